Context: an optimization exercise on an open-source flow, tuned for small area and a short achievable clock period. The choices shown serve that exercise and are no tape-out recipe. At most, simulation tests tie the RTL to the original design; equivalence was not proved. Order is by start time. A run may have started before the one above it ended, and the first run may already hold edits. Some runs may be left out. An edit can pass the tests and still lose a function that they never use. No functional check of the RTL was part of runs 2 to 5, 8 to 12, 14, 17, 20 and 22. Power and IR drop assume default switching activity.

[config.mk]
export PLATFORM = sky130hd
export DESIGN_NAME = worley_field_pipe
export DESIGN_NICKNAME = worley_field_pipe
export VERILOG_FILES = /design/flow/design.v
export SDC_FILE = /design/flow/constraint.sdc
export NUM_CORES = 4
export LEC_CHECK = 0
export CAP_MARGIN = 20
export CORE_MARGIN = 2
export CORE_UTILIZATION = 40
export SLEW_MARGIN = 20
[constraint.sdc]
create_clock -name core_clock -period 8.0 [get_ports {clk}]
set_input_delay 1.6000 -clock core_clock [delete_from_list [all_inputs] [get_ports {clk}]]
set_output_delay 1.6000 -clock core_clock [all_outputs]
set_load 0.01 [all_outputs]
[design.v]
module worley_field_pipe #(
  parameter int NUM_PTS    = 4,
  parameter int COORD_W    = 10,
  parameter int H_ACTIVE   = 640,
  parameter int V_ACTIVE   = 480,
  parameter int DIST_SHIFT = 8,
  parameter int OUT_W      = 8
) (
  input  logic               clk,
  input  logic               rst_n,
  input  logic               frame_start,
  input  logic               pix_valid,
  input  logic [COORD_W-1:0] x,
  input  logic [COORD_W-1:0] y,
  output logic               noise_valid,
  output logic [OUT_W-1:0]   noise,
  output logic [2:0]         cell_id,
  output logic               busy
);
  localparam int DW = 2*COORD_W+1;
  localparam int NW = COORD_W+2;
  typedef enum logic [1:0] {IDLE, UPD, COMMIT} state_t;
  state_t state, next_state;
  logic [2:0] idx, next_idx;
  logic [COORD_W-1:0] px_w[NUM_PTS], py_w[NUM_PTS], px_a[NUM_PTS], py_a[NUM_PTS];
  logic signed [3:0] vx[NUM_PTS], vy[NUM_PTS];
  logic [COORD_W:0] sx[NUM_PTS], sy[NUM_PTS];
  logic [COORD_W-1:0] dx[NUM_PTS], dy[NUM_PTS];
  logic [DW-1:0] d[NUM_PTS];
  logic v1, v2;
  logic [DW-1:0] best;
  logic [2:0] bi;
  logic [OUT_W-1:0] shade;
  function automatic logic [COORD_W-1:0] seed_p(input int bound, input int i);
    seed_p = COORD_W'((bound/(NUM_PTS+1))*(i+1));
  endfunction
  function automatic logic signed [3:0] seed_vx(input int i);
    seed_vx = 4'((i%2 == 0) ? (i%3)+1 : -((i%3)+1));
  endfunction
  function automatic logic signed [3:0] seed_vy(input int i);
    seed_vy = 4'((i%2 == 0) ? -(((i+1)%2)+1) : ((i+1)%2)+1);
  endfunction
  function automatic logic [COORD_W:0] step(input logic [COORD_W-1:0] p, input logic signed [3:0] v, input int bound);
    logic signed [NW-1:0] n;
    n = $signed({2'b00, p}) + $signed({{(NW-4){v[3]}}, v});
    step = n < 0 ? {1'b1, COORD_W'(0)} : n > NW'(bound-1) ? {1'b1, COORD_W'(bound-1)} : {1'b0, n[COORD_W-1:0]};
  endfunction
  function automatic logic [OUT_W-1:0] sat(input logic [DW-1:0] v);
    logic [DW-1:0] s;
    s = v >> DIST_SHIFT;
    sat = s > DW'((1 << OUT_W) - 1) ? '1 : s[OUT_W-1:0];
  endfunction
  assign busy = state != IDLE;
  always_ff @(posedge clk)
    if (!rst_n) begin
      state <= IDLE;
      idx   <= '0;
    end else begin
      state <= next_state;
      idx   <= next_idx;
    end
  always_comb begin
    next_state = state == IDLE ? (frame_start ? UPD : IDLE) :
                 state == UPD  ? (idx == 3'(NUM_PTS-1) ? COMMIT : UPD) : IDLE;
    next_idx   = state == UPD ? idx + 3'd1 : '0;
  end
  always_comb
    for (int i = 0; i < NUM_PTS; i++) begin
      sx[i] = step(px_w[i], vx[i], H_ACTIVE);
      sy[i] = step(py_w[i], vy[i], V_ACTIVE);
    end
  always_ff @(posedge clk)
    if (!rst_n)
      for (int i = 0; i < NUM_PTS; i++) begin
        px_w[i] <= seed_p(H_ACTIVE, i);
        py_w[i] <= seed_p(V_ACTIVE, i);
        px_a[i] <= seed_p(H_ACTIVE, i);
        py_a[i] <= seed_p(V_ACTIVE, i);
        vx[i]   <= seed_vx(i);
        vy[i]   <= seed_vy(i);
      end
    else
      for (int i = 0; i < NUM_PTS; i++) begin
        if (state == UPD && idx == 3'(i)) begin
          px_w[i] <= sx[i][COORD_W-1:0];
          py_w[i] <= sy[i][COORD_W-1:0];
          if (sx[i][COORD_W]) vx[i] <= -vx[i];
          if (sy[i][COORD_W]) vy[i] <= -vy[i];
        end
        if (state == COMMIT) begin
          px_a[i] <= px_w[i];
          py_a[i] <= py_w[i];
        end
      end
  always_ff @(posedge clk)
    for (int i = 0; i < NUM_PTS; i++) begin
      dx[i] <= x >= px_a[i] ? x - px_a[i] : px_a[i] - x;
      dy[i] <= y >= py_a[i] ? y - py_a[i] : py_a[i] - y;
      d[i]  <= DW'(dx[i]) * DW'(dx[i]) + DW'(dy[i]) * DW'(dy[i]);
    end
  always_comb begin
    best = d[0];
    bi   = '0;
    for (int i = 1; i < NUM_PTS; i++) begin
      if (d[i] < best) begin
        best = d[i];
        bi   = 3'(i);
      end
    end
    shade = ~sat(best);
  end
  always_ff @(posedge clk)
    if (!rst_n) begin
      v1          <= 1'b0;
      v2          <= 1'b0;
      noise_valid <= 1'b0;
      noise       <= '0;
      cell_id     <= '0;
    end else begin
      v1          <= pix_valid;
      v2          <= v1;
      noise_valid <= v2;
      if (v2) begin
        noise   <= shade;
        cell_id <= bi;
      end
    end
endmodule
[run.sh]
#!/bin/bash
# synth_recipe.tcl (not shown) runs the flow's synth.tcl, then flattens the netlist and writes it again
# the make line also repeats each setting of config.mk as NAME=value (left out here)
make -C /OpenROAD-flow-scripts/flow DESIGN_CONFIG=/design/flow/config.mk WORK_HOME=/design/flow/orfs CLKGATE_MAP_FILE= SYNTH_SCRIPT=/design/flow/synth_recipe.tcl finish
==> results.yml, run 1 <==
synthesis:
  syn_area_um2: 43800
  synth_area_leaders: "fa_1 (25%), ha_1 (18%), dfxtp_1 (17%)"
  async_reset_ff_share_pct: 0
  synth_top_area_share_pct: 24.6
  yosysUniqueCellTypes: 81
  synth_top_area_cell: "fa_1"
  synth_xor_area_share_pct: 4.68
  synth_edf_count: 0
  yosys.area_share.simple_pct: 13.4
  ys.flop_type: "dfxtp_1"
  ys_ff_latch: 363
  ys_seq_area_share_pct: 16.6
  synth_compound_area_share_pct: 11.3
  yosys_warnings: 12
  syn-mean-instance-area_um2: 8.84
  syn_nets: 6150
  syn_inst: 4955
  synthAdderAreaFrac_pct: 42.7
  synthMuxAreaShare_pct: 2.40
  synth_comb_area_leader: "adder cells"
finish:
  layout_commonest_cell: "inv_1"
  area_delta_synth_final_pct: 7.49
  layout_common_cells: "inv_1 (910), ha_1 (633), nand2_1 (570)"
  drive_above_1_share_pct: 3.41
  utilization_pct: 43.3
  nNetsFinal: 6110
clock_tree:
  cts_root_buf: "clkbuf_16"
  cts_tree: "built"
  cts-hold-fix-buffers: 0
  cts_buffers: 43
  htreeDepth: 2
  clkTransAtPathRegs_ps: 60
  post-cts-setup-buffer-count: 0
  clock-sinks: 363
  insertion_delay_ps: 610
  cts_buffer_depth: 3
  post_cts_resized: 0
worst_setup_path:
  worstReg2RegStart: "d[0][19]"
  startpoint: "d[0][19]"
  required_ps: 8510
  r2r_cells: 28
  crit_path_max_incr_delay_ps: 790
  worstSetupPathType: "reg -> reg"
  crit_fanout: 45
  critPathMostFrequentCell: "a21o_1"
  critPathArrivalTime_ps: 7510
  endpoint: "noise[2]"
  end_kind: "register"
  timing.rr.end: "noise[2]"
  cp-start-kind: "register"
  rrSetupSlack_ps: 1000
  slowest_stage: "or4_1"
place:
  place_congestion: 0.944
  place_ws_ps: 1050
  dp_hpwl_um: 90700
  port_buffers: 35
floorplan:
  dieArea_um2: 112000
  die_y_um: 335
  initial_utilization_pct: 40.3
  die_w_um: 335
  rows: 121
  core_area_um2: 109000
  ioPinCount: 37
drt:
  vias: 31858
  wl_per_cell_um: 16.9
  route.detailed.drc: 0
  dr.pass1.iters: 5
  drtAntennaViolNets: 0
  vias_per_cell: 5.01
  drt_wl_total_um: 107000
  drt_iter0_markers: 1815
global_routing:
  grt_overflow: 0
  antenna_found_initial: 13
  grt_max_degree: 94
  grt_pass1_vias: 32725
  grt_usage_pct: 19.4
  grt_pass1_wl_um: 175000
sta:
  holdWs_ps: 441
  slew_headroom_pct: 34.2
  maxSlewViolCount: 0
  tns_ps: 0
  timing.final.crit_share_pct: 87.5
  rsz0062_at_grt: "false"
  clock_skew_ps: 29.1
  hold_violations: 0
  fmax_mhz: 143
  fin_crit_ps: 7000
  setup_viol: 0
  worst_pin_slew_ps: 987
  finalWorstSetupSlack_ps: 999
run:
  cap_violations: 0
status:
  status: "complete, no violations"
hold_path:
  min-delay-path-class: "reg -> reg"
==> cells by family (layout without fill, tap and decap cells) <==
kind of cell / count (synthesis) / in the layout
fa+ha+maj: 1171 / 1171
compound gates: 785 / 785
simple gates: 1249 / 1249
buf+inv: 1050 / 1045
xor+xnor: 234 / 234
flops: 363 / 363
other cells: 1 / 2
mux: 102 / 102
==> metal layers <==
layer  global-route usage (%)  share of wire [%]  vias to the layer above  wire length (um)
met1                     26.1                 47                    15470             50400
met4                     3.45                1.7                       22              1820
met2                     33.3                 48                      403             51100
met5                        0               0.13                        -               142
met3                     2.72                3.6                      122              3870
li1                         -                  -                    15841                 -
==> layout make-up <==
type | count | area, um^2
antenna | 1 | 2.50
clock buffer | 56 | 1160
clock inverter | 24 | 340
fill | 10699 | 61600
inverter | 911 | 3420
multi-input combinational | 3542 | 32600
sequential | 363 | 7270
tap | 1414 | 1770
timing repair buffer | 54 | 488
==> flip-flops by register name, summed over array words and instances, names as in the netlist, 11 cells and up <==
name	cells
d	84
dx	40
dy	40
px_a	40
px_w	40
py_a	40
py_w	40
vx	11
==> worst max-delay path: cells and delay by family, from the launching register on <==
kind | cells | cell delay (ps)
AOI/OAI and AO/OA | 15 | 3390
adders and majority gates | 3 | 880
buffers and inverters | 2 | 100
DFF | 1 | 350
muxes | 1 | 330
and+or+nand+nor | 7 | 1830
==> cell usage after synthesis, types with 7 or more instances <==
cell / count
buf_1: 8
o31ai_1: 11
and2_1: 197
a21oi_1: 282
a21o_1: 79
and3_1: 29
nand3b_1: 8
o21ai_1: 7
o21a_1: 15
fa_1: 538
nand2_1: 570
xnor2_1: 149
nor3_1: 49
nand4_1: 33
o31a_1: 8
or2_2: 11
nor2_1: 188
inv_1: 911
clkbuf_1: 124
o21bai_1: 25
o41ai_1: 11
mux2_2: 24
dfxtp_1: 363
nand3_1: 40
a211oi_1: 11
mux2i_1: 78
a31oi_1: 25
o211ai_1: 31
ha_1: 633
xor2_1: 85
a2111oi_0: 8
nor2b_1: 56
nand2b_1: 41
a31o_2: 8
o21ai_0: 176
==> metrics by stage <==
step           instance area (um^2)  cells
6_report                      47100   6365
4_1_cts                       47100   6364
5_1_grt                       47100   6364
3_5_place_dp                  45600   6284
2_1_floorplan                 43800   4955
3_3_place_gp                  45600   6284
==> how the worst min path moves through the flow <==
stage          cells after the start  startpoint          to
3_3_place_gp                       1          v1          v2
5_1_grt                            1          v1          v2
2_1_floorplan                      1          v1          v2
3_5_place_dp                       1          v1          v2
4_1_cts                            2  py_w[2][0]  py_a[2][0]
6_report                           1          v1          v2
Power of run 1 is not shown: default switching activity piles up to over one toggle a cycle in this logic, so the estimate is an artifact.
## Run 2: large edit since run 1, in outline
design.v: 128 -> 3697 lines; modules unchanged: 0
  worley_field_pipe: edited, 128 -> 3678 lines, shown in part
  wl_fa: new, 10 lines
  wl_ha: new, 9 lines
==> module worley_field_pipe as of run 2, first 52 of 3678 lines <==
module worley_field_pipe #(
  parameter int NUM_PTS    = 4,
  parameter int COORD_W    = 10,
  parameter int H_ACTIVE   = 640,
  parameter int V_ACTIVE   = 480,
  parameter int DIST_SHIFT = 8,
  parameter int OUT_W      = 8
) (
  input  logic               clk,
  input  logic               rst_n,
  input  logic               frame_start,
  input  logic               pix_valid,
  input  logic [COORD_W-1:0] x,
  input  logic [COORD_W-1:0] y,
  output logic               noise_valid,
  output logic [OUT_W-1:0]   noise,
  output logic [2:0]         cell_id,
  output logic               busy
);
  logic [2:0] cnt;
  logic       commit;
  always_ff @(posedge clk)
    if (!rst_n)               cnt <= 3'd0;
    else if (cnt == 3'd0)     cnt <= {2'b00, frame_start};
    else if (cnt == 3'd5)     cnt <= 3'd0;
    else                      cnt <= cnt + 3'd1;
  assign busy   = cnt != 3'd0;
  assign commit = cnt == 3'd5;
  logic [0:0] commit_d;
  always_ff @(posedge clk)
    if (!rst_n) commit_d <= '0;
    else        commit_d <= {commit_d, commit};
  logic upd;
  assign upd = commit_d[0];
  logic [9:0] px [4];
  logic [9:0] py [4];
  logic [3:0] vxn, vyn;
  logic [9:0] ux0_c;   
  assign ux0_c[0] = upd;
  assign ux0_c[1] = ux0_c[0] & (px[0][0] ^ vxn[0]);
  assign ux0_c[2] = ux0_c[1] & (px[0][1] ^ vxn[0]);
  assign ux0_c[3] = ux0_c[2] & (px[0][2] ^ vxn[0]);
  assign ux0_c[4] = ux0_c[3] & (px[0][3] ^ vxn[0]);
  assign ux0_c[5] = ux0_c[4] & (px[0][4] ^ vxn[0]);
  assign ux0_c[6] = ux0_c[5] & (px[0][5] ^ vxn[0]);
  assign ux0_c[7] = ux0_c[6] & (px[0][6] ^ vxn[0]);
  assign ux0_c[8] = ux0_c[7] & (px[0][7] ^ vxn[0]);
  assign ux0_c[9] = ux0_c[8] & (px[0][8] ^ vxn[0]);
  logic ux0_z;
  assign ux0_z = ux0_c[9] & (px[0][9] ^ vxn[0]);
  logic ux0_t;
  assign ux0_t = px[0][9:0] == 10'd639;
==> module wl_fa as of run 2 <==
module wl_fa (
  input  logic a,
  input  logic b,
  input  logic c,
  output logic s,
  output logic co
);
  assign s  = a ^ b ^ c;
  assign co = (a & b) | (c & (a ^ b));
endmodule
==> module wl_ha as of run 2 <==
module wl_ha (
  input  logic a,
  input  logic b,
  output logic s,
  output logic co
);
  assign s  = a ^ b;
  assign co = a & b;
endmodule
--- a/config.mk
+++ b/config.mk
@@ -9,3 +9,5 @@
 export CORE_MARGIN = 2
 export CORE_UTILIZATION = 40
 export SLEW_MARGIN = 20
+export SYNTH_HIERARCHICAL = 1
+export SYNTH_MINIMUM_KEEP_SIZE = 0
==> results.yml, run 2 <==
worst_setup_path:
  crit_cells: 4
  crit_buf_inv: 2
  end_kind: "primary output"
  crit_family: "buffers and inverters"
  cp-start-kind: "register"
  crit_chain: "inv_1 -> ha_1 -> nand2b_1 -> clkdlybuf4s50_1"
  critPathArrivalTime_ps: 2000
  required_ps: 6400
  r2r_cells: 6
  worstSetupPathType: "reg -> out"
  crit_path_max_incr_delay_ps: 550
  slowest_stage: "clkdlybuf4s50_1"
  crit_fanout: 5
sta:
  tns_ps: 0
  hold_violations: 0
  fmax_mhz: 277
  slew_headroom_pct: 44.9
  maxSlewViolCount: 0
  clock_skew_ps: 29.2
  fin_crit_ps: 3600
  rsz0062_at_grt: "false"
  worst_pin_slew_ps: 819
  setup_viol: 0
  timing.final.crit_share_pct: 45.1
power_and_ir_drop:
  vdd_drop_max_mv: 0.188
  p_leak_nw: 14.3
  powerDensity_nw_per_um2: 371
  power_mw: 12.5
status:
  status: "complete, no violations"
floorplan:
  dieArea_um2: 78200
  initial_utilization_pct: 40.2
  rows: 101
  die_y_um: 280
  core_area_um2: 75600
  die_w_um: 280
  ioPinCount: 37
run:
  cap_violations: 0
synthesis:
  ys_seq_area_share_pct: 32.2
  synth_top_area_cell: "dfxtp_1"
  synth_area_leaders: "dfxtp_1 (32%), fa_1 (24%), and2_1 (7.9%)"
  ys.flop_type: "dfxtp_1"
  syn_inst: 2802
  post-synth-top-count-cell: "dfxtp_1"
  yosys_warnings: 9
  yosysUniqueCellTypes: 78
  syn_nets: 3379
  syn_area_um2: 30400
  ys_top_cells_by_count: "dfxtp_1 (488), and2_1 (384), fa_1 (364), inv_1 (210), ha_1 (189)"
  synth_top_area_share_pct: 32.2
  synth_edf_count: 0
  syn-mean-instance-area_um2: 10.8
  ys_ff_latch: 488
  async_reset_ff_share_pct: 0
drt:
  drt_wl_total_um: 65800
  vias_per_cell: 5.04
  vias: 19554
  route.detailed.drc: 0
  drt_iter0_markers: 973
  wl_per_cell_um: 16.9
  dr.pass1.iters: 5
  drtAntennaViolNets: 0
finish:
  reg.largest.list: "px: 40 flops, py: 40 flops"
  design_area_um2: 33600
  layout_common_cells: "dfxtp_1 (487), and2_1 (384), fa_1 (364)"
  area_delta_synth_final_pct: 10.7
  layout_commonest_cell: "dfxtp_1"
  nNetsFinal: 3438
  drive_above_1_share_pct: 6.13
global_routing:
  grt_pass1_wl_um: 109000
  grt_pass1_vias: 21042
  antenna_found_initial: 1
  grt_max_degree: 50
  grt_overflow: 0
  grt_usage_pct: 17.2
place:
  post_dp_cell_area_um2: 31800
  port_buffers: 35
  dp_hpwl_um: 52300
  place_congestion: 0.841
clock_tree:
  clock-sinks: 488
  clkTransAtPathRegs_ps: 60
  post-cts-setup-buffer-count: 0
  htreeDepth: 2
  post_cts_resized: 0
  cts_buffers: 54
  cts-hold-fix-buffers: 0
  cts_root_buf: "clkbuf_16"
  cts_buffer_depth: 3
  cts_tree: "built"
  insertion_delay_ps: 620
hold_path:
  min-delay-path-class: "reg -> reg"
  hold_depth: 1
## run 2: cell count changes after synthesis, sizes merged, moves of 174 or more
cell   before  now
nand2     570  130
ha        633  189
a21oi     283  109
fa        538  364
inv       911  210
and2      197  384
## run 2: layout make-up
type	instances	area, um^2
Fill cell	6994	41900
Multi-Input combinational cell	2069	19700
Sequential cell	488	9770
Clock buffer	72	1490
Tap cell	978	1220
Inverter	210	788
Timing Repair Buffer	38	373
Clock inverter	27	318
Antenna cell	1	2.50
## run 2: stage by stage
step                      setup WS [ps]  util (%)  instances  hold WS (ps)
after global routing               4290      44.5       3882           447
after global placement             4300      42.1       3783           422
after CTS                          4360      44.5       3882           435
final                              4400      44.5       3883           430
after detailed placement           4290      42.1       3783           426
after floorplan                    4940         -       2802           397
## run 2: worst paths after layout
| kind | startpoint | to | slack [ps] |
|---|---|---|---|
| max reg2reg | ax1[1] | rb1[11] | 4640 |
| min reg2reg | rb3[0] | d3[0] | 430 |
| max | cnt[0] | busy | 4400 |
| min | rb3[0] | d3[0] | 430 |
## run 2: worst reg2reg max path: stages, from the launching register on
cell and delay, ps:
dfxtp_1 560, and2_1 220, fa_1 450, fa_1 530, fa_1 470, fa_1 560
fa_1 430
## run 2: power by group
| part | internal (mW) | switching, mW |
|---|---|---|
| clock | 1.48 | 1.04 |
| sequential | 3.36 | 0.684 |
| combinational | 2.94 | 2.96 |
## run 2: metal layers
| layer | global-route usage [%] | part of all wire [%] | routed length, um | up-vias |
|---|---|---|---|---|
| li1 | - | - | - | 9415 |
| met1 | 22.5 | 45 | 29900 | 9699 |
| met2 | 30.1 | 49 | 32200 | 335 |
| met3 | 1.83 | 3.0 | 2000 | 105 |
| met4 | 5.17 | 2.6 | 1710 | 0 |
| met5 | 0 | 0 | 0 | - |
## run 2: modules after synthesis, one instance, submodules excluded
module             copies in the design  flip-flops and latches
worley_field_pipe                     1                     488
wl_ha                                40                       0
wl_fa                               288                       0
## run 2: kinds of logic (layout without fill, tap and decap cells)
kind of cell | after synthesis | after routing | share of synthesized area (%)
AO/OA/AOI/OAI | 395 | 395 | 8.52
XOR/XNOR | 214 | 214 | 6.17
adder cells (fa/ha/maj) | 571 | 571 | 32.4
buffers and inverters | 245 | 347 | 3.15
flip-flops | 488 | 488 | 32.2
multiplexers | 48 | 48 | 2.15
other | 1 | 2 | 0.0123
AND/OR/NAND/NOR | 840 | 840 | 15.5
==> run 3, diff against run 2 <==
--- a/design.v
+++ b/design.v
@@ -26,12 +26,8 @@
     else                      cnt <= cnt + 3'd1;
   assign busy   = cnt != 3'd0;
   assign commit = cnt == 3'd5;
-  logic [0:0] commit_d;
-  always_ff @(posedge clk)
-    if (!rst_n) commit_d <= '0;
-    else        commit_d <= {commit_d, commit};
   logic upd;
-  assign upd = commit_d[0];
+  assign upd = commit;
   logic [9:0] px [4];
   logic [9:0] py [4];
   logic [3:0] vxn, vyn;
@@ -214,15 +210,13 @@
       vyn[3] <= vyn[3] ^ (uy3_lo | uy3_hi);
     end
   logic [9:0] xs, ys;
-  always_ff @(posedge clk) begin
-    xs <= x;
-    ys <= y;
-  end
-  logic [5:0] vld;
+  assign xs = x;
+  assign ys = y;
+  logic [4:0] vld;
   always_ff @(posedge clk)
     if (!rst_n) vld <= '0;
     else        vld <= {vld, pix_valid};
-  assign noise_valid = vld[5];
+  assign noise_valid = vld[4];
   logic sx0_0;
   logic sx0_1;
   logic sx0_2;
@@ -287,6 +281,10 @@
   logic sx0_61;
   logic sx0_62;
   logic sx0_63;
+  logic sx0_64;
+  logic sx0_65;
+  logic sx0_66;
+  logic sx0_67;
   assign sx0_0 = xs[0] ^ ~px[0][0];
   assign sx0_1 = xs[0] & ~px[0][0];
   assign sx0_2 = xs[1] ^ ~px[0][1];
@@ -320,39 +318,43 @@
   assign sx0_30 = sx0_14 & sx0_12;
   assign sx0_31 = sx0_19 | (sx0_18 & sx0_17);
   assign sx0_32 = sx0_18 & sx0_16;
-  assign sx0_33 = sx0_25 | (sx0_26 & sx0_23);
-  assign sx0_34 = sx0_26 & sx0_24;
-  assign sx0_35 = sx0_29 | (sx0_30 & sx0_27);
-  assign sx0_36 = sx0_30 & sx0_28;
-  assign sx0_37 = sx0_35 | (sx0_36 & sx0_33);
-  assign sx0_38 = sx0_36 & sx0_34;
-  assign sx0_39 = sx0_27 | (sx0_28 & sx0_33);
-  assign sx0_40 = sx0_28 & sx0_34;
-  assign sx0_41 = sx0_31 | (sx0_32 & sx0_37);
-  assign sx0_42 = sx0_32 & sx0_38;
-  assign sx0_43 = sx0_5 | (sx0_4 & sx0_23);
-  assign sx0_44 = sx0_4 & sx0_24;
-  assign sx0_45 = sx0_9 | (sx0_8 & sx0_33);
-  assign sx0_46 = sx0_8 & sx0_34;
-  assign sx0_47 = sx0_13 | (sx0_12 & sx0_39);
-  assign sx0_48 = sx0_12 & sx0_40;
-  assign sx0_49 = sx0_17 | (sx0_16 & sx0_37);
-  assign sx0_50 = sx0_16 & sx0_38;
-  assign sx0_51 = sx0_21 | (sx0_20 & sx0_41);
-  assign sx0_52 = sx0_20 & sx0_42;
-  assign sx0_53 = sx0_0 ^ 1'b1;
-  assign sx0_54 = sx0_2 ^ sx0_22;
-  assign sx0_55 = sx0_4 ^ sx0_23;
-  assign sx0_56 = sx0_6 ^ sx0_43;
-  assign sx0_57 = sx0_8 ^ sx0_33;
-  assign sx0_58 = sx0_10 ^ sx0_45;
-  assign sx0_59 = sx0_12 ^ sx0_39;
-  assign sx0_60 = sx0_14 ^ sx0_47;
-  assign sx0_61 = sx0_16 ^ sx0_37;
-  assign sx0_62 = sx0_18 ^ sx0_49;
-  assign sx0_63 = sx0_20 ^ sx0_41;
+  assign sx0_33 = sx0_5 | (sx0_4 & sx0_23);
+  assign sx0_34 = sx0_4 & sx0_24;
+  assign sx0_35 = sx0_25 | (sx0_26 & sx0_23);
+  assign sx0_36 = sx0_26 & sx0_24;
+  assign sx0_37 = sx0_13 | (sx0_12 & sx0_27);
+  assign sx0_38 = sx0_12 & sx0_28;
+  assign sx0_39 = sx0_29 | (sx0_30 & sx0_27);
+  assign sx0_40 = sx0_30 & sx0_28;
+  assign sx0_41 = sx0_21 | (sx0_20 & sx0_31);
+  assign sx0_42 = sx0_20 & sx0_32;
+  assign sx0_43 = sx0_9 | (sx0_8 & sx0_35);
+  assign sx0_44 = sx0_8 & sx0_36;
+  assign sx0_45 = sx0_27 | (sx0_28 & sx0_35);
+  assign sx0_46 = sx0_28 & sx0_36;
+  assign sx0_47 = sx0_37 | (sx0_38 & sx0_35);
+  assign sx0_48 = sx0_38 & sx0_36;
+  assign sx0_49 = sx0_39 | (sx0_40 & sx0_35);
+  assign sx0_50 = sx0_40 & sx0_36;
+  assign sx0_51 = sx0_17 | (sx0_16 & sx0_49);
+  assign sx0_52 = sx0_16 & sx0_50;
+  assign sx0_53 = sx0_31 | (sx0_32 & sx0_49);
+  assign sx0_54 = sx0_32 & sx0_50;
+  assign sx0_55 = sx0_41 | (sx0_42 & sx0_49);
+  assign sx0_56 = sx0_42 & sx0_50;
+  assign sx0_57 = sx0_0 ^ 1'b1;
+  assign sx0_58 = sx0_2 ^ sx0_22;
+  assign sx0_59 = sx0_4 ^ sx0_23;
+  assign sx0_60 = sx0_6 ^ sx0_33;
+  assign sx0_61 = sx0_8 ^ sx0_35;
+  assign sx0_62 = sx0_10 ^ sx0_43;
+  assign sx0_63 = sx0_12 ^ sx0_45;
+  assign sx0_64 = sx0_14 ^ sx0_47;
+  assign sx0_65 = sx0_16 ^ sx0_49;
+  assign sx0_66 = sx0_18 ^ sx0_51;
+  assign sx0_67 = sx0_20 ^ sx0_53;
   logic [10:0] dfx0;
-  assign dfx0 = {sx0_63, sx0_62, sx0_61, sx0_60, sx0_59, sx0_58, sx0_57, sx0_56, sx0_55, sx0_54, sx0_53};
+  assign dfx0 = {sx0_67, sx0_66, sx0_65, sx0_64, sx0_63, sx0_62, sx0_61, sx0_60, sx0_59, sx0_58, sx0_57};
   logic ox0_0;
   logic ox0_1;
   logic ox0_2;
@@ -435,6 +437,10 @@
   logic sy0_61;
   logic sy0_62;
   logic sy0_63;
+  logic sy0_64;
+  logic sy0_65;
+  logic sy0_66;
+  logic sy0_67;
   assign sy0_0 = ys[0] ^ ~py[0][0];
   assign sy0_1 = ys[0] & ~py[0][0];
   assign sy0_2 = ys[1] ^ ~py[0][1];
@@ -468,39 +474,43 @@
   assign sy0_30 = sy0_14 & sy0_12;
   assign sy0_31 = sy0_19 | (sy0_18 & sy0_17);
   assign sy0_32 = sy0_18 & sy0_16;
-  assign sy0_33 = sy0_25 | (sy0_26 & sy0_23);
-  assign sy0_34 = sy0_26 & sy0_24;
-  assign sy0_35 = sy0_29 | (sy0_30 & sy0_27);
-  assign sy0_36 = sy0_30 & sy0_28;
-  assign sy0_37 = sy0_35 | (sy0_36 & sy0_33);
-  assign sy0_38 = sy0_36 & sy0_34;
-  assign sy0_39 = sy0_27 | (sy0_28 & sy0_33);
-  assign sy0_40 = sy0_28 & sy0_34;
-  assign sy0_41 = sy0_31 | (sy0_32 & sy0_37);
-  assign sy0_42 = sy0_32 & sy0_38;
-  assign sy0_43 = sy0_5 | (sy0_4 & sy0_23);
-  assign sy0_44 = sy0_4 & sy0_24;
-  assign sy0_45 = sy0_9 | (sy0_8 & sy0_33);
-  assign sy0_46 = sy0_8 & sy0_34;
-  assign sy0_47 = sy0_13 | (sy0_12 & sy0_39);
-  assign sy0_48 = sy0_12 & sy0_40;
-  assign sy0_49 = sy0_17 | (sy0_16 & sy0_37);
-  assign sy0_50 = sy0_16 & sy0_38;
-  assign sy0_51 = sy0_21 | (sy0_20 & sy0_41);
-  assign sy0_52 = sy0_20 & sy0_42;
-  assign sy0_53 = sy0_0 ^ 1'b1;
-  assign sy0_54 = sy0_2 ^ sy0_22;
-  assign sy0_55 = sy0_4 ^ sy0_23;
-  assign sy0_56 = sy0_6 ^ sy0_43;
-  assign sy0_57 = sy0_8 ^ sy0_33;
-  assign sy0_58 = sy0_10 ^ sy0_45;
-  assign sy0_59 = sy0_12 ^ sy0_39;
-  assign sy0_60 = sy0_14 ^ sy0_47;
-  assign sy0_61 = sy0_16 ^ sy0_37;
-  assign sy0_62 = sy0_18 ^ sy0_49;
-  assign sy0_63 = sy0_20 ^ sy0_41;
+  assign sy0_33 = sy0_5 | (sy0_4 & sy0_23);
+  assign sy0_34 = sy0_4 & sy0_24;
+  assign sy0_35 = sy0_25 | (sy0_26 & sy0_23);
+  assign sy0_36 = sy0_26 & sy0_24;
+  assign sy0_37 = sy0_13 | (sy0_12 & sy0_27);
+  assign sy0_38 = sy0_12 & sy0_28;
+  assign sy0_39 = sy0_29 | (sy0_30 & sy0_27);
+  assign sy0_40 = sy0_30 & sy0_28;
+  assign sy0_41 = sy0_21 | (sy0_20 & sy0_31);
+  assign sy0_42 = sy0_20 & sy0_32;
+  assign sy0_43 = sy0_9 | (sy0_8 & sy0_35);
+  assign sy0_44 = sy0_8 & sy0_36;
+  assign sy0_45 = sy0_27 | (sy0_28 & sy0_35);
+  assign sy0_46 = sy0_28 & sy0_36;
+  assign sy0_47 = sy0_37 | (sy0_38 & sy0_35);
+  assign sy0_48 = sy0_38 & sy0_36;
+  assign sy0_49 = sy0_39 | (sy0_40 & sy0_35);
+  assign sy0_50 = sy0_40 & sy0_36;
+  assign sy0_51 = sy0_17 | (sy0_16 & sy0_49);
+  assign sy0_52 = sy0_16 & sy0_50;
+  assign sy0_53 = sy0_31 | (sy0_32 & sy0_49);
+  assign sy0_54 = sy0_32 & sy0_50;
+  assign sy0_55 = sy0_41 | (sy0_42 & sy0_49);
+  assign sy0_56 = sy0_42 & sy0_50;
+  assign sy0_57 = sy0_0 ^ 1'b1;
+  assign sy0_58 = sy0_2 ^ sy0_22;
+  assign sy0_59 = sy0_4 ^ sy0_23;
+  assign sy0_60 = sy0_6 ^ sy0_33;
+  assign sy0_61 = sy0_8 ^ sy0_35;
+  assign sy0_62 = sy0_10 ^ sy0_43;
+  assign sy0_63 = sy0_12 ^ sy0_45;
+  assign sy0_64 = sy0_14 ^ sy0_47;
+  assign sy0_65 = sy0_16 ^ sy0_49;
+  assign sy0_66 = sy0_18 ^ sy0_51;
+  assign sy0_67 = sy0_20 ^ sy0_53;
   logic [10:0] dfy0;
-  assign dfy0 = {sy0_63, sy0_62, sy0_61, sy0_60, sy0_59, sy0_58, sy0_57, sy0_56, sy0_55, sy0_54, sy0_53};
+  assign dfy0 = {sy0_67, sy0_66, sy0_65, sy0_64, sy0_63, sy0_62, sy0_61, sy0_60, sy0_59, sy0_58, sy0_57};
   logic oy0_0;
   logic oy0_1;
   logic oy0_2;
@@ -583,6 +593,10 @@
   logic sx1_61;
   logic sx1_62;
   logic sx1_63;
+  logic sx1_64;
+  logic sx1_65;
+  logic sx1_66;
+  logic sx1_67;
   assign sx1_0 = xs[0] ^ ~px[1][0];
   assign sx1_1 = xs[0] & ~px[1][0];
   assign sx1_2 = xs[1] ^ ~px[1][1];
@@ -616,39 +630,43 @@
   assign sx1_30 = sx1_14 & sx1_12;
   assign sx1_31 = sx1_19 | (sx1_18 & sx1_17);
   assign sx1_32 = sx1_18 & sx1_16;
-  assign sx1_33 = sx1_25 | (sx1_26 & sx1_23);
-  assign sx1_34 = sx1_26 & sx1_24;
-  assign sx1_35 = sx1_29 | (sx1_30 & sx1_27);
-  assign sx1_36 = sx1_30 & sx1_28;
-  assign sx1_37 = sx1_35 | (sx1_36 & sx1_33);
-  assign sx1_38 = sx1_36 & sx1_34;
-  assign sx1_39 = sx1_27 | (sx1_28 & sx1_33);
-  assign sx1_40 = sx1_28 & sx1_34;
-  assign sx1_41 = sx1_31 | (sx1_32 & sx1_37);
-  assign sx1_42 = sx1_32 & sx1_38;
-  assign sx1_43 = sx1_5 | (sx1_4 & sx1_23);
-  assign sx1_44 = sx1_4 & sx1_24;
-  assign sx1_45 = sx1_9 | (sx1_8 & sx1_33);
-  assign sx1_46 = sx1_8 & sx1_34;
-  assign sx1_47 = sx1_13 | (sx1_12 & sx1_39);
-  assign sx1_48 = sx1_12 & sx1_40;
-  assign sx1_49 = sx1_17 | (sx1_16 & sx1_37);
-  assign sx1_50 = sx1_16 & sx1_38;
-  assign sx1_51 = sx1_21 | (sx1_20 & sx1_41);
-  assign sx1_52 = sx1_20 & sx1_42;
-  assign sx1_53 = sx1_0 ^ 1'b1;
-  assign sx1_54 = sx1_2 ^ sx1_22;
-  assign sx1_55 = sx1_4 ^ sx1_23;
-  assign sx1_56 = sx1_6 ^ sx1_43;
-  assign sx1_57 = sx1_8 ^ sx1_33;
-  assign sx1_58 = sx1_10 ^ sx1_45;
-  assign sx1_59 = sx1_12 ^ sx1_39;
-  assign sx1_60 = sx1_14 ^ sx1_47;
-  assign sx1_61 = sx1_16 ^ sx1_37;
-  assign sx1_62 = sx1_18 ^ sx1_49;
-  assign sx1_63 = sx1_20 ^ sx1_41;
+  assign sx1_33 = sx1_5 | (sx1_4 & sx1_23);
+  assign sx1_34 = sx1_4 & sx1_24;
+  assign sx1_35 = sx1_25 | (sx1_26 & sx1_23);
+  assign sx1_36 = sx1_26 & sx1_24;
+  assign sx1_37 = sx1_13 | (sx1_12 & sx1_27);
+  assign sx1_38 = sx1_12 & sx1_28;
+  assign sx1_39 = sx1_29 | (sx1_30 & sx1_27);
+  assign sx1_40 = sx1_30 & sx1_28;
+  assign sx1_41 = sx1_21 | (sx1_20 & sx1_31);
+  assign sx1_42 = sx1_20 & sx1_32;
+  assign sx1_43 = sx1_9 | (sx1_8 & sx1_35);
+  assign sx1_44 = sx1_8 & sx1_36;
+  assign sx1_45 = sx1_27 | (sx1_28 & sx1_35);
+  assign sx1_46 = sx1_28 & sx1_36;
+  assign sx1_47 = sx1_37 | (sx1_38 & sx1_35);
+  assign sx1_48 = sx1_38 & sx1_36;
+  assign sx1_49 = sx1_39 | (sx1_40 & sx1_35);
+  assign sx1_50 = sx1_40 & sx1_36;
+  assign sx1_51 = sx1_17 | (sx1_16 & sx1_49);
+  assign sx1_52 = sx1_16 & sx1_50;
+  assign sx1_53 = sx1_31 | (sx1_32 & sx1_49);
+  assign sx1_54 = sx1_32 & sx1_50;
+  assign sx1_55 = sx1_41 | (sx1_42 & sx1_49);
+  assign sx1_56 = sx1_42 & sx1_50;
+  assign sx1_57 = sx1_0 ^ 1'b1;
+  assign sx1_58 = sx1_2 ^ sx1_22;
+  assign sx1_59 = sx1_4 ^ sx1_23;
+  assign sx1_60 = sx1_6 ^ sx1_33;
+  assign sx1_61 = sx1_8 ^ sx1_35;
+  assign sx1_62 = sx1_10 ^ sx1_43;
+  assign sx1_63 = sx1_12 ^ sx1_45;
+  assign sx1_64 = sx1_14 ^ sx1_47;
+  assign sx1_65 = sx1_16 ^ sx1_49;
+  assign sx1_66 = sx1_18 ^ sx1_51;
+  assign sx1_67 = sx1_20 ^ sx1_53;
   logic [10:0] dfx1;
-  assign dfx1 = {sx1_63, sx1_62, sx1_61, sx1_60, sx1_59, sx1_58, sx1_57, sx1_56, sx1_55, sx1_54, sx1_53};
+  assign dfx1 = {sx1_67, sx1_66, sx1_65, sx1_64, sx1_63, sx1_62, sx1_61, sx1_60, sx1_59, sx1_58, sx1_57};
   logic ox1_0;
   logic ox1_1;
   logic ox1_2;
@@ -731,6 +749,10 @@
   logic sy1_61;
   logic sy1_62;
   logic sy1_63;
+  logic sy1_64;
+  logic sy1_65;
+  logic sy1_66;
+  logic sy1_67;
   assign sy1_0 = ys[0] ^ ~py[1][0];
   assign sy1_1 = ys[0] & ~py[1][0];
   assign sy1_2 = ys[1] ^ ~py[1][1];
@@ -764,39 +786,43 @@
   assign sy1_30 = sy1_14 & sy1_12;
   assign sy1_31 = sy1_19 | (sy1_18 & sy1_17);
   assign sy1_32 = sy1_18 & sy1_16;
-  assign sy1_33 = sy1_25 | (sy1_26 & sy1_23);
-  assign sy1_34 = sy1_26 & sy1_24;
-  assign sy1_35 = sy1_29 | (sy1_30 & sy1_27);
-  assign sy1_36 = sy1_30 & sy1_28;
-  assign sy1_37 = sy1_35 | (sy1_36 & sy1_33);
-  assign sy1_38 = sy1_36 & sy1_34;
-  assign sy1_39 = sy1_27 | (sy1_28 & sy1_33);
-  assign sy1_40 = sy1_28 & sy1_34;
-  assign sy1_41 = sy1_31 | (sy1_32 & sy1_37);
-  assign sy1_42 = sy1_32 & sy1_38;
-  assign sy1_43 = sy1_5 | (sy1_4 & sy1_23);
-  assign sy1_44 = sy1_4 & sy1_24;
-  assign sy1_45 = sy1_9 | (sy1_8 & sy1_33);
-  assign sy1_46 = sy1_8 & sy1_34;
-  assign sy1_47 = sy1_13 | (sy1_12 & sy1_39);
-  assign sy1_48 = sy1_12 & sy1_40;
-  assign sy1_49 = sy1_17 | (sy1_16 & sy1_37);
-  assign sy1_50 = sy1_16 & sy1_38;
-  assign sy1_51 = sy1_21 | (sy1_20 & sy1_41);
-  assign sy1_52 = sy1_20 & sy1_42;
-  assign sy1_53 = sy1_0 ^ 1'b1;
-  assign sy1_54 = sy1_2 ^ sy1_22;
-  assign sy1_55 = sy1_4 ^ sy1_23;
-  assign sy1_56 = sy1_6 ^ sy1_43;
-  assign sy1_57 = sy1_8 ^ sy1_33;
-  assign sy1_58 = sy1_10 ^ sy1_45;
-  assign sy1_59 = sy1_12 ^ sy1_39;
-  assign sy1_60 = sy1_14 ^ sy1_47;
-  assign sy1_61 = sy1_16 ^ sy1_37;
-  assign sy1_62 = sy1_18 ^ sy1_49;
-  assign sy1_63 = sy1_20 ^ sy1_41;
+  assign sy1_33 = sy1_5 | (sy1_4 & sy1_23);
+  assign sy1_34 = sy1_4 & sy1_24;
+  assign sy1_35 = sy1_25 | (sy1_26 & sy1_23);
+  assign sy1_36 = sy1_26 & sy1_24;
+  assign sy1_37 = sy1_13 | (sy1_12 & sy1_27);
+  assign sy1_38 = sy1_12 & sy1_28;
+  assign sy1_39 = sy1_29 | (sy1_30 & sy1_27);
+  assign sy1_40 = sy1_30 & sy1_28;
+  assign sy1_41 = sy1_21 | (sy1_20 & sy1_31);
+  assign sy1_42 = sy1_20 & sy1_32;
+  assign sy1_43 = sy1_9 | (sy1_8 & sy1_35);
+  assign sy1_44 = sy1_8 & sy1_36;
+  assign sy1_45 = sy1_27 | (sy1_28 & sy1_35);
+  assign sy1_46 = sy1_28 & sy1_36;
+  assign sy1_47 = sy1_37 | (sy1_38 & sy1_35);
+  assign sy1_48 = sy1_38 & sy1_36;
+  assign sy1_49 = sy1_39 | (sy1_40 & sy1_35);
+  assign sy1_50 = sy1_40 & sy1_36;
+  assign sy1_51 = sy1_17 | (sy1_16 & sy1_49);
+  assign sy1_52 = sy1_16 & sy1_50;
+  assign sy1_53 = sy1_31 | (sy1_32 & sy1_49);
+  assign sy1_54 = sy1_32 & sy1_50;
+  assign sy1_55 = sy1_41 | (sy1_42 & sy1_49);
+  assign sy1_56 = sy1_42 & sy1_50;
+  assign sy1_57 = sy1_0 ^ 1'b1;
+  assign sy1_58 = sy1_2 ^ sy1_22;
+  assign sy1_59 = sy1_4 ^ sy1_23;
+  assign sy1_60 = sy1_6 ^ sy1_33;
+  assign sy1_61 = sy1_8 ^ sy1_35;
+  assign sy1_62 = sy1_10 ^ sy1_43;
+  assign sy1_63 = sy1_12 ^ sy1_45;
+  assign sy1_64 = sy1_14 ^ sy1_47;
+  assign sy1_65 = sy1_16 ^ sy1_49;
+  assign sy1_66 = sy1_18 ^ sy1_51;
+  assign sy1_67 = sy1_20 ^ sy1_53;
   logic [10:0] dfy1;
-  assign dfy1 = {sy1_63, sy1_62, sy1_61, sy1_60, sy1_59, sy1_58, sy1_57, sy1_56, sy1_55, sy1_54, sy1_53};
+  assign dfy1 = {sy1_67, sy1_66, sy1_65, sy1_64, sy1_63, sy1_62, sy1_61, sy1_60, sy1_59, sy1_58, sy1_57};
   logic oy1_0;
   logic oy1_1;
   logic oy1_2;
@@ -879,6 +905,10 @@
   logic sx2_61;
   logic sx2_62;
   logic sx2_63;
+  logic sx2_64;
+  logic sx2_65;
+  logic sx2_66;
+  logic sx2_67;
   assign sx2_0 = xs[0] ^ ~px[2][0];
   assign sx2_1 = xs[0] & ~px[2][0];
   assign sx2_2 = xs[1] ^ ~px[2][1];
@@ -912,39 +942,43 @@
   assign sx2_30 = sx2_14 & sx2_12;
   assign sx2_31 = sx2_19 | (sx2_18 & sx2_17);
   assign sx2_32 = sx2_18 & sx2_16;
-  assign sx2_33 = sx2_25 | (sx2_26 & sx2_23);
-  assign sx2_34 = sx2_26 & sx2_24;
-  assign sx2_35 = sx2_29 | (sx2_30 & sx2_27);
-  assign sx2_36 = sx2_30 & sx2_28;
-  assign sx2_37 = sx2_35 | (sx2_36 & sx2_33);
-  assign sx2_38 = sx2_36 & sx2_34;
-  assign sx2_39 = sx2_27 | (sx2_28 & sx2_33);
-  assign sx2_40 = sx2_28 & sx2_34;
-  assign sx2_41 = sx2_31 | (sx2_32 & sx2_37);
-  assign sx2_42 = sx2_32 & sx2_38;
-  assign sx2_43 = sx2_5 | (sx2_4 & sx2_23);
-  assign sx2_44 = sx2_4 & sx2_24;
-  assign sx2_45 = sx2_9 | (sx2_8 & sx2_33);
-  assign sx2_46 = sx2_8 & sx2_34;
-  assign sx2_47 = sx2_13 | (sx2_12 & sx2_39);
-  assign sx2_48 = sx2_12 & sx2_40;
-  assign sx2_49 = sx2_17 | (sx2_16 & sx2_37);
-  assign sx2_50 = sx2_16 & sx2_38;
-  assign sx2_51 = sx2_21 | (sx2_20 & sx2_41);
-  assign sx2_52 = sx2_20 & sx2_42;
-  assign sx2_53 = sx2_0 ^ 1'b1;
-  assign sx2_54 = sx2_2 ^ sx2_22;
-  assign sx2_55 = sx2_4 ^ sx2_23;
-  assign sx2_56 = sx2_6 ^ sx2_43;
-  assign sx2_57 = sx2_8 ^ sx2_33;
-  assign sx2_58 = sx2_10 ^ sx2_45;
-  assign sx2_59 = sx2_12 ^ sx2_39;
-  assign sx2_60 = sx2_14 ^ sx2_47;
-  assign sx2_61 = sx2_16 ^ sx2_37;
-  assign sx2_62 = sx2_18 ^ sx2_49;
-  assign sx2_63 = sx2_20 ^ sx2_41;
+  assign sx2_33 = sx2_5 | (sx2_4 & sx2_23);
+  assign sx2_34 = sx2_4 & sx2_24;
+  assign sx2_35 = sx2_25 | (sx2_26 & sx2_23);
+  assign sx2_36 = sx2_26 & sx2_24;
+  assign sx2_37 = sx2_13 | (sx2_12 & sx2_27);
+  assign sx2_38 = sx2_12 & sx2_28;
+  assign sx2_39 = sx2_29 | (sx2_30 & sx2_27);
+  assign sx2_40 = sx2_30 & sx2_28;
+  assign sx2_41 = sx2_21 | (sx2_20 & sx2_31);
+  assign sx2_42 = sx2_20 & sx2_32;
+  assign sx2_43 = sx2_9 | (sx2_8 & sx2_35);
+  assign sx2_44 = sx2_8 & sx2_36;
+  assign sx2_45 = sx2_27 | (sx2_28 & sx2_35);
+  assign sx2_46 = sx2_28 & sx2_36;
+  assign sx2_47 = sx2_37 | (sx2_38 & sx2_35);
+  assign sx2_48 = sx2_38 & sx2_36;
+  assign sx2_49 = sx2_39 | (sx2_40 & sx2_35);
+  assign sx2_50 = sx2_40 & sx2_36;
+  assign sx2_51 = sx2_17 | (sx2_16 & sx2_49);
+  assign sx2_52 = sx2_16 & sx2_50;
+  assign sx2_53 = sx2_31 | (sx2_32 & sx2_49);
+  assign sx2_54 = sx2_32 & sx2_50;
+  assign sx2_55 = sx2_41 | (sx2_42 & sx2_49);
+  assign sx2_56 = sx2_42 & sx2_50;
+  assign sx2_57 = sx2_0 ^ 1'b1;
+  assign sx2_58 = sx2_2 ^ sx2_22;
+  assign sx2_59 = sx2_4 ^ sx2_23;
+  assign sx2_60 = sx2_6 ^ sx2_33;
+  assign sx2_61 = sx2_8 ^ sx2_35;
+  assign sx2_62 = sx2_10 ^ sx2_43;
+  assign sx2_63 = sx2_12 ^ sx2_45;
+  assign sx2_64 = sx2_14 ^ sx2_47;
+  assign sx2_65 = sx2_16 ^ sx2_49;
+  assign sx2_66 = sx2_18 ^ sx2_51;
+  assign sx2_67 = sx2_20 ^ sx2_53;
   logic [10:0] dfx2;
-  assign dfx2 = {sx2_63, sx2_62, sx2_61, sx2_60, sx2_59, sx2_58, sx2_57, sx2_56, sx2_55, sx2_54, sx2_53};
+  assign dfx2 = {sx2_67, sx2_66, sx2_65, sx2_64, sx2_63, sx2_62, sx2_61, sx2_60, sx2_59, sx2_58, sx2_57};
   logic ox2_0;
   logic ox2_1;
   logic ox2_2;
@@ -1027,6 +1061,10 @@
   logic sy2_61;
   logic sy2_62;
   logic sy2_63;
+  logic sy2_64;
+  logic sy2_65;
+  logic sy2_66;
+  logic sy2_67;
   assign sy2_0 = ys[0] ^ ~py[2][0];
   assign sy2_1 = ys[0] & ~py[2][0];
   assign sy2_2 = ys[1] ^ ~py[2][1];
@@ -1060,39 +1098,43 @@
   assign sy2_30 = sy2_14 & sy2_12;
   assign sy2_31 = sy2_19 | (sy2_18 & sy2_17);
   assign sy2_32 = sy2_18 & sy2_16;
-  assign sy2_33 = sy2_25 | (sy2_26 & sy2_23);
-  assign sy2_34 = sy2_26 & sy2_24;
-  assign sy2_35 = sy2_29 | (sy2_30 & sy2_27);
-  assign sy2_36 = sy2_30 & sy2_28;
-  assign sy2_37 = sy2_35 | (sy2_36 & sy2_33);
-  assign sy2_38 = sy2_36 & sy2_34;
-  assign sy2_39 = sy2_27 | (sy2_28 & sy2_33);
-  assign sy2_40 = sy2_28 & sy2_34;
-  assign sy2_41 = sy2_31 | (sy2_32 & sy2_37);
-  assign sy2_42 = sy2_32 & sy2_38;
-  assign sy2_43 = sy2_5 | (sy2_4 & sy2_23);
-  assign sy2_44 = sy2_4 & sy2_24;
-  assign sy2_45 = sy2_9 | (sy2_8 & sy2_33);
-  assign sy2_46 = sy2_8 & sy2_34;
-  assign sy2_47 = sy2_13 | (sy2_12 & sy2_39);
-  assign sy2_48 = sy2_12 & sy2_40;
-  assign sy2_49 = sy2_17 | (sy2_16 & sy2_37);
-  assign sy2_50 = sy2_16 & sy2_38;
-  assign sy2_51 = sy2_21 | (sy2_20 & sy2_41);
-  assign sy2_52 = sy2_20 & sy2_42;
-  assign sy2_53 = sy2_0 ^ 1'b1;
-  assign sy2_54 = sy2_2 ^ sy2_22;
-  assign sy2_55 = sy2_4 ^ sy2_23;
-  assign sy2_56 = sy2_6 ^ sy2_43;
-  assign sy2_57 = sy2_8 ^ sy2_33;
-  assign sy2_58 = sy2_10 ^ sy2_45;
-  assign sy2_59 = sy2_12 ^ sy2_39;
-  assign sy2_60 = sy2_14 ^ sy2_47;
-  assign sy2_61 = sy2_16 ^ sy2_37;
-  assign sy2_62 = sy2_18 ^ sy2_49;
-  assign sy2_63 = sy2_20 ^ sy2_41;
+  assign sy2_33 = sy2_5 | (sy2_4 & sy2_23);
+  assign sy2_34 = sy2_4 & sy2_24;
+  assign sy2_35 = sy2_25 | (sy2_26 & sy2_23);
+  assign sy2_36 = sy2_26 & sy2_24;
+  assign sy2_37 = sy2_13 | (sy2_12 & sy2_27);
+  assign sy2_38 = sy2_12 & sy2_28;
+  assign sy2_39 = sy2_29 | (sy2_30 & sy2_27);
+  assign sy2_40 = sy2_30 & sy2_28;
+  assign sy2_41 = sy2_21 | (sy2_20 & sy2_31);
+  assign sy2_42 = sy2_20 & sy2_32;
+  assign sy2_43 = sy2_9 | (sy2_8 & sy2_35);
+  assign sy2_44 = sy2_8 & sy2_36;
+  assign sy2_45 = sy2_27 | (sy2_28 & sy2_35);
+  assign sy2_46 = sy2_28 & sy2_36;
+  assign sy2_47 = sy2_37 | (sy2_38 & sy2_35);
+  assign sy2_48 = sy2_38 & sy2_36;
+  assign sy2_49 = sy2_39 | (sy2_40 & sy2_35);
+  assign sy2_50 = sy2_40 & sy2_36;
+  assign sy2_51 = sy2_17 | (sy2_16 & sy2_49);
+  assign sy2_52 = sy2_16 & sy2_50;
+  assign sy2_53 = sy2_31 | (sy2_32 & sy2_49);
+  assign sy2_54 = sy2_32 & sy2_50;
+  assign sy2_55 = sy2_41 | (sy2_42 & sy2_49);
+  assign sy2_56 = sy2_42 & sy2_50;
+  assign sy2_57 = sy2_0 ^ 1'b1;
+  assign sy2_58 = sy2_2 ^ sy2_22;
+  assign sy2_59 = sy2_4 ^ sy2_23;
+  assign sy2_60 = sy2_6 ^ sy2_33;
+  assign sy2_61 = sy2_8 ^ sy2_35;
+  assign sy2_62 = sy2_10 ^ sy2_43;
+  assign sy2_63 = sy2_12 ^ sy2_45;
+  assign sy2_64 = sy2_14 ^ sy2_47;
+  assign sy2_65 = sy2_16 ^ sy2_49;
+  assign sy2_66 = sy2_18 ^ sy2_51;
+  assign sy2_67 = sy2_20 ^ sy2_53;
   logic [10:0] dfy2;
-  assign dfy2 = {sy2_63, sy2_62, sy2_61, sy2_60, sy2_59, sy2_58, sy2_57, sy2_56, sy2_55, sy2_54, sy2_53};
+  assign dfy2 = {sy2_67, sy2_66, sy2_65, sy2_64, sy2_63, sy2_62, sy2_61, sy2_60, sy2_59, sy2_58, sy2_57};
   logic oy2_0;
   logic oy2_1;
   logic oy2_2;
@@ -1175,6 +1217,10 @@
   logic sx3_61;
   logic sx3_62;
   logic sx3_63;
+  logic sx3_64;
+  logic sx3_65;
+  logic sx3_66;
+  logic sx3_67;
   assign sx3_0 = xs[0] ^ ~px[3][0];
   assign sx3_1 = xs[0] & ~px[3][0];
   assign sx3_2 = xs[1] ^ ~px[3][1];
@@ -1208,39 +1254,43 @@
   assign sx3_30 = sx3_14 & sx3_12;
   assign sx3_31 = sx3_19 | (sx3_18 & sx3_17);
   assign sx3_32 = sx3_18 & sx3_16;
-  assign sx3_33 = sx3_25 | (sx3_26 & sx3_23);
-  assign sx3_34 = sx3_26 & sx3_24;
-  assign sx3_35 = sx3_29 | (sx3_30 & sx3_27);
-  assign sx3_36 = sx3_30 & sx3_28;
-  assign sx3_37 = sx3_35 | (sx3_36 & sx3_33);
-  assign sx3_38 = sx3_36 & sx3_34;
-  assign sx3_39 = sx3_27 | (sx3_28 & sx3_33);
-  assign sx3_40 = sx3_28 & sx3_34;
-  assign sx3_41 = sx3_31 | (sx3_32 & sx3_37);
-  assign sx3_42 = sx3_32 & sx3_38;
-  assign sx3_43 = sx3_5 | (sx3_4 & sx3_23);
-  assign sx3_44 = sx3_4 & sx3_24;
-  assign sx3_45 = sx3_9 | (sx3_8 & sx3_33);
-  assign sx3_46 = sx3_8 & sx3_34;
-  assign sx3_47 = sx3_13 | (sx3_12 & sx3_39);
-  assign sx3_48 = sx3_12 & sx3_40;
-  assign sx3_49 = sx3_17 | (sx3_16 & sx3_37);
-  assign sx3_50 = sx3_16 & sx3_38;
-  assign sx3_51 = sx3_21 | (sx3_20 & sx3_41);
-  assign sx3_52 = sx3_20 & sx3_42;
-  assign sx3_53 = sx3_0 ^ 1'b1;
-  assign sx3_54 = sx3_2 ^ sx3_22;
-  assign sx3_55 = sx3_4 ^ sx3_23;
-  assign sx3_56 = sx3_6 ^ sx3_43;
-  assign sx3_57 = sx3_8 ^ sx3_33;
-  assign sx3_58 = sx3_10 ^ sx3_45;
-  assign sx3_59 = sx3_12 ^ sx3_39;
-  assign sx3_60 = sx3_14 ^ sx3_47;
-  assign sx3_61 = sx3_16 ^ sx3_37;
-  assign sx3_62 = sx3_18 ^ sx3_49;
-  assign sx3_63 = sx3_20 ^ sx3_41;
+  assign sx3_33 = sx3_5 | (sx3_4 & sx3_23);
+  assign sx3_34 = sx3_4 & sx3_24;
+  assign sx3_35 = sx3_25 | (sx3_26 & sx3_23);
+  assign sx3_36 = sx3_26 & sx3_24;
+  assign sx3_37 = sx3_13 | (sx3_12 & sx3_27);
+  assign sx3_38 = sx3_12 & sx3_28;
+  assign sx3_39 = sx3_29 | (sx3_30 & sx3_27);
+  assign sx3_40 = sx3_30 & sx3_28;
+  assign sx3_41 = sx3_21 | (sx3_20 & sx3_31);
+  assign sx3_42 = sx3_20 & sx3_32;
+  assign sx3_43 = sx3_9 | (sx3_8 & sx3_35);
+  assign sx3_44 = sx3_8 & sx3_36;
+  assign sx3_45 = sx3_27 | (sx3_28 & sx3_35);
+  assign sx3_46 = sx3_28 & sx3_36;
+  assign sx3_47 = sx3_37 | (sx3_38 & sx3_35);
+  assign sx3_48 = sx3_38 & sx3_36;
+  assign sx3_49 = sx3_39 | (sx3_40 & sx3_35);
+  assign sx3_50 = sx3_40 & sx3_36;
+  assign sx3_51 = sx3_17 | (sx3_16 & sx3_49);
+  assign sx3_52 = sx3_16 & sx3_50;
+  assign sx3_53 = sx3_31 | (sx3_32 & sx3_49);
+  assign sx3_54 = sx3_32 & sx3_50;
+  assign sx3_55 = sx3_41 | (sx3_42 & sx3_49);
+  assign sx3_56 = sx3_42 & sx3_50;
+  assign sx3_57 = sx3_0 ^ 1'b1;
+  assign sx3_58 = sx3_2 ^ sx3_22;
+  assign sx3_59 = sx3_4 ^ sx3_23;
+  assign sx3_60 = sx3_6 ^ sx3_33;
+  assign sx3_61 = sx3_8 ^ sx3_35;
+  assign sx3_62 = sx3_10 ^ sx3_43;
+  assign sx3_63 = sx3_12 ^ sx3_45;
+  assign sx3_64 = sx3_14 ^ sx3_47;
+  assign sx3_65 = sx3_16 ^ sx3_49;
+  assign sx3_66 = sx3_18 ^ sx3_51;
+  assign sx3_67 = sx3_20 ^ sx3_53;
   logic [10:0] dfx3;
-  assign dfx3 = {sx3_63, sx3_62, sx3_61, sx3_60, sx3_59, sx3_58, sx3_57, sx3_56, sx3_55, sx3_54, sx3_53};
+  assign dfx3 = {sx3_67, sx3_66, sx3_65, sx3_64, sx3_63, sx3_62, sx3_61, sx3_60, sx3_59, sx3_58, sx3_57};
   logic ox3_0;
   logic ox3_1;
   logic ox3_2;
@@ -1323,6 +1373,10 @@
   logic sy3_61;
   logic sy3_62;
   logic sy3_63;
+  logic sy3_64;
+  logic sy3_65;
+  logic sy3_66;
+  logic sy3_67;
   assign sy3_0 = ys[0] ^ ~py[3][0];
   assign sy3_1 = ys[0] & ~py[3][0];
   assign sy3_2 = ys[1] ^ ~py[3][1];
@@ -1356,39 +1410,43 @@
   assign sy3_30 = sy3_14 & sy3_12;
   assign sy3_31 = sy3_19 | (sy3_18 & sy3_17);
   assign sy3_32 = sy3_18 & sy3_16;
-  assign sy3_33 = sy3_25 | (sy3_26 & sy3_23);
-  assign sy3_34 = sy3_26 & sy3_24;
-  assign sy3_35 = sy3_29 | (sy3_30 & sy3_27);
-  assign sy3_36 = sy3_30 & sy3_28;
-  assign sy3_37 = sy3_35 | (sy3_36 & sy3_33);
-  assign sy3_38 = sy3_36 & sy3_34;
-  assign sy3_39 = sy3_27 | (sy3_28 & sy3_33);
-  assign sy3_40 = sy3_28 & sy3_34;
-  assign sy3_41 = sy3_31 | (sy3_32 & sy3_37);
-  assign sy3_42 = sy3_32 & sy3_38;
-  assign sy3_43 = sy3_5 | (sy3_4 & sy3_23);
-  assign sy3_44 = sy3_4 & sy3_24;
-  assign sy3_45 = sy3_9 | (sy3_8 & sy3_33);
-  assign sy3_46 = sy3_8 & sy3_34;
-  assign sy3_47 = sy3_13 | (sy3_12 & sy3_39);
-  assign sy3_48 = sy3_12 & sy3_40;
-  assign sy3_49 = sy3_17 | (sy3_16 & sy3_37);
-  assign sy3_50 = sy3_16 & sy3_38;
-  assign sy3_51 = sy3_21 | (sy3_20 & sy3_41);
-  assign sy3_52 = sy3_20 & sy3_42;
-  assign sy3_53 = sy3_0 ^ 1'b1;
-  assign sy3_54 = sy3_2 ^ sy3_22;
-  assign sy3_55 = sy3_4 ^ sy3_23;
-  assign sy3_56 = sy3_6 ^ sy3_43;
-  assign sy3_57 = sy3_8 ^ sy3_33;
-  assign sy3_58 = sy3_10 ^ sy3_45;
-  assign sy3_59 = sy3_12 ^ sy3_39;
-  assign sy3_60 = sy3_14 ^ sy3_47;
-  assign sy3_61 = sy3_16 ^ sy3_37;
-  assign sy3_62 = sy3_18 ^ sy3_49;
-  assign sy3_63 = sy3_20 ^ sy3_41;
+  assign sy3_33 = sy3_5 | (sy3_4 & sy3_23);
+  assign sy3_34 = sy3_4 & sy3_24;
+  assign sy3_35 = sy3_25 | (sy3_26 & sy3_23);
+  assign sy3_36 = sy3_26 & sy3_24;
+  assign sy3_37 = sy3_13 | (sy3_12 & sy3_27);
+  assign sy3_38 = sy3_12 & sy3_28;
+  assign sy3_39 = sy3_29 | (sy3_30 & sy3_27);
+  assign sy3_40 = sy3_30 & sy3_28;
+  assign sy3_41 = sy3_21 | (sy3_20 & sy3_31);
+  assign sy3_42 = sy3_20 & sy3_32;
+  assign sy3_43 = sy3_9 | (sy3_8 & sy3_35);
+  assign sy3_44 = sy3_8 & sy3_36;
+  assign sy3_45 = sy3_27 | (sy3_28 & sy3_35);
+  assign sy3_46 = sy3_28 & sy3_36;
+  assign sy3_47 = sy3_37 | (sy3_38 & sy3_35);
+  assign sy3_48 = sy3_38 & sy3_36;
+  assign sy3_49 = sy3_39 | (sy3_40 & sy3_35);
+  assign sy3_50 = sy3_40 & sy3_36;
+  assign sy3_51 = sy3_17 | (sy3_16 & sy3_49);
+  assign sy3_52 = sy3_16 & sy3_50;
+  assign sy3_53 = sy3_31 | (sy3_32 & sy3_49);
+  assign sy3_54 = sy3_32 & sy3_50;
+  assign sy3_55 = sy3_41 | (sy3_42 & sy3_49);
+  assign sy3_56 = sy3_42 & sy3_50;
+  assign sy3_57 = sy3_0 ^ 1'b1;
+  assign sy3_58 = sy3_2 ^ sy3_22;
+  assign sy3_59 = sy3_4 ^ sy3_23;
+  assign sy3_60 = sy3_6 ^ sy3_33;
+  assign sy3_61 = sy3_8 ^ sy3_35;
+  assign sy3_62 = sy3_10 ^ sy3_43;
+  assign sy3_63 = sy3_12 ^ sy3_45;
+  assign sy3_64 = sy3_14 ^ sy3_47;
+  assign sy3_65 = sy3_16 ^ sy3_49;
+  assign sy3_66 = sy3_18 ^ sy3_51;
+  assign sy3_67 = sy3_20 ^ sy3_53;
   logic [10:0] dfy3;
-  assign dfy3 = {sy3_63, sy3_62, sy3_61, sy3_60, sy3_59, sy3_58, sy3_57, sy3_56, sy3_55, sy3_54, sy3_53};
+  assign dfy3 = {sy3_67, sy3_66, sy3_65, sy3_64, sy3_63, sy3_62, sy3_61, sy3_60, sy3_59, sy3_58, sy3_57};
   logic oy3_0;
   logic oy3_1;
   logic oy3_2;
--- a/config.mk
+++ b/config.mk
@@ -8,6 +8,7 @@
 export CAP_MARGIN = 20
 export CORE_MARGIN = 2
 export CORE_UTILIZATION = 40
+export SETUP_SLACK_MARGIN = 4.8
 export SLEW_MARGIN = 20
 export SYNTH_HIERARCHICAL = 1
 export SYNTH_MINIMUM_KEEP_SIZE = 0
==> results.yml, run 3 <==
drt:
  drt_wl_total_um: 71000
  route.detailed.drc: 0
  wl_per_cell_um: 17.6
  dr.pass1.iters: 5
  highest_layer: "met4"
  m1WireLength_um: 31200
  wl_met3_um: 2220
  drtAntennaViolNets: 0
  vias: 20410
  drt_iter0_markers: 861
  wl_met2_um: 35400
  vias_per_cell: 5.07
worst_setup_path:
  end_kind: "register"
  required_ps: 8540
  rrSetupSlack_ps: 4600
  worstSetupPathType: "in -> reg"
  cp-start-kind: "input pin"
  crit_fanout: 4
  critPathArrivalTime_ps: 4110
place:
  dp_hpwl_um: 55200
  port_buffers: 35
  dp.cells: 3856
  post_dp_cell_area_um2: 32000
  place_congestion: 0.886
global_routing:
  grt_pass1_wl_um: 115000
  antenna_found_initial: 0
  grt_pass1_vias: 21778
  grt_usage_pct: 18.5
  grt_max_degree: 33
  grt_overflow: 0
synthesis:
  ys.flop_type: "dfxtp_1"
  syn_inst: 2875
  syn_area_um2: 30200
  post-synth-top-count-cell: "dfxtp_1"
  ys_ff_latch: 466
  synth_top_area_cell: "dfxtp_1"
  synth_top_area_share_pct: 30.9
  synth_edf_count: 0
  async_reset_ff_share_pct: 0
  synth_area_leaders: "dfxtp_1 (31%), fa_1 (24%), ha_1 (7.8%)"
  ys_top_cells_by_count: "dfxtp_1 (466), and2_1 (376), fa_1 (356), inv_1 (222), ha_1 (189)"
  syn_nets: 3444
  ys_seq_area_share_pct: 30.9
  yosys_warnings: 9
  yosysUniqueCellTypes: 81
  syn-mean-instance-area_um2: 10.5
clock_tree:
  cts_buffers: 53
  cts_tree: "built"
  cts_buffer_depth: 3
  clock-sinks: 466
  cts_root_buf: "clkbuf_16"
  htreeDepth: 2
  clkTransAtPathRegs_ps: 60
  insertion_delay_ps: 620
finish:
  reg.largest.list: "px: 40 flops, py: 40 flops"
  nNetsFinal: 3582
  layout_common_cells: "dfxtp_1 (433), and2_1 (372), fa_1 (332)"
  design_area_um2: 35300
  drive_above_1_share_pct: 14.6
  utilization_pct: 47.4
  layout_commonest_cell: "dfxtp_1"
  area_delta_synth_final_pct: 17.1
  final_cells: 4027
sta:
  rsz0062_at_grt: "true"
  maxSlewViolCount: 0
  setup_viol: 0
  timing.final.crit_share_pct: 44.6
  fin_crit_ps: 3570
  fmax_mhz: 280
  slew_headroom_pct: 32.7
  clock_skew_ps: 24.5
  worst_pin_slew_ps: 1010
  tns_ps: 0
  hold_violations: 0
power_and_ir_drop:
  p_leak_nw: 14.8
  seq_power_share_pct: 31.6
  pwr-share-clk_pct: 20.4
  p_sw_mw: 4.88
  powerDensity_nw_per_um2: 359
  swShare_pct: 38.5
  pwr-share-comb_pct: 47.9
  vdd_drop_max_mv: 0.190
  p_int_mw: 7.79
floorplan:
  die_y_um: 279
  initial_utilization_pct: 40.4
  core_area_um2: 74600
  rows: 100
  dieArea_um2: 77600
  ioPinCount: 37
  die_w_um: 279
run:
  cap_violations: 0
status:
  status: "complete, no violations"
hold_path:
  min-delay-path-class: "reg -> reg"
## run 3: cell count changes after synthesis, sizes merged, moves of 10 or more
| cell | previous run | this run |
|---|---|---|
| inv | 210 | 222 |
| nand2 | 130 | 105 |
| o21ai | 94 | 82 |
| or4 | 11 | 0 |
| a31o | 10 | 0 |
| clkbuf | 25 | 12 |
| a21oi | 109 | 127 |
| xnor2 | 149 | 176 |
| dfxtp | 488 | 466 |
| nand3 | 36 | 51 |
| nor2 | 76 | 158 |
| o31a | 0 | 10 |
| o21a | 41 | 28 |
## run 3: worst max-delay path: stages
cell        delay (ps)
buf_6               80
clkinvlp_4         120
buf_6              140
fa_2               380
nand2b_4           160
nand2b_4            60
a21oi_2             50
fa_2               370
nor2b_4            170
a22oi_2             70
o22ai_1            170
nor3b_4            260
o2111ai_2          160
o21ai_2            160
xnor2_1            140
## run 3: layer usage
layer | GRT usage [%] | up-vias
met5 | 0 | -
met4 | 5.57 | 0
met3 | 2.18 | 118
met2 | 33.1 | 330
met1 | 23.3 | 10143
li1 | - | 9819
## run 3: area by class of cell
class	count	area (um^2)
Timing Repair Buffer	110	1000
Fill cell	6793	39300
Tap cell	969	1210
Antenna cell	1	2.50
Sequential cell	466	9410
Clock buffer	70	1490
Multi-Input combinational cell	2160	20900
Inverter	222	870
Clock inverter	29	394
## run 3: what timing repair did
item	in CTS	in global routing
resized for setup	160	112
gates cloned	0	1
hold buffers	0	0
pin swaps	82	70
setup buffers	45	25
endpoints found under the setup margin	119	114
## run 3: logic make-up after synthesis
family	synth area share, %
and+or+nand+nor	16.7
muxes	1.49
DFF	30.9
AOI/OAI and AO/OA	8.76
buffers and inverters	3.22
adders and majority gates	32.0
xor gates and xnor gates	6.80
other	0.0124
## run 3: per-stage QoR
stage | worst slack, ps | hold slack, ps | power [mW]
after floorplan | 4130 | 397 | 8.23
after global placement | 3080 | 419 | 9.90
after detailed placement | 3080 | 420 | 10.1
after CTS | 4520 | 435 | 12.8
after global routing | 4350 | 459 | 13.9
final | 4430 | 431 | 12.7
## run 3: path summary, 6_finish.rpt
kind                  end  depth (start not counted)    from
setup / recovery   ax2[9]                         15    x[1]
hold / removal     vld[4]                          1  vld[3]
setup reg to reg  rb2[14]                          6  ax2[9]
hold reg to reg    vld[4]                          1  vld[3]
## run 3: Yosys stat by module (local to each module, per instance)
module             area, um^2  cells inside  times used
worley_field_pipe       23900          2547           1
wl_ha                    12.5             1          40
wl_fa                    20.0             1         288
## run 3: power groups by stage
stage	combinational (mW)	sequential [mW]	clock (mW)
after CTS	6.12	4.02	2.66
after global placement	5.86	4.04	0
after global routing	7.03	4.11	2.76
final	6.07	4.01	2.59
after detailed placement	6.04	4.06	0
after floorplan	4.53	3.70	0
==> run 4, diff against run 3 <==
==> design.v: back to that of run 2 <==
==> results.yml, run 4 <==
clock_tree:
  cts_buffer_depth: 3
  cts_buffers: 54
  clock-sinks: 488
  insertion_delay_ps: 620
  htreeDepth: 2
  cts_tree: "built"
  clkTransAtPathRegs_ps: 60
  cts_root_buf: "clkbuf_16"
global_routing:
  grtUsageMet1_pct: 22.5
  grt_pass1_vias: 21025
  use_met3_pct: 1.83
  grt_busiest_layer: "met2"
  grt_util_met2_pct: 30.1
  grt_usage_pct: 17.2
  grt_pass1_wl_um: 109000
  grt_max_degree: 50
  grt_overflow: 0
  antenna_found_initial: 1
floorplan:
  die_y_um: 280
  die_w_um: 280
  initial_utilization_pct: 40.2
  core_area_um2: 75600
  dieArea_um2: 78200
  rows: 101
  ioPinCount: 37
worst_setup_path:
  critPathArrivalTime_ps: 3600
  worstSetupPathType: "reg -> reg"
  crit_path_max_incr_delay_ps: 570
  crit_chain: "and2_1 -> fa_1 -> fa_1 -> fa_1 -> fa_1 -> fa_1"
  cp-start-kind: "register"
  required_ps: 8470
  slowest_stage: "fa_1"
  crit_cells: 6
  r2r_cells: 6
  crit_family: "adder cells"
  end_kind: "register"
  critPathMostFrequentCell: "fa_1"
  crit_fanout: 10
  crit_buf_inv: 0
  rrSetupSlack_ps: 4880
run:
  cap_violations: 0
place:
  dp.cells: 3783
  port_buffers: 35
  dp_hpwl_um: 52300
  place_congestion: 0.841
  place_ws_ps: 4290
synthesis:
  syn_inst: 2802
  syn_nets: 3379
  syn_area_um2: 30400
  yosys_warnings: 9
  post-synth-top-count-cell: "dfxtp_1"
  synth_top_area_share_pct: 32.2
  syn-mean-instance-area_um2: 10.8
  async_reset_ff_share_pct: 0
  ys.flop_type: "dfxtp_1"
  ys_top_cells_by_count: "dfxtp_1 (488), and2_1 (384), fa_1 (364), inv_1 (210), ha_1 (189)"
  ys_ff_latch: 488
  synth_top_area_cell: "dfxtp_1"
  ys_seq_area_share_pct: 32.2
  yosysUniqueCellTypes: 78
  synth_edf_count: 0
  synth_area_leaders: "dfxtp_1 (32%), fa_1 (24%), and2_1 (7.9%)"
drt:
  drtAntennaViolNets: 0
  wl_per_cell_um: 17.0
  vias: 19515
  dr.pass1.iters: 6
  drt_iter0_markers: 1048
  route.detailed.drc: 0
  drt_wl_total_um: 66000
  vias_per_cell: 5.03
sta:
  setup_viol: 0
  tns_ps: 0
  hold_violations: 0
  worst_pin_slew_ps: 829
  rsz0062_at_grt: "true"
  clock_skew_ps: 28.8
  maxSlewViolCount: 0
  holdWs_ps: 430
  fmax_mhz: 320
  finalWorstSetupSlack_ps: 4880
  fin_crit_ps: 3120
  timing.final.crit_share_pct: 39.1
  slew_headroom_pct: 44.3
finish:
  layout_commonest_cell: "dfxtp_1"
  final_cells: 3882
  num_antenna_cells: 0
  drive_above_1_share_pct: 8.37
  area_delta_synth_final_pct: 11.3
  utilization_pct: 44.7
  layout_common_cells: "dfxtp_1 (447), and2_1 (384), fa_1 (352)"
  reg.largest.list: "px: 40 flops, py: 40 flops"
  nNetsFinal: 3438
power_and_ir_drop:
  p_leak_nw: 14.3
  vdd_drop_max_mv: 0.188
  powerDensity_nw_per_um2: 370
status:
  status: "complete, no violations"
hold_path:
  hold_depth: 1
  min-delay-path-class: "reg -> reg"
## run 4: logic make-up after synthesis
family	after synthesis	synth area share, %
AO/OA/AOI/OAI	395	8.52
XOR/XNOR	214	6.17
adder cells (fa/ha/maj)	571	32.4
buffers and inverters	245	3.15
flip-flops	488	32.2
multiplexers	48	2.15
other	1	0.0123
AND/OR/NAND/NOR	840	15.5
## run 4: power by group
part           internal, mW  total, mW  switching (mW)
sequential             3.37       4.06           0.684
clock                  1.48       2.52            1.05
combinational          2.96       5.93            2.96
## run 4: what timing repair did
action,in CTS,in global routing
endpoints found under the setup margin,33,40
gates resized for setup,42,43
setup buffers,0,0
pin swaps,1,7
hold buffers,0,0
## run 4: per-stage QoR
step	power [mW]	area (um^2)
floorplan	8.35	30400
global placement	9.94	31800
detailed placement	10.1	31800
CTS	12.7	33700
global route	13.7	33800
finish	12.5	33800
## run 4: modules after synthesis, one instance, submodules excluded
module | cell area [um^2] | flip-flops and latches | copies in the design
wl_ha | 12.5 | 0 | 40
worley_field_pipe | 24100 | 488 | 1
wl_fa | 20.0 | 0 | 288
## run 4: worst register-to-register path: cells and delay by family, from the launching register on
| family | cells | cell delay (ps) |
|---|---|---|
| DFF | 1 | 370 |
| adders and majority gates | 5 | 2430 |
| and+or+nand+nor | 1 | 190 |
## run 4: final timing paths
check	start	to
hold reg to reg	rb3[0]	d3[0]
setup reg to reg	ax3[9]	rb3[11]
setup / recovery	ax3[9]	rb3[11]
hold / removal	rb3[0]	d3[0]
## run 4: area by class of cell
type	count	area (um^2)
timing repair buffer	38	368
tap	978	1220
fill	6975	41800
clock buffer	72	1490
multi-input combinational	2069	19800
inverter	210	788
sequential	488	9860
clock inverter	27	318
## run 4: routing by layer
| metal | vias up | share of wire [%] |
|---|---|---|
| li1 | 9405 | - |
| met4 | 0 | 2.5 |
| met5 | - | 0 |
| met3 | 100 | 2.7 |
| met2 | 298 | 49 |
| met1 | 9712 | 46 |
==> run 5, diff against run 4 <==
--- a/config.mk
+++ b/config.mk
@@ -7,7 +7,7 @@
 export LEC_CHECK = 0
 export CAP_MARGIN = 20
 export CORE_MARGIN = 2
-export CORE_UTILIZATION = 40
+export CORE_UTILIZATION = 60
 export SETUP_SLACK_MARGIN = 4.8
 export SLEW_MARGIN = 20
 export SYNTH_HIERARCHICAL = 1
==> results.yml, run 5 <==
status:
  status: "complete, no violations"
global_routing:
  antenna_found_initial: 1
  grt_usage_pct: 24.7
  grt_pass1_wl_um: 105000
  grt_pass1_vias: 20791
  grt_overflow: 0
  grt_max_degree: 50
finish:
  reg.largest.list: "px: 40 flops, py: 40 flops"
  layout_common_cells: "dfxtp_1 (447), and2_1 (384), fa_1 (354)"
  nNetsFinal: 3437
  num_antenna_cells: 0
  utilization_pct: 66.7
  fillers: 4047
  area_delta_synth_final_pct: 9.83
  seq_area_um2: 9860
  layout_commonest_cell: "dfxtp_1"
  drive_above_1_share_pct: 7.97
  multi_input_area_um2: 19700
place:
  dp_hpwl_um: 50000
  port_buffers: 35
  place_congestion: 0.843
power_and_ir_drop:
  power_mw: 12.3
  powerDensity_nw_per_um2: 369
  vdd_drop_max_mv: 0.220
  p_leak_nw: 14.3
clock_tree:
  clkTransAtPathRegs_ps: 60
  cts_root_buf: "clkbuf_16"
  htreeDepth: 2
  insertion_delay_ps: 600
  clock-sinks: 488
  cts_buffers: 53
  cts_tree: "built"
  cts-hold-fix-buffers: 0
  post-cts-setup-buffer-count: 0
  cts_buffer_depth: 3
synthesis:
  synth_edf_count: 0
  yosys_warnings: 9
  async_reset_ff_share_pct: 0
  ys_seq_area_share_pct: 32.2
  syn_area_um2: 30400
  ys_ff_latch: 488
  yosysUniqueCellTypes: 78
  syn-mean-instance-area_um2: 10.8
  synth_top_area_share_pct: 32.2
  syn_inst: 2802
  syn_nets: 3379
  ys_top_cells_by_count: "dfxtp_1 (488), and2_1 (384), fa_1 (364), inv_1 (210), ha_1 (189)"
  synth_top_area_cell: "dfxtp_1"
  ys.flop_type: "dfxtp_1"
  post-synth-top-count-cell: "dfxtp_1"
  synth_area_leaders: "dfxtp_1 (32%), fa_1 (24%), and2_1 (7.9%)"
drt:
  wl_per_cell_um: 17.4
  drt_wl_total_um: 62300
  drtAntennaViolNets: 0
  dr.pass1.iters: 5
  drt_iter0_markers: 1075
  vias: 19551
  vias_per_cell: 5.48
  route.detailed.drc: 0
sta:
  fmax_mhz: 317
  fin_crit_ps: 3160
  setup_viol: 0
  tns_ps: 0
  slew_headroom_pct: 45.7
  clock_skew_ps: 25.2
  timing.final.crit_share_pct: 39.4
  worst_pin_slew_ps: 808
  maxSlewViolCount: 0
  rsz0062_at_grt: "true"
  hold_violations: 0
  holdWs_ps: 424
hold_path:
  min-delay-path-class: "reg -> reg"
floorplan:
  dieArea_um2: 52500
  ioPinCount: 37
  die_y_um: 229
  die_w_um: 229
  rows: 82
  initial_utilization_pct: 60.7
  core_area_um2: 50100
worst_setup_path:
  rrSetupSlack_ps: 4840
  worstSetupPathType: "reg -> reg"
  critPathArrivalTime_ps: 3630
  crit_fanout: 10
  end_kind: "register"
  required_ps: 8480
  cp-start-kind: "register"
run:
  cap_violations: 0
==> run 5: cell counts after synthesis <==
Identical to the previous run, type by type.
==> run 5: where the power goes <==
part | switching, mW | internal (mW)
Combinational | 2.88 | 2.92
Clock | 0.981 | 1.52
Sequential | 0.656 | 3.37
Total | 4.51 | 7.81
==> run 5: cell type report <==
type                    count  area share [%]
multi-input cells        2069            59.1
flip-flops and latches    488            29.5
clock buffers              72            4.56
well taps                 672            2.52
inverters                 210            2.36
repair buffers             38            1.10
clock inverters            20           0.806
==> run 5: path summary, 6_finish.rpt <==
check / from / end / cells past startpoint
worst max-delay path: ax2[7] / rb2[11] / 6
worst min-delay path: ax3[0] / ra3[0] / 0
worst max register to register: ax2[7] / rb2[11] / 6
worst min register to register: ax3[0] / ra3[0] / 0
==> run 5: cells by family after synthesis <==
logic type,count (synthesis),synth area share (%)
buf+inv,245,3.15
simple gates,840,15.5
fa+ha+maj,571,32.4
other cells,1,0.0123
compound gates,395,8.52
mux,48,2.15
flops,488,32.2
xor+xnor,214,6.17
==> run 5: critical path, cell delays in order, from the launching register on <==
cell	delay, ps
dfxtp_2	460
and2_1	190
fa_1	440
fa_1	530
fa_1	460
fa_1	540
fa_1	410
==> run 5: through the flow <==
step | setup WS (ps) | instance area (um^2) | std cells
2_1_floorplan | 4940 | 30400 | 2802
3_3_place_gp | 4470 | 31400 | 3477
3_5_place_dp | 4470 | 31400 | 3477
4_1_cts | 4760 | 33300 | 3569
5_1_grt | 4690 | 33400 | 3569
6_report | 4840 | 33400 | 3569
==> run 5: layer usage <==
metal	share of wire [%]	global-route usage, %	wire [um]	vias to the layer above
met5	0	0	0	-
met4	2.6	6.72	1610	0
met3	3.4	2.68	2140	113
met2	49	42.7	30300	361
met1	45	33.2	28200	9682
li1	-	-	-	9395
==> run 5: timing repair <==
item | CTS | global route
gates resized for setup | 34 | 43
endpoints found under the hold margin | 0 | 0
setup endpoints to repair | 24 | 50
pin swaps | 0 | 7
==> run 5: per-module statistics from Yosys, one instance, submodules excluded <==
module / copies in the design / cells / flip-flops and latches / cell area, um^2
worley_field_pipe: 1 / 2474 / 488 / 24100
wl_fa: 288 / 1 / 0 / 20.0
wl_ha: 40 / 1 / 0 / 12.5
--- run 6: outline of the changes from run 5 ---
design.v: 3697 -> 3933 lines; modules unchanged: 2
  worley_field_pipe: edited, 3678 -> 3914 lines, shown in part
==> module worley_field_pipe, changes in run 6, first 51 of 3207 lines <==
@@ -18,14 +18,21 @@
   output logic               busy
 );
   logic [2:0] cnt;
+  logic       busy_q;
   logic       commit;
   always_ff @(posedge clk)
-    if (!rst_n)               cnt <= 3'd0;
-    else if (cnt == 3'd0)     cnt <= {2'b00, frame_start};
-    else if (cnt == 3'd5)     cnt <= 3'd0;
-    else                      cnt <= cnt + 3'd1;
-  assign busy   = cnt != 3'd0;
-  assign commit = cnt == 3'd5;
+    if (!rst_n) begin
+      cnt    <= 3'd0;
+      busy_q <= 1'b0;
+    end else if (!busy_q) begin
+      cnt    <= 3'd1;
+      busy_q <= frame_start;
+    end else begin
+      cnt    <= cnt + 3'd1;
+      busy_q <= !commit;
+    end
+  assign busy   = busy_q;
+  assign commit = busy_q && cnt == 3'd5;
   logic [0:0] commit_d;
   always_ff @(posedge clk)
     if (!rst_n) commit_d <= '0;
@@ -218,11 +225,11 @@
     xs <= x;
     ys <= y;
   end
-  logic [5:0] vld;
+  logic [4:0] vld;
   always_ff @(posedge clk)
     if (!rst_n) vld <= '0;
     else        vld <= {vld, pix_valid};
-  assign noise_valid = vld[5];
+  assign noise_valid = vld[4];
   logic sx0_0;
   logic sx0_1;
   logic sx0_2;
@@ -1505,92 +1512,104 @@
   logic t0_158, t0_159;
   logic t0_160, t0_161;
   logic t0_162, t0_163;
-  wl_ha t0_0_ha (.a((ax0[0] & ax0[7])), .b((ax0[1] & ax0[6])), .s(t0_0), .co(t0_1));
-  wl_fa t0_2_fa (.a((ax0[0] & ax0[9])), .b((ax0[1] & ax0[8])), .c((ax0[2] & ax0[7])), .s(t0_2), .co(t0_3));
-  wl_ha t0_4_ha (.a((ax0[3] & ax0[6])), .b((ax0[4] & ax0[5])), .s(t0_4), .co(t0_5));
-  wl_ha t0_6_ha (.a((ax0[1] & ax0[9])), .b((ax0[2] & ax0[8])), .s(t0_6), .co(t0_7));
-  wl_fa t0_8_fa (.a((ax0[2] & ax0[9])), .b((ax0[3] & ax0[8])), .c((ax0[4] & ax0[7])), .s(t0_8), .co(t0_9));
--- a/config.mk
+++ b/config.mk
@@ -7,8 +7,8 @@
 export LEC_CHECK = 0
 export CAP_MARGIN = 20
 export CORE_MARGIN = 2
-export CORE_UTILIZATION = 60
-export SETUP_SLACK_MARGIN = 4.8
+export CORE_UTILIZATION = 40
+export SETUP_SLACK_MARGIN = 5.0
 export SLEW_MARGIN = 20
 export SYNTH_HIERARCHICAL = 1
 export SYNTH_MINIMUM_KEEP_SIZE = 0
==> results.yml, run 6 <==
status:
  status: "complete, no violations"
worst_setup_path:
  worstSetupPathType: "reg -> reg"
  critPathArrivalTime_ps: 3480
  end_kind: "register"
  required_ps: 8470
  cp-start-kind: "register"
  crit_fanout: 10
global_routing:
  grt_max_degree: 42
  grt_overflow: 0
  antenna_found_initial: 3
  grt_pass1_wl_um: 115000
  grt_pass1_vias: 21401
  grt_usage_pct: 19.7
synthesis:
  ys.flop_type: "dfxtp_1"
  ys_ff_latch: 432
  synth_edf_count: 0
  syn_nets: 3322
  yosys_warnings: 9
  syn_inst: 2758
  post-synth-top-count-cell: "dfxtp_1"
  syn_area_um2: 28900
  ys_seq_area_share_pct: 30.0
  synth_top_area_cell: "dfxtp_1"
  synth_area_leaders: "dfxtp_1 (30%), fa_1 (26%), and2_1 (7.9%)"
  synth_top_area_share_pct: 30.0
  yosysUniqueCellTypes: 74
  async_reset_ff_share_pct: 0
  ys_top_cells_by_count: "dfxtp_1 (432), fa_1 (372), and2_1 (366), inv_1 (186), ha_1 (168)"
  syn-mean-instance-area_um2: 10.5
floorplan:
  die_w_um: 273
  rows: 98
  initial_utilization_pct: 40.4
  die_y_um: 273
  ioPinCount: 37
  core_area_um2: 71500
  dieArea_um2: 74300
drt:
  wl_per_cell_um: 18.9
  drt_iter0_markers: 1122
  drt_wl_total_um: 73000
  vias: 20092
  vias_per_cell: 5.19
  drtAntennaViolNets: 0
  dr.pass1.iters: 5
  route.detailed.drc: 0
clock_tree:
  cts-hold-fix-buffers: 0
  cts_root_buf: "clkbuf_16"
  cts_tree: "built"
  cts_buffers: 50
  cts_buffer_depth: 3
  clock-sinks: 432
  insertion_delay_ps: 620
  clkTransAtPathRegs_ps: 60
  htreeDepth: 2
power_and_ir_drop:
  power_mw: 13.2
  seq_power_share_pct: 28.5
  pwr-share-clk_pct: 18.1
  powerDensity_nw_per_um2: 393
  swShare_pct: 41.0
  p_leak_nw: 13.9
  vdd_drop_max_mv: 0.218
  p_int_mw: 7.79
  p_sw_mw: 5.41
  pwr-share-comb_pct: 53.5
sta:
  setup_viol: 0
  worst_pin_slew_ps: 738
  fin_crit_ps: 3010
  slew_headroom_pct: 50.4
  maxSlewViolCount: 0
  tns_ps: 0
  finalWorstSetupSlack_ps: 4990
  hold_violations: 0
  timing.final.crit_share_pct: 37.6
  fmax_mhz: 333
  holdWs_ps: 323
  rsz0062_at_grt: "true"
  clock_skew_ps: 39.6
finish:
  design_area_um2: 33600
  layout_common_cells: "and2_1 (361), dfxtp_1 (332), fa_1 (307)"
  drive_above_1_share_pct: 15.9
  reg.largest.list: "px: 40 flops, py: 40 flops"
  nNetsFinal: 3447
  num_antenna_cells: 0
  layout_commonest_cell: "and2_1"
  final_cells: 3872
  area_delta_synth_final_pct: 16.4
  utilization_pct: 47.0
hold_path:
  min-delay-path-class: "reg -> reg"
place:
  dp.cells: 3714
  dp_hpwl_um: 57500
  post_dp_cell_area_um2: 30300
  port_buffers: 35
  place_congestion: 0.910
  place_ws_ps: 4480
run:
  cap_violations: 0
## run 6: changes by cell type after synthesis, moves of 14 or more
cell     delta
dfxtp_1    -56
nor2_1     +45
inv_1      -24
mux2_4     -32
xnor2_1    +14
nand2_1    +32
nor3_1     +19
and2_1     -18
ha_1       -21
xor2_1     -16
## run 6: worst paths after layout
path	start	end	slack, ps	cells after the start
setup / recovery	ay0[7]	ra0[6]	4990	6
hold / removal	rl0[1]	d0[1]	320	0
setup reg to reg	ay0[7]	ra0[6]	4990	6
hold reg to reg	rl0[1]	d0[1]	320	0
## run 6: per-layer routing
layer,up-vias,track usage [%],share of wire [%]
li1,9444,-,-
met1,10082,25.3,44
met2,454,33.8,49
met3,112,2.88,4.1
met4,0,6.46,3.0
met5,-,0,0
## run 6: area by class of cell
type	count	area, um^2
clock buffer	66	1420
sequential	432	8940
tap	950	1190
clock inverter	25	328
timing repair buffer	105	887
fill	6471	37900
inverter	187	709
multi-input combinational	2107	20100
## run 6: worst max-delay path, stage by stage, from the launching register on
cell and delay, ps:
dfxtp_4 380, and2_1 190, fa_2 610, fa_2 440, fa_2 360, fa_2 400
fa_1 500
## run 6: logic make-up after synthesis
logic type      synth area share [%]
other cells                   0.0130
mux                            0.178
compound gates                  8.65
simple gates                    17.7
xor+xnor                        6.43
flops                           30.0
fa+ha+maj                       34.2
buf+inv                         2.89
## run 6: power by group through the flow
| stage | registers, mW | logic (mW) | clock network (mW) |
|---|---|---|---|
| final | 3.76 | 7.06 | 2.38 |
| after CTS | 3.76 | 6.62 | 2.44 |
| after floorplan | 3.42 | 4.27 | 0 |
| after global placement | 3.78 | 6.06 | 0 |
| after global routing | 3.84 | 7.89 | 2.53 |
| after detailed placement | 3.79 | 6.24 | 0 |
## run 6: modules after synthesis (local to each module, per instance)
module	times used	cells inside	cell area (um^2)	flip-flops and latches
wl_fa	300	1	20.0	0
worley_field_pipe	1	2414	22300	432
wl_ha	44	1	12.5	0
## run 6: what timing repair did
item	CTS	global route
endpoints found under the setup margin	85	76
pin swaps	55	70
setup buffers	24	43
gates resized for setup	232	151
endpoints found under the hold margin	0	0
==> run 7, diff against run 6 <==
--- a/config.mk
+++ b/config.mk
@@ -7,7 +7,7 @@
 export LEC_CHECK = 0
 export CAP_MARGIN = 20
 export CORE_MARGIN = 2
-export CORE_UTILIZATION = 40
+export CORE_UTILIZATION = 50
 export SETUP_SLACK_MARGIN = 5.0
 export SLEW_MARGIN = 20
 export SYNTH_HIERARCHICAL = 1
==> results.yml, run 7 <==
status:
  status: "complete, no violations"
synthesis:
  yosys_warnings: 9
  post-synth-top-count-cell: "dfxtp_1"
  syn_nets: 3322
  synth_edf_count: 0
  synth_top_area_share_pct: 30.0
  ys_top_cells_by_count: "dfxtp_1 (432), fa_1 (372), and2_1 (366), inv_1 (186), ha_1 (168)"
  synth_top_area_cell: "dfxtp_1"
  ys_seq_area_share_pct: 30.0
  synth_area_leaders: "dfxtp_1 (30%), fa_1 (26%), and2_1 (7.9%)"
  syn_inst: 2758
  ys.flop_type: "dfxtp_1"
  async_reset_ff_share_pct: 0
  syn_area_um2: 28900
  yosysUniqueCellTypes: 74
  syn-mean-instance-area_um2: 10.5
  ys_ff_latch: 432
power_and_ir_drop:
  powerDensity_nw_per_um2: 384
  p_leak_nw: 13.9
  vdd_drop_max_mv: 0.192
  power_mw: 12.8
drt:
  drt_wl_total_um: 70800
  vias: 19849
  highest_layer: "met4"
  route.detailed.drc: 0
  dr.pass1.iters: 5
  wl_per_cell_um: 19.1
  drtAntennaViolNets: 0
  wl_met3_um: 2890
  wl_met2_um: 34000
  drt_iter0_markers: 990
  m1WireLength_um: 31600
  vias_per_cell: 5.36
global_routing:
  grt_pass1_vias: 20611
  grt_pass1_wl_um: 112000
  antenna_found_initial: 1
  grt_max_degree: 42
  grt_usage_pct: 23.8
  grt_overflow: 0
sta:
  rsz0062_at_grt: "true"
  slew_headroom_pct: 52.0
  hold_violations: 0
  clock_skew_ps: 16.0
  finalWorstSetupSlack_ps: 5040
  timing.final.crit_share_pct: 37.0
  setup_viol: 0
  tns_ps: 0
  fmax_mhz: 338
  maxSlewViolCount: 0
  fin_crit_ps: 2960
  worst_pin_slew_ps: 709
finish:
  reg.largest.list: "px: 40 flops, py: 40 flops"
  fillers: 4838
  layout_commonest_cell: "and2_1"
  drive_above_1_share_pct: 15.7
  nNetsFinal: 3461
  layout_common_cells: "and2_1 (363), dfxtp_1 (337), fa_1 (310)"
  utilization_pct: 58.2
  area_delta_synth_final_pct: 15.7
hold_path:
  min-delay-path-class: "reg -> reg"
  hold_depth: 0
floorplan:
  die_y_um: 244
  initial_utilization_pct: 50.3
  ioPinCount: 37
  rows: 88
  dieArea_um2: 59700
  die_w_um: 244
  core_area_um2: 57400
place:
  place_congestion: 0.964
  dp_hpwl_um: 55700
  place_ws_ps: 4510
  port_buffers: 35
worst_setup_path:
  crit_chain: "inv_2 -> fa_1 -> inv_1 -> fa_2 -> a21o_1 -> a21o_1 -> a21o_1 -> a21o_1 -> a21oi_2 -> nand2b_4 -> a21oi_2 -> nor4_4 -> nor3_2 -> fa_2 -> xor2_2"
  worstSetupPathType: "reg -> reg"
  cp-start-kind: "register"
  crit_fanout: 2
  critPathMostFrequentCell: "a21o_1"
  endpoint: "d1[19]"
  r2r_cells: 15
  startpoint: "rc1"
  timing.rr.end: "d1[19]"
  critPathArrivalTime_ps: 3440
  slowest_stage: "fa_2"
  worstReg2RegStart: "rc1"
  crit_path_max_incr_delay_ps: 380
  rrSetupSlack_ps: 5040
  end_kind: "register"
  required_ps: 8480
clock_tree:
  htreeDepth: 2
  cts_root_buf: "clkbuf_16"
  cts_tree: "built"
  cts_buffers: 50
  clock-sinks: 432
  insertion_delay_ps: 590
  clkTransAtPathRegs_ps: 60
  cts_buffer_depth: 3
run:
  cap_violations: 0
## run 7: cell counts after synthesis
No cell type changed its count.
## run 7: timing repair
item / in CTS / in global routing
endpoints found under the setup margin: 81 / 73
hold buffers: 0 / 0
gates resized for setup: 225 / 143
setup buffers: 22 / 59
pin swaps: 57 / 86
## run 7: report_power, final
part,total (mW),switching [mW],internal [mW]
clock,2.43,0.963,1.47
sequential,3.76,0.781,2.98
combinational,6.62,3.43,3.19
## run 7: cells by family (layout without fill, tap and decap cells)
logic type | Yosys count | after routing | share of synthesized area [%]
buffers and inverters | 219 | 398 | 2.89
AO/OA/AOI/OAI | 379 | 379 | 8.65
AND/OR/NAND/NOR | 940 | 940 | 17.7
multiplexers | 5 | 5 | 0.178
adder cells (fa/ha/maj) | 570 | 570 | 34.2
XOR/XNOR | 212 | 212 | 6.43
flip-flops | 432 | 432 | 30.0
other | 1 | 3 | 0.0130
## run 7: layout make-up
class / instances / area (um^2) / area share (%)
diodes: 2 / 5.00 / 0.0150
clock inverters: 30 / 360 / 1.08
clock buffers: 62 / 1420 / 4.25
flip-flops and latches: 432 / 8940 / 26.8
inverters: 187 / 702 / 2.10
multi-input cells: 2107 / 20000 / 60.0
repair buffers: 119 / 957 / 2.87
well taps: 765 / 957 / 2.87
## run 7: Yosys stat by module, one instance, submodules excluded
module,cell area [um^2],cells inside
worley_field_pipe,22300,2414
wl_fa,20.0,1
wl_ha,12.5,1
## run 7: layer usage
metal  vias to the layer above  track usage, %
li1                       9474               -
met1                      9850            31.8
met2                       413            39.9
met3                       112            3.13
met4                         0            8.50
met5                         -               0
## run 7: critical path: cells and delay by family (launching register included)
| family | cells | cell delay [ps] |
|---|---|---|
| DFF | 1 | 320 |
| and+or+nand+nor | 3 | 430 |
| xor gates and xnor gates | 1 | 150 |
| AOI/OAI and AO/OA | 6 | 960 |
| adders and majority gates | 3 | 900 |
| buffers and inverters | 2 | 100 |
## run 7: worst min-delay path by stage
stage           start     to  slack, ps
5_1_grt        rl0[1]  d0[1]        320
3_5_place_dp   rl3[0]  d3[0]        310
2_1_floorplan  rl0[0]  d0[0]        310
6_report       rl0[1]  d0[1]        320
3_3_place_gp   rl1[5]  d1[5]        310
4_1_cts        rl1[0]  d1[0]        320
## run 7: stage by stage
step,instance area [um^2],hold WS [ps],instances
after floorplan,28900,310,2758
after global placement,30100,312,3529
after detailed placement,30100,312,3529
after CTS,32500,323,3643
after global routing,33400,325,3702
final,33400,322,3704
==> run 8, diff against run 7 <==
--- a/design.v
+++ b/design.v
@@ -222,8 +222,8 @@
     end
   logic [9:0] xs, ys;
   always_ff @(posedge clk) begin
-    xs <= x;
-    ys <= y;
+    xs <= ~x;
+    ys <= ~y;
   end
   logic [4:0] vld;
   always_ff @(posedge clk)
@@ -294,26 +294,26 @@
   logic sx0_61;
   logic sx0_62;
   logic sx0_63;
-  assign sx0_0 = xs[0] ^ ~px[0][0];
-  assign sx0_1 = xs[0] & ~px[0][0];
-  assign sx0_2 = xs[1] ^ ~px[0][1];
-  assign sx0_3 = xs[1] & ~px[0][1];
-  assign sx0_4 = xs[2] ^ ~px[0][2];
-  assign sx0_5 = xs[2] & ~px[0][2];
-  assign sx0_6 = xs[3] ^ ~px[0][3];
-  assign sx0_7 = xs[3] & ~px[0][3];
-  assign sx0_8 = xs[4] ^ ~px[0][4];
-  assign sx0_9 = xs[4] & ~px[0][4];
-  assign sx0_10 = xs[5] ^ ~px[0][5];
-  assign sx0_11 = xs[5] & ~px[0][5];
-  assign sx0_12 = xs[6] ^ ~px[0][6];
-  assign sx0_13 = xs[6] & ~px[0][6];
-  assign sx0_14 = xs[7] ^ ~px[0][7];
-  assign sx0_15 = xs[7] & ~px[0][7];
-  assign sx0_16 = xs[8] ^ ~px[0][8];
-  assign sx0_17 = xs[8] & ~px[0][8];
-  assign sx0_18 = xs[9] ^ ~px[0][9];
-  assign sx0_19 = xs[9] & ~px[0][9];
+  assign sx0_0 = px[0][0] ^ xs[0];
+  assign sx0_1 = px[0][0] & xs[0];
+  assign sx0_2 = px[0][1] ^ xs[1];
+  assign sx0_3 = px[0][1] & xs[1];
+  assign sx0_4 = px[0][2] ^ xs[2];
+  assign sx0_5 = px[0][2] & xs[2];
+  assign sx0_6 = px[0][3] ^ xs[3];
+  assign sx0_7 = px[0][3] & xs[3];
+  assign sx0_8 = px[0][4] ^ xs[4];
+  assign sx0_9 = px[0][4] & xs[4];
+  assign sx0_10 = px[0][5] ^ xs[5];
+  assign sx0_11 = px[0][5] & xs[5];
+  assign sx0_12 = px[0][6] ^ xs[6];
+  assign sx0_13 = px[0][6] & xs[6];
+  assign sx0_14 = px[0][7] ^ xs[7];
+  assign sx0_15 = px[0][7] & xs[7];
+  assign sx0_16 = px[0][8] ^ xs[8];
+  assign sx0_17 = px[0][8] & xs[8];
+  assign sx0_18 = px[0][9] ^ xs[9];
+  assign sx0_19 = px[0][9] & xs[9];
   assign sx0_20 = 1'b0 ^ 1'b1;
   assign sx0_21 = 1'b0 & 1'b1;
   assign sx0_22 = sx0_1 | (sx0_0 & 1'b1);
@@ -442,26 +442,26 @@
   logic sy0_61;
   logic sy0_62;
   logic sy0_63;
-  assign sy0_0 = ys[0] ^ ~py[0][0];
-  assign sy0_1 = ys[0] & ~py[0][0];
-  assign sy0_2 = ys[1] ^ ~py[0][1];
-  assign sy0_3 = ys[1] & ~py[0][1];
-  assign sy0_4 = ys[2] ^ ~py[0][2];
-  assign sy0_5 = ys[2] & ~py[0][2];
-  assign sy0_6 = ys[3] ^ ~py[0][3];
-  assign sy0_7 = ys[3] & ~py[0][3];
-  assign sy0_8 = ys[4] ^ ~py[0][4];
-  assign sy0_9 = ys[4] & ~py[0][4];
-  assign sy0_10 = ys[5] ^ ~py[0][5];
-  assign sy0_11 = ys[5] & ~py[0][5];
-  assign sy0_12 = ys[6] ^ ~py[0][6];
-  assign sy0_13 = ys[6] & ~py[0][6];
-  assign sy0_14 = ys[7] ^ ~py[0][7];
-  assign sy0_15 = ys[7] & ~py[0][7];
-  assign sy0_16 = ys[8] ^ ~py[0][8];
-  assign sy0_17 = ys[8] & ~py[0][8];
-  assign sy0_18 = ys[9] ^ ~py[0][9];
-  assign sy0_19 = ys[9] & ~py[0][9];
+  assign sy0_0 = py[0][0] ^ ys[0];
+  assign sy0_1 = py[0][0] & ys[0];
+  assign sy0_2 = py[0][1] ^ ys[1];
+  assign sy0_3 = py[0][1] & ys[1];
+  assign sy0_4 = py[0][2] ^ ys[2];
+  assign sy0_5 = py[0][2] & ys[2];
+  assign sy0_6 = py[0][3] ^ ys[3];
+  assign sy0_7 = py[0][3] & ys[3];
+  assign sy0_8 = py[0][4] ^ ys[4];
+  assign sy0_9 = py[0][4] & ys[4];
+  assign sy0_10 = py[0][5] ^ ys[5];
+  assign sy0_11 = py[0][5] & ys[5];
+  assign sy0_12 = py[0][6] ^ ys[6];
+  assign sy0_13 = py[0][6] & ys[6];
+  assign sy0_14 = py[0][7] ^ ys[7];
+  assign sy0_15 = py[0][7] & ys[7];
+  assign sy0_16 = py[0][8] ^ ys[8];
+  assign sy0_17 = py[0][8] & ys[8];
+  assign sy0_18 = py[0][9] ^ ys[9];
+  assign sy0_19 = py[0][9] & ys[9];
   assign sy0_20 = 1'b0 ^ 1'b1;
   assign sy0_21 = 1'b0 & 1'b1;
   assign sy0_22 = sy0_1 | (sy0_0 & 1'b1);
@@ -590,26 +590,26 @@
   logic sx1_61;
   logic sx1_62;
   logic sx1_63;
-  assign sx1_0 = xs[0] ^ ~px[1][0];
-  assign sx1_1 = xs[0] & ~px[1][0];
-  assign sx1_2 = xs[1] ^ ~px[1][1];
-  assign sx1_3 = xs[1] & ~px[1][1];
-  assign sx1_4 = xs[2] ^ ~px[1][2];
-  assign sx1_5 = xs[2] & ~px[1][2];
-  assign sx1_6 = xs[3] ^ ~px[1][3];
-  assign sx1_7 = xs[3] & ~px[1][3];
-  assign sx1_8 = xs[4] ^ ~px[1][4];
-  assign sx1_9 = xs[4] & ~px[1][4];
-  assign sx1_10 = xs[5] ^ ~px[1][5];
-  assign sx1_11 = xs[5] & ~px[1][5];
-  assign sx1_12 = xs[6] ^ ~px[1][6];
-  assign sx1_13 = xs[6] & ~px[1][6];
-  assign sx1_14 = xs[7] ^ ~px[1][7];
-  assign sx1_15 = xs[7] & ~px[1][7];
-  assign sx1_16 = xs[8] ^ ~px[1][8];
-  assign sx1_17 = xs[8] & ~px[1][8];
-  assign sx1_18 = xs[9] ^ ~px[1][9];
-  assign sx1_19 = xs[9] & ~px[1][9];
+  assign sx1_0 = px[1][0] ^ xs[0];
+  assign sx1_1 = px[1][0] & xs[0];
+  assign sx1_2 = px[1][1] ^ xs[1];
+  assign sx1_3 = px[1][1] & xs[1];
+  assign sx1_4 = px[1][2] ^ xs[2];
+  assign sx1_5 = px[1][2] & xs[2];
+  assign sx1_6 = px[1][3] ^ xs[3];
+  assign sx1_7 = px[1][3] & xs[3];
+  assign sx1_8 = px[1][4] ^ xs[4];
+  assign sx1_9 = px[1][4] & xs[4];
+  assign sx1_10 = px[1][5] ^ xs[5];
+  assign sx1_11 = px[1][5] & xs[5];
+  assign sx1_12 = px[1][6] ^ xs[6];
+  assign sx1_13 = px[1][6] & xs[6];
+  assign sx1_14 = px[1][7] ^ xs[7];
+  assign sx1_15 = px[1][7] & xs[7];
+  assign sx1_16 = px[1][8] ^ xs[8];
+  assign sx1_17 = px[1][8] & xs[8];
+  assign sx1_18 = px[1][9] ^ xs[9];
+  assign sx1_19 = px[1][9] & xs[9];
   assign sx1_20 = 1'b0 ^ 1'b1;
   assign sx1_21 = 1'b0 & 1'b1;
   assign sx1_22 = sx1_1 | (sx1_0 & 1'b1);
@@ -738,26 +738,26 @@
   logic sy1_61;
   logic sy1_62;
   logic sy1_63;
-  assign sy1_0 = ys[0] ^ ~py[1][0];
-  assign sy1_1 = ys[0] & ~py[1][0];
-  assign sy1_2 = ys[1] ^ ~py[1][1];
-  assign sy1_3 = ys[1] & ~py[1][1];
-  assign sy1_4 = ys[2] ^ ~py[1][2];
-  assign sy1_5 = ys[2] & ~py[1][2];
-  assign sy1_6 = ys[3] ^ ~py[1][3];
-  assign sy1_7 = ys[3] & ~py[1][3];
-  assign sy1_8 = ys[4] ^ ~py[1][4];
-  assign sy1_9 = ys[4] & ~py[1][4];
-  assign sy1_10 = ys[5] ^ ~py[1][5];
-  assign sy1_11 = ys[5] & ~py[1][5];
-  assign sy1_12 = ys[6] ^ ~py[1][6];
-  assign sy1_13 = ys[6] & ~py[1][6];
-  assign sy1_14 = ys[7] ^ ~py[1][7];
-  assign sy1_15 = ys[7] & ~py[1][7];
-  assign sy1_16 = ys[8] ^ ~py[1][8];
-  assign sy1_17 = ys[8] & ~py[1][8];
-  assign sy1_18 = ys[9] ^ ~py[1][9];
-  assign sy1_19 = ys[9] & ~py[1][9];
+  assign sy1_0 = py[1][0] ^ ys[0];
+  assign sy1_1 = py[1][0] & ys[0];
+  assign sy1_2 = py[1][1] ^ ys[1];
+  assign sy1_3 = py[1][1] & ys[1];
+  assign sy1_4 = py[1][2] ^ ys[2];
+  assign sy1_5 = py[1][2] & ys[2];
+  assign sy1_6 = py[1][3] ^ ys[3];
+  assign sy1_7 = py[1][3] & ys[3];
+  assign sy1_8 = py[1][4] ^ ys[4];
+  assign sy1_9 = py[1][4] & ys[4];
+  assign sy1_10 = py[1][5] ^ ys[5];
+  assign sy1_11 = py[1][5] & ys[5];
+  assign sy1_12 = py[1][6] ^ ys[6];
+  assign sy1_13 = py[1][6] & ys[6];
+  assign sy1_14 = py[1][7] ^ ys[7];
+  assign sy1_15 = py[1][7] & ys[7];
+  assign sy1_16 = py[1][8] ^ ys[8];
+  assign sy1_17 = py[1][8] & ys[8];
+  assign sy1_18 = py[1][9] ^ ys[9];
+  assign sy1_19 = py[1][9] & ys[9];
   assign sy1_20 = 1'b0 ^ 1'b1;
   assign sy1_21 = 1'b0 & 1'b1;
   assign sy1_22 = sy1_1 | (sy1_0 & 1'b1);
@@ -886,26 +886,26 @@
   logic sx2_61;
   logic sx2_62;
   logic sx2_63;
-  assign sx2_0 = xs[0] ^ ~px[2][0];
-  assign sx2_1 = xs[0] & ~px[2][0];
-  assign sx2_2 = xs[1] ^ ~px[2][1];
-  assign sx2_3 = xs[1] & ~px[2][1];
-  assign sx2_4 = xs[2] ^ ~px[2][2];
-  assign sx2_5 = xs[2] & ~px[2][2];
-  assign sx2_6 = xs[3] ^ ~px[2][3];
-  assign sx2_7 = xs[3] & ~px[2][3];
-  assign sx2_8 = xs[4] ^ ~px[2][4];
-  assign sx2_9 = xs[4] & ~px[2][4];
-  assign sx2_10 = xs[5] ^ ~px[2][5];
-  assign sx2_11 = xs[5] & ~px[2][5];
-  assign sx2_12 = xs[6] ^ ~px[2][6];
-  assign sx2_13 = xs[6] & ~px[2][6];
-  assign sx2_14 = xs[7] ^ ~px[2][7];
-  assign sx2_15 = xs[7] & ~px[2][7];
-  assign sx2_16 = xs[8] ^ ~px[2][8];
-  assign sx2_17 = xs[8] & ~px[2][8];
-  assign sx2_18 = xs[9] ^ ~px[2][9];
-  assign sx2_19 = xs[9] & ~px[2][9];
+  assign sx2_0 = px[2][0] ^ xs[0];
+  assign sx2_1 = px[2][0] & xs[0];
+  assign sx2_2 = px[2][1] ^ xs[1];
+  assign sx2_3 = px[2][1] & xs[1];
+  assign sx2_4 = px[2][2] ^ xs[2];
+  assign sx2_5 = px[2][2] & xs[2];
+  assign sx2_6 = px[2][3] ^ xs[3];
+  assign sx2_7 = px[2][3] & xs[3];
+  assign sx2_8 = px[2][4] ^ xs[4];
+  assign sx2_9 = px[2][4] & xs[4];
+  assign sx2_10 = px[2][5] ^ xs[5];
+  assign sx2_11 = px[2][5] & xs[5];
+  assign sx2_12 = px[2][6] ^ xs[6];
+  assign sx2_13 = px[2][6] & xs[6];
+  assign sx2_14 = px[2][7] ^ xs[7];
+  assign sx2_15 = px[2][7] & xs[7];
+  assign sx2_16 = px[2][8] ^ xs[8];
+  assign sx2_17 = px[2][8] & xs[8];
+  assign sx2_18 = px[2][9] ^ xs[9];
+  assign sx2_19 = px[2][9] & xs[9];
   assign sx2_20 = 1'b0 ^ 1'b1;
   assign sx2_21 = 1'b0 & 1'b1;
   assign sx2_22 = sx2_1 | (sx2_0 & 1'b1);
@@ -1034,26 +1034,26 @@
   logic sy2_61;
   logic sy2_62;
   logic sy2_63;
-  assign sy2_0 = ys[0] ^ ~py[2][0];
-  assign sy2_1 = ys[0] & ~py[2][0];
-  assign sy2_2 = ys[1] ^ ~py[2][1];
-  assign sy2_3 = ys[1] & ~py[2][1];
-  assign sy2_4 = ys[2] ^ ~py[2][2];
-  assign sy2_5 = ys[2] & ~py[2][2];
-  assign sy2_6 = ys[3] ^ ~py[2][3];
-  assign sy2_7 = ys[3] & ~py[2][3];
-  assign sy2_8 = ys[4] ^ ~py[2][4];
-  assign sy2_9 = ys[4] & ~py[2][4];
-  assign sy2_10 = ys[5] ^ ~py[2][5];
-  assign sy2_11 = ys[5] & ~py[2][5];
-  assign sy2_12 = ys[6] ^ ~py[2][6];
-  assign sy2_13 = ys[6] & ~py[2][6];
-  assign sy2_14 = ys[7] ^ ~py[2][7];
-  assign sy2_15 = ys[7] & ~py[2][7];
-  assign sy2_16 = ys[8] ^ ~py[2][8];
-  assign sy2_17 = ys[8] & ~py[2][8];
-  assign sy2_18 = ys[9] ^ ~py[2][9];
-  assign sy2_19 = ys[9] & ~py[2][9];
+  assign sy2_0 = py[2][0] ^ ys[0];
+  assign sy2_1 = py[2][0] & ys[0];
+  assign sy2_2 = py[2][1] ^ ys[1];
+  assign sy2_3 = py[2][1] & ys[1];
+  assign sy2_4 = py[2][2] ^ ys[2];
+  assign sy2_5 = py[2][2] & ys[2];
+  assign sy2_6 = py[2][3] ^ ys[3];
+  assign sy2_7 = py[2][3] & ys[3];
+  assign sy2_8 = py[2][4] ^ ys[4];
+  assign sy2_9 = py[2][4] & ys[4];
+  assign sy2_10 = py[2][5] ^ ys[5];
+  assign sy2_11 = py[2][5] & ys[5];
+  assign sy2_12 = py[2][6] ^ ys[6];
+  assign sy2_13 = py[2][6] & ys[6];
+  assign sy2_14 = py[2][7] ^ ys[7];
+  assign sy2_15 = py[2][7] & ys[7];
+  assign sy2_16 = py[2][8] ^ ys[8];
+  assign sy2_17 = py[2][8] & ys[8];
+  assign sy2_18 = py[2][9] ^ ys[9];
+  assign sy2_19 = py[2][9] & ys[9];
   assign sy2_20 = 1'b0 ^ 1'b1;
   assign sy2_21 = 1'b0 & 1'b1;
   assign sy2_22 = sy2_1 | (sy2_0 & 1'b1);
@@ -1182,26 +1182,26 @@
   logic sx3_61;
   logic sx3_62;
   logic sx3_63;
-  assign sx3_0 = xs[0] ^ ~px[3][0];
-  assign sx3_1 = xs[0] & ~px[3][0];
-  assign sx3_2 = xs[1] ^ ~px[3][1];
-  assign sx3_3 = xs[1] & ~px[3][1];
-  assign sx3_4 = xs[2] ^ ~px[3][2];
-  assign sx3_5 = xs[2] & ~px[3][2];
-  assign sx3_6 = xs[3] ^ ~px[3][3];
-  assign sx3_7 = xs[3] & ~px[3][3];
-  assign sx3_8 = xs[4] ^ ~px[3][4];
-  assign sx3_9 = xs[4] & ~px[3][4];
-  assign sx3_10 = xs[5] ^ ~px[3][5];
-  assign sx3_11 = xs[5] & ~px[3][5];
-  assign sx3_12 = xs[6] ^ ~px[3][6];
-  assign sx3_13 = xs[6] & ~px[3][6];
-  assign sx3_14 = xs[7] ^ ~px[3][7];
-  assign sx3_15 = xs[7] & ~px[3][7];
-  assign sx3_16 = xs[8] ^ ~px[3][8];
-  assign sx3_17 = xs[8] & ~px[3][8];
-  assign sx3_18 = xs[9] ^ ~px[3][9];
-  assign sx3_19 = xs[9] & ~px[3][9];
+  assign sx3_0 = px[3][0] ^ xs[0];
+  assign sx3_1 = px[3][0] & xs[0];
+  assign sx3_2 = px[3][1] ^ xs[1];
+  assign sx3_3 = px[3][1] & xs[1];
+  assign sx3_4 = px[3][2] ^ xs[2];
+  assign sx3_5 = px[3][2] & xs[2];
+  assign sx3_6 = px[3][3] ^ xs[3];
+  assign sx3_7 = px[3][3] & xs[3];
+  assign sx3_8 = px[3][4] ^ xs[4];
+  assign sx3_9 = px[3][4] & xs[4];
+  assign sx3_10 = px[3][5] ^ xs[5];
+  assign sx3_11 = px[3][5] & xs[5];
+  assign sx3_12 = px[3][6] ^ xs[6];
+  assign sx3_13 = px[3][6] & xs[6];
+  assign sx3_14 = px[3][7] ^ xs[7];
+  assign sx3_15 = px[3][7] & xs[7];
+  assign sx3_16 = px[3][8] ^ xs[8];
+  assign sx3_17 = px[3][8] & xs[8];
+  assign sx3_18 = px[3][9] ^ xs[9];
+  assign sx3_19 = px[3][9] & xs[9];
   assign sx3_20 = 1'b0 ^ 1'b1;
   assign sx3_21 = 1'b0 & 1'b1;
   assign sx3_22 = sx3_1 | (sx3_0 & 1'b1);
@@ -1330,26 +1330,26 @@
   logic sy3_61;
   logic sy3_62;
   logic sy3_63;
-  assign sy3_0 = ys[0] ^ ~py[3][0];
-  assign sy3_1 = ys[0] & ~py[3][0];
-  assign sy3_2 = ys[1] ^ ~py[3][1];
-  assign sy3_3 = ys[1] & ~py[3][1];
-  assign sy3_4 = ys[2] ^ ~py[3][2];
-  assign sy3_5 = ys[2] & ~py[3][2];
-  assign sy3_6 = ys[3] ^ ~py[3][3];
-  assign sy3_7 = ys[3] & ~py[3][3];
-  assign sy3_8 = ys[4] ^ ~py[3][4];
-  assign sy3_9 = ys[4] & ~py[3][4];
-  assign sy3_10 = ys[5] ^ ~py[3][5];
-  assign sy3_11 = ys[5] & ~py[3][5];
-  assign sy3_12 = ys[6] ^ ~py[3][6];
-  assign sy3_13 = ys[6] & ~py[3][6];
-  assign sy3_14 = ys[7] ^ ~py[3][7];
-  assign sy3_15 = ys[7] & ~py[3][7];
-  assign sy3_16 = ys[8] ^ ~py[3][8];
-  assign sy3_17 = ys[8] & ~py[3][8];
-  assign sy3_18 = ys[9] ^ ~py[3][9];
-  assign sy3_19 = ys[9] & ~py[3][9];
+  assign sy3_0 = py[3][0] ^ ys[0];
+  assign sy3_1 = py[3][0] & ys[0];
+  assign sy3_2 = py[3][1] ^ ys[1];
+  assign sy3_3 = py[3][1] & ys[1];
+  assign sy3_4 = py[3][2] ^ ys[2];
+  assign sy3_5 = py[3][2] & ys[2];
+  assign sy3_6 = py[3][3] ^ ys[3];
+  assign sy3_7 = py[3][3] & ys[3];
+  assign sy3_8 = py[3][4] ^ ys[4];
+  assign sy3_9 = py[3][4] & ys[4];
+  assign sy3_10 = py[3][5] ^ ys[5];
+  assign sy3_11 = py[3][5] & ys[5];
+  assign sy3_12 = py[3][6] ^ ys[6];
+  assign sy3_13 = py[3][6] & ys[6];
+  assign sy3_14 = py[3][7] ^ ys[7];
+  assign sy3_15 = py[3][7] & ys[7];
+  assign sy3_16 = py[3][8] ^ ys[8];
+  assign sy3_17 = py[3][8] & ys[8];
+  assign sy3_18 = py[3][9] ^ ys[9];
+  assign sy3_19 = py[3][9] & ys[9];
   assign sy3_20 = 1'b0 ^ 1'b1;
   assign sy3_21 = 1'b0 & 1'b1;
   assign sy3_22 = sy3_1 | (sy3_0 & 1'b1);
==> flow/run.sh (new file) <==
#!/bin/bash
set -euo pipefail
export SETUP_SLACK_MARGIN=5.6
bash standard.sh synth > synth.log 2>&1
bash standard.sh > layout.log 2>&1
==> standard.sh (new file) <==
#!/bin/bash
# synth_recipe.tcl (not shown) runs the flow's synth.tcl, then flattens the netlist and writes it again
# the make line also repeats each setting of config.mk as NAME=value (left out here)
make -C /OpenROAD-flow-scripts/flow DESIGN_CONFIG=/design/flow/config.mk WORK_HOME=/design/flow/orfs CLKGATE_MAP_FILE= SYNTH_SCRIPT=/design/flow/synth_recipe.tcl "${@:-finish}"
--- a/config.mk
+++ b/config.mk
@@ -8,7 +8,6 @@
 export CAP_MARGIN = 20
 export CORE_MARGIN = 2
 export CORE_UTILIZATION = 50
-export SETUP_SLACK_MARGIN = 5.0
 export SLEW_MARGIN = 20
 export SYNTH_HIERARCHICAL = 1
 export SYNTH_MINIMUM_KEEP_SIZE = 0
removed: run.sh
==> results.yml, run 8 <==
drt:
  drt_iter0_markers: 918
  drt_wl_total_um: 77300
  vias_per_cell: 5.43
  dr.pass1.iters: 7
  vias: 20726
  drtAntennaViolNets: 0
  route.detailed.drc: 0
  wl_per_cell_um: 20.3
floorplan:
  dieArea_um2: 59300
  die_y_um: 243
  die_w_um: 243
  core_area_um2: 56500
  ioPinCount: 37
  rows: 87
  initial_utilization_pct: 50.8
power_and_ir_drop:
  pwr-share-clk_pct: 16.2
  p_int_mw: 8.22
  powerDensity_nw_per_um2: 372
  swShare_pct: 40.7
  pwr-share-comb_pct: 56.5
  p_leak_nw: 15.6
  p_sw_mw: 5.63
  vdd_drop_max_mv: 0.521
  seq_power_share_pct: 27.4
sta:
  fmax_mhz: 321
  maxSlewViolCount: 0
  rsz0062_at_grt: "true"
  hold_violations: 0
  fin_crit_ps: 3120
  worst_pin_slew_ps: 663
  slew_headroom_pct: 55.7
  tns_ps: 0
  setup_viol: 0
  clock_skew_ps: 25.2
  timing.final.crit_share_pct: 39.0
hold_path:
  min-delay-path-class: "reg -> reg"
synthesis:
  yosys_warnings: 9
  syn_area_um2: 28700
  ys.flop_type: "dfxtp_1"
  syn_inst: 2712
  ys_top_cells_by_count: "dfxtp_1 (432), and2_1 (376), fa_1 (372), ha_1 (168), nand2_1 (159)"
  synth_area_leaders: "dfxtp_1 (30%), fa_1 (26%), and2_1 (8.2%)"
  synth_xor_area_share_pct: 6.38
  async_reset_ff_share_pct: 0
  synth_top_area_share_pct: 30.2
  syn-mean-instance-area_um2: 10.6
  yosys.area_share.simple_pct: 17.3
  post-synth-top-count-cell: "dfxtp_1"
  ys_seq_area_share_pct: 30.2
  synth_comb_area_leader: "adder cells"
  ys_ff_latch: 432
  synth_top_area_cell: "dfxtp_1"
  yosysUniqueCellTypes: 73
  syn_nets: 3276
  synth_compound_area_share_pct: 9.70
  synthAdderAreaFrac_pct: 34.0
  synthMuxAreaShare_pct: 0.0698
  synth_edf_count: 0
worst_setup_path:
  crit_fanout: 3
  required_ps: 8500
  worstSetupPathType: "reg -> reg"
  r2r_cells: 14
  timing.rr.end: "ay0[8]"
  end_kind: "register"
  worstReg2RegStart: "ys[0]"
  startpoint: "ys[0]"
  cp-start-kind: "register"
  endpoint: "ay0[8]"
  rrSetupSlack_ps: 4880
  critPathArrivalTime_ps: 3620
clock_tree:
  cts-hold-fix-buffers: 0
  insertion_delay_ps: 600
  cts_buffer_depth: 3
  cts_tree: "built"
  cts_root_buf: "clkbuf_16"
  cts_buffers: 48
  htreeDepth: 2
  clkTransAtPathRegs_ps: 60
  clock-sinks: 432
global_routing:
  grt_overflow: 0
  grt_usage_pct: 26.0
  antenna_found_initial: 1
  grt_pass1_wl_um: 121000
  grt_max_degree: 44
  grt_pass1_vias: 22136
finish:
  seq_area_um2: 9020
  utilization_pct: 65.9
  multi_input_area_um2: 22300
  reg.largest.list: "px: 40 flops, py: 40 flops"
  nNetsFinal: 3589
  area_delta_synth_final_pct: 29.7
  layout_common_cells: "dfxtp_1 (303), and2_1 (293), fa_2 (218)"
  layout_commonest_cell: "dfxtp_1"
  drive_above_1_share_pct: 36.4
  fillers: 4259
status:
  status: "complete, no violations"
place:
  place_congestion: 0.944
  dp_hpwl_um: 56000
  port_buffers: 35
run:
  cap_violations: 0
==> run 8: changes by cell type in the layout (fill, tap and decap cells not counted), moves of 70 or more <==
| cell | change |
|---|---|
| buf_6 | +91 |
| and2_1 | -70 |
| xnor2_1 | -74 |
| fa_1 | -156 |
| fa_2 | +156 |
| buf_4 | +84 |
| and2_4 | +80 |
==> run 8: per-module statistics from Yosys (local to each module, per instance) <==
module | flip-flops and latches | cells | times used | area, um^2
worley_field_pipe | 432 | 2368 | 1 | 22100
wl_fa | 0 | 1 | 300 | 20.0
wl_ha | 0 | 1 | 44 | 12.5
==> run 8: logic make-up (layout without fill, tap and decap cells) <==
family          after synthesis  in the layout
simple gates                901            901
compound gates              427            427
buf+inv                     179            525
other cells                   1              2
flops                       432            432
xor+xnor                    209            209
fa+ha+maj                   561            561
mux                           2              2
==> run 8: power groups by stage <==
| stage | registers (mW) | clock network (mW) | logic (mW) |
|---|---|---|---|
| 6_report | 3.79 | 2.24 | 7.83 |
| 5_1_grt | 3.86 | 2.38 | 8.75 |
| 4_1_cts | 3.78 | 2.30 | 7.25 |
| 3_5_place_dp | 3.86 | 0 | 5.95 |
| 3_3_place_gp | 3.85 | 0 | 5.83 |
| 2_1_floorplan | 3.44 | 0 | 4.36 |
==> run 8: worst min-delay path by stage <==
stage          slack, ps  endpoint  depth (start not counted)   start
2_1_floorplan        310     d0[0]                          0  rl0[0]
3_3_place_gp         310     d3[2]                          0  rl3[2]
3_5_place_dp         310     d0[0]                          0  rl0[0]
4_1_cts              320     d1[0]                          0  rl1[0]
5_1_grt              330     d1[4]                          0  rl1[4]
6_report             320     d1[0]                          0  rl1[0]
==> run 8: per-stage QoR <==
stage | instances | setup WS, ps | area, um^2 | total power, mW | hold WS (ps)
finish | 3815 | 4880 | 37200 | 13.9 | 318
global route | 3814 | 4800 | 37200 | 15.0 | 332
CTS | 3749 | 4980 | 35900 | 13.3 | 320
detailed placement | 3475 | 4590 | 31100 | 9.81 | 312
global placement | 3475 | 4610 | 31100 | 9.68 | 311
floorplan | 2712 | 5170 | 29900 | 7.80 | 310
==> run 8: critical path: stages, from the launching register on <==
cell     delay, ps
dfxtp_2        320
inv_4           60
buf_6          110
ha_4           120
inv_2           30
fa_2           330
buf_4          150
fa_2           480
nor2_1         180
nand2_2        120
or3_4          390
or2_4          290
buf_6          120
o21ai_4        130
xor2_1         180
==> run 8: what timing repair did <==
action	CTS	global route
hold endpoints to repair	0	0
pin swaps	229	142
setup endpoints to repair	267	287
setup buffers	190	65
gates cloned	1	0
gates resized for setup	516	200
==> run 8: per-layer routing <==
| layer | wire, um | global-route usage [%] | vias to the layer above |
|---|---|---|---|
| li1 | - | - | 9699 |
| met1 | 33900 | 34.1 | 10480 |
| met2 | 37700 | 43.7 | 418 |
| met3 | 3030 | 3.58 | 129 |
| met4 | 2640 | 9.95 | 0 |
| met5 | 0 | 0 | - |
==> run 8: area by class of cell <==
cell class,count,share of cell area (%)
tap,756,2.54
inverter,146,1.52
timing repair buffer,296,7.49
sequential,432,24.3
multi-input combinational,2101,59.9
clock buffer,67,3.72
clock inverter,16,0.531
antenna,1,0.00673
==> run 9, diff against run 8 <==
==> flow/run.sh (replaced) <==
#!/bin/bash
set -euo pipefail
export SETUP_SLACK_MARGIN=5.3
bash standard.sh synth > synth.log 2>&1
bash standard.sh > layout.log 2>&1
==> results.yml, run 9 <==
status:
  status: "complete, no violations"
clock_tree:
  insertion_delay_ps: 620
  htreeDepth: 2
  cts_tree: "built"
  cts_root_buf: "clkbuf_16"
  cts-hold-fix-buffers: 0
  clkTransAtPathRegs_ps: 60
  clock-sinks: 432
  cts_buffers: 49
  cts_buffer_depth: 3
drt:
  route.detailed.drc: 0
  drtAntennaViolNets: 0
  dr.pass1.iters: 7
  wl_per_cell_um: 19.9
  drt_wl_total_um: 76100
  drt_iter0_markers: 1026
  vias: 20539
  vias_per_cell: 5.38
sta:
  slew_headroom_pct: 56.6
  hold_violations: 0
  rsz0062_at_grt: "true"
  timing.final.crit_share_pct: 37.6
  setup_viol: 0
  worst_pin_slew_ps: 650
  clock_skew_ps: 30.1
  tns_ps: 0
  maxSlewViolCount: 0
  fin_crit_ps: 3010
  fmax_mhz: 332
worst_setup_path:
  required_ps: 8530
  worstSetupPathType: "reg -> reg"
  slowest_stage: "or3_4"
  cp-start-kind: "register"
  end_kind: "register"
  crit_path_max_incr_delay_ps: 390
  rrSetupSlack_ps: 4990
  critPathArrivalTime_ps: 3540
  crit_chain: "inv_4 -> buf_6 -> ha_4 -> inv_2 -> fa_2 -> a21o_1 -> a21o_1 -> fa_2 -> xor2_2 -> or3_4 -> or2_4 -> nor2_2 -> nand2_1 -> nand2_1 -> xnor2_1"
  crit_fanout: 4
synthesis:
  synth_top_area_cell: "dfxtp_1"
  ys.flop_type: "dfxtp_1"
  post-synth-top-count-cell: "dfxtp_1"
  syn_nets: 3276
  yosys_warnings: 9
  ys_ff_latch: 432
  syn_inst: 2712
  synth_edf_count: 0
  syn-mean-instance-area_um2: 10.6
  synth_area_leaders: "dfxtp_1 (30%), fa_1 (26%), and2_1 (8.2%)"
  synth_top_area_share_pct: 30.2
  yosysUniqueCellTypes: 73
  async_reset_ff_share_pct: 0
  ys_top_cells_by_count: "dfxtp_1 (432), and2_1 (376), fa_1 (372), ha_1 (168), nand2_1 (159)"
  ys_seq_area_share_pct: 30.2
  syn_area_um2: 28700
floorplan:
  ioPinCount: 37
  initial_utilization_pct: 50.8
  die_w_um: 243
  die_y_um: 243
  core_area_um2: 56500
  rows: 87
  dieArea_um2: 59300
finish:
  reg.largest.list: "px: 40 flops, py: 40 flops"
  layout_commonest_cell: "dfxtp_1"
  area_delta_synth_final_pct: 27.5
  fillers: 4430
  nNetsFinal: 3589
  utilization_pct: 64.7
  layout_common_cells: "dfxtp_1 (311), and2_1 (310), fa_1 (200)"
  multi_input_area_um2: 21700
  num_antenna_cells: 0
  seq_area_um2: 9010
  drive_above_1_share_pct: 33.2
hold_path:
  min-delay-path-class: "reg -> reg"
global_routing:
  grt_usage_pct: 25.9
  grt_overflow: 0
  grt_pass1_vias: 21836
  grt_pass1_wl_um: 120000
  antenna_found_initial: 0
  grt_max_degree: 44
place:
  place_congestion: 0.943
  dp_hpwl_um: 55500
  port_buffers: 35
power_and_ir_drop:
  p_sw_mw: 5.77
  p_int_mw: 8.37
  pwr-share-comb_pct: 57.3
  p_leak_nw: 15.5
  swShare_pct: 40.8
  pwr-share-clk_pct: 16.3
  vdd_drop_max_mv: 0.269
  powerDensity_nw_per_um2: 387
  seq_power_share_pct: 26.4
run:
  cap_violations: 0
==> run 9: cell counts after synthesis <==
Identical to the previous run, type by type.
==> run 9: timing repair <==
action	in CTS	in global routing
pin swaps	231	243
endpoints found under the setup margin	192	233
cloned	1	0
gates resized for setup	478	284
setup buffers	178	79
==> run 9: power by group through the flow <==
stage / Combinational (mW) / Sequential (mW) / Clock [mW]
global placement: 5.86 / 3.77 / 0
CTS: 7.29 / 3.71 / 2.36
finish: 8.10 / 3.73 / 2.31
global route: 8.98 / 3.81 / 2.45
detailed placement: 5.94 / 3.79 / 0
floorplan: 4.08 / 3.42 / 0
==> run 9: Yosys stat by module, one instance, submodules excluded <==
| module | flops+latches | area [um^2] |
|---|---|---|
| wl_fa | 0 | 20.0 |
| worley_field_pipe | 432 | 22100 |
| wl_ha | 0 | 12.5 |
==> run 9: through the flow <==
stage          worst slack (ps)  cells  total power [mW]  hold slack (ps)  instance area, um^2
2_1_floorplan              5170   2712              7.51              310                29200
3_3_place_gp               4670   3472              9.64              311                30300
3_5_place_dp               4610   3472              9.73              312                30300
4_1_cts                    5020   3741              13.4              324                34800
5_1_grt                    4890   3820              15.2              329                36600
6_report                   4990   3820              14.1              322                36600
==> run 9: final timing paths <==
kind	start	end	cells after the start
worst max-delay path	xs[0]	ax2[9]	15
worst min-delay path	rl0[5]	d0[5]	0
worst max register to register	xs[0]	ax2[9]	15
worst min register to register	rl0[5]	d0[5]	0
==> run 9: final cells by class <==
cell class              instances  area share (%)
well taps                     756            2.59
repair inverters                1          0.0103
clock inverters                24           0.712
inverters                     146            1.57
repair buffers                294            7.19
multi-input cells            2101            59.4
clock buffers                  66            3.86
flip-flops and latches        432            24.7
==> run 9: cells by family after synthesis <==
logic type / after synthesis / share of synthesized area, %
buffers and inverters: 179 / 2.38
XOR/XNOR: 209 / 6.38
multiplexers: 2 / 0.0698
flip-flops: 432 / 30.2
AO/OA/AOI/OAI: 427 / 9.70
adder cells (fa/ha/maj): 561 / 34.0
other: 1 / 0.0131
AND/OR/NAND/NOR: 901 / 17.3
==> run 9: worst max-delay path: cells and delay by family, from the launching register on <==
kind | cells | cell delay [ps]
DFF | 1 | 330
xor gates and xnor gates | 2 | 300
adders and majority gates | 3 | 840
AOI/OAI and AO/OA | 2 | 380
and+or+nand+nor | 5 | 870
buffers and inverters | 3 | 210
==> run 9: metal layers <==
layer  global-route usage [%]  part of all wire, %  vias up  wire length [um]
met4                     7.37                  2.4        0              1830
met5                        0                    0        -                 0
met3                     3.45                  4.1      104              3160
li1                         -                    -     9683                 -
met1                     34.2                   44    10328             33400
met2                     44.5                   50      424             37700
==> run 10, diff against run 9 <==
--- a/design.v
+++ b/design.v
@@ -33,14 +33,10 @@
     end
   assign busy   = busy_q;
   assign commit = busy_q && cnt == 3'd5;
-  logic [0:0] commit_d;
-  always_ff @(posedge clk)
-    if (!rst_n) commit_d <= '0;
-    else        commit_d <= {commit_d, commit};
   logic upd;
-  assign upd = commit_d[0];
+  assign upd = commit;
   logic [9:0] px [4];
-  logic [9:0] py [4];
+  logic [8:0] py [4];
   logic [3:0] vxn, vyn;
   logic [9:0] ux0_c;   
   assign ux0_c[0] = upd;
@@ -62,7 +58,7 @@
   logic ux0_lo, ux0_hi;
   assign ux0_lo = upd & vxn[0] & ux0_z;
   assign ux0_hi = upd & !vxn[0] & ux0_t;
-  logic [9:0] uy0_c;   
+  logic [8:0] uy0_c;   
   assign uy0_c[1] = upd;
   assign uy0_c[2] = uy0_c[1] & (py[0][1] ^ vyn[0]);
   assign uy0_c[3] = uy0_c[2] & (py[0][2] ^ vyn[0]);
@@ -71,13 +67,12 @@
   assign uy0_c[6] = uy0_c[5] & (py[0][5] ^ vyn[0]);
   assign uy0_c[7] = uy0_c[6] & (py[0][6] ^ vyn[0]);
   assign uy0_c[8] = uy0_c[7] & (py[0][7] ^ vyn[0]);
-  assign uy0_c[9] = uy0_c[8] & (py[0][8] ^ vyn[0]);
   assign uy0_c[0] = 1'b0;
   logic uy0_z;
-  assign uy0_z = uy0_c[9] & (py[0][9] ^ vyn[0]);
+  assign uy0_z = uy0_c[8] & (py[0][8] ^ vyn[0]);
   logic uy0_t;
-  assign uy0_t = py[0][9:1] == 9'd239;
-  logic [9:0] uy0_n;
+  assign uy0_t = py[0][8:1] == 8'd239;
+  logic [8:0] uy0_n;
   assign uy0_n = py[0] ^ uy0_c;
   logic uy0_lo, uy0_hi;
   assign uy0_lo = upd & vyn[0] & uy0_z;
@@ -102,7 +97,7 @@
   logic ux1_lo, ux1_hi;
   assign ux1_lo = upd & vxn[1] & ux1_z;
   assign ux1_hi = upd & !vxn[1] & ux1_t;
-  logic [9:0] uy1_c;   
+  logic [8:0] uy1_c;   
   assign uy1_c[0] = upd;
   assign uy1_c[1] = uy1_c[0] & (py[1][0] ^ vyn[1]);
   assign uy1_c[2] = uy1_c[1] & (py[1][1] ^ vyn[1]);
@@ -112,12 +107,11 @@
   assign uy1_c[6] = uy1_c[5] & (py[1][5] ^ vyn[1]);
   assign uy1_c[7] = uy1_c[6] & (py[1][6] ^ vyn[1]);
   assign uy1_c[8] = uy1_c[7] & (py[1][7] ^ vyn[1]);
-  assign uy1_c[9] = uy1_c[8] & (py[1][8] ^ vyn[1]);
   logic uy1_z;
-  assign uy1_z = uy1_c[9] & (py[1][9] ^ vyn[1]);
+  assign uy1_z = uy1_c[8] & (py[1][8] ^ vyn[1]);
   logic uy1_t;
-  assign uy1_t = py[1][9:0] == 10'd479;
-  logic [9:0] uy1_n;
+  assign uy1_t = py[1][8:0] == 9'd479;
+  logic [8:0] uy1_n;
   assign uy1_n = py[1] ^ uy1_c;
   logic uy1_lo, uy1_hi;
   assign uy1_lo = upd & vyn[1] & uy1_z;
@@ -130,7 +124,7 @@
   logic ux2_lo, ux2_hi;
   assign ux2_lo = upd & vxn[2] & ux2_z;
   assign ux2_hi = upd & !vxn[2] & ux2_t;
-  logic [9:0] uy2_c;   
+  logic [8:0] uy2_c;   
   assign uy2_c[1] = upd;
   assign uy2_c[2] = uy2_c[1] & (py[2][1] ^ vyn[2]);
   assign uy2_c[3] = uy2_c[2] & (py[2][2] ^ vyn[2]);
@@ -139,13 +133,12 @@
   assign uy2_c[6] = uy2_c[5] & (py[2][5] ^ vyn[2]);
   assign uy2_c[7] = uy2_c[6] & (py[2][6] ^ vyn[2]);
   assign uy2_c[8] = uy2_c[7] & (py[2][7] ^ vyn[2]);
-  assign uy2_c[9] = uy2_c[8] & (py[2][8] ^ vyn[2]);
   assign uy2_c[0] = 1'b0;
   logic uy2_z;
-  assign uy2_z = uy2_c[9] & (py[2][9] ^ vyn[2]);
+  assign uy2_z = uy2_c[8] & (py[2][8] ^ vyn[2]);
   logic uy2_t;
-  assign uy2_t = py[2][9:1] == 9'd239;
-  logic [9:0] uy2_n;
+  assign uy2_t = py[2][8:1] == 8'd239;
+  logic [8:0] uy2_n;
   assign uy2_n = py[2] ^ uy2_c;
   logic uy2_lo, uy2_hi;
   assign uy2_lo = upd & vyn[2] & uy2_z;
@@ -170,7 +163,7 @@
   logic ux3_lo, ux3_hi;
   assign ux3_lo = upd & vxn[3] & ux3_z;
   assign ux3_hi = upd & !vxn[3] & ux3_t;
-  logic [9:0] uy3_c;   
+  logic [8:0] uy3_c;   
   assign uy3_c[0] = upd;
   assign uy3_c[1] = uy3_c[0] & (py[3][0] ^ vyn[3]);
   assign uy3_c[2] = uy3_c[1] & (py[3][1] ^ vyn[3]);
@@ -180,12 +173,11 @@
   assign uy3_c[6] = uy3_c[5] & (py[3][5] ^ vyn[3]);
   assign uy3_c[7] = uy3_c[6] & (py[3][6] ^ vyn[3]);
   assign uy3_c[8] = uy3_c[7] & (py[3][7] ^ vyn[3]);
-  assign uy3_c[9] = uy3_c[8] & (py[3][8] ^ vyn[3]);
   logic uy3_z;
-  assign uy3_z = uy3_c[9] & (py[3][9] ^ vyn[3]);
+  assign uy3_z = uy3_c[8] & (py[3][8] ^ vyn[3]);
   logic uy3_t;
-  assign uy3_t = py[3][9:0] == 10'd479;
-  logic [9:0] uy3_n;
+  assign uy3_t = py[3][8:0] == 9'd479;
+  logic [8:0] uy3_n;
   assign uy3_n = py[3] ^ uy3_c;
   logic uy3_lo, uy3_hi;
   assign uy3_lo = upd & vyn[3] & uy3_z;
@@ -193,43 +185,41 @@
   always_ff @(posedge clk)
     if (!rst_n) begin
       px[0] <= 10'd128;
-      py[0] <= 10'd96;
+      py[0] <= 9'd96;
       px[1] <= 10'd256;
-      py[1] <= 10'd192;
+      py[1] <= 9'd192;
       px[2] <= 10'd384;
-      py[2] <= 10'd288;
+      py[2] <= 9'd288;
       px[3] <= 10'd512;
-      py[3] <= 10'd384;
+      py[3] <= 9'd384;
       vxn <= 4'b1010;
       vyn <= 4'b0101;
     end else begin
       px[0] <= ux0_lo ? 10'd0 : ux0_hi ? 10'd639 : ux0_n;
       vxn[0] <= vxn[0] ^ (ux0_lo | ux0_hi);
-      py[0] <= uy0_lo ? 10'd0 : uy0_hi ? 10'd479 : uy0_n;
+      py[0] <= uy0_lo ? 9'd0 : uy0_hi ? 9'd479 : uy0_n;
       vyn[0] <= vyn[0] ^ (uy0_lo | uy0_hi);
       px[1] <= ux1_lo ? 10'd0 : ux1_hi ? 10'd639 : ux1_n;
       vxn[1] <= vxn[1] ^ (ux1_lo | ux1_hi);
-      py[1] <= uy1_lo ? 10'd0 : uy1_hi ? 10'd479 : uy1_n;
+      py[1] <= uy1_lo ? 9'd0 : uy1_hi ? 9'd479 : uy1_n;
       vyn[1] <= vyn[1] ^ (uy1_lo | uy1_hi);
       px[2] <= ux2_lo ? 10'd0 : ux2_hi ? 10'd639 : ux2_n;
       vxn[2] <= vxn[2] ^ (ux2_lo | ux2_hi);
-      py[2] <= uy2_lo ? 10'd0 : uy2_hi ? 10'd479 : uy2_n;
+      py[2] <= uy2_lo ? 9'd0 : uy2_hi ? 9'd479 : uy2_n;
       vyn[2] <= vyn[2] ^ (uy2_lo | uy2_hi);
       px[3] <= ux3_lo ? 10'd0 : ux3_hi ? 10'd639 : ux3_n;
       vxn[3] <= vxn[3] ^ (ux3_lo | ux3_hi);
-      py[3] <= uy3_lo ? 10'd0 : uy3_hi ? 10'd479 : uy3_n;
+      py[3] <= uy3_lo ? 9'd0 : uy3_hi ? 9'd479 : uy3_n;
       vyn[3] <= vyn[3] ^ (uy3_lo | uy3_hi);
     end
   logic [9:0] xs, ys;
-  always_ff @(posedge clk) begin
-    xs <= ~x;
-    ys <= ~y;
-  end
-  logic [4:0] vld;
+  assign xs = x;
+  assign ys = y;
+  logic [3:0] vld;
   always_ff @(posedge clk)
     if (!rst_n) vld <= '0;
-    else        vld <= {vld, pix_valid};
-  assign noise_valid = vld[4];
+    else        vld <= {vld[2:0], pix_valid};
+  assign noise_valid = vld[3];
   logic sx0_0;
   logic sx0_1;
   logic sx0_2;
@@ -294,26 +284,26 @@
   logic sx0_61;
   logic sx0_62;
   logic sx0_63;
-  assign sx0_0 = px[0][0] ^ xs[0];
-  assign sx0_1 = px[0][0] & xs[0];
-  assign sx0_2 = px[0][1] ^ xs[1];
-  assign sx0_3 = px[0][1] & xs[1];
-  assign sx0_4 = px[0][2] ^ xs[2];
-  assign sx0_5 = px[0][2] & xs[2];
-  assign sx0_6 = px[0][3] ^ xs[3];
-  assign sx0_7 = px[0][3] & xs[3];
-  assign sx0_8 = px[0][4] ^ xs[4];
-  assign sx0_9 = px[0][4] & xs[4];
-  assign sx0_10 = px[0][5] ^ xs[5];
-  assign sx0_11 = px[0][5] & xs[5];
-  assign sx0_12 = px[0][6] ^ xs[6];
-  assign sx0_13 = px[0][6] & xs[6];
-  assign sx0_14 = px[0][7] ^ xs[7];
-  assign sx0_15 = px[0][7] & xs[7];
-  assign sx0_16 = px[0][8] ^ xs[8];
-  assign sx0_17 = px[0][8] & xs[8];
-  assign sx0_18 = px[0][9] ^ xs[9];
-  assign sx0_19 = px[0][9] & xs[9];
+  assign sx0_0 = xs[0] ^ ~px[0][0];
+  assign sx0_1 = xs[0] & ~px[0][0];
+  assign sx0_2 = xs[1] ^ ~px[0][1];
+  assign sx0_3 = xs[1] & ~px[0][1];
+  assign sx0_4 = xs[2] ^ ~px[0][2];
+  assign sx0_5 = xs[2] & ~px[0][2];
+  assign sx0_6 = xs[3] ^ ~px[0][3];
+  assign sx0_7 = xs[3] & ~px[0][3];
+  assign sx0_8 = xs[4] ^ ~px[0][4];
+  assign sx0_9 = xs[4] & ~px[0][4];
+  assign sx0_10 = xs[5] ^ ~px[0][5];
+  assign sx0_11 = xs[5] & ~px[0][5];
+  assign sx0_12 = xs[6] ^ ~px[0][6];
+  assign sx0_13 = xs[6] & ~px[0][6];
+  assign sx0_14 = xs[7] ^ ~px[0][7];
+  assign sx0_15 = xs[7] & ~px[0][7];
+  assign sx0_16 = xs[8] ^ ~px[0][8];
+  assign sx0_17 = xs[8] & ~px[0][8];
+  assign sx0_18 = xs[9] ^ ~px[0][9];
+  assign sx0_19 = xs[9] & ~px[0][9];
   assign sx0_20 = 1'b0 ^ 1'b1;
   assign sx0_21 = 1'b0 & 1'b1;
   assign sx0_22 = sx0_1 | (sx0_0 & 1'b1);
@@ -360,24 +350,8 @@
   assign sx0_63 = sx0_20 ^ sx0_41;
   logic [10:0] dfx0;
   assign dfx0 = {sx0_63, sx0_62, sx0_61, sx0_60, sx0_59, sx0_58, sx0_57, sx0_56, sx0_55, sx0_54, sx0_53};
-  logic ox0_0;
-  logic ox0_1;
-  logic ox0_2;
-  logic ox0_3;
-  logic ox0_4;
-  logic ox0_5;
-  logic ox0_6;
-  logic ox0_7;
-  assign ox0_0 = dfx0[0] | dfx0[1];
-  assign ox0_1 = ox0_0 | dfx0[2];
-  assign ox0_2 = ox0_1 | dfx0[3];
-  assign ox0_3 = ox0_2 | dfx0[4];
-  assign ox0_4 = ox0_3 | dfx0[5];
-  assign ox0_5 = ox0_4 | dfx0[6];
-  assign ox0_6 = ox0_5 | dfx0[7];
-  assign ox0_7 = ox0_6 | dfx0[8];
   logic [9:0] aax0;
-  assign aax0 = {dfx0[9] ^ (dfx0[10] & ox0_7), dfx0[8] ^ (dfx0[10] & ox0_6), dfx0[7] ^ (dfx0[10] & ox0_5), dfx0[6] ^ (dfx0[10] & ox0_4), dfx0[5] ^ (dfx0[10] & ox0_3), dfx0[4] ^ (dfx0[10] & ox0_2), dfx0[3] ^ (dfx0[10] & ox0_1), dfx0[2] ^ (dfx0[10] & ox0_0), dfx0[1] ^ (dfx0[10] & dfx0[0]), dfx0[0]};
+  assign aax0 = {dfx0[9] ^ (dfx0[10] & ~sx0_50), dfx0[8] ^ (dfx0[10] & ~sx0_38), dfx0[7] ^ (dfx0[10] & ~sx0_48), dfx0[6] ^ (dfx0[10] & ~sx0_40), dfx0[5] ^ (dfx0[10] & ~sx0_46), dfx0[4] ^ (dfx0[10] & ~sx0_34), dfx0[3] ^ (dfx0[10] & ~sx0_44), dfx0[2] ^ (dfx0[10] & ~sx0_24), dfx0[1] ^ (dfx0[10] & ~sx0_0), dfx0[0]};
   logic sy0_0;
   logic sy0_1;
   logic sy0_2;
@@ -442,26 +416,26 @@
   logic sy0_61;
   logic sy0_62;
   logic sy0_63;
-  assign sy0_0 = py[0][0] ^ ys[0];
-  assign sy0_1 = py[0][0] & ys[0];
-  assign sy0_2 = py[0][1] ^ ys[1];
-  assign sy0_3 = py[0][1] & ys[1];
-  assign sy0_4 = py[0][2] ^ ys[2];
-  assign sy0_5 = py[0][2] & ys[2];
-  assign sy0_6 = py[0][3] ^ ys[3];
-  assign sy0_7 = py[0][3] & ys[3];
-  assign sy0_8 = py[0][4] ^ ys[4];
-  assign sy0_9 = py[0][4] & ys[4];
-  assign sy0_10 = py[0][5] ^ ys[5];
-  assign sy0_11 = py[0][5] & ys[5];
-  assign sy0_12 = py[0][6] ^ ys[6];
-  assign sy0_13 = py[0][6] & ys[6];
-  assign sy0_14 = py[0][7] ^ ys[7];
-  assign sy0_15 = py[0][7] & ys[7];
-  assign sy0_16 = py[0][8] ^ ys[8];
-  assign sy0_17 = py[0][8] & ys[8];
-  assign sy0_18 = py[0][9] ^ ys[9];
-  assign sy0_19 = py[0][9] & ys[9];
+  assign sy0_0 = ys[0] ^ ~py[0][0];
+  assign sy0_1 = ys[0] & ~py[0][0];
+  assign sy0_2 = ys[1] ^ ~py[0][1];
+  assign sy0_3 = ys[1] & ~py[0][1];
+  assign sy0_4 = ys[2] ^ ~py[0][2];
+  assign sy0_5 = ys[2] & ~py[0][2];
+  assign sy0_6 = ys[3] ^ ~py[0][3];
+  assign sy0_7 = ys[3] & ~py[0][3];
+  assign sy0_8 = ys[4] ^ ~py[0][4];
+  assign sy0_9 = ys[4] & ~py[0][4];
+  assign sy0_10 = ys[5] ^ ~py[0][5];
+  assign sy0_11 = ys[5] & ~py[0][5];
+  assign sy0_12 = ys[6] ^ ~py[0][6];
+  assign sy0_13 = ys[6] & ~py[0][6];
+  assign sy0_14 = ys[7] ^ ~py[0][7];
+  assign sy0_15 = ys[7] & ~py[0][7];
+  assign sy0_16 = ys[8] ^ ~py[0][8];
+  assign sy0_17 = ys[8] & ~py[0][8];
+  assign sy0_18 = ys[9] ^ 1'b1;
+  assign sy0_19 = ys[9] & 1'b1;
   assign sy0_20 = 1'b0 ^ 1'b1;
   assign sy0_21 = 1'b0 & 1'b1;
   assign sy0_22 = sy0_1 | (sy0_0 & 1'b1);
@@ -508,24 +482,8 @@
   assign sy0_63 = sy0_20 ^ sy0_41;
   logic [10:0] dfy0;
   assign dfy0 = {sy0_63, sy0_62, sy0_61, sy0_60, sy0_59, sy0_58, sy0_57, sy0_56, sy0_55, sy0_54, sy0_53};
-  logic oy0_0;
-  logic oy0_1;
-  logic oy0_2;
-  logic oy0_3;
-  logic oy0_4;
-  logic oy0_5;
-  logic oy0_6;
-  logic oy0_7;
-  assign oy0_0 = dfy0[0] | dfy0[1];
-  assign oy0_1 = oy0_0 | dfy0[2];
-  assign oy0_2 = oy0_1 | dfy0[3];
-  assign oy0_3 = oy0_2 | dfy0[4];
-  assign oy0_4 = oy0_3 | dfy0[5];
-  assign oy0_5 = oy0_4 | dfy0[6];
-  assign oy0_6 = oy0_5 | dfy0[7];
-  assign oy0_7 = oy0_6 | dfy0[8];
   logic [9:0] aay0;
-  assign aay0 = {dfy0[9] ^ (dfy0[10] & oy0_7), dfy0[8] ^ (dfy0[10] & oy0_6), dfy0[7] ^ (dfy0[10] & oy0_5), dfy0[6] ^ (dfy0[10] & oy0_4), dfy0[5] ^ (dfy0[10] & oy0_3), dfy0[4] ^ (dfy0[10] & oy0_2), dfy0[3] ^ (dfy0[10] & oy0_1), dfy0[2] ^ (dfy0[10] & oy0_0), dfy0[1] ^ (dfy0[10] & dfy0[0]), dfy0[0]};
+  assign aay0 = {dfy0[9] ^ (dfy0[10] & ~sy0_50), dfy0[8] ^ (dfy0[10] & ~sy0_38), dfy0[7] ^ (dfy0[10] & ~sy0_48), dfy0[6] ^ (dfy0[10] & ~sy0_40), dfy0[5] ^ (dfy0[10] & ~sy0_46), dfy0[4] ^ (dfy0[10] & ~sy0_34), dfy0[3] ^ (dfy0[10] & ~sy0_44), dfy0[2] ^ (dfy0[10] & ~sy0_24), dfy0[1] ^ (dfy0[10] & ~sy0_0), dfy0[0]};
   logic sx1_0;
   logic sx1_1;
   logic sx1_2;
@@ -590,26 +548,26 @@
   logic sx1_61;
   logic sx1_62;
   logic sx1_63;
-  assign sx1_0 = px[1][0] ^ xs[0];
-  assign sx1_1 = px[1][0] & xs[0];
-  assign sx1_2 = px[1][1] ^ xs[1];
-  assign sx1_3 = px[1][1] & xs[1];
-  assign sx1_4 = px[1][2] ^ xs[2];
-  assign sx1_5 = px[1][2] & xs[2];
-  assign sx1_6 = px[1][3] ^ xs[3];
-  assign sx1_7 = px[1][3] & xs[3];
-  assign sx1_8 = px[1][4] ^ xs[4];
-  assign sx1_9 = px[1][4] & xs[4];
-  assign sx1_10 = px[1][5] ^ xs[5];
-  assign sx1_11 = px[1][5] & xs[5];
-  assign sx1_12 = px[1][6] ^ xs[6];
-  assign sx1_13 = px[1][6] & xs[6];
-  assign sx1_14 = px[1][7] ^ xs[7];
-  assign sx1_15 = px[1][7] & xs[7];
-  assign sx1_16 = px[1][8] ^ xs[8];
-  assign sx1_17 = px[1][8] & xs[8];
-  assign sx1_18 = px[1][9] ^ xs[9];
-  assign sx1_19 = px[1][9] & xs[9];
+  assign sx1_0 = xs[0] ^ ~px[1][0];
+  assign sx1_1 = xs[0] & ~px[1][0];
+  assign sx1_2 = xs[1] ^ ~px[1][1];
+  assign sx1_3 = xs[1] & ~px[1][1];
+  assign sx1_4 = xs[2] ^ ~px[1][2];
+  assign sx1_5 = xs[2] & ~px[1][2];
+  assign sx1_6 = xs[3] ^ ~px[1][3];
+  assign sx1_7 = xs[3] & ~px[1][3];
+  assign sx1_8 = xs[4] ^ ~px[1][4];
+  assign sx1_9 = xs[4] & ~px[1][4];
+  assign sx1_10 = xs[5] ^ ~px[1][5];
+  assign sx1_11 = xs[5] & ~px[1][5];
+  assign sx1_12 = xs[6] ^ ~px[1][6];
+  assign sx1_13 = xs[6] & ~px[1][6];
+  assign sx1_14 = xs[7] ^ ~px[1][7];
+  assign sx1_15 = xs[7] & ~px[1][7];
+  assign sx1_16 = xs[8] ^ ~px[1][8];
+  assign sx1_17 = xs[8] & ~px[1][8];
+  assign sx1_18 = xs[9] ^ ~px[1][9];
+  assign sx1_19 = xs[9] & ~px[1][9];
   assign sx1_20 = 1'b0 ^ 1'b1;
   assign sx1_21 = 1'b0 & 1'b1;
   assign sx1_22 = sx1_1 | (sx1_0 & 1'b1);
@@ -656,24 +614,8 @@
   assign sx1_63 = sx1_20 ^ sx1_41;
   logic [10:0] dfx1;
   assign dfx1 = {sx1_63, sx1_62, sx1_61, sx1_60, sx1_59, sx1_58, sx1_57, sx1_56, sx1_55, sx1_54, sx1_53};
-  logic ox1_0;
-  logic ox1_1;
-  logic ox1_2;
-  logic ox1_3;
-  logic ox1_4;
-  logic ox1_5;
-  logic ox1_6;
-  logic ox1_7;
-  assign ox1_0 = dfx1[0] | dfx1[1];
-  assign ox1_1 = ox1_0 | dfx1[2];
-  assign ox1_2 = ox1_1 | dfx1[3];
-  assign ox1_3 = ox1_2 | dfx1[4];
-  assign ox1_4 = ox1_3 | dfx1[5];
-  assign ox1_5 = ox1_4 | dfx1[6];
-  assign ox1_6 = ox1_5 | dfx1[7];
-  assign ox1_7 = ox1_6 | dfx1[8];
   logic [9:0] aax1;
-  assign aax1 = {dfx1[9] ^ (dfx1[10] & ox1_7), dfx1[8] ^ (dfx1[10] & ox1_6), dfx1[7] ^ (dfx1[10] & ox1_5), dfx1[6] ^ (dfx1[10] & ox1_4), dfx1[5] ^ (dfx1[10] & ox1_3), dfx1[4] ^ (dfx1[10] & ox1_2), dfx1[3] ^ (dfx1[10] & ox1_1), dfx1[2] ^ (dfx1[10] & ox1_0), dfx1[1] ^ (dfx1[10] & dfx1[0]), dfx1[0]};
+  assign aax1 = {dfx1[9] ^ (dfx1[10] & ~sx1_50), dfx1[8] ^ (dfx1[10] & ~sx1_38), dfx1[7] ^ (dfx1[10] & ~sx1_48), dfx1[6] ^ (dfx1[10] & ~sx1_40), dfx1[5] ^ (dfx1[10] & ~sx1_46), dfx1[4] ^ (dfx1[10] & ~sx1_34), dfx1[3] ^ (dfx1[10] & ~sx1_44), dfx1[2] ^ (dfx1[10] & ~sx1_24), dfx1[1] ^ (dfx1[10] & ~sx1_0), dfx1[0]};
   logic sy1_0;
   logic sy1_1;
   logic sy1_2;
@@ -738,26 +680,26 @@
   logic sy1_61;
   logic sy1_62;
   logic sy1_63;
-  assign sy1_0 = py[1][0] ^ ys[0];
-  assign sy1_1 = py[1][0] & ys[0];
-  assign sy1_2 = py[1][1] ^ ys[1];
-  assign sy1_3 = py[1][1] & ys[1];
-  assign sy1_4 = py[1][2] ^ ys[2];
-  assign sy1_5 = py[1][2] & ys[2];
-  assign sy1_6 = py[1][3] ^ ys[3];
-  assign sy1_7 = py[1][3] & ys[3];
-  assign sy1_8 = py[1][4] ^ ys[4];
-  assign sy1_9 = py[1][4] & ys[4];
-  assign sy1_10 = py[1][5] ^ ys[5];
-  assign sy1_11 = py[1][5] & ys[5];
-  assign sy1_12 = py[1][6] ^ ys[6];
-  assign sy1_13 = py[1][6] & ys[6];
-  assign sy1_14 = py[1][7] ^ ys[7];
-  assign sy1_15 = py[1][7] & ys[7];
-  assign sy1_16 = py[1][8] ^ ys[8];
-  assign sy1_17 = py[1][8] & ys[8];
-  assign sy1_18 = py[1][9] ^ ys[9];
-  assign sy1_19 = py[1][9] & ys[9];
+  assign sy1_0 = ys[0] ^ ~py[1][0];
+  assign sy1_1 = ys[0] & ~py[1][0];
+  assign sy1_2 = ys[1] ^ ~py[1][1];
+  assign sy1_3 = ys[1] & ~py[1][1];
+  assign sy1_4 = ys[2] ^ ~py[1][2];
+  assign sy1_5 = ys[2] & ~py[1][2];
+  assign sy1_6 = ys[3] ^ ~py[1][3];
+  assign sy1_7 = ys[3] & ~py[1][3];
+  assign sy1_8 = ys[4] ^ ~py[1][4];
+  assign sy1_9 = ys[4] & ~py[1][4];
+  assign sy1_10 = ys[5] ^ ~py[1][5];
+  assign sy1_11 = ys[5] & ~py[1][5];
+  assign sy1_12 = ys[6] ^ ~py[1][6];
+  assign sy1_13 = ys[6] & ~py[1][6];
+  assign sy1_14 = ys[7] ^ ~py[1][7];
+  assign sy1_15 = ys[7] & ~py[1][7];
+  assign sy1_16 = ys[8] ^ ~py[1][8];
+  assign sy1_17 = ys[8] & ~py[1][8];
+  assign sy1_18 = ys[9] ^ 1'b1;
+  assign sy1_19 = ys[9] & 1'b1;
   assign sy1_20 = 1'b0 ^ 1'b1;
   assign sy1_21 = 1'b0 & 1'b1;
   assign sy1_22 = sy1_1 | (sy1_0 & 1'b1);
@@ -804,24 +746,8 @@
   assign sy1_63 = sy1_20 ^ sy1_41;
   logic [10:0] dfy1;
   assign dfy1 = {sy1_63, sy1_62, sy1_61, sy1_60, sy1_59, sy1_58, sy1_57, sy1_56, sy1_55, sy1_54, sy1_53};
-  logic oy1_0;
-  logic oy1_1;
-  logic oy1_2;
-  logic oy1_3;
-  logic oy1_4;
-  logic oy1_5;
-  logic oy1_6;
-  logic oy1_7;
-  assign oy1_0 = dfy1[0] | dfy1[1];
-  assign oy1_1 = oy1_0 | dfy1[2];
-  assign oy1_2 = oy1_1 | dfy1[3];
-  assign oy1_3 = oy1_2 | dfy1[4];
-  assign oy1_4 = oy1_3 | dfy1[5];
-  assign oy1_5 = oy1_4 | dfy1[6];
-  assign oy1_6 = oy1_5 | dfy1[7];
-  assign oy1_7 = oy1_6 | dfy1[8];
   logic [9:0] aay1;
-  assign aay1 = {dfy1[9] ^ (dfy1[10] & oy1_7), dfy1[8] ^ (dfy1[10] & oy1_6), dfy1[7] ^ (dfy1[10] & oy1_5), dfy1[6] ^ (dfy1[10] & oy1_4), dfy1[5] ^ (dfy1[10] & oy1_3), dfy1[4] ^ (dfy1[10] & oy1_2), dfy1[3] ^ (dfy1[10] & oy1_1), dfy1[2] ^ (dfy1[10] & oy1_0), dfy1[1] ^ (dfy1[10] & dfy1[0]), dfy1[0]};
+  assign aay1 = {dfy1[9] ^ (dfy1[10] & ~sy1_50), dfy1[8] ^ (dfy1[10] & ~sy1_38), dfy1[7] ^ (dfy1[10] & ~sy1_48), dfy1[6] ^ (dfy1[10] & ~sy1_40), dfy1[5] ^ (dfy1[10] & ~sy1_46), dfy1[4] ^ (dfy1[10] & ~sy1_34), dfy1[3] ^ (dfy1[10] & ~sy1_44), dfy1[2] ^ (dfy1[10] & ~sy1_24), dfy1[1] ^ (dfy1[10] & ~sy1_0), dfy1[0]};
   logic sx2_0;
   logic sx2_1;
   logic sx2_2;
@@ -886,26 +812,26 @@
   logic sx2_61;
   logic sx2_62;
   logic sx2_63;
-  assign sx2_0 = px[2][0] ^ xs[0];
-  assign sx2_1 = px[2][0] & xs[0];
-  assign sx2_2 = px[2][1] ^ xs[1];
-  assign sx2_3 = px[2][1] & xs[1];
-  assign sx2_4 = px[2][2] ^ xs[2];
-  assign sx2_5 = px[2][2] & xs[2];
-  assign sx2_6 = px[2][3] ^ xs[3];
-  assign sx2_7 = px[2][3] & xs[3];
-  assign sx2_8 = px[2][4] ^ xs[4];
-  assign sx2_9 = px[2][4] & xs[4];
-  assign sx2_10 = px[2][5] ^ xs[5];
-  assign sx2_11 = px[2][5] & xs[5];
-  assign sx2_12 = px[2][6] ^ xs[6];
-  assign sx2_13 = px[2][6] & xs[6];
-  assign sx2_14 = px[2][7] ^ xs[7];
-  assign sx2_15 = px[2][7] & xs[7];
-  assign sx2_16 = px[2][8] ^ xs[8];
-  assign sx2_17 = px[2][8] & xs[8];
-  assign sx2_18 = px[2][9] ^ xs[9];
-  assign sx2_19 = px[2][9] & xs[9];
+  assign sx2_0 = xs[0] ^ ~px[2][0];
+  assign sx2_1 = xs[0] & ~px[2][0];
+  assign sx2_2 = xs[1] ^ ~px[2][1];
+  assign sx2_3 = xs[1] & ~px[2][1];
+  assign sx2_4 = xs[2] ^ ~px[2][2];
+  assign sx2_5 = xs[2] & ~px[2][2];
+  assign sx2_6 = xs[3] ^ ~px[2][3];
+  assign sx2_7 = xs[3] & ~px[2][3];
+  assign sx2_8 = xs[4] ^ ~px[2][4];
+  assign sx2_9 = xs[4] & ~px[2][4];
+  assign sx2_10 = xs[5] ^ ~px[2][5];
+  assign sx2_11 = xs[5] & ~px[2][5];
+  assign sx2_12 = xs[6] ^ ~px[2][6];
+  assign sx2_13 = xs[6] & ~px[2][6];
+  assign sx2_14 = xs[7] ^ ~px[2][7];
+  assign sx2_15 = xs[7] & ~px[2][7];
+  assign sx2_16 = xs[8] ^ ~px[2][8];
+  assign sx2_17 = xs[8] & ~px[2][8];
+  assign sx2_18 = xs[9] ^ ~px[2][9];
+  assign sx2_19 = xs[9] & ~px[2][9];
   assign sx2_20 = 1'b0 ^ 1'b1;
   assign sx2_21 = 1'b0 & 1'b1;
   assign sx2_22 = sx2_1 | (sx2_0 & 1'b1);
@@ -952,24 +878,8 @@
   assign sx2_63 = sx2_20 ^ sx2_41;
   logic [10:0] dfx2;
   assign dfx2 = {sx2_63, sx2_62, sx2_61, sx2_60, sx2_59, sx2_58, sx2_57, sx2_56, sx2_55, sx2_54, sx2_53};
-  logic ox2_0;
-  logic ox2_1;
-  logic ox2_2;
-  logic ox2_3;
-  logic ox2_4;
-  logic ox2_5;
-  logic ox2_6;
-  logic ox2_7;
-  assign ox2_0 = dfx2[0] | dfx2[1];
-  assign ox2_1 = ox2_0 | dfx2[2];
-  assign ox2_2 = ox2_1 | dfx2[3];
-  assign ox2_3 = ox2_2 | dfx2[4];
-  assign ox2_4 = ox2_3 | dfx2[5];
-  assign ox2_5 = ox2_4 | dfx2[6];
-  assign ox2_6 = ox2_5 | dfx2[7];
-  assign ox2_7 = ox2_6 | dfx2[8];
   logic [9:0] aax2;
-  assign aax2 = {dfx2[9] ^ (dfx2[10] & ox2_7), dfx2[8] ^ (dfx2[10] & ox2_6), dfx2[7] ^ (dfx2[10] & ox2_5), dfx2[6] ^ (dfx2[10] & ox2_4), dfx2[5] ^ (dfx2[10] & ox2_3), dfx2[4] ^ (dfx2[10] & ox2_2), dfx2[3] ^ (dfx2[10] & ox2_1), dfx2[2] ^ (dfx2[10] & ox2_0), dfx2[1] ^ (dfx2[10] & dfx2[0]), dfx2[0]};
+  assign aax2 = {dfx2[9] ^ (dfx2[10] & ~sx2_50), dfx2[8] ^ (dfx2[10] & ~sx2_38), dfx2[7] ^ (dfx2[10] & ~sx2_48), dfx2[6] ^ (dfx2[10] & ~sx2_40), dfx2[5] ^ (dfx2[10] & ~sx2_46), dfx2[4] ^ (dfx2[10] & ~sx2_34), dfx2[3] ^ (dfx2[10] & ~sx2_44), dfx2[2] ^ (dfx2[10] & ~sx2_24), dfx2[1] ^ (dfx2[10] & ~sx2_0), dfx2[0]};
   logic sy2_0;
   logic sy2_1;
   logic sy2_2;
@@ -1034,26 +944,26 @@
   logic sy2_61;
   logic sy2_62;
   logic sy2_63;
-  assign sy2_0 = py[2][0] ^ ys[0];
-  assign sy2_1 = py[2][0] & ys[0];
-  assign sy2_2 = py[2][1] ^ ys[1];
-  assign sy2_3 = py[2][1] & ys[1];
-  assign sy2_4 = py[2][2] ^ ys[2];
-  assign sy2_5 = py[2][2] & ys[2];
-  assign sy2_6 = py[2][3] ^ ys[3];
-  assign sy2_7 = py[2][3] & ys[3];
-  assign sy2_8 = py[2][4] ^ ys[4];
-  assign sy2_9 = py[2][4] & ys[4];
-  assign sy2_10 = py[2][5] ^ ys[5];
-  assign sy2_11 = py[2][5] & ys[5];
-  assign sy2_12 = py[2][6] ^ ys[6];
-  assign sy2_13 = py[2][6] & ys[6];
-  assign sy2_14 = py[2][7] ^ ys[7];
-  assign sy2_15 = py[2][7] & ys[7];
-  assign sy2_16 = py[2][8] ^ ys[8];
-  assign sy2_17 = py[2][8] & ys[8];
-  assign sy2_18 = py[2][9] ^ ys[9];
-  assign sy2_19 = py[2][9] & ys[9];
+  assign sy2_0 = ys[0] ^ ~py[2][0];
+  assign sy2_1 = ys[0] & ~py[2][0];
+  assign sy2_2 = ys[1] ^ ~py[2][1];
+  assign sy2_3 = ys[1] & ~py[2][1];
+  assign sy2_4 = ys[2] ^ ~py[2][2];
+  assign sy2_5 = ys[2] & ~py[2][2];
+  assign sy2_6 = ys[3] ^ ~py[2][3];
+  assign sy2_7 = ys[3] & ~py[2][3];
+  assign sy2_8 = ys[4] ^ ~py[2][4];
+  assign sy2_9 = ys[4] & ~py[2][4];
+  assign sy2_10 = ys[5] ^ ~py[2][5];
+  assign sy2_11 = ys[5] & ~py[2][5];
+  assign sy2_12 = ys[6] ^ ~py[2][6];
+  assign sy2_13 = ys[6] & ~py[2][6];
+  assign sy2_14 = ys[7] ^ ~py[2][7];
+  assign sy2_15 = ys[7] & ~py[2][7];
+  assign sy2_16 = ys[8] ^ ~py[2][8];
+  assign sy2_17 = ys[8] & ~py[2][8];
+  assign sy2_18 = ys[9] ^ 1'b1;
+  assign sy2_19 = ys[9] & 1'b1;
   assign sy2_20 = 1'b0 ^ 1'b1;
   assign sy2_21 = 1'b0 & 1'b1;
   assign sy2_22 = sy2_1 | (sy2_0 & 1'b1);
@@ -1100,24 +1010,8 @@
   assign sy2_63 = sy2_20 ^ sy2_41;
   logic [10:0] dfy2;
   assign dfy2 = {sy2_63, sy2_62, sy2_61, sy2_60, sy2_59, sy2_58, sy2_57, sy2_56, sy2_55, sy2_54, sy2_53};
-  logic oy2_0;
-  logic oy2_1;
-  logic oy2_2;
-  logic oy2_3;
-  logic oy2_4;
-  logic oy2_5;
-  logic oy2_6;
-  logic oy2_7;
-  assign oy2_0 = dfy2[0] | dfy2[1];
-  assign oy2_1 = oy2_0 | dfy2[2];
-  assign oy2_2 = oy2_1 | dfy2[3];
-  assign oy2_3 = oy2_2 | dfy2[4];
-  assign oy2_4 = oy2_3 | dfy2[5];
-  assign oy2_5 = oy2_4 | dfy2[6];
-  assign oy2_6 = oy2_5 | dfy2[7];
-  assign oy2_7 = oy2_6 | dfy2[8];
   logic [9:0] aay2;
-  assign aay2 = {dfy2[9] ^ (dfy2[10] & oy2_7), dfy2[8] ^ (dfy2[10] & oy2_6), dfy2[7] ^ (dfy2[10] & oy2_5), dfy2[6] ^ (dfy2[10] & oy2_4), dfy2[5] ^ (dfy2[10] & oy2_3), dfy2[4] ^ (dfy2[10] & oy2_2), dfy2[3] ^ (dfy2[10] & oy2_1), dfy2[2] ^ (dfy2[10] & oy2_0), dfy2[1] ^ (dfy2[10] & dfy2[0]), dfy2[0]};
+  assign aay2 = {dfy2[9] ^ (dfy2[10] & ~sy2_50), dfy2[8] ^ (dfy2[10] & ~sy2_38), dfy2[7] ^ (dfy2[10] & ~sy2_48), dfy2[6] ^ (dfy2[10] & ~sy2_40), dfy2[5] ^ (dfy2[10] & ~sy2_46), dfy2[4] ^ (dfy2[10] & ~sy2_34), dfy2[3] ^ (dfy2[10] & ~sy2_44), dfy2[2] ^ (dfy2[10] & ~sy2_24), dfy2[1] ^ (dfy2[10] & ~sy2_0), dfy2[0]};
   logic sx3_0;
   logic sx3_1;
   logic sx3_2;
@@ -1182,26 +1076,26 @@
   logic sx3_61;
   logic sx3_62;
   logic sx3_63;
-  assign sx3_0 = px[3][0] ^ xs[0];
-  assign sx3_1 = px[3][0] & xs[0];
-  assign sx3_2 = px[3][1] ^ xs[1];
-  assign sx3_3 = px[3][1] & xs[1];
-  assign sx3_4 = px[3][2] ^ xs[2];
-  assign sx3_5 = px[3][2] & xs[2];
-  assign sx3_6 = px[3][3] ^ xs[3];
-  assign sx3_7 = px[3][3] & xs[3];
-  assign sx3_8 = px[3][4] ^ xs[4];
-  assign sx3_9 = px[3][4] & xs[4];
-  assign sx3_10 = px[3][5] ^ xs[5];
-  assign sx3_11 = px[3][5] & xs[5];
-  assign sx3_12 = px[3][6] ^ xs[6];
-  assign sx3_13 = px[3][6] & xs[6];
-  assign sx3_14 = px[3][7] ^ xs[7];
-  assign sx3_15 = px[3][7] & xs[7];
-  assign sx3_16 = px[3][8] ^ xs[8];
-  assign sx3_17 = px[3][8] & xs[8];
-  assign sx3_18 = px[3][9] ^ xs[9];
-  assign sx3_19 = px[3][9] & xs[9];
+  assign sx3_0 = xs[0] ^ ~px[3][0];
+  assign sx3_1 = xs[0] & ~px[3][0];
+  assign sx3_2 = xs[1] ^ ~px[3][1];
+  assign sx3_3 = xs[1] & ~px[3][1];
+  assign sx3_4 = xs[2] ^ ~px[3][2];
+  assign sx3_5 = xs[2] & ~px[3][2];
+  assign sx3_6 = xs[3] ^ ~px[3][3];
+  assign sx3_7 = xs[3] & ~px[3][3];
+  assign sx3_8 = xs[4] ^ ~px[3][4];
+  assign sx3_9 = xs[4] & ~px[3][4];
+  assign sx3_10 = xs[5] ^ ~px[3][5];
+  assign sx3_11 = xs[5] & ~px[3][5];
+  assign sx3_12 = xs[6] ^ ~px[3][6];
+  assign sx3_13 = xs[6] & ~px[3][6];
+  assign sx3_14 = xs[7] ^ ~px[3][7];
+  assign sx3_15 = xs[7] & ~px[3][7];
+  assign sx3_16 = xs[8] ^ ~px[3][8];
+  assign sx3_17 = xs[8] & ~px[3][8];
+  assign sx3_18 = xs[9] ^ ~px[3][9];
+  assign sx3_19 = xs[9] & ~px[3][9];
   assign sx3_20 = 1'b0 ^ 1'b1;
   assign sx3_21 = 1'b0 & 1'b1;
   assign sx3_22 = sx3_1 | (sx3_0 & 1'b1);
@@ -1248,24 +1142,8 @@
   assign sx3_63 = sx3_20 ^ sx3_41;
   logic [10:0] dfx3;
   assign dfx3 = {sx3_63, sx3_62, sx3_61, sx3_60, sx3_59, sx3_58, sx3_57, sx3_56, sx3_55, sx3_54, sx3_53};
-  logic ox3_0;
-  logic ox3_1;
-  logic ox3_2;
-  logic ox3_3;
-  logic ox3_4;
-  logic ox3_5;
-  logic ox3_6;
-  logic ox3_7;
-  assign ox3_0 = dfx3[0] | dfx3[1];
-  assign ox3_1 = ox3_0 | dfx3[2];
-  assign ox3_2 = ox3_1 | dfx3[3];
-  assign ox3_3 = ox3_2 | dfx3[4];
-  assign ox3_4 = ox3_3 | dfx3[5];
-  assign ox3_5 = ox3_4 | dfx3[6];
-  assign ox3_6 = ox3_5 | dfx3[7];
-  assign ox3_7 = ox3_6 | dfx3[8];
   logic [9:0] aax3;
-  assign aax3 = {dfx3[9] ^ (dfx3[10] & ox3_7), dfx3[8] ^ (dfx3[10] & ox3_6), dfx3[7] ^ (dfx3[10] & ox3_5), dfx3[6] ^ (dfx3[10] & ox3_4), dfx3[5] ^ (dfx3[10] & ox3_3), dfx3[4] ^ (dfx3[10] & ox3_2), dfx3[3] ^ (dfx3[10] & ox3_1), dfx3[2] ^ (dfx3[10] & ox3_0), dfx3[1] ^ (dfx3[10] & dfx3[0]), dfx3[0]};
+  assign aax3 = {dfx3[9] ^ (dfx3[10] & ~sx3_50), dfx3[8] ^ (dfx3[10] & ~sx3_38), dfx3[7] ^ (dfx3[10] & ~sx3_48), dfx3[6] ^ (dfx3[10] & ~sx3_40), dfx3[5] ^ (dfx3[10] & ~sx3_46), dfx3[4] ^ (dfx3[10] & ~sx3_34), dfx3[3] ^ (dfx3[10] & ~sx3_44), dfx3[2] ^ (dfx3[10] & ~sx3_24), dfx3[1] ^ (dfx3[10] & ~sx3_0), dfx3[0]};
   logic sy3_0;
   logic sy3_1;
   logic sy3_2;
@@ -1330,26 +1208,26 @@
   logic sy3_61;
   logic sy3_62;
   logic sy3_63;
-  assign sy3_0 = py[3][0] ^ ys[0];
-  assign sy3_1 = py[3][0] & ys[0];
-  assign sy3_2 = py[3][1] ^ ys[1];
-  assign sy3_3 = py[3][1] & ys[1];
-  assign sy3_4 = py[3][2] ^ ys[2];
-  assign sy3_5 = py[3][2] & ys[2];
-  assign sy3_6 = py[3][3] ^ ys[3];
-  assign sy3_7 = py[3][3] & ys[3];
-  assign sy3_8 = py[3][4] ^ ys[4];
-  assign sy3_9 = py[3][4] & ys[4];
-  assign sy3_10 = py[3][5] ^ ys[5];
-  assign sy3_11 = py[3][5] & ys[5];
-  assign sy3_12 = py[3][6] ^ ys[6];
-  assign sy3_13 = py[3][6] & ys[6];
-  assign sy3_14 = py[3][7] ^ ys[7];
-  assign sy3_15 = py[3][7] & ys[7];
-  assign sy3_16 = py[3][8] ^ ys[8];
-  assign sy3_17 = py[3][8] & ys[8];
-  assign sy3_18 = py[3][9] ^ ys[9];
-  assign sy3_19 = py[3][9] & ys[9];
+  assign sy3_0 = ys[0] ^ ~py[3][0];
+  assign sy3_1 = ys[0] & ~py[3][0];
+  assign sy3_2 = ys[1] ^ ~py[3][1];
+  assign sy3_3 = ys[1] & ~py[3][1];
+  assign sy3_4 = ys[2] ^ ~py[3][2];
+  assign sy3_5 = ys[2] & ~py[3][2];
+  assign sy3_6 = ys[3] ^ ~py[3][3];
+  assign sy3_7 = ys[3] & ~py[3][3];
+  assign sy3_8 = ys[4] ^ ~py[3][4];
+  assign sy3_9 = ys[4] & ~py[3][4];
+  assign sy3_10 = ys[5] ^ ~py[3][5];
+  assign sy3_11 = ys[5] & ~py[3][5];
+  assign sy3_12 = ys[6] ^ ~py[3][6];
+  assign sy3_13 = ys[6] & ~py[3][6];
+  assign sy3_14 = ys[7] ^ ~py[3][7];
+  assign sy3_15 = ys[7] & ~py[3][7];
+  assign sy3_16 = ys[8] ^ ~py[3][8];
+  assign sy3_17 = ys[8] & ~py[3][8];
+  assign sy3_18 = ys[9] ^ 1'b1;
+  assign sy3_19 = ys[9] & 1'b1;
   assign sy3_20 = 1'b0 ^ 1'b1;
   assign sy3_21 = 1'b0 & 1'b1;
   assign sy3_22 = sy3_1 | (sy3_0 & 1'b1);
@@ -1396,24 +1274,8 @@
   assign sy3_63 = sy3_20 ^ sy3_41;
   logic [10:0] dfy3;
   assign dfy3 = {sy3_63, sy3_62, sy3_61, sy3_60, sy3_59, sy3_58, sy3_57, sy3_56, sy3_55, sy3_54, sy3_53};
-  logic oy3_0;
-  logic oy3_1;
-  logic oy3_2;
-  logic oy3_3;
-  logic oy3_4;
-  logic oy3_5;
-  logic oy3_6;
-  logic oy3_7;
-  assign oy3_0 = dfy3[0] | dfy3[1];
-  assign oy3_1 = oy3_0 | dfy3[2];
-  assign oy3_2 = oy3_1 | dfy3[3];
-  assign oy3_3 = oy3_2 | dfy3[4];
-  assign oy3_4 = oy3_3 | dfy3[5];
-  assign oy3_5 = oy3_4 | dfy3[6];
-  assign oy3_6 = oy3_5 | dfy3[7];
-  assign oy3_7 = oy3_6 | dfy3[8];
   logic [9:0] aay3;
-  assign aay3 = {dfy3[9] ^ (dfy3[10] & oy3_7), dfy3[8] ^ (dfy3[10] & oy3_6), dfy3[7] ^ (dfy3[10] & oy3_5), dfy3[6] ^ (dfy3[10] & oy3_4), dfy3[5] ^ (dfy3[10] & oy3_3), dfy3[4] ^ (dfy3[10] & oy3_2), dfy3[3] ^ (dfy3[10] & oy3_1), dfy3[2] ^ (dfy3[10] & oy3_0), dfy3[1] ^ (dfy3[10] & dfy3[0]), dfy3[0]};
+  assign aay3 = {dfy3[9] ^ (dfy3[10] & ~sy3_50), dfy3[8] ^ (dfy3[10] & ~sy3_38), dfy3[7] ^ (dfy3[10] & ~sy3_48), dfy3[6] ^ (dfy3[10] & ~sy3_40), dfy3[5] ^ (dfy3[10] & ~sy3_46), dfy3[4] ^ (dfy3[10] & ~sy3_34), dfy3[3] ^ (dfy3[10] & ~sy3_44), dfy3[2] ^ (dfy3[10] & ~sy3_24), dfy3[1] ^ (dfy3[10] & ~sy3_0), dfy3[0]};
   logic [9:0] ax0;
   always_ff @(posedge clk) ax0 <= aax0;
   logic [9:0] ay0;
==> run.sh (new file) <==
#!/bin/bash
# synth_recipe.tcl (not shown) runs the flow's synth.tcl, then flattens the netlist and writes it again
# the make line also repeats each setting of config.mk as NAME=value (left out here)
make -C /OpenROAD-flow-scripts/flow DESIGN_CONFIG=/design/flow/config.mk WORK_HOME=/design/flow/orfs CLKGATE_MAP_FILE= SYNTH_SCRIPT=/design/flow/synth_recipe.tcl finish
--- a/config.mk
+++ b/config.mk
@@ -8,6 +8,7 @@
 export CAP_MARGIN = 20
 export CORE_MARGIN = 2
 export CORE_UTILIZATION = 50
+export SETUP_SLACK_MARGIN = 5.0
 export SLEW_MARGIN = 20
 export SYNTH_HIERARCHICAL = 1
 export SYNTH_MINIMUM_KEEP_SIZE = 0
removed: flow/run.sh
removed: standard.sh
==> results.yml, run 10 <==
worst_setup_path:
  crit_family: "adder cells"
  crit_path_max_incr_delay_ps: 530
  crit_fanout: 4
  crit_chain: "buf_12 -> inv_12 -> ha_4 -> fa_2 -> nor2b_1 -> o21ai_1 -> a21oi_1 -> o21ai_1 -> a21boi_1 -> or2_4 -> a21oi_2 -> fa_2 -> xor2_1"
  end_kind: "register"
  slowest_stage: "fa_2"
  crit_cells: 13
  r2r_cells: 6
  critPathArrivalTime_ps: 3750
  required_ps: 8520
  cp-start-kind: "input pin"
  crit_buf_inv: 2
  worstSetupPathType: "in -> reg"
floorplan:
  core_area_um2: 56300
  initial_utilization_pct: 50.5
  dieArea_um2: 58700
  die_w_um: 242
  ioPinCount: 37
  die_y_um: 242
  rows: 87
clock_tree:
  insertion_delay_ps: 590
  cts_tree: "built"
  cts_buffers: 47
  clock-sinks: 406
  clkTransAtPathRegs_ps: 60
  cts_root_buf: "clkbuf_16"
  cts_buffer_depth: 3
  htreeDepth: 2
synthesis:
  post-synth-top-count-cell: "dfxtp_1"
  ys.flop_type: "dfxtp_1"
  syn-mean-instance-area_um2: 10.3
  syn_inst: 2750
  ys_top_cells_by_count: "dfxtp_1 (406), and2_1 (378), fa_1 (372), inv_1 (216), nand2_1 (177)"
  synth_top_area_cell: "dfxtp_1"
  yosys_warnings: 9
  synth_top_area_share_pct: 28.6
  synth_area_leaders: "dfxtp_1 (29%), fa_1 (26%), and2_1 (8.3%)"
  synth_edf_count: 0
  ys_seq_area_share_pct: 28.6
  syn_area_um2: 28400
  yosysUniqueCellTypes: 77
  syn_nets: 3318
  ys_ff_latch: 406
  async_reset_ff_share_pct: 0
run:
  cap_violations: 0
finish:
  largest_reg_flops: 40
  num_antenna_cells: 0
  regMostFlops: "px"
  final_cells: 3696
  layout_commonest_cell: "and2_1"
  area_delta_synth_final_pct: 18.5
  nNetsFinal: 3471
  reg.largest.list: "px: 40 flops, py: 36 flops"
  drive_above_1_share_pct: 18.4
  layout_common_cells: "and2_1 (372), fa_1 (312), dfxtp_1 (310)"
drt:
  drt_iter0_markers: 1159
  wl_per_cell_um: 19.8
  route.detailed.drc: 0
  vias: 19926
  dr.pass1.iters: 5
  vias_per_cell: 5.39
  drtAntennaViolNets: 0
  drt_wl_total_um: 73300
sta:
  setup_viol: 0
  hold_violations: 0
  holdWs_ps: 323
  tns_ps: 0
  fin_crit_ps: 3240
  clock_skew_ps: 12.3
  fmax_mhz: 309
  worst_pin_slew_ps: 757
  maxSlewViolCount: 0
  timing.final.crit_share_pct: 40.4
  slew_headroom_pct: 49.2
  rsz0062_at_grt: "true"
place:
  port_buffers: 35
  dp.cells: 3515
  dp_hpwl_um: 56900
  place_congestion: 0.932
global_routing:
  grt_pass1_wl_um: 116000
  grt_pass1_vias: 20940
  antenna_found_initial: 0
  grt_usage_pct: 25.1
  grt_overflow: 0
  grt_max_degree: 34
power_and_ir_drop:
  powerDensity_nw_per_um2: 376
  p_leak_nw: 14.1
  vdd_drop_max_mv: 0.244
  power_mw: 12.6
hold_path:
  hold_depth: 0
  min-delay-path-class: "reg -> reg"
status:
  status: "complete, no violations"
[run 10: cell count changes after synthesis, sizes merged, moves of 13 or more]
cell	change
a21o	-29
nand4	+15
nor3	+13
inv	+73
nand2	+17
o21ai	-16
nand2b	-24
o31ai	-22
dfxtp	-26
[run 10: cell type report]
| class | instances | area [um^2] |
|---|---|---|
| Timing Repair Buffer | 133 | 1150 |
| Clock buffer | 55 | 1240 |
| Tap cell | 756 | 946 |
| Clock inverter | 31 | 427 |
| Fill cell | 4805 | 22600 |
| Multi-Input combinational cell | 2098 | 20700 |
| Inverter | 217 | 847 |
| Sequential cell | 406 | 8370 |
[run 10: routing by layer]
layer | vias to the layer above | share of wire (%) | track usage [%]
met5 | - | 0 | 0
met4 | 0 | 2.5 | 7.52
met3 | 100 | 4.2 | 3.01
met2 | 430 | 48 | 41.6
met1 | 9975 | 46 | 34.6
li1 | 9421 | - | -
[run 10: power by group]
part | internal, mW | switching [mW]
registers | 2.82 | 0.820
logic | 3.28 | 3.43
clock network | 1.38 | 0.910
[run 10: cell families after synthesis]
group	after synthesis	share of synthesized area, %
AO/OA/AOI/OAI	388	9.15
XOR/XNOR	207	6.38
adder cells (fa/ha/maj)	576	34.9
buffers and inverters	247	3.28
flip-flops	406	28.6
multiplexers	2	0.0749
other	1	0.0132
AND/OR/NAND/NOR	923	17.5
[run 10: what timing repair did]
action	in CTS	in global routing
hold endpoints to repair	0	0
setup buffers	61	33
gates resized for setup	317	154
pin swaps	130	123
cloned	0	1
hold buffers	0	0
endpoints found under the setup margin	147	122
[run 10: modules after synthesis (local to each module, per instance)]
module,area (um^2),flip-flops and latches,times used,cells
wl_fa,20.0,0,300,1
worley_field_pipe,21800,406,1,2406
wl_ha,12.5,0,44,1
[run 10: metrics by stage]
step / cell area, um^2 / util, % / worst slack, ps
after global routing: 33600 / 59.8 / 4630
after floorplan: 28600 / - / 4400
after CTS: 32700 / 58.2 / 4760
final: 33600 / 59.8 / 4760
after detailed placement: 29800 / 53.0 / 3470
after global placement: 29800 / 53.0 / 3490
[run 10: final timing paths]
kind / start / endpoint / slack (ps)
worst min-delay path: rl0[2] / d0[2] / 320
worst min register to register: rl0[2] / d0[2] / 320
worst max-delay path: y[0] / ay3[8] / 4760
worst max register to register: ay1[8] / ra1[6] / 4820
==> run 11, diff against run 10 <==
--- a/design.v
+++ b/design.v
@@ -33,8 +33,12 @@
     end
   assign busy   = busy_q;
   assign commit = busy_q && cnt == 3'd5;
+  logic [0:0] commit_d;
+  always_ff @(posedge clk)
+    if (!rst_n) commit_d <= '0;
+    else        commit_d <= commit;
   logic upd;
-  assign upd = commit;
+  assign upd = commit_d[0];
   logic [9:0] px [4];
   logic [8:0] py [4];
   logic [3:0] vxn, vyn;
@@ -213,13 +217,15 @@
       vyn[3] <= vyn[3] ^ (uy3_lo | uy3_hi);
     end
   logic [9:0] xs, ys;
-  assign xs = x;
-  assign ys = y;
-  logic [3:0] vld;
+  always_ff @(posedge clk) begin
+    xs <= ~x;
+    ys <= ~y;
+  end
+  logic [4:0] vld;
   always_ff @(posedge clk)
     if (!rst_n) vld <= '0;
-    else        vld <= {vld[2:0], pix_valid};
-  assign noise_valid = vld[3];
+    else        vld <= {vld[3:0], pix_valid};
+  assign noise_valid = vld[4];
   logic sx0_0;
   logic sx0_1;
   logic sx0_2;
@@ -284,26 +290,26 @@
   logic sx0_61;
   logic sx0_62;
   logic sx0_63;
-  assign sx0_0 = xs[0] ^ ~px[0][0];
-  assign sx0_1 = xs[0] & ~px[0][0];
-  assign sx0_2 = xs[1] ^ ~px[0][1];
-  assign sx0_3 = xs[1] & ~px[0][1];
-  assign sx0_4 = xs[2] ^ ~px[0][2];
-  assign sx0_5 = xs[2] & ~px[0][2];
-  assign sx0_6 = xs[3] ^ ~px[0][3];
-  assign sx0_7 = xs[3] & ~px[0][3];
-  assign sx0_8 = xs[4] ^ ~px[0][4];
-  assign sx0_9 = xs[4] & ~px[0][4];
-  assign sx0_10 = xs[5] ^ ~px[0][5];
-  assign sx0_11 = xs[5] & ~px[0][5];
-  assign sx0_12 = xs[6] ^ ~px[0][6];
-  assign sx0_13 = xs[6] & ~px[0][6];
-  assign sx0_14 = xs[7] ^ ~px[0][7];
-  assign sx0_15 = xs[7] & ~px[0][7];
-  assign sx0_16 = xs[8] ^ ~px[0][8];
-  assign sx0_17 = xs[8] & ~px[0][8];
-  assign sx0_18 = xs[9] ^ ~px[0][9];
-  assign sx0_19 = xs[9] & ~px[0][9];
+  assign sx0_0 = px[0][0] ^ xs[0];
+  assign sx0_1 = px[0][0] & xs[0];
+  assign sx0_2 = px[0][1] ^ xs[1];
+  assign sx0_3 = px[0][1] & xs[1];
+  assign sx0_4 = px[0][2] ^ xs[2];
+  assign sx0_5 = px[0][2] & xs[2];
+  assign sx0_6 = px[0][3] ^ xs[3];
+  assign sx0_7 = px[0][3] & xs[3];
+  assign sx0_8 = px[0][4] ^ xs[4];
+  assign sx0_9 = px[0][4] & xs[4];
+  assign sx0_10 = px[0][5] ^ xs[5];
+  assign sx0_11 = px[0][5] & xs[5];
+  assign sx0_12 = px[0][6] ^ xs[6];
+  assign sx0_13 = px[0][6] & xs[6];
+  assign sx0_14 = px[0][7] ^ xs[7];
+  assign sx0_15 = px[0][7] & xs[7];
+  assign sx0_16 = px[0][8] ^ xs[8];
+  assign sx0_17 = px[0][8] & xs[8];
+  assign sx0_18 = px[0][9] ^ xs[9];
+  assign sx0_19 = px[0][9] & xs[9];
   assign sx0_20 = 1'b0 ^ 1'b1;
   assign sx0_21 = 1'b0 & 1'b1;
   assign sx0_22 = sx0_1 | (sx0_0 & 1'b1);
@@ -416,26 +422,26 @@
   logic sy0_61;
   logic sy0_62;
   logic sy0_63;
-  assign sy0_0 = ys[0] ^ ~py[0][0];
-  assign sy0_1 = ys[0] & ~py[0][0];
-  assign sy0_2 = ys[1] ^ ~py[0][1];
-  assign sy0_3 = ys[1] & ~py[0][1];
-  assign sy0_4 = ys[2] ^ ~py[0][2];
-  assign sy0_5 = ys[2] & ~py[0][2];
-  assign sy0_6 = ys[3] ^ ~py[0][3];
-  assign sy0_7 = ys[3] & ~py[0][3];
-  assign sy0_8 = ys[4] ^ ~py[0][4];
-  assign sy0_9 = ys[4] & ~py[0][4];
-  assign sy0_10 = ys[5] ^ ~py[0][5];
-  assign sy0_11 = ys[5] & ~py[0][5];
-  assign sy0_12 = ys[6] ^ ~py[0][6];
-  assign sy0_13 = ys[6] & ~py[0][6];
-  assign sy0_14 = ys[7] ^ ~py[0][7];
-  assign sy0_15 = ys[7] & ~py[0][7];
-  assign sy0_16 = ys[8] ^ ~py[0][8];
-  assign sy0_17 = ys[8] & ~py[0][8];
-  assign sy0_18 = ys[9] ^ 1'b1;
-  assign sy0_19 = ys[9] & 1'b1;
+  assign sy0_0 = py[0][0] ^ ys[0];
+  assign sy0_1 = py[0][0] & ys[0];
+  assign sy0_2 = py[0][1] ^ ys[1];
+  assign sy0_3 = py[0][1] & ys[1];
+  assign sy0_4 = py[0][2] ^ ys[2];
+  assign sy0_5 = py[0][2] & ys[2];
+  assign sy0_6 = py[0][3] ^ ys[3];
+  assign sy0_7 = py[0][3] & ys[3];
+  assign sy0_8 = py[0][4] ^ ys[4];
+  assign sy0_9 = py[0][4] & ys[4];
+  assign sy0_10 = py[0][5] ^ ys[5];
+  assign sy0_11 = py[0][5] & ys[5];
+  assign sy0_12 = py[0][6] ^ ys[6];
+  assign sy0_13 = py[0][6] & ys[6];
+  assign sy0_14 = py[0][7] ^ ys[7];
+  assign sy0_15 = py[0][7] & ys[7];
+  assign sy0_16 = py[0][8] ^ ys[8];
+  assign sy0_17 = py[0][8] & ys[8];
+  assign sy0_18 = 1'b0 ^ ys[9];
+  assign sy0_19 = 1'b0 & ys[9];
   assign sy0_20 = 1'b0 ^ 1'b1;
   assign sy0_21 = 1'b0 & 1'b1;
   assign sy0_22 = sy0_1 | (sy0_0 & 1'b1);
@@ -548,26 +554,26 @@
   logic sx1_61;
   logic sx1_62;
   logic sx1_63;
-  assign sx1_0 = xs[0] ^ ~px[1][0];
-  assign sx1_1 = xs[0] & ~px[1][0];
-  assign sx1_2 = xs[1] ^ ~px[1][1];
-  assign sx1_3 = xs[1] & ~px[1][1];
-  assign sx1_4 = xs[2] ^ ~px[1][2];
-  assign sx1_5 = xs[2] & ~px[1][2];
-  assign sx1_6 = xs[3] ^ ~px[1][3];
-  assign sx1_7 = xs[3] & ~px[1][3];
-  assign sx1_8 = xs[4] ^ ~px[1][4];
-  assign sx1_9 = xs[4] & ~px[1][4];
-  assign sx1_10 = xs[5] ^ ~px[1][5];
-  assign sx1_11 = xs[5] & ~px[1][5];
-  assign sx1_12 = xs[6] ^ ~px[1][6];
-  assign sx1_13 = xs[6] & ~px[1][6];
-  assign sx1_14 = xs[7] ^ ~px[1][7];
-  assign sx1_15 = xs[7] & ~px[1][7];
-  assign sx1_16 = xs[8] ^ ~px[1][8];
-  assign sx1_17 = xs[8] & ~px[1][8];
-  assign sx1_18 = xs[9] ^ ~px[1][9];
-  assign sx1_19 = xs[9] & ~px[1][9];
+  assign sx1_0 = px[1][0] ^ xs[0];
+  assign sx1_1 = px[1][0] & xs[0];
+  assign sx1_2 = px[1][1] ^ xs[1];
+  assign sx1_3 = px[1][1] & xs[1];
+  assign sx1_4 = px[1][2] ^ xs[2];
+  assign sx1_5 = px[1][2] & xs[2];
+  assign sx1_6 = px[1][3] ^ xs[3];
+  assign sx1_7 = px[1][3] & xs[3];
+  assign sx1_8 = px[1][4] ^ xs[4];
+  assign sx1_9 = px[1][4] & xs[4];
+  assign sx1_10 = px[1][5] ^ xs[5];
+  assign sx1_11 = px[1][5] & xs[5];
+  assign sx1_12 = px[1][6] ^ xs[6];
+  assign sx1_13 = px[1][6] & xs[6];
+  assign sx1_14 = px[1][7] ^ xs[7];
+  assign sx1_15 = px[1][7] & xs[7];
+  assign sx1_16 = px[1][8] ^ xs[8];
+  assign sx1_17 = px[1][8] & xs[8];
+  assign sx1_18 = px[1][9] ^ xs[9];
+  assign sx1_19 = px[1][9] & xs[9];
   assign sx1_20 = 1'b0 ^ 1'b1;
   assign sx1_21 = 1'b0 & 1'b1;
   assign sx1_22 = sx1_1 | (sx1_0 & 1'b1);
@@ -680,26 +686,26 @@
   logic sy1_61;
   logic sy1_62;
   logic sy1_63;
-  assign sy1_0 = ys[0] ^ ~py[1][0];
-  assign sy1_1 = ys[0] & ~py[1][0];
-  assign sy1_2 = ys[1] ^ ~py[1][1];
-  assign sy1_3 = ys[1] & ~py[1][1];
-  assign sy1_4 = ys[2] ^ ~py[1][2];
-  assign sy1_5 = ys[2] & ~py[1][2];
-  assign sy1_6 = ys[3] ^ ~py[1][3];
-  assign sy1_7 = ys[3] & ~py[1][3];
-  assign sy1_8 = ys[4] ^ ~py[1][4];
-  assign sy1_9 = ys[4] & ~py[1][4];
-  assign sy1_10 = ys[5] ^ ~py[1][5];
-  assign sy1_11 = ys[5] & ~py[1][5];
-  assign sy1_12 = ys[6] ^ ~py[1][6];
-  assign sy1_13 = ys[6] & ~py[1][6];
-  assign sy1_14 = ys[7] ^ ~py[1][7];
-  assign sy1_15 = ys[7] & ~py[1][7];
-  assign sy1_16 = ys[8] ^ ~py[1][8];
-  assign sy1_17 = ys[8] & ~py[1][8];
-  assign sy1_18 = ys[9] ^ 1'b1;
-  assign sy1_19 = ys[9] & 1'b1;
+  assign sy1_0 = py[1][0] ^ ys[0];
+  assign sy1_1 = py[1][0] & ys[0];
+  assign sy1_2 = py[1][1] ^ ys[1];
+  assign sy1_3 = py[1][1] & ys[1];
+  assign sy1_4 = py[1][2] ^ ys[2];
+  assign sy1_5 = py[1][2] & ys[2];
+  assign sy1_6 = py[1][3] ^ ys[3];
+  assign sy1_7 = py[1][3] & ys[3];
+  assign sy1_8 = py[1][4] ^ ys[4];
+  assign sy1_9 = py[1][4] & ys[4];
+  assign sy1_10 = py[1][5] ^ ys[5];
+  assign sy1_11 = py[1][5] & ys[5];
+  assign sy1_12 = py[1][6] ^ ys[6];
+  assign sy1_13 = py[1][6] & ys[6];
+  assign sy1_14 = py[1][7] ^ ys[7];
+  assign sy1_15 = py[1][7] & ys[7];
+  assign sy1_16 = py[1][8] ^ ys[8];
+  assign sy1_17 = py[1][8] & ys[8];
+  assign sy1_18 = 1'b0 ^ ys[9];
+  assign sy1_19 = 1'b0 & ys[9];
   assign sy1_20 = 1'b0 ^ 1'b1;
   assign sy1_21 = 1'b0 & 1'b1;
   assign sy1_22 = sy1_1 | (sy1_0 & 1'b1);
@@ -812,26 +818,26 @@
   logic sx2_61;
   logic sx2_62;
   logic sx2_63;
-  assign sx2_0 = xs[0] ^ ~px[2][0];
-  assign sx2_1 = xs[0] & ~px[2][0];
-  assign sx2_2 = xs[1] ^ ~px[2][1];
-  assign sx2_3 = xs[1] & ~px[2][1];
-  assign sx2_4 = xs[2] ^ ~px[2][2];
-  assign sx2_5 = xs[2] & ~px[2][2];
-  assign sx2_6 = xs[3] ^ ~px[2][3];
-  assign sx2_7 = xs[3] & ~px[2][3];
-  assign sx2_8 = xs[4] ^ ~px[2][4];
-  assign sx2_9 = xs[4] & ~px[2][4];
-  assign sx2_10 = xs[5] ^ ~px[2][5];
-  assign sx2_11 = xs[5] & ~px[2][5];
-  assign sx2_12 = xs[6] ^ ~px[2][6];
-  assign sx2_13 = xs[6] & ~px[2][6];
-  assign sx2_14 = xs[7] ^ ~px[2][7];
-  assign sx2_15 = xs[7] & ~px[2][7];
-  assign sx2_16 = xs[8] ^ ~px[2][8];
-  assign sx2_17 = xs[8] & ~px[2][8];
-  assign sx2_18 = xs[9] ^ ~px[2][9];
-  assign sx2_19 = xs[9] & ~px[2][9];
+  assign sx2_0 = px[2][0] ^ xs[0];
+  assign sx2_1 = px[2][0] & xs[0];
+  assign sx2_2 = px[2][1] ^ xs[1];
+  assign sx2_3 = px[2][1] & xs[1];
+  assign sx2_4 = px[2][2] ^ xs[2];
+  assign sx2_5 = px[2][2] & xs[2];
+  assign sx2_6 = px[2][3] ^ xs[3];
+  assign sx2_7 = px[2][3] & xs[3];
+  assign sx2_8 = px[2][4] ^ xs[4];
+  assign sx2_9 = px[2][4] & xs[4];
+  assign sx2_10 = px[2][5] ^ xs[5];
+  assign sx2_11 = px[2][5] & xs[5];
+  assign sx2_12 = px[2][6] ^ xs[6];
+  assign sx2_13 = px[2][6] & xs[6];
+  assign sx2_14 = px[2][7] ^ xs[7];
+  assign sx2_15 = px[2][7] & xs[7];
+  assign sx2_16 = px[2][8] ^ xs[8];
+  assign sx2_17 = px[2][8] & xs[8];
+  assign sx2_18 = px[2][9] ^ xs[9];
+  assign sx2_19 = px[2][9] & xs[9];
   assign sx2_20 = 1'b0 ^ 1'b1;
   assign sx2_21 = 1'b0 & 1'b1;
   assign sx2_22 = sx2_1 | (sx2_0 & 1'b1);
@@ -944,26 +950,26 @@
   logic sy2_61;
   logic sy2_62;
   logic sy2_63;
-  assign sy2_0 = ys[0] ^ ~py[2][0];
-  assign sy2_1 = ys[0] & ~py[2][0];
-  assign sy2_2 = ys[1] ^ ~py[2][1];
-  assign sy2_3 = ys[1] & ~py[2][1];
-  assign sy2_4 = ys[2] ^ ~py[2][2];
-  assign sy2_5 = ys[2] & ~py[2][2];
-  assign sy2_6 = ys[3] ^ ~py[2][3];
-  assign sy2_7 = ys[3] & ~py[2][3];
-  assign sy2_8 = ys[4] ^ ~py[2][4];
-  assign sy2_9 = ys[4] & ~py[2][4];
-  assign sy2_10 = ys[5] ^ ~py[2][5];
-  assign sy2_11 = ys[5] & ~py[2][5];
-  assign sy2_12 = ys[6] ^ ~py[2][6];
-  assign sy2_13 = ys[6] & ~py[2][6];
-  assign sy2_14 = ys[7] ^ ~py[2][7];
-  assign sy2_15 = ys[7] & ~py[2][7];
-  assign sy2_16 = ys[8] ^ ~py[2][8];
-  assign sy2_17 = ys[8] & ~py[2][8];
-  assign sy2_18 = ys[9] ^ 1'b1;
-  assign sy2_19 = ys[9] & 1'b1;
+  assign sy2_0 = py[2][0] ^ ys[0];
+  assign sy2_1 = py[2][0] & ys[0];
+  assign sy2_2 = py[2][1] ^ ys[1];
+  assign sy2_3 = py[2][1] & ys[1];
+  assign sy2_4 = py[2][2] ^ ys[2];
+  assign sy2_5 = py[2][2] & ys[2];
+  assign sy2_6 = py[2][3] ^ ys[3];
+  assign sy2_7 = py[2][3] & ys[3];
+  assign sy2_8 = py[2][4] ^ ys[4];
+  assign sy2_9 = py[2][4] & ys[4];
+  assign sy2_10 = py[2][5] ^ ys[5];
+  assign sy2_11 = py[2][5] & ys[5];
+  assign sy2_12 = py[2][6] ^ ys[6];
+  assign sy2_13 = py[2][6] & ys[6];
+  assign sy2_14 = py[2][7] ^ ys[7];
+  assign sy2_15 = py[2][7] & ys[7];
+  assign sy2_16 = py[2][8] ^ ys[8];
+  assign sy2_17 = py[2][8] & ys[8];
+  assign sy2_18 = 1'b0 ^ ys[9];
+  assign sy2_19 = 1'b0 & ys[9];
   assign sy2_20 = 1'b0 ^ 1'b1;
   assign sy2_21 = 1'b0 & 1'b1;
   assign sy2_22 = sy2_1 | (sy2_0 & 1'b1);
@@ -1076,26 +1082,26 @@
   logic sx3_61;
   logic sx3_62;
   logic sx3_63;
-  assign sx3_0 = xs[0] ^ ~px[3][0];
-  assign sx3_1 = xs[0] & ~px[3][0];
-  assign sx3_2 = xs[1] ^ ~px[3][1];
-  assign sx3_3 = xs[1] & ~px[3][1];
-  assign sx3_4 = xs[2] ^ ~px[3][2];
-  assign sx3_5 = xs[2] & ~px[3][2];
-  assign sx3_6 = xs[3] ^ ~px[3][3];
-  assign sx3_7 = xs[3] & ~px[3][3];
-  assign sx3_8 = xs[4] ^ ~px[3][4];
-  assign sx3_9 = xs[4] & ~px[3][4];
-  assign sx3_10 = xs[5] ^ ~px[3][5];
-  assign sx3_11 = xs[5] & ~px[3][5];
-  assign sx3_12 = xs[6] ^ ~px[3][6];
-  assign sx3_13 = xs[6] & ~px[3][6];
-  assign sx3_14 = xs[7] ^ ~px[3][7];
-  assign sx3_15 = xs[7] & ~px[3][7];
-  assign sx3_16 = xs[8] ^ ~px[3][8];
-  assign sx3_17 = xs[8] & ~px[3][8];
-  assign sx3_18 = xs[9] ^ ~px[3][9];
-  assign sx3_19 = xs[9] & ~px[3][9];
+  assign sx3_0 = px[3][0] ^ xs[0];
+  assign sx3_1 = px[3][0] & xs[0];
+  assign sx3_2 = px[3][1] ^ xs[1];
+  assign sx3_3 = px[3][1] & xs[1];
+  assign sx3_4 = px[3][2] ^ xs[2];
+  assign sx3_5 = px[3][2] & xs[2];
+  assign sx3_6 = px[3][3] ^ xs[3];
+  assign sx3_7 = px[3][3] & xs[3];
+  assign sx3_8 = px[3][4] ^ xs[4];
+  assign sx3_9 = px[3][4] & xs[4];
+  assign sx3_10 = px[3][5] ^ xs[5];
+  assign sx3_11 = px[3][5] & xs[5];
+  assign sx3_12 = px[3][6] ^ xs[6];
+  assign sx3_13 = px[3][6] & xs[6];
+  assign sx3_14 = px[3][7] ^ xs[7];
+  assign sx3_15 = px[3][7] & xs[7];
+  assign sx3_16 = px[3][8] ^ xs[8];
+  assign sx3_17 = px[3][8] & xs[8];
+  assign sx3_18 = px[3][9] ^ xs[9];
+  assign sx3_19 = px[3][9] & xs[9];
   assign sx3_20 = 1'b0 ^ 1'b1;
   assign sx3_21 = 1'b0 & 1'b1;
   assign sx3_22 = sx3_1 | (sx3_0 & 1'b1);
@@ -1208,26 +1214,26 @@
   logic sy3_61;
   logic sy3_62;
   logic sy3_63;
-  assign sy3_0 = ys[0] ^ ~py[3][0];
-  assign sy3_1 = ys[0] & ~py[3][0];
-  assign sy3_2 = ys[1] ^ ~py[3][1];
-  assign sy3_3 = ys[1] & ~py[3][1];
-  assign sy3_4 = ys[2] ^ ~py[3][2];
-  assign sy3_5 = ys[2] & ~py[3][2];
-  assign sy3_6 = ys[3] ^ ~py[3][3];
-  assign sy3_7 = ys[3] & ~py[3][3];
-  assign sy3_8 = ys[4] ^ ~py[3][4];
-  assign sy3_9 = ys[4] & ~py[3][4];
-  assign sy3_10 = ys[5] ^ ~py[3][5];
-  assign sy3_11 = ys[5] & ~py[3][5];
-  assign sy3_12 = ys[6] ^ ~py[3][6];
-  assign sy3_13 = ys[6] & ~py[3][6];
-  assign sy3_14 = ys[7] ^ ~py[3][7];
-  assign sy3_15 = ys[7] & ~py[3][7];
-  assign sy3_16 = ys[8] ^ ~py[3][8];
-  assign sy3_17 = ys[8] & ~py[3][8];
-  assign sy3_18 = ys[9] ^ 1'b1;
-  assign sy3_19 = ys[9] & 1'b1;
+  assign sy3_0 = py[3][0] ^ ys[0];
+  assign sy3_1 = py[3][0] & ys[0];
+  assign sy3_2 = py[3][1] ^ ys[1];
+  assign sy3_3 = py[3][1] & ys[1];
+  assign sy3_4 = py[3][2] ^ ys[2];
+  assign sy3_5 = py[3][2] & ys[2];
+  assign sy3_6 = py[3][3] ^ ys[3];
+  assign sy3_7 = py[3][3] & ys[3];
+  assign sy3_8 = py[3][4] ^ ys[4];
+  assign sy3_9 = py[3][4] & ys[4];
+  assign sy3_10 = py[3][5] ^ ys[5];
+  assign sy3_11 = py[3][5] & ys[5];
+  assign sy3_12 = py[3][6] ^ ys[6];
+  assign sy3_13 = py[3][6] & ys[6];
+  assign sy3_14 = py[3][7] ^ ys[7];
+  assign sy3_15 = py[3][7] & ys[7];
+  assign sy3_16 = py[3][8] ^ ys[8];
+  assign sy3_17 = py[3][8] & ys[8];
+  assign sy3_18 = 1'b0 ^ ys[9];
+  assign sy3_19 = 1'b0 & ys[9];
   assign sy3_20 = 1'b0 ^ 1'b1;
   assign sy3_21 = 1'b0 & 1'b1;
   assign sy3_22 = sy3_1 | (sy3_0 & 1'b1);
==> results.yml, run 11 <==
place:
  place_congestion: 0.868
  port_buffers: 35
  post_dp_cell_area_um2: 29800
  dp.cells: 3428
  dp_hpwl_um: 54700
  place_ws_ps: 4610
worst_setup_path:
  crit_path_max_incr_delay_ps: 340
  worstSetupPathType: "reg -> reg"
  end_kind: "register"
  crit_family: "compound AO/OA/AOI/OAI gates"
  critPathMostFrequentCell: "a21o_1"
  slowest_stage: "fa_2"
  crit_cells: 14
  crit_buf_inv: 2
  timing.rr.end: "d1[19]"
  required_ps: 8470
  rrSetupSlack_ps: 4920
  r2r_cells: 14
  cp-start-kind: "register"
  crit_chain: "inv_2 -> fa_2 -> inv_2 -> fa_2 -> a21o_1 -> a21o_1 -> a21o_1 -> a21o_1 -> a21o_1 -> a211o_1 -> a21o_1 -> a21o_1 -> fa_2 -> xor2_1"
  crit_fanout: 2
  critPathArrivalTime_ps: 3560
  worstReg2RegStart: "ra1[0]"
global_routing:
  grt_pass1_wl_um: 112000
  grt_usage_pct: 24.0
  grt_pass1_vias: 20498
  grt_max_degree: 39
  grt_overflow: 0
  antenna_found_initial: 2
drt:
  dr.pass1.iters: 7
  vias_per_cell: 5.39
  route.detailed.drc: 0
  vias: 19413
  wl_per_cell_um: 19.5
  drt_iter0_markers: 1099
  drtAntennaViolNets: 0
  drt_wl_total_um: 70100
synthesis:
  ys_seq_area_share_pct: 30.0
  ys_ff_latch: 428
  yosysUniqueCellTypes: 82
  syn-mean-instance-area_um2: 10.7
  synth_top_area_cell: "dfxtp_1"
  async_reset_ff_share_pct: 0
  ys.flop_type: "dfxtp_1"
  syn_area_um2: 28600
  syn_inst: 2668
  yosys_warnings: 9
  synth_edf_count: 0
  syn_nets: 3236
  ys_top_cells_by_count: "dfxtp_1 (428), fa_1 (372), and2_1 (365), ha_1 (172), nand2_1 (148)"
  synth_area_leaders: "dfxtp_1 (30%), fa_1 (26%), and2_1 (8.0%)"
  post-synth-top-count-cell: "dfxtp_1"
  synth_top_area_share_pct: 30.0
floorplan:
  dieArea_um2: 59100
  core_area_um2: 56500
  die_y_um: 243
  die_w_um: 243
  initial_utilization_pct: 50.6
  rows: 87
  ioPinCount: 37
sta:
  fmax_mhz: 324
  slew_headroom_pct: 53.1
  rsz0062_at_grt: "true"
  holdWs_ps: 326
  worst_pin_slew_ps: 699
  fin_crit_ps: 3080
  hold_violations: 0
  maxSlewViolCount: 0
  finalWorstSetupSlack_ps: 4920
  setup_viol: 0
  clock_skew_ps: 12.7
  tns_ps: 0
  timing.final.crit_share_pct: 38.6
clock_tree:
  insertion_delay_ps: 590
  clkTransAtPathRegs_ps: 60
  cts_root_buf: "clkbuf_16"
  clock-sinks: 428
  cts_buffer_depth: 3
  htreeDepth: 2
  cts_buffers: 49
  cts_tree: "built"
hold_path:
  hold_depth: 0
  whs_endpoint: "d1[3]"
  min-delay-start: "rl1[3]"
  min-delay-path-class: "reg -> reg"
finish:
  nNetsFinal: 3371
  drive_above_1_share_pct: 15.4
  layout_common_cells: "and2_1 (358), dfxtp_1 (336), fa_1 (303)"
  area_delta_synth_final_pct: 14.3
  final_cells: 3600
  design_area_um2: 32700
  largest_reg_flops: 40
  layout_commonest_cell: "and2_1"
  reg.largest.list: "px: 40 flops, py: 36 flops"
  regMostFlops: "px"
  utilization_pct: 57.9
run:
  cap_violations: 0
status:
  status: "complete, no violations"
power_and_ir_drop:
  powerDensity_nw_per_um2: 368
  p_leak_nw: 14.4
  power_mw: 12.0
  vdd_drop_max_mv: 0.172
run 11: metal layers:
layer / vias to the layer above / global-route usage [%] / share of wire [%]
met5: - / 0 / 0
met4: 0 / 6.91 / 2.6
met3: 109 / 2.94 / 4.0
met2: 394 / 40.9 / 49
met1: 9718 / 32.1 / 45
li1: 9192 / - / -
run 11: cell families (layout without fill, tap and decap cells):
group,count (synthesis),in the layout,synth area share [%]
other cells,1,2,0.0131
simple gates,845,845,16.2
mux,6,6,0.210
xor+xnor,206,206,6.31
buf+inv,187,362,2.63
flops,428,428,30.0
compound gates,432,432,10.4
fa+ha+maj,563,563,34.3
run 11: worst reg2reg max path: stages (launching register included):
cell	delay, ps
dfxtp_2	310
inv_2	50
fa_2	200
inv_2	40
fa_2	330
a21o_1	180
a21o_1	170
a21o_1	150
a21o_1	210
a21o_1	210
a211o_1	280
a21o_1	160
a21o_1	210
fa_2	340
xor2_1	140
run 11: worst max path at each step:
stage	end	start	slack, ps
after global routing	d2[19]	rc2	4810
after global placement	ra3[6]	ay3[4]	4660
after detailed placement	ra3[6]	ay3[2]	4610
final	d1[19]	ra1[0]	4920
after floorplan	d0[19]	rc0	5010
after CTS	d1[19]	ra1[0]	4850
run 11: Yosys stat by module, one instance, submodules excluded:
module | flip-flops and latches | copies in the design | cells
worley_field_pipe | 428 | 1 | 2324
wl_fa | 0 | 300 | 1
wl_ha | 0 | 44 | 1
run 11: final cells by class:
cell class | instances | area (um^2)
Fill cell | 4820 | 23800
Multi-Input combinational cell | 2053 | 19600
Tap cell | 756 | 946
Inverter | 152 | 571
Sequential cell | 428 | 8870
Antenna cell | 1 | 2.50
Clock buffer | 60 | 1370
Clock inverter | 31 | 337
Timing Repair Buffer | 119 | 983
run 11: power by group:
| group | switching [mW] | internal (mW) | leakage [nW] |
|---|---|---|---|
| Clock | 0.955 | 1.39 | 0.811 |
| Combinational | 3.05 | 2.89 | 9.99 |
| Sequential | 0.814 | 2.92 | 3.60 |
| Total | 4.82 | 7.20 | 14.4 |
run 11: repair_timing:
item                                    in CTS  in global routing
gates resized for setup                    174                125
setup buffers                               28                 52
endpoints found under the setup margin      92                109
gates cloned                                 0                  0
pin swaps                                   52                 67
hold buffers                                 0                  0
==> run 12: too many edits to list; what changed since run 11 <==
design.v: 3801 -> 3813 lines; modules unchanged: 2
  worley_field_pipe: edited, 3782 -> 3794 lines, shown in part
==> module worley_field_pipe, changes in run 12, first 59 of 1496 lines <==
@@ -1661,8 +1661,8 @@
   assign c0_89 = c0_28 ^ c0_59;
   logic [20:0] dd0;
   assign dd0 = {c0_89, c0_88, c0_87, c0_86, c0_85, c0_84, c0_83, c0_82, c0_81, c0_80, c0_79, c0_78, c0_77, c0_76, c0_75, rl0};
-  logic [20:0] d0;
-  always_ff @(posedge clk) d0 <= dd0;
+  logic [20:8] d0;
+  always_ff @(posedge clk) d0 <= dd0[20:8];
   logic t1_0, t1_1;
   logic t1_2, t1_3;
   logic t1_4, t1_5;
@@ -2026,8 +2026,8 @@
   assign c1_89 = c1_28 ^ c1_59;
   logic [20:0] dd1;
   assign dd1 = {c1_89, c1_88, c1_87, c1_86, c1_85, c1_84, c1_83, c1_82, c1_81, c1_80, c1_79, c1_78, c1_77, c1_76, c1_75, rl1};
-  logic [20:0] d1;
-  always_ff @(posedge clk) d1 <= dd1;
+  logic [20:8] d1;
+  always_ff @(posedge clk) d1 <= dd1[20:8];
   logic t2_0, t2_1;
   logic t2_2, t2_3;
   logic t2_4, t2_5;
@@ -2391,8 +2391,8 @@
   assign c2_89 = c2_28 ^ c2_59;
   logic [20:0] dd2;
   assign dd2 = {c2_89, c2_88, c2_87, c2_86, c2_85, c2_84, c2_83, c2_82, c2_81, c2_80, c2_79, c2_78, c2_77, c2_76, c2_75, rl2};
-  logic [20:0] d2;
-  always_ff @(posedge clk) d2 <= dd2;
+  logic [20:8] d2;
+  always_ff @(posedge clk) d2 <= dd2[20:8];
   logic t3_0, t3_1;
   logic t3_2, t3_3;
   logic t3_4, t3_5;
@@ -2756,8 +2756,404 @@
   assign c3_89 = c3_28 ^ c3_59;
   logic [20:0] dd3;
   assign dd3 = {c3_89, c3_88, c3_87, c3_86, c3_85, c3_84, c3_83, c3_82, c3_81, c3_80, c3_79, c3_78, c3_77, c3_76, c3_75, rl3};
-  logic [20:0] d3;
-  always_ff @(posedge clk) d3 <= dd3;
+  logic [20:8] d3;
+  always_ff @(posedge clk) d3 <= dd3[20:8];
+  logic k10_0;
+  logic k10_1;
+  logic k10_2;
+  logic k10_3;
+  logic k10_4;
+  logic k10_5;
+  logic k10_6;
+  logic k10_7;
+  logic k10_8;
+  logic k10_9;
+  logic k10_10;
+  logic k10_11;
+  logic k10_12;
+  logic k10_13;
+  logic k10_14;
+  logic k10_15;
+  logic k10_16;
+  logic k10_17;
==> results.yml, run 12 <==
worst_setup_path:
  crit_chain: "and2_1 -> fa_2 -> fa_1 -> fa_1 -> fa_2 -> ha_1"
  critPathArrivalTime_ps: 3430
  r2r_cells: 6
  required_ps: 8450
  rrSetupSlack_ps: 5020
  end_kind: "register"
  crit_fanout: 7
  startpoint: "ax2[6]"
  crit_path_max_incr_delay_ps: 590
  cp-start-kind: "register"
  worstSetupPathType: "reg -> reg"
  slowest_stage: "fa_2"
  worstReg2RegStart: "ax2[6]"
drt:
  vias_per_cell: 5.40
  route.detailed.drc: 0
  drt_iter0_markers: 956
  vias: 19205
  wl_per_cell_um: 18.8
  drt_wl_total_um: 67100
  drtAntennaViolNets: 0
  dr.pass1.iters: 5
floorplan:
  initial_utilization_pct: 50.8
  ioPinCount: 37
  core_area_um2: 55300
  rows: 86
  die_y_um: 241
  dieArea_um2: 58100
  die_w_um: 241
finish:
  regMostFlops: "px"
  nNetsFinal: 3339
  fillers: 4862
  seq_area_um2: 8310
  layout_common_cells: "and2_1 (360), fa_1 (321), dfxtp_1 (305)"
  area_delta_synth_final_pct: 14.3
  drive_above_1_share_pct: 14.3
  multi_input_area_um2: 19700
  largest_reg_flops: 40
  layout_commonest_cell: "and2_1"
  reg.largest.list: "px: 40 flops, py: 36 flops"
  utilization_pct: 58.0
  design_area_um2: 32100
clock_tree:
  cts_buffers: 47
  cts_root_buf: "clkbuf_16"
  insertion_delay_ps: 580
  clkTransAtPathRegs_ps: 60
  cts_tree: "built"
  clock-sinks: 402
  htreeDepth: 2
  cts_buffer_depth: 3
sta:
  hold_violations: 0
  fin_crit_ps: 2980
  worst_pin_slew_ps: 1050
  setup_viol: 0
  maxSlewViolCount: 0
  timing.final.crit_share_pct: 37.3
  fmax_mhz: 336
  clock_skew_ps: 31.8
  slew_headroom_pct: 29.6
  tns_ps: 0
  rsz0062_at_grt: "true"
hold_path:
  hold_depth: 1
  min-delay-start: "vld[2]"
  min-delay-path-class: "reg -> reg"
synthesis:
  yosys_warnings: 9
  ys_seq_area_share_pct: 28.7
  syn_inst: 2655
  syn_nets: 3223
  yosysUniqueCellTypes: 84
  synth_edf_count: 0
  ys.flop_type: "dfxtp_1"
  synth_top_area_cell: "dfxtp_1"
  ys_top_cells_by_count: "dfxtp_1 (402), fa_1 (372), and2_1 (370), nand2_1 (176), ha_1 (172)"
  async_reset_ff_share_pct: 0
  syn-mean-instance-area_um2: 10.6
  syn_area_um2: 28100
  post-synth-top-count-cell: "dfxtp_1"
  synth_area_leaders: "dfxtp_1 (29%), fa_1 (27%), and2_1 (8.2%)"
  synth_top_area_share_pct: 28.7
  ys_ff_latch: 402
power_and_ir_drop:
  p_leak_nw: 14.0
  powerDensity_nw_per_um2: 365
  vdd_drop_max_mv: 0.226
  power_mw: 11.7
global_routing:
  antenna_found_initial: 8
  grt_pass1_wl_um: 107000
  grt_usage_pct: 23.7
  grt_pass1_vias: 19791
  grt_overflow: 0
  grt_max_degree: 39
place:
  port_buffers: 35
  post_dp_cell_area_um2: 29300
  dp_hpwl_um: 52800
  place_congestion: 0.912
status:
  status: "complete, no violations"
run:
  cap_violations: 0
==> run 12: worst paths after layout <==
path	endpoint
worst max register to register	ra2[5]
worst max-delay path	ra2[5]
worst min register to register	vld[3]
worst min-delay path	vld[3]
==> run 12: what timing repair did <==
| item | in CTS | in global routing |
|---|---|---|
| setup endpoints to repair | 88 | 87 |
| pin swaps | 19 | 57 |
| gates resized for setup | 169 | 108 |
| setup buffers | 7 | 50 |
| hold buffers | 0 | 0 |
==> run 12: metrics by stage <==
step | instances | worst slack (ps) | hold WS, ps
floorplan | 2655 | 5080 | 412
global placement | 3413 | 4700 | 420
detailed placement | 3413 | 4690 | 421
CTS | 3507 | 4940 | 435
global route | 3557 | 4940 | 455
finish | 3558 | 5020 | 431
==> run 12: kinds of logic (layout without fill, tap and decap cells) <==
kind of cell	Yosys count	after routing	share of synthesized area, %
DFF	402	402	28.7
buffers and inverters	189	343	2.55
AOI/OAI and AO/OA	366	366	9.15
and+or+nand+nor	915	915	17.8
xor gates and xnor gates	201	201	6.27
adders and majority gates	577	577	35.4
other	1	2	0.0134
muxes	4	4	0.143
==> run 12: layout make-up <==
class | count | share of cell area (%)
multi-input cells | 2064 | 61.4
flip-flops and latches | 402 | 25.9
clock buffers | 66 | 4.49
well taps | 748 | 2.92
repair buffers | 98 | 2.55
inverters | 158 | 1.85
clock inverters | 21 | 0.877
diodes | 1 | 0.00780
==> run 12: metal layers <==
metal  vias to the layer above  routed length, um  GRT usage [%]
met5                         -                  0              0
met4                         0               2200           8.77
met3                       114               3500           4.30
met2                       408              31200           38.0
met1                      9534              30100           32.2
li1                       9149                  -              -
==> run 12: critical path: cells and delay by family (launching register included) <==
| family | cells | cell delay [ps] |
|---|---|---|
| adders and majority gates | 5 | 2250 |
| DFF | 1 | 390 |
| and+or+nand+nor | 1 | 190 |
==> run 12: modules after synthesis (local to each module, per instance) <==
module | flip-flops and latches | cell area [um^2] | copies in the design
wl_fa | 0 | 20.0 | 300
worley_field_pipe | 402 | 21500 | 1
wl_ha | 0 | 12.5 | 44
==> run 12: power by group <==
group          switching, mW  internal, mW
Clock                  0.864          1.45
Combinational           3.09          2.85
Sequential             0.706          2.75
Total                   4.66          7.05
==> run 13, diff against run 12 <==
--- a/design.v
+++ b/design.v
@@ -1569,6 +1569,18 @@
   logic c0_87;
   logic c0_88;
   logic c0_89;
+  logic c0_90;
+  logic c0_91;
+  logic c0_92;
+  logic c0_93;
+  logic c0_94;
+  logic c0_95;
+  logic c0_96;
+  logic c0_97;
+  logic c0_98;
+  logic c0_99;
+  logic c0_100;
+  logic c0_101;
   assign c0_0 = ra0[0] ^ rb0[0];
   assign c0_1 = ra0[0] & rb0[0];
   assign c0_2 = ra0[1] ^ rb0[1];
@@ -1614,53 +1626,65 @@
   assign c0_42 = c0_22 & c0_20;
   assign c0_43 = c0_27 | (c0_26 & c0_25);
   assign c0_44 = c0_26 & c0_24;
-  assign c0_45 = c0_33 | (c0_34 & c0_31);
-  assign c0_46 = c0_34 & c0_32;
-  assign c0_47 = c0_37 | (c0_38 & c0_35);
-  assign c0_48 = c0_38 & c0_36;
-  assign c0_49 = c0_41 | (c0_42 & c0_39);
-  assign c0_50 = c0_42 & c0_40;
-  assign c0_51 = c0_47 | (c0_48 & c0_45);
-  assign c0_52 = c0_48 & c0_46;
-  assign c0_53 = c0_49 | (c0_50 & c0_51);
-  assign c0_54 = c0_50 & c0_52;
-  assign c0_55 = c0_35 | (c0_36 & c0_45);
-  assign c0_56 = c0_36 & c0_46;
-  assign c0_57 = c0_39 | (c0_40 & c0_51);
-  assign c0_58 = c0_40 & c0_52;
-  assign c0_59 = c0_43 | (c0_44 & c0_53);
-  assign c0_60 = c0_44 & c0_54;
-  assign c0_61 = c0_5 | (c0_4 & c0_31);
-  assign c0_62 = c0_4 & c0_32;
-  assign c0_63 = c0_9 | (c0_8 & c0_45);
-  assign c0_64 = c0_8 & c0_46;
-  assign c0_65 = c0_13 | (c0_12 & c0_55);
-  assign c0_66 = c0_12 & c0_56;
-  assign c0_67 = c0_17 | (c0_16 & c0_51);
-  assign c0_68 = c0_16 & c0_52;
-  assign c0_69 = c0_21 | (c0_20 & c0_57);
-  assign c0_70 = c0_20 & c0_58;
-  assign c0_71 = c0_25 | (c0_24 & c0_53);
-  assign c0_72 = c0_24 & c0_54;
-  assign c0_73 = c0_29 | (c0_28 & c0_59);
-  assign c0_74 = c0_28 & c0_60;
-  assign c0_75 = c0_0 ^ rc0;
-  assign c0_76 = c0_2 ^ c0_30;
-  assign c0_77 = c0_4 ^ c0_31;
-  assign c0_78 = c0_6 ^ c0_61;
-  assign c0_79 = c0_8 ^ c0_45;
-  assign c0_80 = c0_10 ^ c0_63;
-  assign c0_81 = c0_12 ^ c0_55;
-  assign c0_82 = c0_14 ^ c0_65;
-  assign c0_83 = c0_16 ^ c0_51;
-  assign c0_84 = c0_18 ^ c0_67;
-  assign c0_85 = c0_20 ^ c0_57;
-  assign c0_86 = c0_22 ^ c0_69;
-  assign c0_87 = c0_24 ^ c0_53;
-  assign c0_88 = c0_26 ^ c0_71;
-  assign c0_89 = c0_28 ^ c0_59;
+  assign c0_45 = c0_5 | (c0_4 & c0_31);
+  assign c0_46 = c0_4 & c0_32;
+  assign c0_47 = c0_33 | (c0_34 & c0_31);
+  assign c0_48 = c0_34 & c0_32;
+  assign c0_49 = c0_13 | (c0_12 & c0_35);
+  assign c0_50 = c0_12 & c0_36;
+  assign c0_51 = c0_37 | (c0_38 & c0_35);
+  assign c0_52 = c0_38 & c0_36;
+  assign c0_53 = c0_21 | (c0_20 & c0_39);
+  assign c0_54 = c0_20 & c0_40;
+  assign c0_55 = c0_41 | (c0_42 & c0_39);
+  assign c0_56 = c0_42 & c0_40;
+  assign c0_57 = c0_29 | (c0_28 & c0_43);
+  assign c0_58 = c0_28 & c0_44;
+  assign c0_59 = c0_9 | (c0_8 & c0_47);
+  assign c0_60 = c0_8 & c0_48;
+  assign c0_61 = c0_35 | (c0_36 & c0_47);
+  assign c0_62 = c0_36 & c0_48;
+  assign c0_63 = c0_49 | (c0_50 & c0_47);
+  assign c0_64 = c0_50 & c0_48;
+  assign c0_65 = c0_51 | (c0_52 & c0_47);
+  assign c0_66 = c0_52 & c0_48;
+  assign c0_67 = c0_25 | (c0_24 & c0_55);
+  assign c0_68 = c0_24 & c0_56;
+  assign c0_69 = c0_43 | (c0_44 & c0_55);
+  assign c0_70 = c0_44 & c0_56;
+  assign c0_71 = c0_57 | (c0_58 & c0_55);
+  assign c0_72 = c0_58 & c0_56;
+  assign c0_73 = c0_17 | (c0_16 & c0_65);
+  assign c0_74 = c0_16 & c0_66;
+  assign c0_75 = c0_39 | (c0_40 & c0_65);
+  assign c0_76 = c0_40 & c0_66;
+  assign c0_77 = c0_53 | (c0_54 & c0_65);
+  assign c0_78 = c0_54 & c0_66;
+  assign c0_79 = c0_55 | (c0_56 & c0_65);
+  assign c0_80 = c0_56 & c0_66;
+  assign c0_81 = c0_67 | (c0_68 & c0_65);
+  assign c0_82 = c0_68 & c0_66;
+  assign c0_83 = c0_69 | (c0_70 & c0_65);
+  assign c0_84 = c0_70 & c0_66;
+  assign c0_85 = c0_71 | (c0_72 & c0_65);
+  assign c0_86 = c0_72 & c0_66;
+  assign c0_87 = c0_0 ^ rc0;
+  assign c0_88 = c0_2 ^ c0_30;
+  assign c0_89 = c0_4 ^ c0_31;
+  assign c0_90 = c0_6 ^ c0_45;
+  assign c0_91 = c0_8 ^ c0_47;
+  assign c0_92 = c0_10 ^ c0_59;
+  assign c0_93 = c0_12 ^ c0_61;
+  assign c0_94 = c0_14 ^ c0_63;
+  assign c0_95 = c0_16 ^ c0_65;
+  assign c0_96 = c0_18 ^ c0_73;
+  assign c0_97 = c0_20 ^ c0_75;
+  assign c0_98 = c0_22 ^ c0_77;
+  assign c0_99 = c0_24 ^ c0_79;
+  assign c0_100 = c0_26 ^ c0_81;
+  assign c0_101 = c0_28 ^ c0_83;
   logic [20:0] dd0;
-  assign dd0 = {c0_89, c0_88, c0_87, c0_86, c0_85, c0_84, c0_83, c0_82, c0_81, c0_80, c0_79, c0_78, c0_77, c0_76, c0_75, rl0};
+  assign dd0 = {c0_101, c0_100, c0_99, c0_98, c0_97, c0_96, c0_95, c0_94, c0_93, c0_92, c0_91, c0_90, c0_89, c0_88, c0_87, rl0};
   logic [20:8] d0;
   always_ff @(posedge clk) d0 <= dd0[20:8];
   logic t1_0, t1_1;
@@ -1934,6 +1958,18 @@
   logic c1_87;
   logic c1_88;
   logic c1_89;
+  logic c1_90;
+  logic c1_91;
+  logic c1_92;
+  logic c1_93;
+  logic c1_94;
+  logic c1_95;
+  logic c1_96;
+  logic c1_97;
+  logic c1_98;
+  logic c1_99;
+  logic c1_100;
+  logic c1_101;
   assign c1_0 = ra1[0] ^ rb1[0];
   assign c1_1 = ra1[0] & rb1[0];
   assign c1_2 = ra1[1] ^ rb1[1];
@@ -1979,53 +2015,65 @@
   assign c1_42 = c1_22 & c1_20;
   assign c1_43 = c1_27 | (c1_26 & c1_25);
   assign c1_44 = c1_26 & c1_24;
-  assign c1_45 = c1_33 | (c1_34 & c1_31);
-  assign c1_46 = c1_34 & c1_32;
-  assign c1_47 = c1_37 | (c1_38 & c1_35);
-  assign c1_48 = c1_38 & c1_36;
-  assign c1_49 = c1_41 | (c1_42 & c1_39);
-  assign c1_50 = c1_42 & c1_40;
-  assign c1_51 = c1_47 | (c1_48 & c1_45);
-  assign c1_52 = c1_48 & c1_46;
-  assign c1_53 = c1_49 | (c1_50 & c1_51);
-  assign c1_54 = c1_50 & c1_52;
-  assign c1_55 = c1_35 | (c1_36 & c1_45);
-  assign c1_56 = c1_36 & c1_46;
-  assign c1_57 = c1_39 | (c1_40 & c1_51);
-  assign c1_58 = c1_40 & c1_52;
-  assign c1_59 = c1_43 | (c1_44 & c1_53);
-  assign c1_60 = c1_44 & c1_54;
-  assign c1_61 = c1_5 | (c1_4 & c1_31);
-  assign c1_62 = c1_4 & c1_32;
-  assign c1_63 = c1_9 | (c1_8 & c1_45);
-  assign c1_64 = c1_8 & c1_46;
-  assign c1_65 = c1_13 | (c1_12 & c1_55);
-  assign c1_66 = c1_12 & c1_56;
-  assign c1_67 = c1_17 | (c1_16 & c1_51);
-  assign c1_68 = c1_16 & c1_52;
-  assign c1_69 = c1_21 | (c1_20 & c1_57);
-  assign c1_70 = c1_20 & c1_58;
-  assign c1_71 = c1_25 | (c1_24 & c1_53);
-  assign c1_72 = c1_24 & c1_54;
-  assign c1_73 = c1_29 | (c1_28 & c1_59);
-  assign c1_74 = c1_28 & c1_60;
-  assign c1_75 = c1_0 ^ rc1;
-  assign c1_76 = c1_2 ^ c1_30;
-  assign c1_77 = c1_4 ^ c1_31;
-  assign c1_78 = c1_6 ^ c1_61;
-  assign c1_79 = c1_8 ^ c1_45;
-  assign c1_80 = c1_10 ^ c1_63;
-  assign c1_81 = c1_12 ^ c1_55;
-  assign c1_82 = c1_14 ^ c1_65;
-  assign c1_83 = c1_16 ^ c1_51;
-  assign c1_84 = c1_18 ^ c1_67;
-  assign c1_85 = c1_20 ^ c1_57;
-  assign c1_86 = c1_22 ^ c1_69;
-  assign c1_87 = c1_24 ^ c1_53;
-  assign c1_88 = c1_26 ^ c1_71;
-  assign c1_89 = c1_28 ^ c1_59;
+  assign c1_45 = c1_5 | (c1_4 & c1_31);
+  assign c1_46 = c1_4 & c1_32;
+  assign c1_47 = c1_33 | (c1_34 & c1_31);
+  assign c1_48 = c1_34 & c1_32;
+  assign c1_49 = c1_13 | (c1_12 & c1_35);
+  assign c1_50 = c1_12 & c1_36;
+  assign c1_51 = c1_37 | (c1_38 & c1_35);
+  assign c1_52 = c1_38 & c1_36;
+  assign c1_53 = c1_21 | (c1_20 & c1_39);
+  assign c1_54 = c1_20 & c1_40;
+  assign c1_55 = c1_41 | (c1_42 & c1_39);
+  assign c1_56 = c1_42 & c1_40;
+  assign c1_57 = c1_29 | (c1_28 & c1_43);
+  assign c1_58 = c1_28 & c1_44;
+  assign c1_59 = c1_9 | (c1_8 & c1_47);
+  assign c1_60 = c1_8 & c1_48;
+  assign c1_61 = c1_35 | (c1_36 & c1_47);
+  assign c1_62 = c1_36 & c1_48;
+  assign c1_63 = c1_49 | (c1_50 & c1_47);
+  assign c1_64 = c1_50 & c1_48;
+  assign c1_65 = c1_51 | (c1_52 & c1_47);
+  assign c1_66 = c1_52 & c1_48;
+  assign c1_67 = c1_25 | (c1_24 & c1_55);
+  assign c1_68 = c1_24 & c1_56;
+  assign c1_69 = c1_43 | (c1_44 & c1_55);
+  assign c1_70 = c1_44 & c1_56;
+  assign c1_71 = c1_57 | (c1_58 & c1_55);
+  assign c1_72 = c1_58 & c1_56;
+  assign c1_73 = c1_17 | (c1_16 & c1_65);
+  assign c1_74 = c1_16 & c1_66;
+  assign c1_75 = c1_39 | (c1_40 & c1_65);
+  assign c1_76 = c1_40 & c1_66;
+  assign c1_77 = c1_53 | (c1_54 & c1_65);
+  assign c1_78 = c1_54 & c1_66;
+  assign c1_79 = c1_55 | (c1_56 & c1_65);
+  assign c1_80 = c1_56 & c1_66;
+  assign c1_81 = c1_67 | (c1_68 & c1_65);
+  assign c1_82 = c1_68 & c1_66;
+  assign c1_83 = c1_69 | (c1_70 & c1_65);
+  assign c1_84 = c1_70 & c1_66;
+  assign c1_85 = c1_71 | (c1_72 & c1_65);
+  assign c1_86 = c1_72 & c1_66;
+  assign c1_87 = c1_0 ^ rc1;
+  assign c1_88 = c1_2 ^ c1_30;
+  assign c1_89 = c1_4 ^ c1_31;
+  assign c1_90 = c1_6 ^ c1_45;
+  assign c1_91 = c1_8 ^ c1_47;
+  assign c1_92 = c1_10 ^ c1_59;
+  assign c1_93 = c1_12 ^ c1_61;
+  assign c1_94 = c1_14 ^ c1_63;
+  assign c1_95 = c1_16 ^ c1_65;
+  assign c1_96 = c1_18 ^ c1_73;
+  assign c1_97 = c1_20 ^ c1_75;
+  assign c1_98 = c1_22 ^ c1_77;
+  assign c1_99 = c1_24 ^ c1_79;
+  assign c1_100 = c1_26 ^ c1_81;
+  assign c1_101 = c1_28 ^ c1_83;
   logic [20:0] dd1;
-  assign dd1 = {c1_89, c1_88, c1_87, c1_86, c1_85, c1_84, c1_83, c1_82, c1_81, c1_80, c1_79, c1_78, c1_77, c1_76, c1_75, rl1};
+  assign dd1 = {c1_101, c1_100, c1_99, c1_98, c1_97, c1_96, c1_95, c1_94, c1_93, c1_92, c1_91, c1_90, c1_89, c1_88, c1_87, rl1};
   logic [20:8] d1;
   always_ff @(posedge clk) d1 <= dd1[20:8];
   logic t2_0, t2_1;
@@ -2299,6 +2347,18 @@
   logic c2_87;
   logic c2_88;
   logic c2_89;
+  logic c2_90;
+  logic c2_91;
+  logic c2_92;
+  logic c2_93;
+  logic c2_94;
+  logic c2_95;
+  logic c2_96;
+  logic c2_97;
+  logic c2_98;
+  logic c2_99;
+  logic c2_100;
+  logic c2_101;
   assign c2_0 = ra2[0] ^ rb2[0];
   assign c2_1 = ra2[0] & rb2[0];
   assign c2_2 = ra2[1] ^ rb2[1];
@@ -2344,53 +2404,65 @@
   assign c2_42 = c2_22 & c2_20;
   assign c2_43 = c2_27 | (c2_26 & c2_25);
   assign c2_44 = c2_26 & c2_24;
-  assign c2_45 = c2_33 | (c2_34 & c2_31);
-  assign c2_46 = c2_34 & c2_32;
-  assign c2_47 = c2_37 | (c2_38 & c2_35);
-  assign c2_48 = c2_38 & c2_36;
-  assign c2_49 = c2_41 | (c2_42 & c2_39);
-  assign c2_50 = c2_42 & c2_40;
-  assign c2_51 = c2_47 | (c2_48 & c2_45);
-  assign c2_52 = c2_48 & c2_46;
-  assign c2_53 = c2_49 | (c2_50 & c2_51);
-  assign c2_54 = c2_50 & c2_52;
-  assign c2_55 = c2_35 | (c2_36 & c2_45);
-  assign c2_56 = c2_36 & c2_46;
-  assign c2_57 = c2_39 | (c2_40 & c2_51);
-  assign c2_58 = c2_40 & c2_52;
-  assign c2_59 = c2_43 | (c2_44 & c2_53);
-  assign c2_60 = c2_44 & c2_54;
-  assign c2_61 = c2_5 | (c2_4 & c2_31);
-  assign c2_62 = c2_4 & c2_32;
-  assign c2_63 = c2_9 | (c2_8 & c2_45);
-  assign c2_64 = c2_8 & c2_46;
-  assign c2_65 = c2_13 | (c2_12 & c2_55);
-  assign c2_66 = c2_12 & c2_56;
-  assign c2_67 = c2_17 | (c2_16 & c2_51);
-  assign c2_68 = c2_16 & c2_52;
-  assign c2_69 = c2_21 | (c2_20 & c2_57);
-  assign c2_70 = c2_20 & c2_58;
-  assign c2_71 = c2_25 | (c2_24 & c2_53);
-  assign c2_72 = c2_24 & c2_54;
-  assign c2_73 = c2_29 | (c2_28 & c2_59);
-  assign c2_74 = c2_28 & c2_60;
-  assign c2_75 = c2_0 ^ rc2;
-  assign c2_76 = c2_2 ^ c2_30;
-  assign c2_77 = c2_4 ^ c2_31;
-  assign c2_78 = c2_6 ^ c2_61;
-  assign c2_79 = c2_8 ^ c2_45;
-  assign c2_80 = c2_10 ^ c2_63;
-  assign c2_81 = c2_12 ^ c2_55;
-  assign c2_82 = c2_14 ^ c2_65;
-  assign c2_83 = c2_16 ^ c2_51;
-  assign c2_84 = c2_18 ^ c2_67;
-  assign c2_85 = c2_20 ^ c2_57;
-  assign c2_86 = c2_22 ^ c2_69;
-  assign c2_87 = c2_24 ^ c2_53;
-  assign c2_88 = c2_26 ^ c2_71;
-  assign c2_89 = c2_28 ^ c2_59;
+  assign c2_45 = c2_5 | (c2_4 & c2_31);
+  assign c2_46 = c2_4 & c2_32;
+  assign c2_47 = c2_33 | (c2_34 & c2_31);
+  assign c2_48 = c2_34 & c2_32;
+  assign c2_49 = c2_13 | (c2_12 & c2_35);
+  assign c2_50 = c2_12 & c2_36;
+  assign c2_51 = c2_37 | (c2_38 & c2_35);
+  assign c2_52 = c2_38 & c2_36;
+  assign c2_53 = c2_21 | (c2_20 & c2_39);
+  assign c2_54 = c2_20 & c2_40;
+  assign c2_55 = c2_41 | (c2_42 & c2_39);
+  assign c2_56 = c2_42 & c2_40;
+  assign c2_57 = c2_29 | (c2_28 & c2_43);
+  assign c2_58 = c2_28 & c2_44;
+  assign c2_59 = c2_9 | (c2_8 & c2_47);
+  assign c2_60 = c2_8 & c2_48;
+  assign c2_61 = c2_35 | (c2_36 & c2_47);
+  assign c2_62 = c2_36 & c2_48;
+  assign c2_63 = c2_49 | (c2_50 & c2_47);
+  assign c2_64 = c2_50 & c2_48;
+  assign c2_65 = c2_51 | (c2_52 & c2_47);
+  assign c2_66 = c2_52 & c2_48;
+  assign c2_67 = c2_25 | (c2_24 & c2_55);
+  assign c2_68 = c2_24 & c2_56;
+  assign c2_69 = c2_43 | (c2_44 & c2_55);
+  assign c2_70 = c2_44 & c2_56;
+  assign c2_71 = c2_57 | (c2_58 & c2_55);
+  assign c2_72 = c2_58 & c2_56;
+  assign c2_73 = c2_17 | (c2_16 & c2_65);
+  assign c2_74 = c2_16 & c2_66;
+  assign c2_75 = c2_39 | (c2_40 & c2_65);
+  assign c2_76 = c2_40 & c2_66;
+  assign c2_77 = c2_53 | (c2_54 & c2_65);
+  assign c2_78 = c2_54 & c2_66;
+  assign c2_79 = c2_55 | (c2_56 & c2_65);
+  assign c2_80 = c2_56 & c2_66;
+  assign c2_81 = c2_67 | (c2_68 & c2_65);
+  assign c2_82 = c2_68 & c2_66;
+  assign c2_83 = c2_69 | (c2_70 & c2_65);
+  assign c2_84 = c2_70 & c2_66;
+  assign c2_85 = c2_71 | (c2_72 & c2_65);
+  assign c2_86 = c2_72 & c2_66;
+  assign c2_87 = c2_0 ^ rc2;
+  assign c2_88 = c2_2 ^ c2_30;
+  assign c2_89 = c2_4 ^ c2_31;
+  assign c2_90 = c2_6 ^ c2_45;
+  assign c2_91 = c2_8 ^ c2_47;
+  assign c2_92 = c2_10 ^ c2_59;
+  assign c2_93 = c2_12 ^ c2_61;
+  assign c2_94 = c2_14 ^ c2_63;
+  assign c2_95 = c2_16 ^ c2_65;
+  assign c2_96 = c2_18 ^ c2_73;
+  assign c2_97 = c2_20 ^ c2_75;
+  assign c2_98 = c2_22 ^ c2_77;
+  assign c2_99 = c2_24 ^ c2_79;
+  assign c2_100 = c2_26 ^ c2_81;
+  assign c2_101 = c2_28 ^ c2_83;
   logic [20:0] dd2;
-  assign dd2 = {c2_89, c2_88, c2_87, c2_86, c2_85, c2_84, c2_83, c2_82, c2_81, c2_80, c2_79, c2_78, c2_77, c2_76, c2_75, rl2};
+  assign dd2 = {c2_101, c2_100, c2_99, c2_98, c2_97, c2_96, c2_95, c2_94, c2_93, c2_92, c2_91, c2_90, c2_89, c2_88, c2_87, rl2};
   logic [20:8] d2;
   always_ff @(posedge clk) d2 <= dd2[20:8];
   logic t3_0, t3_1;
@@ -2664,6 +2736,18 @@
   logic c3_87;
   logic c3_88;
   logic c3_89;
+  logic c3_90;
+  logic c3_91;
+  logic c3_92;
+  logic c3_93;
+  logic c3_94;
+  logic c3_95;
+  logic c3_96;
+  logic c3_97;
+  logic c3_98;
+  logic c3_99;
+  logic c3_100;
+  logic c3_101;
   assign c3_0 = ra3[0] ^ rb3[0];
   assign c3_1 = ra3[0] & rb3[0];
   assign c3_2 = ra3[1] ^ rb3[1];
@@ -2709,53 +2793,65 @@
   assign c3_42 = c3_22 & c3_20;
   assign c3_43 = c3_27 | (c3_26 & c3_25);
   assign c3_44 = c3_26 & c3_24;
-  assign c3_45 = c3_33 | (c3_34 & c3_31);
-  assign c3_46 = c3_34 & c3_32;
-  assign c3_47 = c3_37 | (c3_38 & c3_35);
-  assign c3_48 = c3_38 & c3_36;
-  assign c3_49 = c3_41 | (c3_42 & c3_39);
-  assign c3_50 = c3_42 & c3_40;
-  assign c3_51 = c3_47 | (c3_48 & c3_45);
-  assign c3_52 = c3_48 & c3_46;
-  assign c3_53 = c3_49 | (c3_50 & c3_51);
-  assign c3_54 = c3_50 & c3_52;
-  assign c3_55 = c3_35 | (c3_36 & c3_45);
-  assign c3_56 = c3_36 & c3_46;
-  assign c3_57 = c3_39 | (c3_40 & c3_51);
-  assign c3_58 = c3_40 & c3_52;
-  assign c3_59 = c3_43 | (c3_44 & c3_53);
-  assign c3_60 = c3_44 & c3_54;
-  assign c3_61 = c3_5 | (c3_4 & c3_31);
-  assign c3_62 = c3_4 & c3_32;
-  assign c3_63 = c3_9 | (c3_8 & c3_45);
-  assign c3_64 = c3_8 & c3_46;
-  assign c3_65 = c3_13 | (c3_12 & c3_55);
-  assign c3_66 = c3_12 & c3_56;
-  assign c3_67 = c3_17 | (c3_16 & c3_51);
-  assign c3_68 = c3_16 & c3_52;
-  assign c3_69 = c3_21 | (c3_20 & c3_57);
-  assign c3_70 = c3_20 & c3_58;
-  assign c3_71 = c3_25 | (c3_24 & c3_53);
-  assign c3_72 = c3_24 & c3_54;
-  assign c3_73 = c3_29 | (c3_28 & c3_59);
-  assign c3_74 = c3_28 & c3_60;
-  assign c3_75 = c3_0 ^ rc3;
-  assign c3_76 = c3_2 ^ c3_30;
-  assign c3_77 = c3_4 ^ c3_31;
-  assign c3_78 = c3_6 ^ c3_61;
-  assign c3_79 = c3_8 ^ c3_45;
-  assign c3_80 = c3_10 ^ c3_63;
-  assign c3_81 = c3_12 ^ c3_55;
-  assign c3_82 = c3_14 ^ c3_65;
-  assign c3_83 = c3_16 ^ c3_51;
-  assign c3_84 = c3_18 ^ c3_67;
-  assign c3_85 = c3_20 ^ c3_57;
-  assign c3_86 = c3_22 ^ c3_69;
-  assign c3_87 = c3_24 ^ c3_53;
-  assign c3_88 = c3_26 ^ c3_71;
-  assign c3_89 = c3_28 ^ c3_59;
+  assign c3_45 = c3_5 | (c3_4 & c3_31);
+  assign c3_46 = c3_4 & c3_32;
+  assign c3_47 = c3_33 | (c3_34 & c3_31);
+  assign c3_48 = c3_34 & c3_32;
+  assign c3_49 = c3_13 | (c3_12 & c3_35);
+  assign c3_50 = c3_12 & c3_36;
+  assign c3_51 = c3_37 | (c3_38 & c3_35);
+  assign c3_52 = c3_38 & c3_36;
+  assign c3_53 = c3_21 | (c3_20 & c3_39);
+  assign c3_54 = c3_20 & c3_40;
+  assign c3_55 = c3_41 | (c3_42 & c3_39);
+  assign c3_56 = c3_42 & c3_40;
+  assign c3_57 = c3_29 | (c3_28 & c3_43);
+  assign c3_58 = c3_28 & c3_44;
+  assign c3_59 = c3_9 | (c3_8 & c3_47);
+  assign c3_60 = c3_8 & c3_48;
+  assign c3_61 = c3_35 | (c3_36 & c3_47);
+  assign c3_62 = c3_36 & c3_48;
+  assign c3_63 = c3_49 | (c3_50 & c3_47);
+  assign c3_64 = c3_50 & c3_48;
+  assign c3_65 = c3_51 | (c3_52 & c3_47);
+  assign c3_66 = c3_52 & c3_48;
+  assign c3_67 = c3_25 | (c3_24 & c3_55);
+  assign c3_68 = c3_24 & c3_56;
+  assign c3_69 = c3_43 | (c3_44 & c3_55);
+  assign c3_70 = c3_44 & c3_56;
+  assign c3_71 = c3_57 | (c3_58 & c3_55);
+  assign c3_72 = c3_58 & c3_56;
+  assign c3_73 = c3_17 | (c3_16 & c3_65);
+  assign c3_74 = c3_16 & c3_66;
+  assign c3_75 = c3_39 | (c3_40 & c3_65);
+  assign c3_76 = c3_40 & c3_66;
+  assign c3_77 = c3_53 | (c3_54 & c3_65);
+  assign c3_78 = c3_54 & c3_66;
+  assign c3_79 = c3_55 | (c3_56 & c3_65);
+  assign c3_80 = c3_56 & c3_66;
+  assign c3_81 = c3_67 | (c3_68 & c3_65);
+  assign c3_82 = c3_68 & c3_66;
+  assign c3_83 = c3_69 | (c3_70 & c3_65);
+  assign c3_84 = c3_70 & c3_66;
+  assign c3_85 = c3_71 | (c3_72 & c3_65);
+  assign c3_86 = c3_72 & c3_66;
+  assign c3_87 = c3_0 ^ rc3;
+  assign c3_88 = c3_2 ^ c3_30;
+  assign c3_89 = c3_4 ^ c3_31;
+  assign c3_90 = c3_6 ^ c3_45;
+  assign c3_91 = c3_8 ^ c3_47;
+  assign c3_92 = c3_10 ^ c3_59;
+  assign c3_93 = c3_12 ^ c3_61;
+  assign c3_94 = c3_14 ^ c3_63;
+  assign c3_95 = c3_16 ^ c3_65;
+  assign c3_96 = c3_18 ^ c3_73;
+  assign c3_97 = c3_20 ^ c3_75;
+  assign c3_98 = c3_22 ^ c3_77;
+  assign c3_99 = c3_24 ^ c3_79;
+  assign c3_100 = c3_26 ^ c3_81;
+  assign c3_101 = c3_28 ^ c3_83;
   logic [20:0] dd3;
-  assign dd3 = {c3_89, c3_88, c3_87, c3_86, c3_85, c3_84, c3_83, c3_82, c3_81, c3_80, c3_79, c3_78, c3_77, c3_76, c3_75, rl3};
+  assign dd3 = {c3_101, c3_100, c3_99, c3_98, c3_97, c3_96, c3_95, c3_94, c3_93, c3_92, c3_91, c3_90, c3_89, c3_88, c3_87, rl3};
   logic [20:8] d3;
   always_ff @(posedge clk) d3 <= dd3[20:8];
   logic k10_0;
==> results.yml, run 13 <==
finish:
  layout_commonest_cell: "and2_1"
  nNetsFinal: 3304
  area_delta_synth_final_pct: 12.9
  largest_reg_flops: 40
  layout_common_cells: "and2_1 (366), fa_1 (316), dfxtp_1 (311)"
  regMostFlops: "px"
  drive_above_1_share_pct: 11.2
  utilization_pct: 57.0
  reg.largest.list: "px: 40 flops, py: 36 flops"
global_routing:
  grt_pass1_vias: 19403
  grt_usage_pct: 23.6
  grt_overflow: 0
  antenna_found_initial: 1
  grt_max_degree: 44
  grt_pass1_wl_um: 106000
worst_setup_path:
  slowest_stage: "fa_1"
  r2r_cells: 6
  crit_family: "adder cells"
  required_ps: 8460
  crit_path_max_incr_delay_ps: 540
  rrSetupSlack_ps: 5030
  critPathArrivalTime_ps: 3430
  critPathMostFrequentCell: "fa_1"
  worstSetupPathType: "reg -> reg"
  worstReg2RegStart: "ay1[9]"
  crit_cells: 6
  crit_chain: "and2_1 -> fa_1 -> fa_1 -> fa_2 -> fa_1 -> fa_1"
  crit_fanout: 10
  end_kind: "register"
  timing.rr.end: "ra1[6]"
  cp-start-kind: "register"
  crit_buf_inv: 0
drt:
  vias: 18777
  drt_wl_total_um: 66200
  wl_per_cell_um: 18.7
  route.detailed.drc: 0
  drt_iter0_markers: 945
  dr.pass1.iters: 8
  vias_per_cell: 5.31
  drtAntennaViolNets: 0
power_and_ir_drop:
  vdd_drop_max_mv: 0.185
  power_mw: 11.0
  p_leak_nw: 13.8
  powerDensity_nw_per_um2: 352
synthesis:
  synth_edf_count: 0
  syn-mean-instance-area_um2: 10.5
  syn_area_um2: 27800
  ys_ff_latch: 402
  synth_area_leaders: "dfxtp_1 (29%), fa_1 (26%), and2_1 (8.3%)"
  yosys.area_share.simple_pct: 17.6
  ys_top_cells_by_count: "dfxtp_1 (402), and2_1 (369), fa_1 (360), nand2_1 (181), ha_1 (172)"
  synth_top_area_share_pct: 29.0
  synth_xor_area_share_pct: 6.62
  synth_top_area_cell: "dfxtp_1"
  syn_inst: 2652
  synthMuxAreaShare_pct: 0.180
  yosys_warnings: 9
  ys.flop_type: "dfxtp_1"
  syn_nets: 3208
  yosysUniqueCellTypes: 72
  synth_comb_area_leader: "adder cells"
  synthAdderAreaFrac_pct: 35.6
  async_reset_ff_share_pct: 0
  ys_seq_area_share_pct: 29.0
  post-synth-top-count-cell: "dfxtp_1"
  synth_compound_area_share_pct: 8.41
floorplan:
  ioPinCount: 37
  initial_utilization_pct: 50.5
  die_y_um: 240
  dieArea_um2: 57400
  die_w_um: 240
  rows: 86
  core_area_um2: 55000
sta:
  tns_ps: 0
  clock_skew_ps: 30.8
  worst_pin_slew_ps: 944
  fmax_mhz: 337
  rsz0062_at_grt: "true"
  setup_viol: 0
  fin_crit_ps: 2970
  slew_headroom_pct: 37.0
  maxSlewViolCount: 0
  finalWorstSetupSlack_ps: 5030
  timing.final.crit_share_pct: 37.1
  hold_violations: 0
clock_tree:
  clock-sinks: 402
  htreeDepth: 2
  cts_buffers: 46
  clkTransAtPathRegs_ps: 60
  cts_root_buf: "clkbuf_16"
  insertion_delay_ps: 580
  cts_buffer_depth: 3
  cts-hold-fix-buffers: 0
  cts_tree: "built"
hold_path:
  min-delay-start: "vld[3]"
  hold_depth: 1
  min-delay-path-class: "reg -> reg"
  whs_endpoint: "vld[4]"
run:
  cap_violations: 0
place:
  dp_hpwl_um: 52600
  place_ws_ps: 4690
  port_buffers: 35
  place_congestion: 0.891
status:
  status: "complete, no violations"
[run 13: what timing repair did]
action | 4_1_cts | 5_1_grt
resized for setup | 155 | 88
setup endpoints to repair | 69 | 85
hold endpoints to repair | 0 | 0
pin swaps | 10 | 32
setup buffers | 13 | 25
[run 13: cells by family after synthesis]
logic type | count (synthesis)
buf+inv | 190
compound gates | 350
xor+xnor | 210
fa+ha+maj | 583
flops | 402
simple gates | 911
mux | 5
other cells | 1
[run 13: worst max-delay path by stage]
stage | startpoint | to | slack (ps)
finish | ay1[9] | ra1[6] | 5030
global route | ay1[9] | ra1[6] | 4950
CTS | py[3][0] | ay3[5] | 4860
detailed placement | py[3][0] | ay3[5] | 4690
global placement | py[3][0] | ay3[5] | 4710
floorplan | ax0[6] | ra0[6] | 5080
[run 13: area by class of cell]
cell class                      instances  area (um^2)
Antenna cell                            1         2.50
Clock buffer                           61         1290
Clock inverter                         23          231
Fill cell                            4749        23600
Inverter                              163          612
Multi-Input combinational cell       2060        19300
Sequential cell                       402         8300
Tap cell                              748          936
Timing Repair Buffer                   75          646
[run 13: power by group]
| group | leakage, nW | switching, mW | internal (mW) |
|---|---|---|---|
| sequential | 3.37 | 0.638 | 2.74 |
| combinational | 9.65 | 2.91 | 2.66 |
| clock | 0.745 | 0.864 | 1.24 |
[run 13: worst reg2reg max path: cells and delay by family (launching register included)]
| kind | cells | cell delay (ps) |
|---|---|---|
| adder cells (fa/ha/maj) | 5 | 2280 |
| flip-flops | 1 | 380 |
| AND/OR/NAND/NOR | 1 | 190 |
[run 13: Yosys stat by module (local to each module, per instance)]
module,flip-flops and latches,cells,area (um^2),copies in the design
wl_fa,0,1,20.0,300
worley_field_pipe,402,2308,21200,1
wl_ha,0,1,12.5,44
[run 13: metrics by stage]
| stage | cell area, um^2 | std cells | hold WS [ps] |
|---|---|---|---|
| floorplan | 27800 | 2652 | 412 |
| global placement | 29000 | 3410 | 424 |
| detailed placement | 29000 | 3410 | 423 |
| CTS | 30900 | 3507 | 446 |
| global route | 31400 | 3532 | 452 |
| finish | 31400 | 3533 | 439 |
[run 13: layer usage]
layer  global-route usage (%)  up-vias  share of wire [%]
li1                         -     9062                  -
met1                     31.2     9219                 45
met2                     39.6      394                 47
met3                     3.58      102                4.2
met4                     7.71        0                2.9
met5                        0        -                  0
==> run 14: too many edits to list; what changed since run 13 <==
design.v: 3909 -> 3973 lines; modules unchanged: 2
  worley_field_pipe: edited, 3890 -> 3954 lines, shown in part
==> module worley_field_pipe, changes in run 14, first 50 of 720 lines <==
@@ -290,6 +290,10 @@
   logic sx0_61;
   logic sx0_62;
   logic sx0_63;
+  logic sx0_64;
+  logic sx0_65;
+  logic sx0_66;
+  logic sx0_67;
   assign sx0_0 = px[0][0] ^ xs[0];
   assign sx0_1 = px[0][0] & xs[0];
   assign sx0_2 = px[0][1] ^ xs[1];
@@ -323,41 +327,45 @@
   assign sx0_30 = sx0_14 & sx0_12;
   assign sx0_31 = sx0_19 | (sx0_18 & sx0_17);
   assign sx0_32 = sx0_18 & sx0_16;
-  assign sx0_33 = sx0_25 | (sx0_26 & sx0_23);
-  assign sx0_34 = sx0_26 & sx0_24;
-  assign sx0_35 = sx0_29 | (sx0_30 & sx0_27);
-  assign sx0_36 = sx0_30 & sx0_28;
-  assign sx0_37 = sx0_35 | (sx0_36 & sx0_33);
-  assign sx0_38 = sx0_36 & sx0_34;
-  assign sx0_39 = sx0_27 | (sx0_28 & sx0_33);
-  assign sx0_40 = sx0_28 & sx0_34;
-  assign sx0_41 = sx0_31 | (sx0_32 & sx0_37);
-  assign sx0_42 = sx0_32 & sx0_38;
-  assign sx0_43 = sx0_5 | (sx0_4 & sx0_23);
-  assign sx0_44 = sx0_4 & sx0_24;
-  assign sx0_45 = sx0_9 | (sx0_8 & sx0_33);
-  assign sx0_46 = sx0_8 & sx0_34;
-  assign sx0_47 = sx0_13 | (sx0_12 & sx0_39);
-  assign sx0_48 = sx0_12 & sx0_40;
-  assign sx0_49 = sx0_17 | (sx0_16 & sx0_37);
-  assign sx0_50 = sx0_16 & sx0_38;
-  assign sx0_51 = sx0_21 | (sx0_20 & sx0_41);
-  assign sx0_52 = sx0_20 & sx0_42;
-  assign sx0_53 = sx0_0 ^ 1'b1;
-  assign sx0_54 = sx0_2 ^ sx0_22;
-  assign sx0_55 = sx0_4 ^ sx0_23;
-  assign sx0_56 = sx0_6 ^ sx0_43;
-  assign sx0_57 = sx0_8 ^ sx0_33;
-  assign sx0_58 = sx0_10 ^ sx0_45;
-  assign sx0_59 = sx0_12 ^ sx0_39;
-  assign sx0_60 = sx0_14 ^ sx0_47;
-  assign sx0_61 = sx0_16 ^ sx0_37;
-  assign sx0_62 = sx0_18 ^ sx0_49;
-  assign sx0_63 = sx0_20 ^ sx0_41;
+  assign sx0_33 = sx0_5 | (sx0_4 & sx0_23);
+  assign sx0_34 = sx0_4 & sx0_24;
+  assign sx0_35 = sx0_25 | (sx0_26 & sx0_23);
+  assign sx0_36 = sx0_26 & sx0_24;
==> results.yml, run 14 <==
clock_tree:
  htreeDepth: 2
  clock-sinks: 402
  cts_root_buf: "clkbuf_16"
  insertion_delay_ps: 580
  clkTransAtPathRegs_ps: 60
  cts_tree: "built"
  cts_buffers: 46
  cts-hold-fix-buffers: 0
  cts_buffer_depth: 3
synthesis:
  ys.flop_type: "dfxtp_1"
  ys_ff_latch: 402
  syn_area_um2: 27800
  synth_comb_area_leader: "adder cells"
  synth_edf_count: 0
  syn_nets: 3227
  synthAdderAreaFrac_pct: 34.5
  yosysUniqueCellTypes: 75
  synth_top_area_cell: "dfxtp_1"
  yosys.area_share.simple_pct: 17.6
  post-synth-top-count-cell: "dfxtp_1"
  synth_area_leaders: "dfxtp_1 (29%), fa_1 (25%), and2_1 (8.3%)"
  synth_compound_area_share_pct: 9.79
  synth_top_area_share_pct: 29.0
  async_reset_ff_share_pct: 0
  syn_inst: 2679
  ys_seq_area_share_pct: 29.0
  synth_xor_area_share_pct: 6.37
  synthMuxAreaShare_pct: 0.149
  yosys_warnings: 9
  syn-mean-instance-area_um2: 10.4
  ys_top_cells_by_count: "dfxtp_1 (402), and2_1 (369), fa_1 (352), ha_1 (172), nand2_1 (158)"
worst_setup_path:
  critPathArrivalTime_ps: 3480
  critPathMostFrequentCell: "fa_1"
  rrSetupSlack_ps: 4980
  slowest_stage: "fa_1"
  crit_chain: "buf_4 -> and2_1 -> fa_1 -> fa_1 -> fa_2 -> fa_1 -> fa_1"
  crit_path_max_incr_delay_ps: 570
  r2r_cells: 7
  timing.rr.end: "ra0[7]"
  end_kind: "register"
  crit_fanout: 9
  worstReg2RegStart: "ay0[2]"
  cp-start-kind: "register"
  worstSetupPathType: "reg -> reg"
  required_ps: 8460
floorplan:
  ioPinCount: 37
  core_area_um2: 55000
  die_w_um: 240
  die_y_um: 240
  initial_utilization_pct: 50.5
  dieArea_um2: 57400
  rows: 86
drt:
  vias: 19361
  route.detailed.drc: 0
  vias_per_cell: 5.35
  wl_per_cell_um: 18.8
  drt_wl_total_um: 67900
  wl_met2_um: 31500
  m1WireLength_um: 30800
  wl_met3_um: 2780
  drt_iter0_markers: 1164
  drtAntennaViolNets: 0
  highest_layer: "met5"
  dr.pass1.iters: 5
finish:
  drive_above_1_share_pct: 15.3
  layout_commonest_cell: "and2_1"
  num_antenna_cells: 0
  largest_reg_flops: 40
  regMostFlops: "px"
  reg.largest.list: "px: 40 flops, py: 36 flops"
  area_delta_synth_final_pct: 15.8
  layout_common_cells: "and2_1 (361), dfxtp_1 (310), fa_1 (288)"
  nNetsFinal: 3386
global_routing:
  antenna_found_initial: 3
  grt_usage_pct: 24.4
  grt_overflow: 0
  grt_pass1_wl_um: 109000
  grt_max_degree: 46
  grt_pass1_vias: 20181
hold_path:
  min-delay-start: "vld[1]"
  min-delay-path-class: "reg -> reg"
  hold_depth: 1
  whs_endpoint: "vld[2]"
status:
  status: "complete, no violations"
sta:
  hold_violations: 0
  maxSlewViolCount: 0
  timing.final.crit_share_pct: 37.8
  tns_ps: 0
  clock_skew_ps: 12.3
  setup_viol: 0
  rsz0062_at_grt: "true"
  slew_headroom_pct: 30.5
  fin_crit_ps: 3020
  fmax_mhz: 331
  worst_pin_slew_ps: 1040
power_and_ir_drop:
  powerDensity_nw_per_um2: 351
  power_mw: 11.3
  vdd_drop_max_mv: 0.197
  p_leak_nw: 14.0
place:
  dp_hpwl_um: 52000
  place_congestion: 0.892
  port_buffers: 35
run:
  cap_violations: 0
[run 14: cell count changes in the layout (fill, tap and decap cells not counted), sizes merged, moves of 10 or more]
cell,change
a21o,-13
a21oi,+45
a221oi,+11
a222oi,-11
and3,+12
buf,+69
inv,-11
maj3,-14
nand2,-23
nand4,-10
nor2,+20
nor3,-10
xnor2,-14
[run 14: critical path: cells and delay by family, from the launching register on]
| family | cells | cell delay (ps) |
|---|---|---|
| DFF | 1 | 360 |
| and+or+nand+nor | 1 | 160 |
| buffers and inverters | 1 | 170 |
| adders and majority gates | 5 | 2220 |
[run 14: final cells by class]
class / count / area, um^2
clock inverter: 15 / 264
fill: 4644 / 22800
timing repair buffer: 144 / 1160
tap: 748 / 936
clock buffer: 65 / 1310
sequential: 402 / 8350
multi-input combinational: 2088 / 19500
inverter: 156 / 591
[run 14: per-module statistics from Yosys, one instance, submodules excluded]
module / cells / times used
wl_fa: 1 / 300
wl_ha: 1 / 44
worley_field_pipe: 2335 / 1
[run 14: kinds of logic (layout without fill, tap and decap cells)]
logic type      after synthesis  count (layout)
other cells                   1               1
simple gates                906             906
fa+ha+maj                   561             561
xor+xnor                    202             202
buf+inv                     189             380
flops                       402             402
mux                           4               4
compound gates              414             414
[run 14: repair_timing]
item	4_1_cts	5_1_grt
resized for setup	232	109
setup buffers	60	45
endpoints found under the setup margin	83	72
pin swaps	48	77
[run 14: power by group]
part           internal [mW]  total (mW)  switching [mW]  leakage, nW
Clock                   1.36        2.22           0.860        0.758
Combinational           2.68        5.72            3.04         9.84
Sequential              2.74        3.35           0.611         3.38
Total                   6.79        11.3            4.51         14.0
[run 14: worst max path at each step]
stage                   from  endpoint  slack [ps]
finish                ay0[2]    ra0[7]        4980
global route        px[2][0]    ax2[6]        4900
CTS                 px[2][0]    ax2[7]        4910
detailed placement  px[2][0]    ax2[7]        4440
global placement       xs[0]    ax2[7]        4350
floorplan              xs[0]    ax1[6]        5000
[run 14: through the flow]
step                      cells  instance area (um^2)  hold slack [ps]  utilization, %  setup WS, ps
after floorplan            2679                 27800              412               -          5000
after global placement     3433                 29000              426            52.7          4350
after detailed placement   3433                 29000              422            52.7          4440
after CTS                  3573                 31500              444            57.3          4910
after global routing       3618                 32200              457            58.5          4900
final                      3618                 32200              440            58.5          4980
[run 14: metal layers]
metal	GRT usage (%)	up-vias
li1	-	9279
met5	0	-
met4	11.1	2
met1	32.2	9547
met2	39.7	394
met3	3.57	139
==> run 15, diff against run 14 <==
==> design.v: back to that of run 13 <==
--- a/config.mk
+++ b/config.mk
@@ -7,7 +7,7 @@
 export LEC_CHECK = 0
 export CAP_MARGIN = 20
 export CORE_MARGIN = 2
-export CORE_UTILIZATION = 50
+export CORE_UTILIZATION = 65
 export SETUP_SLACK_MARGIN = 5.0
 export SLEW_MARGIN = 20
 export SYNTH_HIERARCHICAL = 1
==> results.yml, run 15 <==
status:
  status: "complete, no violations"
drt:
  wl_met2_um: 32700
  vias: 19359
  route.detailed.drc: 0
  vias_per_cell: 5.82
  wl_per_cell_um: 20.1
  wl_met3_um: 3530
  drt_wl_total_um: 67000
  m1WireLength_um: 28300
  highest_layer: "met4"
  dr.pass1.iters: 8
  drtAntennaViolNets: 0
  drt_iter0_markers: 1277
clock_tree:
  cts_tree: "built"
  clkTransAtPathRegs_ps: 60
  cts_buffer_depth: 3
  insertion_delay_ps: 580
  clock-sinks: 402
  htreeDepth: 2
  cts-hold-fix-buffers: 0
  cts_buffers: 45
  cts_root_buf: "clkbuf_16"
sta:
  fmax_mhz: 336
  hold_violations: 0
  slew_headroom_pct: 29.7
  maxSlewViolCount: 0
  rsz0062_at_grt: "true"
  fin_crit_ps: 2980
  clock_skew_ps: 34.0
  timing.final.crit_share_pct: 37.3
  worst_pin_slew_ps: 1050
  setup_viol: 0
  tns_ps: 0
synthesis:
  syn-mean-instance-area_um2: 10.5
  synth_top_area_cell: "dfxtp_1"
  synth_edf_count: 0
  syn_area_um2: 27800
  ys_ff_latch: 402
  ys_top_cells_by_count: "dfxtp_1 (402), and2_1 (369), fa_1 (360), nand2_1 (181), ha_1 (172)"
  ys.flop_type: "dfxtp_1"
  synth_top_area_share_pct: 29.0
  ys_seq_area_share_pct: 29.0
  syn_inst: 2652
  yosys_warnings: 9
  async_reset_ff_share_pct: 0
  post-synth-top-count-cell: "dfxtp_1"
  synth_area_leaders: "dfxtp_1 (29%), fa_1 (26%), and2_1 (8.3%)"
  yosysUniqueCellTypes: 72
  syn_nets: 3208
finish:
  layout_commonest_cell: "and2_1"
  drive_above_1_share_pct: 11.5
  area_delta_synth_final_pct: 12.9
  nNetsFinal: 3311
  regMostFlops: "px"
  layout_common_cells: "and2_1 (362), fa_1 (319), dfxtp_1 (313)"
  largest_reg_flops: 40
  reg.largest.list: "px: 40 flops, py: 36 flops"
worst_setup_path:
  crit_fanout: 5
  cp-start-kind: "register"
  end_kind: "register"
  required_ps: 8430
  crit_path_max_incr_delay_ps: 540
  startpoint: "ay3[8]"
  critPathArrivalTime_ps: 3410
  crit_chain: "buf_12 -> and2_1 -> fa_1 -> fa_1 -> fa_2 -> fa_2 -> fa_1"
  worstSetupPathType: "reg -> reg"
  slowest_stage: "fa_2"
  critPathMostFrequentCell: "fa_1"
  worstReg2RegStart: "ay3[8]"
global_routing:
  grt_max_degree: 44
  grt_pass1_wl_um: 107000
  grt_usage_pct: 30.9
  grt_overflow: 0
  grt_pass1_vias: 20140
  antenna_found_initial: 1
place:
  dp_hpwl_um: 51500
  port_buffers: 35
  place_congestion: 0.958
power_and_ir_drop:
  vdd_drop_max_mv: 0.198
  powerDensity_nw_per_um2: 363
  power_mw: 11.4
  p_leak_nw: 13.9
floorplan:
  die_w_um: 211
  ioPinCount: 37
  rows: 75
  core_area_um2: 42000
  initial_utilization_pct: 66.1
  die_y_um: 211
  dieArea_um2: 44400
hold_path:
  min-delay-path-class: "reg -> reg"
  min-delay-start: "vld[3]"
run:
  cap_violations: 0
[run 15: cell families (layout without fill, tap and decap cells)]
kind of cell	after synthesis	count (layout)	synth area share, %
other	1	2	0.0135
DFF	402	402	29.0
and+or+nand+nor	911	911	17.6
buffers and inverters	190	327	2.59
muxes	5	5	0.180
adders and majority gates	583	583	35.6
xor gates and xnor gates	210	210	6.62
AOI/OAI and AO/OA	350	350	8.41
[run 15: layout make-up]
type / instances / area (um^2)
Multi-Input combinational cell: 2060 / 19300
Clock buffer: 57 / 1240
Inverter: 163 / 612
Sequential cell: 402 / 8330
Clock inverter: 24 / 425
Antenna cell: 1 / 2.50
Tap cell: 539 / 674
Timing Repair Buffer: 83 / 712
Fill cell: 2947 / 10700
[run 15: per-layer routing]
metal  GRT usage (%)  up-vias
met4            9.57        0
met1            40.6     9627
met5               0        -
met2            53.5      516
li1                -     9070
met3            4.30      146
[run 15: critical path: cells and delay by family (launching register included)]
| family | cells | cell delay, ps |
|---|---|---|
| adder cells (fa/ha/maj) | 5 | 2140 |
| flip-flops | 1 | 390 |
| AND/OR/NAND/NOR | 1 | 160 |
| buffers and inverters | 1 | 140 |
[run 15: per-module statistics from Yosys, one instance, submodules excluded]
| module | area (um^2) | cells | flops+latches | times used |
|---|---|---|---|---|
| worley_field_pipe | 21200 | 2308 | 402 | 1 |
| wl_ha | 12.5 | 1 | 0 | 44 |
| wl_fa | 20.0 | 1 | 0 | 300 |
[run 15: timing repair]
action	CTS	global route
endpoints found under the setup margin	74	83
gates resized for setup	161	95
setup buffers	8	36
pin swaps	12	23
gates cloned	0	0
[run 15: stage by stage]
stage          std cells  utilization [%]  hold slack (ps)  area [um^2]  setup slack [ps]
2_1_floorplan       2652                -              412        27800              5080
3_3_place_gp        3203             68.3              422        28700              4590
3_5_place_dp        3203             68.3              436        28700              4620
4_1_cts             3292             73.2              448        30800              4930
5_1_grt             3328             74.5              467        31300              4940
6_report            3329             74.5              440        31300              5020
[run 15: path summary, 6_finish.rpt]
check,end,slack [ps],cells after the start
max,ra3[7],5020,7
min reg2reg,vld[4],440,1
max reg2reg,ra3[7],5020,7
min,vld[4],440,1
[run 15: power breakdown]
group	leakage (nW)	internal (mW)	switching, mW
Combinational	9.70	2.73	2.98
Clock	0.797	1.46	0.843
Sequential	3.37	2.74	0.640
Total	13.9	6.93	4.46
==> run 16, diff against run 15 <==
--- a/config.mk
+++ b/config.mk
@@ -7,8 +7,11 @@
 export LEC_CHECK = 0
 export CAP_MARGIN = 20
 export CORE_MARGIN = 2
-export CORE_UTILIZATION = 65
+export CORE_UTILIZATION = 50
+export CTS_CLUSTER_DIAMETER = 100
+export CTS_CLUSTER_SIZE = 30
 export SETUP_SLACK_MARGIN = 5.0
 export SLEW_MARGIN = 20
 export SYNTH_HIERARCHICAL = 1
 export SYNTH_MINIMUM_KEEP_SIZE = 0
+export TNS_END_PERCENT = 10
==> results.yml, run 16 <==
clock_tree:
  htreeDepth: 1
  cts-hold-fix-buffers: 0
  cts_root_buf: "clkbuf_16"
  clock-sinks: 402
  cts_buffer_depth: 3
  clkTransAtPathRegs_ps: 110
  cts_buffers: 20
  insertion_delay_ps: 580
  cts_tree: "built"
synthesis:
  synth_compound_area_share_pct: 8.41
  ys_seq_area_share_pct: 29.0
  synth_area_leaders: "dfxtp_1 (29%), fa_1 (26%), and2_1 (8.3%)"
  syn-mean-instance-area_um2: 10.5
  synth_top_area_share_pct: 29.0
  ys.flop_type: "dfxtp_1"
  synthMuxAreaShare_pct: 0.180
  syn_area_um2: 27800
  async_reset_ff_share_pct: 0
  synth_top_area_cell: "dfxtp_1"
  ys_ff_latch: 402
  synth_comb_area_leader: "adder cells"
  post-synth-top-count-cell: "dfxtp_1"
  syn_nets: 3208
  yosysUniqueCellTypes: 72
  synthAdderAreaFrac_pct: 35.6
  synth_edf_count: 0
  synth_xor_area_share_pct: 6.62
  ys_top_cells_by_count: "dfxtp_1 (402), and2_1 (369), fa_1 (360), nand2_1 (181), ha_1 (172)"
  yosys_warnings: 9
  syn_inst: 2652
  yosys.area_share.simple_pct: 17.6
sta:
  fmax_mhz: 327
  tns_ps: 0
  setup_viol: 0
  maxSlewViolCount: 0
  rsz0062_at_grt: "true"
  worst_pin_slew_ps: 945
  slew_headroom_pct: 36.9
  hold_violations: 0
  fin_crit_ps: 3060
  finalWorstSetupSlack_ps: 4940
  timing.final.crit_share_pct: 38.2
  clock_skew_ps: 36.2
worst_setup_path:
  end_kind: "primary output"
  crit_family: "buffers and inverters"
  critPathArrivalTime_ps: 1460
  crit_fanout: 1
  startpoint: "noise[0]"
  worstReg2RegStart: "ax2[6]"
  cp-start-kind: "register"
  crit_path_max_incr_delay_ps: 540
  slowest_stage: "clkdlybuf4s50_1"
  required_ps: 6400
  crit_chain: "clkdlybuf4s50_1"
  crit_buf_inv: 1
  worstSetupPathType: "reg -> out"
power_and_ir_drop:
  p_leak_nw: 13.4
  vdd_drop_max_mv: 0.177
  powerDensity_nw_per_um2: 333
drt:
  vias_per_cell: 5.35
  drtAntennaViolNets: 0
  dr.pass1.iters: 5
  drt_iter0_markers: 958
  vias: 18712
  drt_wl_total_um: 65800
  wl_per_cell_um: 18.8
  route.detailed.drc: 0
global_routing:
  grt_pass1_wl_um: 105000
  grt_pass1_vias: 19295
  antenna_found_initial: 1
  grt_overflow: 0
  grt_max_degree: 44
  grt_usage_pct: 23.3
hold_path:
  min-delay-path-class: "reg -> reg"
  min-delay-start: "vld[3]"
place:
  place_ws_ps: 4690
  place_congestion: 0.891
  port_buffers: 35
  dp_hpwl_um: 52600
floorplan:
  die_w_um: 240
  initial_utilization_pct: 50.5
  rows: 86
  die_y_um: 240
  core_area_um2: 55000
  ioPinCount: 37
  dieArea_um2: 57400
finish:
  largest_reg_flops: 40
  utilization_pct: 55.5
  layout_commonest_cell: "and2_1"
  layout_common_cells: "and2_1 (369), fa_1 (342), dfxtp_1 (312)"
  regMostFlops: "px"
  reg.largest.list: "px: 40 flops, py: 36 flops"
  drive_above_1_share_pct: 8.94
  num_antenna_cells: 0
  area_delta_synth_final_pct: 9.84
  nNetsFinal: 3298
run:
  cap_violations: 0
status:
  status: "complete, no violations"
==> run 16: cell counts after synthesis <==
Identical to the previous run, type by type.
==> run 16: final cells by class <==
class | count | area (um^2)
Fill cell | 4786 | 24500
Multi-Input combinational cell | 2060 | 19200
Sequential cell | 402 | 8310
Tap cell | 748 | 936
Timing Repair Buffer | 95 | 801
Inverter | 163 | 612
Clock buffer | 23 | 543
Clock inverter | 9 | 128
==> run 16: through the flow <==
step | hold slack [ps] | std cells | cell area [um^2] | total power [mW]
floorplan | 412 | 2652 | 27800 | 7.05
global placement | 424 | 3410 | 29000 | 8.75
detailed placement | 423 | 3410 | 29000 | 8.86
CTS | 455 | 3480 | 30100 | 10.2
global route | 465 | 3500 | 30500 | 11.1
finish | 450 | 3500 | 30500 | 10.2
==> run 16: report_power, final <==
part,switching (mW),internal (mW)
clock,0.718,0.523
sequential,0.617,2.73
combinational,2.92,2.66
total,4.25,5.92
==> run 16: cell families after synthesis <==
family | after synthesis
XOR/XNOR | 210
other | 1
adder cells (fa/ha/maj) | 583
AO/OA/AOI/OAI | 350
flip-flops | 402
multiplexers | 5
buffers and inverters | 190
AND/OR/NAND/NOR | 911
==> run 16: final timing paths <==
path	end	slack, ps	depth (start not counted)
setup reg to reg	ra2[7]	4970	7
hold / removal	vld[4]	450	1
hold reg to reg	vld[4]	450	1
setup / recovery	noise[0]	4940	1
==> run 16: routing by layer <==
layer	wire, um	GRT usage (%)	share of wire, %	vias up
li1	-	-	-	9009
met1	30000	31.2	46	9259
met4	1900	6.74	2.9	2
met3	2350	2.94	3.6	90
met5	13	0	0.020	-
met2	31500	39.8	48	352
==> run 16: repair_timing <==
action                     4_1_cts  5_1_grt
setup endpoints to repair       75      119
setup buffers                   38       20
hold endpoints to repair         0        0
pin swaps                        6       10
gates resized for setup        110       82
==> run 16: Yosys stat by module (local to each module, per instance) <==
module             cell area [um^2]  cells
wl_ha                          12.5      1
worley_field_pipe             21200   2308
wl_fa                          20.0      1
==> run 17, diff against run 16 <==
--- a/design.v
+++ b/design.v
@@ -1384,6 +1384,7 @@
   logic t0_166, t0_167;
   logic t0_168, t0_169;
   logic t0_170, t0_171;
+  logic t0_172, t0_173;
   wl_fa t0_0_fa (.a((ax0[0] & ax0[1])), .b(ax0[1]), .c((ay0[0] & ay0[1])), .s(t0_0), .co(t0_1));
   wl_ha t0_2_ha (.a((ax0[0] & ax0[2])), .b((ay0[0] & ay0[2])), .s(t0_2), .co(t0_3));
   wl_fa t0_4_fa (.a((ax0[0] & ax0[3])), .b((ax0[1] & ax0[2])), .c(ax0[2]), .s(t0_4), .co(t0_5));
@@ -1470,14 +1471,15 @@
   wl_fa t0_166_fa (.a(t0_2), .b(t0_1), .c(t0_165), .s(t0_166), .co(t0_167));
   wl_fa t0_168_fa (.a(t0_8), .b(t0_4), .c(t0_167), .s(t0_168), .co(t0_169));
   wl_fa t0_170_fa (.a(t0_14), .b(t0_12), .c(t0_169), .s(t0_170), .co(t0_171));
-  logic [5:0] rl0;
+  wl_fa t0_172_fa (.a(t0_24), .b(t0_22), .c(t0_171), .s(t0_172), .co(t0_173));
+  logic [6:0] rl0;
   logic rc0;
-  logic [14:0] ra0, rb0;
+  logic [13:0] ra0, rb0;
   always_ff @(posedge clk) begin
-    rl0 <= {t0_170, t0_168, t0_166, t0_164, t0_163, t0_162};
-    rc0 <= t0_171;
-    ra0 <= {1'b0, t0_159, t0_160, t0_156, t0_152, t0_144, t0_136, t0_124, t0_112, t0_96, t0_80, t0_62, t0_48, t0_34, t0_24};
-    rb0 <= {1'b0, t0_161, t0_157, t0_153, t0_145, t0_137, t0_125, t0_113, t0_97, t0_81, t0_78, t0_60, t0_35, t0_32, t0_22};
+    rl0 <= {t0_172, t0_170, t0_168, t0_166, t0_164, t0_163, t0_162};
+    rc0 <= t0_173;
+    ra0 <= {1'b0, t0_159, t0_160, t0_156, t0_152, t0_144, t0_136, t0_124, t0_112, t0_96, t0_80, t0_62, t0_48, t0_34};
+    rb0 <= {1'b0, t0_161, t0_157, t0_153, t0_145, t0_137, t0_125, t0_113, t0_97, t0_81, t0_78, t0_60, t0_35, t0_32};
   end
   logic c0_0;
   logic c0_1;
@@ -1572,15 +1574,6 @@
   logic c0_90;
   logic c0_91;
   logic c0_92;
-  logic c0_93;
-  logic c0_94;
-  logic c0_95;
-  logic c0_96;
-  logic c0_97;
-  logic c0_98;
-  logic c0_99;
-  logic c0_100;
-  logic c0_101;
   assign c0_0 = ra0[0] ^ rb0[0];
   assign c0_1 = ra0[0] & rb0[0];
   assign c0_2 = ra0[1] ^ rb0[1];
@@ -1609,82 +1602,73 @@
   assign c0_25 = ra0[12] & rb0[12];
   assign c0_26 = ra0[13] ^ rb0[13];
   assign c0_27 = ra0[13] & rb0[13];
-  assign c0_28 = ra0[14] ^ rb0[14];
-  assign c0_29 = ra0[14] & rb0[14];
-  assign c0_30 = c0_1 | (c0_0 & rc0);
-  assign c0_31 = c0_3 | (c0_2 & c0_30);
-  assign c0_32 = c0_2 & c0_0;
-  assign c0_33 = c0_7 | (c0_6 & c0_5);
-  assign c0_34 = c0_6 & c0_4;
-  assign c0_35 = c0_11 | (c0_10 & c0_9);
-  assign c0_36 = c0_10 & c0_8;
-  assign c0_37 = c0_15 | (c0_14 & c0_13);
-  assign c0_38 = c0_14 & c0_12;
-  assign c0_39 = c0_19 | (c0_18 & c0_17);
-  assign c0_40 = c0_18 & c0_16;
-  assign c0_41 = c0_23 | (c0_22 & c0_21);
-  assign c0_42 = c0_22 & c0_20;
-  assign c0_43 = c0_27 | (c0_26 & c0_25);
-  assign c0_44 = c0_26 & c0_24;
-  assign c0_45 = c0_5 | (c0_4 & c0_31);
-  assign c0_46 = c0_4 & c0_32;
-  assign c0_47 = c0_33 | (c0_34 & c0_31);
-  assign c0_48 = c0_34 & c0_32;
-  assign c0_49 = c0_13 | (c0_12 & c0_35);
-  assign c0_50 = c0_12 & c0_36;
-  assign c0_51 = c0_37 | (c0_38 & c0_35);
-  assign c0_52 = c0_38 & c0_36;
-  assign c0_53 = c0_21 | (c0_20 & c0_39);
-  assign c0_54 = c0_20 & c0_40;
-  assign c0_55 = c0_41 | (c0_42 & c0_39);
-  assign c0_56 = c0_42 & c0_40;
-  assign c0_57 = c0_29 | (c0_28 & c0_43);
-  assign c0_58 = c0_28 & c0_44;
-  assign c0_59 = c0_9 | (c0_8 & c0_47);
-  assign c0_60 = c0_8 & c0_48;
-  assign c0_61 = c0_35 | (c0_36 & c0_47);
-  assign c0_62 = c0_36 & c0_48;
-  assign c0_63 = c0_49 | (c0_50 & c0_47);
-  assign c0_64 = c0_50 & c0_48;
-  assign c0_65 = c0_51 | (c0_52 & c0_47);
-  assign c0_66 = c0_52 & c0_48;
-  assign c0_67 = c0_25 | (c0_24 & c0_55);
-  assign c0_68 = c0_24 & c0_56;
-  assign c0_69 = c0_43 | (c0_44 & c0_55);
-  assign c0_70 = c0_44 & c0_56;
-  assign c0_71 = c0_57 | (c0_58 & c0_55);
-  assign c0_72 = c0_58 & c0_56;
-  assign c0_73 = c0_17 | (c0_16 & c0_65);
-  assign c0_74 = c0_16 & c0_66;
-  assign c0_75 = c0_39 | (c0_40 & c0_65);
-  assign c0_76 = c0_40 & c0_66;
-  assign c0_77 = c0_53 | (c0_54 & c0_65);
-  assign c0_78 = c0_54 & c0_66;
-  assign c0_79 = c0_55 | (c0_56 & c0_65);
-  assign c0_80 = c0_56 & c0_66;
-  assign c0_81 = c0_67 | (c0_68 & c0_65);
-  assign c0_82 = c0_68 & c0_66;
-  assign c0_83 = c0_69 | (c0_70 & c0_65);
-  assign c0_84 = c0_70 & c0_66;
-  assign c0_85 = c0_71 | (c0_72 & c0_65);
-  assign c0_86 = c0_72 & c0_66;
-  assign c0_87 = c0_0 ^ rc0;
-  assign c0_88 = c0_2 ^ c0_30;
-  assign c0_89 = c0_4 ^ c0_31;
-  assign c0_90 = c0_6 ^ c0_45;
-  assign c0_91 = c0_8 ^ c0_47;
-  assign c0_92 = c0_10 ^ c0_59;
-  assign c0_93 = c0_12 ^ c0_61;
-  assign c0_94 = c0_14 ^ c0_63;
-  assign c0_95 = c0_16 ^ c0_65;
-  assign c0_96 = c0_18 ^ c0_73;
-  assign c0_97 = c0_20 ^ c0_75;
-  assign c0_98 = c0_22 ^ c0_77;
-  assign c0_99 = c0_24 ^ c0_79;
-  assign c0_100 = c0_26 ^ c0_81;
-  assign c0_101 = c0_28 ^ c0_83;
+  assign c0_28 = c0_1 | (c0_0 & rc0);
+  assign c0_29 = c0_3 | (c0_2 & c0_28);
+  assign c0_30 = c0_2 & c0_0;
+  assign c0_31 = c0_7 | (c0_6 & c0_5);
+  assign c0_32 = c0_6 & c0_4;
+  assign c0_33 = c0_11 | (c0_10 & c0_9);
+  assign c0_34 = c0_10 & c0_8;
+  assign c0_35 = c0_15 | (c0_14 & c0_13);
+  assign c0_36 = c0_14 & c0_12;
+  assign c0_37 = c0_19 | (c0_18 & c0_17);
+  assign c0_38 = c0_18 & c0_16;
+  assign c0_39 = c0_23 | (c0_22 & c0_21);
+  assign c0_40 = c0_22 & c0_20;
+  assign c0_41 = c0_27 | (c0_26 & c0_25);
+  assign c0_42 = c0_26 & c0_24;
+  assign c0_43 = c0_5 | (c0_4 & c0_29);
+  assign c0_44 = c0_4 & c0_30;
+  assign c0_45 = c0_31 | (c0_32 & c0_29);
+  assign c0_46 = c0_32 & c0_30;
+  assign c0_47 = c0_13 | (c0_12 & c0_33);
+  assign c0_48 = c0_12 & c0_34;
+  assign c0_49 = c0_35 | (c0_36 & c0_33);
+  assign c0_50 = c0_36 & c0_34;
+  assign c0_51 = c0_21 | (c0_20 & c0_37);
+  assign c0_52 = c0_20 & c0_38;
+  assign c0_53 = c0_39 | (c0_40 & c0_37);
+  assign c0_54 = c0_40 & c0_38;
+  assign c0_55 = c0_9 | (c0_8 & c0_45);
+  assign c0_56 = c0_8 & c0_46;
+  assign c0_57 = c0_33 | (c0_34 & c0_45);
+  assign c0_58 = c0_34 & c0_46;
+  assign c0_59 = c0_47 | (c0_48 & c0_45);
+  assign c0_60 = c0_48 & c0_46;
+  assign c0_61 = c0_49 | (c0_50 & c0_45);
+  assign c0_62 = c0_50 & c0_46;
+  assign c0_63 = c0_25 | (c0_24 & c0_53);
+  assign c0_64 = c0_24 & c0_54;
+  assign c0_65 = c0_41 | (c0_42 & c0_53);
+  assign c0_66 = c0_42 & c0_54;
+  assign c0_67 = c0_17 | (c0_16 & c0_61);
+  assign c0_68 = c0_16 & c0_62;
+  assign c0_69 = c0_37 | (c0_38 & c0_61);
+  assign c0_70 = c0_38 & c0_62;
+  assign c0_71 = c0_51 | (c0_52 & c0_61);
+  assign c0_72 = c0_52 & c0_62;
+  assign c0_73 = c0_53 | (c0_54 & c0_61);
+  assign c0_74 = c0_54 & c0_62;
+  assign c0_75 = c0_63 | (c0_64 & c0_61);
+  assign c0_76 = c0_64 & c0_62;
+  assign c0_77 = c0_65 | (c0_66 & c0_61);
+  assign c0_78 = c0_66 & c0_62;
+  assign c0_79 = c0_0 ^ rc0;
+  assign c0_80 = c0_2 ^ c0_28;
+  assign c0_81 = c0_4 ^ c0_29;
+  assign c0_82 = c0_6 ^ c0_43;
+  assign c0_83 = c0_8 ^ c0_45;
+  assign c0_84 = c0_10 ^ c0_55;
+  assign c0_85 = c0_12 ^ c0_57;
+  assign c0_86 = c0_14 ^ c0_59;
+  assign c0_87 = c0_16 ^ c0_61;
+  assign c0_88 = c0_18 ^ c0_67;
+  assign c0_89 = c0_20 ^ c0_69;
+  assign c0_90 = c0_22 ^ c0_71;
+  assign c0_91 = c0_24 ^ c0_73;
+  assign c0_92 = c0_26 ^ c0_75;
   logic [20:0] dd0;
-  assign dd0 = {c0_101, c0_100, c0_99, c0_98, c0_97, c0_96, c0_95, c0_94, c0_93, c0_92, c0_91, c0_90, c0_89, c0_88, c0_87, rl0};
+  assign dd0 = {c0_92, c0_91, c0_90, c0_89, c0_88, c0_87, c0_86, c0_85, c0_84, c0_83, c0_82, c0_81, c0_80, c0_79, rl0};
   logic [20:8] d0;
   always_ff @(posedge clk) d0 <= dd0[20:8];
   logic t1_0, t1_1;
@@ -1773,6 +1757,7 @@
   logic t1_166, t1_167;
   logic t1_168, t1_169;
   logic t1_170, t1_171;
+  logic t1_172, t1_173;
   wl_fa t1_0_fa (.a((ax1[0] & ax1[1])), .b(ax1[1]), .c((ay1[0] & ay1[1])), .s(t1_0), .co(t1_1));
   wl_ha t1_2_ha (.a((ax1[0] & ax1[2])), .b((ay1[0] & ay1[2])), .s(t1_2), .co(t1_3));
   wl_fa t1_4_fa (.a((ax1[0] & ax1[3])), .b((ax1[1] & ax1[2])), .c(ax1[2]), .s(t1_4), .co(t1_5));
@@ -1859,14 +1844,15 @@
   wl_fa t1_166_fa (.a(t1_2), .b(t1_1), .c(t1_165), .s(t1_166), .co(t1_167));
   wl_fa t1_168_fa (.a(t1_8), .b(t1_4), .c(t1_167), .s(t1_168), .co(t1_169));
   wl_fa t1_170_fa (.a(t1_14), .b(t1_12), .c(t1_169), .s(t1_170), .co(t1_171));
-  logic [5:0] rl1;
+  wl_fa t1_172_fa (.a(t1_24), .b(t1_22), .c(t1_171), .s(t1_172), .co(t1_173));
+  logic [6:0] rl1;
   logic rc1;
-  logic [14:0] ra1, rb1;
+  logic [13:0] ra1, rb1;
   always_ff @(posedge clk) begin
-    rl1 <= {t1_170, t1_168, t1_166, t1_164, t1_163, t1_162};
-    rc1 <= t1_171;
-    ra1 <= {1'b0, t1_159, t1_160, t1_156, t1_152, t1_144, t1_136, t1_124, t1_112, t1_96, t1_80, t1_62, t1_48, t1_34, t1_24};
-    rb1 <= {1'b0, t1_161, t1_157, t1_153, t1_145, t1_137, t1_125, t1_113, t1_97, t1_81, t1_78, t1_60, t1_35, t1_32, t1_22};
+    rl1 <= {t1_172, t1_170, t1_168, t1_166, t1_164, t1_163, t1_162};
+    rc1 <= t1_173;
+    ra1 <= {1'b0, t1_159, t1_160, t1_156, t1_152, t1_144, t1_136, t1_124, t1_112, t1_96, t1_80, t1_62, t1_48, t1_34};
+    rb1 <= {1'b0, t1_161, t1_157, t1_153, t1_145, t1_137, t1_125, t1_113, t1_97, t1_81, t1_78, t1_60, t1_35, t1_32};
   end
   logic c1_0;
   logic c1_1;
@@ -1961,15 +1947,6 @@
   logic c1_90;
   logic c1_91;
   logic c1_92;
-  logic c1_93;
-  logic c1_94;
-  logic c1_95;
-  logic c1_96;
-  logic c1_97;
-  logic c1_98;
-  logic c1_99;
-  logic c1_100;
-  logic c1_101;
   assign c1_0 = ra1[0] ^ rb1[0];
   assign c1_1 = ra1[0] & rb1[0];
   assign c1_2 = ra1[1] ^ rb1[1];
@@ -1998,82 +1975,73 @@
   assign c1_25 = ra1[12] & rb1[12];
   assign c1_26 = ra1[13] ^ rb1[13];
   assign c1_27 = ra1[13] & rb1[13];
-  assign c1_28 = ra1[14] ^ rb1[14];
-  assign c1_29 = ra1[14] & rb1[14];
-  assign c1_30 = c1_1 | (c1_0 & rc1);
-  assign c1_31 = c1_3 | (c1_2 & c1_30);
-  assign c1_32 = c1_2 & c1_0;
-  assign c1_33 = c1_7 | (c1_6 & c1_5);
-  assign c1_34 = c1_6 & c1_4;
-  assign c1_35 = c1_11 | (c1_10 & c1_9);
-  assign c1_36 = c1_10 & c1_8;
-  assign c1_37 = c1_15 | (c1_14 & c1_13);
-  assign c1_38 = c1_14 & c1_12;
-  assign c1_39 = c1_19 | (c1_18 & c1_17);
-  assign c1_40 = c1_18 & c1_16;
-  assign c1_41 = c1_23 | (c1_22 & c1_21);
-  assign c1_42 = c1_22 & c1_20;
-  assign c1_43 = c1_27 | (c1_26 & c1_25);
-  assign c1_44 = c1_26 & c1_24;
-  assign c1_45 = c1_5 | (c1_4 & c1_31);
-  assign c1_46 = c1_4 & c1_32;
-  assign c1_47 = c1_33 | (c1_34 & c1_31);
-  assign c1_48 = c1_34 & c1_32;
-  assign c1_49 = c1_13 | (c1_12 & c1_35);
-  assign c1_50 = c1_12 & c1_36;
-  assign c1_51 = c1_37 | (c1_38 & c1_35);
-  assign c1_52 = c1_38 & c1_36;
-  assign c1_53 = c1_21 | (c1_20 & c1_39);
-  assign c1_54 = c1_20 & c1_40;
-  assign c1_55 = c1_41 | (c1_42 & c1_39);
-  assign c1_56 = c1_42 & c1_40;
-  assign c1_57 = c1_29 | (c1_28 & c1_43);
-  assign c1_58 = c1_28 & c1_44;
-  assign c1_59 = c1_9 | (c1_8 & c1_47);
-  assign c1_60 = c1_8 & c1_48;
-  assign c1_61 = c1_35 | (c1_36 & c1_47);
-  assign c1_62 = c1_36 & c1_48;
-  assign c1_63 = c1_49 | (c1_50 & c1_47);
-  assign c1_64 = c1_50 & c1_48;
-  assign c1_65 = c1_51 | (c1_52 & c1_47);
-  assign c1_66 = c1_52 & c1_48;
-  assign c1_67 = c1_25 | (c1_24 & c1_55);
-  assign c1_68 = c1_24 & c1_56;
-  assign c1_69 = c1_43 | (c1_44 & c1_55);
-  assign c1_70 = c1_44 & c1_56;
-  assign c1_71 = c1_57 | (c1_58 & c1_55);
-  assign c1_72 = c1_58 & c1_56;
-  assign c1_73 = c1_17 | (c1_16 & c1_65);
-  assign c1_74 = c1_16 & c1_66;
-  assign c1_75 = c1_39 | (c1_40 & c1_65);
-  assign c1_76 = c1_40 & c1_66;
-  assign c1_77 = c1_53 | (c1_54 & c1_65);
-  assign c1_78 = c1_54 & c1_66;
-  assign c1_79 = c1_55 | (c1_56 & c1_65);
-  assign c1_80 = c1_56 & c1_66;
-  assign c1_81 = c1_67 | (c1_68 & c1_65);
-  assign c1_82 = c1_68 & c1_66;
-  assign c1_83 = c1_69 | (c1_70 & c1_65);
-  assign c1_84 = c1_70 & c1_66;
-  assign c1_85 = c1_71 | (c1_72 & c1_65);
-  assign c1_86 = c1_72 & c1_66;
-  assign c1_87 = c1_0 ^ rc1;
-  assign c1_88 = c1_2 ^ c1_30;
-  assign c1_89 = c1_4 ^ c1_31;
-  assign c1_90 = c1_6 ^ c1_45;
-  assign c1_91 = c1_8 ^ c1_47;
-  assign c1_92 = c1_10 ^ c1_59;
-  assign c1_93 = c1_12 ^ c1_61;
-  assign c1_94 = c1_14 ^ c1_63;
-  assign c1_95 = c1_16 ^ c1_65;
-  assign c1_96 = c1_18 ^ c1_73;
-  assign c1_97 = c1_20 ^ c1_75;
-  assign c1_98 = c1_22 ^ c1_77;
-  assign c1_99 = c1_24 ^ c1_79;
-  assign c1_100 = c1_26 ^ c1_81;
-  assign c1_101 = c1_28 ^ c1_83;
+  assign c1_28 = c1_1 | (c1_0 & rc1);
+  assign c1_29 = c1_3 | (c1_2 & c1_28);
+  assign c1_30 = c1_2 & c1_0;
+  assign c1_31 = c1_7 | (c1_6 & c1_5);
+  assign c1_32 = c1_6 & c1_4;
+  assign c1_33 = c1_11 | (c1_10 & c1_9);
+  assign c1_34 = c1_10 & c1_8;
+  assign c1_35 = c1_15 | (c1_14 & c1_13);
+  assign c1_36 = c1_14 & c1_12;
+  assign c1_37 = c1_19 | (c1_18 & c1_17);
+  assign c1_38 = c1_18 & c1_16;
+  assign c1_39 = c1_23 | (c1_22 & c1_21);
+  assign c1_40 = c1_22 & c1_20;
+  assign c1_41 = c1_27 | (c1_26 & c1_25);
+  assign c1_42 = c1_26 & c1_24;
+  assign c1_43 = c1_5 | (c1_4 & c1_29);
+  assign c1_44 = c1_4 & c1_30;
+  assign c1_45 = c1_31 | (c1_32 & c1_29);
+  assign c1_46 = c1_32 & c1_30;
+  assign c1_47 = c1_13 | (c1_12 & c1_33);
+  assign c1_48 = c1_12 & c1_34;
+  assign c1_49 = c1_35 | (c1_36 & c1_33);
+  assign c1_50 = c1_36 & c1_34;
+  assign c1_51 = c1_21 | (c1_20 & c1_37);
+  assign c1_52 = c1_20 & c1_38;
+  assign c1_53 = c1_39 | (c1_40 & c1_37);
+  assign c1_54 = c1_40 & c1_38;
+  assign c1_55 = c1_9 | (c1_8 & c1_45);
+  assign c1_56 = c1_8 & c1_46;
+  assign c1_57 = c1_33 | (c1_34 & c1_45);
+  assign c1_58 = c1_34 & c1_46;
+  assign c1_59 = c1_47 | (c1_48 & c1_45);
+  assign c1_60 = c1_48 & c1_46;
+  assign c1_61 = c1_49 | (c1_50 & c1_45);
+  assign c1_62 = c1_50 & c1_46;
+  assign c1_63 = c1_25 | (c1_24 & c1_53);
+  assign c1_64 = c1_24 & c1_54;
+  assign c1_65 = c1_41 | (c1_42 & c1_53);
+  assign c1_66 = c1_42 & c1_54;
+  assign c1_67 = c1_17 | (c1_16 & c1_61);
+  assign c1_68 = c1_16 & c1_62;
+  assign c1_69 = c1_37 | (c1_38 & c1_61);
+  assign c1_70 = c1_38 & c1_62;
+  assign c1_71 = c1_51 | (c1_52 & c1_61);
+  assign c1_72 = c1_52 & c1_62;
+  assign c1_73 = c1_53 | (c1_54 & c1_61);
+  assign c1_74 = c1_54 & c1_62;
+  assign c1_75 = c1_63 | (c1_64 & c1_61);
+  assign c1_76 = c1_64 & c1_62;
+  assign c1_77 = c1_65 | (c1_66 & c1_61);
+  assign c1_78 = c1_66 & c1_62;
+  assign c1_79 = c1_0 ^ rc1;
+  assign c1_80 = c1_2 ^ c1_28;
+  assign c1_81 = c1_4 ^ c1_29;
+  assign c1_82 = c1_6 ^ c1_43;
+  assign c1_83 = c1_8 ^ c1_45;
+  assign c1_84 = c1_10 ^ c1_55;
+  assign c1_85 = c1_12 ^ c1_57;
+  assign c1_86 = c1_14 ^ c1_59;
+  assign c1_87 = c1_16 ^ c1_61;
+  assign c1_88 = c1_18 ^ c1_67;
+  assign c1_89 = c1_20 ^ c1_69;
+  assign c1_90 = c1_22 ^ c1_71;
+  assign c1_91 = c1_24 ^ c1_73;
+  assign c1_92 = c1_26 ^ c1_75;
   logic [20:0] dd1;
-  assign dd1 = {c1_101, c1_100, c1_99, c1_98, c1_97, c1_96, c1_95, c1_94, c1_93, c1_92, c1_91, c1_90, c1_89, c1_88, c1_87, rl1};
+  assign dd1 = {c1_92, c1_91, c1_90, c1_89, c1_88, c1_87, c1_86, c1_85, c1_84, c1_83, c1_82, c1_81, c1_80, c1_79, rl1};
   logic [20:8] d1;
   always_ff @(posedge clk) d1 <= dd1[20:8];
   logic t2_0, t2_1;
@@ -2162,6 +2130,7 @@
   logic t2_166, t2_167;
   logic t2_168, t2_169;
   logic t2_170, t2_171;
+  logic t2_172, t2_173;
   wl_fa t2_0_fa (.a((ax2[0] & ax2[1])), .b(ax2[1]), .c((ay2[0] & ay2[1])), .s(t2_0), .co(t2_1));
   wl_ha t2_2_ha (.a((ax2[0] & ax2[2])), .b((ay2[0] & ay2[2])), .s(t2_2), .co(t2_3));
   wl_fa t2_4_fa (.a((ax2[0] & ax2[3])), .b((ax2[1] & ax2[2])), .c(ax2[2]), .s(t2_4), .co(t2_5));
@@ -2248,14 +2217,15 @@
   wl_fa t2_166_fa (.a(t2_2), .b(t2_1), .c(t2_165), .s(t2_166), .co(t2_167));
   wl_fa t2_168_fa (.a(t2_8), .b(t2_4), .c(t2_167), .s(t2_168), .co(t2_169));
   wl_fa t2_170_fa (.a(t2_14), .b(t2_12), .c(t2_169), .s(t2_170), .co(t2_171));
-  logic [5:0] rl2;
+  wl_fa t2_172_fa (.a(t2_24), .b(t2_22), .c(t2_171), .s(t2_172), .co(t2_173));
+  logic [6:0] rl2;
   logic rc2;
-  logic [14:0] ra2, rb2;
+  logic [13:0] ra2, rb2;
   always_ff @(posedge clk) begin
-    rl2 <= {t2_170, t2_168, t2_166, t2_164, t2_163, t2_162};
-    rc2 <= t2_171;
-    ra2 <= {1'b0, t2_159, t2_160, t2_156, t2_152, t2_144, t2_136, t2_124, t2_112, t2_96, t2_80, t2_62, t2_48, t2_34, t2_24};
-    rb2 <= {1'b0, t2_161, t2_157, t2_153, t2_145, t2_137, t2_125, t2_113, t2_97, t2_81, t2_78, t2_60, t2_35, t2_32, t2_22};
+    rl2 <= {t2_172, t2_170, t2_168, t2_166, t2_164, t2_163, t2_162};
+    rc2 <= t2_173;
+    ra2 <= {1'b0, t2_159, t2_160, t2_156, t2_152, t2_144, t2_136, t2_124, t2_112, t2_96, t2_80, t2_62, t2_48, t2_34};
+    rb2 <= {1'b0, t2_161, t2_157, t2_153, t2_145, t2_137, t2_125, t2_113, t2_97, t2_81, t2_78, t2_60, t2_35, t2_32};
   end
   logic c2_0;
   logic c2_1;
@@ -2350,15 +2320,6 @@
   logic c2_90;
   logic c2_91;
   logic c2_92;
-  logic c2_93;
-  logic c2_94;
-  logic c2_95;
-  logic c2_96;
-  logic c2_97;
-  logic c2_98;
-  logic c2_99;
-  logic c2_100;
-  logic c2_101;
   assign c2_0 = ra2[0] ^ rb2[0];
   assign c2_1 = ra2[0] & rb2[0];
   assign c2_2 = ra2[1] ^ rb2[1];
@@ -2387,82 +2348,73 @@
   assign c2_25 = ra2[12] & rb2[12];
   assign c2_26 = ra2[13] ^ rb2[13];
   assign c2_27 = ra2[13] & rb2[13];
-  assign c2_28 = ra2[14] ^ rb2[14];
-  assign c2_29 = ra2[14] & rb2[14];
-  assign c2_30 = c2_1 | (c2_0 & rc2);
-  assign c2_31 = c2_3 | (c2_2 & c2_30);
-  assign c2_32 = c2_2 & c2_0;
-  assign c2_33 = c2_7 | (c2_6 & c2_5);
-  assign c2_34 = c2_6 & c2_4;
-  assign c2_35 = c2_11 | (c2_10 & c2_9);
-  assign c2_36 = c2_10 & c2_8;
-  assign c2_37 = c2_15 | (c2_14 & c2_13);
-  assign c2_38 = c2_14 & c2_12;
-  assign c2_39 = c2_19 | (c2_18 & c2_17);
-  assign c2_40 = c2_18 & c2_16;
-  assign c2_41 = c2_23 | (c2_22 & c2_21);
-  assign c2_42 = c2_22 & c2_20;
-  assign c2_43 = c2_27 | (c2_26 & c2_25);
-  assign c2_44 = c2_26 & c2_24;
-  assign c2_45 = c2_5 | (c2_4 & c2_31);
-  assign c2_46 = c2_4 & c2_32;
-  assign c2_47 = c2_33 | (c2_34 & c2_31);
-  assign c2_48 = c2_34 & c2_32;
-  assign c2_49 = c2_13 | (c2_12 & c2_35);
-  assign c2_50 = c2_12 & c2_36;
-  assign c2_51 = c2_37 | (c2_38 & c2_35);
-  assign c2_52 = c2_38 & c2_36;
-  assign c2_53 = c2_21 | (c2_20 & c2_39);
-  assign c2_54 = c2_20 & c2_40;
-  assign c2_55 = c2_41 | (c2_42 & c2_39);
-  assign c2_56 = c2_42 & c2_40;
-  assign c2_57 = c2_29 | (c2_28 & c2_43);
-  assign c2_58 = c2_28 & c2_44;
-  assign c2_59 = c2_9 | (c2_8 & c2_47);
-  assign c2_60 = c2_8 & c2_48;
-  assign c2_61 = c2_35 | (c2_36 & c2_47);
-  assign c2_62 = c2_36 & c2_48;
-  assign c2_63 = c2_49 | (c2_50 & c2_47);
-  assign c2_64 = c2_50 & c2_48;
-  assign c2_65 = c2_51 | (c2_52 & c2_47);
-  assign c2_66 = c2_52 & c2_48;
-  assign c2_67 = c2_25 | (c2_24 & c2_55);
-  assign c2_68 = c2_24 & c2_56;
-  assign c2_69 = c2_43 | (c2_44 & c2_55);
-  assign c2_70 = c2_44 & c2_56;
-  assign c2_71 = c2_57 | (c2_58 & c2_55);
-  assign c2_72 = c2_58 & c2_56;
-  assign c2_73 = c2_17 | (c2_16 & c2_65);
-  assign c2_74 = c2_16 & c2_66;
-  assign c2_75 = c2_39 | (c2_40 & c2_65);
-  assign c2_76 = c2_40 & c2_66;
-  assign c2_77 = c2_53 | (c2_54 & c2_65);
-  assign c2_78 = c2_54 & c2_66;
-  assign c2_79 = c2_55 | (c2_56 & c2_65);
-  assign c2_80 = c2_56 & c2_66;
-  assign c2_81 = c2_67 | (c2_68 & c2_65);
-  assign c2_82 = c2_68 & c2_66;
-  assign c2_83 = c2_69 | (c2_70 & c2_65);
-  assign c2_84 = c2_70 & c2_66;
-  assign c2_85 = c2_71 | (c2_72 & c2_65);
-  assign c2_86 = c2_72 & c2_66;
-  assign c2_87 = c2_0 ^ rc2;
-  assign c2_88 = c2_2 ^ c2_30;
-  assign c2_89 = c2_4 ^ c2_31;
-  assign c2_90 = c2_6 ^ c2_45;
-  assign c2_91 = c2_8 ^ c2_47;
-  assign c2_92 = c2_10 ^ c2_59;
-  assign c2_93 = c2_12 ^ c2_61;
-  assign c2_94 = c2_14 ^ c2_63;
-  assign c2_95 = c2_16 ^ c2_65;
-  assign c2_96 = c2_18 ^ c2_73;
-  assign c2_97 = c2_20 ^ c2_75;
-  assign c2_98 = c2_22 ^ c2_77;
-  assign c2_99 = c2_24 ^ c2_79;
-  assign c2_100 = c2_26 ^ c2_81;
-  assign c2_101 = c2_28 ^ c2_83;
+  assign c2_28 = c2_1 | (c2_0 & rc2);
+  assign c2_29 = c2_3 | (c2_2 & c2_28);
+  assign c2_30 = c2_2 & c2_0;
+  assign c2_31 = c2_7 | (c2_6 & c2_5);
+  assign c2_32 = c2_6 & c2_4;
+  assign c2_33 = c2_11 | (c2_10 & c2_9);
+  assign c2_34 = c2_10 & c2_8;
+  assign c2_35 = c2_15 | (c2_14 & c2_13);
+  assign c2_36 = c2_14 & c2_12;
+  assign c2_37 = c2_19 | (c2_18 & c2_17);
+  assign c2_38 = c2_18 & c2_16;
+  assign c2_39 = c2_23 | (c2_22 & c2_21);
+  assign c2_40 = c2_22 & c2_20;
+  assign c2_41 = c2_27 | (c2_26 & c2_25);
+  assign c2_42 = c2_26 & c2_24;
+  assign c2_43 = c2_5 | (c2_4 & c2_29);
+  assign c2_44 = c2_4 & c2_30;
+  assign c2_45 = c2_31 | (c2_32 & c2_29);
+  assign c2_46 = c2_32 & c2_30;
+  assign c2_47 = c2_13 | (c2_12 & c2_33);
+  assign c2_48 = c2_12 & c2_34;
+  assign c2_49 = c2_35 | (c2_36 & c2_33);
+  assign c2_50 = c2_36 & c2_34;
+  assign c2_51 = c2_21 | (c2_20 & c2_37);
+  assign c2_52 = c2_20 & c2_38;
+  assign c2_53 = c2_39 | (c2_40 & c2_37);
+  assign c2_54 = c2_40 & c2_38;
+  assign c2_55 = c2_9 | (c2_8 & c2_45);
+  assign c2_56 = c2_8 & c2_46;
+  assign c2_57 = c2_33 | (c2_34 & c2_45);
+  assign c2_58 = c2_34 & c2_46;
+  assign c2_59 = c2_47 | (c2_48 & c2_45);
+  assign c2_60 = c2_48 & c2_46;
+  assign c2_61 = c2_49 | (c2_50 & c2_45);
+  assign c2_62 = c2_50 & c2_46;
+  assign c2_63 = c2_25 | (c2_24 & c2_53);
+  assign c2_64 = c2_24 & c2_54;
+  assign c2_65 = c2_41 | (c2_42 & c2_53);
+  assign c2_66 = c2_42 & c2_54;
+  assign c2_67 = c2_17 | (c2_16 & c2_61);
+  assign c2_68 = c2_16 & c2_62;
+  assign c2_69 = c2_37 | (c2_38 & c2_61);
+  assign c2_70 = c2_38 & c2_62;
+  assign c2_71 = c2_51 | (c2_52 & c2_61);
+  assign c2_72 = c2_52 & c2_62;
+  assign c2_73 = c2_53 | (c2_54 & c2_61);
+  assign c2_74 = c2_54 & c2_62;
+  assign c2_75 = c2_63 | (c2_64 & c2_61);
+  assign c2_76 = c2_64 & c2_62;
+  assign c2_77 = c2_65 | (c2_66 & c2_61);
+  assign c2_78 = c2_66 & c2_62;
+  assign c2_79 = c2_0 ^ rc2;
+  assign c2_80 = c2_2 ^ c2_28;
+  assign c2_81 = c2_4 ^ c2_29;
+  assign c2_82 = c2_6 ^ c2_43;
+  assign c2_83 = c2_8 ^ c2_45;
+  assign c2_84 = c2_10 ^ c2_55;
+  assign c2_85 = c2_12 ^ c2_57;
+  assign c2_86 = c2_14 ^ c2_59;
+  assign c2_87 = c2_16 ^ c2_61;
+  assign c2_88 = c2_18 ^ c2_67;
+  assign c2_89 = c2_20 ^ c2_69;
+  assign c2_90 = c2_22 ^ c2_71;
+  assign c2_91 = c2_24 ^ c2_73;
+  assign c2_92 = c2_26 ^ c2_75;
   logic [20:0] dd2;
-  assign dd2 = {c2_101, c2_100, c2_99, c2_98, c2_97, c2_96, c2_95, c2_94, c2_93, c2_92, c2_91, c2_90, c2_89, c2_88, c2_87, rl2};
+  assign dd2 = {c2_92, c2_91, c2_90, c2_89, c2_88, c2_87, c2_86, c2_85, c2_84, c2_83, c2_82, c2_81, c2_80, c2_79, rl2};
   logic [20:8] d2;
   always_ff @(posedge clk) d2 <= dd2[20:8];
   logic t3_0, t3_1;
@@ -2551,6 +2503,7 @@
   logic t3_166, t3_167;
   logic t3_168, t3_169;
   logic t3_170, t3_171;
+  logic t3_172, t3_173;
   wl_fa t3_0_fa (.a((ax3[0] & ax3[1])), .b(ax3[1]), .c((ay3[0] & ay3[1])), .s(t3_0), .co(t3_1));
   wl_ha t3_2_ha (.a((ax3[0] & ax3[2])), .b((ay3[0] & ay3[2])), .s(t3_2), .co(t3_3));
   wl_fa t3_4_fa (.a((ax3[0] & ax3[3])), .b((ax3[1] & ax3[2])), .c(ax3[2]), .s(t3_4), .co(t3_5));
@@ -2637,14 +2590,15 @@
   wl_fa t3_166_fa (.a(t3_2), .b(t3_1), .c(t3_165), .s(t3_166), .co(t3_167));
   wl_fa t3_168_fa (.a(t3_8), .b(t3_4), .c(t3_167), .s(t3_168), .co(t3_169));
   wl_fa t3_170_fa (.a(t3_14), .b(t3_12), .c(t3_169), .s(t3_170), .co(t3_171));
-  logic [5:0] rl3;
+  wl_fa t3_172_fa (.a(t3_24), .b(t3_22), .c(t3_171), .s(t3_172), .co(t3_173));
+  logic [6:0] rl3;
   logic rc3;
-  logic [14:0] ra3, rb3;
+  logic [13:0] ra3, rb3;
   always_ff @(posedge clk) begin
-    rl3 <= {t3_170, t3_168, t3_166, t3_164, t3_163, t3_162};
-    rc3 <= t3_171;
-    ra3 <= {1'b0, t3_159, t3_160, t3_156, t3_152, t3_144, t3_136, t3_124, t3_112, t3_96, t3_80, t3_62, t3_48, t3_34, t3_24};
-    rb3 <= {1'b0, t3_161, t3_157, t3_153, t3_145, t3_137, t3_125, t3_113, t3_97, t3_81, t3_78, t3_60, t3_35, t3_32, t3_22};
+    rl3 <= {t3_172, t3_170, t3_168, t3_166, t3_164, t3_163, t3_162};
+    rc3 <= t3_173;
+    ra3 <= {1'b0, t3_159, t3_160, t3_156, t3_152, t3_144, t3_136, t3_124, t3_112, t3_96, t3_80, t3_62, t3_48, t3_34};
+    rb3 <= {1'b0, t3_161, t3_157, t3_153, t3_145, t3_137, t3_125, t3_113, t3_97, t3_81, t3_78, t3_60, t3_35, t3_32};
   end
   logic c3_0;
   logic c3_1;
@@ -2739,15 +2693,6 @@
   logic c3_90;
   logic c3_91;
   logic c3_92;
-  logic c3_93;
-  logic c3_94;
-  logic c3_95;
-  logic c3_96;
-  logic c3_97;
-  logic c3_98;
-  logic c3_99;
-  logic c3_100;
-  logic c3_101;
   assign c3_0 = ra3[0] ^ rb3[0];
   assign c3_1 = ra3[0] & rb3[0];
   assign c3_2 = ra3[1] ^ rb3[1];
@@ -2776,82 +2721,73 @@
   assign c3_25 = ra3[12] & rb3[12];
   assign c3_26 = ra3[13] ^ rb3[13];
   assign c3_27 = ra3[13] & rb3[13];
-  assign c3_28 = ra3[14] ^ rb3[14];
-  assign c3_29 = ra3[14] & rb3[14];
-  assign c3_30 = c3_1 | (c3_0 & rc3);
-  assign c3_31 = c3_3 | (c3_2 & c3_30);
-  assign c3_32 = c3_2 & c3_0;
-  assign c3_33 = c3_7 | (c3_6 & c3_5);
-  assign c3_34 = c3_6 & c3_4;
-  assign c3_35 = c3_11 | (c3_10 & c3_9);
-  assign c3_36 = c3_10 & c3_8;
-  assign c3_37 = c3_15 | (c3_14 & c3_13);
-  assign c3_38 = c3_14 & c3_12;
-  assign c3_39 = c3_19 | (c3_18 & c3_17);
-  assign c3_40 = c3_18 & c3_16;
-  assign c3_41 = c3_23 | (c3_22 & c3_21);
-  assign c3_42 = c3_22 & c3_20;
-  assign c3_43 = c3_27 | (c3_26 & c3_25);
-  assign c3_44 = c3_26 & c3_24;
-  assign c3_45 = c3_5 | (c3_4 & c3_31);
-  assign c3_46 = c3_4 & c3_32;
-  assign c3_47 = c3_33 | (c3_34 & c3_31);
-  assign c3_48 = c3_34 & c3_32;
-  assign c3_49 = c3_13 | (c3_12 & c3_35);
-  assign c3_50 = c3_12 & c3_36;
-  assign c3_51 = c3_37 | (c3_38 & c3_35);
-  assign c3_52 = c3_38 & c3_36;
-  assign c3_53 = c3_21 | (c3_20 & c3_39);
-  assign c3_54 = c3_20 & c3_40;
-  assign c3_55 = c3_41 | (c3_42 & c3_39);
-  assign c3_56 = c3_42 & c3_40;
-  assign c3_57 = c3_29 | (c3_28 & c3_43);
-  assign c3_58 = c3_28 & c3_44;
-  assign c3_59 = c3_9 | (c3_8 & c3_47);
-  assign c3_60 = c3_8 & c3_48;
-  assign c3_61 = c3_35 | (c3_36 & c3_47);
-  assign c3_62 = c3_36 & c3_48;
-  assign c3_63 = c3_49 | (c3_50 & c3_47);
-  assign c3_64 = c3_50 & c3_48;
-  assign c3_65 = c3_51 | (c3_52 & c3_47);
-  assign c3_66 = c3_52 & c3_48;
-  assign c3_67 = c3_25 | (c3_24 & c3_55);
-  assign c3_68 = c3_24 & c3_56;
-  assign c3_69 = c3_43 | (c3_44 & c3_55);
-  assign c3_70 = c3_44 & c3_56;
-  assign c3_71 = c3_57 | (c3_58 & c3_55);
-  assign c3_72 = c3_58 & c3_56;
-  assign c3_73 = c3_17 | (c3_16 & c3_65);
-  assign c3_74 = c3_16 & c3_66;
-  assign c3_75 = c3_39 | (c3_40 & c3_65);
-  assign c3_76 = c3_40 & c3_66;
-  assign c3_77 = c3_53 | (c3_54 & c3_65);
-  assign c3_78 = c3_54 & c3_66;
-  assign c3_79 = c3_55 | (c3_56 & c3_65);
-  assign c3_80 = c3_56 & c3_66;
-  assign c3_81 = c3_67 | (c3_68 & c3_65);
-  assign c3_82 = c3_68 & c3_66;
-  assign c3_83 = c3_69 | (c3_70 & c3_65);
-  assign c3_84 = c3_70 & c3_66;
-  assign c3_85 = c3_71 | (c3_72 & c3_65);
-  assign c3_86 = c3_72 & c3_66;
-  assign c3_87 = c3_0 ^ rc3;
-  assign c3_88 = c3_2 ^ c3_30;
-  assign c3_89 = c3_4 ^ c3_31;
-  assign c3_90 = c3_6 ^ c3_45;
-  assign c3_91 = c3_8 ^ c3_47;
-  assign c3_92 = c3_10 ^ c3_59;
-  assign c3_93 = c3_12 ^ c3_61;
-  assign c3_94 = c3_14 ^ c3_63;
-  assign c3_95 = c3_16 ^ c3_65;
-  assign c3_96 = c3_18 ^ c3_73;
-  assign c3_97 = c3_20 ^ c3_75;
-  assign c3_98 = c3_22 ^ c3_77;
-  assign c3_99 = c3_24 ^ c3_79;
-  assign c3_100 = c3_26 ^ c3_81;
-  assign c3_101 = c3_28 ^ c3_83;
+  assign c3_28 = c3_1 | (c3_0 & rc3);
+  assign c3_29 = c3_3 | (c3_2 & c3_28);
+  assign c3_30 = c3_2 & c3_0;
+  assign c3_31 = c3_7 | (c3_6 & c3_5);
+  assign c3_32 = c3_6 & c3_4;
+  assign c3_33 = c3_11 | (c3_10 & c3_9);
+  assign c3_34 = c3_10 & c3_8;
+  assign c3_35 = c3_15 | (c3_14 & c3_13);
+  assign c3_36 = c3_14 & c3_12;
+  assign c3_37 = c3_19 | (c3_18 & c3_17);
+  assign c3_38 = c3_18 & c3_16;
+  assign c3_39 = c3_23 | (c3_22 & c3_21);
+  assign c3_40 = c3_22 & c3_20;
+  assign c3_41 = c3_27 | (c3_26 & c3_25);
+  assign c3_42 = c3_26 & c3_24;
+  assign c3_43 = c3_5 | (c3_4 & c3_29);
+  assign c3_44 = c3_4 & c3_30;
+  assign c3_45 = c3_31 | (c3_32 & c3_29);
+  assign c3_46 = c3_32 & c3_30;
+  assign c3_47 = c3_13 | (c3_12 & c3_33);
+  assign c3_48 = c3_12 & c3_34;
+  assign c3_49 = c3_35 | (c3_36 & c3_33);
+  assign c3_50 = c3_36 & c3_34;
+  assign c3_51 = c3_21 | (c3_20 & c3_37);
+  assign c3_52 = c3_20 & c3_38;
+  assign c3_53 = c3_39 | (c3_40 & c3_37);
+  assign c3_54 = c3_40 & c3_38;
+  assign c3_55 = c3_9 | (c3_8 & c3_45);
+  assign c3_56 = c3_8 & c3_46;
+  assign c3_57 = c3_33 | (c3_34 & c3_45);
+  assign c3_58 = c3_34 & c3_46;
+  assign c3_59 = c3_47 | (c3_48 & c3_45);
+  assign c3_60 = c3_48 & c3_46;
+  assign c3_61 = c3_49 | (c3_50 & c3_45);
+  assign c3_62 = c3_50 & c3_46;
+  assign c3_63 = c3_25 | (c3_24 & c3_53);
+  assign c3_64 = c3_24 & c3_54;
+  assign c3_65 = c3_41 | (c3_42 & c3_53);
+  assign c3_66 = c3_42 & c3_54;
+  assign c3_67 = c3_17 | (c3_16 & c3_61);
+  assign c3_68 = c3_16 & c3_62;
+  assign c3_69 = c3_37 | (c3_38 & c3_61);
+  assign c3_70 = c3_38 & c3_62;
+  assign c3_71 = c3_51 | (c3_52 & c3_61);
+  assign c3_72 = c3_52 & c3_62;
+  assign c3_73 = c3_53 | (c3_54 & c3_61);
+  assign c3_74 = c3_54 & c3_62;
+  assign c3_75 = c3_63 | (c3_64 & c3_61);
+  assign c3_76 = c3_64 & c3_62;
+  assign c3_77 = c3_65 | (c3_66 & c3_61);
+  assign c3_78 = c3_66 & c3_62;
+  assign c3_79 = c3_0 ^ rc3;
+  assign c3_80 = c3_2 ^ c3_28;
+  assign c3_81 = c3_4 ^ c3_29;
+  assign c3_82 = c3_6 ^ c3_43;
+  assign c3_83 = c3_8 ^ c3_45;
+  assign c3_84 = c3_10 ^ c3_55;
+  assign c3_85 = c3_12 ^ c3_57;
+  assign c3_86 = c3_14 ^ c3_59;
+  assign c3_87 = c3_16 ^ c3_61;
+  assign c3_88 = c3_18 ^ c3_67;
+  assign c3_89 = c3_20 ^ c3_69;
+  assign c3_90 = c3_22 ^ c3_71;
+  assign c3_91 = c3_24 ^ c3_73;
+  assign c3_92 = c3_26 ^ c3_75;
   logic [20:0] dd3;
-  assign dd3 = {c3_101, c3_100, c3_99, c3_98, c3_97, c3_96, c3_95, c3_94, c3_93, c3_92, c3_91, c3_90, c3_89, c3_88, c3_87, rl3};
+  assign dd3 = {c3_92, c3_91, c3_90, c3_89, c3_88, c3_87, c3_86, c3_85, c3_84, c3_83, c3_82, c3_81, c3_80, c3_79, rl3};
   logic [20:8] d3;
   always_ff @(posedge clk) d3 <= dd3[20:8];
   logic k10_0;
--- a/config.mk
+++ b/config.mk
@@ -14,4 +14,3 @@
 export SLEW_MARGIN = 20
 export SYNTH_HIERARCHICAL = 1
 export SYNTH_MINIMUM_KEEP_SIZE = 0
-export TNS_END_PERCENT = 10
==> results.yml, run 17 <==
status:
  status: "complete, no violations"
clock_tree:
  cts_tree: "built"
  cts_buffers: 20
  clock-sinks: 398
  insertion_delay_ps: 570
  cts-hold-fix-buffers: 0
  clkTransAtPathRegs_ps: 110
  htreeDepth: 1
  cts_buffer_depth: 3
  cts_root_buf: "clkbuf_16"
floorplan:
  initial_utilization_pct: 50.4
  core_area_um2: 54900
  dieArea_um2: 57200
  rows: 86
  ioPinCount: 37
  die_w_um: 239
  die_y_um: 239
sta:
  maxSlewViolCount: 0
  holdWs_ps: 442
  timing.final.crit_share_pct: 37.2
  rsz0062_at_grt: "true"
  clock_skew_ps: 31.9
  setup_viol: 0
  fin_crit_ps: 2980
  fmax_mhz: 336
  hold_violations: 0
  worst_pin_slew_ps: 999
  slew_headroom_pct: 33.3
  tns_ps: 0
global_routing:
  grt_pass1_vias: 19254
  grt_overflow: 0
  grt_max_degree: 44
  antenna_found_initial: 1
  grt_pass1_wl_um: 106000
  grt_usage_pct: 23.6
synthesis:
  ys_top_cells_by_count: "dfxtp_1 (398), and2_1 (366), fa_1 (364), nand2_1 (177), ha_1 (168)"
  syn-mean-instance-area_um2: 10.5
  ys_ff_latch: 398
  syn_area_um2: 27700
  syn_inst: 2624
  synth_area_leaders: "dfxtp_1 (29%), fa_1 (26%), and2_1 (8.3%)"
  post-synth-top-count-cell: "dfxtp_1"
  synth_top_area_share_pct: 28.8
  syn_nets: 3180
  yosys_warnings: 9
  synth_edf_count: 0
  yosysUniqueCellTypes: 76
  synth_top_area_cell: "dfxtp_1"
  ys.flop_type: "dfxtp_1"
  async_reset_ff_share_pct: 0
  ys_seq_area_share_pct: 28.8
power_and_ir_drop:
  pwr-share-comb_pct: 55.6
  p_sw_mw: 4.37
  swShare_pct: 42.1
  p_int_mw: 6.00
  powerDensity_nw_per_um2: 334
  p_leak_nw: 13.5
  vdd_drop_max_mv: 0.196
  seq_power_share_pct: 32.5
  pwr-share-clk_pct: 11.9
worst_setup_path:
  slowest_stage: "fa_1"
  crit_path_max_incr_delay_ps: 570
  crit_fanout: 3
  crit_chain: "buf_6 -> and2_4 -> fa_2 -> fa_1 -> fa_2 -> fa_1 -> fa_1"
  critPathMostFrequentCell: "fa_1"
  required_ps: 8450
  end_kind: "register"
  critPathArrivalTime_ps: 3430
  r2r_cells: 7
  cp-start-kind: "register"
  worstSetupPathType: "reg -> reg"
drt:
  drt_wl_total_um: 67900
  drt_iter0_markers: 979
  vias_per_cell: 5.47
  drtAntennaViolNets: 0
  dr.pass1.iters: 5
  wl_per_cell_um: 19.6
  vias: 18988
  route.detailed.drc: 0
finish:
  fillers: 4728
  design_area_um2: 31100
  nNetsFinal: 3313
  num_antenna_cells: 0
  area_delta_synth_final_pct: 12.3
  layout_common_cells: "and2_1 (354), dfxtp_1 (306), fa_1 (290)"
  drive_above_1_share_pct: 14.0
  reg.largest.list: "px: 40 flops, py: 36 flops"
  layout_commonest_cell: "and2_1"
  regMostFlops: "px"
  largest_reg_flops: 40
hold_path:
  min-delay-path-class: "reg -> reg"
  hold_depth: 1
place:
  post_dp_cell_area_um2: 28800
  port_buffers: 35
  dp_hpwl_um: 52300
  place_congestion: 0.909
run:
  cap_violations: 0
## run 17: power by group through the flow
stage / clock network [mW] / registers, mW / logic (mW)
2_1_floorplan: 0 / 3.10 / 3.94
3_3_place_gp: 0 / 3.45 / 5.25
3_5_place_dp: 0 / 3.45 / 5.38
4_1_cts: 1.28 / 3.39 / 5.56
5_1_grt: 1.34 / 3.44 / 6.52
6_report: 1.23 / 3.37 / 5.77
## run 17: worst paths after layout
check,from,end,slack (ps)
worst max-delay path,ay1[2],ra1[6],5020
worst min-delay path,vld[0],vld[1],440
worst max register to register,ay1[2],ra1[6],5020
worst min register to register,vld[0],vld[1],440
## run 17: per-layer routing
layer	GRT usage, %	wire length [um]	part of all wire (%)	vias to the layer above
met1	32.7	30500	45	9465
met5	0	0	0	-
met3	2.32	3070	4.5	79
li1	-	-	-	9016
met4	5.44	1620	2.4	0
met2	40.2	32700	48	428
## run 17: timing repair
action | in CTS | in global routing
setup endpoints to repair | 104 | 82
resized for setup | 187 | 128
pin swaps | 10 | 59
setup buffers | 44 | 61
## run 17: critical path, delay by kind of cell, from the launching register on
| family | cells | cell delay, ps |
|---|---|---|
| adder cells (fa/ha/maj) | 5 | 2230 |
| flip-flops | 1 | 380 |
| AND/OR/NAND/NOR | 1 | 130 |
| buffers and inverters | 1 | 120 |
## run 17: final cells by class
cell class	instances	area [um^2]	area share, %
tap	704	881	2.83
sequential	398	8270	26.6
clock buffer	23	543	1.75
timing repair buffer	144	1230	3.97
inverter	144	541	1.74
multi-input combinational	2049	19500	62.7
clock inverter	10	134	0.431
## run 17: logic make-up (layout without fill, tap and decap cells)
kind of cell / count (synthesis) / in the layout / synth area share, %
other cells: 1 / 1 / 0.0136
flops: 398 / 398 / 28.8
buf+inv: 177 / 321 / 2.46
compound gates: 391 / 391 / 9.57
xor+xnor: 202 / 202 / 6.39
mux: 4 / 4 / 0.145
fa+ha+maj: 566 / 566 / 35.2
simple gates: 885 / 885 / 17.4
## run 17: metrics by stage
step	worst slack, ps	utilization (%)	power, mW	cells
final	5020	56.6	10.4	3472
after global routing	4950	56.6	11.3	3472
after CTS	4850	55.1	10.2	3411
after detailed placement	4500	52.5	8.83	3334
after global placement	4510	52.5	8.70	3334
after floorplan	5080	-	7.04	2624
## run 17: Yosys stat by module, one instance, submodules excluded
| module | area (um^2) | cells inside |
|---|---|---|
| wl_fa | 20.0 | 1 |
| worley_field_pipe | 21000 | 2276 |
| wl_ha | 12.5 | 1 |
==> run 18, diff against run 17 <==
==> design.v: back to that of run 13 <==
--- a/config.mk
+++ b/config.mk
@@ -10,6 +10,7 @@
 export CORE_UTILIZATION = 50
 export CTS_CLUSTER_DIAMETER = 100
 export CTS_CLUSTER_SIZE = 30
+export PLACE_DENSITY = 0.75
 export SETUP_SLACK_MARGIN = 5.0
 export SLEW_MARGIN = 20
 export SYNTH_HIERARCHICAL = 1
==> results.yml, run 18 <==
sta:
  holdWs_ps: 447
  fmax_mhz: 332
  timing.final.crit_share_pct: 37.7
  rsz0062_at_grt: "true"
  slew_headroom_pct: 36.9
  maxSlewViolCount: 0
  setup_viol: 0
  worst_pin_slew_ps: 944
  tns_ps: 0
  clock_skew_ps: 17.5
  hold_violations: 0
  fin_crit_ps: 3010
drt:
  vias_per_cell: 5.47
  drt_wl_total_um: 63700
  vias: 19078
  drt_iter0_markers: 1349
  dr.pass1.iters: 8
  route.detailed.drc: 0
  wl_per_cell_um: 18.2
  drtAntennaViolNets: 0
global_routing:
  grt_usage_pct: 22.6
  antenna_found_initial: 2
  grt_max_degree: 44
  grt_pass1_vias: 19774
  grt_overflow: 0
  grt_pass1_wl_um: 104000
synthesis:
  syn_area_um2: 27800
  synth_top_area_share_pct: 29.0
  synth_edf_count: 0
  syn_inst: 2652
  yosysUniqueCellTypes: 72
  ys.flop_type: "dfxtp_1"
  yosys_warnings: 9
  syn-mean-instance-area_um2: 10.5
  ys_ff_latch: 402
  syn_nets: 3208
  ys_top_cells_by_count: "dfxtp_1 (402), and2_1 (369), fa_1 (360), nand2_1 (181), ha_1 (172)"
  ys_seq_area_share_pct: 29.0
  synth_top_area_cell: "dfxtp_1"
  post-synth-top-count-cell: "dfxtp_1"
  async_reset_ff_share_pct: 0
  synth_area_leaders: "dfxtp_1 (29%), fa_1 (26%), and2_1 (8.3%)"
worst_setup_path:
  end_kind: "register"
  crit_path_max_incr_delay_ps: 520
  slowest_stage: "fa_1"
  crit_family: "adder cells"
  worstReg2RegStart: "ay2[9]"
  worstSetupPathType: "reg -> reg"
  r2r_cells: 6
  timing.rr.end: "ra2[6]"
  critPathArrivalTime_ps: 3460
  rrSetupSlack_ps: 4990
  critPathMostFrequentCell: "fa_1"
  required_ps: 8440
  crit_chain: "and2_1 -> fa_1 -> fa_1 -> fa_1 -> fa_1 -> fa_1"
  cp-start-kind: "register"
  crit_buf_inv: 0
  crit_fanout: 10
place:
  port_buffers: 35
  post_dp_cell_area_um2: 29000
  place_congestion: 0.930
  dp_hpwl_um: 51000
power_and_ir_drop:
  p_int_mw: 5.96
  power_mw: 10.2
  swShare_pct: 41.8
  p_leak_nw: 13.4
  pwr-share-clk_pct: 12.0
  seq_power_share_pct: 32.6
  pwr-share-comb_pct: 55.4
  vdd_drop_max_mv: 0.179
  powerDensity_nw_per_um2: 334
  p_sw_mw: 4.28
floorplan:
  ioPinCount: 37
  die_w_um: 240
  rows: 86
  die_y_um: 240
  dieArea_um2: 57400
  initial_utilization_pct: 50.5
  core_area_um2: 55000
finish:
  design_area_um2: 30600
  drive_above_1_share_pct: 10.5
  area_delta_synth_final_pct: 10.2
  layout_commonest_cell: "and2_1"
  num_antenna_cells: 0
  nNetsFinal: 3286
  largest_reg_flops: 40
  regMostFlops: "px"
  layout_common_cells: "and2_1 (364), fa_1 (311), dfxtp_1 (309)"
  reg.largest.list: "px: 40 flops, py: 36 flops"
status:
  status: "complete, no violations"
clock_tree:
  cts_buffers: 20
  cts_buffer_depth: 3
  clock-sinks: 402
  clkTransAtPathRegs_ps: 100
  insertion_delay_ps: 560
  htreeDepth: 1
  cts_tree: "built"
  cts_root_buf: "clkbuf_16"
hold_path:
  min-delay-path-class: "reg -> reg"
  whs_endpoint: "vld[3]"
  min-delay-start: "vld[2]"
  hold_depth: 1
run:
  cap_violations: 0
## run 18: final cells by class
cell class	instances	area, um^2
clock buffer	23	553
timing repair buffer	83	691
clock inverter	11	128
multi-input combinational	2060	19400
inverter	163	612
sequential	402	8320
tap	748	936
fill	4617	24400
## run 18: metal layers
metal | GRT usage [%] | share of wire (%) | vias to the layer above | wire (um)
met5 | 0 | 0.042 | - | 27
met1 | 29.5 | 43 | 9527 | 27600
met4 | 8.14 | 3.5 | 4 | 2240
li1 | - | - | 8963 | -
met2 | 39.1 | 49 | 471 | 31300
met3 | 2.32 | 4.0 | 113 | 2560
## run 18: cells by family after synthesis
kind of cell / after synthesis / synth area share (%)
compound gates: 350 / 8.41
flops: 402 / 29.0
buf+inv: 190 / 2.59
mux: 5 / 0.180
fa+ha+maj: 583 / 35.6
xor+xnor: 210 / 6.62
simple gates: 911 / 17.6
other cells: 1 / 0.0135
## run 18: worst max-delay path by stage
| stage | slack, ps | end | start | depth (start not counted) |
|---|---|---|---|---|
| 6_report | 4990 | ra2[6] | ay2[9] | 6 |
| 3_5_place_dp | 4730 | ra0[6] | ax0[4] | 6 |
| 3_3_place_gp | 4800 | ra3[6] | ay3[8] | 6 |
| 2_1_floorplan | 5080 | ra0[6] | ax0[6] | 6 |
| 4_1_cts | 4930 | ra0[6] | ax0[0] | 6 |
| 5_1_grt | 4930 | ra2[6] | ax2[4] | 6 |
## run 18: Yosys stat by module (local to each module, per instance)
module | times used | flops+latches | cell area, um^2
worley_field_pipe | 1 | 402 | 21200
wl_fa | 300 | 0 | 20.0
wl_ha | 44 | 0 | 12.5
## run 18: power by group through the flow
stage	clock network (mW)	logic, mW	registers, mW
floorplan	0	3.93	3.12
global placement	0	5.25	3.40
detailed placement	0	5.44	3.40
CTS	1.28	5.52	3.36
global route	1.34	6.45	3.42
finish	1.23	5.67	3.34
## run 18: worst register-to-register path: cells and delay by family (launching register included)
family / cells / cell delay, ps
and+or+nand+nor: 1 / 190
DFF: 1 / 400
adders and majority gates: 5 / 2320
## run 18: per-stage QoR
stage	util (%)	worst slack [ps]	std cells
floorplan	-	5080	2652
global placement	52.7	4800	3410
detailed placement	52.7	4730	3410
CTS	54.5	4930	3455
global route	55.7	4930	3490
finish	55.7	4990	3490
## run 18: timing repair
item | 4_1_cts | 5_1_grt
resized for setup | 149 | 112
setup endpoints to repair | 80 | 90
pin swaps | 3 | 23
setup buffers | 11 | 35
hold buffers | 0 | 0
hold endpoints to repair | 0 | 0
==> run 19, diff against run 18 <==
--- a/config.mk
+++ b/config.mk
@@ -10,7 +10,6 @@
 export CORE_UTILIZATION = 50
 export CTS_CLUSTER_DIAMETER = 100
 export CTS_CLUSTER_SIZE = 30
-export PLACE_DENSITY = 0.75
 export SETUP_SLACK_MARGIN = 5.0
 export SLEW_MARGIN = 20
 export SYNTH_HIERARCHICAL = 1
==> results.yml, run 19 <==
status:
  status: "complete, no violations"
sta:
  clock_skew_ps: 29.7
  fin_crit_ps: 2980
  fmax_mhz: 335
  maxSlewViolCount: 0
  tns_ps: 0
  worst_pin_slew_ps: 991
  rsz0062_at_grt: "true"
  timing.final.crit_share_pct: 37.3
  finalWorstSetupSlack_ps: 5020
  slew_headroom_pct: 33.8
  setup_viol: 0
  hold_violations: 0
clock_tree:
  clock-sinks: 402
  cts_buffer_depth: 3
  cts_buffers: 20
  cts-hold-fix-buffers: 0
  clkTransAtPathRegs_ps: 110
  cts_root_buf: "clkbuf_16"
  htreeDepth: 1
  cts_tree: "built"
  insertion_delay_ps: 570
drt:
  vias: 18785
  vias_per_cell: 5.33
  drt_wl_total_um: 66200
  wl_per_cell_um: 18.8
  route.detailed.drc: 0
  dr.pass1.iters: 7
  drt_iter0_markers: 957
  drtAntennaViolNets: 0
finish:
  drive_above_1_share_pct: 11.5
  regMostFlops: "px"
  layout_commonest_cell: "and2_1"
  layout_common_cells: "and2_1 (365), fa_1 (315), dfxtp_1 (307)"
  largest_reg_flops: 40
  reg.largest.list: "px: 40 flops, py: 36 flops"
  nNetsFinal: 3325
  final_cells: 3527
  area_delta_synth_final_pct: 11.2
  num_antenna_cells: 0
floorplan:
  rows: 86
  dieArea_um2: 57400
  initial_utilization_pct: 50.5
  core_area_um2: 55000
  die_w_um: 240
  ioPinCount: 37
  die_y_um: 240
global_routing:
  grt_overflow: 0
  antenna_found_initial: 1
  grt_max_degree: 44
  grt_pass1_wl_um: 105000
  grt_pass1_vias: 19310
  grt_usage_pct: 23.4
power_and_ir_drop:
  p_sw_mw: 4.28
  vdd_drop_max_mv: 0.177
  p_int_mw: 5.96
  powerDensity_nw_per_um2: 332
  seq_power_share_pct: 32.5
  pwr-share-clk_pct: 12.1
  pwr-share-comb_pct: 55.3
  p_leak_nw: 13.6
  swShare_pct: 41.8
hold_path:
  min-delay-path-class: "reg -> reg"
synthesis:
  yosys_warnings: 9
  syn-mean-instance-area_um2: 10.5
  ys_top_cells_by_count: "dfxtp_1 (402), and2_1 (369), fa_1 (360), nand2_1 (181), ha_1 (172)"
  yosysUniqueCellTypes: 72
  ys_seq_area_share_pct: 29.0
  post-synth-top-count-cell: "dfxtp_1"
  async_reset_ff_share_pct: 0
  ys.flop_type: "dfxtp_1"
  synth_top_area_share_pct: 29.0
  synth_area_leaders: "dfxtp_1 (29%), fa_1 (26%), and2_1 (8.3%)"
  syn_nets: 3208
  ys_ff_latch: 402
  synth_edf_count: 0
  synth_top_area_cell: "dfxtp_1"
  syn_inst: 2652
  syn_area_um2: 27800
worst_setup_path:
  cp-start-kind: "register"
  required_ps: 8450
  crit_family: "adder cells"
  crit_fanout: 4
  crit_chain: "and2_4 -> fa_2 -> fa_1 -> fa_2 -> fa_1 -> fa_1"
  crit_path_max_incr_delay_ps: 560
  slowest_stage: "fa_1"
  worstSetupPathType: "reg -> reg"
  crit_buf_inv: 0
  end_kind: "register"
  critPathMostFrequentCell: "fa_1"
  critPathArrivalTime_ps: 3440
place:
  dp.cells: 3410
  port_buffers: 35
  place_ws_ps: 4690
  dp_hpwl_um: 52600
  place_congestion: 0.891
run:
  cap_violations: 0
run 19: changes by cell type in the layout (fill, tap and decap cells not counted), sizes merged:
cell    change
clkinv      -1
buf        +38
clkbuf      +1
inv         -1
run 19: final cells by class:
| type | count | area (um^2) |
|---|---|---|
| clock buffer | 23 | 543 |
| clock inverter | 9 | 128 |
| fill | 4753 | 24100 |
| inverter | 163 | 614 |
| multi-input combinational | 2060 | 19300 |
| sequential | 402 | 8330 |
| tap | 748 | 936 |
| timing repair buffer | 122 | 985 |
run 19: power by group through the flow:
stage	registers (mW)	logic, mW	clock network [mW]
floorplan	3.12	3.93	0
global placement	3.42	5.34	0
detailed placement	3.42	5.44	0
CTS	3.36	5.59	1.30
global route	3.40	6.46	1.35
finish	3.33	5.67	1.24
run 19: path summary, 6_finish.rpt:
path / start / end / slack [ps] / cells past startpoint
worst min-delay path: vld[3] / vld[4] / 450 / 1
worst max register to register: ax2[4] / ra2[6] / 5020 / 6
worst max-delay path: ax2[4] / ra2[6] / 5020 / 6
worst min register to register: vld[3] / vld[4] / 450 / 1
run 19: modules after synthesis, one instance, submodules excluded:
module,cells,copies in the design
wl_fa,1,300
worley_field_pipe,2308,1
wl_ha,1,44
run 19: what timing repair did:
action,CTS,global route
pin swaps,7,37
setup endpoints to repair,75,88
resized for setup,165,98
setup buffers,42,43
run 19: logic make-up after synthesis:
family,Yosys count,share of synthesized area (%)
buffers and inverters,190,2.59
flip-flops,402,29.0
AND/OR/NAND/NOR,911,17.6
adder cells (fa/ha/maj),583,35.6
other,1,0.0135
AO/OA/AOI/OAI,350,8.41
multiplexers,5,0.180
XOR/XNOR,210,6.62
run 19: stage by stage:
step	hold slack (ps)	instance area (um^2)	power, mW	util, %
2_1_floorplan	412	27800	7.05	-
3_3_place_gp	424	29000	8.75	52.7
3_5_place_dp	423	29000	8.86	52.7
4_1_cts	455	30200	10.2	55.0
5_1_grt	465	30900	11.2	56.2
6_report	450	30900	10.2	56.2
run 19: layer usage:
metal	share of wire, %	track usage, %
met1	45	31.3
met2	48	39.8
met3	3.7	2.90
met4	3.2	6.99
met5	0.020	0
==> run 20, diff against run 19 <==
--- a/design.v
+++ b/design.v
@@ -2878,13 +2878,6 @@
   logic k10_21;
   logic k10_22;
   logic k10_23;
-  logic k10_24;
-  logic k10_25;
-  logic k10_26;
-  logic k10_27;
-  logic k10_28;
-  logic k10_29;
-  logic k10_30;
   assign k10_0 = dd1[0] & ~dd0[0];
   assign k10_1 = dd1[0] | ~dd0[0];
   assign k10_2 = dd1[1] & ~dd0[1];
@@ -2903,21 +2896,14 @@
   assign k10_15 = dd1[7] | ~dd0[7];
   assign k10_16 = k10_0 | (k10_1 & 1'b1);
   assign k10_17 = k10_2 | (k10_3 & k10_16);
-  assign k10_18 = k10_3 & k10_1;
-  assign k10_19 = k10_6 | (k10_7 & k10_4);
-  assign k10_20 = k10_7 & k10_5;
-  assign k10_21 = k10_10 | (k10_11 & k10_8);
-  assign k10_22 = k10_11 & k10_9;
-  assign k10_23 = k10_14 | (k10_15 & k10_12);
-  assign k10_24 = k10_15 & k10_13;
-  assign k10_25 = k10_19 | (k10_20 & k10_17);
-  assign k10_26 = k10_20 & k10_18;
-  assign k10_27 = k10_23 | (k10_24 & k10_21);
-  assign k10_28 = k10_24 & k10_22;
-  assign k10_29 = k10_27 | (k10_28 & k10_25);
-  assign k10_30 = k10_28 & k10_26;
+  assign k10_18 = k10_4 | (k10_5 & k10_17);
+  assign k10_19 = k10_6 | (k10_7 & k10_18);
+  assign k10_20 = k10_8 | (k10_9 & k10_19);
+  assign k10_21 = k10_10 | (k10_11 & k10_20);
+  assign k10_22 = k10_12 | (k10_13 & k10_21);
+  assign k10_23 = k10_14 | (k10_15 & k10_22);
   logic k10;
-  assign k10 = ~k10_29;
+  assign k10 = ~k10_23;
   logic q10;
   always_ff @(posedge clk) q10 <= k10;
   logic k20_0;
@@ -2944,13 +2930,6 @@
   logic k20_21;
   logic k20_22;
   logic k20_23;
-  logic k20_24;
-  logic k20_25;
-  logic k20_26;
-  logic k20_27;
-  logic k20_28;
-  logic k20_29;
-  logic k20_30;
   assign k20_0 = dd2[0] & ~dd0[0];
   assign k20_1 = dd2[0] | ~dd0[0];
   assign k20_2 = dd2[1] & ~dd0[1];
@@ -2969,21 +2948,14 @@
   assign k20_15 = dd2[7] | ~dd0[7];
   assign k20_16 = k20_0 | (k20_1 & 1'b1);
   assign k20_17 = k20_2 | (k20_3 & k20_16);
-  assign k20_18 = k20_3 & k20_1;
-  assign k20_19 = k20_6 | (k20_7 & k20_4);
-  assign k20_20 = k20_7 & k20_5;
-  assign k20_21 = k20_10 | (k20_11 & k20_8);
-  assign k20_22 = k20_11 & k20_9;
-  assign k20_23 = k20_14 | (k20_15 & k20_12);
-  assign k20_24 = k20_15 & k20_13;
-  assign k20_25 = k20_19 | (k20_20 & k20_17);
-  assign k20_26 = k20_20 & k20_18;
-  assign k20_27 = k20_23 | (k20_24 & k20_21);
-  assign k20_28 = k20_24 & k20_22;
-  assign k20_29 = k20_27 | (k20_28 & k20_25);
-  assign k20_30 = k20_28 & k20_26;
+  assign k20_18 = k20_4 | (k20_5 & k20_17);
+  assign k20_19 = k20_6 | (k20_7 & k20_18);
+  assign k20_20 = k20_8 | (k20_9 & k20_19);
+  assign k20_21 = k20_10 | (k20_11 & k20_20);
+  assign k20_22 = k20_12 | (k20_13 & k20_21);
+  assign k20_23 = k20_14 | (k20_15 & k20_22);
   logic k20;
-  assign k20 = ~k20_29;
+  assign k20 = ~k20_23;
   logic q20;
   always_ff @(posedge clk) q20 <= k20;
   logic k30_0;
@@ -3010,13 +2982,6 @@
   logic k30_21;
   logic k30_22;
   logic k30_23;
-  logic k30_24;
-  logic k30_25;
-  logic k30_26;
-  logic k30_27;
-  logic k30_28;
-  logic k30_29;
-  logic k30_30;
   assign k30_0 = dd3[0] & ~dd0[0];
   assign k30_1 = dd3[0] | ~dd0[0];
   assign k30_2 = dd3[1] & ~dd0[1];
@@ -3035,21 +3000,14 @@
   assign k30_15 = dd3[7] | ~dd0[7];
   assign k30_16 = k30_0 | (k30_1 & 1'b1);
   assign k30_17 = k30_2 | (k30_3 & k30_16);
-  assign k30_18 = k30_3 & k30_1;
-  assign k30_19 = k30_6 | (k30_7 & k30_4);
-  assign k30_20 = k30_7 & k30_5;
-  assign k30_21 = k30_10 | (k30_11 & k30_8);
-  assign k30_22 = k30_11 & k30_9;
-  assign k30_23 = k30_14 | (k30_15 & k30_12);
-  assign k30_24 = k30_15 & k30_13;
-  assign k30_25 = k30_19 | (k30_20 & k30_17);
-  assign k30_26 = k30_20 & k30_18;
-  assign k30_27 = k30_23 | (k30_24 & k30_21);
-  assign k30_28 = k30_24 & k30_22;
-  assign k30_29 = k30_27 | (k30_28 & k30_25);
-  assign k30_30 = k30_28 & k30_26;
+  assign k30_18 = k30_4 | (k30_5 & k30_17);
+  assign k30_19 = k30_6 | (k30_7 & k30_18);
+  assign k30_20 = k30_8 | (k30_9 & k30_19);
+  assign k30_21 = k30_10 | (k30_11 & k30_20);
+  assign k30_22 = k30_12 | (k30_13 & k30_21);
+  assign k30_23 = k30_14 | (k30_15 & k30_22);
   logic k30;
-  assign k30 = ~k30_29;
+  assign k30 = ~k30_23;
   logic q30;
   always_ff @(posedge clk) q30 <= k30;
   logic k21_0;
@@ -3076,13 +3034,6 @@
   logic k21_21;
   logic k21_22;
   logic k21_23;
-  logic k21_24;
-  logic k21_25;
-  logic k21_26;
-  logic k21_27;
-  logic k21_28;
-  logic k21_29;
-  logic k21_30;
   assign k21_0 = dd2[0] & ~dd1[0];
   assign k21_1 = dd2[0] | ~dd1[0];
   assign k21_2 = dd2[1] & ~dd1[1];
@@ -3101,21 +3052,14 @@
   assign k21_15 = dd2[7] | ~dd1[7];
   assign k21_16 = k21_0 | (k21_1 & 1'b1);
   assign k21_17 = k21_2 | (k21_3 & k21_16);
-  assign k21_18 = k21_3 & k21_1;
-  assign k21_19 = k21_6 | (k21_7 & k21_4);
-  assign k21_20 = k21_7 & k21_5;
-  assign k21_21 = k21_10 | (k21_11 & k21_8);
-  assign k21_22 = k21_11 & k21_9;
-  assign k21_23 = k21_14 | (k21_15 & k21_12);
-  assign k21_24 = k21_15 & k21_13;
-  assign k21_25 = k21_19 | (k21_20 & k21_17);
-  assign k21_26 = k21_20 & k21_18;
-  assign k21_27 = k21_23 | (k21_24 & k21_21);
-  assign k21_28 = k21_24 & k21_22;
-  assign k21_29 = k21_27 | (k21_28 & k21_25);
-  assign k21_30 = k21_28 & k21_26;
+  assign k21_18 = k21_4 | (k21_5 & k21_17);
+  assign k21_19 = k21_6 | (k21_7 & k21_18);
+  assign k21_20 = k21_8 | (k21_9 & k21_19);
+  assign k21_21 = k21_10 | (k21_11 & k21_20);
+  assign k21_22 = k21_12 | (k21_13 & k21_21);
+  assign k21_23 = k21_14 | (k21_15 & k21_22);
   logic k21;
-  assign k21 = ~k21_29;
+  assign k21 = ~k21_23;
   logic q21;
   always_ff @(posedge clk) q21 <= k21;
   logic k31_0;
@@ -3142,13 +3086,6 @@
   logic k31_21;
   logic k31_22;
   logic k31_23;
-  logic k31_24;
-  logic k31_25;
-  logic k31_26;
-  logic k31_27;
-  logic k31_28;
-  logic k31_29;
-  logic k31_30;
   assign k31_0 = dd3[0] & ~dd1[0];
   assign k31_1 = dd3[0] | ~dd1[0];
   assign k31_2 = dd3[1] & ~dd1[1];
@@ -3167,21 +3104,14 @@
   assign k31_15 = dd3[7] | ~dd1[7];
   assign k31_16 = k31_0 | (k31_1 & 1'b1);
   assign k31_17 = k31_2 | (k31_3 & k31_16);
-  assign k31_18 = k31_3 & k31_1;
-  assign k31_19 = k31_6 | (k31_7 & k31_4);
-  assign k31_20 = k31_7 & k31_5;
-  assign k31_21 = k31_10 | (k31_11 & k31_8);
-  assign k31_22 = k31_11 & k31_9;
-  assign k31_23 = k31_14 | (k31_15 & k31_12);
-  assign k31_24 = k31_15 & k31_13;
-  assign k31_25 = k31_19 | (k31_20 & k31_17);
-  assign k31_26 = k31_20 & k31_18;
-  assign k31_27 = k31_23 | (k31_24 & k31_21);
-  assign k31_28 = k31_24 & k31_22;
-  assign k31_29 = k31_27 | (k31_28 & k31_25);
-  assign k31_30 = k31_28 & k31_26;
+  assign k31_18 = k31_4 | (k31_5 & k31_17);
+  assign k31_19 = k31_6 | (k31_7 & k31_18);
+  assign k31_20 = k31_8 | (k31_9 & k31_19);
+  assign k31_21 = k31_10 | (k31_11 & k31_20);
+  assign k31_22 = k31_12 | (k31_13 & k31_21);
+  assign k31_23 = k31_14 | (k31_15 & k31_22);
   logic k31;
-  assign k31 = ~k31_29;
+  assign k31 = ~k31_23;
   logic q31;
   always_ff @(posedge clk) q31 <= k31;
   logic k32_0;
@@ -3208,13 +3138,6 @@
   logic k32_21;
   logic k32_22;
   logic k32_23;
-  logic k32_24;
-  logic k32_25;
-  logic k32_26;
-  logic k32_27;
-  logic k32_28;
-  logic k32_29;
-  logic k32_30;
   assign k32_0 = dd3[0] & ~dd2[0];
   assign k32_1 = dd3[0] | ~dd2[0];
   assign k32_2 = dd3[1] & ~dd2[1];
@@ -3233,21 +3156,14 @@
   assign k32_15 = dd3[7] | ~dd2[7];
   assign k32_16 = k32_0 | (k32_1 & 1'b1);
   assign k32_17 = k32_2 | (k32_3 & k32_16);
-  assign k32_18 = k32_3 & k32_1;
-  assign k32_19 = k32_6 | (k32_7 & k32_4);
-  assign k32_20 = k32_7 & k32_5;
-  assign k32_21 = k32_10 | (k32_11 & k32_8);
-  assign k32_22 = k32_11 & k32_9;
-  assign k32_23 = k32_14 | (k32_15 & k32_12);
-  assign k32_24 = k32_15 & k32_13;
-  assign k32_25 = k32_19 | (k32_20 & k32_17);
-  assign k32_26 = k32_20 & k32_18;
-  assign k32_27 = k32_23 | (k32_24 & k32_21);
-  assign k32_28 = k32_24 & k32_22;
-  assign k32_29 = k32_27 | (k32_28 & k32_25);
-  assign k32_30 = k32_28 & k32_26;
+  assign k32_18 = k32_4 | (k32_5 & k32_17);
+  assign k32_19 = k32_6 | (k32_7 & k32_18);
+  assign k32_20 = k32_8 | (k32_9 & k32_19);
+  assign k32_21 = k32_10 | (k32_11 & k32_20);
+  assign k32_22 = k32_12 | (k32_13 & k32_21);
+  assign k32_23 = k32_14 | (k32_15 & k32_22);
   logic k32;
-  assign k32 = ~k32_29;
+  assign k32 = ~k32_23;
   logic q32;
   always_ff @(posedge clk) q32 <= k32;
   logic l10_0;
==> results.yml, run 20 <==
synthesis:
  ys_ff_latch: 402
  post-synth-top-count-cell: "dfxtp_1"
  ys.flop_type: "dfxtp_1"
  yosys_warnings: 9
  synth_top_area_share_pct: 28.9
  ys_seq_area_share_pct: 28.9
  syn_inst: 2633
  synth_edf_count: 0
  syn-mean-instance-area_um2: 10.6
  syn_nets: 3189
  syn_area_um2: 27900
  ys_top_cells_by_count: "dfxtp_1 (402), and2_1 (366), fa_1 (360), ha_1 (172), nand2_1 (149)"
  async_reset_ff_share_pct: 0
  synth_top_area_cell: "dfxtp_1"
  yosysUniqueCellTypes: 87
  synth_area_leaders: "dfxtp_1 (29%), fa_1 (26%), and2_1 (8.2%)"
clock_tree:
  insertion_delay_ps: 600
  cts-hold-fix-buffers: 0
  clkTransAtPathRegs_ps: 110
  clock-sinks: 402
  cts_tree: "built"
  cts_buffer_depth: 3
  cts_buffers: 24
  htreeDepth: 1
  cts_root_buf: "clkbuf_16"
floorplan:
  initial_utilization_pct: 50.6
  die_y_um: 240
  core_area_um2: 55100
  die_w_um: 240
  dieArea_um2: 57600
  ioPinCount: 37
  rows: 86
sta:
  tns_ps: 0
  fin_crit_ps: 2970
  slew_headroom_pct: 34.1
  fmax_mhz: 337
  hold_violations: 0
  setup_viol: 0
  rsz0062_at_grt: "true"
  timing.final.crit_share_pct: 37.1
  maxSlewViolCount: 0
  holdWs_ps: 444
  clock_skew_ps: 40.8
  worst_pin_slew_ps: 987
power_and_ir_drop:
  p_leak_nw: 13.6
  powerDensity_nw_per_um2: 351
  vdd_drop_max_mv: 0.310
global_routing:
  grt_overflow: 0
  grt_max_degree: 31
  grt_pass1_vias: 19601
  grt_usage_pct: 24.0
  grt_pass1_wl_um: 108000
  antenna_found_initial: 2
drt:
  drt_iter0_markers: 951
  drt_wl_total_um: 67700
  vias_per_cell: 5.41
  route.detailed.drc: 0
  vias: 18980
  dr.pass1.iters: 8
  drtAntennaViolNets: 0
  wl_per_cell_um: 19.3
hold_path:
  min-delay-path-class: "reg -> reg"
finish:
  layout_common_cells: "and2_1 (362), dfxtp_1 (307), fa_1 (300)"
  nNetsFinal: 3298
  area_delta_synth_final_pct: 12.4
  largest_reg_flops: 40
  drive_above_1_share_pct: 13.2
  regMostFlops: "px"
  reg.largest.list: "px: 40 flops, py: 36 flops"
  layout_commonest_cell: "and2_1"
  fillers: 4811
worst_setup_path:
  required_ps: 8470
  worstSetupPathType: "reg -> reg"
  critPathArrivalTime_ps: 3440
  cp-start-kind: "register"
  crit_fanout: 8
  end_kind: "register"
place:
  place_congestion: 0.885
  dp_hpwl_um: 53200
  port_buffers: 35
run:
  cap_violations: 0
status:
  status: "complete, no violations"
## run 20: cell types whose count changed after synthesis, moves of 9 or more
| cell | delta |
|---|---|
| nand2_1 | -32 |
| inv_1 | -26 |
| a21oi_1 | +25 |
| nor3_1 | -22 |
| a21o_1 | +12 |
| o21ai_0 | -12 |
| a222oi_1 | -10 |
| nor4_1 | +10 |
| nand4_1 | -9 |
## run 20: where the power goes
part           internal [mW]  switching, mW  total (mW)  leakage [nW]
Sequential              2.74          0.650        3.39          3.38
Clock                  0.679          0.833        1.51         0.443
Combinational           2.88           3.21        6.09          9.75
Total                   6.30           4.69        11.0          13.6
## run 20: path summary, 6_finish.rpt
| check | slack [ps] | to | startpoint | cells after the start |
|---|---|---|---|---|
| max | 5030 | ra0[6] | ay0[9] | 6 |
| min | 440 | vld[1] | vld[0] | 1 |
| max reg2reg | 5030 | ra0[6] | ay0[9] | 6 |
| min reg2reg | 440 | vld[1] | vld[0] | 1 |
## run 20: kinds of logic after synthesis
logic type               share of synthesized area, %
flip-flops                                       28.9
multiplexers                                    0.180
adder cells (fa/ha/maj)                          35.0
other                                          0.0135
buffers and inverters                            2.48
AND/OR/NAND/NOR                                  16.8
XOR/XNOR                                         6.70
AO/OA/AOI/OAI                                    9.90
## run 20: layout make-up
cell class / instances / area [um^2] / area share, %
well taps: 748 / 936 / 2.99
clock inverters: 14 / 294 / 0.939
repair buffers: 117 / 966 / 3.09
diodes: 1 / 2.50 / 0.00799
flip-flops and latches: 402 / 8350 / 26.7
clock buffers: 27 / 643 / 2.05
multi-input cells: 2052 / 19600 / 62.5
inverters: 145 / 551 / 1.76
## run 20: metal layers
metal	global-route usage (%)	vias up	wire length (um)
met5	0	-	0
met4	7.28	0	2230
met3	3.74	101	3430
met2	39.6	393	31200
met1	32.7	9449	30800
li1	-	9037	-
## run 20: worst max-delay path, stage by stage (launching register included)
cell and delay, ps:
dfxtp_4 390, and2_1 190, fa_1 460, fa_1 540
fa_2 450, fa_1 410, fa_1 420
## run 20: modules after synthesis, one instance, submodules excluded
| module | cells inside | flip-flops and latches |
|---|---|---|
| wl_fa | 1 | 0 |
| wl_ha | 1 | 0 |
| worley_field_pipe | 2289 | 402 |
## run 20: what timing repair did
action / 4_1_cts / 5_1_grt
endpoints found under the setup margin: 113 / 110
resized for setup: 193 / 108
setup buffers: 35 / 43
pin swaps: 13 / 55
## run 20: stage by stage
| step | setup WS (ps) | cells | power (mW) | util [%] | instance area (um^2) |
|---|---|---|---|---|---|
| detailed placement | 4390 | 3386 | 9.18 | 52.7 | 29000 |
| CTS | 4980 | 3462 | 10.9 | 55.6 | 30600 |
| global placement | 4460 | 3386 | 9.04 | 52.7 | 29000 |
| finish | 5030 | 3506 | 11.0 | 56.8 | 31300 |
| floorplan | 5080 | 2633 | 7.30 | - | 27900 |
| global route | 4920 | 3506 | 12.0 | 56.8 | 31300 |
==> run 21, diff against run 20 <==
==> design.v: back to that of run 13 <==
--- a/config.mk
+++ b/config.mk
@@ -7,7 +7,7 @@
 export LEC_CHECK = 0
 export CAP_MARGIN = 20
 export CORE_MARGIN = 2
-export CORE_UTILIZATION = 50
+export CORE_UTILIZATION = 45
 export CTS_CLUSTER_DIAMETER = 100
 export CTS_CLUSTER_SIZE = 30
 export SETUP_SLACK_MARGIN = 5.0
==> results.yml, run 21 <==
global_routing:
  grt_max_degree: 44
  grt_pass1_vias: 19791
  grt_overflow: 0
  grt_pass1_wl_um: 109000
  grt_usage_pct: 21.6
  antenna_found_initial: 1
drt:
  dr.pass1.iters: 6
  wl_met3_um: 2190
  route.detailed.drc: 0
  drt_wl_total_um: 68600
  m1WireLength_um: 31700
  drt_iter0_markers: 1050
  vias_per_cell: 5.26
  wl_per_cell_um: 19.1
  highest_layer: "met4"
  drtAntennaViolNets: 0
  wl_met2_um: 33000
  vias: 18921
worst_setup_path:
  slowest_stage: "fa_1"
  timing.rr.end: "ra0[6]"
  crit_family: "adder cells"
  rrSetupSlack_ps: 4980
  end_kind: "register"
  cp-start-kind: "register"
  critPathMostFrequentCell: "fa_2"
  r2r_cells: 6
  crit_chain: "and2_1 -> fa_2 -> fa_2 -> fa_2 -> fa_1 -> fa_1"
  crit_cells: 6
  endpoint: "ra0[6]"
  worstSetupPathType: "reg -> reg"
  worstReg2RegStart: "ay0[9]"
  critPathArrivalTime_ps: 3470
  crit_path_max_incr_delay_ps: 530
  crit_buf_inv: 0
  startpoint: "ay0[9]"
  required_ps: 8450
  crit_fanout: 9
sta:
  maxSlewViolCount: 0
  slew_headroom_pct: 34.8
  finalWorstSetupSlack_ps: 4980
  fin_crit_ps: 3020
  hold_violations: 0
  tns_ps: 0
  worst_pin_slew_ps: 976
  rsz0062_at_grt: "true"
  fmax_mhz: 331
  clock_skew_ps: 29.8
  timing.final.crit_share_pct: 37.8
  setup_viol: 0
synthesis:
  syn_inst: 2652
  synth_edf_count: 0
  ys_ff_latch: 402
  synth_top_area_share_pct: 29.0
  syn-mean-instance-area_um2: 10.5
  yosys_warnings: 9
  syn_area_um2: 27800
  post-synth-top-count-cell: "dfxtp_1"
  ys_seq_area_share_pct: 29.0
  async_reset_ff_share_pct: 0
  synth_top_area_cell: "dfxtp_1"
  yosysUniqueCellTypes: 72
  ys.flop_type: "dfxtp_1"
  synth_area_leaders: "dfxtp_1 (29%), fa_1 (26%), and2_1 (8.3%)"
  ys_top_cells_by_count: "dfxtp_1 (402), and2_1 (369), fa_1 (360), nand2_1 (181), ha_1 (172)"
  syn_nets: 3208
finish:
  layout_common_cells: "and2_1 (351), dfxtp_1 (313), fa_1 (302)"
  fillers: 5438
  nNetsFinal: 3346
  regMostFlops: "px"
  largest_reg_flops: 40
  final_cells: 3596
  drive_above_1_share_pct: 13.2
  layout_commonest_cell: "and2_1"
  num_antenna_cells: 0
  area_delta_synth_final_pct: 12.8
  reg.largest.list: "px: 40 flops, py: 36 flops"
power_and_ir_drop:
  vdd_drop_max_mv: 0.175
  p_leak_nw: 13.7
  powerDensity_nw_per_um2: 340
clock_tree:
  clkTransAtPathRegs_ps: 110
  cts_buffer_depth: 3
  insertion_delay_ps: 590
  htreeDepth: 1
  cts_root_buf: "clkbuf_16"
  cts_tree: "built"
  cts_buffers: 22
  clock-sinks: 402
floorplan:
  die_y_um: 252
  die_w_um: 252
  dieArea_um2: 63700
  ioPinCount: 37
  initial_utilization_pct: 45.2
  rows: 91
  core_area_um2: 61400
hold_path:
  min-delay-start: "vld[1]"
  min-delay-path-class: "reg -> reg"
place:
  port_buffers: 35
  place_congestion: 0.902
  place_ws_ps: 4670
  dp.cells: 3457
  dp_hpwl_um: 53600
status:
  status: "complete, no violations"
run:
  cap_violations: 0
## run 21: final cells by class
class,count,area (um^2),area share (%)
flip-flops and latches,402,8350,26.7
repair buffers,141,1160,3.70
inverters,163,612,1.95
clock inverters,16,229,0.731
clock buffers,24,579,1.85
well taps,790,988,3.16
multi-input cells,2060,19400,61.9
## run 21: timing repair
action / CTS / global route
pin swaps: 9 / 53
setup buffers: 43 / 56
setup endpoints to repair: 80 / 89
hold buffers: 0 / 0
resized for setup: 165 / 134
## run 21: metrics by stage
step           hold slack (ps)  power [mW]  area (um^2)  util [%]
3_3_place_gp               418        8.85        29100      47.3
6_report                   446        10.6        31300      51.0
5_1_grt                    475        11.6        31300      51.0
3_5_place_dp               423        9.00        29100      47.3
4_1_cts                    450        10.5        30500      49.7
2_1_floorplan              412        7.05        27800         -
## run 21: layer usage
layer  global-route usage [%]  up-vias
met4                     5.00        0
met2                     37.0      306
met1                     29.6     9454
li1                         -     9092
met5                        0        -
met3                     1.81       69
## run 21: how the worst min path moves through the flow
stage,endpoint,depth (start not counted)
final,vld[2],1
after global routing,vld[2],1
after CTS,vld[2],1
after detailed placement,vld[2],1
after global placement,vld[1],1
after floorplan,vld[1],1
## run 21: logic make-up (layout without fill, tap and decap cells)
| logic type | after synthesis | count (layout) | synth area share [%] |
|---|---|---|---|
| muxes | 5 | 5 | 0.180 |
| other | 1 | 1 | 0.0135 |
| DFF | 402 | 402 | 29.0 |
| and+or+nand+nor | 911 | 911 | 17.6 |
| buffers and inverters | 190 | 344 | 2.59 |
| AOI/OAI and AO/OA | 350 | 350 | 8.41 |
| adders and majority gates | 583 | 583 | 35.6 |
| xor gates and xnor gates | 210 | 210 | 6.62 |
## run 21: modules after synthesis, one instance, submodules excluded
| module | cell area [um^2] | copies in the design | flip-flops and latches | cells |
|---|---|---|---|---|
| wl_fa | 20.0 | 300 | 0 | 1 |
| worley_field_pipe | 21200 | 1 | 402 | 2308 |
| wl_ha | 12.5 | 44 | 0 | 1 |
## run 21: power by group
group	switching (mW)	internal, mW	total, mW
clock network	0.779	0.609	1.39
registers	0.604	2.73	3.34
logic	3.09	2.82	5.91
total	4.48	6.16	10.6
==> run 22, diff against run 21 <==
--- a/design.v
+++ b/design.v
@@ -356,8 +356,24 @@
   assign sx0_63 = sx0_20 ^ sx0_41;
   logic [10:0] dfx0;
   assign dfx0 = {sx0_63, sx0_62, sx0_61, sx0_60, sx0_59, sx0_58, sx0_57, sx0_56, sx0_55, sx0_54, sx0_53};
+  logic ox0_0;
+  logic ox0_1;
+  logic ox0_2;
+  logic ox0_3;
+  logic ox0_4;
+  logic ox0_5;
+  logic ox0_6;
+  logic ox0_7;
+  assign ox0_0 = dfx0[0] | dfx0[1];
+  assign ox0_1 = ox0_0 | dfx0[2];
+  assign ox0_2 = ox0_1 | dfx0[3];
+  assign ox0_3 = ox0_2 | dfx0[4];
+  assign ox0_4 = ox0_3 | dfx0[5];
+  assign ox0_5 = ox0_4 | dfx0[6];
+  assign ox0_6 = ox0_5 | dfx0[7];
+  assign ox0_7 = ox0_6 | dfx0[8];
   logic [9:0] aax0;
-  assign aax0 = {dfx0[9] ^ (dfx0[10] & ~sx0_50), dfx0[8] ^ (dfx0[10] & ~sx0_38), dfx0[7] ^ (dfx0[10] & ~sx0_48), dfx0[6] ^ (dfx0[10] & ~sx0_40), dfx0[5] ^ (dfx0[10] & ~sx0_46), dfx0[4] ^ (dfx0[10] & ~sx0_34), dfx0[3] ^ (dfx0[10] & ~sx0_44), dfx0[2] ^ (dfx0[10] & ~sx0_24), dfx0[1] ^ (dfx0[10] & ~sx0_0), dfx0[0]};
+  assign aax0 = {dfx0[9] ^ (dfx0[10] & ox0_7), dfx0[8] ^ (dfx0[10] & ox0_6), dfx0[7] ^ (dfx0[10] & ox0_5), dfx0[6] ^ (dfx0[10] & ox0_4), dfx0[5] ^ (dfx0[10] & ox0_3), dfx0[4] ^ (dfx0[10] & ox0_2), dfx0[3] ^ (dfx0[10] & ox0_1), dfx0[2] ^ (dfx0[10] & ox0_0), dfx0[1] ^ (dfx0[10] & dfx0[0]), dfx0[0]};
   logic sy0_0;
   logic sy0_1;
   logic sy0_2;
@@ -488,8 +504,24 @@
   assign sy0_63 = sy0_20 ^ sy0_41;
   logic [10:0] dfy0;
   assign dfy0 = {sy0_63, sy0_62, sy0_61, sy0_60, sy0_59, sy0_58, sy0_57, sy0_56, sy0_55, sy0_54, sy0_53};
+  logic oy0_0;
+  logic oy0_1;
+  logic oy0_2;
+  logic oy0_3;
+  logic oy0_4;
+  logic oy0_5;
+  logic oy0_6;
+  logic oy0_7;
+  assign oy0_0 = dfy0[0] | dfy0[1];
+  assign oy0_1 = oy0_0 | dfy0[2];
+  assign oy0_2 = oy0_1 | dfy0[3];
+  assign oy0_3 = oy0_2 | dfy0[4];
+  assign oy0_4 = oy0_3 | dfy0[5];
+  assign oy0_5 = oy0_4 | dfy0[6];
+  assign oy0_6 = oy0_5 | dfy0[7];
+  assign oy0_7 = oy0_6 | dfy0[8];
   logic [9:0] aay0;
-  assign aay0 = {dfy0[9] ^ (dfy0[10] & ~sy0_50), dfy0[8] ^ (dfy0[10] & ~sy0_38), dfy0[7] ^ (dfy0[10] & ~sy0_48), dfy0[6] ^ (dfy0[10] & ~sy0_40), dfy0[5] ^ (dfy0[10] & ~sy0_46), dfy0[4] ^ (dfy0[10] & ~sy0_34), dfy0[3] ^ (dfy0[10] & ~sy0_44), dfy0[2] ^ (dfy0[10] & ~sy0_24), dfy0[1] ^ (dfy0[10] & ~sy0_0), dfy0[0]};
+  assign aay0 = {dfy0[9] ^ (dfy0[10] & oy0_7), dfy0[8] ^ (dfy0[10] & oy0_6), dfy0[7] ^ (dfy0[10] & oy0_5), dfy0[6] ^ (dfy0[10] & oy0_4), dfy0[5] ^ (dfy0[10] & oy0_3), dfy0[4] ^ (dfy0[10] & oy0_2), dfy0[3] ^ (dfy0[10] & oy0_1), dfy0[2] ^ (dfy0[10] & oy0_0), dfy0[1] ^ (dfy0[10] & dfy0[0]), dfy0[0]};
   logic sx1_0;
   logic sx1_1;
   logic sx1_2;
@@ -620,8 +652,24 @@
   assign sx1_63 = sx1_20 ^ sx1_41;
   logic [10:0] dfx1;
   assign dfx1 = {sx1_63, sx1_62, sx1_61, sx1_60, sx1_59, sx1_58, sx1_57, sx1_56, sx1_55, sx1_54, sx1_53};
+  logic ox1_0;
+  logic ox1_1;
+  logic ox1_2;
+  logic ox1_3;
+  logic ox1_4;
+  logic ox1_5;
+  logic ox1_6;
+  logic ox1_7;
+  assign ox1_0 = dfx1[0] | dfx1[1];
+  assign ox1_1 = ox1_0 | dfx1[2];
+  assign ox1_2 = ox1_1 | dfx1[3];
+  assign ox1_3 = ox1_2 | dfx1[4];
+  assign ox1_4 = ox1_3 | dfx1[5];
+  assign ox1_5 = ox1_4 | dfx1[6];
+  assign ox1_6 = ox1_5 | dfx1[7];
+  assign ox1_7 = ox1_6 | dfx1[8];
   logic [9:0] aax1;
-  assign aax1 = {dfx1[9] ^ (dfx1[10] & ~sx1_50), dfx1[8] ^ (dfx1[10] & ~sx1_38), dfx1[7] ^ (dfx1[10] & ~sx1_48), dfx1[6] ^ (dfx1[10] & ~sx1_40), dfx1[5] ^ (dfx1[10] & ~sx1_46), dfx1[4] ^ (dfx1[10] & ~sx1_34), dfx1[3] ^ (dfx1[10] & ~sx1_44), dfx1[2] ^ (dfx1[10] & ~sx1_24), dfx1[1] ^ (dfx1[10] & ~sx1_0), dfx1[0]};
+  assign aax1 = {dfx1[9] ^ (dfx1[10] & ox1_7), dfx1[8] ^ (dfx1[10] & ox1_6), dfx1[7] ^ (dfx1[10] & ox1_5), dfx1[6] ^ (dfx1[10] & ox1_4), dfx1[5] ^ (dfx1[10] & ox1_3), dfx1[4] ^ (dfx1[10] & ox1_2), dfx1[3] ^ (dfx1[10] & ox1_1), dfx1[2] ^ (dfx1[10] & ox1_0), dfx1[1] ^ (dfx1[10] & dfx1[0]), dfx1[0]};
   logic sy1_0;
   logic sy1_1;
   logic sy1_2;
@@ -752,8 +800,24 @@
   assign sy1_63 = sy1_20 ^ sy1_41;
   logic [10:0] dfy1;
   assign dfy1 = {sy1_63, sy1_62, sy1_61, sy1_60, sy1_59, sy1_58, sy1_57, sy1_56, sy1_55, sy1_54, sy1_53};
+  logic oy1_0;
+  logic oy1_1;
+  logic oy1_2;
+  logic oy1_3;
+  logic oy1_4;
+  logic oy1_5;
+  logic oy1_6;
+  logic oy1_7;
+  assign oy1_0 = dfy1[0] | dfy1[1];
+  assign oy1_1 = oy1_0 | dfy1[2];
+  assign oy1_2 = oy1_1 | dfy1[3];
+  assign oy1_3 = oy1_2 | dfy1[4];
+  assign oy1_4 = oy1_3 | dfy1[5];
+  assign oy1_5 = oy1_4 | dfy1[6];
+  assign oy1_6 = oy1_5 | dfy1[7];
+  assign oy1_7 = oy1_6 | dfy1[8];
   logic [9:0] aay1;
-  assign aay1 = {dfy1[9] ^ (dfy1[10] & ~sy1_50), dfy1[8] ^ (dfy1[10] & ~sy1_38), dfy1[7] ^ (dfy1[10] & ~sy1_48), dfy1[6] ^ (dfy1[10] & ~sy1_40), dfy1[5] ^ (dfy1[10] & ~sy1_46), dfy1[4] ^ (dfy1[10] & ~sy1_34), dfy1[3] ^ (dfy1[10] & ~sy1_44), dfy1[2] ^ (dfy1[10] & ~sy1_24), dfy1[1] ^ (dfy1[10] & ~sy1_0), dfy1[0]};
+  assign aay1 = {dfy1[9] ^ (dfy1[10] & oy1_7), dfy1[8] ^ (dfy1[10] & oy1_6), dfy1[7] ^ (dfy1[10] & oy1_5), dfy1[6] ^ (dfy1[10] & oy1_4), dfy1[5] ^ (dfy1[10] & oy1_3), dfy1[4] ^ (dfy1[10] & oy1_2), dfy1[3] ^ (dfy1[10] & oy1_1), dfy1[2] ^ (dfy1[10] & oy1_0), dfy1[1] ^ (dfy1[10] & dfy1[0]), dfy1[0]};
   logic sx2_0;
   logic sx2_1;
   logic sx2_2;
@@ -884,8 +948,24 @@
   assign sx2_63 = sx2_20 ^ sx2_41;
   logic [10:0] dfx2;
   assign dfx2 = {sx2_63, sx2_62, sx2_61, sx2_60, sx2_59, sx2_58, sx2_57, sx2_56, sx2_55, sx2_54, sx2_53};
+  logic ox2_0;
+  logic ox2_1;
+  logic ox2_2;
+  logic ox2_3;
+  logic ox2_4;
+  logic ox2_5;
+  logic ox2_6;
+  logic ox2_7;
+  assign ox2_0 = dfx2[0] | dfx2[1];
+  assign ox2_1 = ox2_0 | dfx2[2];
+  assign ox2_2 = ox2_1 | dfx2[3];
+  assign ox2_3 = ox2_2 | dfx2[4];
+  assign ox2_4 = ox2_3 | dfx2[5];
+  assign ox2_5 = ox2_4 | dfx2[6];
+  assign ox2_6 = ox2_5 | dfx2[7];
+  assign ox2_7 = ox2_6 | dfx2[8];
   logic [9:0] aax2;
-  assign aax2 = {dfx2[9] ^ (dfx2[10] & ~sx2_50), dfx2[8] ^ (dfx2[10] & ~sx2_38), dfx2[7] ^ (dfx2[10] & ~sx2_48), dfx2[6] ^ (dfx2[10] & ~sx2_40), dfx2[5] ^ (dfx2[10] & ~sx2_46), dfx2[4] ^ (dfx2[10] & ~sx2_34), dfx2[3] ^ (dfx2[10] & ~sx2_44), dfx2[2] ^ (dfx2[10] & ~sx2_24), dfx2[1] ^ (dfx2[10] & ~sx2_0), dfx2[0]};
+  assign aax2 = {dfx2[9] ^ (dfx2[10] & ox2_7), dfx2[8] ^ (dfx2[10] & ox2_6), dfx2[7] ^ (dfx2[10] & ox2_5), dfx2[6] ^ (dfx2[10] & ox2_4), dfx2[5] ^ (dfx2[10] & ox2_3), dfx2[4] ^ (dfx2[10] & ox2_2), dfx2[3] ^ (dfx2[10] & ox2_1), dfx2[2] ^ (dfx2[10] & ox2_0), dfx2[1] ^ (dfx2[10] & dfx2[0]), dfx2[0]};
   logic sy2_0;
   logic sy2_1;
   logic sy2_2;
@@ -1016,8 +1096,24 @@
   assign sy2_63 = sy2_20 ^ sy2_41;
   logic [10:0] dfy2;
   assign dfy2 = {sy2_63, sy2_62, sy2_61, sy2_60, sy2_59, sy2_58, sy2_57, sy2_56, sy2_55, sy2_54, sy2_53};
+  logic oy2_0;
+  logic oy2_1;
+  logic oy2_2;
+  logic oy2_3;
+  logic oy2_4;
+  logic oy2_5;
+  logic oy2_6;
+  logic oy2_7;
+  assign oy2_0 = dfy2[0] | dfy2[1];
+  assign oy2_1 = oy2_0 | dfy2[2];
+  assign oy2_2 = oy2_1 | dfy2[3];
+  assign oy2_3 = oy2_2 | dfy2[4];
+  assign oy2_4 = oy2_3 | dfy2[5];
+  assign oy2_5 = oy2_4 | dfy2[6];
+  assign oy2_6 = oy2_5 | dfy2[7];
+  assign oy2_7 = oy2_6 | dfy2[8];
   logic [9:0] aay2;
-  assign aay2 = {dfy2[9] ^ (dfy2[10] & ~sy2_50), dfy2[8] ^ (dfy2[10] & ~sy2_38), dfy2[7] ^ (dfy2[10] & ~sy2_48), dfy2[6] ^ (dfy2[10] & ~sy2_40), dfy2[5] ^ (dfy2[10] & ~sy2_46), dfy2[4] ^ (dfy2[10] & ~sy2_34), dfy2[3] ^ (dfy2[10] & ~sy2_44), dfy2[2] ^ (dfy2[10] & ~sy2_24), dfy2[1] ^ (dfy2[10] & ~sy2_0), dfy2[0]};
+  assign aay2 = {dfy2[9] ^ (dfy2[10] & oy2_7), dfy2[8] ^ (dfy2[10] & oy2_6), dfy2[7] ^ (dfy2[10] & oy2_5), dfy2[6] ^ (dfy2[10] & oy2_4), dfy2[5] ^ (dfy2[10] & oy2_3), dfy2[4] ^ (dfy2[10] & oy2_2), dfy2[3] ^ (dfy2[10] & oy2_1), dfy2[2] ^ (dfy2[10] & oy2_0), dfy2[1] ^ (dfy2[10] & dfy2[0]), dfy2[0]};
   logic sx3_0;
   logic sx3_1;
   logic sx3_2;
@@ -1148,8 +1244,24 @@
   assign sx3_63 = sx3_20 ^ sx3_41;
   logic [10:0] dfx3;
   assign dfx3 = {sx3_63, sx3_62, sx3_61, sx3_60, sx3_59, sx3_58, sx3_57, sx3_56, sx3_55, sx3_54, sx3_53};
+  logic ox3_0;
+  logic ox3_1;
+  logic ox3_2;
+  logic ox3_3;
+  logic ox3_4;
+  logic ox3_5;
+  logic ox3_6;
+  logic ox3_7;
+  assign ox3_0 = dfx3[0] | dfx3[1];
+  assign ox3_1 = ox3_0 | dfx3[2];
+  assign ox3_2 = ox3_1 | dfx3[3];
+  assign ox3_3 = ox3_2 | dfx3[4];
+  assign ox3_4 = ox3_3 | dfx3[5];
+  assign ox3_5 = ox3_4 | dfx3[6];
+  assign ox3_6 = ox3_5 | dfx3[7];
+  assign ox3_7 = ox3_6 | dfx3[8];
   logic [9:0] aax3;
-  assign aax3 = {dfx3[9] ^ (dfx3[10] & ~sx3_50), dfx3[8] ^ (dfx3[10] & ~sx3_38), dfx3[7] ^ (dfx3[10] & ~sx3_48), dfx3[6] ^ (dfx3[10] & ~sx3_40), dfx3[5] ^ (dfx3[10] & ~sx3_46), dfx3[4] ^ (dfx3[10] & ~sx3_34), dfx3[3] ^ (dfx3[10] & ~sx3_44), dfx3[2] ^ (dfx3[10] & ~sx3_24), dfx3[1] ^ (dfx3[10] & ~sx3_0), dfx3[0]};
+  assign aax3 = {dfx3[9] ^ (dfx3[10] & ox3_7), dfx3[8] ^ (dfx3[10] & ox3_6), dfx3[7] ^ (dfx3[10] & ox3_5), dfx3[6] ^ (dfx3[10] & ox3_4), dfx3[5] ^ (dfx3[10] & ox3_3), dfx3[4] ^ (dfx3[10] & ox3_2), dfx3[3] ^ (dfx3[10] & ox3_1), dfx3[2] ^ (dfx3[10] & ox3_0), dfx3[1] ^ (dfx3[10] & dfx3[0]), dfx3[0]};
   logic sy3_0;
   logic sy3_1;
   logic sy3_2;
@@ -1280,8 +1392,24 @@
   assign sy3_63 = sy3_20 ^ sy3_41;
   logic [10:0] dfy3;
   assign dfy3 = {sy3_63, sy3_62, sy3_61, sy3_60, sy3_59, sy3_58, sy3_57, sy3_56, sy3_55, sy3_54, sy3_53};
+  logic oy3_0;
+  logic oy3_1;
+  logic oy3_2;
+  logic oy3_3;
+  logic oy3_4;
+  logic oy3_5;
+  logic oy3_6;
+  logic oy3_7;
+  assign oy3_0 = dfy3[0] | dfy3[1];
+  assign oy3_1 = oy3_0 | dfy3[2];
+  assign oy3_2 = oy3_1 | dfy3[3];
+  assign oy3_3 = oy3_2 | dfy3[4];
+  assign oy3_4 = oy3_3 | dfy3[5];
+  assign oy3_5 = oy3_4 | dfy3[6];
+  assign oy3_6 = oy3_5 | dfy3[7];
+  assign oy3_7 = oy3_6 | dfy3[8];
   logic [9:0] aay3;
-  assign aay3 = {dfy3[9] ^ (dfy3[10] & ~sy3_50), dfy3[8] ^ (dfy3[10] & ~sy3_38), dfy3[7] ^ (dfy3[10] & ~sy3_48), dfy3[6] ^ (dfy3[10] & ~sy3_40), dfy3[5] ^ (dfy3[10] & ~sy3_46), dfy3[4] ^ (dfy3[10] & ~sy3_34), dfy3[3] ^ (dfy3[10] & ~sy3_44), dfy3[2] ^ (dfy3[10] & ~sy3_24), dfy3[1] ^ (dfy3[10] & ~sy3_0), dfy3[0]};
+  assign aay3 = {dfy3[9] ^ (dfy3[10] & oy3_7), dfy3[8] ^ (dfy3[10] & oy3_6), dfy3[7] ^ (dfy3[10] & oy3_5), dfy3[6] ^ (dfy3[10] & oy3_4), dfy3[5] ^ (dfy3[10] & oy3_3), dfy3[4] ^ (dfy3[10] & oy3_2), dfy3[3] ^ (dfy3[10] & oy3_1), dfy3[2] ^ (dfy3[10] & oy3_0), dfy3[1] ^ (dfy3[10] & dfy3[0]), dfy3[0]};
   logic [9:0] ax0;
   always_ff @(posedge clk) ax0 <= aax0;
   logic [9:0] ay0;
--- a/config.mk
+++ b/config.mk
@@ -7,7 +7,7 @@
 export LEC_CHECK = 0
 export CAP_MARGIN = 20
 export CORE_MARGIN = 2
-export CORE_UTILIZATION = 45
+export CORE_UTILIZATION = 50
 export CTS_CLUSTER_DIAMETER = 100
 export CTS_CLUSTER_SIZE = 30
 export SETUP_SLACK_MARGIN = 5.0
==> results.yml, run 22 <==
global_routing:
  grt_max_degree: 46
  antenna_found_initial: 0
  grt_usage_pct: 23.6
  grt_overflow: 0
  grt_pass1_wl_um: 105000
  grt_pass1_vias: 19136
drt:
  dr.pass1.iters: 6
  drt_iter0_markers: 1135
  wl_per_cell_um: 19.5
  drtAntennaViolNets: 0
  vias_per_cell: 5.44
  vias: 18671
  drt_wl_total_um: 66800
  route.detailed.drc: 0
synthesis:
  yosys_warnings: 9
  syn-mean-instance-area_um2: 10.6
  ys_top_cells_by_count: "dfxtp_1 (402), and2_1 (377), fa_1 (360), ha_1 (164), inv_1 (158)"
  syn_nets: 3146
  synth_edf_count: 0
  synth_top_area_share_pct: 29.3
  post-synth-top-count-cell: "dfxtp_1"
  ys_ff_latch: 402
  ys_seq_area_share_pct: 29.3
  synth_area_leaders: "dfxtp_1 (29%), fa_1 (26%), and2_1 (8.6%)"
  syn_inst: 2598
  ys.flop_type: "dfxtp_1"
  syn_area_um2: 27500
  synth_top_area_cell: "dfxtp_1"
  async_reset_ff_share_pct: 0
  yosysUniqueCellTypes: 73
power_and_ir_drop:
  p_leak_nw: 13.4
  vdd_drop_max_mv: 0.218
  powerDensity_nw_per_um2: 354
sta:
  hold_violations: 0
  slew_headroom_pct: 52.3
  fmax_mhz: 332
  tns_ps: 0
  clock_skew_ps: 34.3
  holdWs_ps: 446
  fin_crit_ps: 3010
  timing.final.crit_share_pct: 37.6
  maxSlewViolCount: 0
  setup_viol: 0
  worst_pin_slew_ps: 715
  rsz0062_at_grt: "true"
finish:
  area_delta_synth_final_pct: 12.5
  nNetsFinal: 3275
  regMostFlops: "px"
  layout_common_cells: "and2_1 (370), dfxtp_1 (303), fa_1 (297)"
  num_antenna_cells: 0
  reg.largest.list: "px: 40 flops, py: 36 flops"
  layout_commonest_cell: "and2_1"
  utilization_pct: 57.2
  largest_reg_flops: 40
  drive_above_1_share_pct: 14.8
place:
  dp_hpwl_um: 51800
  place_congestion: 0.873
  port_buffers: 35
clock_tree:
  cts-hold-fix-buffers: 0
  clock-sinks: 402
  insertion_delay_ps: 560
  clkTransAtPathRegs_ps: 120
  cts_buffer_depth: 3
  cts_tree: "built"
  htreeDepth: 1
  cts_root_buf: "clkbuf_16"
  cts_buffers: 19
worst_setup_path:
  crit_buf_inv: 0
  critPathArrivalTime_ps: 3440
  crit_fanout: 6
  r2r_cells: 6
  timing.rr.end: "ra2[6]"
  required_ps: 8430
  crit_cells: 6
  crit_path_max_incr_delay_ps: 580
  worstReg2RegStart: "ax2[6]"
  rrSetupSlack_ps: 4990
  critPathMostFrequentCell: "fa_2"
  crit_chain: "and2_1 -> fa_2 -> fa_2 -> fa_1 -> fa_2 -> fa_1"
  crit_family: "adder cells"
  slowest_stage: "fa_2"
  end_kind: "register"
  worstSetupPathType: "reg -> reg"
  cp-start-kind: "register"
floorplan:
  dieArea_um2: 56800
  initial_utilization_pct: 50.8
  rows: 85
  core_area_um2: 54000
  die_w_um: 238
  ioPinCount: 37
  die_y_um: 238
status:
  status: "complete, no violations"
hold_path:
  whs_endpoint: "vld[2]"
  min-delay-start: "vld[1]"
  hold_depth: 1
  min-delay-path-class: "reg -> reg"
run:
  cap_violations: 0
## run 22: cell types whose count changed in the layout (fill, tap and decap cells not counted), moves of 12 or more
cell     previous run  this run
a21oi_2             1        20
and2_1            351       370
a21oi_1            87       104
nand4_1            26         8
xnor2_2             2        15
inv_1             160       147
nand3_1            41        20
a21o_1             52        66
nand2_1           181       112
o21ai_0            61        49
nor2_1            119       146
xnor2_1           129       115
## run 22: Yosys stat by module, one instance, submodules excluded
module,cells,flops+latches,copies in the design,cell area [um^2]
wl_fa,1,0,300,20.0
wl_ha,1,0,44,12.5
worley_field_pipe,2254,402,1,20900
## run 22: what timing repair did
action	in CTS	in global routing
endpoints found under the hold margin	0	0
setup buffers	15	86
endpoints found under the setup margin	96	98
cloned	0	0
resized for setup	159	197
pin swaps	19	108
## run 22: through the flow
step / worst slack [ps] / std cells / total power [mW] / area [um^2]
detailed placement: 4670 / 3301 / 9.36 / 28600
finish: 4990 / 3430 / 10.9 / 30900
global placement: 4770 / 3301 / 9.23 / 28600
floorplan: 5080 / 2598 / 7.24 / 27500
global route: 4910 / 3430 / 11.9 / 30900
CTS: 4860 / 3344 / 10.6 / 29600
## run 22: final cells by class
cell class,instances,area [um^2]
clock buffer,19,475
inverter,159,604
clock inverter,9,98.8
fill,4635,23100
sequential,402,8370
tap,696,871
multi-input combinational,2006,19400
timing repair buffer,139,1120
## run 22: how the worst max path moves through the flow
stage                        end    from  slack, ps
after floorplan           ra0[6]  ax0[6]       5080
after global placement    ra1[6]  ax1[4]       4770
after detailed placement  ra2[6]  ax2[3]       4670
after CTS                 ra2[6]  ax2[9]       4860
after global routing      ax1[9]   xs[0]       4910
final                     ra2[6]  ax2[6]       4990
## run 22: per-layer routing
layer | vias to the layer above | GRT usage (%) | part of all wire (%) | wire length (um)
met5 | - | 0 | 0 | 0
met3 | 89 | 2.86 | 4.0 | 2640
met4 | 0 | 7.23 | 3.6 | 2380
met1 | 9278 | 33.3 | 46 | 31000
li1 | 8922 | - | - | -
met2 | 382 | 38.0 | 46 | 30800
## run 22: logic make-up after synthesis
| logic type | Yosys count | synth area share (%) |
|---|---|---|
| AND/OR/NAND/NOR | 834 | 16.6 |
| adder cells (fa/ha/maj) | 559 | 35.0 |
| flip-flops | 402 | 29.3 |
| AO/OA/AOI/OAI | 397 | 9.57 |
| XOR/XNOR | 211 | 6.73 |
| buffers and inverters | 190 | 2.63 |
| multiplexers | 4 | 0.146 |
| other | 1 | 0.0137 |
## run 22: report_power, final
| part | internal, mW | total, mW | leakage [nW] | switching, mW |
|---|---|---|---|---|
| Clock | 0.460 | 1.15 | 0.281 | 0.688 |
| Sequential | 2.75 | 3.41 | 3.38 | 0.656 |
| Combinational | 3.09 | 6.39 | 9.76 | 3.29 |
| Total | 6.30 | 10.9 | 13.4 | 4.64 |

## afterwards: timing with drivers on the ports
How much do the figures lean on ideal ports? The routed layouts below were timed once more, with nothing changed but the port constraints.
Step 1: set_driving_cell puts a clkbuf_16 on clk and a buf_2 on each other input, an assumption about the parent block.
Step 2 adds t to the input delays and takes it off the output delays; t is the mean of the earliest and latest rising clock arrival at the registers after step 1. Input paths then give back, and output paths get back, about the clock's delay inside the block.
Three values: ideal, step 1, step 2; two values: the first two.
run	t, ns	setup WS [ns]	worst hold slack (ns)	pins driven straight from the clock port
run 1	0.662	0.999 / 0.999 / 0.999	0.441 / 0.441 / 0.441	1
run 2	0.667	4.396 / 4.333 / 4.366	0.430 / 0.430 / 0.430	1
run 3	0.669	4.432 / 4.458 / 3.789	0.431 / 0.431 / 0.431	1
run 4	0.666	4.876 / 4.857 / 4.351	0.430 / 0.430 / 0.430	1
run 5	0.647	4.845 / 4.845 / 4.488	0.424 / 0.424 / 0.424	1
run 6	0.655	4.995 / 4.995 / 4.481	0.323 / 0.323 / 0.323	1
run 7	0.645	5.042 / 5.042 / 4.516	0.322 / 0.322 / 0.322	1
run 8	0.645	4.882 / 4.882 / 4.882	0.318 / 0.318 / 0.318	1
run 9	0.662	4.991 / 4.991 / 4.991	0.322 / 0.322 / 0.322	1
run 10	0.652	4.764 / 4.766 / 4.114	0.323 / 0.323 / 0.323	1
run 11	0.642	4.915 / 4.915 / 4.882	0.326 / 0.326 / 0.326	1
run 12	0.624	5.020 / 5.020 / 4.843	0.431 / 0.431 / 0.431	1
run 13	0.623	5.030 / 5.030 / 4.857	0.439 / 0.439 / 0.439	1
run 14	0.637	4.976 / 4.976 / 4.811	0.440 / 0.440 / 0.440	1
run 15	0.620	5.020 / 5.020 / 4.832	0.440 / 0.440 / 0.440	1
run 16	0.621	4.943 / 4.881 / 4.831	0.450 / 0.450 / 0.450	1
run 17	0.613	5.022 / 5.022 / 4.815	0.442 / 0.442 / 0.442	1
run 18	0.608	4.987 / 4.987 / 4.848	0.447 / 0.447 / 0.447	1
run 19	0.623	5.015 / 5.015 / 4.860	0.450 / 0.450 / 0.450	1
run 20	0.633	5.032 / 5.032 / 4.723	0.444 / 0.444 / 0.444	1
run 21	0.623	4.978 / 4.978 / 4.833	0.446 / 0.446 / 0.446	1
run 22	0.606	4.989 / 4.989 / 4.815	0.446 / 0.446 / 0.446	1
After both steps setup and hold are still met in every run listed. For run 10, which loses most, drivers alone change the setup slack by +0.002 ns; drivers and shift together by -0.650 ns.
